From an optimization exercise on the open Yosys and OpenROAD flow, aimed at small area and a short achievable clock period; shortcuts taken in it are not production practice.
At most, simulation tests tie the RTL to the original design; equivalence was not proved.
The runs stand in the order in which they began. Some may have run side by side, so a run need not build on the results above it, and the first need not be the original design.
Not every run is shown, and edits may drop behaviour that the tests do not exercise.
Function not checked in runs 2 to 5, 12, 13, 18, 27 to 31, 33, 35 and 36: the RTL went through the layout flow alone.
The flow treats the clock pin as an ideal source, which a real chip does not have.
Power and IR drop assume default switching activity.

[design.v]
module gamma_interp_11bit #(
  parameter int OUT_W = 10
) (
  input  logic             clk,
  input  logic             rst_n,
  input  logic             i_hs,
  input  logic             i_vs,
  input  logic [4:0]       idx,
  input  logic [10:0]      pixel_in,
  input  logic [10:0]      lowLevel,
  input  logic [10:0]      highLevel,
  input  logic             lut_we,
  input  logic [5:0]       lut_addr,
  input  logic [OUT_W-1:0] lut_wdata,
  input  logic             lut_commit,
  output logic             commit_pending,
  output logic             o_hs,
  output logic             o_vs,
  output logic [OUT_W-1:0] pix_out
);
  localparam int N  = 33;
  localparam int PW = OUT_W + 12;
  localparam int SW = PW + 1;
  localparam logic signed [SW-1:0] C_MAX = SW'((1 << OUT_W) - 1);
  typedef enum logic {
    S_IDLE,
    S_PEND
  } state_t;
  function automatic logic [OUT_W-1:0] ramp(input int k);
    logic [31:0] v;
    v = (32'(k) << OUT_W) / 32;
    if (v > (1 << OUT_W) - 1) v = (1 << OUT_W) - 1;
    ramp = v[OUT_W-1:0];
  endfunction
  function automatic logic [3:0] flog2(input logic [10:0] w);
    logic [3:0] s;
    s = '0;
    for (int i = 0; i < 11; i++)
      if (w[i]) s = 4'(i);
    flog2 = s;
  endfunction
  logic [OUT_W-1:0] r_shadow [N];
  logic [OUT_W-1:0] r_active [N];
  state_t r_state;
  state_t w_state_nxt;
  logic   w_copy;
  logic   r_vs_prev;
  logic   w_vs_fall;
  assign w_vs_fall = r_vs_prev & ~i_vs;
  always_ff @(posedge clk or negedge rst_n) begin
    if (!rst_n) begin
      r_state   <= S_IDLE;
      r_vs_prev <= 1'b0;
    end else begin
      r_state   <= w_state_nxt;
      r_vs_prev <= i_vs;
    end
  end
  always_comb begin
    w_state_nxt = r_state;
    w_copy      = 1'b0;
    unique case (r_state)
      S_IDLE: begin
        if (lut_commit) w_state_nxt = S_PEND;
      end
      S_PEND: begin
        if (w_vs_fall) begin
          w_copy = 1'b1;
          if (!lut_commit) w_state_nxt = S_IDLE;
        end
      end
    endcase
  end
  assign commit_pending = (r_state == S_PEND);
  always_ff @(posedge clk or negedge rst_n) begin
    if (!rst_n) begin
      for (int k = 0; k < N; k++) r_shadow[k] <= ramp(k);
    end else if (lut_we && lut_addr <= 6'd32) begin
      r_shadow[lut_addr] <= lut_wdata;
    end
  end
  always_ff @(posedge clk or negedge rst_n) begin
    if (!rst_n) begin
      for (int k = 0; k < N; k++) r_active[k] <= ramp(k);
    end else if (w_copy) begin
      for (int k = 0; k < N; k++) r_active[k] <= r_shadow[k];
    end
  end
  logic [5:0]       w_idx0;
  logic [5:0]       w_idx1;
  logic [10:0]      w_d;
  logic [10:0]      w_w;
  assign w_idx0 = {1'b0, idx};
  assign w_idx1 = w_idx0 + 6'd1;
  assign w_d    = pixel_in - lowLevel;
  assign w_w    = highLevel - lowLevel;
  logic [OUT_W-1:0] r_y0_1;
  logic [OUT_W-1:0] r_y1_1;
  logic [10:0]      r_d_1;
  logic [3:0]       r_sh_1;
  logic             r_wz_1;
  logic             r_blank_1;
  always_ff @(posedge clk or negedge rst_n) begin
    if (!rst_n) begin
      r_y0_1    <= '0;
      r_y1_1    <= '0;
      r_d_1     <= '0;
      r_sh_1    <= '0;
      r_wz_1    <= 1'b0;
      r_blank_1 <= 1'b1;
    end else begin
      r_y0_1    <= r_active[w_idx0];
      r_y1_1    <= r_active[w_idx1];
      r_d_1     <= w_d;
      r_sh_1    <= flog2(w_w);
      r_wz_1    <= (w_w == 11'd0);
      r_blank_1 <= ~(i_hs & i_vs);
    end
  end
  logic signed [OUT_W:0]  w_dy;
  logic signed [PW-1:0]   w_dy_x;
  logic signed [PW-1:0]   w_d_x;
  logic signed [PW-1:0]   w_p;
  assign w_dy   = $signed({1'b0, r_y1_1}) - $signed({1'b0, r_y0_1});
  assign w_dy_x = w_dy;
  assign w_d_x  = $signed({{(PW-11){1'b0}}, r_d_1});
  assign w_p    = w_dy_x * w_d_x;
  logic signed [PW-1:0] r_p_2;
  logic [OUT_W-1:0]     r_y0_2;
  logic [3:0]           r_sh_2;
  logic                 r_wz_2;
  logic                 r_blank_2;
  always_ff @(posedge clk or negedge rst_n) begin
    if (!rst_n) begin
      r_p_2     <= '0;
      r_y0_2    <= '0;
      r_sh_2    <= '0;
      r_wz_2    <= 1'b0;
      r_blank_2 <= 1'b1;
    end else begin
      r_p_2     <= w_p;
      r_y0_2    <= r_y0_1;
      r_sh_2    <= r_sh_1;
      r_wz_2    <= r_wz_1;
      r_blank_2 <= r_blank_1;
    end
  end
  logic signed [SW-1:0] w_rnd;
  logic signed [SW-1:0] w_px;
  logic signed [SW-1:0] w_q;
  logic signed [SW-1:0] w_r;
  logic [OUT_W-1:0]     w_pix;
  always_comb begin
    w_rnd = '0;
    if (r_sh_2 != 4'd0) w_rnd = SW'(1) <<< (r_sh_2 - 4'd1);
    w_px = r_p_2;
    w_q  = (w_px + w_rnd) >>> r_sh_2;
    w_r  = w_q + $signed({{(SW-OUT_W){1'b0}}, r_y0_2});
  end
  always_comb begin
    w_pix = '0;
    if (r_blank_2)     w_pix = '0;
    else if (r_wz_2)   w_pix = r_y0_2;
    else if (w_r[SW-1]) w_pix = '0;
    else if (w_r > C_MAX) w_pix = C_MAX[OUT_W-1:0];
    else               w_pix = w_r[OUT_W-1:0];
  end
  logic [2:0]       r_hs_d;
  logic [2:0]       r_vs_d;
  logic [OUT_W-1:0] r_pix;
  always_ff @(posedge clk or negedge rst_n) begin
    if (!rst_n) begin
      r_hs_d <= '0;
      r_vs_d <= '0;
      r_pix  <= '0;
    end else begin
      r_hs_d <= {r_hs_d[1:0], i_hs};
      r_vs_d <= {r_vs_d[1:0], i_vs};
      r_pix  <= w_pix;
    end
  end
  assign o_hs    = r_hs_d[2];
  assign o_vs    = r_vs_d[2];
  assign pix_out = r_pix;
endmodule
[run.sh]
#!/bin/bash
# synth_recipe.tcl (not shown) runs the flow's synth.tcl, then flattens the netlist and writes it again
# the make line also repeats each setting of config.mk as NAME=value (left out here)
make -C /OpenROAD-flow-scripts/flow DESIGN_CONFIG=/design/flow/config.mk WORK_HOME=/design/flow/orfs CLKGATE_MAP_FILE= SYNTH_SCRIPT=/design/flow/synth_recipe.tcl finish
[config.mk]
export PLATFORM = sky130hd
export DESIGN_NAME = gamma_interp_11bit
export DESIGN_NICKNAME = gamma_interp_11bit
export VERILOG_FILES = /design/flow/design.v
export SDC_FILE = /design/flow/constraint.sdc
export NUM_CORES = 4
export LEC_CHECK = 0
export CAP_MARGIN = 20
export CORE_MARGIN = 2
export CORE_UTILIZATION = 40
export SLEW_MARGIN = 20
[constraint.sdc]
create_clock -name core_clock -period 10.0 [get_ports {clk}]
set_input_delay 2.0000 -clock core_clock [delete_from_list [all_inputs] [get_ports {clk}]]
set_output_delay 2.0000 -clock core_clock [all_outputs]
set_load 0.01 [all_outputs]
==> results of run 1 <==
==> layer usage <==
metal	vias up	global-route usage, %	share of wire, %
met5	-	0	0.028
met4	2	12.9	5.0
met3	336	5.39	6.3
met2	1175	44.3	45
met1	15100	40.3	44
li1	12300	-	-
==> per-stage QoR <==
stage	power (mW)	area [sq um]	std cells
floorplan	12.8	40100	3322
global placement	15.5	42400	4617
detailed placement	15.7	42400	4619
CTS	19.0	45300	4772
global route	20.8	45300	4773
finish	19.0	45300	4776
==> synth_stat cells, types with 44 or more instances <==
| library cell | count | share of area, % |
|---|---|---|
| dfrtp_1 | 570 | 36 |
| fa_1 | 86 | 4.3 |
| nand2_1 | 175 | 1.6 |
| a22oi_1 | 105 | 2.0 |
| nor2_1 | 184 | 1.7 |
| mux2i_1 | 45 | 1.1 |
| xnor2_1 | 44 | 0.96 |
| and2_1 | 48 | 0.75 |
| dfstp_2 | 182 | 12 |
| o21ai_0 | 55 | 0.69 |
| ha_1 | 126 | 3.9 |
| clkbuf_1 | 134 | 1.3 |
| inv_1 | 179 | 1.7 |
| a21oi_1 | 78 | 0.97 |
| a22o_1 | 54 | 1.2 |
| mux2_2 | 669 | 19 |
| a221oi_1 | 90 | 2.0 |
==> cells by family after synthesis <==
logic type	after synthesis	share of synthesized area [%]
flops	752	47.5
mux	722	20.4
simple gates	647	7.90
compound gates	577	10.9
buf+inv	342	3.55
fa+ha+maj	212	8.23
xor+xnor	69	1.51
other cells	1	0.00936
==> power by group <==
group	leakage [nW]	internal [mW]	switching (mW)	total, mW
Sequential	9.41	3.85	0.771	4.62
Clock	1.40	1.90	1.27	3.18
Combinational	9.86	4.96	6.22	11.2
==> final timing paths <==
check	end	slack, ns
worst max-delay path	r_pix[6]	1.60
worst min-delay path	r_vs_d[2]	0.34
worst max register to register	r_pix[6]	1.60
min in group asynchronous	r_active[4][5]	1.38
worst min register to register	r_vs_d[2]	0.34
max in group asynchronous	r_shadow[1][1]	6.68
==> sequential cells by signal (all words and copies together), names as in the netlist <==
name / count
r_state: 1
r_hs_d: 3
r_y0_1: 10
r_y0_2: 10
r_pix: 10
r_blank_1: 1
r_p_2: 22
r_sh_1: 4
r_vs_d: 3
r_active: 330
r_blank_2: 1
r_shadow: 330
r_d_1: 11
r_sh_2: 4
r_wz_1: 1
r_y1_1: 10
r_wz_2: 1
==> layout make-up <==
type | instances | area (sq um)
antenna | 4 | 10.0
clock buffer | 124 | 2470
clock inverter | 29 | 388
fill | 9200 | 54400
inverter | 182 | 683
multi-input combinational | 2228 | 19700
sequential | 752 | 19000
tap | 1298 | 1620
timing repair buffer | 159 | 1390
==> results.cfg, run 1 <==
[outcome]
outcome = finished clean

[layout]
nets = 3677
area_growth_pct = 13.0
layout-drive-gt1-share_pct = 33.0
utilization_pct = 45.4
final_cell_mix = mux2_2, dfrtp_1, dfstp_2
final_common_cell = mux2_2

[die]
rows = 116
core_area_sq_um = 99700
fp.dieW_microns = 321
start_util_pct = 40.2
ios = 73
die-height_microns = 321
fp.dieArea_sq_um = 103000

[sta]
fin_ws_ns = 1.60
rsz0062_at_grt = no
fin_crit_sh_pct = 84.0
drv_slew = 0
clock_skew_ns = 0.0211
setup_tns_ns = 0
slew_headroom_pct = 22.9
finalCriticalPeriod_ns = 8.40
max_freq_ghz = 0.119
tightestPinTransition_ns = 1.16
whs_ns = 0.337
hold_violations = 0
setup_violations = 0

[global_routing]
grt_start_max_net_pins = 189
grt_pass1_wl_microns = 213000
antenna_found_initial = 12
grtUsageTotal_pct = 29.1
grt.overflow.total = 0
grt_pass1_vias = 28200

[critical_path]
worstPathRequired_ns = 10.48
worstPathArrival_ns = 8.88
critPathMaxStageDelay_ns = 0.68
worstSetupStartpoint = r_sh_2[3]
crit_path_frequent_cell = a21oi_1
crit_type = flip-flop to flip-flop
critPathTopFamily = compound AO/OA/AOI/OAI gates
r2r-start = r_sh_2[3]
path_depth = 28
slowest_stage = dfrtp_1
worst-path-max-fanout = 23
worst-path-buf-inv = 2
end_kind = flip-flop
r2r.worst_path.cells = 28
critPathLaunchType = flip-flop

[synthesis]
synth_cell_types = 93
seq_area_frac_synth_pct = 47.5
ys_seq_elements = 752
syn_inst = 3322
ys.flop_type = dfrtp_1
synth-edff-count = 0
yosysWarnings = 3
avgSynthCellArea_sq_um = 12.1
synthArstFlopShare_pct = 100
synth_area_sq_um = 40100
syn-num-nets = 3594

[routing]
drt_iter0_drc = 3178
vias_per_cell = 6.05
vias = 28900
drc = 0
drt-total-wl_microns = 150000
first_pass_iters = 8
antenna_left = 0
wl_per_cell_microns = 31.4

[clock_network]
cts_tree = done
clk_latency_ns = 0.66
post_cts_buffers = 0
clkTransAtPathRegs_ns = 0.07
cts_buffer_depth = 3
cts_resized = 0
htreeDepth = 3
cts_hold_buf = 0
numClockSinks = 752
numCtsBuffers = 82
cts_root_buf = clkbuf_16

[placed_design]
dp_hpwl_microns = 110000
port_buffers = 72
pre_cts_ws_ns = 1.73
place_congestion = 1.05

[power_and_ir_drop]
power_leakage_nw = 20.7
vdd_drop_max_v = 0.00141
p_per_area_nw_per_um2 = 419

[job]
max_cap_violations = 0

[hold_path]
min_path_type = flip-flop to flip-flop
hp-start = r_vs_d[1]
holdPathStages = 0
==> run 2, diff against run 1 <==
==> design.v (replaced) <==
module gamma_interp_11bit #(
  parameter int OUT_W = 10
) (
  input  logic             clk,
  input  logic             rst_n,
  input  logic             i_hs,
  input  logic             i_vs,
  input  logic [4:0]       idx,
  input  logic [10:0]      pixel_in,
  input  logic [10:0]      lowLevel,
  input  logic [10:0]      highLevel,
  input  logic             lut_we,
  input  logic [5:0]       lut_addr,
  input  logic [OUT_W-1:0] lut_wdata,
  input  logic             lut_commit,
  output logic             commit_pending,
  output logic             o_hs,
  output logic             o_vs,
  output logic [OUT_W-1:0] pix_out
);
  localparam int N = 33;
  function automatic logic [9:0] ramp(input int k);
    logic [31:0] v;
    v = 32'(k) * 32;
    if (v > 1023) v = 1023;
    ramp = v[9:0];
  endfunction
  logic [9:0] r_shadow [N];
  logic [9:0] r_active [N];
  logic       r_act_ramp;    
  logic       r_pend;
  logic       r_vs_prev;
  logic       w_copy;
  assign w_copy         = r_pend & r_vs_prev & ~i_vs;
  assign commit_pending = r_pend;
  always_ff @(posedge clk or negedge rst_n) begin
    if (!rst_n) begin
      r_pend    <= 1'b0;
      r_vs_prev <= 1'b0;
    end else begin
      r_pend    <= lut_commit | (r_pend & ~w_copy);
      r_vs_prev <= i_vs;
    end
  end
  always_ff @(posedge clk or negedge rst_n) begin
    if (!rst_n) begin
      for (int k = 0; k < N; k++) r_shadow[k] <= ramp(k);
    end else if (lut_we && lut_addr <= 6'd32) begin
      r_shadow[lut_addr] <= lut_wdata;
    end
  end
  always_ff @(posedge clk or negedge rst_n) begin
    if (!rst_n) r_act_ramp <= 1'b1;
    else if (w_copy) r_act_ramp <= 1'b0;
  end
  always_ff @(posedge clk) begin
    if (w_copy)
      for (int k = 0; k < N; k++) r_active[k] <= r_shadow[k];
  end
  logic [15:0] w_so1;
  logic [16:0] w_se, w_so;
  logic [9:0]  w_ye, w_yo;
  logic [10:0] w_d, w_w;
  logic [3:0]  w_s;
  logic [4:0]  w_je;
  assign w_je = {1'b0, idx[4:1]} + {4'b0, idx[0]};
  always_comb begin
    for (int j = 0; j < 16; j++) w_so1[j] = (idx[4:1] == 4'(j));
    for (int j = 0; j < 17; j++) begin
      w_so[j] = (j < 16) ? (~r_act_ramp & w_so1[j % 16]) : 1'b0;
      w_se[j] = ~r_act_ramp & (((j < 16) ? (~idx[0] & w_so1[j % 16]) : 1'b0) |
                               ((j > 0) ? (idx[0] & w_so1[(j + 15) % 16]) : 1'b0));
    end
    w_ye = r_act_ramp ? (w_je[4] ? 10'h3ff : {w_je[3:0], 6'b0}) : 10'b0;
    w_yo = r_act_ramp ? {idx[4:1], 1'b1, 5'b0} : 10'b0;
    for (int j = 0; j < 17; j++) w_ye = w_ye | ({10{w_se[j]}} & r_active[2*j]);
    for (int j = 0; j < 16; j++) w_yo = w_yo | ({10{w_so[j]}} & r_active[2*j+1]);
  end
  assign w_d = pixel_in - lowLevel;
  assign w_w = highLevel - lowLevel;
  always_comb begin
    w_s = '0;
    for (int i = 0; i < 11; i++)
      if (w_w[i]) w_s = 4'(i);
  end
  logic [9:0]  r_ye_1, r_yo_1;
  logic        r_b_1;
  logic [10:0] r_d_1;
  logic [3:0]  r_s_1;
  logic        r_wz_1;
  logic        r_blank_1;
  always_ff @(posedge clk) begin
    r_ye_1 <= w_ye;
    r_yo_1 <= w_yo;
    r_b_1  <= idx[0];
    r_d_1  <= w_d;
    r_s_1  <= w_s;
    r_wz_1 <= (highLevel == lowLevel);
  end
  always_ff @(posedge clk or negedge rst_n) begin
    if (!rst_n) r_blank_1 <= 1'b1;
    else        r_blank_1 <= ~(i_hs & i_vs);
  end
  logic [9:0]         w_y0, w_y1;
  logic [10:0]        w_x;
  logic [20:0]        w_y0x;
  logic [20:0]        w_yr;
  logic [12:0]        w_db;
  logic [5:0]         w_one, w_two, w_ng;
  logic [11:0]        w_pp0, w_pp1, w_pp2, w_pp3, w_pp4, w_pp5;
  logic [22:0]        w_sa, w_sb;
  assign w_y0  = r_b_1 ? r_yo_1 : r_ye_1;
  assign w_y1  = r_b_1 ? r_ye_1 : r_yo_1;
  assign w_y0x = {10'b0, w_y0, 1'b1};
  assign w_yr  = (w_y0x << r_s_1) >> 1;
  assign w_db  = r_wz_1 ? 13'b0 : {1'b0, r_d_1, 1'b0};
  logic xs_g0_0;
  assign xs_g0_0 = w_y1[0] & ~w_y0[0];
  logic xs_g1_0;
  assign xs_g1_0 = w_y1[1] & ~w_y0[1];
  logic xs_g2_0;
  assign xs_g2_0 = w_y1[2] & ~w_y0[2];
  logic xs_g3_0;
  assign xs_g3_0 = w_y1[3] & ~w_y0[3];
  logic xs_g4_0;
  assign xs_g4_0 = w_y1[4] & ~w_y0[4];
  logic xs_g5_0;
  assign xs_g5_0 = w_y1[5] & ~w_y0[5];
  logic xs_g6_0;
  assign xs_g6_0 = w_y1[6] & ~w_y0[6];
  logic xs_g7_0;
  assign xs_g7_0 = w_y1[7] & ~w_y0[7];
  logic xs_g8_0;
  assign xs_g8_0 = w_y1[8] & ~w_y0[8];
  logic xs_g9_0;
  assign xs_g9_0 = w_y1[9] & ~w_y0[9];
  logic xs_g10_0;
  assign xs_g10_0 = 1'b0 & 1'b1;
  logic xs_p0;
  assign xs_p0 = w_y1[0] ^ ~w_y0[0];
  logic xs_p1;
  assign xs_p1 = w_y1[1] ^ ~w_y0[1];
  logic xs_p2;
  assign xs_p2 = w_y1[2] ^ ~w_y0[2];
  logic xs_p3;
  assign xs_p3 = w_y1[3] ^ ~w_y0[3];
  logic xs_p4;
  assign xs_p4 = w_y1[4] ^ ~w_y0[4];
  logic xs_p5;
  assign xs_p5 = w_y1[5] ^ ~w_y0[5];
  logic xs_p6;
  assign xs_p6 = w_y1[6] ^ ~w_y0[6];
  logic xs_p7;
  assign xs_p7 = w_y1[7] ^ ~w_y0[7];
  logic xs_p8;
  assign xs_p8 = w_y1[8] ^ ~w_y0[8];
  logic xs_p9;
  assign xs_p9 = w_y1[9] ^ ~w_y0[9];
  logic xs_p10;
  assign xs_p10 = 1'b0 ^ 1'b1;
  logic xs_g0_c;
  assign xs_g0_c = xs_g0_0 | (xs_p0 & 1'b1);
  logic xs_g1_1;
  assign xs_g1_1 = xs_g1_0 | (xs_p1 & xs_g0_c);
  logic xs_q1_1;
  assign xs_q1_1 = xs_p1 & xs_p0;
  logic xs_g3_1;
  assign xs_g3_1 = xs_g3_0 | (xs_p3 & xs_g2_0);
  logic xs_q3_1;
  assign xs_q3_1 = xs_p3 & xs_p2;
  logic xs_g5_1;
  assign xs_g5_1 = xs_g5_0 | (xs_p5 & xs_g4_0);
  logic xs_q5_1;
  assign xs_q5_1 = xs_p5 & xs_p4;
  logic xs_g7_1;
  assign xs_g7_1 = xs_g7_0 | (xs_p7 & xs_g6_0);
  logic xs_q7_1;
  assign xs_q7_1 = xs_p7 & xs_p6;
  logic xs_g9_1;
  assign xs_g9_1 = xs_g9_0 | (xs_p9 & xs_g8_0);
  logic xs_q9_1;
  assign xs_q9_1 = xs_p9 & xs_p8;
  logic xs_g2_2;
  assign xs_g2_2 = xs_g2_0 | (xs_p2 & xs_g1_1);
  logic xs_q2_2;
  assign xs_q2_2 = xs_p2 & xs_q1_1;
  logic xs_g3_2;
  assign xs_g3_2 = xs_g3_1 | (xs_q3_1 & xs_g1_1);
  logic xs_q3_2;
  assign xs_q3_2 = xs_q3_1 & xs_q1_1;
  logic xs_g6_2;
  assign xs_g6_2 = xs_g6_0 | (xs_p6 & xs_g5_1);
  logic xs_q6_2;
  assign xs_q6_2 = xs_p6 & xs_q5_1;
  logic xs_g7_2;
  assign xs_g7_2 = xs_g7_1 | (xs_q7_1 & xs_g5_1);
  logic xs_q7_2;
  assign xs_q7_2 = xs_q7_1 & xs_q5_1;
  logic xs_g10_2;
  assign xs_g10_2 = xs_g10_0 | (xs_p10 & xs_g9_1);
  logic xs_q10_2;
  assign xs_q10_2 = xs_p10 & xs_q9_1;
  logic xs_g4_3;
  assign xs_g4_3 = xs_g4_0 | (xs_p4 & xs_g3_2);
  logic xs_q4_3;
  assign xs_q4_3 = xs_p4 & xs_q3_2;
  logic xs_g5_3;
  assign xs_g5_3 = xs_g5_1 | (xs_q5_1 & xs_g3_2);
  logic xs_q5_3;
  assign xs_q5_3 = xs_q5_1 & xs_q3_2;
  logic xs_g6_3;
  assign xs_g6_3 = xs_g6_2 | (xs_q6_2 & xs_g3_2);
  logic xs_q6_3;
  assign xs_q6_3 = xs_q6_2 & xs_q3_2;
  logic xs_g7_3;
  assign xs_g7_3 = xs_g7_2 | (xs_q7_2 & xs_g3_2);
  logic xs_q7_3;
  assign xs_q7_3 = xs_q7_2 & xs_q3_2;
  logic xs_g8_4;
  assign xs_g8_4 = xs_g8_0 | (xs_p8 & xs_g7_3);
  logic xs_q8_4;
  assign xs_q8_4 = xs_p8 & xs_q7_3;
  logic xs_g9_4;
  assign xs_g9_4 = xs_g9_1 | (xs_q9_1 & xs_g7_3);
  logic xs_q9_4;
  assign xs_q9_4 = xs_q9_1 & xs_q7_3;
  logic xs_g10_4;
  assign xs_g10_4 = xs_g10_2 | (xs_q10_2 & xs_g7_3);
  logic xs_q10_4;
  assign xs_q10_4 = xs_q10_2 & xs_q7_3;
  assign w_x[0] = (xs_p0 ^ 1'b1);
  assign w_x[1] = (xs_p1 ^ xs_g0_c);
  assign w_x[2] = (xs_p2 ^ xs_g1_1);
  assign w_x[3] = (xs_p3 ^ xs_g2_2);
  assign w_x[4] = (xs_p4 ^ xs_g3_2);
  assign w_x[5] = (xs_p5 ^ xs_g4_3);
  assign w_x[6] = (xs_p6 ^ xs_g5_3);
  assign w_x[7] = (xs_p7 ^ xs_g6_3);
  assign w_x[8] = (xs_p8 ^ xs_g7_3);
  assign w_x[9] = (xs_p9 ^ xs_g8_4);
  assign w_x[10] = (xs_p10 ^ xs_g9_4);
  always_comb begin
    for (int j = 0; j < 6; j++) begin
      w_one[j] = w_db[2*j+1] ^ w_db[2*j];
      w_two[j] = (w_db[2*j+2] & ~w_db[2*j+1] & ~w_db[2*j]) |
                 (~w_db[2*j+2] & w_db[2*j+1] & w_db[2*j]);
      w_ng[j]  = w_db[2*j+2] & ~(w_db[2*j+1] & w_db[2*j]);
    end
  end
  function automatic logic [11:0] bpp(input logic [10:0] x, input logic one,
                                      input logic two, input logic ng);
    logic [11:0] m;
    m = one ? {x[10], x} : (two ? {x, 1'b0} : 12'b0);
    bpp = m ^ {12{ng}};
  endfunction
  assign w_pp0 = bpp(w_x, w_one[0], w_two[0], w_ng[0]);
  assign w_pp1 = bpp(w_x, w_one[1], w_two[1], w_ng[1]);
  assign w_pp2 = bpp(w_x, w_one[2], w_two[2], w_ng[2]);
  assign w_pp3 = bpp(w_x, w_one[3], w_two[3], w_ng[3]);
  assign w_pp4 = bpp(w_x, w_one[4], w_two[4], w_ng[4]);
  assign w_pp5 = bpp(w_x, w_one[5], w_two[5], w_ng[5]);
  logic t0s;
  assign t0s = w_pp0[10] ^ w_pp1[8];
  logic t0c;
  assign t0c = w_pp0[10] & w_pp1[8];
  logic t1s;
  assign t1s = w_pp0[11] ^ w_pp1[9];
  logic t1c;
  assign t1c = w_pp0[11] & w_pp1[9];
  logic t2s;
  assign t2s = w_pp0[11] ^ w_pp1[10];
  logic t2c;
  assign t2c = w_pp0[11] & w_pp1[10];
  logic t3s;
  assign t3s = ~w_pp0[11] ^ ~w_pp1[11];
  logic t3c;
  assign t3c = ~w_pp0[11] & ~w_pp1[11];
  logic t4s;
  assign t4s = w_pp0[6] ^ w_pp1[4];
  logic t4c;
  assign t4c = w_pp0[6] & w_pp1[4];
  logic t5s;
  assign t5s = w_pp0[7] ^ w_pp1[5];
  logic t5c;
  assign t5c = w_pp0[7] & w_pp1[5];
  logic t6s;
  assign t6s = w_pp0[8] ^ w_pp1[6] ^ w_pp2[4];
  logic t6c;
  assign t6c = (w_pp0[8] & w_pp1[6]) | (w_pp0[8] & w_pp2[4]) | (w_pp1[6] & w_pp2[4]);
  logic t7s;
  assign t7s = w_pp3[2] ^ w_pp4[0];
  logic t7c;
  assign t7c = w_pp3[2] & w_pp4[0];
  logic t8s;
  assign t8s = w_pp0[9] ^ w_pp1[7] ^ w_pp2[5];
  logic t8c;
  assign t8c = (w_pp0[9] & w_pp1[7]) | (w_pp0[9] & w_pp2[5]) | (w_pp1[7] & w_pp2[5]);
  logic t9s;
  assign t9s = w_pp3[3] ^ w_pp4[1];
  logic t9c;
  assign t9c = w_pp3[3] & w_pp4[1];
  logic t10s;
  assign t10s = w_pp2[6] ^ w_pp3[4] ^ w_pp4[2];
  logic t10c;
  assign t10c = (w_pp2[6] & w_pp3[4]) | (w_pp2[6] & w_pp4[2]) | (w_pp3[4] & w_pp4[2]);
  logic t11s;
  assign t11s = w_pp5[0] ^ w_ng[5] ^ t0s;
  logic t11c;
  assign t11c = (w_pp5[0] & w_ng[5]) | (w_pp5[0] & t0s) | (w_ng[5] & t0s);
  logic t12s;
  assign t12s = w_pp2[7] ^ w_pp3[5] ^ w_pp4[3];
  logic t12c;
  assign t12c = (w_pp2[7] & w_pp3[5]) | (w_pp2[7] & w_pp4[3]) | (w_pp3[5] & w_pp4[3]);
  logic t13s;
  assign t13s = w_pp5[1] ^ t0c ^ t1s;
  logic t13c;
  assign t13c = (w_pp5[1] & t0c) | (w_pp5[1] & t1s) | (t0c & t1s);
  logic t14s;
  assign t14s = w_pp2[8] ^ w_pp3[6] ^ w_pp4[4];
  logic t14c;
  assign t14c = (w_pp2[8] & w_pp3[6]) | (w_pp2[8] & w_pp4[4]) | (w_pp3[6] & w_pp4[4]);
  logic t15s;
  assign t15s = w_pp5[2] ^ t1c ^ t2s;
  logic t15c;
  assign t15c = (w_pp5[2] & t1c) | (w_pp5[2] & t2s) | (t1c & t2s);
  logic t16s;
  assign t16s = w_pp2[9] ^ w_pp3[7] ^ w_pp4[5];
  logic t16c;
  assign t16c = (w_pp2[9] & w_pp3[7]) | (w_pp2[9] & w_pp4[5]) | (w_pp3[7] & w_pp4[5]);
  logic t17s;
  assign t17s = w_pp5[3] ^ t2c ^ t3s;
  logic t17c;
  assign t17c = (w_pp5[3] & t2c) | (w_pp5[3] & t3s) | (t2c & t3s);
  logic t18s;
  assign t18s = 1'b1 ^ w_pp2[10] ^ w_pp3[8];
  logic t18c;
  assign t18c = (1'b1 & w_pp2[10]) | (1'b1 & w_pp3[8]) | (w_pp2[10] & w_pp3[8]);
  logic t19s;
  assign t19s = w_pp4[6] ^ w_pp5[4] ^ t3c;
  logic t19c;
  assign t19c = (w_pp4[6] & w_pp5[4]) | (w_pp4[6] & t3c) | (w_pp5[4] & t3c);
  logic t20s;
  assign t20s = ~w_pp2[11] ^ w_pp3[9] ^ w_pp4[7];
  logic t20c;
  assign t20c = (~w_pp2[11] & w_pp3[9]) | (~w_pp2[11] & w_pp4[7]) | (w_pp3[9] & w_pp4[7]);
  logic t21s;
  assign t21s = 1'b1 ^ w_pp3[10];
  logic t21c;
  assign t21c = 1'b1 & w_pp3[10];
  logic t22s;
  assign t22s = w_pp0[4] ^ w_pp1[2];
  logic t22c;
  assign t22c = w_pp0[4] & w_pp1[2];
  logic t23s;
  assign t23s = w_pp0[5] ^ w_pp1[3];
  logic t23c;
  assign t23c = w_pp0[5] & w_pp1[3];
  logic t24s;
  assign t24s = w_pp2[2] ^ w_pp3[0] ^ w_ng[3];
  logic t24c;
  assign t24c = (w_pp2[2] & w_pp3[0]) | (w_pp2[2] & w_ng[3]) | (w_pp3[0] & w_ng[3]);
  logic t25s;
  assign t25s = w_pp2[3] ^ w_pp3[1] ^ t4c;
  logic t25c;
  assign t25c = (w_pp2[3] & w_pp3[1]) | (w_pp2[3] & t4c) | (w_pp3[1] & t4c);
  logic t26s;
  assign t26s = w_ng[4] ^ t5c ^ t6s;
  logic t26c;
  assign t26c = (w_ng[4] & t5c) | (w_ng[4] & t6s) | (t5c & t6s);
  logic t27s;
  assign t27s = t6c ^ t7c ^ t8s;
  logic t27c;
  assign t27c = (t6c & t7c) | (t6c & t8s) | (t7c & t8s);
  logic t28s;
  assign t28s = t8c ^ t9c ^ t10s;
  logic t28c;
  assign t28c = (t8c & t9c) | (t8c & t10s) | (t9c & t10s);
  logic t29s;
  assign t29s = t10c ^ t11c ^ t12s;
  logic t29c;
  assign t29c = (t10c & t11c) | (t10c & t12s) | (t11c & t12s);
  logic t30s;
  assign t30s = t12c ^ t13c ^ t14s;
  logic t30c;
  assign t30c = (t12c & t13c) | (t12c & t14s) | (t13c & t14s);
  logic t31s;
  assign t31s = t14c ^ t15c ^ t16s;
  logic t31c;
  assign t31c = (t14c & t15c) | (t14c & t16s) | (t15c & t16s);
  logic t32s;
  assign t32s = t16c ^ t17c ^ t18s;
  logic t32c;
  assign t32c = (t16c & t17c) | (t16c & t18s) | (t17c & t18s);
  logic t33s;
  assign t33s = w_pp5[5] ^ t18c ^ t19c;
  logic t33c;
  assign t33c = (w_pp5[5] & t18c) | (w_pp5[5] & t19c) | (t18c & t19c);
  logic t34s;
  assign t34s = w_pp4[8] ^ w_pp5[6] ^ t20c;
  logic t34c;
  assign t34c = (w_pp4[8] & w_pp5[6]) | (w_pp4[8] & t20c) | (w_pp5[6] & t20c);
  logic t35s;
  assign t35s = ~w_pp3[11] ^ w_pp4[9] ^ w_pp5[7];
  logic t35c;
  assign t35c = (~w_pp3[11] & w_pp4[9]) | (~w_pp3[11] & w_pp5[7]) | (w_pp4[9] & w_pp5[7]);
  logic t36s;
  assign t36s = 1'b1 ^ w_pp4[10];
  logic t36c;
  assign t36c = 1'b1 & w_pp4[10];
  logic t37s;
  assign t37s = w_pp0[2] ^ w_pp1[0];
  logic t37c;
  assign t37c = w_pp0[2] & w_pp1[0];
  logic t38s;
  assign t38s = w_pp0[3] ^ w_pp1[1];
  logic t38c;
  assign t38c = w_pp0[3] & w_pp1[1];
  logic t39s;
  assign t39s = w_pp2[0] ^ w_ng[2] ^ t22s;
  logic t39c;
  assign t39c = (w_pp2[0] & w_ng[2]) | (w_pp2[0] & t22s) | (w_ng[2] & t22s);
  logic t40s;
  assign t40s = w_pp2[1] ^ t22c ^ t23s;
  logic t40c;
  assign t40c = (w_pp2[1] & t22c) | (w_pp2[1] & t23s) | (t22c & t23s);
  logic t41s;
  assign t41s = t4s ^ t23c ^ t24s;
  logic t41c;
  assign t41c = (t4s & t23c) | (t4s & t24s) | (t23c & t24s);
  logic t42s;
  assign t42s = t5s ^ t24c ^ t25s;
  logic t42c;
  assign t42c = (t5s & t24c) | (t5s & t25s) | (t24c & t25s);
  logic t43s;
  assign t43s = t7s ^ t25c ^ t26s;
  logic t43c;
  assign t43c = (t7s & t25c) | (t7s & t26s) | (t25c & t26s);
  logic t44s;
  assign t44s = t9s ^ t26c ^ t27s;
  logic t44c;
  assign t44c = (t9s & t26c) | (t9s & t27s) | (t26c & t27s);
  logic t45s;
  assign t45s = t11s ^ t27c ^ t28s;
  logic t45c;
  assign t45c = (t11s & t27c) | (t11s & t28s) | (t27c & t28s);
  logic t46s;
  assign t46s = t13s ^ t28c ^ t29s;
  logic t46c;
  assign t46c = (t13s & t28c) | (t13s & t29s) | (t28c & t29s);
  logic t47s;
  assign t47s = t15s ^ t29c ^ t30s;
  logic t47c;
  assign t47c = (t15s & t29c) | (t15s & t30s) | (t29c & t30s);
  logic t48s;
  assign t48s = t17s ^ t30c ^ t31s;
  logic t48c;
  assign t48c = (t17s & t30c) | (t17s & t31s) | (t30c & t31s);
  logic t49s;
  assign t49s = t19s ^ t31c ^ t32s;
  logic t49c;
  assign t49c = (t19s & t31c) | (t19s & t32s) | (t31c & t32s);
  logic t50s;
  assign t50s = t20s ^ t32c ^ t33s;
  logic t50c;
  assign t50c = (t20s & t32c) | (t20s & t33s) | (t32c & t33s);
  logic t51s;
  assign t51s = t21s ^ t33c ^ t34s;
  logic t51c;
  assign t51c = (t21s & t33c) | (t21s & t34s) | (t33c & t34s);
  logic t52s;
  assign t52s = t21c ^ t34c ^ t35s;
  logic t52c;
  assign t52c = (t21c & t34c) | (t21c & t35s) | (t34c & t35s);
  logic t53s;
  assign t53s = w_pp5[8] ^ t35c ^ t36s;
  logic t53c;
  assign t53c = (w_pp5[8] & t35c) | (w_pp5[8] & t36s) | (t35c & t36s);
  logic t54s;
  assign t54s = ~w_pp4[11] ^ w_pp5[9] ^ t36c;
  logic t54c;
  assign t54c = (~w_pp4[11] & w_pp5[9]) | (~w_pp4[11] & t36c) | (w_pp5[9] & t36c);
  logic t55s;
  assign t55s = 1'b1 ^ w_pp5[10];
  logic t55c;
  assign t55c = 1'b1 & w_pp5[10];
  assign w_sa[0] = w_pp0[0];
  assign w_sb[0] = w_ng[0];
  assign w_sa[1] = w_pp0[1];
  assign w_sb[1] = 1'b0;
  assign w_sa[2] = w_ng[1];
  assign w_sb[2] = t37s;
  assign w_sa[3] = t37c;
  assign w_sb[3] = t38s;
  assign w_sa[4] = t38c;
  assign w_sb[4] = t39s;
  assign w_sa[5] = t39c;
  assign w_sb[5] = t40s;
  assign w_sa[6] = t40c;
  assign w_sb[6] = t41s;
  assign w_sa[7] = t41c;
  assign w_sb[7] = t42s;
  assign w_sa[8] = t42c;
  assign w_sb[8] = t43s;
  assign w_sa[9] = t43c;
  assign w_sb[9] = t44s;
  assign w_sa[10] = t44c;
  assign w_sb[10] = t45s;
  assign w_sa[11] = t45c;
  assign w_sb[11] = t46s;
  assign w_sa[12] = t46c;
  assign w_sb[12] = t47s;
  assign w_sa[13] = t47c;
  assign w_sb[13] = t48s;
  assign w_sa[14] = t48c;
  assign w_sb[14] = t49s;
  assign w_sa[15] = t49c;
  assign w_sb[15] = t50s;
  assign w_sa[16] = t50c;
  assign w_sb[16] = t51s;
  assign w_sa[17] = t51c;
  assign w_sb[17] = t52s;
  assign w_sa[18] = t52c;
  assign w_sb[18] = t53s;
  assign w_sa[19] = t53c;
  assign w_sb[19] = t54s;
  assign w_sa[20] = t54c;
  assign w_sb[20] = t55s;
  assign w_sa[21] = ~w_pp5[11];
  assign w_sb[21] = t55c;
  assign w_sa[22] = 1'b1;
  assign w_sb[22] = 1'b0;
  logic [22:0] r_sa_2, r_sb_2;
  logic [20:0] r_yr_2;
  logic [3:0]  r_s_2;
  logic        r_blank_2;
  always_ff @(posedge clk) begin
    r_sa_2 <= w_sa;
    r_sb_2 <= w_sb;
    r_yr_2 <= w_yr;
    r_s_2  <= r_s_1;
  end
  always_ff @(posedge clk or negedge rst_n) begin
    if (!rst_n) r_blank_2 <= 1'b1;
    else        r_blank_2 <= r_blank_1;
  end
  logic [22:0]        w_yr2, w_ta, w_tb, w_t;
  logic signed [22:0] w_r;
  logic [9:0]         w_pix;
  assign w_yr2 = {2'b0, r_yr_2};
  assign w_ta  = r_sa_2 ^ r_sb_2 ^ w_yr2;
  assign w_tb  = {((r_sa_2[21:0] & r_sb_2[21:0]) | (r_sa_2[21:0] & w_yr2[21:0]) |
                   (r_sb_2[21:0] & w_yr2[21:0])), 1'b0};
  logic ts_g0_0;
  assign ts_g0_0 = w_ta[0] & w_tb[0];
  logic ts_g1_0;
  assign ts_g1_0 = w_ta[1] & w_tb[1];
  logic ts_g2_0;
  assign ts_g2_0 = w_ta[2] & w_tb[2];
  logic ts_g3_0;
  assign ts_g3_0 = w_ta[3] & w_tb[3];
  logic ts_g4_0;
  assign ts_g4_0 = w_ta[4] & w_tb[4];
  logic ts_g5_0;
  assign ts_g5_0 = w_ta[5] & w_tb[5];
  logic ts_g6_0;
  assign ts_g6_0 = w_ta[6] & w_tb[6];
  logic ts_g7_0;
  assign ts_g7_0 = w_ta[7] & w_tb[7];
  logic ts_g8_0;
  assign ts_g8_0 = w_ta[8] & w_tb[8];
  logic ts_g9_0;
  assign ts_g9_0 = w_ta[9] & w_tb[9];
  logic ts_g10_0;
  assign ts_g10_0 = w_ta[10] & w_tb[10];
  logic ts_g11_0;
  assign ts_g11_0 = w_ta[11] & w_tb[11];
  logic ts_g12_0;
  assign ts_g12_0 = w_ta[12] & w_tb[12];
  logic ts_g13_0;
  assign ts_g13_0 = w_ta[13] & w_tb[13];
  logic ts_g14_0;
  assign ts_g14_0 = w_ta[14] & w_tb[14];
  logic ts_g15_0;
  assign ts_g15_0 = w_ta[15] & w_tb[15];
  logic ts_g16_0;
  assign ts_g16_0 = w_ta[16] & w_tb[16];
  logic ts_g17_0;
  assign ts_g17_0 = w_ta[17] & w_tb[17];
  logic ts_g18_0;
  assign ts_g18_0 = w_ta[18] & w_tb[18];
  logic ts_g19_0;
  assign ts_g19_0 = w_ta[19] & w_tb[19];
  logic ts_g20_0;
  assign ts_g20_0 = w_ta[20] & w_tb[20];
  logic ts_g21_0;
  assign ts_g21_0 = w_ta[21] & w_tb[21];
  logic ts_g22_0;
  assign ts_g22_0 = w_ta[22] & w_tb[22];
  logic ts_p0;
  assign ts_p0 = w_ta[0] ^ w_tb[0];
  logic ts_p1;
  assign ts_p1 = w_ta[1] ^ w_tb[1];
  logic ts_p2;
  assign ts_p2 = w_ta[2] ^ w_tb[2];
  logic ts_p3;
  assign ts_p3 = w_ta[3] ^ w_tb[3];
  logic ts_p4;
  assign ts_p4 = w_ta[4] ^ w_tb[4];
  logic ts_p5;
  assign ts_p5 = w_ta[5] ^ w_tb[5];
  logic ts_p6;
  assign ts_p6 = w_ta[6] ^ w_tb[6];
  logic ts_p7;
  assign ts_p7 = w_ta[7] ^ w_tb[7];
  logic ts_p8;
  assign ts_p8 = w_ta[8] ^ w_tb[8];
  logic ts_p9;
  assign ts_p9 = w_ta[9] ^ w_tb[9];
  logic ts_p10;
  assign ts_p10 = w_ta[10] ^ w_tb[10];
  logic ts_p11;
  assign ts_p11 = w_ta[11] ^ w_tb[11];
  logic ts_p12;
  assign ts_p12 = w_ta[12] ^ w_tb[12];
  logic ts_p13;
  assign ts_p13 = w_ta[13] ^ w_tb[13];
  logic ts_p14;
  assign ts_p14 = w_ta[14] ^ w_tb[14];
  logic ts_p15;
  assign ts_p15 = w_ta[15] ^ w_tb[15];
  logic ts_p16;
  assign ts_p16 = w_ta[16] ^ w_tb[16];
  logic ts_p17;
  assign ts_p17 = w_ta[17] ^ w_tb[17];
  logic ts_p18;
  assign ts_p18 = w_ta[18] ^ w_tb[18];
  logic ts_p19;
  assign ts_p19 = w_ta[19] ^ w_tb[19];
  logic ts_p20;
  assign ts_p20 = w_ta[20] ^ w_tb[20];
  logic ts_p21;
  assign ts_p21 = w_ta[21] ^ w_tb[21];
  logic ts_p22;
  assign ts_p22 = w_ta[22] ^ w_tb[22];
  logic ts_g1_1;
  assign ts_g1_1 = ts_g1_0 | (ts_p1 & ts_g0_0);
  logic ts_q1_1;
  assign ts_q1_1 = ts_p1 & ts_p0;
  logic ts_g3_1;
  assign ts_g3_1 = ts_g3_0 | (ts_p3 & ts_g2_0);
  logic ts_q3_1;
  assign ts_q3_1 = ts_p3 & ts_p2;
  logic ts_g5_1;
  assign ts_g5_1 = ts_g5_0 | (ts_p5 & ts_g4_0);
  logic ts_q5_1;
  assign ts_q5_1 = ts_p5 & ts_p4;
  logic ts_g7_1;
  assign ts_g7_1 = ts_g7_0 | (ts_p7 & ts_g6_0);
  logic ts_q7_1;
  assign ts_q7_1 = ts_p7 & ts_p6;
  logic ts_g9_1;
  assign ts_g9_1 = ts_g9_0 | (ts_p9 & ts_g8_0);
  logic ts_q9_1;
  assign ts_q9_1 = ts_p9 & ts_p8;
  logic ts_g11_1;
  assign ts_g11_1 = ts_g11_0 | (ts_p11 & ts_g10_0);
  logic ts_q11_1;
  assign ts_q11_1 = ts_p11 & ts_p10;
  logic ts_g13_1;
  assign ts_g13_1 = ts_g13_0 | (ts_p13 & ts_g12_0);
  logic ts_q13_1;
  assign ts_q13_1 = ts_p13 & ts_p12;
  logic ts_g15_1;
  assign ts_g15_1 = ts_g15_0 | (ts_p15 & ts_g14_0);
  logic ts_q15_1;
  assign ts_q15_1 = ts_p15 & ts_p14;
  logic ts_g17_1;
  assign ts_g17_1 = ts_g17_0 | (ts_p17 & ts_g16_0);
  logic ts_q17_1;
  assign ts_q17_1 = ts_p17 & ts_p16;
  logic ts_g19_1;
  assign ts_g19_1 = ts_g19_0 | (ts_p19 & ts_g18_0);
  logic ts_q19_1;
  assign ts_q19_1 = ts_p19 & ts_p18;
  logic ts_g21_1;
  assign ts_g21_1 = ts_g21_0 | (ts_p21 & ts_g20_0);
  logic ts_q21_1;
  assign ts_q21_1 = ts_p21 & ts_p20;
  logic ts_g2_2;
  assign ts_g2_2 = ts_g2_0 | (ts_p2 & ts_g1_1);
  logic ts_q2_2;
  assign ts_q2_2 = ts_p2 & ts_q1_1;
  logic ts_g3_2;
  assign ts_g3_2 = ts_g3_1 | (ts_q3_1 & ts_g1_1);
  logic ts_q3_2;
  assign ts_q3_2 = ts_q3_1 & ts_q1_1;
  logic ts_g6_2;
  assign ts_g6_2 = ts_g6_0 | (ts_p6 & ts_g5_1);
  logic ts_q6_2;
  assign ts_q6_2 = ts_p6 & ts_q5_1;
  logic ts_g7_2;
  assign ts_g7_2 = ts_g7_1 | (ts_q7_1 & ts_g5_1);
  logic ts_q7_2;
  assign ts_q7_2 = ts_q7_1 & ts_q5_1;
  logic ts_g10_2;
  assign ts_g10_2 = ts_g10_0 | (ts_p10 & ts_g9_1);
  logic ts_q10_2;
  assign ts_q10_2 = ts_p10 & ts_q9_1;
  logic ts_g11_2;
  assign ts_g11_2 = ts_g11_1 | (ts_q11_1 & ts_g9_1);
  logic ts_q11_2;
  assign ts_q11_2 = ts_q11_1 & ts_q9_1;
  logic ts_g14_2;
  assign ts_g14_2 = ts_g14_0 | (ts_p14 & ts_g13_1);
  logic ts_q14_2;
  assign ts_q14_2 = ts_p14 & ts_q13_1;
  logic ts_g15_2;
  assign ts_g15_2 = ts_g15_1 | (ts_q15_1 & ts_g13_1);
  logic ts_q15_2;
  assign ts_q15_2 = ts_q15_1 & ts_q13_1;
  logic ts_g18_2;
  assign ts_g18_2 = ts_g18_0 | (ts_p18 & ts_g17_1);
  logic ts_q18_2;
  assign ts_q18_2 = ts_p18 & ts_q17_1;
  logic ts_g19_2;
  assign ts_g19_2 = ts_g19_1 | (ts_q19_1 & ts_g17_1);
  logic ts_q19_2;
  assign ts_q19_2 = ts_q19_1 & ts_q17_1;
  logic ts_g22_2;
  assign ts_g22_2 = ts_g22_0 | (ts_p22 & ts_g21_1);
  logic ts_q22_2;
  assign ts_q22_2 = ts_p22 & ts_q21_1;
  logic ts_g4_3;
  assign ts_g4_3 = ts_g4_0 | (ts_p4 & ts_g3_2);
  logic ts_q4_3;
  assign ts_q4_3 = ts_p4 & ts_q3_2;
  logic ts_g5_3;
  assign ts_g5_3 = ts_g5_1 | (ts_q5_1 & ts_g3_2);
  logic ts_q5_3;
  assign ts_q5_3 = ts_q5_1 & ts_q3_2;
  logic ts_g6_3;
  assign ts_g6_3 = ts_g6_2 | (ts_q6_2 & ts_g3_2);
  logic ts_q6_3;
  assign ts_q6_3 = ts_q6_2 & ts_q3_2;
  logic ts_g7_3;
  assign ts_g7_3 = ts_g7_2 | (ts_q7_2 & ts_g3_2);
  logic ts_q7_3;
  assign ts_q7_3 = ts_q7_2 & ts_q3_2;
  logic ts_g12_3;
  assign ts_g12_3 = ts_g12_0 | (ts_p12 & ts_g11_2);
  logic ts_q12_3;
  assign ts_q12_3 = ts_p12 & ts_q11_2;
  logic ts_g13_3;
  assign ts_g13_3 = ts_g13_1 | (ts_q13_1 & ts_g11_2);
  logic ts_q13_3;
  assign ts_q13_3 = ts_q13_1 & ts_q11_2;
  logic ts_g14_3;
  assign ts_g14_3 = ts_g14_2 | (ts_q14_2 & ts_g11_2);
  logic ts_q14_3;
  assign ts_q14_3 = ts_q14_2 & ts_q11_2;
  logic ts_g15_3;
  assign ts_g15_3 = ts_g15_2 | (ts_q15_2 & ts_g11_2);
  logic ts_q15_3;
  assign ts_q15_3 = ts_q15_2 & ts_q11_2;
  logic ts_g20_3;
  assign ts_g20_3 = ts_g20_0 | (ts_p20 & ts_g19_2);
  logic ts_q20_3;
  assign ts_q20_3 = ts_p20 & ts_q19_2;
  logic ts_g21_3;
  assign ts_g21_3 = ts_g21_1 | (ts_q21_1 & ts_g19_2);
  logic ts_q21_3;
  assign ts_q21_3 = ts_q21_1 & ts_q19_2;
  logic ts_g22_3;
  assign ts_g22_3 = ts_g22_2 | (ts_q22_2 & ts_g19_2);
  logic ts_q22_3;
  assign ts_q22_3 = ts_q22_2 & ts_q19_2;
  logic ts_g8_4;
  assign ts_g8_4 = ts_g8_0 | (ts_p8 & ts_g7_3);
  logic ts_q8_4;
  assign ts_q8_4 = ts_p8 & ts_q7_3;
  logic ts_g9_4;
  assign ts_g9_4 = ts_g9_1 | (ts_q9_1 & ts_g7_3);
  logic ts_q9_4;
  assign ts_q9_4 = ts_q9_1 & ts_q7_3;
  logic ts_g10_4;
  assign ts_g10_4 = ts_g10_2 | (ts_q10_2 & ts_g7_3);
  logic ts_q10_4;
  assign ts_q10_4 = ts_q10_2 & ts_q7_3;
  logic ts_g11_4;
  assign ts_g11_4 = ts_g11_2 | (ts_q11_2 & ts_g7_3);
  logic ts_q11_4;
  assign ts_q11_4 = ts_q11_2 & ts_q7_3;
  logic ts_g12_4;
  assign ts_g12_4 = ts_g12_3 | (ts_q12_3 & ts_g7_3);
  logic ts_q12_4;
  assign ts_q12_4 = ts_q12_3 & ts_q7_3;
  logic ts_g13_4;
  assign ts_g13_4 = ts_g13_3 | (ts_q13_3 & ts_g7_3);
  logic ts_q13_4;
  assign ts_q13_4 = ts_q13_3 & ts_q7_3;
  logic ts_g14_4;
  assign ts_g14_4 = ts_g14_3 | (ts_q14_3 & ts_g7_3);
  logic ts_q14_4;
  assign ts_q14_4 = ts_q14_3 & ts_q7_3;
  logic ts_g15_4;
  assign ts_g15_4 = ts_g15_3 | (ts_q15_3 & ts_g7_3);
  logic ts_q15_4;
  assign ts_q15_4 = ts_q15_3 & ts_q7_3;
  logic ts_g16_5;
  assign ts_g16_5 = ts_g16_0 | (ts_p16 & ts_g15_4);
  logic ts_q16_5;
  assign ts_q16_5 = ts_p16 & ts_q15_4;
  logic ts_g17_5;
  assign ts_g17_5 = ts_g17_1 | (ts_q17_1 & ts_g15_4);
  logic ts_q17_5;
  assign ts_q17_5 = ts_q17_1 & ts_q15_4;
  logic ts_g18_5;
  assign ts_g18_5 = ts_g18_2 | (ts_q18_2 & ts_g15_4);
  logic ts_q18_5;
  assign ts_q18_5 = ts_q18_2 & ts_q15_4;
  logic ts_g19_5;
  assign ts_g19_5 = ts_g19_2 | (ts_q19_2 & ts_g15_4);
  logic ts_q19_5;
  assign ts_q19_5 = ts_q19_2 & ts_q15_4;
  logic ts_g20_5;
  assign ts_g20_5 = ts_g20_3 | (ts_q20_3 & ts_g15_4);
  logic ts_q20_5;
  assign ts_q20_5 = ts_q20_3 & ts_q15_4;
  logic ts_g21_5;
  assign ts_g21_5 = ts_g21_3 | (ts_q21_3 & ts_g15_4);
  logic ts_q21_5;
  assign ts_q21_5 = ts_q21_3 & ts_q15_4;
  logic ts_g22_5;
  assign ts_g22_5 = ts_g22_3 | (ts_q22_3 & ts_g15_4);
  logic ts_q22_5;
  assign ts_q22_5 = ts_q22_3 & ts_q15_4;
  assign w_t[0] = ts_p0;
  assign w_t[1] = (ts_p1 ^ ts_g0_0);
  assign w_t[2] = (ts_p2 ^ ts_g1_1);
  assign w_t[3] = (ts_p3 ^ ts_g2_2);
  assign w_t[4] = (ts_p4 ^ ts_g3_2);
  assign w_t[5] = (ts_p5 ^ ts_g4_3);
  assign w_t[6] = (ts_p6 ^ ts_g5_3);
  assign w_t[7] = (ts_p7 ^ ts_g6_3);
  assign w_t[8] = (ts_p8 ^ ts_g7_3);
  assign w_t[9] = (ts_p9 ^ ts_g8_4);
  assign w_t[10] = (ts_p10 ^ ts_g9_4);
  assign w_t[11] = (ts_p11 ^ ts_g10_4);
  assign w_t[12] = (ts_p12 ^ ts_g11_4);
  assign w_t[13] = (ts_p13 ^ ts_g12_4);
  assign w_t[14] = (ts_p14 ^ ts_g13_4);
  assign w_t[15] = (ts_p15 ^ ts_g14_4);
  assign w_t[16] = (ts_p16 ^ ts_g15_4);
  assign w_t[17] = (ts_p17 ^ ts_g16_5);
  assign w_t[18] = (ts_p18 ^ ts_g17_5);
  assign w_t[19] = (ts_p19 ^ ts_g18_5);
  assign w_t[20] = (ts_p20 ^ ts_g19_5);
  assign w_t[21] = (ts_p21 ^ ts_g20_5);
  assign w_t[22] = (ts_p22 ^ ts_g21_5);
  assign w_r = $signed(w_t) >>> r_s_2;
  always_comb begin
    if (r_blank_2)          w_pix = '0;
    else if (w_r[22])       w_pix = '0;
    else if (|w_r[21:10])   w_pix = 10'h3ff;
    else                    w_pix = w_r[9:0];
  end
  logic [2:0] r_hs_d, r_vs_d;
  logic [9:0] r_pix;
  always_ff @(posedge clk or negedge rst_n) begin
    if (!rst_n) begin
      r_hs_d <= '0;
      r_vs_d <= '0;
      r_pix  <= '0;
    end else begin
      r_hs_d <= {r_hs_d[1:0], i_hs};
      r_vs_d <= {r_vs_d[1:0], i_vs};
      r_pix  <= w_pix;
    end
  end
  assign o_hs    = r_hs_d[2];
  assign o_vs    = r_vs_d[2];
  assign pix_out = r_pix;
endmodule
--- a/config.mk
+++ b/config.mk
@@ -6,6 +6,8 @@
 export NUM_CORES = 4
 export LEC_CHECK = 0
+export ABC_CLOCK_PERIOD_IN_PS = 3000
 export CAP_MARGIN = 20
 export CORE_MARGIN = 2
 export CORE_UTILIZATION = 40
+export SETUP_SLACK_MARGIN = 5
 export SLEW_MARGIN = 20
==> run 2 against run 1 <==
Against the previous run:
- critical endpoint is now r_sb_2[12]
- clock power is 1% lower
- via count down 24%
- worst setup slack gained 3.6 ns
- synthesized cell count fell by 20%
- final cell count decreased by 16%
- highest routed layer unchanged
- area after synthesis shrank 12%
- fmax increased by 74%
- worst hold slack better by 0.014 ns
==> results.cfg, run 2 <==
[outcome]
outcome = finished clean

[hold_path]
min_path_type = flip-flop to flip-flop
hp-start = r_hs_d[0]
hold-path-endpoint = r_hs_d[1]
holdPathStages = 0

[layout]
antenna_cells = 0
nets = 2968
fill_cells = 7796
final_common_cell = mux2_2
reg_top3 = r_active (330), r_shadow (330), r_sa_2 (22)
area_growth_pct = 15.2
final_cell_mix = mux2_2, edfxtp_1, dfrtp_1
utilization_pct = 46.7
layout-drive-gt1-share_pct = 26.4
finalInstanceArea_sq_um = 40600

[clock_network]
numClockSinks = 784
cts_buffer_depth = 3
cts_root_buf = clkbuf_16
clk_latency_ns = 0.66
numCtsBuffers = 83
cts_tree = done
htreeDepth = 3
cts_hold_buf = 0
clkTransAtPathRegs_ns = 0.06

[synthesis]
synthArstFlopShare_pct = 44.6
synth_mux_area_share_pct = 12.6
synth-simple-area-share_pct = 6.83
syn-num-nets = 2861
avgSynthCellArea_sq_um = 13.2
seq_area_frac_synth_pct = 59.2
syn_inst = 2662
synth_fa_ha_area_share_pct = 6.32
synth_area_sq_um = 35300
synth_top_cell_by_area = edfxtp_1
synth-edff-count = 330
synth_top_area_share_pct = 28.1
synth_cell_types = 90
synth_compound_area_share_pct = 9.79
synth_common_cells = mux2_2, edfxtp_1, dfrtp_1
synth_area_leaders = edfxtp_1, dfrtp_1, mux2_2, dfstp_2, dfxtp_1
ys.flop_type = edfxtp_1
synth_comb_area_leader = multiplexers
yosysMostFrequentCell = mux2_2
yosysWarnings = 3
ys_seq_elements = 784
synth-xor-area-share_pct = 2.01

[global_routing]
grt_pass1_vias = 22300
grt_start_max_net_pins = 151
grt_pass1_wl_microns = 138000
grt.overflow.total = 0
antenna_found_initial = 2
grtUsageTotal_pct = 20.1

[critical_path]
r2r.worst_path.cells = 22
worstPathArrival_ns = 5.34
r2r-start = r_b_1
end_kind = flip-flop
crit_type = flip-flop to flip-flop
reg2reg_slack_ns = 5.17
r2r-end = r_sb_2[12]
worst-path-max-fanout = 6
worstPathRequired_ns = 10.51
critPathLaunchType = flip-flop

[die]
fp.dieW_microns = 301
start_util_pct = 40.5
rows = 108
die-height_microns = 301
fp.dieArea_sq_um = 90500
ios = 73
core_area_sq_um = 87000

[job]
max_cap_violations = 0

[sta]
clock_skew_ns = 0.0369
hold_violations = 0
tightestPinTransition_ns = 1.07
drv_slew = 0
slew_headroom_pct = 28.6
rsz0062_at_grt = yes
setup_tns_ns = 0
fin_ws_ns = 5.17
max_freq_ghz = 0.207
finalCriticalPeriod_ns = 4.83
setup_violations = 0
fin_crit_sh_pct = 48.3

[routing]
drt_iter0_drc = 1702
vias_per_cell = 5.50
drc = 0
vias = 22000
antenna_left = 0
first_pass_iters = 5
wl_per_cell_microns = 22.8
drt-total-wl_microns = 91000

[placed_design]
dpl_cell_area_sq_um = 37400
port_buffers = 72
place_congestion = 0.858
pre_cts_ws_ns = 4.39
dp_hpwl_microns = 58700

[power_and_ir_drop]
power_leakage_nw = 16.6
vdd_drop_max_v = 0.000252
finalPower_mw = 13.0
p_per_area_nw_per_um2 = 319
-- run 2: cell types whose count changed in the layout (fill, tap and decap cells not counted), moves of 26 or more --
cell | before | now
dfxtp_1 | 0 | 103
nand2_1 | 175 | 130
dfrtp_1 | 570 | 257
a22oi_1 | 105 | 69
and2_1 | 48 | 8
ha_1 | 126 | 67
mux2_2 | 669 | 352
edfxtp_1 | 0 | 330
inv_1 | 179 | 152
fa_1 | 86 | 60
nor2_1 | 171 | 135
a221oi_1 | 90 | 46
dfstp_2 | 182 | 93
-- run 2: worst max-delay path, stage by stage (launching register included) --
cell,delay [ns]
dfxtp_4,0.40
mux2i_1,0.21
ha_2,0.19
inv_2,0.03
fa_2,0.33
a21o_1,0.19
a21o_1,0.19
a21o_1,0.17
a21oi_2,0.21
o21ai_2,0.13
ha_4,0.17
a211oi_4,0.18
xnor2_2,0.17
buf_6,0.18
buf_4,0.12
a21oi_2,0.04
xnor2_1,0.15
ha_1,0.29
inv_2,0.04
fa_2,0.35
fa_1,0.49
inv_1,0.05
fa_1,0.42
-- run 2: area by class of cell --
type	instances	area (sq um)	share of cell area, %
clock buffer	112	2320	5.70
clock inverter	44	534	1.32
inverter	161	607	1.49
multi-input combinational	1586	13500	33.2
sequential	784	20900	51.4
tap	1155	1450	3.56
timing repair buffer	153	1360	3.35
-- run 2: worst max-delay path by stage --
stage | start | endpoint | slack (ns)
6_report | r_b_1 | r_sb_2[12] | 5.17
5_1_grt | r_b_1 | r_sb_2[12] | 4.95
4_1_cts | r_sb_2[9] | r_pix[5] | 5.01
3_3_place_gp | r_b_1 | r_sb_2[15] | 4.46
2_1_floorplan | i_vs | r_active[0][0] | 2.56
3_5_place_dp | r_b_1 | r_sb_2[15] | 4.39
-- run 2: per-stage QoR --
| stage | hold slack [ns] | cells |
|---|---|---|
| 2_1_floorplan | 0.329 | 2662 |
| 3_3_place_gp | 0.334 | 3816 |
| 3_5_place_dp | 0.340 | 3816 |
| 4_1_cts | 0.354 | 3975 |
| 5_1_grt | 0.368 | 3995 |
| 6_report | 0.351 | 3995 |
-- run 2: repair_timing --
item	CTS	global route
setup endpoints to repair	31	27
cloned	0	1
pin swaps	1	13
resized for setup	5	25
setup buffers	3	19
-- run 2: logic make-up (layout without fill, tap and decap cells) --
group | after synthesis | in the layout
DFF | 784 | 784
and+or+nand+nor | 498 | 498
AOI/OAI and AO/OA | 468 | 468
muxes | 400 | 400
buffers and inverters | 292 | 470
adders and majority gates | 139 | 139
xor gates and xnor gates | 81 | 81
-- run 2: report_power, final --
| part | switching, mW | leakage, nW | internal (mW) |
|---|---|---|---|
| sequential | 0.225 | 8.40 | 3.91 |
| clock | 1.33 | 1.38 | 1.81 |
| combinational | 3.34 | 6.81 | 2.34 |
| total | 4.90 | 16.6 | 8.07 |
-- run 2: metal layers --
metal	up-vias	track usage [%]	wire length [microns]
li1	9949	-	-
met4	2	4.96	1730
met1	11300	26.4	39000
met3	113	3.02	4560
met5	-	0	13
met2	556	34.8	45700
==> run 3, diff against run 2 <==
==> flow/run.sh (new file) <==
#!/bin/bash
set -euo pipefail
MARGIN=$(cat flow/margin.txt)
bash standard.sh SETUP_SLACK_MARGIN=$MARGIN finish > standard.log 2>&1
==> flow/margin.txt (new file) <==
6.8
==> standard.sh (new file) <==
#!/bin/bash
# synth_recipe.tcl (not shown) runs the flow's synth.tcl, then flattens the netlist and writes it again
# the make line also repeats each setting of config.mk as NAME=value (left out here)
make -C /OpenROAD-flow-scripts/flow DESIGN_CONFIG=/design/flow/config.mk WORK_HOME=/design/flow/orfs CLKGATE_MAP_FILE= SYNTH_SCRIPT=/design/flow/synth_recipe.tcl "${@:-finish}"
--- a/config.mk
+++ b/config.mk
@@ -10,4 +10,3 @@
 export CORE_MARGIN = 2
 export CORE_UTILIZATION = 40
-export SETUP_SLACK_MARGIN = 5
 export SLEW_MARGIN = 20
removed: run.sh
==> run 3 against run 2 <==
Against the previous run:
- still clean
- clock skew rose by 0.0073 ns
- worst setup slack improved by 0.093 ns
- final cell count grew 3.6%
- fmax rose by 2.0%
- sequential power is essentially flat
- critical path depth is 2 lower
- first-iteration DRC count is 7.9% higher
- die area stayed put
- critical endpoint unchanged
- largest cell class unchanged
- highest routed layer is now met4
==> results.cfg, run 3 <==
[die]
core_area_sq_um = 87000
ios = 73
die-height_microns = 301
fp.dieW_microns = 301
start_util_pct = 40.5
rows = 108
fp.dieArea_sq_um = 90500

[sta]
setup_tns_ns = 0
hold_violations = 0
rsz0062_at_grt = yes
slew_headroom_pct = 26.6
finalCriticalPeriod_ns = 4.74
clock_skew_ns = 0.0441
tightestPinTransition_ns = 1.10
max_freq_ghz = 0.211
fin_ws_ns = 5.26
setup_violations = 0
drv_slew = 0
fin_crit_sh_pct = 47.4
whs_ns = 0.351

[placed_design]
place_congestion = 0.853
pre_cts_ws_ns = 4.37
dp_hpwl_microns = 59900
port_buffers = 72

[power_and_ir_drop]
vdd_drop_max_v = 0.000466
p_per_area_nw_per_um2 = 315
power_leakage_nw = 17.9

[clock_network]
clkTransAtPathRegs_ns = 0.06
htreeDepth = 3
cts_buffer_depth = 3
numCtsBuffers = 83
cts_tree = done
cts_hold_buf = 0
cts_root_buf = clkbuf_16
numClockSinks = 784
clk_latency_ns = 0.66

[layout]
reg_top3 = r_active (330), r_shadow (330), r_sa_2 (22)
final_common_cell = edfxtp_1
area_growth_pct = 24.8
fill_cells = 7402
antenna_cells = 0
layout-drive-gt1-share_pct = 38.7
nets = 3112
final_cell_mix = edfxtp_1, mux2_2, dfrtp_1

[critical_path]
crit_type = flip-flop to flip-flop
slowest_stage = fa_1
critPathLaunchType = flip-flop
worstPathArrival_ns = 5.32
cp_cell_sequence = mux2i_1 > ha_2 > inv_2 > fa_2 > a21o_1 > a21o_1 > a21o_1 > a21oi_4 > o21ai_4 > buf_4 > o211ai_1 > and4_4 > mux2i_2 > nor2_2 > ha_1 > inv_2 > fa_2 > fa_1 > inv_2 > fa_2
worst-path-buf-inv = 4
r2r.worst_path.cells = 20
critPathTopFamily = adder cells
critPathMaxStageDelay_ns = 0.52
worst-path-max-fanout = 6
worstPathRequired_ns = 10.58
end_kind = flip-flop
r2r-start = r_b_1
r2r-end = r_sb_2[12]
reg2reg_slack_ns = 5.26

[global_routing]
antenna_found_initial = 2
grtUsageTotal_pct = 21.5
grt.overflow.total = 0
grt_start_max_net_pins = 163
grt_pass1_wl_microns = 147000
grt_pass1_vias = 23600

[hold_path]
holdPathStages = 0
hold-path-endpoint = r_vs_d[2]
min_path_type = flip-flop to flip-flop
hp-start = r_vs_d[1]

[synthesis]
synth_common_cells = mux2_2, edfxtp_1, dfrtp_1
syn_inst = 2662
ys_seq_elements = 784
ys.flop_type = edfxtp_1
synth-xor-area-share_pct = 2.01
synthArstFlopShare_pct = 44.6
synth_cell_types = 90
synth_area_leaders = edfxtp_1, dfrtp_1, mux2_2, dfstp_2, dfxtp_1
syn-num-nets = 2861
yosysMostFrequentCell = mux2_2
synth_comb_area_leader = multiplexers
synth_fa_ha_area_share_pct = 6.32
synth_mux_area_share_pct = 12.6
synth-simple-area-share_pct = 6.83
synth_top_cell_by_area = edfxtp_1
synth-edff-count = 330
synth_area_sq_um = 35300
avgSynthCellArea_sq_um = 13.2
seq_area_frac_synth_pct = 59.2
synth_compound_area_share_pct = 9.79
synth_top_area_share_pct = 28.1
yosysWarnings = 3

[routing]
vias = 22900
vias_per_cell = 5.54
drc = 0
antenna_left = 0
wl_per_cell_microns = 23.7
drt-total-wl_microns = 98200
drt_iter0_drc = 1836
first_pass_iters = 9

[outcome]
outcome = finished clean

[job]
max_cap_violations = 0
run 3: changes by cell type in the layout (fill, tap and decap cells not counted), sizes merged, moves of 3 or more:
cell           before  now
buf                84  248
clkdlybuf4s50      68   32
inv               163  160
clkbuf            113  121
dlygate4sd2         0    3
clkdlybuf4s15       0    5
run 3: stage by stage:
step	area, sq um	util [%]	power (mW)	instances
after CTS	43100	49.6	13.7	4090
after floorplan	36500	-	8.58	2662
after global routing	44000	50.5	14.9	4139
after detailed placement	38100	43.8	9.99	3786
final	44000	50.5	13.9	4139
after global placement	38100	43.8	9.81	3786
run 3: cell type report:
cell class	count	area, sq um	share of cell area, %
clock buffers	116	2330	5.30
clock inverters	40	495	1.13
inverters	161	634	1.44
multi-input cells	1588	15100	34.4
flip-flops and latches	784	20900	47.5
well taps	1155	1450	3.29
repair buffers	295	3080	6.99
run 3: routing by layer:
layer | global-route usage (%) | vias to the layer above | part of all wire [%] | wire, microns
met2 | 36.5 | 704 | 50 | 48600
met3 | 3.35 | 149 | 5.8 | 5690
li1 | - | 10200 | - | -
met5 | 0 | - | 0 | 0
met4 | 5.90 | 0 | 2.1 | 2110
met1 | 28.5 | 11800 | 43 | 41700
run 3: repair_timing:
item | CTS | global route
resized for setup | 319 | 114
hold endpoints to repair | 0 | 0
gates cloned | 5 | 4
setup buffers | 143 | 45
pin swaps | 105 | 86
endpoints found under the setup margin | 796 | 410
run 3: how the worst max path moves through the flow:
stage / from / endpoint / slack (ns) / depth (start not counted)
floorplan: i_vs / r_active[0][0] / 2.56 / 2
global placement: r_b_1 / r_sb_2[13] / 4.49 / 21
detailed placement: r_b_1 / r_sb_2[13] / 4.37 / 21
CTS: r_b_1 / r_sb_2[13] / 5.21 / 21
global route: r_b_1 / r_sb_2[12] / 5.06 / 19
finish: r_b_1 / r_sb_2[12] / 5.26 / 20
run 3: cell families (layout without fill, tap and decap cells):
logic type,count (synthesis),count (layout)
flip-flops,784,784
AND/OR/NAND/NOR,498,499
AO/OA/AOI/OAI,468,468
multiplexers,400,400
buffers and inverters,292,612
adder cells (fa/ha/maj),139,139
XOR/XNOR,81,82
run 3: where the power goes:
part	internal [mW]	total (mW)	leakage, nW	switching [mW]
Sequential	3.92	4.16	8.40	0.239
Clock	1.81	3.15	1.36	1.34
Combinational	2.91	6.56	8.17	3.66
Total	8.63	13.9	17.9	5.23
==> run 4, diff against run 3 <==
==> flow/run.sh (replaced) <==
#!/bin/bash
set -euo pipefail
mapfile -t EXTRA < <(grep -v '^#' flow/extra.txt | grep .)
bash standard.sh "${EXTRA[@]}" finish > standard.log 2>&1
==> flow/extra.txt (new file) <==
SETUP_SLACK_MARGIN=6.0
ADDER_MAP_FILE=
removed: flow/margin.txt
==> run 4 against run 3 <==
Against the previous run:
- still clean on timing, DRC and antenna
- combinational power rose by 16%
- flip-flop and latch count did not move
- global-route usage rose by 0.17 points
- non-clock buffer count fell by 66
- clock-buffer cell count fell by 3
- first-iteration DRC count rose by 18%
- critical path depth fell by 6
==> results.cfg, run 4 <==
[outcome]
outcome = finished clean

[critical_path]
reg2reg_slack_ns = 5.73
critPathTopFamily = adder cells
end_kind = flip-flop
worstPathArrival_ns = 5.12
worstSetupStartpoint = highLevel[0]
worstPathRequired_ns = 10.50
r2r.worst_path.cells = 14
cp_cell_sequence = buf_8 > nand2b_4 > maj3_2 > maj3_2 > maj3_2 > maj3_2 > maj3_2 > maj3_2 > a211oi_4 > buf_4 > nor2b_4 > a22o_1 > a22oi_2 > a21oi_1
critPathMaxStageDelay_ns = 0.37
crit_path_frequent_cell = maj3_2
critPathLaunchType = primary input
r2r-end = r_pix[6]
worst-path-max-fanout = 5
crit_type = primary input to flip-flop
r2r-start = r_sb_2[17]
slowest_stage = maj3_2
worst-path-buf-inv = 2

[layout]
seqCellArea_sq_um = 20900
layout-drive-gt1-share_pct = 31.2
final_common_cell = mux2_2
reg_top3 = r_active (330), r_shadow (330), r_sa_2 (22)
final_cell_mix = mux2_2, edfxtp_1, dfrtp_1
area_growth_pct = 18.2
multi_input_area_sq_um = 17000
nets = 3243
final_cells = 4507
fill_cells = 8264

[routing]
first_pass_iters = 5
drt-total-wl_microns = 104000
wl_per_cell_microns = 23.2
antenna_left = 0
drc = 0
drt_iter0_drc = 2161
vias_per_cell = 5.70
vias = 25700

[global_routing]
grt_start_max_net_pins = 111
grt_pass1_wl_microns = 159000
grtUsageTotal_pct = 21.6
antenna_found_initial = 0
grt_pass1_vias = 25600
grt.overflow.total = 0

[synthesis]
synth-edff-count = 330
yosysWarnings = 3
ys.flop_type = edfxtp_1
synthArstFlopShare_pct = 44.6
synth_cell_types = 107
ys_seq_elements = 784
synth_top_cell_by_area = edfxtp_1
synth_top_area_share_pct = 26.4
syn_inst = 3031
syn-num-nets = 3091
seq_area_frac_synth_pct = 55.5
synth_area_sq_um = 37600
yosysMostFrequentCell = mux2_2
synth_area_leaders = edfxtp_1, dfrtp_1, mux2_2, dfstp_2, dfxtp_1
synth_common_cells = mux2_2, edfxtp_1, dfrtp_1
avgSynthCellArea_sq_um = 12.4

[placed_design]
place_congestion = 0.866
dp_hpwl_microns = 69500
port_buffers = 72
dpl.cell_count = 4257

[sta]
setup_tns_ns = 0
fin_crit_sh_pct = 46.2
clock_skew_ns = 0.0204
drv_slew = 0
max_freq_ghz = 0.217
rsz0062_at_grt = yes
setup_violations = 0
tightestPinTransition_ns = 1.08
hold_violations = 0
slew_headroom_pct = 27.8
finalCriticalPeriod_ns = 4.62

[power_and_ir_drop]
vdd_drop_max_v = 0.000219
power_leakage_nw = 17.4
p_per_area_nw_per_um2 = 335

[die]
core_area_sq_um = 93200
ios = 73
rows = 112
fp.dieW_microns = 310
die-height_microns = 310
fp.dieArea_sq_um = 96400
start_util_pct = 40.3

[clock_network]
clkTransAtPathRegs_ns = 0.06
numCtsBuffers = 81
cts_tree = done
numClockSinks = 784
cts_root_buf = clkbuf_16
cts_hold_buf = 0
htreeDepth = 3
cts_buffer_depth = 3
clk_latency_ns = 0.64

[job]
max_cap_violations = 0

[hold_path]
holdPathStages = 0
hold-path-endpoint = r_hs_d[2]
min_path_type = flip-flop to flip-flop
hp-start = r_hs_d[1]
==> run 4: changes by cell type in the layout (fill, tap and decap cells not counted), sizes merged, moves of 22 or more <==
cell,previous run,this run
nor2,145,222
nand3,33,58
buf,248,161
maj3,0,74
inv,160,50
xnor2,49,169
nand2,132,187
ha,74,0
clkdlybuf4s50,32,59
and2,10,32
fa,65,0
a221oi,46,75
==> run 4: worst register-to-register path, cell delays in order (launching register included) <==
cell	delay (ns)
dfxtp_2	0.34
xor3_2	0.47
a21o_1	0.18
a221o_1	0.40
a221o_2	0.39
or2_4	0.26
o41ai_4	0.24
a221oi_2	0.09
buf_4	0.20
a2111oi_4	0.45
o32ai_2	0.17
nor4_1	0.32
and4b_2	0.31
o21a_4	0.19
a221oi_2	0.10
==> run 4: cells by family after synthesis <==
logic type      share of synthesized area, %
buf+inv                                 2.15
flops                                   55.5
compound gates                          12.0
xor+xnor                                6.98
mux                                     12.2
fa+ha+maj                               2.00
simple gates                            9.05
==> run 4: how the worst max path moves through the flow <==
stage                                end  slack, ns  cells after the start
after floorplan           r_active[0][0]       2.56                      2
after global placement          r_s_1[0]       4.03                     14
after detailed placement        r_s_1[1]       4.04                     13
after CTS                       r_s_1[1]       5.39                     13
after global routing            r_s_1[0]       5.27                     14
final                           r_s_1[2]       5.38                     14
==> run 4: routing by layer <==
| layer | global-route usage [%] | vias up | wire (microns) |
|---|---|---|---|
| met5 | 0 | - | 0 |
| met4 | 5.77 | 0 | 2840 |
| met3 | 2.87 | 161 | 4930 |
| met2 | 36.7 | 709 | 51300 |
| met1 | 29.2 | 13200 | 45300 |
| li1 | - | 11700 | - |
==> run 4: repair_timing <==
item,4_1_cts,5_1_grt
setup buffers,39,54
endpoints found under the hold margin,0,0
gates resized for setup,176,119
pin swaps,50,74
gates cloned,3,0
setup endpoints to repair,261,134
==> run 4: where the power goes <==
group	total, mW	switching, mW	internal (mW)
Sequential	4.24	0.348	3.90
Combinational	7.60	4.25	3.35
Clock	3.03	1.28	1.75
Total	14.9	5.87	9.00
==> run 4: final cells by class <==
cell class                 count  share of cell area [%]
clock buffer                 113                    5.18
multi-input combinational   2038                    38.2
inverter                      49                   0.420
clock inverter                39                   0.879
sequential                   784                    47.1
antenna                        1                 0.00564
tap                         1254                    3.53
timing repair buffer         229                    4.69
==> run 4: metrics by stage <==
stage               hold WS, ns  cell area, sq um  worst slack [ns]  util [%]  total power, mW
finish                    0.358             44400              5.38      47.6             14.9
global route              0.364             44400              5.27      47.6             15.7
CTS                       0.360             43500              5.39      46.6             14.4
detailed placement        0.340             39800              4.04      42.7             10.9
global placement          0.333             39800              4.03      42.7             10.8
floorplan                 0.329             37600              2.56         -             9.15
==> run 5, diff against run 4 <==
==> flow/extra.txt (replaced) <==
SETUP_SLACK_MARGIN=6.8
ADDER_MAP_FILE=
==> run 5 against run 4 <==
Against the previous run:
- still clean on timing, DRC and antenna
- clock power increased by 2%
- clock skew increased by 0.0053 ns
- global-route usage increased by 0.68 points
- critical path depth unchanged
- area after synthesis unchanged
- final cell count increased by 2.4%
- worst setup slack got worse by 0.065 ns
- via count increased by 3.0%
- first-iteration DRC count increased by 5.9%
- non-clock buffer count increased by 106
==> results.cfg, run 5 <==
[critical_path]
critPathLaunchType = primary input
end_kind = flip-flop
critPathTopFamily = adder cells
cp_cell_sequence = buf_6 > nand2b_4 > maj3_2 > maj3_2 > maj3_2 > maj3_2 > maj3_2 > maj3_2 > mux2_2 > o211a_1 > a31oi_4 > o211ai_1 > a21oi_1 > o21bai_1
worstPathArrival_ns = 5.23
worstPathRequired_ns = 10.55
crit_type = primary input to flip-flop
critPathMaxStageDelay_ns = 0.37
worst-path-buf-inv = 1
worst-path-max-fanout = 5
crit_path_frequent_cell = maj3_2
slowest_stage = maj3_2

[hold_path]
min_path_type = flip-flop to flip-flop

[synthesis]
synth_top_cell_by_area = edfxtp_1
synth-edff-count = 330
seq_area_frac_synth_pct = 55.5
synth_area_leaders = edfxtp_1, dfrtp_1, mux2_2, dfstp_2, dfxtp_1
synthArstFlopShare_pct = 44.6
ys.flop_type = edfxtp_1
avgSynthCellArea_sq_um = 12.4
syn_inst = 3031
synth_cell_types = 107
syn-num-nets = 3091
ys_seq_elements = 784
yosysMostFrequentCell = mux2_2
synth_common_cells = mux2_2, edfxtp_1, dfrtp_1
synth_area_sq_um = 37600
synth_top_area_share_pct = 26.4
yosysWarnings = 3

[layout]
final_common_cell = edfxtp_1
final_cell_mix = edfxtp_1, mux2_2, dfrtp_1
nets = 3350
area_growth_pct = 26.7
antenna_cells = 0
layout-drive-gt1-share_pct = 41.1
reg_top3 = r_active (330), r_shadow (330), r_sa_2 (22)

[outcome]
outcome = finished clean

[die]
fp.dieArea_sq_um = 96400
rows = 112
fp.dieW_microns = 310
start_util_pct = 40.3
die-height_microns = 310
ios = 73
core_area_sq_um = 93200

[sta]
fin_crit_sh_pct = 46.8
hold_violations = 0
tightestPinTransition_ns = 1.09
setup_tns_ns = 0
slew_headroom_pct = 27.4
finalCriticalPeriod_ns = 4.68
max_freq_ghz = 0.214
rsz0062_at_grt = yes
setup_violations = 0
drv_slew = 0
fin_ws_ns = 5.32
clock_skew_ns = 0.0257

[power_and_ir_drop]
p_clk_share_pct = 19.2
power_switching_share_pct = 38.8
p_int_mw = 9.82
vdd_drop_max_v = 0.000200
p_per_area_nw_per_um2 = 337
power_leakage_nw = 18.9
p_switching_mw = 6.23
pwr-share-comb_pct = 54.4
seqPwrFrac_pct = 26.4

[global_routing]
grtUsageTotal_pct = 22.3
antenna_found_initial = 1
grt_start_max_net_pins = 98
grt.overflow.total = 0
grt_pass1_wl_microns = 164000
grt_pass1_vias = 26200

[routing]
wl_per_cell_microns = 23.6
vias = 26500
drt_iter0_drc = 2288
antenna_left = 0
drc = 0
first_pass_iters = 7
drt-total-wl_microns = 109000
vias_per_cell = 5.74

[placed_design]
port_buffers = 72
place_congestion = 0.921
pre_cts_ws_ns = 3.79
dp_hpwl_microns = 68600

[clock_network]
clk_latency_ns = 0.63
numCtsBuffers = 82
cts_root_buf = clkbuf_16
htreeDepth = 3
numClockSinks = 784
cts_tree = done
cts_buffer_depth = 3
clkTransAtPathRegs_ns = 0.06

[job]
max_cap_violations = 0
run 5: cell families (layout without fill, tap and decap cells):
logic type                 count (synthesis)  count (layout)  share of synthesized area (%)
xor gates and xnor gates                 249             249                           6.98
AOI/OAI and AO/OA                        600             601                           12.0
muxes                                    399             399                           12.2
and+or+nand+nor                          715             715                           9.05
DFF                                      784             784                           55.5
buffers and inverters                    210             537                           2.15
adders and majority gates                 74              74                           2.00
run 5: final cells by class:
class	instances	area, sq um
Clock buffer	118	2320
Tap cell	1254	1570
Timing Repair Buffer	335	3370
Multi-Input combinational cell	2038	18800
Clock inverter	35	413
Fill cell	7860	45600
Sequential cell	784	20900
Inverter	49	193
run 5: metal layers:
layer	wire, microns	global-route usage, %	vias up
li1	-	-	11900
met1	46400	29.7	13500
met2	53900	38.0	861
met3	5610	3.11	221
met4	2900	6.50	0
met5	0	0	-
run 5: repair_timing:
| item | 4_1_cts | 5_1_grt |
|---|---|---|
| pin swaps | 163 | 141 |
| hold buffers | 0 | 0 |
| setup buffers | 146 | 67 |
| resized for setup | 478 | 177 |
| setup endpoints to repair | 801 | 258 |
| cloned | 10 | 0 |
run 5: metrics by stage:
stage	power [mW]	util, %	area (sq um)	cells	hold WS [ns]
3_3_place_gp	10.9	43.4	40500	4235	0.333
4_1_cts	15.5	49.6	46200	4546	0.356
2_1_floorplan	9.42	-	38800	3031	0.329
3_5_place_dp	11.0	43.5	40500	4237	0.344
5_1_grt	16.9	51.1	47600	4613	0.359
6_report	16.1	51.1	47600	4613	0.353
run 5: power by group through the flow:
stage	clock network, mW	registers, mW	logic (mW)
finish	3.08	4.24	8.73
global route	3.28	4.29	9.33
CTS	3.15	4.23	8.09
detailed placement	0	4.28	6.72
global placement	0	4.25	6.64
floorplan	0	4.13	5.30
run 5: path summary, 6_finish.rpt:
check / startpoint / endpoint / slack [ns] / cells past startpoint
max: lowLevel[0] / r_s_1[0] / 5.32 / 14
min: r_hs_d[1] / r_hs_d[2] / 0.35 / 0
max reg2reg: r_yr_2[11] / r_pix[1] / 5.83 / 14
min reg2reg: r_hs_d[1] / r_hs_d[2] / 0.35 / 0
max in group asynchronous: rst_n / r_shadow[15][8] / 6.99 / 3
min in group asynchronous: rst_n / r_shadow[20][1] / 1.41 / 1
==> run 6, diff against run 5 <==
--- a/design.v
+++ b/design.v
@@ -62,5 +62,4 @@
   logic [9:0]  w_ye, w_yo;
   logic [10:0] w_d, w_w;
-  logic [3:0]  w_s;
   logic [4:0]  w_je;
   assign w_je = {1'b0, idx[4:1]} + {4'b0, idx[0]};
@@ -77,15 +76,258 @@
     for (int j = 0; j < 16; j++) w_yo = w_yo | ({10{w_so[j]}} & r_active[2*j+1]);
   end
-  assign w_d = pixel_in - lowLevel;
-  assign w_w = highLevel - lowLevel;
-  always_comb begin
-    w_s = '0;
-    for (int i = 0; i < 11; i++)
-      if (w_w[i]) w_s = 4'(i);
-  end
+  logic ds_g0_0;
+  assign ds_g0_0 = pixel_in[0] & ~lowLevel[0];
+  logic ds_g1_0;
+  assign ds_g1_0 = pixel_in[1] & ~lowLevel[1];
+  logic ds_g2_0;
+  assign ds_g2_0 = pixel_in[2] & ~lowLevel[2];
+  logic ds_g3_0;
+  assign ds_g3_0 = pixel_in[3] & ~lowLevel[3];
+  logic ds_g4_0;
+  assign ds_g4_0 = pixel_in[4] & ~lowLevel[4];
+  logic ds_g5_0;
+  assign ds_g5_0 = pixel_in[5] & ~lowLevel[5];
+  logic ds_g6_0;
+  assign ds_g6_0 = pixel_in[6] & ~lowLevel[6];
+  logic ds_g7_0;
+  assign ds_g7_0 = pixel_in[7] & ~lowLevel[7];
+  logic ds_g8_0;
+  assign ds_g8_0 = pixel_in[8] & ~lowLevel[8];
+  logic ds_g9_0;
+  assign ds_g9_0 = pixel_in[9] & ~lowLevel[9];
+  logic ds_g10_0;
+  assign ds_g10_0 = pixel_in[10] & ~lowLevel[10];
+  logic ds_p0;
+  assign ds_p0 = pixel_in[0] ^ ~lowLevel[0];
+  logic ds_p1;
+  assign ds_p1 = pixel_in[1] ^ ~lowLevel[1];
+  logic ds_p2;
+  assign ds_p2 = pixel_in[2] ^ ~lowLevel[2];
+  logic ds_p3;
+  assign ds_p3 = pixel_in[3] ^ ~lowLevel[3];
+  logic ds_p4;
+  assign ds_p4 = pixel_in[4] ^ ~lowLevel[4];
+  logic ds_p5;
+  assign ds_p5 = pixel_in[5] ^ ~lowLevel[5];
+  logic ds_p6;
+  assign ds_p6 = pixel_in[6] ^ ~lowLevel[6];
+  logic ds_p7;
+  assign ds_p7 = pixel_in[7] ^ ~lowLevel[7];
+  logic ds_p8;
+  assign ds_p8 = pixel_in[8] ^ ~lowLevel[8];
+  logic ds_p9;
+  assign ds_p9 = pixel_in[9] ^ ~lowLevel[9];
+  logic ds_p10;
+  assign ds_p10 = pixel_in[10] ^ ~lowLevel[10];
+  logic ds_g0_c;
+  assign ds_g0_c = ds_g0_0 | (ds_p0 & 1'b1);
+  logic ds_g1_1;
+  assign ds_g1_1 = ds_g1_0 | (ds_p1 & ds_g0_c);
+  logic ds_q1_1;
+  assign ds_q1_1 = ds_p1 & ds_p0;
+  logic ds_g3_1;
+  assign ds_g3_1 = ds_g3_0 | (ds_p3 & ds_g2_0);
+  logic ds_q3_1;
+  assign ds_q3_1 = ds_p3 & ds_p2;
+  logic ds_g5_1;
+  assign ds_g5_1 = ds_g5_0 | (ds_p5 & ds_g4_0);
+  logic ds_q5_1;
+  assign ds_q5_1 = ds_p5 & ds_p4;
+  logic ds_g7_1;
+  assign ds_g7_1 = ds_g7_0 | (ds_p7 & ds_g6_0);
+  logic ds_q7_1;
+  assign ds_q7_1 = ds_p7 & ds_p6;
+  logic ds_g9_1;
+  assign ds_g9_1 = ds_g9_0 | (ds_p9 & ds_g8_0);
+  logic ds_q9_1;
+  assign ds_q9_1 = ds_p9 & ds_p8;
+  logic ds_g2_2;
+  assign ds_g2_2 = ds_g2_0 | (ds_p2 & ds_g1_1);
+  logic ds_q2_2;
+  assign ds_q2_2 = ds_p2 & ds_q1_1;
+  logic ds_g3_2;
+  assign ds_g3_2 = ds_g3_1 | (ds_q3_1 & ds_g1_1);
+  logic ds_q3_2;
+  assign ds_q3_2 = ds_q3_1 & ds_q1_1;
+  logic ds_g6_2;
+  assign ds_g6_2 = ds_g6_0 | (ds_p6 & ds_g5_1);
+  logic ds_q6_2;
+  assign ds_q6_2 = ds_p6 & ds_q5_1;
+  logic ds_g7_2;
+  assign ds_g7_2 = ds_g7_1 | (ds_q7_1 & ds_g5_1);
+  logic ds_q7_2;
+  assign ds_q7_2 = ds_q7_1 & ds_q5_1;
+  logic ds_g10_2;
+  assign ds_g10_2 = ds_g10_0 | (ds_p10 & ds_g9_1);
+  logic ds_q10_2;
+  assign ds_q10_2 = ds_p10 & ds_q9_1;
+  logic ds_g4_3;
+  assign ds_g4_3 = ds_g4_0 | (ds_p4 & ds_g3_2);
+  logic ds_q4_3;
+  assign ds_q4_3 = ds_p4 & ds_q3_2;
+  logic ds_g5_3;
+  assign ds_g5_3 = ds_g5_1 | (ds_q5_1 & ds_g3_2);
+  logic ds_q5_3;
+  assign ds_q5_3 = ds_q5_1 & ds_q3_2;
+  logic ds_g6_3;
+  assign ds_g6_3 = ds_g6_2 | (ds_q6_2 & ds_g3_2);
+  logic ds_q6_3;
+  assign ds_q6_3 = ds_q6_2 & ds_q3_2;
+  logic ds_g7_3;
+  assign ds_g7_3 = ds_g7_2 | (ds_q7_2 & ds_g3_2);
+  logic ds_q7_3;
+  assign ds_q7_3 = ds_q7_2 & ds_q3_2;
+  logic ds_g8_4;
+  assign ds_g8_4 = ds_g8_0 | (ds_p8 & ds_g7_3);
+  logic ds_q8_4;
+  assign ds_q8_4 = ds_p8 & ds_q7_3;
+  logic ds_g9_4;
+  assign ds_g9_4 = ds_g9_1 | (ds_q9_1 & ds_g7_3);
+  logic ds_q9_4;
+  assign ds_q9_4 = ds_q9_1 & ds_q7_3;
+  logic ds_g10_4;
+  assign ds_g10_4 = ds_g10_2 | (ds_q10_2 & ds_g7_3);
+  logic ds_q10_4;
+  assign ds_q10_4 = ds_q10_2 & ds_q7_3;
+  assign w_d[0] = (ds_p0 ^ 1'b1);
+  assign w_d[1] = (ds_p1 ^ ds_g0_c);
+  assign w_d[2] = (ds_p2 ^ ds_g1_1);
+  assign w_d[3] = (ds_p3 ^ ds_g2_2);
+  assign w_d[4] = (ds_p4 ^ ds_g3_2);
+  assign w_d[5] = (ds_p5 ^ ds_g4_3);
+  assign w_d[6] = (ds_p6 ^ ds_g5_3);
+  assign w_d[7] = (ds_p7 ^ ds_g6_3);
+  assign w_d[8] = (ds_p8 ^ ds_g7_3);
+  assign w_d[9] = (ds_p9 ^ ds_g8_4);
+  assign w_d[10] = (ds_p10 ^ ds_g9_4);
+  logic ws_g0_0;
+  assign ws_g0_0 = highLevel[0] & ~lowLevel[0];
+  logic ws_g1_0;
+  assign ws_g1_0 = highLevel[1] & ~lowLevel[1];
+  logic ws_g2_0;
+  assign ws_g2_0 = highLevel[2] & ~lowLevel[2];
+  logic ws_g3_0;
+  assign ws_g3_0 = highLevel[3] & ~lowLevel[3];
+  logic ws_g4_0;
+  assign ws_g4_0 = highLevel[4] & ~lowLevel[4];
+  logic ws_g5_0;
+  assign ws_g5_0 = highLevel[5] & ~lowLevel[5];
+  logic ws_g6_0;
+  assign ws_g6_0 = highLevel[6] & ~lowLevel[6];
+  logic ws_g7_0;
+  assign ws_g7_0 = highLevel[7] & ~lowLevel[7];
+  logic ws_g8_0;
+  assign ws_g8_0 = highLevel[8] & ~lowLevel[8];
+  logic ws_g9_0;
+  assign ws_g9_0 = highLevel[9] & ~lowLevel[9];
+  logic ws_g10_0;
+  assign ws_g10_0 = highLevel[10] & ~lowLevel[10];
+  logic ws_p0;
+  assign ws_p0 = highLevel[0] ^ ~lowLevel[0];
+  logic ws_p1;
+  assign ws_p1 = highLevel[1] ^ ~lowLevel[1];
+  logic ws_p2;
+  assign ws_p2 = highLevel[2] ^ ~lowLevel[2];
+  logic ws_p3;
+  assign ws_p3 = highLevel[3] ^ ~lowLevel[3];
+  logic ws_p4;
+  assign ws_p4 = highLevel[4] ^ ~lowLevel[4];
+  logic ws_p5;
+  assign ws_p5 = highLevel[5] ^ ~lowLevel[5];
+  logic ws_p6;
+  assign ws_p6 = highLevel[6] ^ ~lowLevel[6];
+  logic ws_p7;
+  assign ws_p7 = highLevel[7] ^ ~lowLevel[7];
+  logic ws_p8;
+  assign ws_p8 = highLevel[8] ^ ~lowLevel[8];
+  logic ws_p9;
+  assign ws_p9 = highLevel[9] ^ ~lowLevel[9];
+  logic ws_p10;
+  assign ws_p10 = highLevel[10] ^ ~lowLevel[10];
+  logic ws_g0_c;
+  assign ws_g0_c = ws_g0_0 | (ws_p0 & 1'b1);
+  logic ws_g1_1;
+  assign ws_g1_1 = ws_g1_0 | (ws_p1 & ws_g0_c);
+  logic ws_q1_1;
+  assign ws_q1_1 = ws_p1 & ws_p0;
+  logic ws_g3_1;
+  assign ws_g3_1 = ws_g3_0 | (ws_p3 & ws_g2_0);
+  logic ws_q3_1;
+  assign ws_q3_1 = ws_p3 & ws_p2;
+  logic ws_g5_1;
+  assign ws_g5_1 = ws_g5_0 | (ws_p5 & ws_g4_0);
+  logic ws_q5_1;
+  assign ws_q5_1 = ws_p5 & ws_p4;
+  logic ws_g7_1;
+  assign ws_g7_1 = ws_g7_0 | (ws_p7 & ws_g6_0);
+  logic ws_q7_1;
+  assign ws_q7_1 = ws_p7 & ws_p6;
+  logic ws_g9_1;
+  assign ws_g9_1 = ws_g9_0 | (ws_p9 & ws_g8_0);
+  logic ws_q9_1;
+  assign ws_q9_1 = ws_p9 & ws_p8;
+  logic ws_g2_2;
+  assign ws_g2_2 = ws_g2_0 | (ws_p2 & ws_g1_1);
+  logic ws_q2_2;
+  assign ws_q2_2 = ws_p2 & ws_q1_1;
+  logic ws_g3_2;
+  assign ws_g3_2 = ws_g3_1 | (ws_q3_1 & ws_g1_1);
+  logic ws_q3_2;
+  assign ws_q3_2 = ws_q3_1 & ws_q1_1;
+  logic ws_g6_2;
+  assign ws_g6_2 = ws_g6_0 | (ws_p6 & ws_g5_1);
+  logic ws_q6_2;
+  assign ws_q6_2 = ws_p6 & ws_q5_1;
+  logic ws_g7_2;
+  assign ws_g7_2 = ws_g7_1 | (ws_q7_1 & ws_g5_1);
+  logic ws_q7_2;
+  assign ws_q7_2 = ws_q7_1 & ws_q5_1;
+  logic ws_g10_2;
+  assign ws_g10_2 = ws_g10_0 | (ws_p10 & ws_g9_1);
+  logic ws_q10_2;
+  assign ws_q10_2 = ws_p10 & ws_q9_1;
+  logic ws_g4_3;
+  assign ws_g4_3 = ws_g4_0 | (ws_p4 & ws_g3_2);
+  logic ws_q4_3;
+  assign ws_q4_3 = ws_p4 & ws_q3_2;
+  logic ws_g5_3;
+  assign ws_g5_3 = ws_g5_1 | (ws_q5_1 & ws_g3_2);
+  logic ws_q5_3;
+  assign ws_q5_3 = ws_q5_1 & ws_q3_2;
+  logic ws_g6_3;
+  assign ws_g6_3 = ws_g6_2 | (ws_q6_2 & ws_g3_2);
+  logic ws_q6_3;
+  assign ws_q6_3 = ws_q6_2 & ws_q3_2;
+  logic ws_g7_3;
+  assign ws_g7_3 = ws_g7_2 | (ws_q7_2 & ws_g3_2);
+  logic ws_q7_3;
+  assign ws_q7_3 = ws_q7_2 & ws_q3_2;
+  logic ws_g8_4;
+  assign ws_g8_4 = ws_g8_0 | (ws_p8 & ws_g7_3);
+  logic ws_q8_4;
+  assign ws_q8_4 = ws_p8 & ws_q7_3;
+  logic ws_g9_4;
+  assign ws_g9_4 = ws_g9_1 | (ws_q9_1 & ws_g7_3);
+  logic ws_q9_4;
+  assign ws_q9_4 = ws_q9_1 & ws_q7_3;
+  logic ws_g10_4;
+  assign ws_g10_4 = ws_g10_2 | (ws_q10_2 & ws_g7_3);
+  logic ws_q10_4;
+  assign ws_q10_4 = ws_q10_2 & ws_q7_3;
+  assign w_w[0] = (ws_p0 ^ 1'b1);
+  assign w_w[1] = (ws_p1 ^ ws_g0_c);
+  assign w_w[2] = (ws_p2 ^ ws_g1_1);
+  assign w_w[3] = (ws_p3 ^ ws_g2_2);
+  assign w_w[4] = (ws_p4 ^ ws_g3_2);
+  assign w_w[5] = (ws_p5 ^ ws_g4_3);
+  assign w_w[6] = (ws_p6 ^ ws_g5_3);
+  assign w_w[7] = (ws_p7 ^ ws_g6_3);
+  assign w_w[8] = (ws_p8 ^ ws_g7_3);
+  assign w_w[9] = (ws_p9 ^ ws_g8_4);
+  assign w_w[10] = (ws_p10 ^ ws_g9_4);
   logic [9:0]  r_ye_1, r_yo_1;
   logic        r_b_1;
   logic [10:0] r_d_1;
-  logic [3:0]  r_s_1;
+  logic [10:0] r_w_1;
   logic        r_wz_1;
   logic        r_blank_1;
@@ -95,5 +337,5 @@
     r_b_1  <= idx[0];
     r_d_1  <= w_d;
-    r_s_1  <= w_s;
+    r_w_1  <= w_w;
     r_wz_1 <= (highLevel == lowLevel);
   end
@@ -110,8 +352,14 @@
   logic [11:0]        w_pp0, w_pp1, w_pp2, w_pp3, w_pp4, w_pp5;
   logic [22:0]        w_sa, w_sb;
+  logic [3:0]         w_s;
+  always_comb begin
+    w_s = '0;
+    for (int i = 0; i < 11; i++)
+      if (r_w_1[i]) w_s = 4'(i);
+  end
   assign w_y0  = r_b_1 ? r_yo_1 : r_ye_1;
   assign w_y1  = r_b_1 ? r_ye_1 : r_yo_1;
   assign w_y0x = {10'b0, w_y0, 1'b1};
-  assign w_yr  = (w_y0x << r_s_1) >> 1;
+  assign w_yr  = (w_y0x << w_s) >> 1;
   assign w_db  = r_wz_1 ? 13'b0 : {1'b0, r_d_1, 1'b0};
   logic xs_g0_0;
@@ -538,5 +786,5 @@
     r_sb_2 <= w_sb;
     r_yr_2 <= w_yr;
-    r_s_2  <= r_s_1;
+    r_s_2  <= w_s;
   end
   always_ff @(posedge clk or negedge rst_n) begin
@@ -545,5 +793,4 @@
   end
   logic [22:0]        w_yr2, w_ta, w_tb, w_t;
-  logic signed [22:0] w_r;
   logic [9:0]         w_pix;
   assign w_yr2 = {2'b0, r_yr_2};
@@ -858,10 +1105,20 @@
   assign w_t[21] = (ts_p21 ^ ts_g20_5);
   assign w_t[22] = (ts_p22 ^ ts_g21_5);
-  assign w_r = $signed(w_t) >>> r_s_2;
+  logic [10:0] w_sh;
+  logic [9:0]  w_r;
+  logic        w_over;
   always_comb begin
-    if (r_blank_2)          w_pix = '0;
-    else if (w_r[22])       w_pix = '0;
-    else if (|w_r[21:10])   w_pix = 10'h3ff;
-    else                    w_pix = w_r[9:0];
+    for (int k = 0; k < 11; k++) w_sh[k] = (r_s_2 == 4'(k));
+    w_r = '0;
+    for (int i = 0; i < 10; i++)
+      for (int k = 0; k < 11; k++)
+        w_r[i] = w_r[i] | (w_sh[k] & w_t[i+k]);
+    w_over = 1'b0;
+    for (int i = 10; i < 22; i++)
+      for (int k = 0; k < 11; k++)
+        if (i >= 10 + k) w_over = w_over | (w_sh[k] & w_t[i]);
+    if (r_blank_2 | w_t[22]) w_pix = '0;
+    else if (w_over)         w_pix = 10'h3ff;
+    else                     w_pix = w_r;
   end
   logic [2:0] r_hs_d, r_vs_d;
==> flow/extra.txt (replaced) <==
SETUP_SLACK_MARGIN=7.0
ADDER_MAP_FILE=
--- a/config.mk
+++ b/config.mk
@@ -6,5 +6,5 @@
 export NUM_CORES = 4
 export LEC_CHECK = 0
-export ABC_CLOCK_PERIOD_IN_PS = 3000
+export ABC_AREA = 1
 export CAP_MARGIN = 20
 export CORE_MARGIN = 2
==> run 6 against run 5 <==
Against the previous run:
- first-iteration DRC count is 11% higher
- global-route usage up 1.2 points
- worst setup slack improved by 1.3 ns
- final cell count rose by 20%
- critical path depth is 1 higher
- still clean
- largest cell class unchanged
- core utilization up 2.1 points
- total power fell by 22%
- sequential share of layout area rose by 0.93 points
- area after synthesis is 5.8% lower
- clock skew rose by 0.0047 ns
- combinational power fell by 38%
==> results.cfg, run 6 <==
[routing]
drt-total-wl_microns = 114000
antenna_left = 0
drt_iter0_drc = 2530
vias_per_cell = 5.37
first_pass_iters = 6
vias = 29700
wl_per_cell_microns = 20.6
drc = 0

[critical_path]
crit_type = primary input to flip-flop
worstPathRequired_ns = 10.49
worstSetupStartpoint = idx[2]
worstPathArrival_ns = 3.83
cp_cell_sequence = buf_12 > nor2_4 > inv_2 > nor2_4 > inv_2 > nor2_4 > buf_4 > buf_6 > inv_4 > nor2_4 > buf_6 > a221oi_4 > nand4_1 > a21oi_2 > nand4_1
crit_end = r_ye_1[8]
r2r-end = r_sb_2[14]
reg2reg_slack_ns = 6.79
slowest_stage = a221oi_4
worst-path-buf-inv = 7
path_depth = 15
end_kind = flip-flop
critPathTopFamily = buffers and inverters
critPathMaxStageDelay_ns = 0.31
worst-path-max-fanout = 7
r2r-start = r_b_1
r2r.worst_path.cells = 26
crit_path_frequent_cell = nor2_4
critPathLaunchType = primary input

[power_and_ir_drop]
finalPower_mw = 12.6
p_per_area_nw_per_um2 = 269
power_leakage_nw = 20.2
vdd_drop_max_v = 0.000335

[layout]
reg_top3 = r_active (330), r_shadow (330), r_sa_2 (22)
layout-drive-gt1-share_pct = 28.7
nets = 4360
final_common_cell = nand2_1
finalInstanceArea_sq_um = 46800
final_cell_mix = nand2_1, edfxtp_1, inv_1
fill_cells = 7731
area_growth_pct = 32.3
antenna_cells = 0

[die]
ios = 73
rows = 109
fp.dieArea_sq_um = 90900
core_area_sq_um = 88000
die-height_microns = 301
start_util_pct = 40.2
fp.dieW_microns = 301

[global_routing]
grt.overflow.total = 0
grt_start_max_net_pins = 118
grt_pass1_vias = 27500
grt_pass1_wl_microns = 163000
antenna_found_initial = 1
grtUsageTotal_pct = 23.5

[synthesis]
synth-edff-count = 330
ys.flop_type = edfxtp_1
syn-num-nets = 3957
synth_area_sq_um = 35400
synthArstFlopShare_pct = 44.3
yosysWarnings = 3
synth_common_cells = nand2_1, o21ai_0, inv_1
ys_seq_elements = 790
seq_area_frac_synth_pct = 59.3
synth_top_area_share_pct = 28.0
syn_inst = 3897
synth_cell_types = 62
synth_top_cell_by_area = edfxtp_1
avgSynthCellArea_sq_um = 9.08
yosysMostFrequentCell = nand2_1
synth_area_leaders = edfxtp_1, dfrtp_1, nand2_1, dfstp_2, dfxtp_1

[sta]
max_freq_ghz = 0.300
tightestPinTransition_ns = 0.869
rsz0062_at_grt = yes
setup_tns_ns = 0
slew_headroom_pct = 42.1
setup_violations = 0
clock_skew_ns = 0.0303
hold_violations = 0
fin_crit_sh_pct = 33.3
drv_slew = 0
finalCriticalPeriod_ns = 3.33
whs_ns = 0.348

[placed_design]
dpl_cell_area_sq_um = 37700
port_buffers = 72
place_congestion = 0.876
dp_hpwl_microns = 64300

[job]
max_cap_violations = 0

[clock_network]
cts_root_buf = clkbuf_16
htreeDepth = 3
cts_tree = done
cts_hold_buf = 0
clk_latency_ns = 0.66
cts_buffer_depth = 3
numClockSinks = 790
numCtsBuffers = 84
clkTransAtPathRegs_ns = 0.06

[hold_path]
min_path_type = flip-flop to flip-flop

[outcome]
outcome = finished clean
-- run 6: changes by cell type after synthesis, moves of 148 or more --
cell | before | now
mux2_2 | 358 | 0
o21ai_0 | 92 | 422
xnor2_1 | 167 | 19
nand2_1 | 187 | 1209
nand3_1 | 57 | 218
inv_1 | 45 | 332
-- run 6: stage by stage --
stage	setup WS (ns)	utilization (%)	std cells
after detailed placement	4.76	42.9	5034
after floorplan	2.71	-	3897
after CTS	6.69	49.1	5377
after global routing	6.59	53.2	5536
final	6.67	53.2	5536
after global placement	4.86	42.9	5034
-- run 6: report_power, final --
part	switching, mW	internal (mW)
Clock	1.34	1.75
Sequential	0.209	3.84
Combinational	3.56	1.89
Total	5.11	7.48
-- run 6: per-layer routing --
metal / part of all wire, % / global-route usage, %
met3: 6.8 / 4.35
met2: 48 / 39.2
met1: 41 / 30.9
met5: 0.011 / 0
met4: 4.0 / 8.05
-- run 6: worst register-to-register path: stages (launching register included) --
cell and delay, ns:
dfxtp_4 0.43, buf_12 0.15, inv_12 0.05, buf_4 0.16
nand2_1 0.07, nand2_1 0.06, nand2_2 0.11, nand3_4 0.11
nand2_4 0.10, nand2_4 0.07, nand2_8 0.09, nand2_4 0.06
nand3b_1 0.22, nand2_8 0.12, buf_12 0.15, o21ai_4 0.18
nand3_4 0.12, nand2_4 0.12, nand3_4 0.11, nand2_4 0.12
nand3_4 0.10, nand2_4 0.09, nand2_2 0.05, nand2_2 0.08
nand2_1 0.05, nand2_1 0.07, nand2_2 0.06
-- run 6: how the worst min path moves through the flow --
| stage | start | endpoint | slack, ns | cells past startpoint |
|---|---|---|---|---|
| 6_report | r_hs_d[0] | r_hs_d[1] | 0.35 | 0 |
| 5_1_grt | r_vs_d[1] | r_vs_d[2] | 0.35 | 0 |
| 4_1_cts | r_hs_d[0] | r_hs_d[1] | 0.35 | 0 |
| 3_5_place_dp | r_vs_d[1] | r_vs_d[2] | 0.34 | 0 |
| 3_3_place_gp | r_hs_d[0] | r_hs_d[1] | 0.33 | 0 |
| 2_1_floorplan | r_hs_d[0] | r_hs_d[1] | 0.33 | 0 |
-- run 6: cell type report --
| type | instances | area [sq um] | share of cell area, % |
|---|---|---|---|
| Clock inverter | 56 | 468 | 1.00 |
| Timing Repair inverter | 2 | 25.0 | 0.0535 |
| Timing Repair Buffer | 400 | 4140 | 8.85 |
| Sequential cell | 790 | 21000 | 44.9 |
| Tap cell | 1165 | 1460 | 3.11 |
| Clock buffer | 101 | 2280 | 4.87 |
| Inverter | 368 | 1520 | 3.25 |
| Multi-Input combinational cell | 2654 | 15900 | 34.0 |
-- run 6: repair_timing --
item	4_1_cts	5_1_grt
endpoints found under the hold margin	0	0
endpoints found under the setup margin	797	587
gates cloned	37	24
setup buffers	149	135
pin swaps	106	215
resized for setup	387	560
-- run 6: cells by family after synthesis --
logic type / synth area share [%]
AO/OA/AOI/OAI: 10.8
XOR/XNOR: 2.30
adder cells (fa/ha/maj): 0.0283
buffers and inverters: 5.42
flip-flops: 59.3
multiplexers: 0.113
AND/OR/NAND/NOR: 22.0
==> run 7, diff against run 6 <==
==> flow/extra.txt (replaced) <==
SETUP_SLACK_MARGIN=6.5
ADDER_MAP_FILE=
==> run 7 against run 6 <==
Against the previous run:
- area after synthesis unchanged
- via count shrank 6.3%
- still clean on timing, DRC and antenna
- worst setup slack got worse by 0.14 ns
- flip-flop and latch count stayed put
- combinational power is 21% lower
- register-to-register slack lost 0.08 ns
- clock power increased by 4%
- critical path depth fell by 4
==> results.cfg, run 7 <==
[outcome]
outcome = finished clean

[synthesis]
ys_seq_elements = 790
synth_cell_types = 62
synth-edff-count = 330
yosysMostFrequentCell = nand2_1
synth_top_cell_by_area = edfxtp_1
yosysWarnings = 3
syn_inst = 3897
syn-num-nets = 3957
synth_top_area_share_pct = 28.0
seq_area_frac_synth_pct = 59.3
synth_area_leaders = edfxtp_1, dfrtp_1, nand2_1, dfstp_2, dfxtp_1
avgSynthCellArea_sq_um = 9.08
synth_area_sq_um = 35400
synthArstFlopShare_pct = 44.3
synth_common_cells = nand2_1, o21ai_0, inv_1
ys.flop_type = edfxtp_1

[critical_path]
critPathLaunchType = primary input
slowest_stage = a211oi_1
worstPathArrival_ns = 3.97
critPathTopFamily = simple AND/OR/NAND/NOR gates
worst-path-buf-inv = 4
critPathMaxStageDelay_ns = 0.62
cp_cell_sequence = buf_4 > nand2_1 > inv_1 > nor2_1 > inv_2 > nor2_1 > buf_4 > nand2_1 > nand4_1 > a211oi_1 > nand3_1
crit_type = primary input to flip-flop
end_kind = flip-flop
worstPathRequired_ns = 10.50
worst-path-max-fanout = 12

[clock_network]
numCtsBuffers = 84
htreeDepth = 3
clk_latency_ns = 0.64
cts_hold_buf = 0
numClockSinks = 790
clkTransAtPathRegs_ns = 0.06
cts_root_buf = clkbuf_16
cts_tree = done
cts_buffer_depth = 3

[die]
start_util_pct = 40.2
fp.dieW_microns = 301
fp.dieArea_sq_um = 90900
core_area_sq_um = 88000
die-height_microns = 301
ios = 73
rows = 109

[sta]
clock_skew_ns = 0.0213
finalCriticalPeriod_ns = 3.48
setup_violations = 0
drv_slew = 0
fin_crit_sh_pct = 34.8
tightestPinTransition_ns = 1.09
hold_violations = 0
setup_tns_ns = 0
rsz0062_at_grt = yes
slew_headroom_pct = 27.0
max_freq_ghz = 0.287

[power_and_ir_drop]
vdd_drop_max_v = 0.000232
finalPower_mw = 11.5
power_leakage_nw = 18.4
p_per_area_nw_per_um2 = 275

[layout]
final_common_cell = nand2_1
reg_top3 = r_active (330), r_shadow (330), r_sa_2 (22)
antenna_cells = 0
layout-drive-gt1-share_pct = 14.7
final_cells = 5307
final_cell_mix = nand2_1, o21ai_0, edfxtp_1
area_growth_pct = 18.2
nets = 4130

[global_routing]
busiest_layer = met2
use_met3_pct = 3.27
grt_pass1_vias = 25900
gr-usage-met2_pct = 36.2
antenna_found_initial = 1
grt_start_max_net_pins = 151
grt_pass1_wl_microns = 151000
grt_use_met1_pct = 29.2
grt.overflow.total = 0
grtUsageTotal_pct = 21.5

[hold_path]
min_path_type = flip-flop to flip-flop

[routing]
vias = 27900
drt-total-wl_microns = 103000
vias_per_cell = 5.25
drc = 0
drt_iter0_drc = 2597
first_pass_iters = 6
antenna_left = 0
wl_per_cell_microns = 19.4

[placed_design]
dp_hpwl_microns = 63600
place_congestion = 0.889
port_buffers = 72
dpl.cell_count = 5037

[job]
max_cap_violations = 0
[run 7: cell counts after synthesis]
No cell type changed its count.
[run 7: through the flow]
step | util, % | cell area, sq um | worst slack, ns | hold WS, ns
5_1_grt | 47.6 | 41800 | 6.41 | 0.355
4_1_cts | 46.4 | 40800 | 5.79 | 0.349
3_5_place_dp | 42.5 | 37400 | 4.85 | 0.336
2_1_floorplan | - | 35500 | 2.71 | 0.331
3_3_place_gp | 42.5 | 37400 | 4.82 | 0.335
6_report | 47.6 | 41800 | 6.52 | 0.346
[run 7: repair_timing]
| action | CTS | global route |
|---|---|---|
| resized for setup | 121 | 129 |
| cloned | 4 | 21 |
| setup buffers | 35 | 52 |
| pin swaps | 27 | 57 |
| endpoints found under the setup margin | 471 | 561 |
[run 7: per-layer routing]
metal	share of wire (%)	routed length [microns]
met5	0	0
met4	2.1	2150
met3	6.3	6520
met2	48	49900
met1	43	44500
[run 7: cells by family after synthesis]
family	synth area share, %
simple gates	22.0
flops	59.3
mux	0.113
xor+xnor	2.30
buf+inv	5.42
fa+ha+maj	0.0283
compound gates	10.8
[run 7: layout make-up]
type,count,area [sq um]
Multi-Input combinational cell,2636,13400
Timing Repair Buffer,189,1770
Sequential cell,790,21000
Timing Repair inverter,1,11.3
Fill cell,8257,46100
Clock inverter,29,327
Clock buffer,129,2510
Tap cell,1165,1460
Inverter,368,1430
[run 7: worst paths after layout]
| path | end | cells after the start | slack [ns] | start |
|---|---|---|---|---|
| worst max-delay path | r_ye_1[1] | 11 | 6.52 | idx[1] |
| worst min-delay path | r_hs_d[1] | 0 | 0.35 | r_hs_d[0] |
| worst max register to register | r_sa_2[16] | 20 | 6.71 | r_b_1 |
| worst min register to register | r_hs_d[1] | 0 | 0.35 | r_hs_d[0] |
| max in group asynchronous | r_shadow[6][2] | 2 | 7.03 | rst_n |
| min in group asynchronous | r_shadow[10][5] | 1 | 1.39 | rst_n |
[run 7: power breakdown]
part           leakage, nW  internal [mW]  switching [mW]
combinational         8.50           1.34            2.94
sequential            8.52           3.84           0.193
clock                 1.39           1.89            1.29
total                 18.4           7.07            4.42
==> run 8, diff against run 7 <==
--- a/config.mk
+++ b/config.mk
@@ -9,4 +9,4 @@
 export CAP_MARGIN = 20
 export CORE_MARGIN = 2
-export CORE_UTILIZATION = 40
+export CORE_UTILIZATION = 65
 export SLEW_MARGIN = 20
==> run 8 against run 7 <==
Against the previous run:
- still clean on timing, DRC and antenna
- clock skew grew 0.0038 ns
- design area shrank 2.3%
- worst hold slack gained 0.011 ns
- flip-flop and latch count is the same
- first-iteration DRC count grew 43%
- critical path depth shrank 7
- combinational power grew 2%
- global-route usage grew 15 points
- area after synthesis is the same
- fmax shrank 10%
- via count grew 7.7%
- core utilization grew 28 points
==> results.cfg, run 8 <==
[synthesis]
ys.flop_type = edfxtp_1
yosysWarnings = 3
syn_inst = 3897
syn-num-nets = 3957
yosysMostFrequentCell = nand2_1
seq_area_frac_synth_pct = 59.3
synth_area_sq_um = 35400
synth_top_cell_by_area = edfxtp_1
synth_common_cells = nand2_1, o21ai_0, inv_1
synthArstFlopShare_pct = 44.3
avgSynthCellArea_sq_um = 9.08
synth_cell_types = 62
ys_seq_elements = 790
synth-edff-count = 330
synth_top_area_share_pct = 28.0
synth_area_leaders = edfxtp_1, dfrtp_1, nand2_1, dfstp_2, dfxtp_1

[layout]
multi_input_area_sq_um = 13300
reg_top3 = r_active (330), r_shadow (330), r_sa_2 (22)
layout-drive-gt1-share_pct = 14.5
final_cell_mix = nand2_1, o21ai_0, edfxtp_1
final_cells = 4796
finalInstanceArea_sq_um = 40900
nets = 4095
area_growth_pct = 15.5
final_common_cell = nand2_1
seqCellArea_sq_um = 21000
fill_cells = 3478
utilization_pct = 75.9

[clock_network]
clk_latency_ns = 0.63
htreeDepth = 3
cts_buffer_depth = 3
cts_root_buf = clkbuf_16
clkTransAtPathRegs_ns = 0.06
cts_tree = done
numCtsBuffers = 77
numClockSinks = 790

[sta]
fin_crit_sh_pct = 38.9
hold_violations = 0
setup_violations = 0
fin_ws_ns = 6.11
max_freq_ghz = 0.257
rsz0062_at_grt = yes
setup_tns_ns = 0
clock_skew_ns = 0.0251
finalCriticalPeriod_ns = 3.89
drv_slew = 0
slew_headroom_pct = 26.5
tightestPinTransition_ns = 1.10
whs_ns = 0.357

[placed_design]
pre_cts_ws_ns = 4.79
dpl.cell_count = 4557
dp_hpwl_microns = 63600
dpl_cell_area_sq_um = 36700
port_buffers = 72
place_congestion = 0.964

[power_and_ir_drop]
seqPwrFrac_pct = 35.2
p_per_area_nw_per_um2 = 282
power_switching_share_pct = 39.1
pwr-share-comb_pct = 37.8
p_switching_mw = 4.51
p_clk_share_pct = 27.1
p_int_mw = 7.02
power_leakage_nw = 18.1
vdd_drop_max_v = 0.000175
finalPower_mw = 11.5

[routing]
drc = 0
wl_per_cell_microns = 22.2
antenna_left = 0
drt_iter0_drc = 3723
vias_per_cell = 6.26
vias = 30000
first_pass_iters = 9
drt-total-wl_microns = 107000

[critical_path]
worst-path-max-fanout = 21
worstPathArrival_ns = 4.39
crit_end = r_shadow[9][9]
critPathLaunchType = primary input
reg2reg_slack_ns = 6.74
r2r-end = r_sb_2[13]
worstSetupStartpoint = lut_addr[5]
crit_type = primary input to flip-flop
r2r-start = r_wz_1
worstPathRequired_ns = 10.51
r2r.worst_path.cells = 17
end_kind = flip-flop

[outcome]
outcome = finished clean

[die]
ios = 73
fp.dieArea_sq_um = 56300
start_util_pct = 65.8
die-height_microns = 237
fp.dieW_microns = 237
core_area_sq_um = 53800
rows = 85

[global_routing]
grt_pass1_vias = 28900
grtUsageTotal_pct = 36.8
antenna_found_initial = 2
grt_pass1_wl_microns = 160000
grt.overflow.total = 0
grt_start_max_net_pins = 194

[job]
max_cap_violations = 0

[hold_path]
min_path_type = flip-flop to flip-flop
==> run 8: cell types whose count changed in the layout (fill, tap and decap cells not counted), moves of 7 or more <==
cell	before	now
clkdlybuf4s50_1	38	45
nor2_1	210	202
clkbuf_16	92	83
o21ai_1	20	32
nand2_2	55	68
clkbuf_1	29	21
buf_4	105	82
nor2_4	13	23
nand2_1	1190	1177
o21ai_0	411	395
==> run 8: layout make-up <==
class	instances	area share, %
sequential	790	51.4
multi-input combinational	2632	32.6
clock buffer	111	5.46
timing repair buffer	166	3.80
inverter	368	3.47
tap	696	2.13
clock inverter	32	1.17
antenna	1	0.00612
==> run 8: layer usage <==
metal	part of all wire, %	global-route usage (%)	vias up	wire, microns
li1	-	-	13300	-
met1	37	45.9	14300	39000
met2	49	61.8	1936	51900
met3	9.2	6.82	428	9810
met4	5.5	19.1	2	5860
met5	0.011	0	-	12
==> run 8: timing repair <==
item	CTS	global route
pin swaps	32	41
setup buffers	48	27
hold buffers	0	0
endpoints found under the setup margin	562	435
cloned	16	4
resized for setup	151	132
==> run 8: logic make-up (layout without fill, tap and decap cells) <==
family | after synthesis | in the layout | share of synthesized area, %
other | 0 | 1 | 0
and+or+nand+nor | 1852 | 1870 | 22.0
DFF | 790 | 790 | 59.3
AOI/OAI and AO/OA | 665 | 665 | 10.8
muxes | 4 | 4 | 0.113
xor gates and xnor gates | 92 | 92 | 2.30
buffers and inverters | 493 | 677 | 5.42
adders and majority gates | 1 | 1 | 0.0283
==> run 8: worst min-delay path by stage <==
stage / start / end / slack, ns / cells past startpoint
2_1_floorplan: r_hs_d[0] / r_hs_d[1] / 0.33 / 0
3_3_place_gp: r_hs_d[1] / r_hs_d[2] / 0.33 / 0
3_5_place_dp: r_hs_d[1] / r_hs_d[2] / 0.35 / 0
4_1_cts: r_blank_1 / r_blank_2 / 0.36 / 0
5_1_grt: r_hs_d[1] / r_hs_d[2] / 0.36 / 0
6_report: r_hs_d[1] / r_hs_d[2] / 0.36 / 0
==> run 8: worst max-delay path, stage by stage <==
cell,delay [ns]
dlygate4sd2_1,0.39
nor2_4,0.83
nand4_1,0.72
o21ai_0,0.44
==> run 8: power groups by stage <==
stage               combinational, mW  clock (mW)  sequential, mW
floorplan                        3.15           0            4.04
global placement                 4.05           0            4.08
detailed placement               4.18           0            4.10
CTS                              4.24        3.11            4.04
global route                     4.91        3.25            4.09
finish                           4.35        3.12            4.06
==> run 9, diff against run 8 <==
==> flow/extra.txt (replaced) <==
SETUP_SLACK_MARGIN=6.5
ADDER_MAP_FILE=
BUFFER_PORTS_ARGS=-buffer_cell sky130_fd_sc_hd__buf_4
--- a/config.mk
+++ b/config.mk
@@ -9,4 +9,4 @@
 export CAP_MARGIN = 20
 export CORE_MARGIN = 2
-export CORE_UTILIZATION = 65
+export CORE_UTILIZATION = 40
 export SLEW_MARGIN = 20
==> run 9 against run 8 <==
Against the previous run:
- flip-flop and latch count stayed put
- combinational power is 3% lower
- register-to-register slack worse by 0.02 ns
- design area is 0.90% higher
- clock skew is 0.011 ns higher
- synthesized cell count stayed put
- worst setup slack better by 0.34 ns
- via count is 8.7% lower
- final cell count is 10% higher
- critical path type unchanged
- largest cell class unchanged
==> results.cfg, run 9 <==
[outcome]
outcome = finished clean

[routing]
first_pass_iters = 6
drc = 0
wl_per_cell_microns = 18.6
antenna_left = 0
vias_per_cell = 5.19
drt-total-wl_microns = 98200
dr_wl_met3_microns = 5660
highest_layer = met5
dr_wl_met2_microns = 47400
vias = 27400
drt_iter0_drc = 2232
met1_length_microns = 42900

[die]
fp.dieArea_sq_um = 90900
start_util_pct = 40.2
die-height_microns = 301
ios = 73
core_area_sq_um = 88000
fp.dieW_microns = 301
rows = 109

[global_routing]
grt.overflow.total = 0
grt_pass1_wl_microns = 146000
grt_pass1_vias = 25600
antenna_found_initial = 2
grt_start_max_net_pins = 171
grtUsageTotal_pct = 20.8

[critical_path]
worst-path-buf-inv = 5
slowest_stage = a211oi_1
critPathTopFamily = buffers and inverters
worstPathArrival_ns = 4.03
critPathMaxStageDelay_ns = 0.62
worstPathRequired_ns = 10.48
crit_type = primary input to flip-flop
path_depth = 12
critPathLaunchType = primary input
worst-path-max-fanout = 10
cp_cell_sequence = buf_4 > nand2_1 > inv_1 > nor2_2 > inv_2 > buf_4 > nor2_1 > buf_4 > nand2_1 > nand4_1 > a211oi_1 > nand3_1
r2r.worst_path.cells = 19
end_kind = flip-flop
crit_path_frequent_cell = buf_4

[clock_network]
cts_root_buf = clkbuf_16
cts_hold_buf = 0
clkTransAtPathRegs_ns = 0.06
htreeDepth = 3
clk_latency_ns = 0.65
numClockSinks = 790
cts_buffer_depth = 3
cts_tree = done
numCtsBuffers = 83

[placed_design]
dpl_cell_area_sq_um = 37200
place_congestion = 0.902
dp_hpwl_microns = 62800
port_buffers = 72

[layout]
area_growth_pct = 16.5
reg_top3 = r_active (330), r_shadow (330), r_sa_2 (22)
layout-drive-gt1-share_pct = 14.9
fill_cells = 8333
final_common_cell = nand2_1
nets = 4103
final_cell_mix = nand2_1, o21ai_0, edfxtp_1
finalInstanceArea_sq_um = 41200

[synthesis]
synthArstFlopShare_pct = 44.3
synth_compound_area_share_pct = 10.8
syn-num-nets = 3957
synth_top_area_share_pct = 28.0
synth_top_cell_by_area = edfxtp_1
synth_mux_area_share_pct = 0.113
synth-edff-count = 330
seq_area_frac_synth_pct = 59.3
synth_area_leaders = edfxtp_1, dfrtp_1, nand2_1, dfstp_2, dfxtp_1
synth_area_sq_um = 35400
yosysWarnings = 3
synth-xor-area-share_pct = 2.30
avgSynthCellArea_sq_um = 9.08
ys_seq_elements = 790
synth_fa_ha_area_share_pct = 0.0283
ys.flop_type = edfxtp_1
synth_common_cells = nand2_1, o21ai_0, inv_1
synth_comb_area_leader = simple AND/OR/NAND/NOR gates
synth_cell_types = 62
yosysMostFrequentCell = nand2_1
synth-simple-area-share_pct = 22.0
syn_inst = 3897

[power_and_ir_drop]
vdd_drop_max_v = 0.000199
p_per_area_nw_per_um2 = 277
power_leakage_nw = 18.2

[sta]
rsz0062_at_grt = yes
finalCriticalPeriod_ns = 3.55
max_freq_ghz = 0.282
whs_ns = 0.356
fin_crit_sh_pct = 35.5
drv_slew = 0
tightestPinTransition_ns = 1.32
setup_tns_ns = 0
setup_violations = 0
clock_skew_ns = 0.0360
hold_violations = 0
slew_headroom_pct = 12.2

[job]
max_cap_violations = 0

[hold_path]
holdPathStages = 0
min_path_type = flip-flop to flip-flop
## run 9: cell counts after synthesis
No cell type changed its count.
## run 9: kinds of logic (layout without fill, tap and decap cells)
kind of cell / count (synthesis) / after routing
AOI/OAI and AO/OA: 665 / 665
xor gates and xnor gates: 92 / 92
adders and majority gates: 1 / 1
buffers and inverters: 493 / 692
DFF: 790 / 790
muxes: 4 / 4
other: 0 / 1
and+or+nand+nor: 1852 / 1868
## run 9: worst reg2reg max path, cell delays in order, from the launching register on
cell and delay, ns:
dfxtp_1 0.55, inv_2 0.15, nor2_4 0.28, inv_2 0.12, nor2_1 0.16, inv_2 0.07
o21ai_2 0.37, inv_2 0.13, o21ai_1 0.19, nand3_1 0.20, nand2_1 0.17, nand3_1 0.14
nand2_2 0.12, nand2_1 0.09, nand2_2 0.08, nand3_1 0.06, nand2_1 0.12, inv_2 0.05
nand2_1 0.06, nand2_1 0.05
## run 9: area by class of cell
type | instances | area [sq um] | share of cell area (%)
tap | 1165 | 1460 | 3.54
timing repair inverter | 1 | 7.51 | 0.0182
clock inverter | 33 | 364 | 0.883
antenna | 1 | 2.50 | 0.00607
clock buffer | 121 | 2460 | 5.96
inverter | 368 | 1400 | 3.40
sequential | 790 | 21000 | 50.9
timing repair buffer | 169 | 1360 | 3.30
multi-input combinational | 2630 | 13200 | 32.0
## run 9: layer usage
metal	global-route usage [%]	up-vias
li1	-	13300
met1	28.2	13200
met2	34.7	758
met3	3.07	128
met4	5.48	2
met5	0	-
## run 9: through the flow
| stage | utilization, % | power, mW | instances | worst slack, ns |
|---|---|---|---|---|
| 2_1_floorplan | - | 7.19 | 3897 | 2.71 |
| 3_3_place_gp | 42.3 | 8.18 | 5041 | 5.45 |
| 3_5_place_dp | 42.3 | 8.25 | 5041 | 5.34 |
| 4_1_cts | 45.9 | 11.4 | 5210 | 6.05 |
| 5_1_grt | 46.9 | 12.3 | 5277 | 6.38 |
| 6_report | 46.9 | 11.4 | 5278 | 6.45 |
## run 9: repair_timing
action,in CTS,in global routing
endpoints found under the hold margin,0,0
pin swaps,8,51
setup buffers,14,51
gates resized for setup,54,85
setup endpoints to repair,495,402
cloned,1,16
## run 9: path summary, 6_finish.rpt
| path | endpoint | slack (ns) | start |
|---|---|---|---|
| hold / removal | r_hs_d[2] | 0.36 | r_hs_d[1] |
| setup / recovery | r_ye_1[1] | 6.45 | idx[0] |
| min in group asynchronous | r_shadow[10][7] | 1.41 | rst_n |
| max in group asynchronous | r_shadow[27][1] | 6.98 | rst_n |
| hold reg to reg | r_hs_d[2] | 0.36 | r_hs_d[1] |
| setup reg to reg | r_sb_2[13] | 6.72 | r_d_1[1] |
## run 9: power breakdown
group	leakage (nW)	internal [mW]	switching [mW]
Sequential	8.52	3.84	0.192
Clock	1.38	1.85	1.30
Combinational	8.26	1.31	2.92
Total	18.2	7.01	4.40
==> run 10, diff against run 9 <==
--- a/config.mk
+++ b/config.mk
@@ -10,3 +10,5 @@
 export CORE_MARGIN = 2
 export CORE_UTILIZATION = 40
+export CTS_CLUSTER_DIAMETER = 80
+export CTS_CLUSTER_SIZE = 25
 export SLEW_MARGIN = 20
==> run 10 against run 9 <==
Against the previous run:
- worst setup slack got worse by 0.40 ns
- combinational power about the same
- final cell count decreased by 2.2%
- flip-flop and latch count stayed put
- register-to-register slack about the same
- critical path type unchanged
- still clean
- first-iteration DRC count increased by 2.0%
- largest power group unchanged
- area after synthesis unchanged
- sequential power is essentially flat
==> results.cfg, run 10 <==
[power_and_ir_drop]
power_leakage_nw = 17.4
p_per_area_nw_per_um2 = 259
vdd_drop_max_v = 0.000220

[routing]
wl_per_cell_microns = 18.1
vias = 26500
drc = 0
drt_iter0_drc = 2276
antenna_left = 0
first_pass_iters = 6
vias_per_cell = 5.14
drt-total-wl_microns = 93300

[critical_path]
worst-path-max-fanout = 20
critPathMaxStageDelay_ns = 0.81
cp_cell_sequence = buf_4 > nor2_2 > inv_1 > o31ai_1 > nand2_1 > clkinvlp_4 > nand4_1 > o21ai_0
end_kind = flip-flop
worstPathRequired_ns = 10.53
worstPathArrival_ns = 4.48
slowest_stage = nand4_1
crit_type = primary input to flip-flop
critPathLaunchType = primary input

[synthesis]
avgSynthCellArea_sq_um = 9.08
synth-edff-count = 330
ys.flop_type = edfxtp_1
synth_top_area_share_pct = 28.0
synth_comb_area_leader = simple AND/OR/NAND/NOR gates
synth_cell_types = 62
synth_area_sq_um = 35400
yosysWarnings = 3
seq_area_frac_synth_pct = 59.3
syn-num-nets = 3957
synth_compound_area_share_pct = 10.8
synth_common_cells = nand2_1, o21ai_0, inv_1
synth-xor-area-share_pct = 2.30
synth_top_cell_by_area = edfxtp_1
synth_fa_ha_area_share_pct = 0.0283
synth_mux_area_share_pct = 0.113
yosysMostFrequentCell = nand2_1
ys_seq_elements = 790
syn_inst = 3897
synth_area_leaders = edfxtp_1, dfrtp_1, nand2_1, dfstp_2, dfxtp_1
synthArstFlopShare_pct = 44.3
synth-simple-area-share_pct = 22.0

[clock_network]
clkTransAtPathRegs_ns = 0.10
htreeDepth = 2
cts_root_buf = clkbuf_16
clk_latency_ns = 0.65
cts_buffer_depth = 3
cts_tree = done
numClockSinks = 790
numCtsBuffers = 43

[layout]
final_cells = 5162
final_common_cell = nand2_1
fill_cells = 8515
reg_top3 = r_active (330), r_shadow (330), r_sa_2 (22)
nets = 4022
antenna_cells = 0
layout-drive-gt1-share_pct = 13.2
final_cell_mix = nand2_1, o21ai_0, edfxtp_1
area_growth_pct = 11.8

[global_routing]
grt_start_max_net_pins = 171
grt_pass1_vias = 25100
grtUsageTotal_pct = 20.4
grt.overflow.total = 0
grt_pass1_wl_microns = 144000
antenna_found_initial = 1

[placed_design]
place_congestion = 0.902
dpl.cell_count = 5041
port_buffers = 72
pre_cts_ws_ns = 5.34
dp_hpwl_microns = 62800

[sta]
slew_headroom_pct = 30.2
hold_violations = 0
setup_tns_ns = 0
setup_violations = 0
whs_ns = 0.356
fin_ws_ns = 6.05
fin_crit_sh_pct = 39.5
finalCriticalPeriod_ns = 3.95
drv_slew = 0
clock_skew_ns = 0.0490
tightestPinTransition_ns = 1.04
max_freq_ghz = 0.253
rsz0062_at_grt = yes

[hold_path]
min_path_type = flip-flop to flip-flop

[die]
core_area_sq_um = 88000
die-height_microns = 301
rows = 109
ios = 73
start_util_pct = 40.2
fp.dieArea_sq_um = 90900
fp.dieW_microns = 301

[job]
max_cap_violations = 0

[outcome]
outcome = finished clean
## run 10: final timing paths
check / from / slack (ns) / end / depth (start not counted)
worst min register to register: r_vs_d[1] / 0.36 / r_vs_d[2] / 0
worst max-delay path: lut_addr[1] / 6.05 / r_shadow[21][8] / 8
worst min-delay path: r_vs_d[1] / 0.36 / r_vs_d[2] / 0
worst max register to register: r_d_1[1] / 6.73 / r_sb_2[13] / 19
max in group asynchronous: rst_n / 7.06 / r_pix[7] / 3
min in group asynchronous: rst_n / 1.43 / r_shadow[10][0] / 1
## run 10: power breakdown
part / switching, mW / total [mW] / leakage [nW] / internal, mW
Sequential: 0.191 / 4.03 / 8.52 / 3.83
Combinational: 2.91 / 4.22 / 8.18 / 1.32
Clock: 1.14 / 2.01 / 0.665 / 0.863
Total: 4.24 / 10.3 / 17.4 / 6.01
## run 10: kinds of logic (layout without fill, tap and decap cells)
group,after synthesis,after routing
muxes,4,4
AOI/OAI and AO/OA,665,666
xor gates and xnor gates,92,92
DFF,790,790
buffers and inverters,493,591
adders and majority gates,1,1
and+or+nand+nor,1852,1853
## run 10: worst max-delay path: cells and delay by family
family,cells,cell delay [ns]
AOI/OAI and AO/OA,2,0.73
buffers and inverters,3,0.59
and+or+nand+nor,3,1.15
## run 10: per-layer routing
layer / track usage, % / part of all wire, % / vias to the layer above / wire length (microns)
met4: 5.16 / 2.4 / 2 / 2200
met3: 2.44 / 4.5 / 103 / 4180
met1: 28.1 / 45 / 12800 / 42000
met5: 0 / 0.014 / - / 13
met2: 34.3 / 48 / 583 / 44900
li1: - / - / 13100 / -
## run 10: layout make-up
| type | count | area (sq um) | share of cell area, % |
|---|---|---|---|
| multi-input combinational | 2616 | 13100 | 33.2 |
| inverter | 368 | 1400 | 3.55 |
| clock inverter | 15 | 226 | 0.573 |
| sequential | 790 | 21000 | 53.1 |
| tap | 1165 | 1460 | 3.69 |
| clock buffer | 65 | 1160 | 2.93 |
| timing repair buffer | 143 | 1180 | 2.99 |
## run 10: per-stage QoR
stage | util (%) | power [mW] | cell area (sq um)
after floorplan | - | 7.19 | 35500
after global placement | 42.3 | 8.18 | 37200
after detailed placement | 42.3 | 8.25 | 37200
after CTS | 44.3 | 10.3 | 39000
after global routing | 45.0 | 11.1 | 39600
final | 45.0 | 10.3 | 39600
## run 10: repair_timing
| item | in CTS | in global routing |
|---|---|---|
| endpoints found under the setup margin | 495 | 389 |
| hold buffers | 0 | 0 |
| setup buffers | 14 | 24 |
| cloned | 0 | 2 |
| pin swaps | 8 | 30 |
| resized for setup | 60 | 84 |
==> run 11, diff against run 10 <==
==> flow/extra.txt (replaced) <==
SETUP_SLACK_MARGIN=7.0
ADDER_MAP_FILE=
BUFFER_PORTS_ARGS=-buffer_cell sky130_fd_sc_hd__buf_4
--- a/config.mk
+++ b/config.mk
@@ -10,5 +10,4 @@
 export CORE_MARGIN = 2
 export CORE_UTILIZATION = 40
-export CTS_CLUSTER_DIAMETER = 80
-export CTS_CLUSTER_SIZE = 25
 export SLEW_MARGIN = 20
+export TNS_END_PERCENT = 5
==> run 11 against run 10 <==
Against the previous run:
- clock power rose by 51%
- register-to-register slack barely moved
- critical path depth rose by 5
- wire length rose by 6.7%
- flip-flop and latch count did not move
- combinational power rose by 1%
- final cell count rose by 2.8%
- still clean
- die area did not move
- worst setup slack improved by 0.49 ns
- sequential power barely moved
==> results.cfg, run 11 <==
[synthesis]
seq_area_frac_synth_pct = 59.3
synth_common_cells = nand2_1, o21ai_0, inv_1
avgSynthCellArea_sq_um = 9.08
synthArstFlopShare_pct = 44.3
synth_area_sq_um = 35400
syn-num-nets = 3957
syn_inst = 3897
yosysMostFrequentCell = nand2_1
synth_top_cell_by_area = edfxtp_1
synth_area_leaders = edfxtp_1, dfrtp_1, nand2_1, dfstp_2, dfxtp_1
ys_seq_elements = 790
synth_cell_types = 62
ys.flop_type = edfxtp_1
synth_top_area_share_pct = 28.0
synth-edff-count = 330
yosysWarnings = 3

[global_routing]
grt_pass1_wl_microns = 148000
grt.overflow.total = 0
grt_start_max_net_pins = 145
grt_pass1_vias = 25500
antenna_found_initial = 0
grtUsageTotal_pct = 21.1

[sta]
max_freq_ghz = 0.289
slew_headroom_pct = 27.7
fin_crit_sh_pct = 34.6
finalCriticalPeriod_ns = 3.46
fin_ws_ns = 6.54
drv_slew = 0
setup_tns_ns = 0
hold_violations = 0
tightestPinTransition_ns = 1.08
rsz0062_at_grt = yes
setup_violations = 0
clock_skew_ns = 0.0362

[routing]
vias = 27600
drt_iter0_drc = 2398
wl_per_cell_microns = 18.8
drc = 0
drt-total-wl_microns = 99600
vias_per_cell = 5.21
antenna_left = 0
first_pass_iters = 6

[critical_path]
critPathTopFamily = simple AND/OR/NAND/NOR gates
crit_end = r_yo_1[9]
worst-path-max-fanout = 5
slowest_stage = a221oi_2
end_kind = flip-flop
r2r-start = r_d_1[1]
crit_path_frequent_cell = nand4_1
path_depth = 13
worstSetupStartpoint = idx[2]
worstPathRequired_ns = 10.49
reg2reg_slack_ns = 6.73
crit_type = primary input to flip-flop
worstPathArrival_ns = 3.95
r2r-end = r_sa_2[15]
critPathLaunchType = primary input
cp_cell_sequence = buf_12 > nor2_4 > nand2_2 > nor2_4 > buf_6 > nand2_1 > nand3_2 > a221oi_4 > nand4_1 > a21oi_2 > nand4_1 > a221oi_2 > nand4_1
r2r.worst_path.cells = 17
critPathMaxStageDelay_ns = 0.28
worst-path-buf-inv = 2

[power_and_ir_drop]
p_clk_share_pct = 26.8
p_switching_mw = 4.42
seqPwrFrac_pct = 35.5
power_switching_share_pct = 39.0
p_per_area_nw_per_um2 = 272
pwr-share-comb_pct = 37.7
power_leakage_nw = 18.4
vdd_drop_max_v = 0.000239
p_int_mw = 6.92

[clock_network]
numClockSinks = 790
htreeDepth = 3
cts_tree = done
cts_buffer_depth = 3
clkTransAtPathRegs_ns = 0.06
clk_latency_ns = 0.65
cts_hold_buf = 0
numCtsBuffers = 83
cts_root_buf = clkbuf_16

[hold_path]
holdPathStages = 0
min_path_type = flip-flop to flip-flop

[die]
fp.dieW_microns = 301
start_util_pct = 40.2
ios = 73
die-height_microns = 301
rows = 109
core_area_sq_um = 88000
fp.dieArea_sq_um = 90900

[layout]
final_common_cell = nand2_1
layout-drive-gt1-share_pct = 16.7
nets = 4131
reg_top3 = r_active (330), r_shadow (330), r_sa_2 (22)
final_cell_mix = nand2_1, o21ai_0, edfxtp_1
area_growth_pct = 17.9
fill_cells = 8249

[outcome]
outcome = finished clean

[placed_design]
dp_hpwl_microns = 62700
place_congestion = 0.897
port_buffers = 72
pre_cts_ws_ns = 5.09

[job]
max_cap_violations = 0
[run 11: cell types whose count changed in the layout (fill, tap and decap cells not counted), sizes merged]
cell	change
clkbuf	+59
a21oi	-1
clkinvlp	+1
inv	-9
nand4	+13
buf	+53
clkinv	+24
nor2	+2
diode	+1
bufinv	+3
[run 11: metal layers]
layer | global-route usage (%) | share of wire (%)
met5 | 0 | 0
met4 | 4.55 | 1.9
met3 | 3.27 | 6.2
met2 | 36.4 | 49
met1 | 28.1 | 43
[run 11: kinds of logic (layout without fill, tap and decap cells)]
kind of cell | count (synthesis) | count (layout) | share of synthesized area, %
other | 0 | 1 | 0
multiplexers | 4 | 4 | 0.113
AO/OA/AOI/OAI | 665 | 665 | 10.8
XOR/XNOR | 92 | 92 | 2.30
adder cells (fa/ha/maj) | 1 | 1 | 0.0283
buffers and inverters | 493 | 722 | 5.42
flip-flops | 790 | 790 | 59.3
AND/OR/NAND/NOR | 1852 | 1868 | 22.0
[run 11: worst min-delay path by stage]
stage / slack [ns] / startpoint / end
after floorplan: 0.33 / r_hs_d[0] / r_hs_d[1]
after global placement: 0.33 / r_hs_d[1] / r_hs_d[2]
after detailed placement: 0.34 / r_vs_d[1] / r_vs_d[2]
after CTS: 0.35 / r_vs_d[1] / r_vs_d[2]
after global routing: 0.36 / r_vs_d[1] / r_vs_d[2]
final: 0.35 / r_vs_d[1] / r_vs_d[2]
[run 11: through the flow]
stage / total power [mW] / hold slack, ns / instances / cell area [sq um] / utilization (%)
global placement: 8.18 / 0.332 / 5045 / 37200 / 42.2
detailed placement: 8.26 / 0.336 / 5045 / 37200 / 42.3
floorplan: 7.19 / 0.331 / 3897 / 35400 / -
global route: 12.2 / 0.361 / 5307 / 41700 / 47.4
CTS: 11.3 / 0.353 / 5225 / 40100 / 45.6
finish: 11.3 / 0.350 / 5308 / 41700 / 47.4
[run 11: layout make-up]
type / instances / area (sq um) / share of cell area (%)
Antenna cell: 1 / 2.50 / 0.00600
Timing Repair inverter: 2 / 25.0 / 0.0600
Clock buffer: 124 / 2390 / 5.74
Clock inverter: 32 / 319 / 0.765
Sequential cell: 790 / 21000 / 50.3
Inverter: 368 / 1440 / 3.45
Timing Repair Buffer: 196 / 1680 / 4.04
Multi-Input combinational cell: 2630 / 13400 / 32.1
Tap cell: 1165 / 1460 / 3.50
[run 11: power groups by stage]
stage               sequential (mW)  clock, mW  combinational [mW]
finish                         4.03       3.04                4.27
global route                   4.07       3.22                4.87
CTS                            4.03       3.10                4.20
detailed placement             4.09          0                4.17
global placement               4.08          0                4.11
floorplan                      4.04          0                3.15
[run 11: repair_timing]
item	CTS	global route
pin swaps	5	80
resized for setup	17	230
setup endpoints to repair	709	744
gates cloned	5	15
setup buffers	19	67
==> run 12, diff against run 11 <==
--- a/design.v
+++ b/design.v
@@ -346,6 +346,4 @@
   logic [9:0]         w_y0, w_y1;
   logic [10:0]        w_x;
-  logic [20:0]        w_y0x;
-  logic [20:0]        w_yr;
   logic [12:0]        w_db;
   logic [5:0]         w_one, w_two, w_ng;
@@ -360,6 +358,4 @@
   assign w_y0  = r_b_1 ? r_yo_1 : r_ye_1;
   assign w_y1  = r_b_1 ? r_ye_1 : r_yo_1;
-  assign w_y0x = {10'b0, w_y0, 1'b1};
-  assign w_yr  = (w_y0x << w_s) >> 1;
   assign w_db  = r_wz_1 ? 13'b0 : {1'b0, r_d_1, 1'b0};
   logic xs_g0_0;
@@ -509,227 +505,211 @@
   assign w_pp5 = bpp(w_x, w_one[5], w_two[5], w_ng[5]);
   logic t0s;
-  assign t0s = w_pp0[10] ^ w_pp1[8];
+  assign t0s = w_pp0[6] ^ w_pp1[4];
   logic t0c;
-  assign t0c = w_pp0[10] & w_pp1[8];
+  assign t0c = w_pp0[6] & w_pp1[4];
   logic t1s;
-  assign t1s = w_pp0[11] ^ w_pp1[9];
+  assign t1s = w_pp0[7] ^ w_pp1[5];
   logic t1c;
-  assign t1c = w_pp0[11] & w_pp1[9];
+  assign t1c = w_pp0[7] & w_pp1[5];
   logic t2s;
-  assign t2s = w_pp0[11] ^ w_pp1[10];
+  assign t2s = w_pp0[8] ^ w_pp1[6] ^ w_pp2[4];
   logic t2c;
-  assign t2c = w_pp0[11] & w_pp1[10];
+  assign t2c = (w_pp0[8] & w_pp1[6]) | (w_pp0[8] & w_pp2[4]) | (w_pp1[6] & w_pp2[4]);
   logic t3s;
-  assign t3s = ~w_pp0[11] ^ ~w_pp1[11];
+  assign t3s = w_pp3[2] ^ w_pp4[0];
   logic t3c;
-  assign t3c = ~w_pp0[11] & ~w_pp1[11];
+  assign t3c = w_pp3[2] & w_pp4[0];
   logic t4s;
-  assign t4s = w_pp0[6] ^ w_pp1[4];
+  assign t4s = w_pp0[9] ^ w_pp1[7] ^ w_pp2[5];
   logic t4c;
-  assign t4c = w_pp0[6] & w_pp1[4];
+  assign t4c = (w_pp0[9] & w_pp1[7]) | (w_pp0[9] & w_pp2[5]) | (w_pp1[7] & w_pp2[5]);
   logic t5s;
-  assign t5s = w_pp0[7] ^ w_pp1[5];
+  assign t5s = w_pp3[3] ^ w_pp4[1];
   logic t5c;
-  assign t5c = w_pp0[7] & w_pp1[5];
+  assign t5c = w_pp3[3] & w_pp4[1];
   logic t6s;
-  assign t6s = w_pp0[8] ^ w_pp1[6] ^ w_pp2[4];
+  assign t6s = w_pp0[10] ^ w_pp1[8] ^ w_pp2[6];
   logic t6c;
-  assign t6c = (w_pp0[8] & w_pp1[6]) | (w_pp0[8] & w_pp2[4]) | (w_pp1[6] & w_pp2[4]);
+  assign t6c = (w_pp0[10] & w_pp1[8]) | (w_pp0[10] & w_pp2[6]) | (w_pp1[8] & w_pp2[6]);
   logic t7s;
-  assign t7s = w_pp3[2] ^ w_pp4[0];
+  assign t7s = w_pp3[4] ^ w_pp4[2] ^ w_pp5[0];
   logic t7c;
-  assign t7c = w_pp3[2] & w_pp4[0];
+  assign t7c = (w_pp3[4] & w_pp4[2]) | (w_pp3[4] & w_pp5[0]) | (w_pp4[2] & w_pp5[0]);
   logic t8s;
-  assign t8s = w_pp0[9] ^ w_pp1[7] ^ w_pp2[5];
+  assign t8s = w_pp0[11] ^ w_pp1[9] ^ w_pp2[7];
   logic t8c;
-  assign t8c = (w_pp0[9] & w_pp1[7]) | (w_pp0[9] & w_pp2[5]) | (w_pp1[7] & w_pp2[5]);
+  assign t8c = (w_pp0[11] & w_pp1[9]) | (w_pp0[11] & w_pp2[7]) | (w_pp1[9] & w_pp2[7]);
   logic t9s;
-  assign t9s = w_pp3[3] ^ w_pp4[1];
+  assign t9s = w_pp3[5] ^ w_pp4[3] ^ w_pp5[1];
   logic t9c;
-  assign t9c = w_pp3[3] & w_pp4[1];
+  assign t9c = (w_pp3[5] & w_pp4[3]) | (w_pp3[5] & w_pp5[1]) | (w_pp4[3] & w_pp5[1]);
   logic t10s;
-  assign t10s = w_pp2[6] ^ w_pp3[4] ^ w_pp4[2];
+  assign t10s = w_pp0[11] ^ w_pp1[10] ^ w_pp2[8];
   logic t10c;
-  assign t10c = (w_pp2[6] & w_pp3[4]) | (w_pp2[6] & w_pp4[2]) | (w_pp3[4] & w_pp4[2]);
+  assign t10c = (w_pp0[11] & w_pp1[10]) | (w_pp0[11] & w_pp2[8]) | (w_pp1[10] & w_pp2[8]);
   logic t11s;
-  assign t11s = w_pp5[0] ^ w_ng[5] ^ t0s;
+  assign t11s = w_pp3[6] ^ w_pp4[4] ^ w_pp5[2];
   logic t11c;
-  assign t11c = (w_pp5[0] & w_ng[5]) | (w_pp5[0] & t0s) | (w_ng[5] & t0s);
+  assign t11c = (w_pp3[6] & w_pp4[4]) | (w_pp3[6] & w_pp5[2]) | (w_pp4[4] & w_pp5[2]);
   logic t12s;
-  assign t12s = w_pp2[7] ^ w_pp3[5] ^ w_pp4[3];
+  assign t12s = ~w_pp0[11] ^ ~w_pp1[11] ^ w_pp2[9];
   logic t12c;
-  assign t12c = (w_pp2[7] & w_pp3[5]) | (w_pp2[7] & w_pp4[3]) | (w_pp3[5] & w_pp4[3]);
+  assign t12c = (~w_pp0[11] & ~w_pp1[11]) | (~w_pp0[11] & w_pp2[9]) | (~w_pp1[11] & w_pp2[9]);
   logic t13s;
-  assign t13s = w_pp5[1] ^ t0c ^ t1s;
+  assign t13s = w_pp3[7] ^ w_pp4[5] ^ w_pp5[3];
   logic t13c;
-  assign t13c = (w_pp5[1] & t0c) | (w_pp5[1] & t1s) | (t0c & t1s);
+  assign t13c = (w_pp3[7] & w_pp4[5]) | (w_pp3[7] & w_pp5[3]) | (w_pp4[5] & w_pp5[3]);
   logic t14s;
-  assign t14s = w_pp2[8] ^ w_pp3[6] ^ w_pp4[4];
+  assign t14s = 1'b1 ^ w_pp2[10] ^ w_pp3[8];
   logic t14c;
-  assign t14c = (w_pp2[8] & w_pp3[6]) | (w_pp2[8] & w_pp4[4]) | (w_pp3[6] & w_pp4[4]);
+  assign t14c = (1'b1 & w_pp2[10]) | (1'b1 & w_pp3[8]) | (w_pp2[10] & w_pp3[8]);
   logic t15s;
-  assign t15s = w_pp5[2] ^ t1c ^ t2s;
+  assign t15s = w_pp4[6] ^ w_pp5[4];
   logic t15c;
-  assign t15c = (w_pp5[2] & t1c) | (w_pp5[2] & t2s) | (t1c & t2s);
+  assign t15c = w_pp4[6] & w_pp5[4];
   logic t16s;
-  assign t16s = w_pp2[9] ^ w_pp3[7] ^ w_pp4[5];
+  assign t16s = ~w_pp2[11] ^ w_pp3[9] ^ w_pp4[7];
   logic t16c;
-  assign t16c = (w_pp2[9] & w_pp3[7]) | (w_pp2[9] & w_pp4[5]) | (w_pp3[7] & w_pp4[5]);
+  assign t16c = (~w_pp2[11] & w_pp3[9]) | (~w_pp2[11] & w_pp4[7]) | (w_pp3[9] & w_pp4[7]);
   logic t17s;
-  assign t17s = w_pp5[3] ^ t2c ^ t3s;
+  assign t17s = 1'b1 ^ w_pp3[10];
   logic t17c;
-  assign t17c = (w_pp5[3] & t2c) | (w_pp5[3] & t3s) | (t2c & t3s);
+  assign t17c = 1'b1 & w_pp3[10];
   logic t18s;
-  assign t18s = 1'b1 ^ w_pp2[10] ^ w_pp3[8];
+  assign t18s = w_pp0[4] ^ w_pp1[2];
   logic t18c;
-  assign t18c = (1'b1 & w_pp2[10]) | (1'b1 & w_pp3[8]) | (w_pp2[10] & w_pp3[8]);
+  assign t18c = w_pp0[4] & w_pp1[2];
   logic t19s;
-  assign t19s = w_pp4[6] ^ w_pp5[4] ^ t3c;
+  assign t19s = w_pp0[5] ^ w_pp1[3];
   logic t19c;
-  assign t19c = (w_pp4[6] & w_pp5[4]) | (w_pp4[6] & t3c) | (w_pp5[4] & t3c);
+  assign t19c = w_pp0[5] & w_pp1[3];
   logic t20s;
-  assign t20s = ~w_pp2[11] ^ w_pp3[9] ^ w_pp4[7];
+  assign t20s = w_pp2[2] ^ w_pp3[0] ^ w_ng[3];
   logic t20c;
-  assign t20c = (~w_pp2[11] & w_pp3[9]) | (~w_pp2[11] & w_pp4[7]) | (w_pp3[9] & w_pp4[7]);
+  assign t20c = (w_pp2[2] & w_pp3[0]) | (w_pp2[2] & w_ng[3]) | (w_pp3[0] & w_ng[3]);
   logic t21s;
-  assign t21s = 1'b1 ^ w_pp3[10];
+  assign t21s = w_pp2[3] ^ w_pp3[1] ^ t0c;
   logic t21c;
-  assign t21c = 1'b1 & w_pp3[10];
+  assign t21c = (w_pp2[3] & w_pp3[1]) | (w_pp2[3] & t0c) | (w_pp3[1] & t0c);
   logic t22s;
-  assign t22s = w_pp0[4] ^ w_pp1[2];
+  assign t22s = w_ng[4] ^ t1c ^ t2s;
   logic t22c;
-  assign t22c = w_pp0[4] & w_pp1[2];
+  assign t22c = (w_ng[4] & t1c) | (w_ng[4] & t2s) | (t1c & t2s);
   logic t23s;
-  assign t23s = w_pp0[5] ^ w_pp1[3];
+  assign t23s = t2c ^ t3c ^ t4s;
   logic t23c;
-  assign t23c = w_pp0[5] & w_pp1[3];
+  assign t23c = (t2c & t3c) | (t2c & t4s) | (t3c & t4s);
   logic t24s;
-  assign t24s = w_pp2[2] ^ w_pp3[0] ^ w_ng[3];
+  assign t24s = t4c ^ t5c ^ t6s;
   logic t24c;
-  assign t24c = (w_pp2[2] & w_pp3[0]) | (w_pp2[2] & w_ng[3]) | (w_pp3[0] & w_ng[3]);
+  assign t24c = (t4c & t5c) | (t4c & t6s) | (t5c & t6s);
   logic t25s;
-  assign t25s = w_pp2[3] ^ w_pp3[1] ^ t4c;
+  assign t25s = t6c ^ t7c ^ t8s;
   logic t25c;
-  assign t25c = (w_pp2[3] & w_pp3[1]) | (w_pp2[3] & t4c) | (w_pp3[1] & t4c);
+  assign t25c = (t6c & t7c) | (t6c & t8s) | (t7c & t8s);
   logic t26s;
-  assign t26s = w_ng[4] ^ t5c ^ t6s;
+  assign t26s = t8c ^ t9c ^ t10s;
   logic t26c;
-  assign t26c = (w_ng[4] & t5c) | (w_ng[4] & t6s) | (t5c & t6s);
+  assign t26c = (t8c & t9c) | (t8c & t10s) | (t9c & t10s);
   logic t27s;
-  assign t27s = t6c ^ t7c ^ t8s;
+  assign t27s = t10c ^ t11c ^ t12s;
   logic t27c;
-  assign t27c = (t6c & t7c) | (t6c & t8s) | (t7c & t8s);
+  assign t27c = (t10c & t11c) | (t10c & t12s) | (t11c & t12s);
   logic t28s;
-  assign t28s = t8c ^ t9c ^ t10s;
+  assign t28s = t12c ^ t13c ^ t14s;
   logic t28c;
-  assign t28c = (t8c & t9c) | (t8c & t10s) | (t9c & t10s);
+  assign t28c = (t12c & t13c) | (t12c & t14s) | (t13c & t14s);
   logic t29s;
-  assign t29s = t10c ^ t11c ^ t12s;
+  assign t29s = w_pp5[5] ^ t14c ^ t15c;
   logic t29c;
-  assign t29c = (t10c & t11c) | (t10c & t12s) | (t11c & t12s);
+  assign t29c = (w_pp5[5] & t14c) | (w_pp5[5] & t15c) | (t14c & t15c);
   logic t30s;
-  assign t30s = t12c ^ t13c ^ t14s;
+  assign t30s = w_pp4[8] ^ w_pp5[6] ^ t16c;
   logic t30c;
-  assign t30c = (t12c & t13c) | (t12c & t14s) | (t13c & t14s);
+  assign t30c = (w_pp4[8] & w_pp5[6]) | (w_pp4[8] & t16c) | (w_pp5[6] & t16c);
   logic t31s;
-  assign t31s = t14c ^ t15c ^ t16s;
+  assign t31s = ~w_pp3[11] ^ w_pp4[9] ^ w_pp5[7];
   logic t31c;
-  assign t31c = (t14c & t15c) | (t14c & t16s) | (t15c & t16s);
+  assign t31c = (~w_pp3[11] & w_pp4[9]) | (~w_pp3[11] & w_pp5[7]) | (w_pp4[9] & w_pp5[7]);
   logic t32s;
-  assign t32s = t16c ^ t17c ^ t18s;
+  assign t32s = 1'b1 ^ w_pp4[10];
   logic t32c;
-  assign t32c = (t16c & t17c) | (t16c & t18s) | (t17c & t18s);
+  assign t32c = 1'b1 & w_pp4[10];
   logic t33s;
-  assign t33s = w_pp5[5] ^ t18c ^ t19c;
+  assign t33s = w_pp0[2] ^ w_pp1[0];
   logic t33c;
-  assign t33c = (w_pp5[5] & t18c) | (w_pp5[5] & t19c) | (t18c & t19c);
+  assign t33c = w_pp0[2] & w_pp1[0];
   logic t34s;
-  assign t34s = w_pp4[8] ^ w_pp5[6] ^ t20c;
+  assign t34s = w_pp0[3] ^ w_pp1[1];
   logic t34c;
-  assign t34c = (w_pp4[8] & w_pp5[6]) | (w_pp4[8] & t20c) | (w_pp5[6] & t20c);
+  assign t34c = w_pp0[3] & w_pp1[1];
   logic t35s;
-  assign t35s = ~w_pp3[11] ^ w_pp4[9] ^ w_pp5[7];
+  assign t35s = w_pp2[0] ^ w_ng[2] ^ t18s;
   logic t35c;
-  assign t35c = (~w_pp3[11] & w_pp4[9]) | (~w_pp3[11] & w_pp5[7]) | (w_pp4[9] & w_pp5[7]);
+  assign t35c = (w_pp2[0] & w_ng[2]) | (w_pp2[0] & t18s) | (w_ng[2] & t18s);
   logic t36s;
-  assign t36s = 1'b1 ^ w_pp4[10];
+  assign t36s = w_pp2[1] ^ t18c ^ t19s;
   logic t36c;
-  assign t36c = 1'b1 & w_pp4[10];
+  assign t36c = (w_pp2[1] & t18c) | (w_pp2[1] & t19s) | (t18c & t19s);
   logic t37s;
-  assign t37s = w_pp0[2] ^ w_pp1[0];
+  assign t37s = t0s ^ t19c ^ t20s;
   logic t37c;
-  assign t37c = w_pp0[2] & w_pp1[0];
+  assign t37c = (t0s & t19c) | (t0s & t20s) | (t19c & t20s);
   logic t38s;
-  assign t38s = w_pp0[3] ^ w_pp1[1];
+  assign t38s = t1s ^ t20c ^ t21s;
   logic t38c;
-  assign t38c = w_pp0[3] & w_pp1[1];
+  assign t38c = (t1s & t20c) | (t1s & t21s) | (t20c & t21s);
   logic t39s;
-  assign t39s = w_pp2[0] ^ w_ng[2] ^ t22s;
+  assign t39s = t3s ^ t21c ^ t22s;
   logic t39c;
-  assign t39c = (w_pp2[0] & w_ng[2]) | (w_pp2[0] & t22s) | (w_ng[2] & t22s);
+  assign t39c = (t3s & t21c) | (t3s & t22s) | (t21c & t22s);
   logic t40s;
-  assign t40s = w_pp2[1] ^ t22c ^ t23s;
+  assign t40s = t5s ^ t22c ^ t23s;
   logic t40c;
-  assign t40c = (w_pp2[1] & t22c) | (w_pp2[1] & t23s) | (t22c & t23s);
+  assign t40c = (t5s & t22c) | (t5s & t23s) | (t22c & t23s);
   logic t41s;
-  assign t41s = t4s ^ t23c ^ t24s;
+  assign t41s = t7s ^ t23c ^ t24s;
   logic t41c;
-  assign t41c = (t4s & t23c) | (t4s & t24s) | (t23c & t24s);
+  assign t41c = (t7s & t23c) | (t7s & t24s) | (t23c & t24s);
   logic t42s;
-  assign t42s = t5s ^ t24c ^ t25s;
+  assign t42s = t9s ^ t24c ^ t25s;
   logic t42c;
-  assign t42c = (t5s & t24c) | (t5s & t25s) | (t24c & t25s);
+  assign t42c = (t9s & t24c) | (t9s & t25s) | (t24c & t25s);
   logic t43s;
-  assign t43s = t7s ^ t25c ^ t26s;
+  assign t43s = t11s ^ t25c ^ t26s;
   logic t43c;
-  assign t43c = (t7s & t25c) | (t7s & t26s) | (t25c & t26s);
+  assign t43c = (t11s & t25c) | (t11s & t26s) | (t25c & t26s);
   logic t44s;
-  assign t44s = t9s ^ t26c ^ t27s;
+  assign t44s = t13s ^ t26c ^ t27s;
   logic t44c;
-  assign t44c = (t9s & t26c) | (t9s & t27s) | (t26c & t27s);
+  assign t44c = (t13s & t26c) | (t13s & t27s) | (t26c & t27s);
   logic t45s;
-  assign t45s = t11s ^ t27c ^ t28s;
+  assign t45s = t15s ^ t27c ^ t28s;
   logic t45c;
-  assign t45c = (t11s & t27c) | (t11s & t28s) | (t27c & t28s);
+  assign t45c = (t15s & t27c) | (t15s & t28s) | (t27c & t28s);
   logic t46s;
-  assign t46s = t13s ^ t28c ^ t29s;
+  assign t46s = t16s ^ t28c ^ t29s;
   logic t46c;
-  assign t46c = (t13s & t28c) | (t13s & t29s) | (t28c & t29s);
+  assign t46c = (t16s & t28c) | (t16s & t29s) | (t28c & t29s);
   logic t47s;
-  assign t47s = t15s ^ t29c ^ t30s;
+  assign t47s = t17s ^ t29c ^ t30s;
   logic t47c;
-  assign t47c = (t15s & t29c) | (t15s & t30s) | (t29c & t30s);
+  assign t47c = (t17s & t29c) | (t17s & t30s) | (t29c & t30s);
   logic t48s;
-  assign t48s = t17s ^ t30c ^ t31s;
+  assign t48s = t17c ^ t30c ^ t31s;
   logic t48c;
-  assign t48c = (t17s & t30c) | (t17s & t31s) | (t30c & t31s);
+  assign t48c = (t17c & t30c) | (t17c & t31s) | (t30c & t31s);
   logic t49s;
-  assign t49s = t19s ^ t31c ^ t32s;
+  assign t49s = w_pp5[8] ^ t31c ^ t32s;
   logic t49c;
-  assign t49c = (t19s & t31c) | (t19s & t32s) | (t31c & t32s);
+  assign t49c = (w_pp5[8] & t31c) | (w_pp5[8] & t32s) | (t31c & t32s);
   logic t50s;
-  assign t50s = t20s ^ t32c ^ t33s;
+  assign t50s = ~w_pp4[11] ^ w_pp5[9] ^ t32c;
   logic t50c;
-  assign t50c = (t20s & t32c) | (t20s & t33s) | (t32c & t33s);
+  assign t50c = (~w_pp4[11] & w_pp5[9]) | (~w_pp4[11] & t32c) | (w_pp5[9] & t32c);
   logic t51s;
-  assign t51s = t21s ^ t33c ^ t34s;
+  assign t51s = 1'b1 ^ w_pp5[10];
   logic t51c;
-  assign t51c = (t21s & t33c) | (t21s & t34s) | (t33c & t34s);
-  logic t52s;
-  assign t52s = t21c ^ t34c ^ t35s;
-  logic t52c;
-  assign t52c = (t21c & t34c) | (t21c & t35s) | (t34c & t35s);
-  logic t53s;
-  assign t53s = w_pp5[8] ^ t35c ^ t36s;
-  logic t53c;
-  assign t53c = (w_pp5[8] & t35c) | (w_pp5[8] & t36s) | (t35c & t36s);
-  logic t54s;
-  assign t54s = ~w_pp4[11] ^ w_pp5[9] ^ t36c;
-  logic t54c;
-  assign t54c = (~w_pp4[11] & w_pp5[9]) | (~w_pp4[11] & t36c) | (w_pp5[9] & t36c);
-  logic t55s;
-  assign t55s = 1'b1 ^ w_pp5[10];
-  logic t55c;
-  assign t55c = 1'b1 & w_pp5[10];
+  assign t51c = 1'b1 & w_pp5[10];
   assign w_sa[0] = w_pp0[0];
   assign w_sb[0] = w_ng[0];
@@ -737,47 +717,47 @@
   assign w_sb[1] = 1'b0;
   assign w_sa[2] = w_ng[1];
-  assign w_sb[2] = t37s;
-  assign w_sa[3] = t37c;
-  assign w_sb[3] = t38s;
-  assign w_sa[4] = t38c;
-  assign w_sb[4] = t39s;
-  assign w_sa[5] = t39c;
-  assign w_sb[5] = t40s;
-  assign w_sa[6] = t40c;
-  assign w_sb[6] = t41s;
-  assign w_sa[7] = t41c;
-  assign w_sb[7] = t42s;
-  assign w_sa[8] = t42c;
-  assign w_sb[8] = t43s;
-  assign w_sa[9] = t43c;
-  assign w_sb[9] = t44s;
-  assign w_sa[10] = t44c;
-  assign w_sb[10] = t45s;
-  assign w_sa[11] = t45c;
-  assign w_sb[11] = t46s;
-  assign w_sa[12] = t46c;
-  assign w_sb[12] = t47s;
-  assign w_sa[13] = t47c;
-  assign w_sb[13] = t48s;
-  assign w_sa[14] = t48c;
-  assign w_sb[14] = t49s;
-  assign w_sa[15] = t49c;
-  assign w_sb[15] = t50s;
-  assign w_sa[16] = t50c;
-  assign w_sb[16] = t51s;
-  assign w_sa[17] = t51c;
-  assign w_sb[17] = t52s;
-  assign w_sa[18] = t52c;
-  assign w_sb[18] = t53s;
-  assign w_sa[19] = t53c;
-  assign w_sb[19] = t54s;
-  assign w_sa[20] = t54c;
-  assign w_sb[20] = t55s;
+  assign w_sb[2] = t33s;
+  assign w_sa[3] = t33c;
+  assign w_sb[3] = t34s;
+  assign w_sa[4] = t34c;
+  assign w_sb[4] = t35s;
+  assign w_sa[5] = t35c;
+  assign w_sb[5] = t36s;
+  assign w_sa[6] = t36c;
+  assign w_sb[6] = t37s;
+  assign w_sa[7] = t37c;
+  assign w_sb[7] = t38s;
+  assign w_sa[8] = t38c;
+  assign w_sb[8] = t39s;
+  assign w_sa[9] = t39c;
+  assign w_sb[9] = t40s;
+  assign w_sa[10] = t40c;
+  assign w_sb[10] = t41s;
+  assign w_sa[11] = t41c;
+  assign w_sb[11] = t42s;
+  assign w_sa[12] = t42c;
+  assign w_sb[12] = t43s;
+  assign w_sa[13] = t43c;
+  assign w_sb[13] = t44s;
+  assign w_sa[14] = t44c;
+  assign w_sb[14] = t45s;
+  assign w_sa[15] = t45c;
+  assign w_sb[15] = t46s;
+  assign w_sa[16] = t46c;
+  assign w_sb[16] = t47s;
+  assign w_sa[17] = t47c;
+  assign w_sb[17] = t48s;
+  assign w_sa[18] = t48c;
+  assign w_sb[18] = t49s;
+  assign w_sa[19] = t49c;
+  assign w_sb[19] = t50s;
+  assign w_sa[20] = t50c;
+  assign w_sb[20] = t51s;
   assign w_sa[21] = ~w_pp5[11];
-  assign w_sb[21] = t55c;
+  assign w_sb[21] = t51c;
   assign w_sa[22] = 1'b1;
   assign w_sb[22] = 1'b0;
   logic [22:0] r_sa_2, r_sb_2;
-  logic [20:0] r_yr_2;
+  logic [9:0]  r_y0_2;
   logic [3:0]  r_s_2;
   logic        r_blank_2;
@@ -785,5 +765,5 @@
     r_sa_2 <= w_sa;
     r_sb_2 <= w_sb;
-    r_yr_2 <= w_yr;
+    r_y0_2 <= w_y0;
     r_s_2  <= w_s;
   end
@@ -792,10 +772,8 @@
     else        r_blank_2 <= r_blank_1;
   end
-  logic [22:0]        w_yr2, w_ta, w_tb, w_t;
-  logic [9:0]         w_pix;
-  assign w_yr2 = {2'b0, r_yr_2};
-  assign w_ta  = r_sa_2 ^ r_sb_2 ^ w_yr2;
-  assign w_tb  = {((r_sa_2[21:0] & r_sb_2[21:0]) | (r_sa_2[21:0] & w_yr2[21:0]) |
-                   (r_sb_2[21:0] & w_yr2[21:0])), 1'b0};
+  logic [22:0] w_ta, w_tb, w_t;
+  logic [9:0]  w_pix;
+  assign w_ta = r_sa_2;
+  assign w_tb = r_sb_2;
   logic ts_g0_0;
   assign ts_g0_0 = w_ta[0] & w_tb[0];
@@ -1106,19 +1084,31 @@
   assign w_t[22] = (ts_p22 ^ ts_g21_5);
   logic [10:0] w_sh;
-  logic [9:0]  w_r;
-  logic        w_over;
+  logic [10:0] w_q;
+  logic        w_rb, w_big, w_sml;
+  logic [11:0] w_r;
   always_comb begin
     for (int k = 0; k < 11; k++) w_sh[k] = (r_s_2 == 4'(k));
-    w_r = '0;
-    for (int i = 0; i < 10; i++)
+    w_q  = '0;
+    w_rb = 1'b0;
+    for (int i = 0; i < 11; i++)
       for (int k = 0; k < 11; k++)
-        w_r[i] = w_r[i] | (w_sh[k] & w_t[i+k]);
-    w_over = 1'b0;
-    for (int i = 10; i < 22; i++)
+        w_q[i] = w_q[i] | (w_sh[k] & w_t[i+k]);
+    for (int k = 1; k < 11; k++) w_rb = w_rb | (w_sh[k] & w_t[k-1]);
+    w_big = 1'b0;
+    w_sml = 1'b0;
+    for (int i = 11; i < 22; i++)
       for (int k = 0; k < 11; k++)
-        if (i >= 10 + k) w_over = w_over | (w_sh[k] & w_t[i]);
-    if (r_blank_2 | w_t[22]) w_pix = '0;
-    else if (w_over)         w_pix = 10'h3ff;
-    else                     w_pix = w_r;
+        if (i >= 11 + k) begin
+          w_big = w_big | (w_sh[k] & w_t[i]);
+          w_sml = w_sml | (w_sh[k] & ~w_t[i]);
+        end
+    w_big = ~w_t[22] & (w_big | w_q[10]);
+    w_sml = w_t[22] & (w_sml | ~w_q[10]);
+    w_r = {2'b0, r_y0_2} + {w_q[10], w_q} + {11'b0, w_rb};
+    if (r_blank_2 | w_sml)  w_pix = '0;
+    else if (w_big)         w_pix = 10'h3ff;
+    else if (w_r[11])       w_pix = '0;
+    else if (w_r[10])       w_pix = 10'h3ff;
+    else                    w_pix = w_r[9:0];
   end
   logic [2:0] r_hs_d, r_vs_d;
==> run 12 against run 11 <==
Against the previous run:
- sequential power grew 1%
- clock power about the same
- wire length shrank 1.5%
- synthesized cell count fell by 3.8%
- first-iteration DRC count down 7.8%
- flip-flop and latch count down 10
- clock skew is 0.0081 ns lower
- worst setup slack lost 0.049 ns
- area after synthesis shrank 3.0%
- final cell count decreased by 1.5%
- core utilization is 3.9 points higher
- largest power group unchanged
==> results.cfg, run 12 <==
[synthesis]
yosysMostFrequentCell = nand2_1
synth_common_cells = nand2_1, o21ai_0, edfxtp_1
synth_top_area_share_pct = 28.9
synth_top_cell_by_area = edfxtp_1
syn-num-nets = 3807
yosysWarnings = 3
syn_inst = 3747
synth_area_leaders = edfxtp_1, dfrtp_1, nand2_1, dfstp_2, dfxtp_1
synth-edff-count = 330
ys.flop_type = edfxtp_1
synth_area_sq_um = 34300
avgSynthCellArea_sq_um = 9.16
ys_seq_elements = 780
seq_area_frac_synth_pct = 60.6
synth_cell_types = 58
synthArstFlopShare_pct = 44.9

[routing]
first_pass_iters = 5
antenna_left = 0
wl_per_cell_microns = 18.8
drc = 0
vias = 27100
drt_iter0_drc = 2211
vias_per_cell = 5.18
drt-total-wl_microns = 98100

[power_and_ir_drop]
pwr-share-comb_pct = 44.0
p_int_mw = 7.67
finalPower_mw = 12.7
p_per_area_nw_per_um2 = 291
power_leakage_nw = 18.9
vdd_drop_max_v = 0.000226
seqPwrFrac_pct = 32.0
p_clk_share_pct = 24.0
p_switching_mw = 5.06
power_switching_share_pct = 39.8

[sta]
drv_slew = 0
setup_tns_ns = 0
hold_violations = 0
max_freq_ghz = 0.285
rsz0062_at_grt = yes
setup_violations = 0
tightestPinTransition_ns = 1.12
fin_crit_sh_pct = 35.1
slew_headroom_pct = 24.9
finalCriticalPeriod_ns = 3.51
clock_skew_ns = 0.0281

[die]
ios = 73
fp.dieArea_sq_um = 88200
die-height_microns = 297
rows = 107
start_util_pct = 40.3
core_area_sq_um = 85100
fp.dieW_microns = 297

[global_routing]
antenna_found_initial = 1
grt_pass1_wl_microns = 144000
grt_start_max_net_pins = 156
grtUsageTotal_pct = 20.8
grt.overflow.total = 0
grt_pass1_vias = 24900

[critical_path]
worstPathRequired_ns = 10.51
critPathLaunchType = primary input
worst-path-max-fanout = 5
worstPathArrival_ns = 4.02
crit_type = primary input to flip-flop
end_kind = flip-flop

[layout]
reg_top3 = r_active (330), r_shadow (330), r_sa_2 (22)
area_growth_pct = 27.4
finalInstanceArea_sq_um = 43700
final_cells = 5228
antenna_cells = 0
nets = 4075
fill_cells = 7700
multi_input_area_sq_um = 14800
layout-drive-gt1-share_pct = 28.3
final_common_cell = nand2_1
seqCellArea_sq_um = 20800
final_cell_mix = nand2_1, o21ai_0, edfxtp_1

[clock_network]
cts_root_buf = clkbuf_16
cts_tree = done
htreeDepth = 3
clk_latency_ns = 0.64
clkTransAtPathRegs_ns = 0.06
numClockSinks = 780
cts_buffer_depth = 3
numCtsBuffers = 81

[placed_design]
place_congestion = 0.901
dpl_cell_area_sq_um = 36100
dpl.cell_count = 4871
dp_hpwl_microns = 60300
port_buffers = 72

[job]
max_cap_violations = 0

[hold_path]
min_path_type = flip-flop to flip-flop

[outcome]
outcome = finished clean
run 12: cell types whose count changed in the layout (fill, tap and decap cells not counted), sizes merged, moves of 11 or more:
cell	before	now
a21oi	62	83
a221oi	34	45
a22o	24	6
buf	196	294
inv	361	319
nand2	1258	1150
nand3	232	215
nand4	86	55
nor2	252	337
o21ai	449	404
o22ai	38	23
run 12: per-layer routing:
| layer | vias up | routed length, microns | part of all wire (%) | track usage (%) |
|---|---|---|---|---|
| li1 | 13000 | - | - | - |
| met1 | 13100 | 42400 | 43 | 28.7 |
| met2 | 787 | 47400 | 48 | 34.4 |
| met3 | 183 | 5280 | 5.4 | 2.90 |
| met4 | 0 | 3070 | 3.1 | 5.78 |
| met5 | - | 0 | 0 | 0 |
run 12: critical path, stage by stage:
cell and delay, ns:
buf_12 0.10, nor2_4 0.05, inv_2 0.09, nor2_4 0.05, inv_2 0.09, buf_6 0.12
nor2_4 0.05, a221oi_2 0.27, o2111ai_2 0.16, a221oi_2 0.28, nand4_1 0.22, a21oi_2 0.17
nand3_2 0.08, a221oi_2 0.18, nand3_1 0.09
run 12: final cells by class:
class	count	area share (%)
Sequential cell	780	47.6
Tap cell	1144	3.27
Inverter	332	3.12
Clock buffer	123	5.35
Clock inverter	29	0.939
Multi-Input combinational cell	2523	33.9
Timing Repair Buffer	297	5.82
run 12: what timing repair did:
action                                  in CTS  in global routing
endpoints found under the setup margin     614                586
gates resized for setup                    237                615
cloned                                       1                 11
setup buffers                               87                106
hold buffers                                 0                  0
pin swaps                                   83                230
endpoints found under the hold margin        0                  0
run 12: path summary, 6_finish.rpt:
kind                       startpoint               to  slack (ns)  cells past startpoint
min in group asynchronous       rst_n   r_shadow[7][2]        1.37                      1
max reg2reg                     r_b_1       r_sb_2[18]        6.52                     22
min reg2reg                 r_hs_d[1]        r_hs_d[2]        0.35                      0
max                            idx[2]        r_ye_1[0]        6.49                     15
min                         r_hs_d[1]        r_hs_d[2]        0.35                      0
max in group asynchronous       rst_n  r_shadow[28][1]        7.24                      2
run 12: cells by family after synthesis:
family                   Yosys count  share of synthesized area, %
AND/OR/NAND/NOR                 1796                          21.5
flip-flops                       780                          60.6
multiplexers                       3                        0.0875
AO/OA/AOI/OAI                    615                          10.2
buffers and inverters            454                          5.07
XOR/XNOR                          97                          2.54
adder cells (fa/ha/maj)            2                        0.0583
run 12: per-stage QoR:
stage	hold WS (ns)	util (%)	setup WS (ns)
after detailed placement	0.337	42.4	5.00
after global routing	0.356	51.3	6.36
after floorplan	0.331	-	2.71
final	0.347	51.3	6.49
after global placement	0.332	42.4	5.05
after CTS	0.350	47.5	6.51
run 12: power by group through the flow:
stage          clock network (mW)  logic (mW)  registers, mW
3_5_place_dp                    0        3.81           4.11
2_1_floorplan                   0        2.91           4.05
3_3_place_gp                    0        3.74           4.10
6_report                     3.05        5.60           4.07
4_1_cts                      3.12        3.91           4.05
5_1_grt                      3.25        6.15           4.12
==> run 13, diff against run 12 <==
--- a/config.mk
+++ b/config.mk
@@ -10,4 +10,6 @@
 export CORE_MARGIN = 2
 export CORE_UTILIZATION = 40
-export SLEW_MARGIN = 20
+export CTS_CLUSTER_DIAMETER = 80
+export CTS_CLUSTER_SIZE = 25
+export SLEW_MARGIN = 60
 export TNS_END_PERCENT = 5
==> run 13 against run 12 <==
Against the previous run:
- clock power down 39%
- total power down 12%
- register-to-register slack better by 0.11 ns
- global-route usage down 0.32 points
- clock-buffer cell count down 61
- critical path depth down 2
- die area unchanged
- sequential share of layout area up 2.7 points
==> results.cfg, run 13 <==
[outcome]
outcome = finished clean

[routing]
drc = 0
vias = 26200
drt-total-wl_microns = 94200
first_pass_iters = 6
drt_iter0_drc = 2196
antenna_left = 0
wl_per_cell_microns = 18.6
vias_per_cell = 5.16

[sta]
setup_tns_ns = 0
fin_crit_sh_pct = 35.1
clock_skew_ns = 0.0360
hold_violations = 0
finalCriticalPeriod_ns = 3.51
max_freq_ghz = 0.285
tightestPinTransition_ns = 0.841
setup_violations = 0
slew_headroom_pct = 43.7
rsz0062_at_grt = yes
drv_slew = 0

[layout]
finalInstanceArea_sq_um = 41300
antenna_cells = 0
final_common_cell = nand2_1
reg_top3 = r_active (330), r_shadow (330), r_sa_2 (22)
nets = 3963
final_cell_mix = nand2_1, o21ai_0, edfxtp_1
area_growth_pct = 20.4
layout-drive-gt1-share_pct = 24.0

[synthesis]
synthArstFlopShare_pct = 44.9
syn-num-nets = 3807
synth_top_area_share_pct = 28.9
synth-edff-count = 330
avgSynthCellArea_sq_um = 9.16
synth_area_sq_um = 34300
synth_top_cell_by_area = edfxtp_1
synth_common_cells = nand2_1, o21ai_0, edfxtp_1
yosysWarnings = 3
synth_cell_types = 58
syn_inst = 3747
ys_seq_elements = 780
ys.flop_type = edfxtp_1
seq_area_frac_synth_pct = 60.6
yosysMostFrequentCell = nand2_1
synth_area_leaders = edfxtp_1, dfrtp_1, nand2_1, dfstp_2, dfxtp_1

[die]
core_area_sq_um = 85100
die-height_microns = 297
rows = 107
start_util_pct = 40.3
fp.dieW_microns = 297
fp.dieArea_sq_um = 88200
ios = 73

[critical_path]
r2r.worst_path.cells = 24
end_kind = flip-flop
r2r-start = r_b_1
cp_cell_sequence = buf_12 > buf_4 > nand3_2 > nand2_1 > a22oi_2 > buf_4 > o2111ai_2 > a221oi_2 > nand4_1 > a21oi_2 > nand3_1 > a221oi_2 > nand3_1
r2r-end = r_sa_2[20]
slowest_stage = a22oi_2
worstPathRequired_ns = 10.51
critPathLaunchType = primary input
reg2reg_slack_ns = 6.63
critPathMaxStageDelay_ns = 0.31
crit_type = primary input to flip-flop
worst-path-buf-inv = 3
worstPathArrival_ns = 4.02
critPathTopFamily = compound AO/OA/AOI/OAI gates
worst-path-max-fanout = 5

[placed_design]
dp_hpwl_microns = 61100
place_congestion = 0.901
dpl_cell_area_sq_um = 36500
port_buffers = 72

[hold_path]
min_path_type = flip-flop to flip-flop
hold-path-endpoint = r_hs_d[2]
hp-start = r_hs_d[1]
holdPathStages = 0

[clock_network]
cts_hold_buf = 0
cts_root_buf = clkbuf_16
clk_latency_ns = 0.63
numClockSinks = 780
cts_tree = done
htreeDepth = 2
cts_buffer_depth = 3
clkTransAtPathRegs_ns = 0.10
numCtsBuffers = 40

[power_and_ir_drop]
p_per_area_nw_per_um2 = 270
vdd_drop_max_v = 0.000237
power_leakage_nw = 17.7

[global_routing]
grt_start_max_net_pins = 72
antenna_found_initial = 0
grtUsageTotal_pct = 20.5
grt_pass1_vias = 24200
grt.overflow.total = 0
grt_pass1_wl_microns = 142000

[job]
max_cap_violations = 0
run 13: layer usage:
layer / vias to the layer above / GRT usage (%) / wire [microns]
li1: 12700 / - / -
met1: 12600 / 28.6 / 40900
met2: 717 / 34.1 / 45300
met3: 134 / 2.40 / 5440
met4: 0 / 5.21 / 2570
met5: - / 0 / 0
run 13: what timing repair did:
item / CTS / global route
endpoints found under the setup margin: 249 / 471
gates cloned: 4 / 8
pin swaps: 66 / 146
setup buffers: 48 / 60
gates resized for setup: 173 / 470
run 13: how the worst max path moves through the flow:
stage           startpoint              to  slack, ns  cells after the start
6_report            idx[2]       r_ye_1[0]       6.49                     13
3_5_place_dp        idx[1]       r_ye_1[6]       4.89                     15
3_3_place_gp        idx[3]       r_ye_1[6]       5.05                     12
4_1_cts        lowLevel[1]       r_d_1[10]       6.51                     20
2_1_floorplan         i_vs  r_active[0][0]       2.71                      1
5_1_grt             idx[1]       r_ye_1[6]       6.34                     14
run 13: per-stage QoR:
stage	std cells	util, %	total power, mW	hold slack [ns]	setup WS (ns)
after floorplan	3747	-	6.96	0.331	2.71
after global placement	4871	42.4	7.84	0.332	5.05
after detailed placement	4881	42.9	7.94	0.337	4.89
after CTS	5006	45.7	9.89	0.357	6.51
after global routing	5078	48.5	11.9	0.362	6.34
final	5078	48.5	11.2	0.353	6.49
run 13: cell type report:
cell class / count / area [sq um]
well taps: 1144 / 1430
fillers: 7918 / 43800
multi-input cells: 2522 / 14300
clock inverters: 11 / 163
repair buffers: 227 / 2160
clock buffers: 62 / 1090
flip-flops and latches: 780 / 20800
inverters: 332 / 1350
run 13: report_power, final:
group          total (mW)  leakage, nW  internal (mW)  switching [mW]
clock                1.87        0.605          0.799            1.07
combinational        5.23         8.71           1.85            3.38
sequential           4.06         8.39           3.84           0.219
run 13: logic make-up (layout without fill, tap and decap cells):
logic type      Yosys count  count (layout)  share of synthesized area, %
simple gates           1796            1804                          21.5
flops                   780             780                          60.6
compound gates          615             616                          10.2
buf+inv                 454             632                          5.07
xor+xnor                 97              97                          2.54
mux                       3               3                        0.0875
fa+ha+maj                 2               2                        0.0583
==> run 14, diff against run 13 <==
--- a/design.v
+++ b/design.v
@@ -58,272 +58,12 @@
       for (int k = 0; k < N; k++) r_active[k] <= r_shadow[k];
   end
-  logic [15:0] w_so1;
-  logic [16:0] w_se, w_so;
-  logic [9:0]  w_ye, w_yo;
-  logic [10:0] w_d, w_w;
-  logic [4:0]  w_je;
-  assign w_je = {1'b0, idx[4:1]} + {4'b0, idx[0]};
-  always_comb begin
-    for (int j = 0; j < 16; j++) w_so1[j] = (idx[4:1] == 4'(j));
-    for (int j = 0; j < 17; j++) begin
-      w_so[j] = (j < 16) ? (~r_act_ramp & w_so1[j % 16]) : 1'b0;
-      w_se[j] = ~r_act_ramp & (((j < 16) ? (~idx[0] & w_so1[j % 16]) : 1'b0) |
-                               ((j > 0) ? (idx[0] & w_so1[(j + 15) % 16]) : 1'b0));
-    end
-    w_ye = r_act_ramp ? (w_je[4] ? 10'h3ff : {w_je[3:0], 6'b0}) : 10'b0;
-    w_yo = r_act_ramp ? {idx[4:1], 1'b1, 5'b0} : 10'b0;
-    for (int j = 0; j < 17; j++) w_ye = w_ye | ({10{w_se[j]}} & r_active[2*j]);
-    for (int j = 0; j < 16; j++) w_yo = w_yo | ({10{w_so[j]}} & r_active[2*j+1]);
-  end
-  logic ds_g0_0;
-  assign ds_g0_0 = pixel_in[0] & ~lowLevel[0];
-  logic ds_g1_0;
-  assign ds_g1_0 = pixel_in[1] & ~lowLevel[1];
-  logic ds_g2_0;
-  assign ds_g2_0 = pixel_in[2] & ~lowLevel[2];
-  logic ds_g3_0;
-  assign ds_g3_0 = pixel_in[3] & ~lowLevel[3];
-  logic ds_g4_0;
-  assign ds_g4_0 = pixel_in[4] & ~lowLevel[4];
-  logic ds_g5_0;
-  assign ds_g5_0 = pixel_in[5] & ~lowLevel[5];
-  logic ds_g6_0;
-  assign ds_g6_0 = pixel_in[6] & ~lowLevel[6];
-  logic ds_g7_0;
-  assign ds_g7_0 = pixel_in[7] & ~lowLevel[7];
-  logic ds_g8_0;
-  assign ds_g8_0 = pixel_in[8] & ~lowLevel[8];
-  logic ds_g9_0;
-  assign ds_g9_0 = pixel_in[9] & ~lowLevel[9];
-  logic ds_g10_0;
-  assign ds_g10_0 = pixel_in[10] & ~lowLevel[10];
-  logic ds_p0;
-  assign ds_p0 = pixel_in[0] ^ ~lowLevel[0];
-  logic ds_p1;
-  assign ds_p1 = pixel_in[1] ^ ~lowLevel[1];
-  logic ds_p2;
-  assign ds_p2 = pixel_in[2] ^ ~lowLevel[2];
-  logic ds_p3;
-  assign ds_p3 = pixel_in[3] ^ ~lowLevel[3];
-  logic ds_p4;
-  assign ds_p4 = pixel_in[4] ^ ~lowLevel[4];
-  logic ds_p5;
-  assign ds_p5 = pixel_in[5] ^ ~lowLevel[5];
-  logic ds_p6;
-  assign ds_p6 = pixel_in[6] ^ ~lowLevel[6];
-  logic ds_p7;
-  assign ds_p7 = pixel_in[7] ^ ~lowLevel[7];
-  logic ds_p8;
-  assign ds_p8 = pixel_in[8] ^ ~lowLevel[8];
-  logic ds_p9;
-  assign ds_p9 = pixel_in[9] ^ ~lowLevel[9];
-  logic ds_p10;
-  assign ds_p10 = pixel_in[10] ^ ~lowLevel[10];
-  logic ds_g0_c;
-  assign ds_g0_c = ds_g0_0 | (ds_p0 & 1'b1);
-  logic ds_g1_1;
-  assign ds_g1_1 = ds_g1_0 | (ds_p1 & ds_g0_c);
-  logic ds_q1_1;
-  assign ds_q1_1 = ds_p1 & ds_p0;
-  logic ds_g3_1;
-  assign ds_g3_1 = ds_g3_0 | (ds_p3 & ds_g2_0);
-  logic ds_q3_1;
-  assign ds_q3_1 = ds_p3 & ds_p2;
-  logic ds_g5_1;
-  assign ds_g5_1 = ds_g5_0 | (ds_p5 & ds_g4_0);
-  logic ds_q5_1;
-  assign ds_q5_1 = ds_p5 & ds_p4;
-  logic ds_g7_1;
-  assign ds_g7_1 = ds_g7_0 | (ds_p7 & ds_g6_0);
-  logic ds_q7_1;
-  assign ds_q7_1 = ds_p7 & ds_p6;
-  logic ds_g9_1;
-  assign ds_g9_1 = ds_g9_0 | (ds_p9 & ds_g8_0);
-  logic ds_q9_1;
-  assign ds_q9_1 = ds_p9 & ds_p8;
-  logic ds_g2_2;
-  assign ds_g2_2 = ds_g2_0 | (ds_p2 & ds_g1_1);
-  logic ds_q2_2;
-  assign ds_q2_2 = ds_p2 & ds_q1_1;
-  logic ds_g3_2;
-  assign ds_g3_2 = ds_g3_1 | (ds_q3_1 & ds_g1_1);
-  logic ds_q3_2;
-  assign ds_q3_2 = ds_q3_1 & ds_q1_1;
-  logic ds_g6_2;
-  assign ds_g6_2 = ds_g6_0 | (ds_p6 & ds_g5_1);
-  logic ds_q6_2;
-  assign ds_q6_2 = ds_p6 & ds_q5_1;
-  logic ds_g7_2;
-  assign ds_g7_2 = ds_g7_1 | (ds_q7_1 & ds_g5_1);
-  logic ds_q7_2;
-  assign ds_q7_2 = ds_q7_1 & ds_q5_1;
-  logic ds_g10_2;
-  assign ds_g10_2 = ds_g10_0 | (ds_p10 & ds_g9_1);
-  logic ds_q10_2;
-  assign ds_q10_2 = ds_p10 & ds_q9_1;
-  logic ds_g4_3;
-  assign ds_g4_3 = ds_g4_0 | (ds_p4 & ds_g3_2);
-  logic ds_q4_3;
-  assign ds_q4_3 = ds_p4 & ds_q3_2;
-  logic ds_g5_3;
-  assign ds_g5_3 = ds_g5_1 | (ds_q5_1 & ds_g3_2);
-  logic ds_q5_3;
-  assign ds_q5_3 = ds_q5_1 & ds_q3_2;
-  logic ds_g6_3;
-  assign ds_g6_3 = ds_g6_2 | (ds_q6_2 & ds_g3_2);
-  logic ds_q6_3;
-  assign ds_q6_3 = ds_q6_2 & ds_q3_2;
-  logic ds_g7_3;
-  assign ds_g7_3 = ds_g7_2 | (ds_q7_2 & ds_g3_2);
-  logic ds_q7_3;
-  assign ds_q7_3 = ds_q7_2 & ds_q3_2;
-  logic ds_g8_4;
-  assign ds_g8_4 = ds_g8_0 | (ds_p8 & ds_g7_3);
-  logic ds_q8_4;
-  assign ds_q8_4 = ds_p8 & ds_q7_3;
-  logic ds_g9_4;
-  assign ds_g9_4 = ds_g9_1 | (ds_q9_1 & ds_g7_3);
-  logic ds_q9_4;
-  assign ds_q9_4 = ds_q9_1 & ds_q7_3;
-  logic ds_g10_4;
-  assign ds_g10_4 = ds_g10_2 | (ds_q10_2 & ds_g7_3);
-  logic ds_q10_4;
-  assign ds_q10_4 = ds_q10_2 & ds_q7_3;
-  assign w_d[0] = (ds_p0 ^ 1'b1);
-  assign w_d[1] = (ds_p1 ^ ds_g0_c);
-  assign w_d[2] = (ds_p2 ^ ds_g1_1);
-  assign w_d[3] = (ds_p3 ^ ds_g2_2);
-  assign w_d[4] = (ds_p4 ^ ds_g3_2);
-  assign w_d[5] = (ds_p5 ^ ds_g4_3);
-  assign w_d[6] = (ds_p6 ^ ds_g5_3);
-  assign w_d[7] = (ds_p7 ^ ds_g6_3);
-  assign w_d[8] = (ds_p8 ^ ds_g7_3);
-  assign w_d[9] = (ds_p9 ^ ds_g8_4);
-  assign w_d[10] = (ds_p10 ^ ds_g9_4);
-  logic ws_g0_0;
-  assign ws_g0_0 = highLevel[0] & ~lowLevel[0];
-  logic ws_g1_0;
-  assign ws_g1_0 = highLevel[1] & ~lowLevel[1];
-  logic ws_g2_0;
-  assign ws_g2_0 = highLevel[2] & ~lowLevel[2];
-  logic ws_g3_0;
-  assign ws_g3_0 = highLevel[3] & ~lowLevel[3];
-  logic ws_g4_0;
-  assign ws_g4_0 = highLevel[4] & ~lowLevel[4];
-  logic ws_g5_0;
-  assign ws_g5_0 = highLevel[5] & ~lowLevel[5];
-  logic ws_g6_0;
-  assign ws_g6_0 = highLevel[6] & ~lowLevel[6];
-  logic ws_g7_0;
-  assign ws_g7_0 = highLevel[7] & ~lowLevel[7];
-  logic ws_g8_0;
-  assign ws_g8_0 = highLevel[8] & ~lowLevel[8];
-  logic ws_g9_0;
-  assign ws_g9_0 = highLevel[9] & ~lowLevel[9];
-  logic ws_g10_0;
-  assign ws_g10_0 = highLevel[10] & ~lowLevel[10];
-  logic ws_p0;
-  assign ws_p0 = highLevel[0] ^ ~lowLevel[0];
-  logic ws_p1;
-  assign ws_p1 = highLevel[1] ^ ~lowLevel[1];
-  logic ws_p2;
-  assign ws_p2 = highLevel[2] ^ ~lowLevel[2];
-  logic ws_p3;
-  assign ws_p3 = highLevel[3] ^ ~lowLevel[3];
-  logic ws_p4;
-  assign ws_p4 = highLevel[4] ^ ~lowLevel[4];
-  logic ws_p5;
-  assign ws_p5 = highLevel[5] ^ ~lowLevel[5];
-  logic ws_p6;
-  assign ws_p6 = highLevel[6] ^ ~lowLevel[6];
-  logic ws_p7;
-  assign ws_p7 = highLevel[7] ^ ~lowLevel[7];
-  logic ws_p8;
-  assign ws_p8 = highLevel[8] ^ ~lowLevel[8];
-  logic ws_p9;
-  assign ws_p9 = highLevel[9] ^ ~lowLevel[9];
-  logic ws_p10;
-  assign ws_p10 = highLevel[10] ^ ~lowLevel[10];
-  logic ws_g0_c;
-  assign ws_g0_c = ws_g0_0 | (ws_p0 & 1'b1);
-  logic ws_g1_1;
-  assign ws_g1_1 = ws_g1_0 | (ws_p1 & ws_g0_c);
-  logic ws_q1_1;
-  assign ws_q1_1 = ws_p1 & ws_p0;
-  logic ws_g3_1;
-  assign ws_g3_1 = ws_g3_0 | (ws_p3 & ws_g2_0);
-  logic ws_q3_1;
-  assign ws_q3_1 = ws_p3 & ws_p2;
-  logic ws_g5_1;
-  assign ws_g5_1 = ws_g5_0 | (ws_p5 & ws_g4_0);
-  logic ws_q5_1;
-  assign ws_q5_1 = ws_p5 & ws_p4;
-  logic ws_g7_1;
-  assign ws_g7_1 = ws_g7_0 | (ws_p7 & ws_g6_0);
-  logic ws_q7_1;
-  assign ws_q7_1 = ws_p7 & ws_p6;
-  logic ws_g9_1;
-  assign ws_g9_1 = ws_g9_0 | (ws_p9 & ws_g8_0);
-  logic ws_q9_1;
-  assign ws_q9_1 = ws_p9 & ws_p8;
-  logic ws_g2_2;
-  assign ws_g2_2 = ws_g2_0 | (ws_p2 & ws_g1_1);
-  logic ws_q2_2;
-  assign ws_q2_2 = ws_p2 & ws_q1_1;
-  logic ws_g3_2;
-  assign ws_g3_2 = ws_g3_1 | (ws_q3_1 & ws_g1_1);
-  logic ws_q3_2;
-  assign ws_q3_2 = ws_q3_1 & ws_q1_1;
-  logic ws_g6_2;
-  assign ws_g6_2 = ws_g6_0 | (ws_p6 & ws_g5_1);
-  logic ws_q6_2;
-  assign ws_q6_2 = ws_p6 & ws_q5_1;
-  logic ws_g7_2;
-  assign ws_g7_2 = ws_g7_1 | (ws_q7_1 & ws_g5_1);
-  logic ws_q7_2;
-  assign ws_q7_2 = ws_q7_1 & ws_q5_1;
-  logic ws_g10_2;
-  assign ws_g10_2 = ws_g10_0 | (ws_p10 & ws_g9_1);
-  logic ws_q10_2;
-  assign ws_q10_2 = ws_p10 & ws_q9_1;
-  logic ws_g4_3;
-  assign ws_g4_3 = ws_g4_0 | (ws_p4 & ws_g3_2);
-  logic ws_q4_3;
-  assign ws_q4_3 = ws_p4 & ws_q3_2;
-  logic ws_g5_3;
-  assign ws_g5_3 = ws_g5_1 | (ws_q5_1 & ws_g3_2);
-  logic ws_q5_3;
-  assign ws_q5_3 = ws_q5_1 & ws_q3_2;
-  logic ws_g6_3;
-  assign ws_g6_3 = ws_g6_2 | (ws_q6_2 & ws_g3_2);
-  logic ws_q6_3;
-  assign ws_q6_3 = ws_q6_2 & ws_q3_2;
-  logic ws_g7_3;
-  assign ws_g7_3 = ws_g7_2 | (ws_q7_2 & ws_g3_2);
-  logic ws_q7_3;
-  assign ws_q7_3 = ws_q7_2 & ws_q3_2;
-  logic ws_g8_4;
-  assign ws_g8_4 = ws_g8_0 | (ws_p8 & ws_g7_3);
-  logic ws_q8_4;
-  assign ws_q8_4 = ws_p8 & ws_q7_3;
-  logic ws_g9_4;
-  assign ws_g9_4 = ws_g9_1 | (ws_q9_1 & ws_g7_3);
-  logic ws_q9_4;
-  assign ws_q9_4 = ws_q9_1 & ws_q7_3;
-  logic ws_g10_4;
-  assign ws_g10_4 = ws_g10_2 | (ws_q10_2 & ws_g7_3);
-  logic ws_q10_4;
-  assign ws_q10_4 = ws_q10_2 & ws_q7_3;
-  assign w_w[0] = (ws_p0 ^ 1'b1);
-  assign w_w[1] = (ws_p1 ^ ws_g0_c);
-  assign w_w[2] = (ws_p2 ^ ws_g1_1);
-  assign w_w[3] = (ws_p3 ^ ws_g2_2);
-  assign w_w[4] = (ws_p4 ^ ws_g3_2);
-  assign w_w[5] = (ws_p5 ^ ws_g4_3);
-  assign w_w[6] = (ws_p6 ^ ws_g5_3);
-  assign w_w[7] = (ws_p7 ^ ws_g6_3);
-  assign w_w[8] = (ws_p8 ^ ws_g7_3);
-  assign w_w[9] = (ws_p9 ^ ws_g8_4);
-  assign w_w[10] = (ws_p10 ^ ws_g9_4);
+  logic [329:0] w_act;
+  logic [9:0]   w_ye, w_yo;
+  logic [10:0]  w_d, w_w;
+  always_comb
+    for (int k = 0; k < N; k++) w_act[10*k +: 10] = r_active[k];
+  gi_read u_read (.idx(idx), .ramp(r_act_ramp), .act(w_act), .ye(w_ye), .yo(w_yo));
+  gi_sub11 u_subd (.a(pixel_in), .b(lowLevel), .y(w_d));
+  gi_sub11 u_subw (.a(highLevel), .b(lowLevel), .y(w_w));
   logic [9:0]  r_ye_1, r_yo_1;
   logic        r_b_1;
@@ -344,4 +84,13 @@
     else        r_blank_1 <= ~(i_hs & i_vs);
   end
+  logic [10:0] w_top;
+  logic [3:0]  w_s;
+  always_comb begin
+    for (int k = 0; k < 11; k++) w_top[k] = r_w_1[k] & ~|(r_w_1 >> (k + 1));
+    for (int b = 0; b < 4; b++) begin
+      w_s[b] = 1'b0;
+      for (int k = 0; k < 11; k++) if ((k >> b) & 1) w_s[b] = w_s[b] | w_top[k];
+    end
+  end
   logic [9:0]         w_y0, w_y1;
   logic [10:0]        w_x;
@@ -350,10 +99,4 @@
   logic [11:0]        w_pp0, w_pp1, w_pp2, w_pp3, w_pp4, w_pp5;
   logic [22:0]        w_sa, w_sb;
-  logic [3:0]         w_s;
-  always_comb begin
-    w_s = '0;
-    for (int i = 0; i < 11; i++)
-      if (r_w_1[i]) w_s = 4'(i);
-  end
   assign w_y0  = r_b_1 ? r_yo_1 : r_ye_1;
   assign w_y1  = r_b_1 ? r_ye_1 : r_yo_1;
@@ -1087,22 +830,21 @@
   logic        w_rb, w_big, w_sml;
   logic [11:0] w_r;
+  logic [10:0] w_qt [11];
+  logic [9:0]  w_rt;
+  logic [10:0] w_bt, w_st;
   always_comb begin
     for (int k = 0; k < 11; k++) w_sh[k] = (r_s_2 == 4'(k));
-    w_q  = '0;
-    w_rb = 1'b0;
-    for (int i = 0; i < 11; i++)
-      for (int k = 0; k < 11; k++)
-        w_q[i] = w_q[i] | (w_sh[k] & w_t[i+k]);
-    for (int k = 1; k < 11; k++) w_rb = w_rb | (w_sh[k] & w_t[k-1]);
-    w_big = 1'b0;
-    w_sml = 1'b0;
-    for (int i = 11; i < 22; i++)
-      for (int k = 0; k < 11; k++)
-        if (i >= 11 + k) begin
-          w_big = w_big | (w_sh[k] & w_t[i]);
-          w_sml = w_sml | (w_sh[k] & ~w_t[i]);
-        end
-    w_big = ~w_t[22] & (w_big | w_q[10]);
-    w_sml = w_t[22] & (w_sml | ~w_q[10]);
+    for (int i = 0; i < 11; i++) begin
+      for (int k = 0; k < 11; k++) w_qt[i][k] = w_sh[k] & w_t[i+k];
+      w_q[i] = |w_qt[i];
+    end
+    for (int k = 1; k < 11; k++) w_rt[k-1] = w_sh[k] & w_t[k-1];
+    w_rb = |w_rt;
+    for (int k = 0; k < 11; k++) begin
+      w_bt[k] = w_sh[k] & |(w_t[21:0] & (22'h3fffff << (11 + k)));
+      w_st[k] = w_sh[k] & |(~w_t[21:0] & (22'h3fffff << (11 + k)));
+    end
+    w_big = ~w_t[22] & (|w_bt | w_q[10]);
+    w_sml = w_t[22] & (|w_st | ~w_q[10]);
     w_r = {2'b0, r_y0_2} + {w_q[10], w_q} + {11'b0, w_rb};
     if (r_blank_2 | w_sml)  w_pix = '0;
@@ -1129,2 +871,163 @@
   assign pix_out = r_pix;
 endmodule
+module gi_read (
+  input  logic [4:0]   idx,
+  input  logic         ramp,
+  input  logic [329:0] act,
+  output logic [9:0]   ye,
+  output logic [9:0]   yo
+);
+  logic [15:0] so1;
+  logic [16:0] se, so;
+  logic [4:0]  je;
+  logic [17:0] te [10];
+  logic [16:0] to [10];
+  assign je = {1'b0, idx[4:1]} + {4'b0, idx[0]};
+  always_comb begin
+    for (int j = 0; j < 16; j++) so1[j] = (idx[4:1] == 4'(j));
+    for (int j = 0; j < 17; j++) begin
+      so[j] = (j < 16) ? (~ramp & so1[j % 16]) : 1'b0;
+      se[j] = ~ramp & (((j < 16) ? (~idx[0] & so1[j % 16]) : 1'b0) |
+                       ((j > 0) ? (idx[0] & so1[(j + 15) % 16]) : 1'b0));
+    end
+    for (int i = 0; i < 10; i++) begin
+      for (int j = 0; j < 17; j++) te[i][j] = se[j] & act[20*j + i];
+      for (int j = 0; j < 16; j++) to[i][j] = so[j] & act[20*j + 10 + i];
+      te[i][17] = ramp & (je[4] | (i >= 6 && je[i-6]));
+      to[i][16] = ramp & (i == 5 || (i >= 6 && idx[i-5]));
+      ye[i] = |te[i];
+      yo[i] = |to[i];
+    end
+  end
+endmodule
+module gi_sub11 (
+  input  logic [10:0] a,
+  input  logic [10:0] b,
+  output logic [10:0] y
+);
+  logic m_g0_0;
+  assign m_g0_0 = a[0] & ~b[0];
+  logic m_g1_0;
+  assign m_g1_0 = a[1] & ~b[1];
+  logic m_g2_0;
+  assign m_g2_0 = a[2] & ~b[2];
+  logic m_g3_0;
+  assign m_g3_0 = a[3] & ~b[3];
+  logic m_g4_0;
+  assign m_g4_0 = a[4] & ~b[4];
+  logic m_g5_0;
+  assign m_g5_0 = a[5] & ~b[5];
+  logic m_g6_0;
+  assign m_g6_0 = a[6] & ~b[6];
+  logic m_g7_0;
+  assign m_g7_0 = a[7] & ~b[7];
+  logic m_g8_0;
+  assign m_g8_0 = a[8] & ~b[8];
+  logic m_g9_0;
+  assign m_g9_0 = a[9] & ~b[9];
+  logic m_g10_0;
+  assign m_g10_0 = a[10] & ~b[10];
+  logic m_p0;
+  assign m_p0 = a[0] ^ ~b[0];
+  logic m_p1;
+  assign m_p1 = a[1] ^ ~b[1];
+  logic m_p2;
+  assign m_p2 = a[2] ^ ~b[2];
+  logic m_p3;
+  assign m_p3 = a[3] ^ ~b[3];
+  logic m_p4;
+  assign m_p4 = a[4] ^ ~b[4];
+  logic m_p5;
+  assign m_p5 = a[5] ^ ~b[5];
+  logic m_p6;
+  assign m_p6 = a[6] ^ ~b[6];
+  logic m_p7;
+  assign m_p7 = a[7] ^ ~b[7];
+  logic m_p8;
+  assign m_p8 = a[8] ^ ~b[8];
+  logic m_p9;
+  assign m_p9 = a[9] ^ ~b[9];
+  logic m_p10;
+  assign m_p10 = a[10] ^ ~b[10];
+  logic m_g0_c;
+  assign m_g0_c = m_g0_0 | (m_p0 & 1'b1);
+  logic m_g1_1;
+  assign m_g1_1 = m_g1_0 | (m_p1 & m_g0_c);
+  logic m_q1_1;
+  assign m_q1_1 = m_p1 & m_p0;
+  logic m_g3_1;
+  assign m_g3_1 = m_g3_0 | (m_p3 & m_g2_0);
+  logic m_q3_1;
+  assign m_q3_1 = m_p3 & m_p2;
+  logic m_g5_1;
+  assign m_g5_1 = m_g5_0 | (m_p5 & m_g4_0);
+  logic m_q5_1;
+  assign m_q5_1 = m_p5 & m_p4;
+  logic m_g7_1;
+  assign m_g7_1 = m_g7_0 | (m_p7 & m_g6_0);
+  logic m_q7_1;
+  assign m_q7_1 = m_p7 & m_p6;
+  logic m_g9_1;
+  assign m_g9_1 = m_g9_0 | (m_p9 & m_g8_0);
+  logic m_q9_1;
+  assign m_q9_1 = m_p9 & m_p8;
+  logic m_g2_2;
+  assign m_g2_2 = m_g2_0 | (m_p2 & m_g1_1);
+  logic m_q2_2;
+  assign m_q2_2 = m_p2 & m_q1_1;
+  logic m_g3_2;
+  assign m_g3_2 = m_g3_1 | (m_q3_1 & m_g1_1);
+  logic m_q3_2;
+  assign m_q3_2 = m_q3_1 & m_q1_1;
+  logic m_g6_2;
+  assign m_g6_2 = m_g6_0 | (m_p6 & m_g5_1);
+  logic m_q6_2;
+  assign m_q6_2 = m_p6 & m_q5_1;
+  logic m_g7_2;
+  assign m_g7_2 = m_g7_1 | (m_q7_1 & m_g5_1);
+  logic m_q7_2;
+  assign m_q7_2 = m_q7_1 & m_q5_1;
+  logic m_g10_2;
+  assign m_g10_2 = m_g10_0 | (m_p10 & m_g9_1);
+  logic m_q10_2;
+  assign m_q10_2 = m_p10 & m_q9_1;
+  logic m_g4_3;
+  assign m_g4_3 = m_g4_0 | (m_p4 & m_g3_2);
+  logic m_q4_3;
+  assign m_q4_3 = m_p4 & m_q3_2;
+  logic m_g5_3;
+  assign m_g5_3 = m_g5_1 | (m_q5_1 & m_g3_2);
+  logic m_q5_3;
+  assign m_q5_3 = m_q5_1 & m_q3_2;
+  logic m_g6_3;
+  assign m_g6_3 = m_g6_2 | (m_q6_2 & m_g3_2);
+  logic m_q6_3;
+  assign m_q6_3 = m_q6_2 & m_q3_2;
+  logic m_g7_3;
+  assign m_g7_3 = m_g7_2 | (m_q7_2 & m_g3_2);
+  logic m_q7_3;
+  assign m_q7_3 = m_q7_2 & m_q3_2;
+  logic m_g8_4;
+  assign m_g8_4 = m_g8_0 | (m_p8 & m_g7_3);
+  logic m_q8_4;
+  assign m_q8_4 = m_p8 & m_q7_3;
+  logic m_g9_4;
+  assign m_g9_4 = m_g9_1 | (m_q9_1 & m_g7_3);
+  logic m_q9_4;
+  assign m_q9_4 = m_q9_1 & m_q7_3;
+  logic m_g10_4;
+  assign m_g10_4 = m_g10_2 | (m_q10_2 & m_g7_3);
+  logic m_q10_4;
+  assign m_q10_4 = m_q10_2 & m_q7_3;
+  assign y[0] = (m_p0 ^ 1'b1);
+  assign y[1] = (m_p1 ^ m_g0_c);
+  assign y[2] = (m_p2 ^ m_g1_1);
+  assign y[3] = (m_p3 ^ m_g2_2);
+  assign y[4] = (m_p4 ^ m_g3_2);
+  assign y[5] = (m_p5 ^ m_g4_3);
+  assign y[6] = (m_p6 ^ m_g5_3);
+  assign y[7] = (m_p7 ^ m_g6_3);
+  assign y[8] = (m_p8 ^ m_g7_3);
+  assign y[9] = (m_p9 ^ m_g8_4);
+  assign y[10] = (m_p10 ^ m_g9_4);
+endmodule
==> flow/extra.txt (replaced) <==
SETUP_SLACK_MARGIN=6.8
ADDER_MAP_FILE=
BUFFER_PORTS_ARGS=-buffer_cell sky130_fd_sc_hd__buf_4
--- a/config.mk
+++ b/config.mk
@@ -13,3 +13,4 @@
 export CTS_CLUSTER_SIZE = 25
 export SLEW_MARGIN = 60
+export SYNTH_HIERARCHICAL = 1
 export TNS_END_PERCENT = 5
==> run 14 against run 13 <==
Against the previous run:
- still clean on timing, DRC and antenna
- sequential power barely moved
- first-iteration DRC count rose by 3.3%
- register-to-register slack improved by 0.19 ns
- non-clock buffer count fell by 70
- die area rose by 5.4%
- clock power rose by 6%
- largest power group unchanged
==> results.cfg, run 14 <==
[power_and_ir_drop]
finalPower_mw = 11.1
p_per_area_nw_per_um2 = 266
seqPwrFrac_pct = 36.7
p_switching_mw = 4.64
power_leakage_nw = 18.4
p_clk_share_pct = 17.9
power_switching_share_pct = 41.9
vdd_drop_max_v = 0.000168
p_int_mw = 6.42
pwr-share-comb_pct = 45.4

[critical_path]
worstPathRequired_ns = 10.29
crit_type = primary input to flip-flop
worst-path-max-fanout = 73
worstPathArrival_ns = 3.56
end_kind = flip-flop
critPathLaunchType = primary input

[global_routing]
grt_pass1_vias = 26400
grt_start_max_net_pins = 74
grtUsageTotal_pct = 20.9
antenna_found_initial = 1
grt.overflow.total = 0
grt_pass1_wl_microns = 152000

[die]
rows = 110
ios = 73
fp.dieW_microns = 305
start_util_pct = 40.3
fp.dieArea_sq_um = 92900
die-height_microns = 305
core_area_sq_um = 89900

[clock_network]
clk_latency_ns = 0.65
cts_tree = done
numCtsBuffers = 42
numClockSinks = 780
cts_buffer_depth = 3
clkTransAtPathRegs_ns = 0.09
cts_root_buf = clkbuf_16
htreeDepth = 2

[synthesis]
yosysWarnings = 24
synth_area_sq_um = 36200
syn_inst = 4156
avgSynthCellArea_sq_um = 8.71
syn-num-nets = 4216

[sta]
hold_violations = 0
setup_violations = 0
fin_crit_sh_pct = 32.6
rsz0062_at_grt = yes
slew_headroom_pct = 50.7
setup_tns_ns = 0
clock_skew_ns = 0.0665
max_freq_ghz = 0.307
drv_slew = 0
finalCriticalPeriod_ns = 3.26
tightestPinTransition_ns = 0.731

[job]
max_cap_violations = 0

[placed_design]
dpl.cell_count = 5300
dpl_cell_area_sq_um = 38200
dp_hpwl_microns = 66600
place_congestion = 0.900
port_buffers = 72

[hold_path]
min_path_type = flip-flop to flip-flop

[routing]
wl_per_cell_microns = 18.2
drc = 0
drt_iter0_drc = 2269
vias_per_cell = 5.13
first_pass_iters = 5
vias = 27900
antenna_left = 0
drt-total-wl_microns = 99100

[layout]
area_growth_pct = 14.7
final_cell_mix = nand2_1, nand3_1, o21ai_0
final_cells = 5441
nets = 4291
utilization_pct = 46.2
antenna_cells = 0
final_common_cell = nand2_1
reg_top3 = r_active (330), r_shadow (330), r_sa_2 (22)
layout-drive-gt1-share_pct = 19.0
finalInstanceArea_sq_um = 41500

[outcome]
outcome = finished clean
run 14: worst paths after layout:
| check | cells after the start | slack (ns) | to | start |
|---|---|---|---|---|
| setup / recovery | 6 | 6.74 | r_active[11][8] | i_vs |
| hold / removal | 0 | 0.35 | r_hs_d[2] | r_hs_d[1] |
| setup reg to reg | 20 | 6.82 | r_sb_2[18] | r_b_1 |
| hold reg to reg | 0 | 0.35 | r_hs_d[2] | r_hs_d[1] |
| max in group asynchronous | 5 | 7.36 | r_shadow[14][6] | rst_n |
| min in group asynchronous | 1 | 1.21 | r_hs_d[0] | rst_n |
run 14: per-stage QoR:
| step | hold WS, ns | worst slack (ns) |
|---|---|---|
| 2_1_floorplan | 0.331 | 2.71 |
| 3_3_place_gp | 0.332 | 5.25 |
| 3_5_place_dp | 0.335 | 5.94 |
| 4_1_cts | 0.356 | 6.69 |
| 5_1_grt | 0.360 | 6.65 |
| 6_report | 0.353 | 6.74 |
run 14: worst max-delay path, cell delays in order:
cell	delay, ns
buf_4	0.13
nor2_4	0.13
buf_6	0.20
buf_6	0.17
buf_8	0.39
buf_12	0.41
run 14: final cells by class:
cell class	count	area, sq um
clock buffers	64	1160
clock inverters	14	224
fillers	8691	48400
inverters	368	1420
multi-input cells	2882	15000
flip-flops and latches	780	20800
well taps	1176	1470
repair buffers	157	1410
run 14: timing repair:
action	4_1_cts	5_1_grt
setup buffers	3	49
pin swaps	0	103
hold buffers	0	0
cloned	0	9
hold endpoints to repair	0	0
resized for setup	22	356
endpoints found under the setup margin	168	169
run 14: power groups by stage:
stage                     Sequential [mW]  Combinational (mW)  Clock, mW
after global routing                 4.11                5.60       2.14
after detailed placement             4.11                3.95          0
final                                4.06                5.02       1.98
after global placement               4.10                3.88          0
after floorplan                      4.06                3.04          0
after CTS                            4.04                4.00       2.02
run 14: layer usage:
layer | wire length (microns) | global-route usage, % | vias to the layer above
met2 | 48400 | 35.8 | 684
met1 | 43400 | 28.2 | 13400
met3 | 4730 | 2.13 | 132
li1 | - | - | 13700
met5 | 45 | 0 | -
met4 | 2570 | 5.50 | 2
==> run 15, diff against run 14 <==
==> design.v: back to that of run 6 <==
==> flow/extra.txt (replaced) <==
SETUP_SLACK_MARGIN=6.5
ADDER_MAP_FILE=
BUFFER_PORTS_ARGS=-buffer_cell sky130_fd_sc_hd__buf_4
--- a/config.mk
+++ b/config.mk
@@ -13,4 +13,2 @@
 export CTS_CLUSTER_SIZE = 25
 export SLEW_MARGIN = 60
-export SYNTH_HIERARCHICAL = 1
-export TNS_END_PERCENT = 5
==> run 15 against run 14 <==
Against the previous run:
- still clean
- sequential power down 1%
- global-route usage decreased by 0.38 points
- clock power hardly changed
- clock-buffer cell count unchanged
- die area shrank 2.2%
- critical endpoint is now r_yo_1[8]
==> results.cfg, run 15 <==
[job]
max_cap_violations = 0

[critical_path]
worstPathRequired_ns = 10.51
worstPathArrival_ns = 4.03
crit_type = primary input to flip-flop
end_kind = flip-flop
critPathLaunchType = primary input
r2r-start = r_d_1[1]
worstSetupStartpoint = idx[3]
worst-path-max-fanout = 10

[power_and_ir_drop]
vdd_drop_max_v = 0.000216
p_switching_mw = 4.25
p_per_area_nw_per_um2 = 257
p_clk_share_pct = 19.5
p_int_mw = 6.03
power_leakage_nw = 17.5
pwr-share-comb_pct = 41.4
seqPwrFrac_pct = 39.2
power_switching_share_pct = 41.3

[sta]
clock_skew_ns = 0.0435
slew_headroom_pct = 57.9
rsz0062_at_grt = yes
setup_tns_ns = 0
setup_violations = 0
fin_crit_sh_pct = 35.3
max_freq_ghz = 0.284
finalCriticalPeriod_ns = 3.53
tightestPinTransition_ns = 0.630
drv_slew = 0
hold_violations = 0

[clock_network]
cts_buffer_depth = 3
cts_tree = done
clkTransAtPathRegs_ns = 0.09
htreeDepth = 2
numClockSinks = 790
cts_root_buf = clkbuf_16
clk_latency_ns = 0.64
cts_hold_buf = 0
numCtsBuffers = 43

[synthesis]
ys.flop_type = edfxtp_1
synth_area_leaders = edfxtp_1, dfrtp_1, nand2_1, dfstp_2, dfxtp_1
synth_common_cells = nand2_1, o21ai_0, inv_1
seq_area_frac_synth_pct = 59.3
synth_top_cell_by_area = edfxtp_1
ys_seq_elements = 790
synthArstFlopShare_pct = 44.3
yosysMostFrequentCell = nand2_1
synth_cell_types = 62
avgSynthCellArea_sq_um = 9.08
syn-num-nets = 3957
syn_inst = 3897
synth_top_area_share_pct = 28.0
yosysWarnings = 3
synth-edff-count = 330
synth_area_sq_um = 35400

[global_routing]
antenna_found_initial = 1
grt_pass1_vias = 25400
grtUsageTotal_pct = 20.5
grt.overflow.total = 0
grt_pass1_wl_microns = 145000
grt_start_max_net_pins = 75

[die]
core_area_sq_um = 88000
die-height_microns = 301
start_util_pct = 40.2
ios = 73
fp.dieW_microns = 301
fp.dieArea_sq_um = 90900
rows = 109

[layout]
final_cell_mix = nand2_1, o21ai_0, edfxtp_1
layout-drive-gt1-share_pct = 14.5
antenna_cells = 0
area_growth_pct = 13.0
reg_top3 = r_active (330), r_shadow (330), r_sa_2 (22)
nets = 4052
fill_cells = 8381
final_common_cell = nand2_1
seqCellArea_sq_um = 21000
utilization_pct = 45.5
multi_input_area_sq_um = 13200

[routing]
first_pass_iters = 7
drc = 0
drt_iter0_drc = 2166
vias = 26600
wl_per_cell_microns = 17.9
vias_per_cell = 5.12
antenna_left = 0
drt-total-wl_microns = 93000

[placed_design]
port_buffers = 72
dp_hpwl_microns = 64700
place_congestion = 0.902

[outcome]
outcome = finished clean

[hold_path]
min_path_type = flip-flop to flip-flop
hp-start = r_hs_d[0]
==> run 15: final timing paths <==
| path | to | slack (ns) | depth (start not counted) |
|---|---|---|---|
| min reg2reg | r_hs_d[1] | 0.36 | 0 |
| min in group asynchronous | r_shadow[26][7] | 1.21 | 1 |
| max in group asynchronous | r_shadow[25][9] | 7.44 | 4 |
| min | r_hs_d[1] | 0.36 | 0 |
| max | r_yo_1[8] | 6.47 | 15 |
| max reg2reg | r_sb_2[13] | 6.76 | 19 |
==> run 15: kinds of logic after synthesis <==
family / Yosys count / share of synthesized area (%)
adders and majority gates: 1 / 0.0283
muxes: 4 / 0.113
DFF: 790 / 59.3
xor gates and xnor gates: 92 / 2.30
buffers and inverters: 493 / 5.42
AOI/OAI and AO/OA: 665 / 10.8
and+or+nand+nor: 1852 / 22.0
==> run 15: area by class of cell <==
class,count,area share (%)
Timing Repair Buffer,175,3.80
Tap cell,1165,3.64
Clock inverter,16,0.619
Sequential cell,790,52.5
Clock buffer,64,2.89
Multi-Input combinational cell,2614,33.1
Inverter,368,3.50
==> run 15: metrics by stage <==
| step | worst slack (ns) | std cells | power [mW] | hold WS (ns) | area, sq um |
|---|---|---|---|---|---|
| 4_1_cts | 6.35 | 5164 | 10.3 | 0.368 | 39400 |
| 2_1_floorplan | 2.71 | 3897 | 7.19 | 0.331 | 35500 |
| 6_report | 6.47 | 5192 | 10.3 | 0.364 | 40000 |
| 3_5_place_dp | 5.36 | 5076 | 8.28 | 0.348 | 37800 |
| 3_3_place_gp | 5.45 | 5041 | 8.18 | 0.334 | 37200 |
| 5_1_grt | 6.40 | 5192 | 11.1 | 0.372 | 40000 |
==> run 15: metal layers <==
metal / GRT usage, % / vias to the layer above / wire length (microns)
li1: - / 13100 / -
met1: 27.6 / 12700 / 41300
met2: 35.2 / 627 / 45100
met3: 2.35 / 106 / 4590
met4: 4.99 / 2 / 2000
met5: 0 / - / 14
==> run 15: power groups by stage <==
stage	registers (mW)	logic, mW	clock network, mW
finish	4.02	4.25	2.00
detailed placement	4.09	4.19	0
floorplan	4.04	3.15	0
global route	4.07	4.87	2.17
global placement	4.08	4.10	0
CTS	4.03	4.21	2.06
==> run 15: what timing repair did <==
item,CTS,global route
setup buffers,8,26
gates cloned,0,0
resized for setup,20,68
pin swaps,5,36
setup endpoints to repair,207,160
==> run 15: worst max-delay path, cell delays in order <==
cell      delay, ns
buf_6          0.12
nor2_1         0.07
inv_2          0.08
nor2_1         0.07
inv_2          0.07
nor2_4         0.07
a22oi_2        0.20
nand3_2        0.13
a221oi_2       0.21
nand4_1        0.21
a21oi_1        0.17
nand3_1        0.15
a21oi_2        0.19
and3_4         0.21
nand3_1        0.07
==> run 16, diff against run 15 <==
==> design.v: back to that of run 14 <==
==> flow/extra.txt (replaced) <==
SETUP_SLACK_MARGIN=6.6
ADDER_MAP_FILE=
BUFFER_PORTS_ARGS=-buffer_cell sky130_fd_sc_hd__buf_4
--- a/config.mk
+++ b/config.mk
@@ -13,2 +13,4 @@
 export CTS_CLUSTER_SIZE = 25
 export SLEW_MARGIN = 60
+export SYNTH_HIERARCHICAL = 1
+export TNS_END_PERCENT = 5
==> run 16 against run 15 <==
Against the previous run:
- design area grew 1.5%
- total power grew 2.6%
- area after synthesis grew 2.3%
- non-clock buffer count shrank 38
- die area grew 2.2%
- worst setup slack gained 0.16 ns
- critical endpoint is now r_ye_1[8]
- highest routed layer unchanged
==> results.cfg, run 16 <==
[layout]
finalInstanceArea_sq_um = 40600
fill_cells = 8758
antenna_cells = 0
utilization_pct = 45.2
final_cells = 5416
final_cell_mix = nand2_1, nand3_1, o21ai_0
final_common_cell = nand2_1
nets = 4266
layout-drive-gt1-share_pct = 15.7
reg_top3 = r_active (330), r_shadow (330), r_sa_2 (22)
area_growth_pct = 12.2

[job]
max_cap_violations = 0

[critical_path]
r2r.worst_path.cells = 24
crit_path_frequent_cell = nand2_1
slowest_stage = nand2_8
worstPathRequired_ns = 10.49
r2r-start = r_b_1
end_kind = flip-flop
critPathMaxStageDelay_ns = 0.27
r2r-end = r_sb_2[15]
worst-path-max-fanout = 64
crit_type = primary input to flip-flop
worstPathArrival_ns = 3.86
critPathLaunchType = primary input
reg2reg_slack_ns = 6.73
cp_cell_sequence = buf_4 > inv_2 > nand2_1 > nand2_8 > nand3_1 > nand2_1 > nor2_1 > nand2_1 > nor2_1 > nand3_1

[sta]
setup_tns_ns = 0
finalCriticalPeriod_ns = 3.36
fin_crit_sh_pct = 33.6
max_freq_ghz = 0.298
fin_ws_ns = 6.64
drv_slew = 0
slew_headroom_pct = 57.8
rsz0062_at_grt = yes
tightestPinTransition_ns = 0.626
whs_ns = 0.353
hold_violations = 0
clock_skew_ns = 0.0650
setup_violations = 0

[placed_design]
dpl_cell_area_sq_um = 38200
dpl.cell_count = 5300
dp_hpwl_microns = 66600
place_congestion = 0.900
pre_cts_ws_ns = 5.94
port_buffers = 72

[die]
core_area_sq_um = 89900
ios = 73
rows = 110
fp.dieArea_sq_um = 92900
fp.dieW_microns = 305
die-height_microns = 305
start_util_pct = 40.3

[clock_network]
clkTransAtPathRegs_ns = 0.10
htreeDepth = 2
numCtsBuffers = 42
clk_latency_ns = 0.65
cts_root_buf = clkbuf_16
cts_tree = done
numClockSinks = 780
cts_buffer_depth = 3

[power_and_ir_drop]
p_per_area_nw_per_um2 = 260
finalPower_mw = 10.5
seqPwrFrac_pct = 38.4
p_switching_mw = 4.35
pwr-share-comb_pct = 42.8
p_int_mw = 6.19
power_switching_share_pct = 41.3
power_leakage_nw = 18.1
p_clk_share_pct = 18.7
vdd_drop_max_v = 0.000168

[routing]
first_pass_iters = 6
vias_per_cell = 5.10
drc = 0
antenna_left = 0
vias = 27600
wl_per_cell_microns = 18.1
drt_iter0_drc = 2243
drt-total-wl_microns = 97800

[global_routing]
antenna_found_initial = 1
grt_pass1_wl_microns = 152000
grt_pass1_vias = 26300
grt_start_max_net_pins = 74
grt.overflow.total = 0
grtUsageTotal_pct = 20.8

[outcome]
outcome = finished clean

[synthesis]
syn_inst = 4156
synth_area_sq_um = 36200
avgSynthCellArea_sq_um = 8.71
syn-num-nets = 4216
yosysWarnings = 24

[hold_path]
holdPathStages = 0
hold-path-endpoint = r_hs_d[2]
min_path_type = flip-flop to flip-flop
hp-start = r_hs_d[1]
run 16: worst max-delay path: cells and delay by family:
kind / cells / cell delay (ns)
and+or+nand+nor: 8 / 1.34
buffers and inverters: 2 / 0.47
run 16: layer usage:
metal / track usage [%] / share of wire (%) / wire (microns) / vias up
li1: - / - / - / 13700
met1: 28.2 / 44 / 43300 / 13200
met2: 35.8 / 49 / 47500 / 645
met3: 2.10 / 4.6 / 4460 / 131
met4: 5.43 / 2.6 / 2520 / 2
met5: 0 / 0.013 / 13 / -
run 16: area by class of cell:
cell class,instances,area [sq um],area share [%]
Sequential cell,780,20800,51.2
Clock buffer,64,1160,2.87
Clock inverter,14,224,0.552
Timing Repair Buffer,137,1240,3.05
Inverter,368,1400,3.45
Tap cell,1176,1470,3.62
Multi-Input combinational cell,2877,14300,35.2
run 16: repair_timing:
action | CTS | global route
hold buffers | 0 | 0
pin swaps | 0 | 42
setup buffers | 0 | 31
resized for setup | 6 | 176
endpoints found under the setup margin | 20 | 134
gates cloned | 0 | 4
run 16: how the worst max path moves through the flow:
| stage | from | end | slack (ns) | cells past startpoint |
|---|---|---|---|---|
| CTS | r_sa_2[4] | r_pix[4] | 6.59 | 25 |
| finish | idx[1] | r_ye_1[8] | 6.64 | 10 |
| global route | r_b_1 | r_sb_2[15] | 6.51 | 29 |
| floorplan | i_vs | r_active[0][0] | 2.71 | 1 |
| detailed placement | i_vs | r_active[32][6] | 5.94 | 6 |
| global placement | i_vs | r_active[25][8] | 5.25 | 4 |
run 16: power groups by stage:
stage	Combinational (mW)	Sequential, mW	Clock, mW
final	4.51	4.05	1.98
after global routing	5.09	4.10	2.14
after CTS	3.98	4.05	2.02
after detailed placement	3.95	4.11	0
after global placement	3.88	4.10	0
after floorplan	3.04	4.06	0
==> run 17, diff against run 16 <==
==> flow/extra.txt (replaced) <==
SETUP_SLACK_MARGIN=7.0
ADDER_MAP_FILE=
BUFFER_PORTS_ARGS=-buffer_cell sky130_fd_sc_hd__buf_4
==> run 17 against run 16 <==
Against the previous run:
- register-to-register slack improved by 0.09 ns
- non-clock buffer count increased by 51
- clock skew increased by 0.0033 ns
- area after synthesis unchanged
- final cell count up 0.94%
- wire length is 1.9% higher
- worst setup slack better by 0.18 ns
- die area unchanged
- critical path type is now flip-flop to flip-flop
- worst hold slack hardly changed
- total power up 7.7%
- critical path depth grew 14
- sequential power barely moved
==> results.cfg, run 17 <==
[layout]
layout-drive-gt1-share_pct = 21.3
nets = 4317
seqCellArea_sq_um = 20800
antenna_cells = 0
area_growth_pct = 16.5
reg_top3 = r_active (330), r_shadow (330), r_sa_2 (22)
fill_cells = 8637
multi_input_area_sq_um = 15400
final_common_cell = nand2_1
finalInstanceArea_sq_um = 42200
final_cell_mix = nand2_1, o21ai_0, nand3_1

[placed_design]
pre_cts_ws_ns = 5.94
place_congestion = 0.900
dp_hpwl_microns = 66600
port_buffers = 72
dpl_cell_area_sq_um = 38200

[sta]
tightestPinTransition_ns = 0.651
whs_ns = 0.353
hold_violations = 0
fin_crit_sh_pct = 31.8
finalCriticalPeriod_ns = 3.18
rsz0062_at_grt = yes
setup_violations = 0
slew_headroom_pct = 56.5
max_freq_ghz = 0.314
fin_ws_ns = 6.82
clock_skew_ns = 0.0683
setup_tns_ns = 0
drv_slew = 0

[routing]
first_pass_iters = 5
vias = 28000
drt_iter0_drc = 2246
antenna_left = 0
wl_per_cell_microns = 18.2
drt-total-wl_microns = 99700
vias_per_cell = 5.12
drc = 0

[synthesis]
syn-num-nets = 4216
yosysWarnings = 24
avgSynthCellArea_sq_um = 8.71
synth_area_sq_um = 36200
syn_inst = 4156

[critical_path]
worst-path-max-fanout = 8
crit_type = flip-flop to flip-flop
slowest_stage = dfxtp_2
critPathLaunchType = flip-flop
critPathMaxStageDelay_ns = 0.37
crit_path_frequent_cell = nand2_2
worstPathArrival_ns = 3.66
worstPathRequired_ns = 10.48
cp_cell_sequence = inv_2 > nand2_2 > nand2_2 > nand2_4 > nor2_4 > nor2_4 > nand2_8 > nand2_4 > nand3_4 > buf_6 > nand3_2 > nand2_1 > inv_1 > nand2_2 > nor2_4 > nand3b_1 > nand2_2 > nor2_2 > a21oi_2 > nand2_4 > nor2_4 > inv_2 > nand2_2 > a21oi_4
end_kind = flip-flop
r2r.worst_path.cells = 24

[clock_network]
numCtsBuffers = 42
cts_buffer_depth = 3
clk_latency_ns = 0.65
clkTransAtPathRegs_ns = 0.08
numClockSinks = 780
htreeDepth = 2
cts_tree = done
cts_root_buf = clkbuf_16

[global_routing]
use_met3_pct = 2.27
grt_use_met1_pct = 28.4
gr-usage-met2_pct = 36.6
grt_pass1_wl_microns = 155000
grt_start_max_net_pins = 74
antenna_found_initial = 2
busiest_layer = met2
grt.overflow.total = 0
grt_pass1_vias = 26900
grtUsageTotal_pct = 21.2

[die]
die-height_microns = 305
ios = 73
fp.dieArea_sq_um = 92900
fp.dieW_microns = 305
core_area_sq_um = 89900
rows = 110
start_util_pct = 40.3

[power_and_ir_drop]
vdd_drop_max_v = 0.000168
power_leakage_nw = 18.7
p_per_area_nw_per_um2 = 269
finalPower_mw = 11.4

[hold_path]
holdPathStages = 0
min_path_type = flip-flop to flip-flop

[outcome]
outcome = finished clean

[job]
max_cap_violations = 0
[run 17: routing by layer]
| metal | wire, microns | vias up |
|---|---|---|
| met5 | 26 | - |
| met4 | 2510 | 4 |
| met3 | 4360 | 138 |
| met2 | 49100 | 620 |
| met1 | 43700 | 13500 |
| li1 | - | 13800 |
[run 17: layout make-up]
| class | instances | area share [%] |
|---|---|---|
| sequential | 780 | 49.4 |
| timing repair buffer | 188 | 3.93 |
| tap | 1176 | 3.49 |
| multi-input combinational | 2877 | 36.5 |
| inverter | 368 | 3.39 |
| clock buffer | 64 | 2.76 |
| clock inverter | 14 | 0.531 |
[run 17: final timing paths]
check                      startpoint              end  slack, ns
setup / recovery            r_sa_2[7]         r_pix[8]       6.82
hold / removal              r_hs_d[1]        r_hs_d[2]       0.35
setup reg to reg            r_sa_2[7]         r_pix[8]       6.82
hold reg to reg             r_hs_d[1]        r_hs_d[2]       0.35
max in group asynchronous       rst_n  r_shadow[14][6]       7.35
min in group asynchronous       rst_n        r_hs_d[0]       1.22
[run 17: power by group]
group	internal, mW	leakage [nW]	switching [mW]
logic	1.85	9.61	3.46
clock network	0.860	0.664	1.12
registers	3.85	8.38	0.211
total	6.56	18.7	4.79
[run 17: what timing repair did]
action,in CTS,in global routing
pin swaps,51,118
hold buffers,0,0
cloned,2,2
setup buffers,41,44
endpoints found under the setup margin,201,193
resized for setup,182,311
[run 17: per-stage QoR]
stage / cells / util [%]
6_report: 5467 / 46.9
5_1_grt: 5467 / 46.9
3_3_place_gp: 5294 / 42.1
3_5_place_dp: 5300 / 42.5
2_1_floorplan: 4156 / -
4_1_cts: 5421 / 45.2
[run 17: worst max-delay path, delay by kind of cell (launching register included)]
kind            cells  cell delay (ns)
compound gates      2             0.26
buf+inv             4             0.40
flops               1             0.37
simple gates       18             2.01
==> run 18, diff against run 17 <==
--- a/design.v
+++ b/design.v
@@ -66,8 +66,10 @@
   gi_sub11 u_subd (.a(pixel_in), .b(lowLevel), .y(w_d));
   gi_sub11 u_subw (.a(highLevel), .b(lowLevel), .y(w_w));
+  logic [3:0]  w_s;
+  gi_log2 u_log2 (.w(w_w), .s(w_s));
   logic [9:0]  r_ye_1, r_yo_1;
   logic        r_b_1;
   logic [10:0] r_d_1;
-  logic [10:0] r_w_1;
+  logic [3:0]  r_s_1;
   logic        r_wz_1;
   logic        r_blank_1;
@@ -77,5 +79,5 @@
     r_b_1  <= idx[0];
     r_d_1  <= w_d;
-    r_w_1  <= w_w;
+    r_s_1  <= w_s;
     r_wz_1 <= (highLevel == lowLevel);
   end
@@ -84,13 +86,4 @@
     else        r_blank_1 <= ~(i_hs & i_vs);
   end
-  logic [10:0] w_top;
-  logic [3:0]  w_s;
-  always_comb begin
-    for (int k = 0; k < 11; k++) w_top[k] = r_w_1[k] & ~|(r_w_1 >> (k + 1));
-    for (int b = 0; b < 4; b++) begin
-      w_s[b] = 1'b0;
-      for (int k = 0; k < 11; k++) if ((k >> b) & 1) w_s[b] = w_s[b] | w_top[k];
-    end
-  end
   logic [9:0]         w_y0, w_y1;
   logic [10:0]        w_x;
@@ -509,5 +502,5 @@
     r_sb_2 <= w_sb;
     r_y0_2 <= w_y0;
-    r_s_2  <= w_s;
+    r_s_2  <= r_s_1;
   end
   always_ff @(posedge clk or negedge rst_n) begin
@@ -1032,2 +1025,15 @@
   assign y[10] = (m_p10 ^ m_g9_4);
 endmodule
+module gi_log2 (
+  input  logic [10:0] w,
+  output logic [3:0]  s
+);
+  logic [10:0] top;
+  always_comb begin
+    for (int k = 0; k < 11; k++) top[k] = w[k] & ~|(w >> (k + 1));
+    for (int b = 0; b < 4; b++) begin
+      s[b] = 1'b0;
+      for (int k = 0; k < 11; k++) if ((k >> b) & 1) s[b] = s[b] | top[k];
+    end
+  end
+endmodule
==> run 18 against run 17 <==
Against the previous run:
- still clean on timing, DRC and antenna
- combinational power shrank 1%
- total power shrank 2.4%
- fmax shrank 1.9%
- clock-buffer cell count decreased by 7
- flip-flop and latch count fell by 6
- clock power decreased by 2%
- worst hold slack got worse by 0.022 ns
- worst setup slack lost 0.062 ns
- clock skew fell by 0.024 ns
- critical path type is now primary input to flip-flop
==> results.cfg, run 18 <==
[outcome]
outcome = finished clean

[synthesis]
syn-num-nets = 4188
avgSynthCellArea_sq_um = 8.71
yosysWarnings = 25
synth_area_sq_um = 35900
syn_inst = 4128

[sta]
finalCriticalPeriod_ns = 3.24
fin_crit_sh_pct = 32.4
rsz0062_at_grt = yes
whs_ns = 0.331
clock_skew_ns = 0.0444
max_freq_ghz = 0.308
drv_slew = 0
setup_violations = 0
slew_headroom_pct = 55.4
hold_violations = 0
setup_tns_ns = 0
tightestPinTransition_ns = 0.668

[critical_path]
end_kind = flip-flop
worst-path-max-fanout = 15
critPathMaxStageDelay_ns = 0.40
crit_type = primary input to flip-flop
slowest_stage = nor2_1
cp_cell_sequence = buf_4 > inv_4 > nand2_1 > clkinv_1 > nand3_1 > nand2_1 > inv_1 > nand2_1 > nor2_1 > nand3_1
crit_path_frequent_cell = nand2_1
worstPathRequired_ns = 10.50
worstPathArrival_ns = 3.74
critPathLaunchType = primary input

[power_and_ir_drop]
p_per_area_nw_per_um2 = 259
p_switching_mw = 4.68
finalPower_mw = 11.1
power_switching_share_pct = 42.2
pwr-share-comb_pct = 47.4
power_leakage_nw = 19.0
p_int_mw = 6.40
vdd_drop_max_v = 0.000149
seqPwrFrac_pct = 35.1
p_clk_share_pct = 17.5

[routing]
vias_per_cell = 5.21
drt-total-wl_microns = 101000
drt_iter0_drc = 2279
drc = 0
vias = 28300
antenna_left = 0
wl_per_cell_microns = 18.6
first_pass_iters = 6

[placed_design]
place_congestion = 0.902
dpl_cell_area_sq_um = 37900
dp_hpwl_microns = 65300
port_buffers = 72

[layout]
area_growth_pct = 19.1
final_common_cell = nand2_1
seqCellArea_sq_um = 20700
final_cell_mix = nand2_1, nand3_1, o21ai_0
reg_top3 = r_active (330), r_shadow (330), r_sa_2 (22)
layout-drive-gt1-share_pct = 23.3
multi_input_area_sq_um = 16000
fill_cells = 8308
antenna_cells = 0
finalInstanceArea_sq_um = 42800
nets = 4306

[global_routing]
grt_pass1_wl_microns = 152000
grt_pass1_vias = 26000
antenna_found_initial = 1
grt_start_max_net_pins = 67
grt.overflow.total = 0
grtUsageTotal_pct = 20.9

[clock_network]
cts_root_buf = clkbuf_16
numClockSinks = 774
numCtsBuffers = 40
htreeDepth = 2
clkTransAtPathRegs_ns = 0.10
cts_buffer_depth = 3
clk_latency_ns = 0.63
cts_tree = done

[die]
fp.dieW_microns = 304
fp.dieArea_sq_um = 92300
ios = 73
core_area_sq_um = 88800
rows = 109
die-height_microns = 304
start_util_pct = 40.5

[hold_path]
min_path_type = flip-flop to flip-flop

[job]
max_cap_violations = 0
[run 18: area by class of cell]
cell class | count | area share (%)
clock inverter | 16 | 0.588
multi-input combinational | 2875 | 37.4
inverter | 358 | 3.28
clock buffer | 57 | 2.49
timing repair buffer | 197 | 4.56
sequential | 774 | 48.3
tap | 1165 | 3.41
[run 18: power by group through the flow]
stage | Sequential, mW | Clock, mW | Combinational (mW)
finish | 3.89 | 1.94 | 5.25
global route | 3.92 | 2.09 | 5.78
CTS | 3.88 | 1.98 | 3.97
detailed placement | 3.94 | 0 | 3.79
global placement | 3.93 | 0 | 3.73
floorplan | 3.90 | 0 | 2.92
[run 18: what timing repair did]
| item | CTS | global route |
|---|---|---|
| setup buffers | 13 | 76 |
| hold buffers | 0 | 0 |
| gates resized for setup | 153 | 490 |
| setup endpoints to repair | 553 | 505 |
| gates cloned | 14 | 5 |
| pin swaps | 10 | 158 |
[run 18: through the flow]
stage                     cells  setup slack [ns]  utilization, %
after floorplan            4128              2.71               -
after global placement     5251              4.18            42.3
after detailed placement   5261              5.46            42.7
after CTS                  5361              6.82            45.2
after global routing       5442              6.65            48.2
final                      5442              6.76            48.2
[run 18: worst paths after layout]
kind / cells after the start / to / slack, ns / startpoint
max: 10 / r_ye_1[1] / 6.76 / idx[1]
min: 0 / r_s_2[3] / 0.33 / r_s_1[3]
max reg2reg: 25 / r_sa_2[13] / 6.84 / r_b_1
min reg2reg: 0 / r_s_2[3] / 0.33 / r_s_1[3]
max in group asynchronous: 3 / r_shadow[6][6] / 7.59 / rst_n
min in group asynchronous: 1 / r_shadow[3][4] / 1.27 / rst_n
[run 18: critical path, delay by kind of cell]
kind                   cells  cell delay (ns)
buffers and inverters      4             0.71
and+or+nand+nor            6             1.01
[run 18: metal layers]
metal / wire, microns / share of wire [%] / track usage (%)
met4: 2640 / 2.6 / 5.29
met5: 14 / 0.014 / 0
met2: 49500 / 49 / 35.7
met1: 43900 / 43 / 28.7
met3: 5150 / 5.1 / 2.08
==> run 19, diff against run 18 <==
--- a/design.v
+++ b/design.v
@@ -66,10 +66,8 @@
   gi_sub11 u_subd (.a(pixel_in), .b(lowLevel), .y(w_d));
   gi_sub11 u_subw (.a(highLevel), .b(lowLevel), .y(w_w));
-  logic [3:0]  w_s;
-  gi_log2 u_log2 (.w(w_w), .s(w_s));
   logic [9:0]  r_ye_1, r_yo_1;
   logic        r_b_1;
   logic [10:0] r_d_1;
-  logic [3:0]  r_s_1;
+  logic [10:0] r_w_1;
   logic        r_wz_1;
   logic        r_blank_1;
@@ -79,5 +77,5 @@
     r_b_1  <= idx[0];
     r_d_1  <= w_d;
-    r_s_1  <= w_s;
+    r_w_1  <= w_w;
     r_wz_1 <= (highLevel == lowLevel);
   end
@@ -86,4 +84,13 @@
     else        r_blank_1 <= ~(i_hs & i_vs);
   end
+  logic [10:0] w_top;
+  logic [3:0]  w_s;
+  always_comb begin
+    for (int k = 0; k < 11; k++) w_top[k] = r_w_1[k] & ~|(r_w_1 >> (k + 1));
+    for (int b = 0; b < 4; b++) begin
+      w_s[b] = 1'b0;
+      for (int k = 0; k < 11; k++) if ((k >> b) & 1) w_s[b] = w_s[b] | w_top[k];
+    end
+  end
   logic [9:0]         w_y0, w_y1;
   logic [10:0]        w_x;
@@ -502,5 +509,5 @@
     r_sb_2 <= w_sb;
     r_y0_2 <= w_y0;
-    r_s_2  <= r_s_1;
+    r_s_2  <= w_s;
   end
   always_ff @(posedge clk or negedge rst_n) begin
@@ -1025,15 +1032,2 @@
   assign y[10] = (m_p10 ^ m_g9_4);
 endmodule
-module gi_log2 (
-  input  logic [10:0] w,
-  output logic [3:0]  s
-);
-  logic [10:0] top;
-  always_comb begin
-    for (int k = 0; k < 11; k++) top[k] = w[k] & ~|(w >> (k + 1));
-    for (int b = 0; b < 4; b++) begin
-      s[b] = 1'b0;
-      for (int k = 0; k < 11; k++) if ((k >> b) & 1) s[b] = s[b] | top[k];
-    end
-  end
-endmodule
==> flow/extra.txt (replaced) <==
SETUP_SLACK_MARGIN=7.3
ADDER_MAP_FILE=
BUFFER_PORTS_ARGS=-buffer_cell sky130_fd_sc_hd__buf_4
--- a/config.mk
+++ b/config.mk
@@ -14,3 +14,3 @@
 export SLEW_MARGIN = 60
 export SYNTH_HIERARCHICAL = 1
-export TNS_END_PERCENT = 5
+export TNS_END_PERCENT = 0
==> run 19 against run 18 <==
Against the previous run:
- die area increased by 0.68%
- worst hold slack better by 0.022 ns
- register-to-register slack barely moved
==> results.cfg, run 19 <==
[job]
max_cap_violations = 0

[power_and_ir_drop]
seqPwrFrac_pct = 37.9
power_leakage_nw = 18.2
p_switching_mw = 4.41
vdd_drop_max_v = 0.000169
finalPower_mw = 10.7
p_clk_share_pct = 18.5
p_int_mw = 6.28
pwr-share-comb_pct = 43.6
p_per_area_nw_per_um2 = 261
power_switching_share_pct = 41.2

[die]
start_util_pct = 40.3
core_area_sq_um = 89900
fp.dieW_microns = 305
rows = 110
ios = 73
die-height_microns = 305
fp.dieArea_sq_um = 92900

[layout]
area_growth_pct = 13.3
final_cell_mix = nand2_1, nand3_1, o21ai_0
reg_top3 = r_active (330), r_shadow (330), r_sa_2 (22)
seqCellArea_sq_um = 20800
layout-drive-gt1-share_pct = 17.2
fill_cells = 8729
nets = 4281
final_common_cell = nand2_1
multi_input_area_sq_um = 14500

[routing]
antenna_left = 0
vias = 27700
wl_per_cell_microns = 18.0
drt-total-wl_microns = 97800
first_pass_iters = 6
drt_iter0_drc = 2296
drc = 0
vias_per_cell = 5.10

[critical_path]
end_kind = flip-flop
worst-path-buf-inv = 2
crit_type = primary input to flip-flop
critPathLaunchType = primary input
worstPathRequired_ns = 10.49
path_depth = 9
critPathMaxStageDelay_ns = 0.32
worst-path-max-fanout = 15
cp_cell_sequence = buf_4 > inv_4 > nor2_1 > nand2_1 > nand2_1 > nand3_1 > nand2_1 > nor2_1 > nand3_1
crit_path_frequent_cell = nand2_1
critPathTopFamily = simple AND/OR/NAND/NOR gates
slowest_stage = nand2_1
worstPathArrival_ns = 3.67
r2r.worst_path.cells = 20

[hold_path]
holdPathStages = 0
min_path_type = flip-flop to flip-flop

[sta]
slew_headroom_pct = 51.1
finalCriticalPeriod_ns = 3.18
max_freq_ghz = 0.314
hold_violations = 0
setup_violations = 0
setup_tns_ns = 0
rsz0062_at_grt = yes
fin_crit_sh_pct = 31.8
tightestPinTransition_ns = 0.726
drv_slew = 0
clock_skew_ns = 0.0687

[global_routing]
grt_pass1_vias = 26600
antenna_found_initial = 1
grt_start_max_net_pins = 74
grt.overflow.total = 0
grtUsageTotal_pct = 21.0
grt_pass1_wl_microns = 153000

[placed_design]
dp_hpwl_microns = 66600
place_congestion = 0.900
port_buffers = 72

[clock_network]
clk_latency_ns = 0.65
cts_hold_buf = 0
clkTransAtPathRegs_ns = 0.10
numCtsBuffers = 42
cts_root_buf = clkbuf_16
htreeDepth = 2
cts_buffer_depth = 3
cts_tree = done
numClockSinks = 780

[synthesis]
yosysWarnings = 24
syn-num-nets = 4216
syn_inst = 4156
avgSynthCellArea_sq_um = 8.71
synth_area_sq_um = 36200

[outcome]
outcome = finished clean
run 19: worst paths after layout:
path	startpoint	to	slack (ns)
max in group asynchronous	rst_n	r_shadow[14][6]	7.35
max reg2reg	r_b_1	r_sb_2[18]	6.85
min reg2reg	r_hs_d[1]	r_hs_d[2]	0.35
max	idx[1]	r_ye_1[7]	6.82
min	r_hs_d[1]	r_hs_d[2]	0.35
min in group asynchronous	rst_n	r_hs_d[0]	1.22
run 19: per-layer routing:
metal	wire length (microns)	global-route usage, %	part of all wire (%)	vias up
met5	13	0	0.013	-
met4	2890	6.32	3.0	2
met3	4700	2.44	4.8	143
met2	47300	35.9	48	636
met1	42900	28.2	44	13200
li1	-	-	-	13700
run 19: repair_timing:
item | 4_1_cts | 5_1_grt
setup buffers | 16 | 34
endpoints found under the setup margin | 548 | 728
pin swaps | 26 | 52
gates resized for setup | 120 | 150
cloned | 2 | 0
run 19: through the flow:
stage,setup slack [ns],cell area (sq um),hold slack [ns],util [%],cells
6_report,6.82,41000,0.353,45.6,5432
5_1_grt,6.65,41000,0.360,45.6,5431
4_1_cts,6.84,40200,0.356,44.7,5396
3_5_place_dp,5.94,38200,0.335,42.5,5300
3_3_place_gp,5.25,37800,0.332,42.1,5294
2_1_floorplan,2.71,36200,0.331,-,4156
run 19: power by group through the flow:
stage / combinational, mW / sequential, mW / clock, mW
floorplan: 3.04 / 4.06 / 0
global placement: 3.88 / 4.10 / 0
detailed placement: 3.95 / 4.11 / 0
CTS: 4.26 / 4.05 / 2.02
global route: 5.26 / 4.10 / 2.14
finish: 4.66 / 4.05 / 1.98
run 19: final cells by class:
class	instances	area share, %
clock buffers	64	2.84
well taps	1176	3.59
clock inverters	14	0.546
repair buffers	154	3.36
inverters	368	3.45
multi-input cells	2875	35.5
flip-flops and latches	780	50.7
diodes	1	0.00610
==> run 20, diff against run 19 <==
==> flow/extra.txt (replaced) <==
SETUP_SLACK_MARGIN=7.0
ADDER_MAP_FILE=
BUFFER_PORTS_ARGS=-buffer_cell sky130_fd_sc_hd__buf_4
--- a/config.mk
+++ b/config.mk
@@ -9,5 +9,5 @@
 export CAP_MARGIN = 20
 export CORE_MARGIN = 2
-export CORE_UTILIZATION = 40
+export CORE_UTILIZATION = 50
 export CTS_CLUSTER_DIAMETER = 80
 export CTS_CLUSTER_SIZE = 25
==> run 20 against run 19 <==
Against the previous run:
- first-iteration DRC count grew 13%
- core utilization grew 11 points
- via count grew 0.12%
- non-clock buffer count shrank 16
- area after synthesis is the same
- worst setup slack lost 0.037 ns
- die area shrank 20%
- worst hold slack gained 0.0049 ns
- sequential power is essentially flat
==> results.cfg, run 20 <==
[critical_path]
critPathLaunchType = primary input
worstPathArrival_ns = 3.68
crit_end = r_ye_1[1]
r2r.worst_path.cells = 24
worst-path-max-fanout = 15
end_kind = flip-flop
r2r-end = r_pix[6]
reg2reg_slack_ns = 6.94
r2r-start = r_sb_2[6]
worstPathRequired_ns = 10.46
crit_type = primary input to flip-flop
worstSetupStartpoint = idx[1]

[placed_design]
dpl.cell_count = 5072
dp_hpwl_microns = 67800
place_congestion = 0.927
port_buffers = 72

[sta]
setup_tns_ns = 0
max_freq_ghz = 0.311
fin_crit_sh_pct = 32.2
rsz0062_at_grt = yes
clock_skew_ns = 0.0424
finalCriticalPeriod_ns = 3.22
tightestPinTransition_ns = 0.612
drv_slew = 0
hold_violations = 0
slew_headroom_pct = 58.7
setup_violations = 0

[layout]
nets = 4264
final_cell_mix = nand2_1, nand3_1, o21ai_0
final_cells = 5187
layout-drive-gt1-share_pct = 16.7
utilization_pct = 56.6
antenna_cells = 0
final_common_cell = nand2_1
area_growth_pct = 12.1
reg_top3 = r_active (330), r_shadow (330), r_sa_2 (22)

[power_and_ir_drop]
p_per_area_nw_per_um2 = 264
vdd_drop_max_v = 0.000210
power_leakage_nw = 18.2
finalPower_mw = 10.7

[die]
core_area_sq_um = 71600
die-height_microns = 273
rows = 98
fp.dieW_microns = 273
ios = 73
fp.dieArea_sq_um = 74500
start_util_pct = 50.5

[clock_network]
cts_root_buf = clkbuf_16
numClockSinks = 780
cts_tree = done
clkTransAtPathRegs_ns = 0.10
htreeDepth = 2
numCtsBuffers = 42
cts_hold_buf = 0
cts_buffer_depth = 3
clk_latency_ns = 0.62

[routing]
vias_per_cell = 5.34
drt_iter0_drc = 2584
drt-total-wl_microns = 98700
wl_per_cell_microns = 19.0
antenna_left = 0
first_pass_iters = 6
drc = 0
vias = 27700

[synthesis]
synth_area_sq_um = 36200
syn-num-nets = 4216
yosysWarnings = 24
avgSynthCellArea_sq_um = 8.71
syn_inst = 4156

[global_routing]
grtUsageTotal_pct = 26.6
grt_pass1_wl_microns = 152000
antenna_found_initial = 3
grt_pass1_vias = 26300
grt_start_max_net_pins = 71
grt.overflow.total = 0

[hold_path]
min_path_type = flip-flop to flip-flop

[outcome]
outcome = finished clean

[job]
max_cap_violations = 0
## run 20: changes by cell type in the layout (fill, tap and decap cells not counted), moves of 5 or more
cell / delta
nand2_8: -5
o21ai_1: -8
dfxtp_1: +7
dfxtp_2: -6
buf_4: -21
nor2_1: +5
inv_2: +5
nand2_4: +6
o21ai_0: +8
## run 20: repair_timing
action / CTS / global route
resized for setup: 48 / 195
setup endpoints to repair: 71 / 174
pin swaps: 6 / 56
setup buffers: 6 / 27
gates cloned: 0 / 1
## run 20: per-layer routing
| layer | GRT usage (%) | part of all wire [%] |
|---|---|---|
| met2 | 44.4 | 48 |
| met3 | 3.61 | 5.3 |
| met1 | 36.2 | 43 |
| met5 | 0 | 0.023 |
| met4 | 8.24 | 3.2 |
## run 20: worst min path at each step
stage / start / endpoint / slack, ns / cells past startpoint
after floorplan: r_hs_d[0] / r_hs_d[1] / 0.33 / 0
after global placement: r_vs_d[1] / r_vs_d[2] / 0.33 / 0
after detailed placement: r_hs_d[0] / r_hs_d[1] / 0.34 / 0
after CTS: r_hs_d[0] / r_hs_d[1] / 0.36 / 0
after global routing: r_hs_d[0] / r_hs_d[1] / 0.36 / 0
final: r_hs_d[0] / r_hs_d[1] / 0.36 / 0
## run 20: critical path, cell delays in order
cell,delay (ns)
buf_4,0.20
inv_4,0.14
nand2_1,0.11
clkinv_1,0.30
nand3_1,0.19
nand2_1,0.07
inv_1,0.06
nand2_1,0.10
nor2_1,0.34
nand3_1,0.15
## run 20: area by class of cell
| type | instances | area [sq um] |
|---|---|---|
| Multi-Input combinational cell | 2874 | 14400 |
| Fill cell | 6563 | 31000 |
| Clock inverter | 14 | 230 |
| Timing Repair Buffer | 138 | 1340 |
| Sequential cell | 780 | 20800 |
| Tap cell | 950 | 1190 |
| Inverter | 368 | 1410 |
| Clock buffer | 63 | 1160 |
## run 20: power by group
part	leakage, nW	switching (mW)	internal, mW
Sequential	8.38	0.207	3.85
Clock	0.665	1.09	0.880
Combinational	9.15	3.14	1.55
Total	18.2	4.44	6.28
## run 20: through the flow
stage,hold slack (ns),area (sq um),setup slack (ns)
floorplan,0.331,36200,2.71
global placement,0.334,37500,6.08
detailed placement,0.338,37900,6.05
CTS,0.360,39500,6.86
global route,0.362,40600,6.68
finish,0.358,40600,6.78
==> run 21, diff against run 20 <==
--- a/config.mk
+++ b/config.mk
@@ -9,5 +9,5 @@
 export CAP_MARGIN = 20
 export CORE_MARGIN = 2
-export CORE_UTILIZATION = 50
+export CORE_UTILIZATION = 40
 export CTS_CLUSTER_DIAMETER = 80
 export CTS_CLUSTER_SIZE = 25
==> run 21 against run 20 <==
Against the previous run:
- first-iteration DRC count down 11%
- non-clock buffer count up 16
- final cell count up 4.7%
- largest power group unchanged
==> results.cfg, run 21 <==
[critical_path]
r2r.worst_path.cells = 20
crit_type = primary input to flip-flop
worst-path-max-fanout = 15
r2r-start = r_b_1
worstPathRequired_ns = 10.49
worstSetupStartpoint = idx[1]
critPathLaunchType = primary input
worstPathArrival_ns = 3.67
reg2reg_slack_ns = 6.85
end_kind = flip-flop
r2r-end = r_sb_2[18]

[layout]
fill_cells = 8729
multi_input_area_sq_um = 14500
layout-drive-gt1-share_pct = 17.2
utilization_pct = 45.6
final_common_cell = nand2_1
seqCellArea_sq_um = 20800
area_growth_pct = 13.3
reg_top3 = r_active (330), r_shadow (330), r_sa_2 (22)
final_cells = 5432
final_cell_mix = nand2_1, nand3_1, o21ai_0
nets = 4281

[global_routing]
grt_pass1_wl_microns = 153000
grtUsageTotal_pct = 21.0
grt_start_max_net_pins = 74
grt.overflow.total = 0
grt_pass1_vias = 26600
antenna_found_initial = 1

[clock_network]
cts_root_buf = clkbuf_16
clk_latency_ns = 0.65
cts_tree = done
htreeDepth = 2
numClockSinks = 780
cts_buffer_depth = 3
cts_hold_buf = 0
numCtsBuffers = 42
clkTransAtPathRegs_ns = 0.10

[sta]
drv_slew = 0
clock_skew_ns = 0.0687
slew_headroom_pct = 51.1
setup_violations = 0
setup_tns_ns = 0
max_freq_ghz = 0.314
fin_crit_sh_pct = 31.8
fin_ws_ns = 6.82
tightestPinTransition_ns = 0.726
rsz0062_at_grt = yes
hold_violations = 0
finalCriticalPeriod_ns = 3.18

[routing]
drc = 0
drt_iter0_drc = 2296
vias_per_cell = 5.10
wl_per_cell_microns = 18.0
vias = 27700
drt-total-wl_microns = 97800
first_pass_iters = 6
antenna_left = 0

[synthesis]
avgSynthCellArea_sq_um = 8.71
synth_area_sq_um = 36200
syn-num-nets = 4216
yosysWarnings = 24
syn_inst = 4156

[die]
start_util_pct = 40.3
fp.dieW_microns = 305
ios = 73
core_area_sq_um = 89900
die-height_microns = 305
rows = 110
fp.dieArea_sq_um = 92900

[outcome]
outcome = finished clean

[placed_design]
pre_cts_ws_ns = 5.94
dp_hpwl_microns = 66600
port_buffers = 72
place_congestion = 0.900
dpl.cell_count = 5300

[power_and_ir_drop]
power_leakage_nw = 18.2
finalPower_mw = 10.7
p_per_area_nw_per_um2 = 261
vdd_drop_max_v = 0.000169

[hold_path]
holdPathStages = 0
hold-path-endpoint = r_hs_d[2]
hp-start = r_hs_d[1]
min_path_type = flip-flop to flip-flop

[job]
max_cap_violations = 0
==> run 21: worst max-delay path: stages <==
cell     delay, ns
buf_4         0.19
inv_4         0.24
nor2_1        0.15
nand2_1       0.08
nand2_1       0.32
nand3_1       0.21
nand2_1       0.08
nor2_1        0.24
nand3_1       0.14
==> run 21: area by class of cell <==
class / count / share of cell area [%]
flip-flops and latches: 780 / 50.7
multi-input cells: 2875 / 35.5
well taps: 1176 / 3.59
inverters: 368 / 3.45
repair buffers: 154 / 3.36
clock buffers: 64 / 2.84
clock inverters: 14 / 0.546
diodes: 1 / 0.00610
==> run 21: how the worst max path moves through the flow <==
stage	end	slack, ns	depth (start not counted)
after CTS	commit_pending	6.84	1
after global placement	r_active[25][8]	5.25	4
after detailed placement	r_active[32][6]	5.94	6
final	r_ye_1[7]	6.82	9
after floorplan	r_active[0][0]	2.71	1
after global routing	r_sb_2[11]	6.65	25
==> run 21: power breakdown <==
group / switching [mW] / total, mW / internal, mW
Sequential: 0.205 / 4.05 / 3.85
Combinational: 3.08 / 4.66 / 1.57
Clock: 1.12 / 1.98 / 0.860
==> run 21: repair_timing <==
item                       4_1_cts  5_1_grt
resized for setup              120      150
setup endpoints to repair      201      192
setup buffers                   16       34
pin swaps                       26       52
gates cloned                     2        0
==> run 21: stage by stage <==
stage	area (sq um)	hold slack, ns
finish	41000	0.353
floorplan	36200	0.331
global placement	37800	0.332
global route	41000	0.360
CTS	40200	0.356
detailed placement	38200	0.335
==> run 21: routing by layer <==
metal	up-vias	track usage [%]	share of wire (%)
met1	13200	28.2	44
li1	13700	-	-
met3	143	2.44	4.8
met4	2	6.32	3.0
met5	-	0	0.013
met2	636	35.9	48
==> run 22, diff against run 21 <==
==> flow/extra.txt (replaced) <==
SETUP_SLACK_MARGIN=7.0
ADDER_MAP_FILE=
BUFFER_PORTS_ARGS=-buffer_cell sky130_fd_sc_hd__buf_2
--- a/config.mk
+++ b/config.mk
@@ -10,6 +10,7 @@
 export CORE_MARGIN = 2
 export CORE_UTILIZATION = 40
-export CTS_CLUSTER_DIAMETER = 80
-export CTS_CLUSTER_SIZE = 25
+export CTS_BUF_LIST = sky130_fd_sc_hd__clkbuf_8
+export CTS_CLUSTER_DIAMETER = 60
+export CTS_CLUSTER_SIZE = 15
 export SLEW_MARGIN = 60
 export SYNTH_HIERARCHICAL = 1
==> run 22 against run 21 <==
Against the previous run:
- clock-buffer cell count up 12
- critical endpoint is now r_ye_1[8]
- combinational power grew 6.7%
- largest power group unchanged
- final cell count grew 1.2%
==> results.cfg, run 22 <==
[sta]
finalCriticalPeriod_ns = 3.21
max_freq_ghz = 0.311
rsz0062_at_grt = yes
setup_tns_ns = 0
fin_crit_sh_pct = 32.1
slew_headroom_pct = 50.1
hold_violations = 0
setup_violations = 0
tightestPinTransition_ns = 0.740
clock_skew_ns = 0.0604
whs_ns = 0.353
drv_slew = 0
fin_ws_ns = 6.79

[power_and_ir_drop]
power_leakage_nw = 18.5
vdd_drop_max_v = 0.000145
finalPower_mw = 11.0
p_per_area_nw_per_um2 = 266

[critical_path]
worstPathRequired_ns = 10.56
critPathMaxStageDelay_ns = 0.40
worst-path-max-fanout = 10
crit_type = primary input to flip-flop
slowest_stage = nand2_1
worstSetupStartpoint = idx[1]
critPathLaunchType = primary input
worstPathArrival_ns = 3.78
crit_path_frequent_cell = nand2_1
r2r-start = r_sb_2[8]
end_kind = flip-flop
cp_cell_sequence = clkbuf_4 > nand2_1 > inv_1 > nand2_1 > nand2_1 > nand3_1 > nand2_1 > nor2_1 > nand3_1

[global_routing]
grt.overflow.total = 0
use_met3_pct = 3.09
grt_use_met1_pct = 27.4
grt_pass1_vias = 26300
grt_pass1_wl_microns = 151000
gr-usage-met2_pct = 35.0
grt_start_max_net_pins = 73
grtUsageTotal_pct = 20.8
busiest_layer = met2
antenna_found_initial = 6

[synthesis]
syn_inst = 4156
synth_area_sq_um = 36200
avgSynthCellArea_sq_um = 8.71
syn-num-nets = 4216
yosysWarnings = 24

[placed_design]
dpl_cell_area_sq_um = 38100
port_buffers = 72
dpl.cell_count = 5299
place_congestion = 0.917
dp_hpwl_microns = 66000
pre_cts_ws_ns = 5.94

[layout]
nets = 4320
final_cell_mix = nand2_1, nand3_1, o21ai_0
finalInstanceArea_sq_um = 41400
final_cells = 5495
area_growth_pct = 14.4
reg_top3 = r_active (330), r_shadow (330), r_sa_2 (22)
utilization_pct = 46.1
layout-drive-gt1-share_pct = 19.3
final_common_cell = nand2_1

[die]
start_util_pct = 40.3
fp.dieW_microns = 305
ios = 73
fp.dieArea_sq_um = 92900
die-height_microns = 305
rows = 110
core_area_sq_um = 89900

[routing]
antenna_left = 0
vias_per_cell = 5.10
vias = 28000
drt_iter0_drc = 2564
wl_per_cell_microns = 18.0
drt-total-wl_microns = 99000
first_pass_iters = 6
drc = 0

[clock_network]
cts_root_buf = clkbuf_8
numClockSinks = 780
cts_buffer_depth = 3
cts_tree = done
clk_latency_ns = 0.72
clkTransAtPathRegs_ns = 0.09
cts_hold_buf = 0
htreeDepth = 3
numCtsBuffers = 71

[hold_path]
min_path_type = flip-flop to flip-flop
hp-start = r_hs_d[0]

[outcome]
outcome = finished clean

[job]
max_cap_violations = 0
## run 22: cell types whose count changed in the layout (fill, tap and decap cells not counted), moves of 20 or more
cell	before	now
buf_2	0	70
clkbuf_1	20	0
buf_4	130	56
clkbuf_16	43	0
inv_1	321	346
clkbuf_8	2	77
nand2_1	1185	1161
## run 22: area by class of cell
| cell class | instances | area (sq um) |
|---|---|---|
| fill | 8688 | 48500 |
| sequential | 780 | 20800 |
| multi-input combinational | 2881 | 14900 |
| tap | 1176 | 1470 |
| inverter | 368 | 1410 |
| timing repair buffer | 158 | 1340 |
| clock buffer | 76 | 1050 |
| clock inverter | 55 | 470 |
| antenna | 1 | 2.50 |
## run 22: path summary, 6_finish.rpt
| kind | endpoint | slack (ns) | depth (start not counted) |
|---|---|---|---|
| setup / recovery | r_ye_1[8] | 6.79 | 9 |
| hold / removal | r_hs_d[1] | 0.35 | 0 |
| setup reg to reg | r_pix[1] | 6.86 | 24 |
| hold reg to reg | r_hs_d[1] | 0.35 | 0 |
| max in group asynchronous | r_shadow[29][7] | 7.50 | 5 |
| min in group asynchronous | r_pix[5] | 1.13 | 1 |
## run 22: timing repair
action                                 4_1_cts  5_1_grt
setup endpoints to repair                   72       73
endpoints found under the hold margin        0        0
cloned                                       0        8
setup buffers                                0       56
gates resized for setup                     19      308
pin swaps                                    0       87
## run 22: layer usage
layer	vias to the layer above	wire length, microns
li1	13800	-
met1	13300	42900
met2	762	47500
met3	193	5350
met4	10	3200
met5	-	64
## run 22: power by group
group,switching (mW),internal [mW],total [mW],leakage [nW]
Combinational,3.28,1.69,4.97,9.30
Sequential,0.207,3.85,4.05,8.38
Clock,1.16,0.850,2.01,0.859
Total,4.65,6.39,11.0,18.5
## run 22: worst max-delay path, delay by kind of cell
| kind | cells | cell delay, ns |
|---|---|---|
| buf+inv | 2 | 0.31 |
| simple gates | 7 | 1.45 |
==> run 23, diff against run 22 <==
==> flow/extra.txt (replaced) <==
SETUP_SLACK_MARGIN=7.0
ADDER_MAP_FILE=
BUFFER_PORTS_ARGS=-buffer_cell sky130_fd_sc_hd__buf_4
--- a/config.mk
+++ b/config.mk
@@ -10,8 +10,7 @@
 export CORE_MARGIN = 2
 export CORE_UTILIZATION = 40
-export CTS_BUF_LIST = sky130_fd_sc_hd__clkbuf_8
-export CTS_CLUSTER_DIAMETER = 60
-export CTS_CLUSTER_SIZE = 15
+export CTS_CLUSTER_DIAMETER = 80
+export CTS_CLUSTER_SIZE = 25
 export SLEW_MARGIN = 60
 export SYNTH_HIERARCHICAL = 1
-export TNS_END_PERCENT = 0
+export TNS_END_PERCENT = 20
==> run 23 against run 22 <==
Against the previous run:
- still clean on timing, DRC and antenna
- fmax grew 2.6%
- clock skew grew 0.0045 ns
- worst hold slack is essentially flat
- register-to-register slack gained 0.05 ns
- clock-buffer cell count shrank 12
- core utilization grew 0.86 points
- synthesized cell count is the same
- largest cell class unchanged
- largest power group unchanged
- highest routed layer unchanged
==> results.cfg, run 23 <==
[outcome]
outcome = finished clean

[global_routing]
antenna_found_initial = 2
grt_start_max_net_pins = 63
grtUsageTotal_pct = 21.5
grt_pass1_vias = 27100
grt_pass1_wl_microns = 157000
grt.overflow.total = 0

[layout]
fill_cells = 8621
layout-drive-gt1-share_pct = 21.2
reg_top3 = r_active (330), r_shadow (330), r_sa_2 (22)
final_cell_mix = nand2_1, o21ai_0, nand3_1
utilization_pct = 46.9
final_common_cell = nand2_1
nets = 4323
finalInstanceArea_sq_um = 42200
final_cells = 5474
area_growth_pct = 16.6

[critical_path]
crit_type = flip-flop to output port
cp_cell_sequence = buf_6
worstPathArrival_ns = 1.13
slowest_stage = dfrtp_1
end_kind = output port
critPathMaxStageDelay_ns = 0.40
critPathTopFamily = flip-flops
r2r-start = r_sb_2[2]
worst-path-buf-inv = 1
critPathLaunchType = flip-flop
worstPathRequired_ns = 8.00
worst-path-max-fanout = 2
worstSetupStartpoint = r_pend

[die]
start_util_pct = 40.3
core_area_sq_um = 89900
ios = 73
rows = 110
fp.dieW_microns = 305
die-height_microns = 305
fp.dieArea_sq_um = 92900

[routing]
drt-total-wl_microns = 100000
first_pass_iters = 5
wl_per_cell_microns = 18.3
vias = 28000
drc = 0
antenna_left = 0
vias_per_cell = 5.12
drt_iter0_drc = 2130

[hold_path]
hp-start = r_hs_d[1]
min_path_type = flip-flop to flip-flop

[synthesis]
avgSynthCellArea_sq_um = 8.71
syn-num-nets = 4216
synth_area_sq_um = 36200
yosysWarnings = 24
syn_inst = 4156

[sta]
finalCriticalPeriod_ns = 3.13
max_freq_ghz = 0.320
setup_violations = 0
slew_headroom_pct = 60.4
setup_tns_ns = 0
clock_skew_ns = 0.0649
hold_violations = 0
drv_slew = 0
rsz0062_at_grt = yes
tightestPinTransition_ns = 0.588
fin_crit_sh_pct = 31.3
fin_ws_ns = 6.87

[clock_network]
htreeDepth = 2
clk_latency_ns = 0.65
cts_buffer_depth = 3
cts_tree = done
numCtsBuffers = 42
cts_root_buf = clkbuf_16
cts_hold_buf = 0
numClockSinks = 780
clkTransAtPathRegs_ns = 0.08

[power_and_ir_drop]
vdd_drop_max_v = 0.000168
p_per_area_nw_per_um2 = 265
power_leakage_nw = 18.7

[placed_design]
pre_cts_ws_ns = 5.94
port_buffers = 72
dpl.cell_count = 5300
dpl_cell_area_sq_um = 38200
place_congestion = 0.900
dp_hpwl_microns = 66600

[job]
max_cap_violations = 0
## run 23: final timing paths
path / endpoint / slack, ns / depth (start not counted)
min reg2reg: r_hs_d[2] / 0.35 / 0
min in group asynchronous: r_hs_d[0] / 1.22 / 1
min: r_hs_d[2] / 0.35 / 0
max: commit_pending / 6.87 / 1
max in group asynchronous: r_shadow[14][6] / 7.36 / 5
max reg2reg: r_pix[8] / 6.91 / 24
## run 23: report_power, final
| group | switching [mW] | total [mW] | internal, mW |
|---|---|---|---|
| combinational | 3.34 | 5.16 | 1.82 |
| clock | 1.11 | 1.97 | 0.860 |
| sequential | 0.209 | 4.06 | 3.85 |
## run 23: cell type report
class	count	area, sq um	share of cell area, %
antenna	1	2.50	0.00593
clock buffer	64	1160	2.76
clock inverter	14	224	0.531
tap	1176	1470	3.49
timing repair buffer	195	1850	4.38
multi-input combinational	2876	15200	36.1
inverter	368	1430	3.40
sequential	780	20800	49.3
## run 23: through the flow
stage	total power, mW	hold WS, ns
after global placement	7.98	0.332
after detailed placement	8.07	0.335
final	11.2	0.353
after CTS	10.7	0.356
after global routing	12.0	0.360
after floorplan	7.09	0.331
## run 23: timing repair
item,in CTS,in global routing
endpoints found under the setup margin,201,157
setup buffers,57,32
pin swaps,87,104
cloned,6,0
resized for setup,272,194
## run 23: per-layer routing
layer / track usage, % / routed length, microns
met5: 0 / 26
met4: 5.78 / 2580
met3: 2.29 / 4470
met2: 37.2 / 49000
met1: 28.7 / 43900
==> run 24, diff against run 23 <==
--- a/config.mk
+++ b/config.mk
@@ -10,7 +10,7 @@
 export CORE_MARGIN = 2
 export CORE_UTILIZATION = 40
-export CTS_CLUSTER_DIAMETER = 80
-export CTS_CLUSTER_SIZE = 25
+export CTS_CLUSTER_DIAMETER = 90
+export CTS_CLUSTER_SIZE = 32
 export SLEW_MARGIN = 60
 export SYNTH_HIERARCHICAL = 1
-export TNS_END_PERCENT = 20
+export TNS_END_PERCENT = 0
==> run 24 against run 23 <==
Against the previous run:
- still clean
- critical path depth increased by 19
- first-iteration DRC count rose by 2.7%
- design area decreased by 2.6%
- combinational power shrank 5.0%
- clock power fell by 4%
- synthesized cell count did not move
- non-clock buffer count is 46 lower
- register-to-register slack got worse by 0.12 ns
- die area did not move
- sequential share of layout area up 1.3 points
- area after synthesis unchanged
- clock-buffer cell count is 17 lower
- critical path type is now flip-flop to flip-flop
- highest routed layer unchanged
==> results.cfg, run 24 <==
[placed_design]
dp_hpwl_microns = 66600
place_congestion = 0.900
pre_cts_ws_ns = 5.94
port_buffers = 72

[power_and_ir_drop]
finalPower_mw = 10.8
p_clk_share_pct = 17.4
p_switching_mw = 4.55
pwr-share-comb_pct = 45.2
vdd_drop_max_v = 0.000162
power_leakage_nw = 18.3
power_switching_share_pct = 42.0
p_int_mw = 6.29
p_per_area_nw_per_um2 = 264
seqPwrFrac_pct = 37.4

[layout]
final_common_cell = nand2_1
reg_top3 = r_active (330), r_shadow (330), r_sa_2 (22)
fill_cells = 8743
layout-drive-gt1-share_pct = 17.8
area_growth_pct = 13.5
antenna_cells = 0
nets = 4273
final_cell_mix = nand2_1, nand3_1, o21ai_0

[routing]
drt_iter0_drc = 2187
antenna_left = 0
vias = 27700
drt-total-wl_microns = 98600
drc = 0
first_pass_iters = 8
wl_per_cell_microns = 18.2
vias_per_cell = 5.11

[global_routing]
grt.overflow.total = 0
grt_use_met1_pct = 28.5
use_met3_pct = 1.84
grtUsageTotal_pct = 21.0
grt_start_max_net_pins = 74
busiest_layer = met2
grt_pass1_vias = 26400
grt_pass1_wl_microns = 153000
antenna_found_initial = 2
gr-usage-met2_pct = 36.1

[sta]
hold_violations = 0
fin_crit_sh_pct = 32.1
setup_violations = 0
clock_skew_ns = 0.0632
drv_slew = 0
setup_tns_ns = 0
rsz0062_at_grt = yes
max_freq_ghz = 0.311
tightestPinTransition_ns = 0.637
finalCriticalPeriod_ns = 3.21
slew_headroom_pct = 57.4
fin_ws_ns = 6.79

[die]
ios = 73
fp.dieW_microns = 305
rows = 110
die-height_microns = 305
fp.dieArea_sq_um = 92900
core_area_sq_um = 89900
start_util_pct = 40.3

[synthesis]
synth_area_sq_um = 36200
yosysWarnings = 24
syn_inst = 4156
syn-num-nets = 4216
avgSynthCellArea_sq_um = 8.71

[critical_path]
crit_type = flip-flop to flip-flop
critPathMaxStageDelay_ns = 0.41
critPathLaunchType = flip-flop
worst-path-max-fanout = 8
reg2reg_slack_ns = 6.79
crit_path_frequent_cell = nand2_4
end_kind = flip-flop
slowest_stage = dfxtp_4
worstPathArrival_ns = 3.73
worstPathRequired_ns = 10.52
cp_cell_sequence = buf_4 > or2_1 > o21ai_2 > inv_2 > or2_4 > nand2_4 > nor2_2 > a21oi_2 > nand2_2 > nand2_4 > nand2_2 > nand2_4 > nand2_8 > buf_4 > o22ai_1 > xor2_1 > nor2_1 > inv_1 > nand2_1 > xor2_1

[clock_network]
htreeDepth = 2
numClockSinks = 780
cts_tree = done
cts_hold_buf = 0
clkTransAtPathRegs_ns = 0.12
cts_root_buf = clkbuf_16
clk_latency_ns = 0.64
cts_buffer_depth = 3
numCtsBuffers = 35

[hold_path]
min_path_type = flip-flop to flip-flop

[outcome]
outcome = finished clean

[job]
max_cap_violations = 0
[run 24: path summary, 6_finish.rpt]
kind	startpoint	end	cells after the start
max	r_b_1	r_sb_2[18]	20
min	r_hs_d[1]	r_hs_d[2]	0
max reg2reg	r_b_1	r_sb_2[18]	20
min reg2reg	r_hs_d[1]	r_hs_d[2]	0
max in group asynchronous	rst_n	r_shadow[32][9]	5
min in group asynchronous	rst_n	r_vs_d[1]	1
[run 24: final cells by class]
class / count / area, sq um / area share [%]
inverters: 368 / 1420 / 3.45
clock inverters: 17 / 350 / 0.853
clock buffers: 47 / 931 / 2.27
multi-input cells: 2879 / 14800 / 36.0
repair buffers: 149 / 1330 / 3.23
flip-flops and latches: 780 / 20800 / 50.6
well taps: 1176 / 1470 / 3.58
[run 24: stage by stage]
| stage | utilization, % | std cells | hold slack [ns] | instance area, sq um |
|---|---|---|---|---|
| 6_report | 45.7 | 5416 | 0.356 | 41100 |
| 4_1_cts | 44.4 | 5379 | 0.358 | 39900 |
| 3_5_place_dp | 42.5 | 5300 | 0.335 | 38200 |
| 5_1_grt | 45.7 | 5416 | 0.364 | 41100 |
| 2_1_floorplan | - | 4156 | 0.331 | 36200 |
| 3_3_place_gp | 42.1 | 5294 | 0.332 | 37800 |
[run 24: power by group through the flow]
stage          Combinational, mW  Sequential [mW]  Clock, mW
2_1_floorplan               3.04             4.06          0
3_3_place_gp                3.88             4.10          0
3_5_place_dp                3.95             4.11          0
4_1_cts                     4.20             4.05       1.95
5_1_grt                     5.48             4.10       2.05
6_report                    4.90             4.05       1.89
[run 24: what timing repair did]
| item | CTS | global route |
|---|---|---|
| setup buffers | 13 | 31 |
| pin swaps | 18 | 68 |
| endpoints found under the setup margin | 201 | 196 |
| resized for setup | 89 | 224 |
| cloned | 2 | 4 |
[run 24: routing by layer]
metal	up-vias	share of wire, %
met5	-	0.027
met4	4	2.5
met3	132	4.6
met2	631	49
li1	13700	-
met1	13300	44
[run 24: critical path: cells and delay by family, from the launching register on]
| family | cells | cell delay [ns] |
|---|---|---|
| AO/OA/AOI/OAI | 3 | 0.37 |
| XOR/XNOR | 2 | 0.55 |
| buffers and inverters | 4 | 0.44 |
| flip-flops | 1 | 0.41 |
| AND/OR/NAND/NOR | 11 | 1.33 |
==> run 25, diff against run 24 <==
--- a/config.mk
+++ b/config.mk
@@ -10,7 +10,7 @@
 export CORE_MARGIN = 2
 export CORE_UTILIZATION = 40
-export CTS_CLUSTER_DIAMETER = 90
-export CTS_CLUSTER_SIZE = 32
+export CTS_CLUSTER_DIAMETER = 80
+export CTS_CLUSTER_SIZE = 25
 export SLEW_MARGIN = 60
 export SYNTH_HIERARCHICAL = 1
-export TNS_END_PERCENT = 0
+export TNS_END_PERCENT = 10
==> run 25 against run 24 <==
Against the previous run:
- die area unchanged
- critical path depth is 11 lower
- worst setup slack improved by 0.022 ns
- worst hold slack worse by 0.0036 ns
==> results.cfg, run 25 <==
[outcome]
outcome = finished clean

[power_and_ir_drop]
p_int_mw = 6.46
pwr-share-comb_pct = 45.4
vdd_drop_max_v = 0.000167
p_per_area_nw_per_um2 = 265
p_clk_share_pct = 17.9
p_switching_mw = 4.59
seqPwrFrac_pct = 36.7
power_leakage_nw = 18.5
power_switching_share_pct = 41.6

[layout]
final_cells = 5453
final_cell_mix = nand2_1, nand3_1, o21ai_0
final_common_cell = nand2_1
seqCellArea_sq_um = 20800
layout-drive-gt1-share_pct = 19.8
fill_cells = 8673
reg_top3 = r_active (330), r_shadow (330), r_sa_2 (22)
multi_input_area_sq_um = 15000
area_growth_pct = 15.1
nets = 4303
antenna_cells = 0

[routing]
wl_per_cell_microns = 18.1
antenna_left = 0
drt_iter0_drc = 2215
drt-total-wl_microns = 98700
vias = 27800
highest_layer = met5
dr_wl_met3_microns = 4480
dr_wl_met2_microns = 48000
first_pass_iters = 5
met1_length_microns = 43400
drc = 0
vias_per_cell = 5.10

[sta]
fin_crit_sh_pct = 31.9
finalCriticalPeriod_ns = 3.19
max_freq_ghz = 0.314
setup_violations = 0
hold_violations = 0
drv_slew = 0
rsz0062_at_grt = yes
tightestPinTransition_ns = 0.602
clock_skew_ns = 0.0643
slew_headroom_pct = 59.5
setup_tns_ns = 0

[synthesis]
syn_inst = 4156
yosysWarnings = 24
syn-num-nets = 4216
synth_area_sq_um = 36200
avgSynthCellArea_sq_um = 8.71

[clock_network]
cts_hold_buf = 0
numCtsBuffers = 42
htreeDepth = 2
clkTransAtPathRegs_ns = 0.10
cts_buffer_depth = 3
clk_latency_ns = 0.65
cts_root_buf = clkbuf_16
numClockSinks = 780
cts_tree = done

[global_routing]
grt_pass1_wl_microns = 156000
grt.overflow.total = 0
grtUsageTotal_pct = 21.3
grt_pass1_vias = 27000
antenna_found_initial = 2
grt_start_max_net_pins = 74

[placed_design]
place_congestion = 0.900
dpl.cell_count = 5300
port_buffers = 72
dp_hpwl_microns = 66600

[critical_path]
worstPathRequired_ns = 10.49
end_kind = flip-flop
r2r-start = r_sb_2[2]
critPathLaunchType = primary input
worst-path-max-fanout = 15
crit_type = primary input to flip-flop
worstSetupStartpoint = idx[1]
worstPathArrival_ns = 3.68

[die]
fp.dieArea_sq_um = 92900
fp.dieW_microns = 305
core_area_sq_um = 89900
rows = 110
start_util_pct = 40.3
ios = 73
die-height_microns = 305

[hold_path]
hp-start = r_hs_d[1]
min_path_type = flip-flop to flip-flop

[job]
max_cap_violations = 0
[run 25: final cells by class]
cell class              count  share of cell area (%)
repair buffers            175                    3.77
inverters                 368                    3.42
flip-flops and latches    780                    49.9
multi-input cells        2876                    36.0
clock buffers              64                    2.80
well taps                1176                    3.53
clock inverters            14                   0.538
[run 25: metal layers]
layer / vias up / GRT usage (%)
met4: 4 / 5.84
met2: 634 / 36.8
met1: 13300 / 28.6
met3: 146 / 2.25
li1: 13700 / -
met5: - / 0
[run 25: power by group through the flow]
stage,clock (mW),sequential (mW),combinational (mW)
2_1_floorplan,0,4.06,3.04
3_3_place_gp,0,4.10,3.88
3_5_place_dp,0,4.11,3.95
4_1_cts,2.02,4.06,4.63
5_1_grt,2.14,4.11,5.63
6_report,1.98,4.06,5.02
[run 25: final timing paths]
check                                   to  slack, ns  depth (start not counted)
max                              r_ye_1[8]       6.81                          9
min                              r_hs_d[2]       0.35                          0
max reg2reg                       r_pix[8]       6.90                         24
min reg2reg                      r_hs_d[2]       0.35                          0
max in group asynchronous  r_shadow[14][6]       7.35                          5
min in group asynchronous        r_hs_d[0]       1.22                          1
[run 25: repair_timing]
action                     in CTS  in global routing
gates cloned                    3                  0
setup endpoints to repair     201                193
hold endpoints to repair        0                  0
pin swaps                      87                 75
resized for setup             269                128
setup buffers                  57                 15
[run 25: through the flow]
| stage | util [%] | hold slack, ns | worst slack, ns | power (mW) | area [sq um] |
|---|---|---|---|---|---|
| after detailed placement | 42.5 | 0.335 | 5.94 | 8.07 | 38200 |
| after CTS | 45.7 | 0.356 | 6.84 | 10.7 | 41100 |
| after floorplan | - | 0.331 | 2.71 | 7.09 | 36200 |
| after global routing | 46.4 | 0.360 | 6.66 | 11.9 | 41700 |
| final | 46.4 | 0.353 | 6.81 | 11.1 | 41700 |
| after global placement | 42.1 | 0.332 | 5.25 | 7.98 | 37800 |
[run 25: critical path, stage by stage]
cell	delay, ns
buf_4	0.19
inv_4	0.24
nor2_1	0.15
nand2_1	0.08
nand2_1	0.31
nand3_1	0.21
nand2_1	0.08
nor2_1	0.28
nand3_1	0.11
==> run 26, diff against run 25 <==
--- a/config.mk
+++ b/config.mk
@@ -9,8 +9,8 @@
 export CAP_MARGIN = 20
 export CORE_MARGIN = 2
-export CORE_UTILIZATION = 40
+export CORE_UTILIZATION = 45
 export CTS_CLUSTER_DIAMETER = 80
 export CTS_CLUSTER_SIZE = 25
 export SLEW_MARGIN = 60
 export SYNTH_HIERARCHICAL = 1
-export TNS_END_PERCENT = 10
+export TNS_END_PERCENT = 0
==> run 26 against run 25 <==
Against the previous run:
- non-clock buffer count decreased by 7
- flip-flop and latch count did not move
- clock power hardly changed
- clock skew shrank 0.0075 ns
- synthesized cell count unchanged
- critical path depth stayed put
- wire length grew 3.3%
- sequential share of layout area hardly changed
- design area about the same
- worst setup slack got worse by 0.025 ns
- critical path type unchanged
==> results.cfg, run 26 <==
[routing]
vias = 28100
drt-total-wl_microns = 102000
drc = 0
drt_iter0_drc = 2549
vias_per_cell = 5.28
wl_per_cell_microns = 19.1
first_pass_iters = 5
antenna_left = 0

[layout]
nets = 4302
final_common_cell = nand2_1
utilization_pct = 52.6
finalInstanceArea_sq_um = 41700
fill_cells = 7355
antenna_cells = 0
reg_top3 = r_active (330), r_shadow (330), r_sa_2 (22)
layout-drive-gt1-share_pct = 19.2
final_cells = 5326
final_cell_mix = nand2_1, o21ai_0, nand3_1
area_growth_pct = 15.2

[sta]
finalCriticalPeriod_ns = 3.21
max_freq_ghz = 0.311
fin_ws_ns = 6.79
fin_crit_sh_pct = 32.1
rsz0062_at_grt = yes
hold_violations = 0
whs_ns = 0.354
clock_skew_ns = 0.0568
slew_headroom_pct = 53.8
setup_tns_ns = 0
tightestPinTransition_ns = 0.686
drv_slew = 0
setup_violations = 0

[placed_design]
dp_hpwl_microns = 68400
dpl_cell_area_sq_um = 38100
dpl.cell_count = 5177
place_congestion = 0.970
pre_cts_ws_ns = 5.97
port_buffers = 72

[clock_network]
cts_tree = done
cts_buffer_depth = 3
numCtsBuffers = 42
htreeDepth = 2
clk_latency_ns = 0.64
clkTransAtPathRegs_ns = 0.10
cts_root_buf = clkbuf_16
numClockSinks = 780

[synthesis]
yosysWarnings = 24
syn_inst = 4156
syn-num-nets = 4216
synth_area_sq_um = 36200
avgSynthCellArea_sq_um = 8.71

[critical_path]
end_kind = flip-flop
cp_cell_sequence = buf_4 > inv_2 > nand2_1 > clkinv_1 > nand3_1 > and2_1 > nand2_1 > nor2_1 > nand3_1
worstPathRequired_ns = 10.53
worst-path-max-fanout = 15
critPathTopFamily = simple AND/OR/NAND/NOR gates
slowest_stage = clkinv_1
crit_type = primary input to flip-flop
critPathMaxStageDelay_ns = 0.33
worst-path-buf-inv = 3
critPathLaunchType = primary input
worstPathArrival_ns = 3.74

[global_routing]
grt_pass1_vias = 26400
grt.overflow.total = 0
grt_pass1_wl_microns = 155000
grt_start_max_net_pins = 65
grtUsageTotal_pct = 24.2
antenna_found_initial = 0

[power_and_ir_drop]
p_per_area_nw_per_um2 = 273
vdd_drop_max_v = 0.000157
finalPower_mw = 11.4
power_leakage_nw = 18.6

[die]
die-height_microns = 288
core_area_sq_um = 79300
ios = 73
start_util_pct = 45.7
rows = 103
fp.dieArea_sq_um = 82700
fp.dieW_microns = 288

[job]
max_cap_violations = 0

[hold_path]
min_path_type = flip-flop to flip-flop

[outcome]
outcome = finished clean
==> run 26: changes by cell type in the layout (fill, tap and decap cells not counted), moves of 10 or more <==
cell,change
dfxtp_1,+10
dfxtp_2,-10
nand2_1,+33
nand2_2,-44
nor2_1,-15
nor2_2,+10
==> run 26: power by group <==
group | switching [mW] | total [mW] | internal (mW)
Combinational | 3.52 | 5.31 | 1.79
Sequential | 0.216 | 4.06 | 3.85
Clock | 1.12 | 2.00 | 0.875
Total | 4.85 | 11.4 | 6.51
==> run 26: area by class of cell <==
| class | instances | area, sq um | area share [%] |
|---|---|---|---|
| Sequential cell | 780 | 20800 | 49.9 |
| Clock inverter | 16 | 239 | 0.573 |
| Inverter | 368 | 1410 | 3.39 |
| Tap cell | 1050 | 1310 | 3.15 |
| Timing Repair Buffer | 168 | 1580 | 3.79 |
| Clock buffer | 62 | 1180 | 2.84 |
| Multi-Input combinational cell | 2882 | 15200 | 36.4 |
==> run 26: path summary, 6_finish.rpt <==
check                      depth (start not counted)  slack (ns)              end       from
setup / recovery                                   9        6.79        r_ye_1[8]     idx[1]
hold / removal                                     0        0.35        r_vs_d[2]  r_vs_d[1]
setup reg to reg                                  26        6.79         r_pix[8]  r_sa_2[9]
hold reg to reg                                    0        0.35        r_vs_d[2]  r_vs_d[1]
max in group asynchronous                          4        7.50  r_shadow[28][9]      rst_n
min in group asynchronous                          1        1.22  r_shadow[30][1]      rst_n
==> run 26: what timing repair did <==
action,in CTS,in global routing
hold buffers,0,0
setup endpoints to repair,138,142
pin swaps,7,107
setup buffers,10,51
resized for setup,50,332
cloned,1,9
==> run 26: layer usage <==
metal  GRT usage (%)  wire length [microns]  up-vias
met5               0                      0        -
met3            2.84                   5020      163
met2            42.4                  50600      717
met1            32.5                  44000    13500
met4            4.95                   2320        0
li1                -                      -    13700
==> run 27, diff against run 26 <==
--- a/design.v
+++ b/design.v
@@ -43,19 +43,28 @@
     end
   end
+  logic [N-1:0] r_sramp;
+  logic [N-1:0] w_we;
+  logic [N-1:0] w_cs, w_cr;    
+  logic         w_hold;
+  always_comb
+    for (int k = 0; k < N; k++) w_we[k] = lut_we & (lut_addr == 6'(k));
   always_ff @(posedge clk or negedge rst_n) begin
-    if (!rst_n) begin
-      for (int k = 0; k < N; k++) r_shadow[k] <= ramp(k);
-    end else if (lut_we && lut_addr <= 6'd32) begin
-      r_shadow[lut_addr] <= lut_wdata;
-    end
+    if (!rst_n) r_sramp <= '1;
+    else        r_sramp <= r_sramp & ~w_we;
   end
+  always_ff @(posedge clk)
+    for (int k = 0; k < N; k++)
+      r_shadow[k] <= ({10{w_we[k]}} & lut_wdata) | ({10{~w_we[k]}} & r_shadow[k]);
   always_ff @(posedge clk or negedge rst_n) begin
     if (!rst_n) r_act_ramp <= 1'b1;
     else if (w_copy) r_act_ramp <= 1'b0;
   end
-  always_ff @(posedge clk) begin
-    if (w_copy)
-      for (int k = 0; k < N; k++) r_active[k] <= r_shadow[k];
-  end
+  assign w_hold = ~w_copy;
+  assign w_cs   = {N{w_copy}} & ~r_sramp;
+  assign w_cr   = {N{w_copy}} & r_sramp;
+  always_ff @(posedge clk)
+    for (int k = 0; k < N; k++)
+      r_active[k] <= ({10{w_cs[k]}} & r_shadow[k]) | ({10{w_cr[k]}} & ramp(k)) |
+                     ({10{w_hold}} & r_active[k]);
   logic [329:0] w_act;
   logic [9:0]   w_ye, w_yo;
--- a/config.mk
+++ b/config.mk
@@ -9,8 +9,8 @@
 export CAP_MARGIN = 20
 export CORE_MARGIN = 2
-export CORE_UTILIZATION = 45
+export CORE_UTILIZATION = 40
 export CTS_CLUSTER_DIAMETER = 80
 export CTS_CLUSTER_SIZE = 25
 export SLEW_MARGIN = 60
 export SYNTH_HIERARCHICAL = 1
-export TNS_END_PERCENT = 0
+export TNS_END_PERCENT = 20
==> run 27 against run 26 <==
Against the previous run:
- synthesized cell count is 3.8% lower
- fmax is 1.6% higher
- register-to-register slack better by 0.10 ns
- critical path type is now flip-flop to output port
- via count is 0.74% lower
- largest power group unchanged
- first-iteration DRC count is 25% lower
- critical endpoint is now commit_pending
- clock-buffer cell count is 3 higher
==> results.cfg, run 27 <==
[critical_path]
worst-path-buf-inv = 1
r2r-end = r_sb_2[15]
r2r.worst_path.cells = 25
end_kind = output port
slowest_stage = dfrtp_1
reg2reg_slack_ns = 6.89
worst-path-max-fanout = 2
critPathLaunchType = flip-flop
worstPathRequired_ns = 8.00
critPathMaxStageDelay_ns = 0.41
worstSetupStartpoint = r_pend
crit_type = flip-flop to output port
critPathTopFamily = flip-flops
cp_cell_sequence = buf_6
worstPathArrival_ns = 1.16
r2r-start = r_b_1

[hold_path]
min_path_type = flip-flop to flip-flop
hold-path-endpoint = r_hs_d[1]
hp-start = r_hs_d[0]
holdPathStages = 0

[clock_network]
htreeDepth = 2
cts_root_buf = clkbuf_16
clkTransAtPathRegs_ns = 0.08
cts_buffer_depth = 3
cts_tree = done
numClockSinks = 813
clk_latency_ns = 0.64
cts_hold_buf = 0
numCtsBuffers = 44

[power_and_ir_drop]
finalPower_mw = 11.0
power_leakage_nw = 17.8
vdd_drop_max_v = 0.000258
p_per_area_nw_per_um2 = 262

[sta]
fin_crit_sh_pct = 31.6
rsz0062_at_grt = yes
hold_violations = 0
clock_skew_ns = 0.0550
finalCriticalPeriod_ns = 3.16
max_freq_ghz = 0.316
drv_slew = 0
tightestPinTransition_ns = 0.578
slew_headroom_pct = 61.5
setup_tns_ns = 0
whs_ns = 0.354
setup_violations = 0

[synthesis]
syn-num-nets = 4057
syn_inst = 3997
yosysWarnings = 24
avgSynthCellArea_sq_um = 8.89
synth_area_sq_um = 35500

[placed_design]
dpl_cell_area_sq_um = 37900
place_congestion = 0.890
port_buffers = 72
dp_hpwl_microns = 67900

[global_routing]
busiest_layer = met2
grt_start_max_net_pins = 77
use_met3_pct = 2.21
grt_pass1_vias = 25900
grt_pass1_wl_microns = 153000
gr-usage-met2_pct = 37.4
grt_use_met1_pct = 29.5
antenna_found_initial = 5
grtUsageTotal_pct = 21.8
grt.overflow.total = 0

[die]
die-height_microns = 302
fp.dieArea_sq_um = 91200
fp.dieW_microns = 302
rows = 109
start_util_pct = 40.3
ios = 73
core_area_sq_um = 88200

[layout]
area_growth_pct = 17.5
finalInstanceArea_sq_um = 41800
layout-drive-gt1-share_pct = 19.1
final_common_cell = nand2_1
final_cell_mix = nand2_1, dfxtp_1, nand3_1
nets = 4215
fill_cells = 8313

[outcome]
outcome = finished clean

[routing]
antenna_left = 0
vias_per_cell = 5.21
drt_iter0_drc = 1906
drc = 0
wl_per_cell_microns = 19.0
vias = 27900
drt-total-wl_microns = 102000
first_pass_iters = 5

[job]
max_cap_violations = 0
## run 27: layout make-up
| class | count | area (sq um) | share of cell area [%] |
|---|---|---|---|
| Timing Repair Buffer | 184 | 1830 | 4.38 |
| Antenna cell | 1 | 2.50 | 0.00599 |
| Tap cell | 1165 | 1460 | 3.49 |
| Inverter | 427 | 1660 | 3.96 |
| Multi-Input combinational cell | 2684 | 15400 | 36.9 |
| Timing Repair inverter | 1 | 8.76 | 0.0210 |
| Clock inverter | 16 | 292 | 0.698 |
| Sequential cell | 813 | 19900 | 47.7 |
| Clock buffer | 65 | 1180 | 2.83 |
## run 27: layer usage
metal	vias to the layer above	wire, microns
met3	147	4750
li1	13800	-
met4	6	2970
met1	13300	45000
met2	748	49200
met5	-	31
## run 27: worst max-delay path by stage
stage                           endpoint  slack (ns)  cells after the start
after floorplan                flip-flop        6.84                      5
after global routing            r_pix[2]        6.66                     27
after detailed placement  r_active[4][0]        5.40                      9
final                     commit_pending        6.84                      1
after CTS                 commit_pending        6.79                      1
after global placement    r_active[2][7]        5.68                      7
## run 27: stage by stage
step	cells	util [%]	setup WS, ns
2_1_floorplan	3997	-	6.84
3_3_place_gp	5166	42.6	5.68
3_5_place_dp	5168	42.9	5.40
4_1_cts	5312	45.8	6.79
5_1_grt	5356	47.3	6.66
6_report	5356	47.3	6.84
## run 27: power breakdown
part           switching, mW  total (mW)  internal (mW)
clock network           1.16        2.08          0.928
logic                   3.09        4.78           1.70
registers              0.250        4.09           3.84
total                   4.49        11.0           6.47
## run 27: what timing repair did
action | CTS | global route
setup buffers | 53 | 36
gates resized for setup | 112 | 267
cloned | 10 | 6
setup endpoints to repair | 350 | 148
pin swaps | 42 | 71
==> run 28, diff against run 27 <==
--- a/config.mk
+++ b/config.mk
@@ -14,3 +14,3 @@
 export SLEW_MARGIN = 60
 export SYNTH_HIERARCHICAL = 1
-export TNS_END_PERCENT = 20
+export TNS_END_PERCENT = 0
==> run 28 against run 27 <==
Against the previous run:
- total power is 4.0% lower
- highest routed layer unchanged
- fmax fell by 3.6%
- via count shrank 1.6%
- non-clock buffer count down 59
- largest cell class unchanged
- clock skew fell by 0.026 ns
==> results.cfg, run 28 <==
[critical_path]
critPathLaunchType = primary input
r2r.worst_path.cells = 25
cp_cell_sequence = buf_4 > inv_4 > nand2_1 > clkinv_1 > nand3_1 > nand2_1 > inv_1 > nand2_1 > nor2_1 > nand3_1
r2r-start = r_b_1
crit_type = primary input to flip-flop
critPathTopFamily = simple AND/OR/NAND/NOR gates
crit_path_frequent_cell = nand2_1
worstPathArrival_ns = 3.78
end_kind = flip-flop
r2r-end = r_sb_2[16]
critPathMaxStageDelay_ns = 0.47
slowest_stage = nor2_1
worst-path-max-fanout = 15
reg2reg_slack_ns = 6.86
worst-path-buf-inv = 4
worstPathRequired_ns = 10.50

[hold_path]
hold-path-endpoint = r_hs_d[2]
min_path_type = flip-flop to flip-flop
hp-start = r_hs_d[1]
holdPathStages = 0

[clock_network]
numCtsBuffers = 44
cts_hold_buf = 0
numClockSinks = 813
cts_tree = done
clkTransAtPathRegs_ns = 0.10
cts_root_buf = clkbuf_16
htreeDepth = 2
clk_latency_ns = 0.63
cts_buffer_depth = 3

[die]
start_util_pct = 40.3
rows = 109
core_area_sq_um = 88200
fp.dieW_microns = 302
die-height_microns = 302
fp.dieArea_sq_um = 91200
ios = 73

[global_routing]
grt.overflow.total = 0
grt_pass1_wl_microns = 151000
grt_pass1_vias = 25600
antenna_found_initial = 6
grt_start_max_net_pins = 78
grtUsageTotal_pct = 21.6

[sta]
finalCriticalPeriod_ns = 3.28
setup_violations = 0
max_freq_ghz = 0.305
drv_slew = 0
slew_headroom_pct = 52.3
setup_tns_ns = 0
clock_skew_ns = 0.0294
whs_ns = 0.360
fin_crit_sh_pct = 32.8
hold_violations = 0
rsz0062_at_grt = yes
tightestPinTransition_ns = 0.708

[layout]
antenna_cells = 0
area_growth_pct = 13.9
final_common_cell = nand2_1
finalInstanceArea_sq_um = 40500
nets = 4152
final_cell_mix = nand2_1, dfxtp_1, nand3_1
layout-drive-gt1-share_pct = 15.5

[placed_design]
dp_hpwl_microns = 68100
dpl_cell_area_sq_um = 37900
port_buffers = 72
place_congestion = 0.886

[power_and_ir_drop]
power_leakage_nw = 17.2
p_per_area_nw_per_um2 = 260
vdd_drop_max_v = 0.000221
finalPower_mw = 10.5

[synthesis]
syn-num-nets = 4057
syn_inst = 3997
yosysWarnings = 24
avgSynthCellArea_sq_um = 8.89
synth_area_sq_um = 35500

[routing]
first_pass_iters = 6
antenna_left = 0
drc = 0
wl_per_cell_microns = 18.8
vias_per_cell = 5.19
drt-total-wl_microns = 99700
vias = 27500
drt_iter0_drc = 2422

[outcome]
outcome = finished clean

[job]
max_cap_violations = 0
-- run 28: routing by layer --
metal	up-vias	part of all wire [%]	wire length, microns	track usage (%)
met3	144	5.7	5710	2.91
met4	8	3.1	3050	6.75
li1	13600	-	-	-
met1	12900	45	44500	29.5
met5	-	0.056	56	0
met2	749	47	46400	35.6
-- run 28: cell type report --
cell class	count	area, sq um
sequential	813	19900
clock buffer	65	1210
tap	1165	1460
inverter	427	1650
multi-input combinational	2680	14900
timing repair buffer	125	1080
fill	8506	47800
timing repair inverter	1	5.00
clock inverter	17	260
-- run 28: worst max-delay path by stage --
| stage | from | endpoint | cells after the start |
|---|---|---|---|
| after floorplan | lut_addr[4] | flip-flop | 5 |
| after global placement | i_vs | r_active[7][6] | 8 |
| after detailed placement | i_vs | r_active[7][6] | 8 |
| after CTS | r_pix[6] | pix_out[6] | 1 |
| after global routing | r_sa_2[4] | r_pix[2] | 25 |
| final | idx[1] | r_ye_1[1] | 10 |
-- run 28: worst reg2reg max path, cell delays in order, from the launching register on --
cell     delay (ns)
dfxtp_4        0.37
buf_4          0.15
o21ai_1        0.15
inv_2          0.09
or2_1          0.27
nand2_2        0.09
inv_2          0.05
nand2_2        0.07
nor2_2         0.04
nor3_2         0.22
nand2_2        0.11
nand2_4        0.14
nand2_4        0.08
nand2_8        0.12
nand2_8        0.08
inv_2          0.08
nand2_2        0.05
nand3_1        0.13
nand3_2        0.10
or2_4          0.25
nand2_2        0.07
nand2_1        0.06
nand2_2        0.08
nand2_1        0.05
nand2_1        0.06
nand2_1        0.07
-- run 28: repair_timing --
item | 4_1_cts | 5_1_grt
pin swaps | 3 | 49
gates resized for setup | 41 | 195
gates cloned | 1 | 3
setup buffers | 11 | 25
setup endpoints to repair | 347 | 298
-- run 28: metrics by stage --
stage                     utilization, %  std cells  worst slack, ns
after CTS                           44.9       5265             6.79
after global routing                45.9       5293             6.59
after detailed placement            42.9       5171             5.64
final                               45.9       5293             6.72
after floorplan                        -       3997             6.84
after global placement              42.7       5170             5.36
-- run 28: power breakdown --
part / leakage (nW) / total, mW / internal, mW / switching, mW
Combinational: 9.42 / 4.34 / 1.48 / 2.87
Clock: 0.701 / 2.09 / 0.923 / 1.17
Sequential: 7.12 / 4.08 / 3.84 / 0.239
Total: 17.2 / 10.5 / 6.24 / 4.27
==> run 29, diff against run 28 <==
--- a/config.mk
+++ b/config.mk
@@ -9,8 +9,8 @@
 export CAP_MARGIN = 20
 export CORE_MARGIN = 2
-export CORE_UTILIZATION = 40
+export CORE_UTILIZATION = 45
 export CTS_CLUSTER_DIAMETER = 80
 export CTS_CLUSTER_SIZE = 25
 export SLEW_MARGIN = 60
 export SYNTH_HIERARCHICAL = 1
-export TNS_END_PERCENT = 0
+export TNS_END_PERCENT = 20
==> run 29 against run 28 <==
Against the previous run:
- sequential power is essentially flat
- worst hold slack improved by 0.0019 ns
- flip-flop and latch count did not move
- non-clock buffer count increased by 73
- register-to-register slack about the same
- first-iteration DRC count is 2.3% lower
- wire length grew 5.3%
- combinational power increased by 26%
- critical path depth down 1
- largest cell class unchanged
- still clean
- final cell count fell by 0.68%
==> results.cfg, run 29 <==
[routing]
vias = 28200
vias_per_cell = 5.37
drc = 0
drt_iter0_drc = 2367
antenna_left = 0
wl_per_cell_microns = 20.0
first_pass_iters = 6
drt-total-wl_microns = 105000

[global_routing]
grt_start_max_net_pins = 80
grt_pass1_wl_microns = 155000
grt_pass1_vias = 26200
grtUsageTotal_pct = 24.7
grt.overflow.total = 0
antenna_found_initial = 3

[power_and_ir_drop]
power_leakage_nw = 18.0
p_per_area_nw_per_um2 = 272
p_switching_mw = 4.87
pwr-share-comb_pct = 47.2
vdd_drop_max_v = 0.000152
power_switching_share_pct = 42.2
seqPwrFrac_pct = 35.5
p_int_mw = 6.66
p_clk_share_pct = 17.3

[hold_path]
min_path_type = flip-flop to flip-flop

[sta]
clock_skew_ns = 0.0335
setup_tns_ns = 0
tightestPinTransition_ns = 0.612
setup_violations = 0
slew_headroom_pct = 59.1
whs_ns = 0.362
rsz0062_at_grt = yes
drv_slew = 0
fin_crit_sh_pct = 32.4
max_freq_ghz = 0.309
finalCriticalPeriod_ns = 3.24
hold_violations = 0

[die]
ios = 73
die-height_microns = 285
start_util_pct = 45.2
rows = 103
fp.dieArea_sq_um = 81200
core_area_sq_um = 78600
fp.dieW_microns = 285

[critical_path]
crit_path_frequent_cell = nand2_2
worst-path-buf-inv = 2
worst-path-max-fanout = 16
worstPathRequired_ns = 10.50
critPathTopFamily = simple AND/OR/NAND/NOR gates
worstPathArrival_ns = 3.74
critPathMaxStageDelay_ns = 0.32
crit_type = primary input to flip-flop
slowest_stage = inv_4
cp_cell_sequence = buf_4 > inv_4 > nand2_2 > nand2_2 > nor2_2 > nand2_1 > nand4_1 > nor2_1 > nand3_1
end_kind = flip-flop
critPathLaunchType = primary input

[synthesis]
yosysWarnings = 24
synth_area_sq_um = 35500
avgSynthCellArea_sq_um = 8.89
syn_inst = 3997
syn-num-nets = 4057

[layout]
area_growth_pct = 19.5
final_common_cell = nand2_1
fill_cells = 7148
nets = 4232
final_cell_mix = nand2_1, dfxtp_1, inv_1, nand3_1, edfxtp_1
layout-drive-gt1-share_pct = 23.0
final_cells = 5257

[placed_design]
port_buffers = 72
dp_hpwl_microns = 68600
place_congestion = 0.929
dpl.cell_count = 5053

[clock_network]
clk_latency_ns = 0.63
clkTransAtPathRegs_ns = 0.10
numClockSinks = 813
numCtsBuffers = 42
cts_buffer_depth = 3
cts_root_buf = clkbuf_16
cts_tree = done
cts_hold_buf = 0
htreeDepth = 2

[job]
max_cap_violations = 0

[outcome]
outcome = finished clean
run 29: cell count changes in the layout (fill, tap and decap cells not counted), sizes merged:
cell      before   now
bufinv         1     0
diode          0     1
clkinvlp       5     4
nand3        439   441
nand2       1119  1124
bufbuf         1     3
inv          427   424
clkinv        12    11
buf          123   195
nor2         429   432
run 29: timing repair:
item,CTS,global route
endpoints found under the setup margin,355,184
setup buffers,59,51
resized for setup,245,380
cloned,4,11
pin swaps,78,130
endpoints found under the hold margin,0,0
run 29: worst register-to-register path, delay by kind of cell (launching register included):
| kind | cells | cell delay (ns) |
|---|---|---|
| buffers and inverters | 5 | 0.48 |
| AOI/OAI and AO/OA | 1 | 0.05 |
| and+or+nand+nor | 20 | 2.13 |
| DFF | 1 | 0.40 |
run 29: path summary, 6_finish.rpt:
path                           start          end  slack [ns]  depth (start not counted)
min in group asynchronous      rst_n  r_sramp[27]        1.51                          1
max reg2reg                    r_b_1   r_sb_2[15]        6.86                         26
min reg2reg                r_hs_d[0]    r_hs_d[1]        0.36                          0
min                        r_hs_d[0]    r_hs_d[1]        0.36                          0
max in group asynchronous      rst_n  r_sramp[13]        8.02                          2
max                           idx[1]    r_ye_1[5]        6.76                          9
run 29: power by group through the flow:
| stage | clock [mW] | combinational (mW) | sequential, mW |
|---|---|---|---|
| after global routing | 2.15 | 5.98 | 4.13 |
| after floorplan | 0 | 2.95 | 4.06 |
| after CTS | 2.04 | 4.46 | 4.08 |
| after global placement | 0 | 3.81 | 4.14 |
| final | 2.00 | 5.45 | 4.09 |
| after detailed placement | 0 | 3.87 | 4.14 |
run 29: area by class of cell:
cell class | count | area (sq um) | area share [%]
Sequential cell | 813 | 19900 | 46.9
Multi-Input combinational cell | 2690 | 16400 | 38.6
Timing Repair Buffer | 198 | 1780 | 4.20
Inverter | 427 | 1670 | 3.93
Tap cell | 1050 | 1310 | 3.09
Clock buffer | 66 | 1200 | 2.83
Clock inverter | 12 | 178 | 0.418
Antenna cell | 1 | 2.50 | 0.00589
run 29: through the flow:
stage	util, %	setup WS (ns)	cell area (sq um)	power (mW)
after CTS	51.5	6.83	40500	10.6
after floorplan	-	6.84	36000	7.01
final	54.0	6.76	42500	11.5
after global placement	47.7	5.49	37500	7.95
after detailed placement	48.0	5.81	37700	8.02
after global routing	54.0	6.66	42500	12.3
run 29: layer usage:
| metal | vias up | share of wire (%) | track usage [%] | wire, microns |
|---|---|---|---|---|
| met5 | - | 0.010 | 0 | 11 |
| met4 | 2 | 2.7 | 5.96 | 2810 |
| met3 | 151 | 5.1 | 2.40 | 5300 |
| met2 | 805 | 49 | 43.1 | 51800 |
| met1 | 13500 | 43 | 33.1 | 45100 |
| li1 | 13800 | - | - | - |
==> run 30, diff against run 29 <==
--- a/config.mk
+++ b/config.mk
@@ -9,8 +9,8 @@
 export CAP_MARGIN = 20
 export CORE_MARGIN = 2
-export CORE_UTILIZATION = 45
+export CORE_UTILIZATION = 40
 export CTS_CLUSTER_DIAMETER = 80
 export CTS_CLUSTER_SIZE = 25
 export SLEW_MARGIN = 60
 export SYNTH_HIERARCHICAL = 1
-export TNS_END_PERCENT = 20
+export TNS_END_PERCENT = 10
==> run 30 against run 29 <==
Against the previous run:
- still clean
- worst hold slack lost 0.00076 ns
- first-iteration DRC count decreased by 1.8%
- register-to-register slack gained 0.04 ns
- non-clock buffer count decreased by 3
- fmax grew 1.1%
- worst setup slack improved by 0.035 ns
- critical path depth down 1
- design area is 1.4% lower
- area after synthesis is the same
- core utilization fell by 6.5 points
- synthesized cell count did not move
- highest routed layer unchanged
==> results.cfg, run 30 <==
[synthesis]
syn_inst = 3997
yosysWarnings = 24
synth_area_sq_um = 35500
syn-num-nets = 4057
avgSynthCellArea_sq_um = 8.89

[critical_path]
reg2reg_slack_ns = 6.90
r2r.worst_path.cells = 24
worstPathRequired_ns = 10.54
critPathLaunchType = primary input
worstPathArrival_ns = 3.75
end_kind = flip-flop
crit_type = primary input to flip-flop
worst-path-buf-inv = 1
critPathMaxStageDelay_ns = 0.45
cp_cell_sequence = buf_4 > nor2_2 > nand2_2 > nor2_2 > nand2_1 > nand4_1 > nor2_1 > nand2_1
r2r-start = r_sa_2[7]
critPathTopFamily = simple AND/OR/NAND/NOR gates
worst-path-max-fanout = 10
r2r-end = r_pix[2]
slowest_stage = nor2_2

[clock_network]
clk_latency_ns = 0.63
numCtsBuffers = 43
cts_hold_buf = 0
cts_root_buf = clkbuf_16
numClockSinks = 813
cts_buffer_depth = 3
cts_tree = done
htreeDepth = 2
clkTransAtPathRegs_ns = 0.10

[power_and_ir_drop]
p_per_area_nw_per_um2 = 264
power_leakage_nw = 17.8
vdd_drop_max_v = 0.000243

[routing]
vias = 27900
drt_iter0_drc = 2324
antenna_left = 0
first_pass_iters = 6
drt-total-wl_microns = 103000
drc = 0
wl_per_cell_microns = 19.2
vias_per_cell = 5.20

[sta]
clock_skew_ns = 0.0367
setup_tns_ns = 0
setup_violations = 0
fin_crit_sh_pct = 32.0
tightestPinTransition_ns = 0.630
max_freq_ghz = 0.312
hold_violations = 0
slew_headroom_pct = 57.7
rsz0062_at_grt = yes
finalCriticalPeriod_ns = 3.20
drv_slew = 0
fin_ws_ns = 6.80

[layout]
seqCellArea_sq_um = 19900
final_common_cell = nand2_1
area_growth_pct = 17.9
final_cell_mix = nand2_1, dfxtp_1, nand3_1
fill_cells = 8324
layout-drive-gt1-share_pct = 20.2
nets = 4225
multi_input_area_sq_um = 15700
antenna_cells = 0

[die]
die-height_microns = 302
fp.dieW_microns = 302
rows = 109
core_area_sq_um = 88200
fp.dieArea_sq_um = 91200
start_util_pct = 40.3
ios = 73

[placed_design]
port_buffers = 72
place_congestion = 0.914
dp_hpwl_microns = 67900
pre_cts_ws_ns = 5.74

[global_routing]
grt_pass1_wl_microns = 151000
grt.overflow.total = 0
grt_pass1_vias = 25900
grt_start_max_net_pins = 124
grtUsageTotal_pct = 21.5
antenna_found_initial = 2

[hold_path]
min_path_type = flip-flop to flip-flop
hp-start = r_vs_d[1]
hold-path-endpoint = r_vs_d[2]
holdPathStages = 0

[job]
max_cap_violations = 0

[outcome]
outcome = finished clean
[run 30: layout make-up]
type,instances,share of cell area (%)
inverter,427,3.99
clock buffer,64,2.80
timing repair inverter,2,0.0538
tap,1165,3.48
timing repair buffer,195,4.26
sequential,813,47.6
multi-input combinational,2683,37.4
clock inverter,15,0.466
[run 30: metrics by stage]
step	instance area (sq um)	util (%)	hold slack, ns	cells	total power, mW
after detailed placement	37800	42.9	0.337	5165	7.95
final	41900	47.5	0.361	5364	11.1
after global placement	37600	42.6	0.334	5165	7.88
after floorplan	35900	-	0.331	3997	7.01
after global routing	41900	47.5	0.379	5364	11.8
after CTS	40000	45.3	0.367	5275	10.2
[run 30: worst reg2reg max path, cell delays in order (launching register included)]
cell and delay (ns):
dfxtp_2 0.37, inv_2 0.05, nand2_2 0.05, nand2_2 0.07, nand2_4 0.10, nor2_4 0.04, nor2_4 0.17, nand2_8 0.15
nand2_2 0.10, nand3b_1 0.21, buf_6 0.20, nand3_2 0.06, nand2_1 0.05, nor2_1 0.10, and2_4 0.17, nand3b_1 0.16
nand2_2 0.13, nor2_1 0.04, nor2_1 0.11, nand2_2 0.08, nor2_4 0.23, nand2_4 0.11, nand2_1 0.08, nand2_1 0.06
a21oi_2 0.14
[run 30: how the worst max path moves through the flow]
stage	start	end	slack [ns]	cells after the start
detailed placement	i_vs	r_active[2][7]	5.74	7
floorplan	lut_addr[3]	flip-flop	6.84	5
CTS	r_pend	commit_pending	6.79	1
global placement	i_vs	r_active[2][2]	5.39	7
global route	r_sa_2[14]	r_pix[6]	6.64	25
finish	idx[4]	r_yo_1[5]	6.80	8
[run 30: repair_timing]
action	CTS	global route
gates resized for setup	135	308
endpoints found under the setup margin	343	267
gates cloned	1	14
setup buffers	30	74
pin swaps	36	91
[run 30: power by group]
part / leakage (nW) / internal, mW / switching, mW
Clock: 0.662 / 0.861 / 1.13
Combinational: 10.0 / 1.78 / 3.20
Sequential: 7.12 / 3.85 / 0.245
[run 30: per-layer routing]
metal	up-vias	share of wire [%]	track usage [%]
li1	13800	-	-
met1	13300	44	28.7
met2	697	49	37.5
met3	145	4.8	2.37
met4	4	2.5	5.04
met5	-	0.031	0
==> run 31, diff against run 30 <==
==> flow/run.sh (replaced) <==
#!/bin/bash
# The standard layout (standard.sh: ORFS synthesis through finish) with
# extra ORFS settings from flow/extra.txt (one VAR=value per line), and one
# added step after clock tree synthesis: flow/recover.tcl downsizes cells
# (to smaller drive strengths of the same cell) wherever that keeps the worst
# setup slack, then legalizes placement. The design is still built and signed
# off at the design's clock period and constraints.
set -euo pipefail
mapfile -t EXTRA < <(grep -v '^#' flow/extra.txt | grep .)
bash standard.sh "${EXTRA[@]}" cts > standard_cts.log 2>&1
openroad -no_init -exit flow/recover.tcl > recover.log 2>&1
bash standard.sh "${EXTRA[@]}" finish > standard.log 2>&1
==> flow/recover.tcl (new file) <==
# Area recovery after CTS: try each logic cell at smaller drive strengths of
# the same function and keep the smallest one that leaves the worst setup
# slack (placement parasitics) no worse than before. Clock tree cells are
# left alone. Then legalize the placement and write the CTS result back.
set res orfs/results/$::env(FLOW_PLATFORM)/gamma_interp_11bit/base
set plat $::env(FLOW_HOME)/platforms/$::env(FLOW_PLATFORM)
foreach lib [glob $plat/lib/*.lib] {
  if {![string match *dummy* $lib]} { read_liberty $lib }
}
read_db $res/4_cts.odb
read_sdc $res/4_cts.sdc
source $plat/setRC.tcl
set_propagated_clock [all_clocks]
estimate_parasitics -placement
set target [worst_slack -max]
puts "before: wns $target area [rsz::design_area]"
set n 0
foreach inst [get_cells *] {
  if {[catch {set lc [get_lib_cells -of_objects $inst]}] || $lc eq "NULL" || $lc eq ""} continue
  if {[catch {set name [get_name $lc]}]} continue
  if {![regexp {^(sky130_fd_sc_hd__[a-z0-9]+)_([0-9]+)$} $name -> base size]} continue
  if {[regexp {clkbuf|clkinv|clkdly|dlygate|dlymetal|tap|fill|decap|conb} $base]} continue
  set cands {}
  foreach c [get_lib_cells ${base}_*] {
    set cn [get_name $c]
    if {[regexp {_([0-9]+)$} $cn -> s2] && $s2 < $size} { lappend cands [list $s2 $cn] }
  }
  foreach c [lsort -integer -index 0 $cands] {
    set cn [lindex $c 1]
    replace_cell $inst $cn
    if {[worst_slack -max] >= $target} { incr n; break }
    replace_cell $inst $name
  }
}
puts "downsized $n cells"
detailed_placement
check_placement
estimate_parasitics -placement
puts "after: wns [worst_slack -max] area [rsz::design_area]"
write_db $res/4_cts.odb
--- a/config.mk
+++ b/config.mk
@@ -14,3 +14,3 @@
 export SLEW_MARGIN = 60
 export SYNTH_HIERARCHICAL = 1
-export TNS_END_PERCENT = 10
+export TNS_END_PERCENT = 20
==> run 31 against run 30 <==
Against the previous run:
- via count up 1.2%
- first-iteration DRC count shrank 6.2%
- final cell count up 0.71%
- sequential power is essentially flat
- sequential share of layout area down 0.19 points
- wire length grew 0.98%
- clock skew rose by 0.020 ns
- non-clock buffer count grew 33
- total power rose by 2.2%
- clock-buffer cell count increased by 1
- critical path depth increased by 20
- critical endpoint is now r_sb_2[16]
- highest routed layer unchanged
==> results.cfg, run 31 <==
[critical_path]
r2r-end = r_sb_2[16]
r2r.worst_path.cells = 28
critPathLaunchType = flip-flop
critPathMaxStageDelay_ns = 0.41
slowest_stage = dfxtp_4
crit_type = flip-flop to flip-flop
worstPathRequired_ns = 10.52
r2r-start = r_b_1
worst-path-max-fanout = 8
reg2reg_slack_ns = 6.76
worstPathArrival_ns = 3.76
crit_path_frequent_cell = nand2_2
end_kind = flip-flop

[synthesis]
avgSynthCellArea_sq_um = 8.89
syn-num-nets = 4057
synth_area_sq_um = 35500
syn_inst = 3997
yosysWarnings = 24

[sta]
slew_headroom_pct = 61.8
clock_skew_ns = 0.0572
fin_crit_sh_pct = 32.4
setup_tns_ns = 0
max_freq_ghz = 0.308
finalCriticalPeriod_ns = 3.24
hold_violations = 0
fin_ws_ns = 6.76
drv_slew = 0
tightestPinTransition_ns = 0.572
rsz0062_at_grt = yes
setup_violations = 0

[die]
die-height_microns = 302
fp.dieW_microns = 302
start_util_pct = 40.3
ios = 73
rows = 109
core_area_sq_um = 88200
fp.dieArea_sq_um = 91200

[clock_network]
clkTransAtPathRegs_ns = 0.09
htreeDepth = 2
clk_latency_ns = 0.64
cts_root_buf = clkbuf_16
cts_buffer_depth = 3
cts_tree = done
numCtsBuffers = 44
numClockSinks = 813

[power_and_ir_drop]
seqPwrFrac_pct = 36.3
p_per_area_nw_per_um2 = 269
p_switching_mw = 4.68
power_switching_share_pct = 41.4
p_clk_share_pct = 18.4
pwr-share-comb_pct = 45.3
vdd_drop_max_v = 0.000297
p_int_mw = 6.63
finalPower_mw = 11.3
power_leakage_nw = 17.9

[hold_path]
hp-start = r_hs_d[0]
min_path_type = flip-flop to flip-flop
holdPathStages = 0
hold-path-endpoint = r_hs_d[1]

[placed_design]
port_buffers = 72
dpl_cell_area_sq_um = 37900
pre_cts_ws_ns = 5.40
place_congestion = 0.890
dp_hpwl_microns = 67900

[layout]
area_growth_pct = 18.4
final_common_cell = nand2_1
final_cell_mix = nand2_1, dfxtp_1, nand3_1
utilization_pct = 47.7
layout-drive-gt1-share_pct = 19.3
finalInstanceArea_sq_um = 42100
nets = 4261
fill_cells = 8327

[routing]
vias_per_cell = 5.23
antenna_left = 0
vias = 28200
wl_per_cell_microns = 19.2
drt-total-wl_microns = 104000
drt_iter0_drc = 2180
first_pass_iters = 5
drc = 0

[outcome]
outcome = finished clean

[global_routing]
grt_pass1_wl_microns = 153000
grt.overflow.total = 0
antenna_found_initial = 3
grt_start_max_net_pins = 77
grtUsageTotal_pct = 21.9
grt_pass1_vias = 26000

[job]
max_cap_violations = 0
==> run 31: worst max path at each step <==
stage	from	end	slack, ns	cells past startpoint
CTS	r_pend	commit_pending	6.79	1
detailed placement	i_vs	r_active[4][0]	5.40	9
finish	r_b_1	r_sb_2[16]	6.76	28
floorplan	lut_addr[3]	flip-flop	6.84	5
global placement	i_vs	r_active[2][7]	5.68	7
global route	r_b_1	r_sb_2[9]	6.52	27
==> run 31: routing by layer <==
layer / global-route usage, % / vias up / share of wire (%)
met3: 2.17 / 191 / 4.8
met1: 29.7 / 13500 / 44
li1: - / 13800 / -
met5: 0 / - / 0.022
met2: 37.4 / 760 / 48
met4: 5.86 / 4 / 3.3
==> run 31: power groups by stage <==
stage	Sequential [mW]	Clock (mW)	Combinational [mW]
floorplan	4.06	0	2.95
finish	4.11	2.08	5.13
detailed placement	4.15	0	3.79
global route	4.14	2.25	5.69
global placement	4.15	0	3.72
CTS	4.08	2.14	4.05
==> run 31: timing repair <==
| item | 4_1_cts | 5_1_grt |
|---|---|---|
| endpoints found under the setup margin | 350 | 336 |
| hold endpoints to repair | 0 | 0 |
| pin swaps | 42 | 151 |
| gates cloned | 10 | 10 |
| resized for setup | 112 | 596 |
| setup buffers | 53 | 77 |
| hold buffers | 0 | 0 |
==> run 31: cell type report <==
type                       instances  area, sq um  area share (%)
antenna                            1         2.50         0.00595
clock buffer                      65         1180            2.80
clock inverter                    16          292           0.693
inverter                         427         1660            3.95
multi-input combinational       2686        15600            37.0
sequential                       813        19900            47.4
tap                             1165         1460            3.46
timing repair buffer             228         2000            4.74
timing repair inverter             1         8.76          0.0208
==> run 31: metrics by stage <==
stage,hold slack [ns],cells
2_1_floorplan,0.331,3997
3_3_place_gp,0.332,5166
3_5_place_dp,0.335,5168
4_1_cts,0.357,5312
5_1_grt,0.370,5402
6_report,0.354,5402
==> run 31: worst max-delay path, delay by kind of cell (launching register included) <==
family | cells | cell delay (ns)
buffers and inverters | 4 | 0.59
XOR/XNOR | 1 | 0.14
flip-flops | 1 | 0.41
AND/OR/NAND/NOR | 23 | 1.99
==> run 32, diff against run 31 <==
--- a/design.v
+++ b/design.v
@@ -43,28 +43,19 @@
     end
   end
-  logic [N-1:0] r_sramp;
-  logic [N-1:0] w_we;
-  logic [N-1:0] w_cs, w_cr;    
-  logic         w_hold;
-  always_comb
-    for (int k = 0; k < N; k++) w_we[k] = lut_we & (lut_addr == 6'(k));
   always_ff @(posedge clk or negedge rst_n) begin
-    if (!rst_n) r_sramp <= '1;
-    else        r_sramp <= r_sramp & ~w_we;
+    if (!rst_n) begin
+      for (int k = 0; k < N; k++) r_shadow[k] <= ramp(k);
+    end else if (lut_we && lut_addr <= 6'd32) begin
+      r_shadow[lut_addr] <= lut_wdata;
+    end
   end
-  always_ff @(posedge clk)
-    for (int k = 0; k < N; k++)
-      r_shadow[k] <= ({10{w_we[k]}} & lut_wdata) | ({10{~w_we[k]}} & r_shadow[k]);
   always_ff @(posedge clk or negedge rst_n) begin
     if (!rst_n) r_act_ramp <= 1'b1;
     else if (w_copy) r_act_ramp <= 1'b0;
   end
-  assign w_hold = ~w_copy;
-  assign w_cs   = {N{w_copy}} & ~r_sramp;
-  assign w_cr   = {N{w_copy}} & r_sramp;
-  always_ff @(posedge clk)
-    for (int k = 0; k < N; k++)
-      r_active[k] <= ({10{w_cs[k]}} & r_shadow[k]) | ({10{w_cr[k]}} & ramp(k)) |
-                     ({10{w_hold}} & r_active[k]);
+  always_ff @(posedge clk) begin
+    if (w_copy)
+      for (int k = 0; k < N; k++) r_active[k] <= r_shadow[k];
+  end
   logic [329:0] w_act;
   logic [9:0]   w_ye, w_yo;
--- a/config.mk
+++ b/config.mk
@@ -14,3 +14,3 @@
 export SLEW_MARGIN = 60
 export SYNTH_HIERARCHICAL = 1
-export TNS_END_PERCENT = 20
+export TNS_END_PERCENT = 0
==> run 32 against run 31 <==
Against the previous run:
- via count decreased by 0.91%
- wire length shrank 4.0%
- synthesized cell count is 4.0% higher
- worst setup slack lost 0.028 ns
- worst hold slack lost 0.0013 ns
- total power decreased by 3.4%
- area after synthesis is 1.8% higher
- sequential share of layout area increased by 3.2 points
- flip-flop and latch count shrank 33
- critical path type is now primary input to flip-flop
- critical endpoint is now r_ye_1[8]
- largest cell class unchanged
==> results.cfg, run 32 <==
[outcome]
outcome = finished clean

[critical_path]
worstPathRequired_ns = 10.49
critPathMaxStageDelay_ns = 0.29
worst-path-max-fanout = 10
end_kind = flip-flop
worst-path-buf-inv = 2
cp_cell_sequence = buf_1 > nor2_1 > nand2_2 > clkinvlp_4 > nand3_1 > and2_0 > nand2_1 > nor2_1 > nand3_1
critPathLaunchType = primary input
worstPathArrival_ns = 3.76
slowest_stage = nand2_2
critPathTopFamily = simple AND/OR/NAND/NOR gates
crit_type = primary input to flip-flop

[clock_network]
numCtsBuffers = 42
clk_latency_ns = 0.65
cts_tree = done
numClockSinks = 780
htreeDepth = 2
clkTransAtPathRegs_ns = 0.09
cts_buffer_depth = 3
cts_root_buf = clkbuf_16
cts_hold_buf = 0

[routing]
drt-total-wl_microns = 99600
wl_per_cell_microns = 18.2
vias = 28000
first_pass_iters = 5
drt_iter0_drc = 2314
vias_per_cell = 5.12
drc = 0
antenna_left = 0

[synthesis]
avgSynthCellArea_sq_um = 8.71
yosysWarnings = 24
syn-num-nets = 4216
syn_inst = 4156
synth_area_sq_um = 36200

[sta]
setup_violations = 0
max_freq_ghz = 0.306
rsz0062_at_grt = yes
finalCriticalPeriod_ns = 3.27
slew_headroom_pct = 56.8
fin_crit_sh_pct = 32.7
clock_skew_ns = 0.0650
tightestPinTransition_ns = 0.642
drv_slew = 0
hold_violations = 0
setup_tns_ns = 0
whs_ns = 0.353

[power_and_ir_drop]
seqPwrFrac_pct = 37.0
finalPower_mw = 10.9
pwr-share-comb_pct = 44.8
vdd_drop_max_v = 0.000168
power_switching_share_pct = 41.6
p_per_area_nw_per_um2 = 266
p_clk_share_pct = 18.1
power_leakage_nw = 18.2
p_int_mw = 6.38
p_switching_mw = 4.54

[die]
start_util_pct = 40.3
fp.dieW_microns = 305
ios = 73
die-height_microns = 305
fp.dieArea_sq_um = 92900
rows = 110
core_area_sq_um = 89900

[placed_design]
place_congestion = 0.900
dp_hpwl_microns = 66600
port_buffers = 72

[global_routing]
grt_pass1_wl_microns = 153000
grt_start_max_net_pins = 74
antenna_found_initial = 1
grtUsageTotal_pct = 21.0
grt_pass1_vias = 26600
grt.overflow.total = 0

[layout]
final_cell_mix = nand2_1, nand3_1, o21ai_0
area_growth_pct = 13.7
reg_top3 = r_active (330), r_shadow (330), r_sa_2 (22)
layout-drive-gt1-share_pct = 15.1
final_common_cell = nand2_1
nets = 4317

[job]
max_cap_violations = 0

[hold_path]
min_path_type = flip-flop to flip-flop
-- run 32: cell count changes in the layout (fill, tap and decap cells not counted), moves of 31 or more --
| cell | previous run | this run |
|---|---|---|
| inv_1 | 385 | 337 |
| nand2_1 | 907 | 1170 |
| nor2_2 | 78 | 41 |
| dfxtp_1 | 404 | 87 |
| dfrtp_1 | 17 | 257 |
| o22a_1 | 75 | 0 |
| o21ai_0 | 61 | 361 |
| buf_4 | 119 | 85 |
| a22o_1 | 230 | 0 |
| dfstp_1 | 0 | 39 |
| nor2_1 | 258 | 292 |
| nand3_1 | 397 | 366 |
| nor2_4 | 95 | 46 |
-- run 32: final cells by class --
cell class | instances | area (sq um)
multi-input combinational | 2876 | 14600
clock inverter | 14 | 224
clock buffer | 64 | 1160
fill | 8795 | 48700
tap | 1176 | 1470
inverter | 368 | 1430
sequential | 780 | 20800
timing repair buffer | 189 | 1420
antenna | 1 | 2.50
-- run 32: layer usage --
metal | up-vias | routed length [microns] | GRT usage [%]
li1 | 13800 | - | -
met1 | 13400 | 43800 | 28.3
met2 | 680 | 48700 | 36.3
met3 | 141 | 4600 | 2.06
met4 | 2 | 2580 | 5.54
met5 | - | 13 | 0
-- run 32: path summary, 6_finish.rpt --
path | slack (ns) | end | cells past startpoint | start
min in group asynchronous | 1.22 | r_hs_d[0] | 1 | rst_n
hold reg to reg | 0.35 | r_hs_d[2] | 0 | r_hs_d[1]
setup reg to reg | 6.81 | r_sb_2[15] | 27 | r_b_1
hold / removal | 0.35 | r_hs_d[2] | 0 | r_hs_d[1]
max in group asynchronous | 6.95 | r_shadow[14][6] | 5 | rst_n
setup / recovery | 6.73 | r_ye_1[8] | 9 | idx[4]
-- run 32: timing repair --
item | 4_1_cts | 5_1_grt
setup endpoints to repair | 201 | 633
pin swaps | 26 | 110
setup buffers | 16 | 65
cloned | 2 | 4
gates resized for setup | 120 | 423
-- run 32: power groups by stage --
stage	Sequential, mW	Clock (mW)	Combinational (mW)
3_5_place_dp	4.11	0	3.95
5_1_grt	4.10	2.14	5.49
2_1_floorplan	4.06	0	3.04
4_1_cts	4.05	2.02	4.26
3_3_place_gp	4.10	0	3.88
6_report	4.05	1.98	4.90
-- run 32: metrics by stage --
stage | utilization, % | instance area (sq um) | setup slack, ns | cells
detailed placement | 42.5 | 38200 | 5.94 | 5300
floorplan | - | 36200 | 2.71 | 4156
CTS | 44.7 | 40200 | 6.84 | 5396
global route | 45.8 | 41100 | 6.59 | 5467
finish | 45.8 | 41100 | 6.73 | 5468
global placement | 42.1 | 37800 | 5.25 | 5294
-- run 32: worst reg2reg max path, cell delays in order (launching register included) --
cell and delay [ns]:
dfxtp_4 0.41, buf_6 0.14, or2_1 0.22, o21ai_2 0.10
nor2_4 0.08, inv_2 0.06, nand2_2 0.05, inv_2 0.08
nand3_4 0.07, nand2_4 0.12, nand3_4 0.10, nand2_4 0.13
nand3_4 0.08, nand2_4 0.16, clkinvlp_4 0.19, o21ai_0 0.14
or2_0 0.13, nand2_1 0.11, inv_1 0.09, nand2_2 0.09
nand2_1 0.08, nand2_1 0.07, nand2_2 0.09, inv_1 0.05
nand2_2 0.07, nand2_1 0.05, nand2_1 0.05, nand2_1 0.05
==> run 33, diff against run 32 <==
--- a/design.v
+++ b/design.v
@@ -43,19 +43,28 @@
     end
   end
+  logic [N-1:0] r_sramp;
+  logic [N-1:0] w_we;
+  logic [N-1:0] w_cs, w_cr;    
+  logic         w_hold;
+  always_comb
+    for (int k = 0; k < N; k++) w_we[k] = lut_we & (lut_addr == 6'(k));
   always_ff @(posedge clk or negedge rst_n) begin
-    if (!rst_n) begin
-      for (int k = 0; k < N; k++) r_shadow[k] <= ramp(k);
-    end else if (lut_we && lut_addr <= 6'd32) begin
-      r_shadow[lut_addr] <= lut_wdata;
-    end
+    if (!rst_n) r_sramp <= '1;
+    else        r_sramp <= r_sramp & ~w_we;
   end
+  always_ff @(posedge clk)
+    for (int k = 0; k < N; k++)
+      r_shadow[k] <= ({10{w_we[k]}} & lut_wdata) | ({10{~w_we[k]}} & r_shadow[k]);
   always_ff @(posedge clk or negedge rst_n) begin
     if (!rst_n) r_act_ramp <= 1'b1;
     else if (w_copy) r_act_ramp <= 1'b0;
   end
-  always_ff @(posedge clk) begin
-    if (w_copy)
-      for (int k = 0; k < N; k++) r_active[k] <= r_shadow[k];
-  end
+  assign w_hold = ~w_copy;
+  assign w_cs   = {N{w_copy}} & ~r_sramp;
+  assign w_cr   = {N{w_copy}} & r_sramp;
+  always_ff @(posedge clk)
+    for (int k = 0; k < N; k++)
+      r_active[k] <= ({10{w_cs[k]}} & r_shadow[k]) | ({10{w_cr[k]}} & ramp(k)) |
+                     ({10{w_hold}} & r_active[k]);
   logic [329:0] w_act;
   logic [9:0]   w_ye, w_yo;
==> flow/run.sh (replaced) <==
#!/bin/bash
set -euo pipefail
mapfile -t EXTRA < <(grep -v '^#' flow/extra.txt | grep .)
bash standard.sh "${EXTRA[@]}" finish > standard.log 2>&1
--- a/config.mk
+++ b/config.mk
@@ -12,5 +12,6 @@
 export CTS_CLUSTER_DIAMETER = 80
 export CTS_CLUSTER_SIZE = 25
+export PLACE_DENSITY = 0.8
 export SLEW_MARGIN = 60
 export SYNTH_HIERARCHICAL = 1
-export TNS_END_PERCENT = 0
+export TNS_END_PERCENT = 20
removed: flow/recover.tcl
==> run 33 against run 32 <==
Against the previous run:
- first-iteration DRC count is 34% higher
- combinational power is 5.1% higher
- clock power hardly changed
- final cell count is 2.5% lower
- register-to-register slack worse by 0.12 ns
==> results.cfg, run 33 <==
[clock_network]
htreeDepth = 2
cts_buffer_depth = 3
clkTransAtPathRegs_ns = 0.10
cts_root_buf = clkbuf_16
clk_latency_ns = 0.64
numCtsBuffers = 42
numClockSinks = 813
cts_tree = done

[synthesis]
yosysWarnings = 24
syn-num-nets = 4057
synth_area_sq_um = 35500
syn_inst = 3997
avgSynthCellArea_sq_um = 8.89

[routing]
first_pass_iters = 6
vias = 29000
drt_iter0_drc = 3100
drc = 0
drt-total-wl_microns = 97600
antenna_left = 0
wl_per_cell_microns = 18.3
vias_per_cell = 5.44

[hold_path]
min_path_type = flip-flop to flip-flop

[sta]
clock_skew_ns = 0.0432
fin_ws_ns = 6.69
rsz0062_at_grt = yes
setup_violations = 0
fin_crit_sh_pct = 33.1
hold_violations = 0
setup_tns_ns = 0
tightestPinTransition_ns = 0.580
max_freq_ghz = 0.302
drv_slew = 0
finalCriticalPeriod_ns = 3.31
slew_headroom_pct = 61.2

[global_routing]
grt_start_max_net_pins = 91
grtUsageTotal_pct = 20.7
grt.overflow.total = 0
grt_pass1_vias = 27400
grt_pass1_wl_microns = 149000
antenna_found_initial = 0

[job]
max_cap_violations = 0

[die]
rows = 109
core_area_sq_um = 88200
start_util_pct = 40.3
fp.dieW_microns = 302
fp.dieArea_sq_um = 91200
ios = 73
die-height_microns = 302

[placed_design]
dp_hpwl_microns = 65700
port_buffers = 72
pre_cts_ws_ns = 5.73
place_congestion = 0.943

[power_and_ir_drop]
p_per_area_nw_per_um2 = 269
power_leakage_nw = 17.7
vdd_drop_max_v = 0.000174

[critical_path]
worstPathArrival_ns = 3.82
crit_type = flip-flop to flip-flop
worstPathRequired_ns = 10.51
critPathLaunchType = flip-flop
worst-path-max-fanout = 7
end_kind = flip-flop

[layout]
nets = 4189
final_common_cell = nand2_1
layout-drive-gt1-share_pct = 20.5
area_growth_pct = 17.3
final_cell_mix = nand2_1, dfxtp_1, nand3_1

[outcome]
outcome = finished clean
-- run 33: layout make-up --
class | instances | area, sq um
Clock inverter | 13 | 191
Clock buffer | 65 | 1160
Multi-Input combinational cell | 2681 | 15800
Inverter | 427 | 1680
Fill cell | 7867 | 46600
Antenna cell | 1 | 2.50
Timing Repair Buffer | 163 | 1430
Timing Repair inverter | 1 | 3.75
Tap cell | 1165 | 1460
Sequential cell | 813 | 19900
-- run 33: per-stage QoR --
stage	cells	total power, mW	utilization [%]	hold slack, ns	area, sq um
finish	5329	11.2	47.2	0.335	41700
detailed placement	5170	7.98	42.9	0.335	37800
CTS	5303	10.7	46.2	0.335	40800
global placement	5167	7.86	42.6	0.332	37600
floorplan	3997	7.01	-	0.331	36000
global route	5328	11.9	47.2	0.353	41700
-- run 33: worst paths after layout --
kind | from | endpoint | slack [ns] | cells past startpoint
worst min register to register | r_hs_d[0] | r_hs_d[1] | 0.33 | 0
max in group asynchronous | rst_n | r_blank_2 | 7.97 | 3
worst min-delay path | r_hs_d[0] | r_hs_d[1] | 0.33 | 0
min in group asynchronous | rst_n | r_sramp[1] | 1.36 | 1
worst max register to register | r_b_1 | r_sb_2[12] | 6.69 | 26
worst max-delay path | r_b_1 | r_sb_2[12] | 6.69 | 26
-- run 33: routing by layer --
layer	up-vias	global-route usage, %	wire (microns)
met2	1255	35.5	47000
met4	0	8.30	4160
met5	-	0	0
met1	13800	26.4	39100
li1	13700	-	-
met3	274	2.82	7320
-- run 33: repair_timing --
item,in CTS,in global routing
resized for setup,319,184
endpoints found under the setup margin,331,133
hold buffers,0,0
pin swaps,107,90
setup buffers,53,22
gates cloned,2,2
-- run 33: power by group --
part,switching [mW],leakage (nW),internal [mW]
Combinational,3.34,9.90,1.81
Clock,1.11,0.642,0.847
Sequential,0.261,7.12,3.85
-- run 33: critical path, cell delays in order, from the launching register on --
cell	delay (ns)
dfxtp_4	0.41
clkinvlp_4	0.16
buf_6	0.17
buf_4	0.14
o21ai_2	0.14
or2_1	0.20
nand2_2	0.09
inv_2	0.09
nand2_4	0.08
nor2_4	0.14
nor3_4	0.06
nand2_4	0.10
nand2_8	0.08
nand3_4	0.23
nand3_2	0.13
nand2_1	0.10
nand2_2	0.08
nand2_2	0.09
nand2_4	0.07
nand2_2	0.09
nand2_2	0.06
nand2_4	0.08
nand2_2	0.06
nand3b_1	0.13
nand2_1	0.07
nand2_1	0.09
nand2_2	0.07
==> run 34, diff against run 33 <==
--- a/design.v
+++ b/design.v
@@ -43,28 +43,19 @@
     end
   end
-  logic [N-1:0] r_sramp;
-  logic [N-1:0] w_we;
-  logic [N-1:0] w_cs, w_cr;    
-  logic         w_hold;
-  always_comb
-    for (int k = 0; k < N; k++) w_we[k] = lut_we & (lut_addr == 6'(k));
   always_ff @(posedge clk or negedge rst_n) begin
-    if (!rst_n) r_sramp <= '1;
-    else        r_sramp <= r_sramp & ~w_we;
+    if (!rst_n) begin
+      for (int k = 0; k < N; k++) r_shadow[k] <= ramp(k);
+    end else if (lut_we && lut_addr <= 6'd32) begin
+      r_shadow[lut_addr] <= lut_wdata;
+    end
   end
-  always_ff @(posedge clk)
-    for (int k = 0; k < N; k++)
-      r_shadow[k] <= ({10{w_we[k]}} & lut_wdata) | ({10{~w_we[k]}} & r_shadow[k]);
   always_ff @(posedge clk or negedge rst_n) begin
     if (!rst_n) r_act_ramp <= 1'b1;
     else if (w_copy) r_act_ramp <= 1'b0;
   end
-  assign w_hold = ~w_copy;
-  assign w_cs   = {N{w_copy}} & ~r_sramp;
-  assign w_cr   = {N{w_copy}} & r_sramp;
-  always_ff @(posedge clk)
-    for (int k = 0; k < N; k++)
-      r_active[k] <= ({10{w_cs[k]}} & r_shadow[k]) | ({10{w_cr[k]}} & ramp(k)) |
-                     ({10{w_hold}} & r_active[k]);
+  always_ff @(posedge clk) begin
+    if (w_copy)
+      for (int k = 0; k < N; k++) r_active[k] <= r_shadow[k];
+  end
   logic [329:0] w_act;
   logic [9:0]   w_ye, w_yo;
--- a/config.mk
+++ b/config.mk
@@ -15,3 +15,3 @@
 export SLEW_MARGIN = 60
 export SYNTH_HIERARCHICAL = 1
-export TNS_END_PERCENT = 20
+export TNS_END_PERCENT = 0
==> run 34 against run 33 <==
Against the previous run:
- clock power hardly changed
- still clean on timing, DRC and antenna
- register-to-register slack better by 0.14 ns
- sequential power is 1% lower
- design area is 0.48% lower
- first-iteration DRC count is 2.2% lower
- final cell count is 2.0% higher
- wire length is 1.3% lower
- global-route usage is 0.79 points lower
==> results.cfg, run 34 <==
[outcome]
outcome = finished clean

[critical_path]
end_kind = flip-flop
critPathMaxStageDelay_ns = 0.27
worst-path-max-fanout = 15
r2r-start = r_sa_2[7]
critPathLaunchType = primary input
worstPathArrival_ns = 3.68
worstSetupStartpoint = idx[1]
cp_cell_sequence = buf_4 > inv_4 > nand2_1 > nand2_1 > nor2_2 > nand2_1 > nand4_1 > nor2_1 > nand3_1
worstPathRequired_ns = 10.45
crit_type = primary input to flip-flop
crit_path_frequent_cell = nand2_1
slowest_stage = nor2_1

[global_routing]
grt_pass1_wl_microns = 148000
grt.overflow.total = 0
antenna_found_initial = 2
grtUsageTotal_pct = 19.9
grt_start_max_net_pins = 79
grt_pass1_vias = 27300

[job]
max_cap_violations = 0

[routing]
first_pass_iters = 6
drc = 0
wl_per_cell_microns = 17.7
drt-total-wl_microns = 96400
vias = 28900
vias_per_cell = 5.32
drt_iter0_drc = 3031
antenna_left = 0

[die]
die-height_microns = 305
start_util_pct = 40.3
core_area_sq_um = 89900
rows = 110
fp.dieArea_sq_um = 92900
fp.dieW_microns = 305
ios = 73

[sta]
drv_slew = 0
setup_tns_ns = 0
clock_skew_ns = 0.0446
slew_headroom_pct = 59.4
rsz0062_at_grt = yes
finalCriticalPeriod_ns = 3.23
tightestPinTransition_ns = 0.609
max_freq_ghz = 0.310
hold_violations = 0
fin_crit_sh_pct = 32.3
setup_violations = 0

[layout]
utilization_pct = 46.1
multi_input_area_sq_um = 14900
area_growth_pct = 14.6
fill_cells = 8170
layout-drive-gt1-share_pct = 18.7
final_cell_mix = nand2_1, nand3_1, o21ai_0
nets = 4288
antenna_cells = 0
final_common_cell = nand2_1
final_cells = 5438
seqCellArea_sq_um = 20800
reg_top3 = r_active (330), r_shadow (330), r_sa_2 (22)

[placed_design]
dp_hpwl_microns = 64200
port_buffers = 72
place_congestion = 0.952
dpl.cell_count = 5295

[clock_network]
cts_hold_buf = 0
cts_root_buf = clkbuf_16
cts_tree = done
clkTransAtPathRegs_ns = 0.08
numClockSinks = 780
clk_latency_ns = 0.62
numCtsBuffers = 42
htreeDepth = 2
cts_buffer_depth = 3

[power_and_ir_drop]
power_leakage_nw = 18.4
p_per_area_nw_per_um2 = 270
vdd_drop_max_v = 0.000202

[synthesis]
yosysWarnings = 24
synth_area_sq_um = 36200
syn_inst = 4156
syn-num-nets = 4216
avgSynthCellArea_sq_um = 8.71

[hold_path]
min_path_type = flip-flop to flip-flop
hp-start = r_hs_d[1]
## run 34: routing by layer
layer / global-route usage [%] / up-vias / share of wire (%)
met5: 0 / - / 0.030
met1: 25.2 / 13800 / 39
met2: 35.0 / 1215 / 50
li1: - / 13700 / -
met4: 6.25 / 4 / 3.2
met3: 3.07 / 222 / 7.8
## run 34: area by class of cell
type	instances	share of cell area [%]
repair buffers	156	3.57
multi-input cells	2880	36.0
flip-flops and latches	780	50.2
inverters	368	3.42
clock buffers	64	2.79
clock inverters	14	0.540
well taps	1176	3.55
## run 34: worst max-delay path, delay by kind of cell
kind	cells	cell delay, ns
AND/OR/NAND/NOR	7	1.29
buffers and inverters	2	0.37
## run 34: final timing paths
| check | to | slack [ns] | depth (start not counted) |
|---|---|---|---|
| setup reg to reg | r_pix[3] | 6.83 | 24 |
| hold reg to reg | r_hs_d[2] | 0.35 | 0 |
| setup / recovery | r_ye_1[4] | 6.77 | 9 |
| min in group asynchronous | r_pix[3] | 1.22 | 1 |
| hold / removal | r_hs_d[2] | 0.35 | 0 |
| max in group asynchronous | r_shadow[20][9] | 7.37 | 5 |
## run 34: through the flow
| stage | hold slack, ns | cell area (sq um) | power (mW) | setup slack, ns |
|---|---|---|---|---|
| after floorplan | 0.331 | 36200 | 7.09 | 2.71 |
| after global placement | 0.332 | 37800 | 7.88 | 5.65 |
| after detailed placement | 0.336 | 38100 | 8.03 | 6.04 |
| after CTS | 0.357 | 40100 | 10.4 | 6.87 |
| after global routing | 0.359 | 41500 | 11.9 | 6.66 |
| final | 0.353 | 41500 | 11.2 | 6.77 |
## run 34: timing repair
action                                  in CTS  in global routing
endpoints found under the setup margin     164                257
gates resized for setup                    127                226
pin swaps                                   24                 76
setup buffers                               14                 41
gates cloned                                 1                  6
## run 34: report_power, final
group | internal (mW) | switching [mW] | total, mW
clock network | 0.876 | 1.09 | 1.96
logic | 1.74 | 3.42 | 5.16
registers | 3.85 | 0.213 | 4.06
==> run 35, diff against run 34 <==
--- a/design.v
+++ b/design.v
@@ -43,19 +43,28 @@
     end
   end
+  logic [N-1:0] r_sramp;
+  logic [N-1:0] w_we;
+  logic [N-1:0] w_cs, w_cr;    
+  logic         w_hold;
+  always_comb
+    for (int k = 0; k < N; k++) w_we[k] = lut_we & (lut_addr == 6'(k));
   always_ff @(posedge clk or negedge rst_n) begin
-    if (!rst_n) begin
-      for (int k = 0; k < N; k++) r_shadow[k] <= ramp(k);
-    end else if (lut_we && lut_addr <= 6'd32) begin
-      r_shadow[lut_addr] <= lut_wdata;
-    end
+    if (!rst_n) r_sramp <= '1;
+    else        r_sramp <= r_sramp & ~w_we;
   end
+  always_ff @(posedge clk)
+    for (int k = 0; k < N; k++)
+      r_shadow[k] <= ({10{w_we[k]}} & lut_wdata) | ({10{~w_we[k]}} & r_shadow[k]);
   always_ff @(posedge clk or negedge rst_n) begin
     if (!rst_n) r_act_ramp <= 1'b1;
     else if (w_copy) r_act_ramp <= 1'b0;
   end
-  always_ff @(posedge clk) begin
-    if (w_copy)
-      for (int k = 0; k < N; k++) r_active[k] <= r_shadow[k];
-  end
+  assign w_hold = ~w_copy;
+  assign w_cs   = {N{w_copy}} & ~r_sramp;
+  assign w_cr   = {N{w_copy}} & r_sramp;
+  always_ff @(posedge clk)
+    for (int k = 0; k < N; k++)
+      r_active[k] <= ({10{w_cs[k]}} & r_shadow[k]) | ({10{w_cr[k]}} & ramp(k)) |
+                     ({10{w_hold}} & r_active[k]);
   logic [329:0] w_act;
   logic [9:0]   w_ye, w_yo;
@@ -66,8 +75,10 @@
   gi_sub11 u_subd (.a(pixel_in), .b(lowLevel), .y(w_d));
   gi_sub11 u_subw (.a(highLevel), .b(lowLevel), .y(w_w));
+  logic [3:0]  w_s;
+  gi_log2 u_log2 (.w(w_w), .s(w_s));
   logic [9:0]  r_ye_1, r_yo_1;
   logic        r_b_1;
   logic [10:0] r_d_1;
-  logic [10:0] r_w_1;
+  logic [3:0]  r_s_1;
   logic        r_wz_1;
   logic        r_blank_1;
@@ -77,5 +88,5 @@
     r_b_1  <= idx[0];
     r_d_1  <= w_d;
-    r_w_1  <= w_w;
+    r_s_1  <= w_s;
     r_wz_1 <= (highLevel == lowLevel);
   end
@@ -84,13 +95,4 @@
     else        r_blank_1 <= ~(i_hs & i_vs);
   end
-  logic [10:0] w_top;
-  logic [3:0]  w_s;
-  always_comb begin
-    for (int k = 0; k < 11; k++) w_top[k] = r_w_1[k] & ~|(r_w_1 >> (k + 1));
-    for (int b = 0; b < 4; b++) begin
-      w_s[b] = 1'b0;
-      for (int k = 0; k < 11; k++) if ((k >> b) & 1) w_s[b] = w_s[b] | w_top[k];
-    end
-  end
   logic [9:0]         w_y0, w_y1;
   logic [10:0]        w_x;
@@ -509,5 +511,5 @@
     r_sb_2 <= w_sb;
     r_y0_2 <= w_y0;
-    r_s_2  <= w_s;
+    r_s_2  <= r_s_1;
   end
   always_ff @(posedge clk or negedge rst_n) begin
@@ -1032,2 +1034,15 @@
   assign y[10] = (m_p10 ^ m_g9_4);
 endmodule
+module gi_log2 (
+  input  logic [10:0] w,
+  output logic [3:0]  s
+);
+  logic [10:0] top;
+  always_comb begin
+    for (int k = 0; k < 11; k++) top[k] = w[k] & ~|(w >> (k + 1));
+    for (int b = 0; b < 4; b++) begin
+      s[b] = 1'b0;
+      for (int k = 0; k < 11; k++) if ((k >> b) & 1) s[b] = s[b] | top[k];
+    end
+  end
+endmodule
--- a/config.mk
+++ b/config.mk
@@ -12,6 +12,5 @@
 export CTS_CLUSTER_DIAMETER = 80
 export CTS_CLUSTER_SIZE = 25
-export PLACE_DENSITY = 0.8
 export SLEW_MARGIN = 60
 export SYNTH_HIERARCHICAL = 1
-export TNS_END_PERCENT = 0
+export TNS_END_PERCENT = 20
==> run 35 against run 34 <==
Against the previous run:
- non-clock buffer count increased by 52
- synthesized cell count decreased by 4.2%
- area after synthesis decreased by 1.8%
- design area increased by 2.0%
- via count decreased by 3.1%
- critical path type unchanged
==> results.cfg, run 35 <==
[routing]
drc = 0
vias_per_cell = 5.23
drt_iter0_drc = 2235
drt-total-wl_microns = 103000
first_pass_iters = 6
antenna_left = 0
vias = 28000
wl_per_cell_microns = 19.1

[hold_path]
min_path_type = flip-flop to flip-flop
holdPathStages = 0
hp-start = r_s_1[3]
hold-path-endpoint = r_s_2[3]

[clock_network]
numCtsBuffers = 46
htreeDepth = 2
numClockSinks = 807
cts_hold_buf = 0
cts_root_buf = clkbuf_16
cts_tree = done
clk_latency_ns = 0.65
cts_buffer_depth = 3
clkTransAtPathRegs_ns = 0.09

[synthesis]
yosysWarnings = 25
syn-num-nets = 4042
synth_area_sq_um = 35500
syn_inst = 3982
avgSynthCellArea_sq_um = 8.92

[sta]
rsz0062_at_grt = yes
drv_slew = 0
max_freq_ghz = 0.313
setup_violations = 0
setup_tns_ns = 0
finalCriticalPeriod_ns = 3.20
clock_skew_ns = 0.0399
fin_crit_sh_pct = 32.0
tightestPinTransition_ns = 0.574
hold_violations = 0
slew_headroom_pct = 61.6

[power_and_ir_drop]
vdd_drop_max_v = 0.000297
p_per_area_nw_per_um2 = 270
power_leakage_nw = 17.8

[critical_path]
r2r-end = r_sb_2[15]
worstPathRequired_ns = 10.54
crit_type = primary input to flip-flop
critPathMaxStageDelay_ns = 0.42
worstPathArrival_ns = 3.74
end_kind = flip-flop
worst-path-max-fanout = 9
critPathTopFamily = simple AND/OR/NAND/NOR gates
cp_cell_sequence = buf_4 > nor2_2 > nand2_2 > nor2_2 > nand2_1 > nand4_1 > nor2_1 > nand2_1
slowest_stage = nor2_2
worst-path-buf-inv = 1
r2r-start = r_b_1
reg2reg_slack_ns = 6.87
critPathLaunchType = primary input
r2r.worst_path.cells = 21

[placed_design]
dpl.cell_count = 5150
place_congestion = 0.901
port_buffers = 72
dp_hpwl_microns = 68400

[layout]
final_common_cell = nand2_1
antenna_cells = 0
layout-drive-gt1-share_pct = 21.9
area_growth_pct = 19.0
final_cell_mix = nand2_1, dfxtp_1, inv_1, nand3_1, edfxtp_1
final_cells = 5364
nets = 4223

[global_routing]
antenna_found_initial = 6
grtUsageTotal_pct = 21.8
grt_pass1_wl_microns = 152000
grt.overflow.total = 0
grt_pass1_vias = 25900
grt_start_max_net_pins = 100

[die]
rows = 109
die-height_microns = 302
fp.dieW_microns = 302
ios = 73
start_util_pct = 40.3
fp.dieArea_sq_um = 91200
core_area_sq_um = 88200

[outcome]
outcome = finished clean

[job]
max_cap_violations = 0
## run 35: final cells by class
| class | count | area [sq um] |
|---|---|---|
| inverters | 440 | 1730 |
| flip-flops and latches | 807 | 19800 |
| fillers | 8243 | 45900 |
| repair buffers | 208 | 1870 |
| multi-input cells | 2659 | 15900 |
| repair inverters | 1 | 6.26 |
| well taps | 1165 | 1460 |
| clock inverters | 20 | 329 |
| clock buffers | 64 | 1220 |
## run 35: through the flow
stage / worst slack, ns / hold WS, ns / cell area (sq um) / power (mW) / utilization (%)
final: 6.80 / 0.331 / 42300 / 11.4 / 47.9
after global routing: 6.66 / 0.341 / 42300 / 12.2 / 47.9
after CTS: 6.80 / 0.335 / 40500 / 10.5 / 45.9
after detailed placement: 5.59 / 0.315 / 37800 / 8.00 / 42.8
after global placement: 5.32 / 0.315 / 37500 / 7.92 / 42.6
after floorplan: 6.80 / 0.310 / 35900 / 7.06 / -
## run 35: worst reg2reg max path: stages, from the launching register on
cell	delay, ns
dfxtp_4	0.37
buf_6	0.12
buf_6	0.10
or2_1	0.21
o21ai_2	0.06
inv_2	0.05
or2_4	0.25
nand2_4	0.09
buf_6	0.10
o21a_1	0.19
buf_6	0.12
nand3_4	0.13
nand3_1	0.15
o21ai_2	0.09
xor2_2	0.16
buf_4	0.14
o21ai_2	0.19
nand2_2	0.09
xor2_2	0.22
inv_1	0.06
nand2_1	0.06
nand2_1	0.05
## run 35: layer usage
layer  vias up  GRT usage (%)  part of all wire [%]
met5         -              0                 0.048
met4         8           6.22                   3.0
met3       177           2.75                   5.3
met2       784           37.3                    49
met1     13300           28.9                    43
li1      13700              -                     -
## run 35: how the worst max path moves through the flow
stage                startpoint             end  slack, ns  depth (start not counted)
finish                   idx[2]       r_yo_1[1]       6.80                          8
global route          r_sa_2[9]        r_pix[4]       6.66                         24
CTS                      r_pend  commit_pending       6.80                          1
detailed placement         i_vs  r_active[4][2]       5.59                          8
global placement           i_vs  r_active[2][2]       5.32                          7
floorplan           lowLevel[5]        r_s_1[1]       6.80                         17
## run 35: where the power goes
part | switching (mW) | internal [mW] | leakage, nW
logic | 3.33 | 1.89 | 10.0
clock network | 1.20 | 0.946 | 0.737
registers | 0.237 | 3.82 | 7.07
## run 35: repair_timing
action,CTS,global route
setup buffers,58,64
cloned,5,3
endpoints found under the hold margin,0,0
pin swaps,46,138
gates resized for setup,164,353
endpoints found under the setup margin,361,166
==> run 36, diff against run 35 <==
--- a/design.v
+++ b/design.v
@@ -75,10 +75,8 @@
   gi_sub11 u_subd (.a(pixel_in), .b(lowLevel), .y(w_d));
   gi_sub11 u_subw (.a(highLevel), .b(lowLevel), .y(w_w));
-  logic [3:0]  w_s;
-  gi_log2 u_log2 (.w(w_w), .s(w_s));
   logic [9:0]  r_ye_1, r_yo_1;
   logic        r_b_1;
   logic [10:0] r_d_1;
-  logic [3:0]  r_s_1;
+  logic [10:0] r_w_1;
   logic        r_wz_1;
   logic        r_blank_1;
@@ -88,5 +86,5 @@
     r_b_1  <= idx[0];
     r_d_1  <= w_d;
-    r_s_1  <= w_s;
+    r_w_1  <= w_w;
     r_wz_1 <= (highLevel == lowLevel);
   end
@@ -95,4 +93,13 @@
     else        r_blank_1 <= ~(i_hs & i_vs);
   end
+  logic [10:0] w_top;
+  logic [3:0]  w_s;
+  always_comb begin
+    for (int k = 0; k < 11; k++) w_top[k] = r_w_1[k] & ~|(r_w_1 >> (k + 1));
+    for (int b = 0; b < 4; b++) begin
+      w_s[b] = 1'b0;
+      for (int k = 0; k < 11; k++) if ((k >> b) & 1) w_s[b] = w_s[b] | w_top[k];
+    end
+  end
   logic [9:0]         w_y0, w_y1;
   logic [10:0]        w_x;
@@ -511,5 +518,5 @@
     r_sb_2 <= w_sb;
     r_y0_2 <= w_y0;
-    r_s_2  <= r_s_1;
+    r_s_2  <= w_s;
   end
   always_ff @(posedge clk or negedge rst_n) begin
@@ -1034,15 +1041,2 @@
   assign y[10] = (m_p10 ^ m_g9_4);
 endmodule
-module gi_log2 (
-  input  logic [10:0] w,
-  output logic [3:0]  s
-);
-  logic [10:0] top;
-  always_comb begin
-    for (int k = 0; k < 11; k++) top[k] = w[k] & ~|(w >> (k + 1));
-    for (int b = 0; b < 4; b++) begin
-      s[b] = 1'b0;
-      for (int k = 0; k < 11; k++) if ((k >> b) & 1) s[b] = s[b] | top[k];
-    end
-  end
-endmodule
--- a/config.mk
+++ b/config.mk
@@ -10,6 +10,6 @@
 export CORE_MARGIN = 2
 export CORE_UTILIZATION = 40
-export CTS_CLUSTER_DIAMETER = 80
-export CTS_CLUSTER_SIZE = 25
+export CTS_CLUSTER_DIAMETER = 70
+export CTS_CLUSTER_SIZE = 20
 export SLEW_MARGIN = 60
 export SYNTH_HIERARCHICAL = 1
==> run 36 against run 35 <==
Against the previous run:
- clock power up 5%
- die area barely moved
- largest cell class unchanged
- first-iteration DRC count decreased by 9.5%
- design area is 0.30% lower
- critical path depth fell by 7
- worst setup slack improved by 0.036 ns
- largest power group unchanged
- fmax grew 1.1%
- via count fell by 0.22%
- register-to-register slack about the same
- worst hold slack improved by 0.021 ns
- wire length fell by 1.0%
==> results.cfg, run 36 <==
[critical_path]
r2r-start = r_b_1
worstPathArrival_ns = 1.16
critPathTopFamily = flip-flops
critPathLaunchType = flip-flop
worst-path-max-fanout = 2
r2r.worst_path.cells = 30
r2r-end = r_sb_2[16]
slowest_stage = dfrtp_1
worstPathRequired_ns = 8.00
end_kind = output port
worst-path-buf-inv = 1
critPathMaxStageDelay_ns = 0.40
crit_type = flip-flop to output port
cp_cell_sequence = buf_6
reg2reg_slack_ns = 6.86

[outcome]
outcome = finished clean

[hold_path]
hold-path-endpoint = r_hs_d[2]
holdPathStages = 0
hp-start = r_hs_d[1]
min_path_type = flip-flop to flip-flop

[clock_network]
numCtsBuffers = 52
cts_root_buf = clkbuf_16
htreeDepth = 2
cts_tree = done
clk_latency_ns = 0.67
cts_buffer_depth = 3
numClockSinks = 813
clkTransAtPathRegs_ns = 0.08

[synthesis]
avgSynthCellArea_sq_um = 8.89
yosysWarnings = 24
syn-num-nets = 4057
syn_inst = 3997
synth_area_sq_um = 35500

[placed_design]
dp_hpwl_microns = 67900
place_congestion = 0.890
pre_cts_ws_ns = 5.40
port_buffers = 72

[sta]
setup_tns_ns = 0
finalCriticalPeriod_ns = 3.16
hold_violations = 0
clock_skew_ns = 0.0632
max_freq_ghz = 0.316
fin_crit_sh_pct = 31.6
setup_violations = 0
fin_ws_ns = 6.84
rsz0062_at_grt = yes
tightestPinTransition_ns = 0.657
drv_slew = 0
slew_headroom_pct = 55.7

[global_routing]
grt.overflow.total = 0
grtUsageTotal_pct = 21.7
grt_pass1_vias = 26100
grt_start_max_net_pins = 77
antenna_found_initial = 4
grt_pass1_wl_microns = 153000

[die]
rows = 109
start_util_pct = 40.3
die-height_microns = 302
ios = 73
fp.dieW_microns = 302
core_area_sq_um = 88200
fp.dieArea_sq_um = 91200

[job]
max_cap_violations = 0

[routing]
vias = 28000
dr_wl_met2_microns = 49300
drc = 0
wl_per_cell_microns = 18.9
vias_per_cell = 5.21
drt-total-wl_microns = 102000
first_pass_iters = 6
met1_length_microns = 44300
drt_iter0_drc = 2023
antenna_left = 0
highest_layer = met5
dr_wl_met3_microns = 5170

[layout]
final_cell_mix = nand2_1, dfxtp_1, nand3_1
nets = 4217
final_common_cell = nand2_1
layout-drive-gt1-share_pct = 20.2
utilization_pct = 47.8
area_growth_pct = 18.7

[power_and_ir_drop]
p_per_area_nw_per_um2 = 264
vdd_drop_max_v = 0.000252
power_leakage_nw = 18.0
==> run 36: cell count changes in the layout (fill, tap and decap cells not counted), moves of 12 or more <==
| cell | change |
|---|---|
| buf_4 | -31 |
| nand3_1 | +16 |
| nor2_2 | +15 |
| a21oi_1 | +12 |
| nor2_4 | -26 |
| nor2_1 | -14 |
| nand2_1 | +65 |
==> run 36: cell type report <==
| cell class | count | area [sq um] |
|---|---|---|
| Clock buffer | 82 | 1470 |
| Tap cell | 1165 | 1460 |
| Fill cell | 8263 | 46100 |
| Timing Repair Buffer | 179 | 1830 |
| Antenna cell | 1 | 2.50 |
| Multi-Input combinational cell | 2683 | 15600 |
| Sequential cell | 813 | 19900 |
| Timing Repair inverter | 1 | 8.76 |
| Inverter | 427 | 1670 |
| Clock inverter | 16 | 233 |
==> run 36: power by group <==
group	switching (mW)	internal, mW	leakage [nW]
clock network	1.18	1.07	0.807
registers	0.249	3.84	7.12
logic	3.09	1.71	10.0
total	4.52	6.63	18.0
==> run 36: repair_timing <==
item / in CTS / in global routing
hold endpoints to repair: 0 / 0
cloned: 11 / 4
gates resized for setup: 123 / 308
setup buffers: 46 / 37
setup endpoints to repair: 342 / 138
hold buffers: 0 / 0
pin swaps: 35 / 99
==> run 36: stage by stage <==
step | power [mW] | cell area (sq um) | hold slack [ns] | std cells
6_report | 11.1 | 42200 | 0.351 | 5367
4_1_cts | 10.4 | 40700 | 0.353 | 5323
3_5_place_dp | 7.95 | 37900 | 0.335 | 5168
3_3_place_gp | 7.87 | 37600 | 0.332 | 5166
5_1_grt | 11.9 | 42200 | 0.364 | 5367
2_1_floorplan | 7.01 | 36000 | 0.331 | 3997
==> run 36: how the worst max path moves through the flow <==
stage,start,endpoint,slack [ns],cells after the start
after global routing,r_b_1,r_sb_2[9],6.61,31
final,r_pend,commit_pending,6.84,1
after floorplan,lut_addr[3],flip-flop,6.84,5
after global placement,i_vs,r_active[2][7],5.68,7
after detailed placement,i_vs,r_active[4][0],5.40,9
after CTS,r_pend,commit_pending,6.80,1
==> run 36: metal layers <==
metal | track usage (%) | vias to the layer above
met5 | 0 | -
met3 | 2.28 | 137
met1 | 29.2 | 13300
met4 | 5.91 | 6
li1 | - | 13800
met2 | 37.3 | 754

separate check: timing with driven ports:
The results above use ideal ports. As a check the final layouts listed here were re-extracted and re-timed, cells and wires unchanged. Step 1 (the two cells are an assumption about what drives the block):
set clk [get_ports {clk}]
set_driving_cell -lib_cell sky130_fd_sc_hd__clkbuf_16 $clk
set_driving_cell -lib_cell sky130_fd_sc_hd__buf_2 [delete_from_list [all_inputs] $clk]
Step 2 moves the port delays by t, midway between the first and last clock arrival at a register: inputs arrive t later, outputs are due t later. That takes back most of the time a late clock gives input paths. a / b / c = no drivers / after step 1 / after step 2; a / b = the first two.
run | shift t [ns] | setup WS [ns] | worst setup path at the end | slew at the worst register clock pin (ns)
run 1 | 0.718 | 1.598 / 1.598 / 1.598 | register to register | 0.07 / 0.07
run 2 | 0.702 | 5.168 / 5.168 / 4.631 | input to register | 0.06 / 0.06
run 3 | 0.704 | 5.260 / 5.260 / 5.260 | register to register | 0.07 / 0.07
run 4 | 0.691 | 5.382 / 5.296 / 4.605 | input to register | 0.07 / 0.07
run 5 | 0.685 | 5.317 / 5.207 / 4.521 | input to register | 0.06 / 0.06
run 6 | 0.705 | 6.665 / 6.621 / 5.916 | input to register | 0.07 / 0.07
run 7 | 0.690 | 6.520 / 6.512 / 5.822 | input to register | 0.07 / 0.07
run 8 | 0.689 | 6.114 / 6.160 / 5.471 | input to register | 0.07 / 0.07
run 9 | 0.696 | 6.453 / 6.456 / 5.760 | input to register | 0.06 / 0.06
run 10 | 0.684 | 6.052 / 6.090 / 5.406 | input to register | 0.11 / 0.11
run 11 | 0.695 | 6.541 / 6.469 / 5.774 | input to register | 0.06 / 0.06
run 12 | 0.695 | 6.491 / 6.461 / 5.766 | input to register | 0.07 / 0.07
run 13 | 0.670 | 6.488 / 6.414 / 5.744 | input to register | 0.10 / 0.10
run 14 | 0.686 | 6.738 / 6.781 / 6.095 | input to register | 0.10 / 0.10
run 15 | 0.680 | 6.475 / 6.471 / 5.791 | input to register | 0.10 / 0.10
run 16 | 0.684 | 6.639 / 6.676 / 5.992 | input to register | 0.10 / 0.10
run 17 | 0.685 | 6.819 / 6.798 / 6.113 | input to register | 0.10 / 0.10
run 18 | 0.678 | 6.757 / 6.752 / 6.074 | input to register | 0.10 / 0.10
run 19 | 0.686 | 6.818 / 6.795 / 6.108 | input to register | 0.10 / 0.10
run 20 | 0.665 | 6.780 / 6.786 / 6.121 | input to register | 0.10 / 0.10
run 21 | 0.686 | 6.818 / 6.795 / 6.108 | input to register | 0.10 / 0.10
run 22 | 0.744 | 6.789 / 6.742 / 6.056 | input to register | 0.10 / 0.10
run 23 | 0.684 | 6.871 / 6.807 / 6.178 | input to register | 0.10 / 0.10
run 24 | 0.668 | 6.789 / 6.789 / 6.145 | input to register | 0.12 / 0.12
run 25 | 0.683 | 6.811 / 6.806 / 6.135 | input to register | 0.10 / 0.10
run 26 | 0.684 | 6.786 / 6.756 / 6.072 | input to register | 0.11 / 0.11
run 27 | 0.684 | 6.837 / 6.766 / 6.185 | input to register | 0.10 / 0.10
run 28 | 0.685 | 6.718 / 6.682 / 5.997 | input to register | 0.10 / 0.10
run 29 | 0.689 | 6.763 / 6.761 / 6.072 | input to register | 0.10 / 0.10
run 30 | 0.678 | 6.798 / 6.779 / 6.165 | input to register | 0.10 / 0.10
run 31 | 0.685 | 6.758 / 6.758 / 6.175 | input to register | 0.10 / 0.10
run 32 | 0.686 | 6.730 / 6.716 / 6.029 | input to register | 0.10 / 0.10
run 33 | 0.679 | 6.688 / 6.688 / 6.064 | input to register | 0.10 / 0.10
run 34 | 0.659 | 6.771 / 6.766 / 6.108 | input to register | 0.10 / 0.10
run 35 | 0.688 | 6.801 / 6.772 / 6.133 | input to register | 0.10 / 0.10
run 36 | 0.710 | 6.837 / 6.772 / 6.153 | input to register | 0.09 / 0.09
After both steps setup and hold are still met in every run listed. For run 5, which loses most, drivers alone change the setup slack by -0.110 ns; drivers and shift together by -0.796 ns.
